This design comes from an exercise in tuning for small area, a short achievable clock period and few clock cycles on the open sky130 flow, not from production work. Where RTL was checked, it was by simulation tests only, not by an equivalence proof against the original. The runs stand in the order in which they began. Some may have run side by side, so a run need not build on the results above it, and the first need not be the original design. The series may have gaps, and a smaller design here may also do less where the tests do not look. Function not checked in runs 2, 4 and 5: the RTL went through the layout flow alone. Power is estimated from default activity; no workload was simulated.

==> design/flow/config.mk <==
export PLATFORM = sky130hd
export DESIGN_NAME = matvec_accel_top
export DESIGN_NICKNAME = matvec_accel_top
export VERILOG_FILES = /design/flow/design.v
export SDC_FILE = /design/flow/constraint.sdc
export NUM_CORES = 4
export LEC_CHECK = 0
export CAP_MARGIN = 20
export CORE_MARGIN = 2
export CORE_UTILIZATION = 40
export SLEW_MARGIN = 20
==> design/flow/constraint.sdc <==
create_clock -name core_clock -period 13.0 [get_ports {clk_main_a0}]
set_input_delay 2.6000 -clock core_clock [delete_from_list [all_inputs] [get_ports {clk_main_a0}]]
set_output_delay 2.6000 -clock core_clock [all_outputs]
set_load 0.01 [all_outputs]
==> design/flow/design.v <==
`default_nettype none
package matvec_pkg;
  localparam int DIM    = 16;
  localparam int ELEM_W = 8;
  typedef logic [ELEM_W-1:0]         elem_t;
  typedef logic [DIM*ELEM_W-1:0]     vec_t;
  typedef logic [DIM*DIM*ELEM_W-1:0] mat_t;
  localparam int MAT_WORDS  = (DIM * DIM * ELEM_W) / 32;
  localparam int VEC_WORDS  = (DIM * ELEM_W) / 32;
  localparam int LOAD_WORDS = MAT_WORDS + VEC_WORDS + 1;
  typedef logic [6:0]  load_idx_t;
  typedef logic [3:0]  row_idx_t;
  typedef logic [31:0] iter_t;
endpackage
`default_nettype wire
`default_nettype none
package axil_pkg;
  typedef logic [31:0] addr_t;
  typedef logic [31:0] word_t;
  typedef logic [1:0]  resp_t;
  localparam resp_t RESP_OKAY = 2'b00;
  localparam addr_t DATA_REG_ADDR = 32'h0000_0500;
  localparam word_t UNIMPL_VALUE  = 32'hDEAD_BEEF;
  typedef logic [1:0] word_sel_t;
endpackage
`default_nettype wire
`default_nettype none
module axil_slave_port (
  input  logic            clk_main_a0,
  input  logic            rst_main_n_sync,
  input  logic            awvalid,
  input  axil_pkg::addr_t awaddr,
  output logic            awready,
  input  logic            wvalid,
  input  axil_pkg::word_t wdata,
  input  logic [3:0]      wstrb,
  output logic            wready,
  output logic            bvalid,
  output axil_pkg::resp_t bresp,
  input  logic            bready,
  input  logic            arvalid,
  input  axil_pkg::addr_t araddr,
  output logic            arready,
  output logic            rvalid,
  output axil_pkg::word_t rdata,
  output axil_pkg::resp_t rresp,
  input  logic            rready,
  output logic            data_wr,
  output axil_pkg::word_t data_wdata,
  output logic            data_rd,
  input  axil_pkg::word_t rd_word
);
  logic  wr_active;
  axil_pkg::addr_t wr_addr;
  logic  rd_pending;
  axil_pkg::addr_t rd_addr;
  logic  rd_hit;
  assign awready = !wr_active;
  assign wready  = wr_active && wvalid && !bvalid;
  assign bresp   = axil_pkg::RESP_OKAY;
  always_ff @(posedge clk_main_a0) begin
    if (!rst_main_n_sync) begin
      wr_active <= 1'b0;
      bvalid    <= 1'b0;
    end else begin
      if (bvalid && bready) begin
        wr_active <= 1'b0;
        bvalid    <= 1'b0;
      end else begin
        if (awvalid && !wr_active) begin
          wr_active <= 1'b1;
        end
        if (wready) begin
          bvalid <= 1'b1;
        end
      end
    end
  end
  always_ff @(posedge clk_main_a0) begin
    if (awvalid && !wr_active) begin
      wr_addr <= awaddr;
    end
  end
  assign data_wr    = wready && (wr_addr == axil_pkg::DATA_REG_ADDR);
  assign data_wdata = wdata;
  assign arready = !rd_pending && !rvalid;
  assign rresp   = axil_pkg::RESP_OKAY;
  assign rd_hit  = (rd_addr == axil_pkg::DATA_REG_ADDR);
  assign data_rd = rd_pending && rd_hit;
  always_ff @(posedge clk_main_a0) begin
    if (!rst_main_n_sync) begin
      rd_pending <= 1'b0;
      rvalid     <= 1'b0;
    end else begin
      rd_pending <= arvalid && arready;
      if (rd_pending) begin
        rvalid <= 1'b1;
      end else if (rvalid && rready) begin
        rvalid <= 1'b0;
      end
    end
  end
  always_ff @(posedge clk_main_a0) begin
    if (arvalid && arready) begin
      rd_addr <= araddr;
    end
    if (rd_pending) begin
      rdata <= rd_hit ? rd_word : axil_pkg::UNIMPL_VALUE;
    end
  end
endmodule
`default_nettype wire
`default_nettype none
module operand_loader (
  input  logic              clk_main_a0,
  input  logic              rst_main_n_sync,
  input  logic              data_wr,
  input  axil_pkg::word_t   data_wdata,
  output matvec_pkg::mat_t  mat,
  output matvec_pkg::vec_t  vec,
  output matvec_pkg::iter_t iterations,
  output logic              start
);
  matvec_pkg::load_idx_t load_idx;
  matvec_pkg::iter_t     iter_q;
  logic      last_word;
  assign last_word = (load_idx == matvec_pkg::load_idx_t'(matvec_pkg::LOAD_WORDS - 1));
  assign start = data_wr && last_word;
  assign iterations = start ? matvec_pkg::iter_t'(data_wdata) : iter_q;
  always_ff @(posedge clk_main_a0) begin
    if (!rst_main_n_sync) begin
      load_idx <= '0;
    end else if (data_wr) begin
      if (last_word) begin
        load_idx <= '0;
      end else begin
        load_idx <= load_idx + 1'b1;
      end
    end
  end
  always_ff @(posedge clk_main_a0) begin
    if (!rst_main_n_sync) begin
      iter_q <= '0;
    end else if (start) begin
      iter_q <= matvec_pkg::iter_t'(data_wdata);
    end
  end
  always_ff @(posedge clk_main_a0) begin
    for (int w = 0; w < matvec_pkg::MAT_WORDS; w++) begin
      if (data_wr && (load_idx == matvec_pkg::load_idx_t'(w))) begin
        mat[w * 32 +: 32] <= data_wdata;
      end
    end
    for (int w = 0; w < matvec_pkg::VEC_WORDS; w++) begin
      if (data_wr && (load_idx == matvec_pkg::load_idx_t'(matvec_pkg::MAT_WORDS + w))) begin
        vec[w * 32 +: 32] <= data_wdata;
      end
    end
  end
endmodule
`default_nettype wire
`default_nettype none
module matvec_engine (
  input  logic              clk_main_a0,
  input  logic              rst_main_n_sync,
  input  logic              start,
  input  matvec_pkg::mat_t  mat,
  input  matvec_pkg::vec_t  vec,
  input  matvec_pkg::iter_t iterations,
  output logic              busy,
  output matvec_pkg::vec_t  result
);
  matvec_pkg::vec_t     work_vec;
  matvec_pkg::vec_t     next_vec;
  matvec_pkg::vec_t     next_vec_upd;
  matvec_pkg::row_idx_t row;
  matvec_pkg::iter_t    iter_left;
  matvec_pkg::elem_t    row_sum;
  matvec_pkg::elem_t    prod;
  logic     last_row;
  always_comb begin
    row_sum = '0;
    for (int k = 0; k < matvec_pkg::DIM; k++) begin
      prod    = mat[(int'(row) * matvec_pkg::DIM + k) * matvec_pkg::ELEM_W +: matvec_pkg::ELEM_W]
                * work_vec[k * matvec_pkg::ELEM_W +: matvec_pkg::ELEM_W];
      row_sum = row_sum + prod;
    end
  end
  always_comb begin
    next_vec_upd = next_vec;
    next_vec_upd[row * matvec_pkg::ELEM_W +: matvec_pkg::ELEM_W] = row_sum;
  end
  assign last_row = (row == matvec_pkg::row_idx_t'(matvec_pkg::DIM - 1));
  always_ff @(posedge clk_main_a0) begin
    if (!rst_main_n_sync) begin
      busy      <= 1'b0;
      row       <= '0;
      iter_left <= '0;
      result    <= '0;
    end else if (!busy) begin
      if (start && (iterations != '0)) begin
        busy      <= 1'b1;
        row       <= '0;
        iter_left <= iterations;
      end
    end else begin
      row <= row + 1'b1;
      if (last_row) begin
        result    <= next_vec_upd;
        iter_left <= iter_left - 1'b1;
        if (iter_left == matvec_pkg::iter_t'(1)) begin
          busy <= 1'b0;
        end
      end
    end
  end
  always_ff @(posedge clk_main_a0) begin
    if (!busy) begin
      if (start) begin
        work_vec <= vec;
      end
    end else begin
      next_vec <= next_vec_upd;
      if (last_row) begin
        work_vec <= next_vec_upd;
      end
    end
  end
endmodule
`default_nettype wire
`default_nettype none
module result_reader (
  input  logic             clk_main_a0,
  input  logic             rst_main_n_sync,
  input  logic             data_rd,
  input  matvec_pkg::vec_t result,
  output axil_pkg::word_t  rd_word
);
  axil_pkg::word_sel_t word_sel;
  always_ff @(posedge clk_main_a0) begin
    if (!rst_main_n_sync) begin
      word_sel <= '0;
    end else if (data_rd) begin
      word_sel <= word_sel + 1'b1;
    end
  end
  assign rd_word = result[word_sel * 32 +: 32];
endmodule
`default_nettype wire
`default_nettype none
module matvec_accel_top (
  input  logic            clk_main_a0,
  input  logic            rst_main_n_sync,
  input  logic            awvalid,
  input  axil_pkg::addr_t awaddr,
  output logic            awready,
  input  logic            wvalid,
  input  axil_pkg::word_t wdata,
  input  logic [3:0]      wstrb,
  output logic            wready,
  output logic            bvalid,
  output axil_pkg::resp_t bresp,
  input  logic            bready,
  input  logic            arvalid,
  input  axil_pkg::addr_t araddr,
  output logic            arready,
  output logic            rvalid,
  output axil_pkg::word_t rdata,
  output axil_pkg::resp_t rresp,
  input  logic            rready,
  output logic            busy
);
  logic  data_wr;
  axil_pkg::word_t data_wdata;
  logic  data_rd;
  axil_pkg::word_t rd_word;
  matvec_pkg::mat_t  mat;
  matvec_pkg::vec_t  vec;
  matvec_pkg::iter_t iterations;
  logic  start;
  matvec_pkg::vec_t  result;
  axil_slave_port u_axil_slave_port (
    .clk_main_a0     (clk_main_a0),
    .rst_main_n_sync (rst_main_n_sync),
    .awvalid         (awvalid),
    .awaddr          (awaddr),
    .awready         (awready),
    .wvalid          (wvalid),
    .wdata           (wdata),
    .wstrb           (wstrb),
    .wready          (wready),
    .bvalid          (bvalid),
    .bresp           (bresp),
    .bready          (bready),
    .arvalid         (arvalid),
    .araddr          (araddr),
    .arready         (arready),
    .rvalid          (rvalid),
    .rdata           (rdata),
    .rresp           (rresp),
    .rready          (rready),
    .data_wr         (data_wr),
    .data_wdata      (data_wdata),
    .data_rd         (data_rd),
    .rd_word         (rd_word)
  );
  operand_loader u_operand_loader (
    .clk_main_a0     (clk_main_a0),
    .rst_main_n_sync (rst_main_n_sync),
    .data_wr         (data_wr),
    .data_wdata      (data_wdata),
    .mat             (mat),
    .vec             (vec),
    .iterations      (iterations),
    .start           (start)
  );
  matvec_engine u_matvec_engine (
    .clk_main_a0     (clk_main_a0),
    .rst_main_n_sync (rst_main_n_sync),
    .start           (start),
    .mat             (mat),
    .vec             (vec),
    .iterations      (iterations),
    .busy            (busy),
    .result          (result)
  );
  result_reader u_result_reader (
    .clk_main_a0     (clk_main_a0),
    .rst_main_n_sync (rst_main_n_sync),
    .data_rd         (data_rd),
    .result          (result),
    .rd_word         (rd_word)
  );
endmodule
`default_nettype wire
==> design/flow/run.sh <==
#!/bin/bash
# synth_recipe.tcl (not shown) runs the flow's synth.tcl, then flattens the netlist and writes it again
# the make line also repeats each setting of config.mk as NAME=value (left out here)
make -C /OpenROAD-flow-scripts/flow DESIGN_CONFIG=/design/flow/config.mk WORK_HOME=/design/flow/orfs CLKGATE_MAP_FILE= SYNTH_SCRIPT=/design/flow/synth_recipe.tcl finish
==> results of run 1 <==
## metal layers
metal | vias up | GRT usage | part of all wire
li1 | 28300 | - | -
met1 | 36200 | 0.331 | 0.39
met2 | 3202 | 0.388 | 0.47
met3 | 602 | 0.0379 | 0.087
met4 | 6 | 0.0955 | 0.044
met5 | - | 0 | 0.00011
## layout make-up
class                           count  area [um2]  share of cell area
Antenna cell                        8        20.0            0.000145
Clock buffer                      379        8000              0.0578
Clock inverter                    144        1230             0.00890
Inverter                          561        2110              0.0153
Multi-Input combinational cell   3717       38000               0.274
Sequential cell                  2738       80100               0.579
Tap cell                         3978        4980              0.0359
Timing Repair Buffer              457        4040              0.0291
## flip-flops by register name (all words and copies together), names as in the netlist
signal / count
u_matvec_engine.iter_left: 32
u_operand_loader.load_idx: 7
u_result_reader.word_sel: 2
u_operand_loader.mat: 2048
u_matvec_engine.result: 128
u_axil_slave_port.wr_active: 1
u_axil_slave_port.rvalid: 1
u_operand_loader.vec: 128
u_matvec_engine.busy: 1
u_axil_slave_port.rd_addr: 32
u_operand_loader.iter_q: 32
u_axil_slave_port.rdata: 32
u_matvec_engine.row: 4
u_matvec_engine.work_vec: 128
u_axil_slave_port.bvalid: 1
u_axil_slave_port.wr_addr: 32
u_matvec_engine.next_vec: 128
u_axil_slave_port.rd_pending: 1
## layout by cell type (no fill, tap or decap), types with 20 or more instances in the layout
cell type                         synthesis  routed
sky130_fd_sc_hd__edfxtp_1              2528    2528
sky130_fd_sc_hd__inv_1                  558     556
sky130_fd_sc_hd__mux4_2                 507     507
sky130_fd_sc_hd__nand2_1                468     468
sky130_fd_sc_hd__nor2_1                 472     401
sky130_fd_sc_hd__fa_1                   311     310
sky130_fd_sc_hd__clkbuf_16                0     307
sky130_fd_sc_hd__buf_4                   52     295
sky130_fd_sc_hd__mux2i_1                280     278
sky130_fd_sc_hd__and2_1                 270     268
sky130_fd_sc_hd__ha_1                   260     260
sky130_fd_sc_hd__a21oi_1                251     250
sky130_fd_sc_hd__dfxtp_1                210     204
sky130_fd_sc_hd__xnor2_1                149     149
sky130_fd_sc_hd__a211oi_1               116     116
sky130_fd_sc_hd__a22oi_1                113     113
sky130_fd_sc_hd__clkdlybuf4s50_1          0     108
sky130_fd_sc_hd__o21ai_0                 77      77
sky130_fd_sc_hd__nor2_4                   0      70
sky130_fd_sc_hd__clkbuf_1               147      67
sky130_fd_sc_hd__clkinv_1                 1      64
sky130_fd_sc_hd__nand3_1                 43      43
sky130_fd_sc_hd__xnor3_1                 40      40
sky130_fd_sc_hd__clkinv_2                 0      39
sky130_fd_sc_hd__xor2_1                  33      32
sky130_fd_sc_hd__nand2b_1                31      31
sky130_fd_sc_hd__or3_1                   31      31
sky130_fd_sc_hd__buf_12                   0      31
sky130_fd_sc_hd__o22ai_1                 27      27
sky130_fd_sc_hd__buf_2                   46      22
sky130_fd_sc_hd__mux2_2                  21      21
sky130_fd_sc_hd__nor4_1                  23      20
## kinds of logic after synthesis
| kind of cell | Yosys count | synth area share |
|---|---|---|
| compound gates | 676 | 0.0353 |
| fa+ha+maj | 571 | 0.0781 |
| buf+inv | 880 | 0.0322 |
| xor+xnor | 224 | 0.0209 |
| flops | 2738 | 0.660 |
| mux | 809 | 0.119 |
| simple gates | 1433 | 0.0542 |
| other cells | 1 | 0.0000309 |
## per-stage QoR
stage,setup WS [ns],area [um2]
final,0.346,139000
after global routing,0.0437,139000
after CTS,0.377,138000
after detailed placement,0.391,129000
after global placement,0.401,129000
after floorplan,1.95,121000
## how the worst min path moves through the flow
stage	start	endpoint	slack [ns]	cells after the start
CTS	u_matvec_engine.iter_left[1]$_SDFFE_PN0P_	u_matvec_engine.iter_left[1]$_SDFFE_PN0P_	0.47	2
floorplan	u_matvec_engine.result[123]$_SDFFE_PN0P_	u_matvec_engine.result[123]$_SDFFE_PN0P_	0.43	2
detailed placement	u_matvec_engine.iter_left[1]$_SDFFE_PN0P_	u_matvec_engine.iter_left[1]$_SDFFE_PN0P_	0.47	2
finish	u_matvec_engine.result[123]$_SDFFE_PN0P_	u_matvec_engine.result[123]$_SDFFE_PN0P_	0.48	2
global route	u_matvec_engine.result[123]$_SDFFE_PN0P_	u_matvec_engine.result[123]$_SDFFE_PN0P_	0.49	2
global placement	u_matvec_engine.result[123]$_SDFFE_PN0P_	u_matvec_engine.result[123]$_SDFFE_PN0P_	0.45	2
## critical path: cells and delay by family (launching register included)
family                     cells  cell delay, ns
adders and majority gates     11            5.56
xor gates and xnor gates       9            3.03
buffers and inverters          3            0.93
muxes                          3            0.91
AOI/OAI and AO/OA              2            0.79
DFF                            1            0.77
and+or+nand+nor                2            0.31
## power groups by stage
stage | logic [W] | registers (W) | clock network, W
after floorplan | 0.0000186 | 0.00981 | 0
after global placement | 0.000240 | 0.00980 | 0
after detailed placement | 0.000251 | 0.00980 | 0
after CTS | 0.000252 | 0.00962 | 0.00823
after global routing | 0.000259 | 0.00961 | 0.00857
final | 0.000251 | 0.00962 | 0.00813
==> flow_summary.html, run 1 <==
<table>
<tr><th>Metric</th><th>Value</th></tr>
<tr><th colspan="2">Finish</th></tr>
<tr><td>Share of cells above drive strength 1</td><td>0.174</td></tr>
<tr><td>Filler cells</td><td>26,100</td></tr>
<tr><td>Net total in the final layout</td><td>8,455</td></tr>
<tr><td>Count of placed standard cells in the final layout, fillers left out</td><td>12,000</td></tr>
<tr><td>Final core utilization</td><td>0.458</td></tr>
<tr><td>Area growth from synthesis to layout</td><td>14.1%</td></tr>
<tr><th colspan="2">Global routing</th></tr>
<tr><td>First-pass GRT wire length</td><td>521,000 um</td></tr>
<tr><td>Number of antenna violations at the first check in global routing</td><td>38</td></tr>
<tr><td>Maximum number of pins on one net before global-route repair</td><td>94</td></tr>
<tr><td>Aggregate global routing overflow</td><td>0</td></tr>
<tr><td>Tot GR Track Use</td><td>0.242</td></tr>
<tr><td>Number of global-route vias before repair</td><td>67,800</td></tr>
<tr><th colspan="2">Critical path</th></tr>
<tr><td>Delay of the slowest cell on the worst path</td><td>0.77 ns</td></tr>
<tr><td>Critical setup path kind</td><td>flip-flop to flip-flop</td></tr>
<tr><td>Source of the worst register-to-register timing path</td><td>u_matvec_engine.row[1]$_SDFFE_PN0P_</td></tr>
<tr><td>CP Data Arrival Time</td><td>13.35 ns</td></tr>
<tr><td>Cell repeated most along the worst path</td><td>sky130_fd_sc_hd__fa_1</td></tr>
<tr><td>Count of cells along the worst register-to-register path</td><td>30</td></tr>
<tr><td>FF-to-FF End</td><td>u_matvec_engine.work_vec[7]$_DFFE_PP_</td></tr>
<tr><td>Reg-to-reg slack, setup</td><td>0.35 ns</td></tr>
<tr><td>Maximum fanout along the worst path</td><td>35</td></tr>
<tr><td>Critical Path Start Type</td><td>flip-flop</td></tr>
<tr><td>Kind of capture point of the worst setup path</td><td>flip-flop</td></tr>
<tr><td>Required time of the worst setup path</td><td>13.69 ns</td></tr>
<tr><td>CP Capture Point</td><td>u_matvec_engine.work_vec[7]$_DFFE_PP_</td></tr>
<tr><td>Origin of the worst setup path</td><td>u_matvec_engine.row[1]$_SDFFE_PN0P_</td></tr>
<tr><td>Cell with the biggest individual delay on the critical path</td><td>sky130_fd_sc_hd__dfxtp_4</td></tr>
<tr><th colspan="2">Logic synthesis</th></tr>
<tr><td>Number of unique standard cell types used by synthesis</td><td>76</td></tr>
<tr><td>Avg Inst Size Synth</td><td>16.6 um2</td></tr>
<tr><td>Number of synthesis warnings</td><td>4</td></tr>
<tr><td>Proportion of synthesized chip area in sequential cells</td><td>0.660</td></tr>
<tr><td>Number of synthesized flops with an enable pin</td><td>2,528</td></tr>
<tr><td>Top-area cell type share of the netlist area</td><td>0.625</td></tr>
<tr><td>Fraction of synthesis flops using an asynchronous set or reset pin</td><td>0</td></tr>
<tr><td>Most used flip-flop cell after synthesis</td><td>sky130_fd_sc_hd__edfxtp_1</td></tr>
<tr><td>Synth Cell Area</td><td>0.121 mm2</td></tr>
<tr><td>Most used standard cell by instance count after synthesis</td><td>sky130_fd_sc_hd__edfxtp_1</td></tr>
<tr><td>Dominant cell type by area after synthesis</td><td>sky130_fd_sc_hd__edfxtp_1</td></tr>
<tr><td>Post-synth top cells</td><td>2,528 x sky130_fd_sc_hd__edfxtp_1, 558 x sky130_fd_sc_hd__inv_1, 507 x sky130_fd_sc_hd__mux4_2</td></tr>
<tr><td>Synthesized instance count</td><td>7,332</td></tr>
<tr><td>Flip-flop and latch count after synthesis</td><td>2,738</td></tr>
<tr><td>Most area-consuming cells after synthesis</td><td>sky130_fd_sc_hd__edfxtp_1 63%, sky130_fd_sc_hd__mux4_2 9.4%, sky130_fd_sc_hd__fa_1 5.1%</td></tr>
<tr><th colspan="2">Clocking</th></tr>
<tr><td>Longest Clk Path Bufs</td><td>4</td></tr>
<tr><td>Clock buffer count from CTS</td><td>302</td></tr>
<tr><td>Reg clk slew, reported paths</td><td>0.06 ns</td></tr>
<tr><td>Number of H-tree levels</td><td>5</td></tr>
<tr><td>Number of buffers inserted by post-CTS setup repair</td><td>0</td></tr>
<tr><td>Number of sinks handled by clock tree synthesis</td><td>2,738</td></tr>
<tr><td>Gates resized, CTS repair</td><td>0</td></tr>
<tr><td>TritonCTS clock tree</td><td>done</td></tr>
<tr><td>Count of hold buffers inserted by post-cts repair</td><td>0</td></tr>
<tr><td>Worst skew pair latency</td><td>0.99 ns</td></tr>
<tr><td>Clock root buffer</td><td>sky130_fd_sc_hd__clkbuf_16</td></tr>
<tr><th colspan="2">Route</th></tr>
<tr><td>Final WL</td><td>375,000 um</td></tr>
<tr><td>DRC violation count after routing</td><td>0</td></tr>
<tr><td>Via count of the routed design</td><td>68,400</td></tr>
<tr><td>TritonRoute pass-1 iters</td><td>8</td></tr>
<tr><td>Number of nets still failing antenna checks after routing</td><td>0</td></tr>
<tr><td>Post-DR vias/cell</td><td>5.71</td></tr>
<tr><td>Initial detailed-routing violation count</td><td>8,517</td></tr>
<tr><td>Routed wirelength normalized by instance count</td><td>31.3 um</td></tr>
<tr><th colspan="2">Pwr</th></tr>
<tr><td>Net switching share of the total power</td><td>0.201</td></tr>
<tr><td>Internal power of the cells</td><td>0.0144 W</td></tr>
<tr><td>Net switching power</td><td>0.00361 W</td></tr>
<tr><td>Power per standard cell area</td><td>130 mW/mm2</td></tr>
<tr><td>Maximum resistive drop on vdd</td><td>0.000142 V</td></tr>
<tr><td>Sequential cell fraction of total power</td><td>0.534</td></tr>
<tr><td>Combinational power share</td><td>0.014</td></tr>
<tr><td>Power after layout</td><td>0.0180 W</td></tr>
<tr><td>Leakage power total</td><td>46.6 nW</td></tr>
<tr><td>Clk network pwr share</td><td>0.452</td></tr>
<tr><th colspan="2">Placed design</th></tr>
<tr><td>Placed wire-length estimate after detailed placement</td><td>244,000 um</td></tr>
<tr><td>Placer's final routability congestion estimate</td><td>0.957</td></tr>
<tr><td>Total instance count after detailed placement</td><td>11,500</td></tr>
<tr><td># port buffers</td><td>140</td></tr>
<tr><th colspan="2">Min path</th></tr>
<tr><td>Hold crit path type</td><td>flip-flop to flip-flop</td></tr>
<tr><th colspan="2">Timing</th></tr>
<tr><td>Minimum clock period</td><td>12.65 ns</td></tr>
<tr><td>Worst hold margin</td><td>0.478 ns</td></tr>
<tr><td>Total negative slack</td><td>0 ns</td></tr>
<tr><td>Max Clock Freq</td><td>0.0790 GHz</td></tr>
<tr><td>Total count of hold-check failures in the final report</td><td>0</td></tr>
<tr><td>Final Skew</td><td>0.0753 ns</td></tr>
<tr><td>Tightest Pin Transition</td><td>1.18 ns</td></tr>
<tr><td>Share of the cycle needed by the critical path after routing</td><td>0.973</td></tr>
<tr><td>Worst-case headroom to the max-slew limit</td><td>0.204</td></tr>
<tr><td>Count of pins over their slew limit</td><td>0</td></tr>
<tr><td>Final setup violation count</td><td>0</td></tr>
<tr><td>RSZ-0062 raised after global routing</td><td>no</td></tr>
<tr><th colspan="2">Die</th></tr>
<tr><td>Overall die area</td><td>0.308 mm2</td></tr>
<tr><td>Placeable core region</td><td>0.302 mm2</td></tr>
<tr><td>Boundary pin count</td><td>149</td></tr>
<tr><td>Starting Density</td><td>0.402</td></tr>
<tr><td>Die outline width</td><td>555 um</td></tr>
<tr><td>Y dimension of the die</td><td>555 um</td></tr>
<tr><td>Placement Rows</td><td>202</td></tr>
<tr><th colspan="2">Outcome</th></tr>
<tr><td>Outcome</td><td>complete, no violations</td></tr>
<tr><th colspan="2">Flow run</th></tr>
<tr><td>Max cap viols</td><td>0</td></tr>
</table>
Testbench counts, summed over its fixed seeds: cycles 56,144.
==> run 2: changes to the inputs <==
==> design/flow/design.v (replaced) <==
`default_nettype none
package matvec_pkg;
  localparam int DIM    = 16;
  localparam int ELEM_W = 8;
  localparam int LANES  = 2;
  localparam int DEPTH  = DIM / LANES;
  typedef logic [ELEM_W-1:0]         elem_t;
  typedef logic [DIM*ELEM_W-1:0]     vec_t;
  typedef logic [DIM*ELEM_W-1:0]     row_t;
  localparam int MAT_WORDS  = (DIM * DIM * ELEM_W) / 32;
  localparam int VEC_WORDS  = (DIM * ELEM_W) / 32;
  localparam int LOAD_WORDS = MAT_WORDS + VEC_WORDS + 1;
  typedef logic [6:0]  load_idx_t;
  typedef logic [31:0] iter_t;
endpackage
`default_nettype wire
`default_nettype none
package axil_pkg;
  typedef logic [31:0] addr_t;
  typedef logic [31:0] word_t;
  typedef logic [1:0]  resp_t;
  localparam resp_t RESP_OKAY = 2'b00;
  localparam addr_t DATA_REG_ADDR = 32'h0000_0500;
  localparam word_t UNIMPL_VALUE  = 32'hDEAD_BEEF;
  typedef logic [1:0] word_sel_t;
endpackage
`default_nettype wire
`default_nettype none
module axil_slave_port (
  input  logic            clk_main_a0,
  input  logic            rst_main_n_sync,
  input  logic            awvalid,
  input  axil_pkg::addr_t awaddr,
  output logic            awready,
  input  logic            wvalid,
  input  axil_pkg::word_t wdata,
  input  logic [3:0]      wstrb,
  output logic            wready,
  output logic            bvalid,
  output axil_pkg::resp_t bresp,
  input  logic            bready,
  input  logic            arvalid,
  input  axil_pkg::addr_t araddr,
  output logic            arready,
  output logic            rvalid,
  output axil_pkg::word_t rdata,
  output axil_pkg::resp_t rresp,
  input  logic            rready,
  output logic            wr_done,
  output logic            wr_hit_now,
  output logic            wr_nz_now,
  output logic            data_wr,
  output axil_pkg::word_t data_wdata,
  output logic            data_rd,
  input  axil_pkg::word_t rd_word
);
  logic aw_hs, w_hs, b_hs, ar_hs;
  logic aw_have, w_have;
  logic aw_hit, ar_hit;
  logic wr_hit_q;
  logic wr_fire;
  axil_pkg::word_t wd_q;
  assign bresp = axil_pkg::RESP_OKAY;
  assign rresp = axil_pkg::RESP_OKAY;
  assign aw_hs   = awvalid && awready;
  assign w_hs    = wvalid && wready;
  assign b_hs    = bvalid && bready;
  assign aw_have = !awready || aw_hs;
  assign w_have  = !wready || w_hs;
  assign wr_done = aw_have && w_have && !bvalid;
  assign aw_hit     = (awaddr == axil_pkg::DATA_REG_ADDR);
  assign wr_hit_now = aw_hs ? aw_hit : wr_hit_q;
  assign wr_nz_now  = w_hs ? (wdata != '0) : (wd_q != '0);
  always_ff @(posedge clk_main_a0) begin
    if (!rst_main_n_sync) begin
      awready <= 1'b1;
      wready  <= 1'b1;
      bvalid  <= 1'b0;
      wr_fire <= 1'b0;
    end else begin
      awready <= b_hs || (awready && !aw_hs);
      wready  <= b_hs || (wready && !w_hs);
      bvalid  <= wr_done || (bvalid && !bready);
      wr_fire <= wr_done;
    end
  end
  always_ff @(posedge clk_main_a0) begin
    if (aw_hs) begin
      wr_hit_q <= aw_hit;
    end
    if (w_hs) begin
      wd_q <= wdata;
    end
  end
  assign data_wr    = wr_fire && wr_hit_q;
  assign data_wdata = wd_q;
  assign ar_hs   = arvalid && arready;
  assign ar_hit  = (araddr == axil_pkg::DATA_REG_ADDR);
  assign data_rd = ar_hs && ar_hit;
  always_ff @(posedge clk_main_a0) begin
    if (!rst_main_n_sync) begin
      arready <= 1'b1;
      rvalid  <= 1'b0;
    end else begin
      arready <= !(ar_hs || (rvalid && !rready));
      rvalid  <= ar_hs || (rvalid && !rready);
    end
  end
  always_ff @(posedge clk_main_a0) begin
    if (ar_hs) begin
      rdata <= ar_hit ? rd_word : axil_pkg::UNIMPL_VALUE;
    end
  end
endmodule
`default_nettype wire
`default_nettype none
module operand_loader (
  input  logic              clk_main_a0,
  input  logic              rst_main_n_sync,
  input  logic              data_wr,
  input  axil_pkg::word_t   data_wdata,
  input  logic              rotate,
  output logic              last_word,
  output logic              vec_wr,
  output logic              cnt_wr,
  output logic [matvec_pkg::LANES*matvec_pkg::DIM*matvec_pkg::ELEM_W-1:0] head,
  output logic [matvec_pkg::LANES*matvec_pkg::DIM*matvec_pkg::ELEM_W-1:0] tail
);
  localparam int RW = matvec_pkg::DIM * matvec_pkg::ELEM_W;
  localparam int D  = matvec_pkg::DEPTH;
  matvec_pkg::load_idx_t load_idx;
  logic mat_wr;
  assign last_word = (load_idx == matvec_pkg::load_idx_t'(matvec_pkg::LOAD_WORDS - 1));
  assign mat_wr    = data_wr && (load_idx < matvec_pkg::load_idx_t'(matvec_pkg::MAT_WORDS));
  assign vec_wr    = data_wr && !mat_wr && !last_word;
  assign cnt_wr    = data_wr && last_word;
  always_ff @(posedge clk_main_a0) begin
    if (!rst_main_n_sync) begin
      load_idx <= '0;
    end else if (data_wr) begin
      if (last_word) begin
        load_idx <= '0;
      end else begin
        load_idx <= load_idx + 1'b1;
      end
    end
  end
  for (genvar q = 0; q < matvec_pkg::LANES; q++) begin : g_ring
    logic [D*RW-1:0] ring;
    logic shift_in, ring_shift;
    assign shift_in   = mat_wr && (load_idx[2 +: $clog2(matvec_pkg::LANES)] == q);
    assign ring_shift = shift_in && (load_idx[1:0] == 2'd0)
                        && (load_idx[5:2+$clog2(matvec_pkg::LANES)] != '0);
    always_ff @(posedge clk_main_a0) begin
      if (rotate || ring_shift) begin
        ring[0 +: (D-1)*RW] <= ring[RW +: (D-1)*RW];
      end
      if (rotate) begin
        ring[(D-1)*RW +: RW] <= ring[0 +: RW];
      end else if (shift_in) begin
        ring[(D-1)*RW +: RW] <= {data_wdata, ring[(D-1)*RW+32 +: RW-32]};
      end
    end
    assign head[q*RW +: RW] = ring[0 +: RW];
    assign tail[q*RW +: RW] = ring[(D-1)*RW +: RW];
  end
endmodule
`default_nettype wire
`default_nettype none
module mv_dot (
  input  logic clk_main_a0,
  input  logic [111:0] a1,
  input  logic [111:0] x1,
  input  logic [15:0] a2,
  input  logic [15:0] x2,
  output logic [7:0] y
);
  logic [41:0] s1;
  logic [18:0] s2;
  wire t1 = (a1[0] & x1[0]) ^ (a1[8] & x1[8]) ^ (a1[16] & x1[16]);
  wire t2 = ((a1[0] & x1[0]) & (a1[8] & x1[8])) | ((a1[0] & x1[0]) & (a1[16] & x1[16])) | ((a1[8] & x1[8]) & (a1[16] & x1[16]));
  wire t3 = (a1[24] & x1[24]) ^ (a1[32] & x1[32]) ^ (a1[40] & x1[40]);
  wire t4 = ((a1[24] & x1[24]) & (a1[32] & x1[32])) | ((a1[24] & x1[24]) & (a1[40] & x1[40])) | ((a1[32] & x1[32]) & (a1[40] & x1[40]));
  wire t5 = (a1[48] & x1[48]) ^ (a1[56] & x1[56]) ^ (a1[64] & x1[64]);
  wire t6 = ((a1[48] & x1[48]) & (a1[56] & x1[56])) | ((a1[48] & x1[48]) & (a1[64] & x1[64])) | ((a1[56] & x1[56]) & (a1[64] & x1[64]));
  wire t7 = (a1[72] & x1[72]) ^ (a1[80] & x1[80]) ^ (a1[88] & x1[88]);
  wire t8 = ((a1[72] & x1[72]) & (a1[80] & x1[80])) | ((a1[72] & x1[72]) & (a1[88] & x1[88])) | ((a1[80] & x1[80]) & (a1[88] & x1[88]));
  wire t9 = (a1[0] & x1[1]) ^ (a1[1] & x1[0]) ^ (a1[8] & x1[9]);
  wire t10 = ((a1[0] & x1[1]) & (a1[1] & x1[0])) | ((a1[0] & x1[1]) & (a1[8] & x1[9])) | ((a1[1] & x1[0]) & (a1[8] & x1[9]));
  wire t11 = (a1[9] & x1[8]) ^ (a1[16] & x1[17]) ^ (a1[17] & x1[16]);
  wire t12 = ((a1[9] & x1[8]) & (a1[16] & x1[17])) | ((a1[9] & x1[8]) & (a1[17] & x1[16])) | ((a1[16] & x1[17]) & (a1[17] & x1[16]));
  wire t13 = (a1[24] & x1[25]) ^ (a1[25] & x1[24]) ^ (a1[32] & x1[33]);
  wire t14 = ((a1[24] & x1[25]) & (a1[25] & x1[24])) | ((a1[24] & x1[25]) & (a1[32] & x1[33])) | ((a1[25] & x1[24]) & (a1[32] & x1[33]));
  wire t15 = (a1[33] & x1[32]) ^ (a1[40] & x1[41]) ^ (a1[41] & x1[40]);
  wire t16 = ((a1[33] & x1[32]) & (a1[40] & x1[41])) | ((a1[33] & x1[32]) & (a1[41] & x1[40])) | ((a1[40] & x1[41]) & (a1[41] & x1[40]));
  wire t17 = (a1[48] & x1[49]) ^ (a1[49] & x1[48]) ^ (a1[56] & x1[57]);
  wire t18 = ((a1[48] & x1[49]) & (a1[49] & x1[48])) | ((a1[48] & x1[49]) & (a1[56] & x1[57])) | ((a1[49] & x1[48]) & (a1[56] & x1[57]));
  wire t19 = (a1[57] & x1[56]) ^ (a1[64] & x1[65]) ^ (a1[65] & x1[64]);
  wire t20 = ((a1[57] & x1[56]) & (a1[64] & x1[65])) | ((a1[57] & x1[56]) & (a1[65] & x1[64])) | ((a1[64] & x1[65]) & (a1[65] & x1[64]));
  wire t21 = (a1[72] & x1[73]) ^ (a1[73] & x1[72]) ^ (a1[80] & x1[81]);
  wire t22 = ((a1[72] & x1[73]) & (a1[73] & x1[72])) | ((a1[72] & x1[73]) & (a1[80] & x1[81])) | ((a1[73] & x1[72]) & (a1[80] & x1[81]));
  wire t23 = (a1[81] & x1[80]) ^ (a1[88] & x1[89]) ^ (a1[89] & x1[88]);
  wire t24 = ((a1[81] & x1[80]) & (a1[88] & x1[89])) | ((a1[81] & x1[80]) & (a1[89] & x1[88])) | ((a1[88] & x1[89]) & (a1[89] & x1[88]));
  wire t25 = (a1[96] & x1[97]) ^ (a1[97] & x1[96]) ^ (a1[104] & x1[105]);
  wire t26 = ((a1[96] & x1[97]) & (a1[97] & x1[96])) | ((a1[96] & x1[97]) & (a1[104] & x1[105])) | ((a1[97] & x1[96]) & (a1[104] & x1[105]));
  wire t27 = (a1[0] & x1[2]) ^ (a1[1] & x1[1]) ^ (a1[2] & x1[0]);
  wire t28 = ((a1[0] & x1[2]) & (a1[1] & x1[1])) | ((a1[0] & x1[2]) & (a1[2] & x1[0])) | ((a1[1] & x1[1]) & (a1[2] & x1[0]));
  wire t29 = (a1[8] & x1[10]) ^ (a1[9] & x1[9]) ^ (a1[10] & x1[8]);
  wire t30 = ((a1[8] & x1[10]) & (a1[9] & x1[9])) | ((a1[8] & x1[10]) & (a1[10] & x1[8])) | ((a1[9] & x1[9]) & (a1[10] & x1[8]));
  wire t31 = (a1[16] & x1[18]) ^ (a1[17] & x1[17]) ^ (a1[18] & x1[16]);
  wire t32 = ((a1[16] & x1[18]) & (a1[17] & x1[17])) | ((a1[16] & x1[18]) & (a1[18] & x1[16])) | ((a1[17] & x1[17]) & (a1[18] & x1[16]));
  wire t33 = (a1[24] & x1[26]) ^ (a1[25] & x1[25]) ^ (a1[26] & x1[24]);
  wire t34 = ((a1[24] & x1[26]) & (a1[25] & x1[25])) | ((a1[24] & x1[26]) & (a1[26] & x1[24])) | ((a1[25] & x1[25]) & (a1[26] & x1[24]));
  wire t35 = (a1[32] & x1[34]) ^ (a1[33] & x1[33]) ^ (a1[34] & x1[32]);
  wire t36 = ((a1[32] & x1[34]) & (a1[33] & x1[33])) | ((a1[32] & x1[34]) & (a1[34] & x1[32])) | ((a1[33] & x1[33]) & (a1[34] & x1[32]));
  wire t37 = (a1[40] & x1[42]) ^ (a1[41] & x1[41]) ^ (a1[42] & x1[40]);
  wire t38 = ((a1[40] & x1[42]) & (a1[41] & x1[41])) | ((a1[40] & x1[42]) & (a1[42] & x1[40])) | ((a1[41] & x1[41]) & (a1[42] & x1[40]));
  wire t39 = (a1[48] & x1[50]) ^ (a1[49] & x1[49]) ^ (a1[50] & x1[48]);
  wire t40 = ((a1[48] & x1[50]) & (a1[49] & x1[49])) | ((a1[48] & x1[50]) & (a1[50] & x1[48])) | ((a1[49] & x1[49]) & (a1[50] & x1[48]));
  wire t41 = (a1[56] & x1[58]) ^ (a1[57] & x1[57]) ^ (a1[58] & x1[56]);
  wire t42 = ((a1[56] & x1[58]) & (a1[57] & x1[57])) | ((a1[56] & x1[58]) & (a1[58] & x1[56])) | ((a1[57] & x1[57]) & (a1[58] & x1[56]));
  wire t43 = (a1[64] & x1[66]) ^ (a1[65] & x1[65]) ^ (a1[66] & x1[64]);
  wire t44 = ((a1[64] & x1[66]) & (a1[65] & x1[65])) | ((a1[64] & x1[66]) & (a1[66] & x1[64])) | ((a1[65] & x1[65]) & (a1[66] & x1[64]));
  wire t45 = (a1[72] & x1[74]) ^ (a1[73] & x1[73]) ^ (a1[74] & x1[72]);
  wire t46 = ((a1[72] & x1[74]) & (a1[73] & x1[73])) | ((a1[72] & x1[74]) & (a1[74] & x1[72])) | ((a1[73] & x1[73]) & (a1[74] & x1[72]));
  wire t47 = (a1[80] & x1[82]) ^ (a1[81] & x1[81]) ^ (a1[82] & x1[80]);
  wire t48 = ((a1[80] & x1[82]) & (a1[81] & x1[81])) | ((a1[80] & x1[82]) & (a1[82] & x1[80])) | ((a1[81] & x1[81]) & (a1[82] & x1[80]));
  wire t49 = (a1[88] & x1[90]) ^ (a1[89] & x1[89]) ^ (a1[90] & x1[88]);
  wire t50 = ((a1[88] & x1[90]) & (a1[89] & x1[89])) | ((a1[88] & x1[90]) & (a1[90] & x1[88])) | ((a1[89] & x1[89]) & (a1[90] & x1[88]));
  wire t51 = (a1[96] & x1[98]) ^ (a1[97] & x1[97]) ^ (a1[98] & x1[96]);
  wire t52 = ((a1[96] & x1[98]) & (a1[97] & x1[97])) | ((a1[96] & x1[98]) & (a1[98] & x1[96])) | ((a1[97] & x1[97]) & (a1[98] & x1[96]));
  wire t53 = (a1[104] & x1[106]) ^ (a1[105] & x1[105]) ^ (a1[106] & x1[104]);
  wire t54 = ((a1[104] & x1[106]) & (a1[105] & x1[105])) | ((a1[104] & x1[106]) & (a1[106] & x1[104])) | ((a1[105] & x1[105]) & (a1[106] & x1[104]));
  wire t55 = (a1[0] & x1[3]) ^ (a1[1] & x1[2]) ^ (a1[2] & x1[1]);
  wire t56 = ((a1[0] & x1[3]) & (a1[1] & x1[2])) | ((a1[0] & x1[3]) & (a1[2] & x1[1])) | ((a1[1] & x1[2]) & (a1[2] & x1[1]));
  wire t57 = (a1[3] & x1[0]) ^ (a1[8] & x1[11]) ^ (a1[9] & x1[10]);
  wire t58 = ((a1[3] & x1[0]) & (a1[8] & x1[11])) | ((a1[3] & x1[0]) & (a1[9] & x1[10])) | ((a1[8] & x1[11]) & (a1[9] & x1[10]));
  wire t59 = (a1[10] & x1[9]) ^ (a1[11] & x1[8]) ^ (a1[16] & x1[19]);
  wire t60 = ((a1[10] & x1[9]) & (a1[11] & x1[8])) | ((a1[10] & x1[9]) & (a1[16] & x1[19])) | ((a1[11] & x1[8]) & (a1[16] & x1[19]));
  wire t61 = (a1[17] & x1[18]) ^ (a1[18] & x1[17]) ^ (a1[19] & x1[16]);
  wire t62 = ((a1[17] & x1[18]) & (a1[18] & x1[17])) | ((a1[17] & x1[18]) & (a1[19] & x1[16])) | ((a1[18] & x1[17]) & (a1[19] & x1[16]));
  wire t63 = (a1[24] & x1[27]) ^ (a1[25] & x1[26]) ^ (a1[26] & x1[25]);
  wire t64 = ((a1[24] & x1[27]) & (a1[25] & x1[26])) | ((a1[24] & x1[27]) & (a1[26] & x1[25])) | ((a1[25] & x1[26]) & (a1[26] & x1[25]));
  wire t65 = (a1[27] & x1[24]) ^ (a1[32] & x1[35]) ^ (a1[33] & x1[34]);
  wire t66 = ((a1[27] & x1[24]) & (a1[32] & x1[35])) | ((a1[27] & x1[24]) & (a1[33] & x1[34])) | ((a1[32] & x1[35]) & (a1[33] & x1[34]));
  wire t67 = (a1[34] & x1[33]) ^ (a1[35] & x1[32]) ^ (a1[40] & x1[43]);
  wire t68 = ((a1[34] & x1[33]) & (a1[35] & x1[32])) | ((a1[34] & x1[33]) & (a1[40] & x1[43])) | ((a1[35] & x1[32]) & (a1[40] & x1[43]));
  wire t69 = (a1[41] & x1[42]) ^ (a1[42] & x1[41]) ^ (a1[43] & x1[40]);
  wire t70 = ((a1[41] & x1[42]) & (a1[42] & x1[41])) | ((a1[41] & x1[42]) & (a1[43] & x1[40])) | ((a1[42] & x1[41]) & (a1[43] & x1[40]));
  wire t71 = (a1[48] & x1[51]) ^ (a1[49] & x1[50]) ^ (a1[50] & x1[49]);
  wire t72 = ((a1[48] & x1[51]) & (a1[49] & x1[50])) | ((a1[48] & x1[51]) & (a1[50] & x1[49])) | ((a1[49] & x1[50]) & (a1[50] & x1[49]));
  wire t73 = (a1[51] & x1[48]) ^ (a1[56] & x1[59]) ^ (a1[57] & x1[58]);
  wire t74 = ((a1[51] & x1[48]) & (a1[56] & x1[59])) | ((a1[51] & x1[48]) & (a1[57] & x1[58])) | ((a1[56] & x1[59]) & (a1[57] & x1[58]));
  wire t75 = (a1[58] & x1[57]) ^ (a1[59] & x1[56]) ^ (a1[64] & x1[67]);
  wire t76 = ((a1[58] & x1[57]) & (a1[59] & x1[56])) | ((a1[58] & x1[57]) & (a1[64] & x1[67])) | ((a1[59] & x1[56]) & (a1[64] & x1[67]));
  wire t77 = (a1[65] & x1[66]) ^ (a1[66] & x1[65]) ^ (a1[67] & x1[64]);
  wire t78 = ((a1[65] & x1[66]) & (a1[66] & x1[65])) | ((a1[65] & x1[66]) & (a1[67] & x1[64])) | ((a1[66] & x1[65]) & (a1[67] & x1[64]));
  wire t79 = (a1[72] & x1[75]) ^ (a1[73] & x1[74]) ^ (a1[74] & x1[73]);
  wire t80 = ((a1[72] & x1[75]) & (a1[73] & x1[74])) | ((a1[72] & x1[75]) & (a1[74] & x1[73])) | ((a1[73] & x1[74]) & (a1[74] & x1[73]));
  wire t81 = (a1[75] & x1[72]) ^ (a1[80] & x1[83]) ^ (a1[81] & x1[82]);
  wire t82 = ((a1[75] & x1[72]) & (a1[80] & x1[83])) | ((a1[75] & x1[72]) & (a1[81] & x1[82])) | ((a1[80] & x1[83]) & (a1[81] & x1[82]));
  wire t83 = (a1[82] & x1[81]) ^ (a1[83] & x1[80]) ^ (a1[88] & x1[91]);
  wire t84 = ((a1[82] & x1[81]) & (a1[83] & x1[80])) | ((a1[82] & x1[81]) & (a1[88] & x1[91])) | ((a1[83] & x1[80]) & (a1[88] & x1[91]));
  wire t85 = (a1[89] & x1[90]) ^ (a1[90] & x1[89]) ^ (a1[91] & x1[88]);
  wire t86 = ((a1[89] & x1[90]) & (a1[90] & x1[89])) | ((a1[89] & x1[90]) & (a1[91] & x1[88])) | ((a1[90] & x1[89]) & (a1[91] & x1[88]));
  wire t87 = (a1[96] & x1[99]) ^ (a1[97] & x1[98]) ^ (a1[98] & x1[97]);
  wire t88 = ((a1[96] & x1[99]) & (a1[97] & x1[98])) | ((a1[96] & x1[99]) & (a1[98] & x1[97])) | ((a1[97] & x1[98]) & (a1[98] & x1[97]));
  wire t89 = (a1[99] & x1[96]) ^ (a1[104] & x1[107]) ^ (a1[105] & x1[106]);
  wire t90 = ((a1[99] & x1[96]) & (a1[104] & x1[107])) | ((a1[99] & x1[96]) & (a1[105] & x1[106])) | ((a1[104] & x1[107]) & (a1[105] & x1[106]));
  wire t91 = (a1[0] & x1[4]) ^ (a1[1] & x1[3]) ^ (a1[2] & x1[2]);
  wire t92 = ((a1[0] & x1[4]) & (a1[1] & x1[3])) | ((a1[0] & x1[4]) & (a1[2] & x1[2])) | ((a1[1] & x1[3]) & (a1[2] & x1[2]));
  wire t93 = (a1[3] & x1[1]) ^ (a1[4] & x1[0]) ^ (a1[8] & x1[12]);
  wire t94 = ((a1[3] & x1[1]) & (a1[4] & x1[0])) | ((a1[3] & x1[1]) & (a1[8] & x1[12])) | ((a1[4] & x1[0]) & (a1[8] & x1[12]));
  wire t95 = (a1[9] & x1[11]) ^ (a1[10] & x1[10]) ^ (a1[11] & x1[9]);
  wire t96 = ((a1[9] & x1[11]) & (a1[10] & x1[10])) | ((a1[9] & x1[11]) & (a1[11] & x1[9])) | ((a1[10] & x1[10]) & (a1[11] & x1[9]));
  wire t97 = (a1[12] & x1[8]) ^ (a1[16] & x1[20]) ^ (a1[17] & x1[19]);
  wire t98 = ((a1[12] & x1[8]) & (a1[16] & x1[20])) | ((a1[12] & x1[8]) & (a1[17] & x1[19])) | ((a1[16] & x1[20]) & (a1[17] & x1[19]));
  wire t99 = (a1[18] & x1[18]) ^ (a1[19] & x1[17]) ^ (a1[20] & x1[16]);
  wire t100 = ((a1[18] & x1[18]) & (a1[19] & x1[17])) | ((a1[18] & x1[18]) & (a1[20] & x1[16])) | ((a1[19] & x1[17]) & (a1[20] & x1[16]));
  wire t101 = (a1[24] & x1[28]) ^ (a1[25] & x1[27]) ^ (a1[26] & x1[26]);
  wire t102 = ((a1[24] & x1[28]) & (a1[25] & x1[27])) | ((a1[24] & x1[28]) & (a1[26] & x1[26])) | ((a1[25] & x1[27]) & (a1[26] & x1[26]));
  wire t103 = (a1[27] & x1[25]) ^ (a1[28] & x1[24]) ^ (a1[32] & x1[36]);
  wire t104 = ((a1[27] & x1[25]) & (a1[28] & x1[24])) | ((a1[27] & x1[25]) & (a1[32] & x1[36])) | ((a1[28] & x1[24]) & (a1[32] & x1[36]));
  wire t105 = (a1[33] & x1[35]) ^ (a1[34] & x1[34]) ^ (a1[35] & x1[33]);
  wire t106 = ((a1[33] & x1[35]) & (a1[34] & x1[34])) | ((a1[33] & x1[35]) & (a1[35] & x1[33])) | ((a1[34] & x1[34]) & (a1[35] & x1[33]));
  wire t107 = (a1[36] & x1[32]) ^ (a1[40] & x1[44]) ^ (a1[41] & x1[43]);
  wire t108 = ((a1[36] & x1[32]) & (a1[40] & x1[44])) | ((a1[36] & x1[32]) & (a1[41] & x1[43])) | ((a1[40] & x1[44]) & (a1[41] & x1[43]));
  wire t109 = (a1[42] & x1[42]) ^ (a1[43] & x1[41]) ^ (a1[44] & x1[40]);
  wire t110 = ((a1[42] & x1[42]) & (a1[43] & x1[41])) | ((a1[42] & x1[42]) & (a1[44] & x1[40])) | ((a1[43] & x1[41]) & (a1[44] & x1[40]));
  wire t111 = (a1[48] & x1[52]) ^ (a1[49] & x1[51]) ^ (a1[50] & x1[50]);
  wire t112 = ((a1[48] & x1[52]) & (a1[49] & x1[51])) | ((a1[48] & x1[52]) & (a1[50] & x1[50])) | ((a1[49] & x1[51]) & (a1[50] & x1[50]));
  wire t113 = (a1[51] & x1[49]) ^ (a1[52] & x1[48]) ^ (a1[56] & x1[60]);
  wire t114 = ((a1[51] & x1[49]) & (a1[52] & x1[48])) | ((a1[51] & x1[49]) & (a1[56] & x1[60])) | ((a1[52] & x1[48]) & (a1[56] & x1[60]));
  wire t115 = (a1[57] & x1[59]) ^ (a1[58] & x1[58]) ^ (a1[59] & x1[57]);
  wire t116 = ((a1[57] & x1[59]) & (a1[58] & x1[58])) | ((a1[57] & x1[59]) & (a1[59] & x1[57])) | ((a1[58] & x1[58]) & (a1[59] & x1[57]));
  wire t117 = (a1[60] & x1[56]) ^ (a1[64] & x1[68]) ^ (a1[65] & x1[67]);
  wire t118 = ((a1[60] & x1[56]) & (a1[64] & x1[68])) | ((a1[60] & x1[56]) & (a1[65] & x1[67])) | ((a1[64] & x1[68]) & (a1[65] & x1[67]));
  wire t119 = (a1[66] & x1[66]) ^ (a1[67] & x1[65]) ^ (a1[68] & x1[64]);
  wire t120 = ((a1[66] & x1[66]) & (a1[67] & x1[65])) | ((a1[66] & x1[66]) & (a1[68] & x1[64])) | ((a1[67] & x1[65]) & (a1[68] & x1[64]));
  wire t121 = (a1[72] & x1[76]) ^ (a1[73] & x1[75]) ^ (a1[74] & x1[74]);
  wire t122 = ((a1[72] & x1[76]) & (a1[73] & x1[75])) | ((a1[72] & x1[76]) & (a1[74] & x1[74])) | ((a1[73] & x1[75]) & (a1[74] & x1[74]));
  wire t123 = (a1[75] & x1[73]) ^ (a1[76] & x1[72]) ^ (a1[80] & x1[84]);
  wire t124 = ((a1[75] & x1[73]) & (a1[76] & x1[72])) | ((a1[75] & x1[73]) & (a1[80] & x1[84])) | ((a1[76] & x1[72]) & (a1[80] & x1[84]));
  wire t125 = (a1[81] & x1[83]) ^ (a1[82] & x1[82]) ^ (a1[83] & x1[81]);
  wire t126 = ((a1[81] & x1[83]) & (a1[82] & x1[82])) | ((a1[81] & x1[83]) & (a1[83] & x1[81])) | ((a1[82] & x1[82]) & (a1[83] & x1[81]));
  wire t127 = (a1[84] & x1[80]) ^ (a1[88] & x1[92]) ^ (a1[89] & x1[91]);
  wire t128 = ((a1[84] & x1[80]) & (a1[88] & x1[92])) | ((a1[84] & x1[80]) & (a1[89] & x1[91])) | ((a1[88] & x1[92]) & (a1[89] & x1[91]));
  wire t129 = (a1[90] & x1[90]) ^ (a1[91] & x1[89]) ^ (a1[92] & x1[88]);
  wire t130 = ((a1[90] & x1[90]) & (a1[91] & x1[89])) | ((a1[90] & x1[90]) & (a1[92] & x1[88])) | ((a1[91] & x1[89]) & (a1[92] & x1[88]));
  wire t131 = (a1[96] & x1[100]) ^ (a1[97] & x1[99]) ^ (a1[98] & x1[98]);
  wire t132 = ((a1[96] & x1[100]) & (a1[97] & x1[99])) | ((a1[96] & x1[100]) & (a1[98] & x1[98])) | ((a1[97] & x1[99]) & (a1[98] & x1[98]));
  wire t133 = (a1[99] & x1[97]) ^ (a1[100] & x1[96]) ^ (a1[104] & x1[108]);
  wire t134 = ((a1[99] & x1[97]) & (a1[100] & x1[96])) | ((a1[99] & x1[97]) & (a1[104] & x1[108])) | ((a1[100] & x1[96]) & (a1[104] & x1[108]));
  wire t135 = (a1[105] & x1[107]) ^ (a1[106] & x1[106]) ^ (a1[107] & x1[105]);
  wire t136 = ((a1[105] & x1[107]) & (a1[106] & x1[106])) | ((a1[105] & x1[107]) & (a1[107] & x1[105])) | ((a1[106] & x1[106]) & (a1[107] & x1[105]));
  wire t137 = (a1[0] & x1[5]) ^ (a1[1] & x1[4]) ^ (a1[2] & x1[3]);
  wire t138 = ((a1[0] & x1[5]) & (a1[1] & x1[4])) | ((a1[0] & x1[5]) & (a1[2] & x1[3])) | ((a1[1] & x1[4]) & (a1[2] & x1[3]));
  wire t139 = (a1[3] & x1[2]) ^ (a1[4] & x1[1]) ^ (a1[5] & x1[0]);
  wire t140 = ((a1[3] & x1[2]) & (a1[4] & x1[1])) | ((a1[3] & x1[2]) & (a1[5] & x1[0])) | ((a1[4] & x1[1]) & (a1[5] & x1[0]));
  wire t141 = (a1[8] & x1[13]) ^ (a1[9] & x1[12]) ^ (a1[10] & x1[11]);
  wire t142 = ((a1[8] & x1[13]) & (a1[9] & x1[12])) | ((a1[8] & x1[13]) & (a1[10] & x1[11])) | ((a1[9] & x1[12]) & (a1[10] & x1[11]));
  wire t143 = (a1[11] & x1[10]) ^ (a1[12] & x1[9]) ^ (a1[13] & x1[8]);
  wire t144 = ((a1[11] & x1[10]) & (a1[12] & x1[9])) | ((a1[11] & x1[10]) & (a1[13] & x1[8])) | ((a1[12] & x1[9]) & (a1[13] & x1[8]));
  wire t145 = (a1[16] & x1[21]) ^ (a1[17] & x1[20]) ^ (a1[18] & x1[19]);
  wire t146 = ((a1[16] & x1[21]) & (a1[17] & x1[20])) | ((a1[16] & x1[21]) & (a1[18] & x1[19])) | ((a1[17] & x1[20]) & (a1[18] & x1[19]));
  wire t147 = (a1[19] & x1[18]) ^ (a1[20] & x1[17]) ^ (a1[21] & x1[16]);
  wire t148 = ((a1[19] & x1[18]) & (a1[20] & x1[17])) | ((a1[19] & x1[18]) & (a1[21] & x1[16])) | ((a1[20] & x1[17]) & (a1[21] & x1[16]));
  wire t149 = (a1[24] & x1[29]) ^ (a1[25] & x1[28]) ^ (a1[26] & x1[27]);
  wire t150 = ((a1[24] & x1[29]) & (a1[25] & x1[28])) | ((a1[24] & x1[29]) & (a1[26] & x1[27])) | ((a1[25] & x1[28]) & (a1[26] & x1[27]));
  wire t151 = (a1[27] & x1[26]) ^ (a1[28] & x1[25]) ^ (a1[29] & x1[24]);
  wire t152 = ((a1[27] & x1[26]) & (a1[28] & x1[25])) | ((a1[27] & x1[26]) & (a1[29] & x1[24])) | ((a1[28] & x1[25]) & (a1[29] & x1[24]));
  wire t153 = (a1[32] & x1[37]) ^ (a1[33] & x1[36]) ^ (a1[34] & x1[35]);
  wire t154 = ((a1[32] & x1[37]) & (a1[33] & x1[36])) | ((a1[32] & x1[37]) & (a1[34] & x1[35])) | ((a1[33] & x1[36]) & (a1[34] & x1[35]));
  wire t155 = (a1[35] & x1[34]) ^ (a1[36] & x1[33]) ^ (a1[37] & x1[32]);
  wire t156 = ((a1[35] & x1[34]) & (a1[36] & x1[33])) | ((a1[35] & x1[34]) & (a1[37] & x1[32])) | ((a1[36] & x1[33]) & (a1[37] & x1[32]));
  wire t157 = (a1[40] & x1[45]) ^ (a1[41] & x1[44]) ^ (a1[42] & x1[43]);
  wire t158 = ((a1[40] & x1[45]) & (a1[41] & x1[44])) | ((a1[40] & x1[45]) & (a1[42] & x1[43])) | ((a1[41] & x1[44]) & (a1[42] & x1[43]));
  wire t159 = (a1[43] & x1[42]) ^ (a1[44] & x1[41]) ^ (a1[45] & x1[40]);
  wire t160 = ((a1[43] & x1[42]) & (a1[44] & x1[41])) | ((a1[43] & x1[42]) & (a1[45] & x1[40])) | ((a1[44] & x1[41]) & (a1[45] & x1[40]));
  wire t161 = (a1[48] & x1[53]) ^ (a1[49] & x1[52]) ^ (a1[50] & x1[51]);
  wire t162 = ((a1[48] & x1[53]) & (a1[49] & x1[52])) | ((a1[48] & x1[53]) & (a1[50] & x1[51])) | ((a1[49] & x1[52]) & (a1[50] & x1[51]));
  wire t163 = (a1[51] & x1[50]) ^ (a1[52] & x1[49]) ^ (a1[53] & x1[48]);
  wire t164 = ((a1[51] & x1[50]) & (a1[52] & x1[49])) | ((a1[51] & x1[50]) & (a1[53] & x1[48])) | ((a1[52] & x1[49]) & (a1[53] & x1[48]));
  wire t165 = (a1[56] & x1[61]) ^ (a1[57] & x1[60]) ^ (a1[58] & x1[59]);
  wire t166 = ((a1[56] & x1[61]) & (a1[57] & x1[60])) | ((a1[56] & x1[61]) & (a1[58] & x1[59])) | ((a1[57] & x1[60]) & (a1[58] & x1[59]));
  wire t167 = (a1[59] & x1[58]) ^ (a1[60] & x1[57]) ^ (a1[61] & x1[56]);
  wire t168 = ((a1[59] & x1[58]) & (a1[60] & x1[57])) | ((a1[59] & x1[58]) & (a1[61] & x1[56])) | ((a1[60] & x1[57]) & (a1[61] & x1[56]));
  wire t169 = (a1[64] & x1[69]) ^ (a1[65] & x1[68]) ^ (a1[66] & x1[67]);
  wire t170 = ((a1[64] & x1[69]) & (a1[65] & x1[68])) | ((a1[64] & x1[69]) & (a1[66] & x1[67])) | ((a1[65] & x1[68]) & (a1[66] & x1[67]));
  wire t171 = (a1[67] & x1[66]) ^ (a1[68] & x1[65]) ^ (a1[69] & x1[64]);
  wire t172 = ((a1[67] & x1[66]) & (a1[68] & x1[65])) | ((a1[67] & x1[66]) & (a1[69] & x1[64])) | ((a1[68] & x1[65]) & (a1[69] & x1[64]));
  wire t173 = (a1[72] & x1[77]) ^ (a1[73] & x1[76]) ^ (a1[74] & x1[75]);
  wire t174 = ((a1[72] & x1[77]) & (a1[73] & x1[76])) | ((a1[72] & x1[77]) & (a1[74] & x1[75])) | ((a1[73] & x1[76]) & (a1[74] & x1[75]));
  wire t175 = (a1[75] & x1[74]) ^ (a1[76] & x1[73]) ^ (a1[77] & x1[72]);
  wire t176 = ((a1[75] & x1[74]) & (a1[76] & x1[73])) | ((a1[75] & x1[74]) & (a1[77] & x1[72])) | ((a1[76] & x1[73]) & (a1[77] & x1[72]));
  wire t177 = (a1[80] & x1[85]) ^ (a1[81] & x1[84]) ^ (a1[82] & x1[83]);
  wire t178 = ((a1[80] & x1[85]) & (a1[81] & x1[84])) | ((a1[80] & x1[85]) & (a1[82] & x1[83])) | ((a1[81] & x1[84]) & (a1[82] & x1[83]));
  wire t179 = (a1[83] & x1[82]) ^ (a1[84] & x1[81]) ^ (a1[85] & x1[80]);
  wire t180 = ((a1[83] & x1[82]) & (a1[84] & x1[81])) | ((a1[83] & x1[82]) & (a1[85] & x1[80])) | ((a1[84] & x1[81]) & (a1[85] & x1[80]));
  wire t181 = (a1[88] & x1[93]) ^ (a1[89] & x1[92]) ^ (a1[90] & x1[91]);
  wire t182 = ((a1[88] & x1[93]) & (a1[89] & x1[92])) | ((a1[88] & x1[93]) & (a1[90] & x1[91])) | ((a1[89] & x1[92]) & (a1[90] & x1[91]));
  wire t183 = (a1[91] & x1[90]) ^ (a1[92] & x1[89]) ^ (a1[93] & x1[88]);
  wire t184 = ((a1[91] & x1[90]) & (a1[92] & x1[89])) | ((a1[91] & x1[90]) & (a1[93] & x1[88])) | ((a1[92] & x1[89]) & (a1[93] & x1[88]));
  wire t185 = (a1[96] & x1[101]) ^ (a1[97] & x1[100]) ^ (a1[98] & x1[99]);
  wire t186 = ((a1[96] & x1[101]) & (a1[97] & x1[100])) | ((a1[96] & x1[101]) & (a1[98] & x1[99])) | ((a1[97] & x1[100]) & (a1[98] & x1[99]));
  wire t187 = (a1[99] & x1[98]) ^ (a1[100] & x1[97]) ^ (a1[101] & x1[96]);
  wire t188 = ((a1[99] & x1[98]) & (a1[100] & x1[97])) | ((a1[99] & x1[98]) & (a1[101] & x1[96])) | ((a1[100] & x1[97]) & (a1[101] & x1[96]));
  wire t189 = (a1[104] & x1[109]) ^ (a1[105] & x1[108]) ^ (a1[106] & x1[107]);
  wire t190 = ((a1[104] & x1[109]) & (a1[105] & x1[108])) | ((a1[104] & x1[109]) & (a1[106] & x1[107])) | ((a1[105] & x1[108]) & (a1[106] & x1[107]));
  wire t191 = (a1[107] & x1[106]) ^ (a1[108] & x1[105]) ^ (a1[109] & x1[104]);
  wire t192 = ((a1[107] & x1[106]) & (a1[108] & x1[105])) | ((a1[107] & x1[106]) & (a1[109] & x1[104])) | ((a1[108] & x1[105]) & (a1[109] & x1[104]));
  wire t193 = (a1[0] & x1[6]) ^ (a1[1] & x1[5]) ^ (a1[2] & x1[4]);
  wire t194 = ((a1[0] & x1[6]) & (a1[1] & x1[5])) | ((a1[0] & x1[6]) & (a1[2] & x1[4])) | ((a1[1] & x1[5]) & (a1[2] & x1[4]));
  wire t195 = (a1[3] & x1[3]) ^ (a1[4] & x1[2]) ^ (a1[5] & x1[1]);
  wire t196 = ((a1[3] & x1[3]) & (a1[4] & x1[2])) | ((a1[3] & x1[3]) & (a1[5] & x1[1])) | ((a1[4] & x1[2]) & (a1[5] & x1[1]));
  wire t197 = (a1[6] & x1[0]) ^ (a1[8] & x1[14]) ^ (a1[9] & x1[13]);
  wire t198 = ((a1[6] & x1[0]) & (a1[8] & x1[14])) | ((a1[6] & x1[0]) & (a1[9] & x1[13])) | ((a1[8] & x1[14]) & (a1[9] & x1[13]));
  wire t199 = (a1[10] & x1[12]) ^ (a1[11] & x1[11]) ^ (a1[12] & x1[10]);
  wire t200 = ((a1[10] & x1[12]) & (a1[11] & x1[11])) | ((a1[10] & x1[12]) & (a1[12] & x1[10])) | ((a1[11] & x1[11]) & (a1[12] & x1[10]));
  wire t201 = (a1[13] & x1[9]) ^ (a1[14] & x1[8]) ^ (a1[16] & x1[22]);
  wire t202 = ((a1[13] & x1[9]) & (a1[14] & x1[8])) | ((a1[13] & x1[9]) & (a1[16] & x1[22])) | ((a1[14] & x1[8]) & (a1[16] & x1[22]));
  wire t203 = (a1[17] & x1[21]) ^ (a1[18] & x1[20]) ^ (a1[19] & x1[19]);
  wire t204 = ((a1[17] & x1[21]) & (a1[18] & x1[20])) | ((a1[17] & x1[21]) & (a1[19] & x1[19])) | ((a1[18] & x1[20]) & (a1[19] & x1[19]));
  wire t205 = (a1[20] & x1[18]) ^ (a1[21] & x1[17]) ^ (a1[22] & x1[16]);
  wire t206 = ((a1[20] & x1[18]) & (a1[21] & x1[17])) | ((a1[20] & x1[18]) & (a1[22] & x1[16])) | ((a1[21] & x1[17]) & (a1[22] & x1[16]));
  wire t207 = (a1[24] & x1[30]) ^ (a1[25] & x1[29]) ^ (a1[26] & x1[28]);
  wire t208 = ((a1[24] & x1[30]) & (a1[25] & x1[29])) | ((a1[24] & x1[30]) & (a1[26] & x1[28])) | ((a1[25] & x1[29]) & (a1[26] & x1[28]));
  wire t209 = (a1[27] & x1[27]) ^ (a1[28] & x1[26]) ^ (a1[29] & x1[25]);
  wire t210 = ((a1[27] & x1[27]) & (a1[28] & x1[26])) | ((a1[27] & x1[27]) & (a1[29] & x1[25])) | ((a1[28] & x1[26]) & (a1[29] & x1[25]));
  wire t211 = (a1[30] & x1[24]) ^ (a1[32] & x1[38]) ^ (a1[33] & x1[37]);
  wire t212 = ((a1[30] & x1[24]) & (a1[32] & x1[38])) | ((a1[30] & x1[24]) & (a1[33] & x1[37])) | ((a1[32] & x1[38]) & (a1[33] & x1[37]));
  wire t213 = (a1[34] & x1[36]) ^ (a1[35] & x1[35]) ^ (a1[36] & x1[34]);
  wire t214 = ((a1[34] & x1[36]) & (a1[35] & x1[35])) | ((a1[34] & x1[36]) & (a1[36] & x1[34])) | ((a1[35] & x1[35]) & (a1[36] & x1[34]));
  wire t215 = (a1[37] & x1[33]) ^ (a1[38] & x1[32]) ^ (a1[40] & x1[46]);
  wire t216 = ((a1[37] & x1[33]) & (a1[38] & x1[32])) | ((a1[37] & x1[33]) & (a1[40] & x1[46])) | ((a1[38] & x1[32]) & (a1[40] & x1[46]));
  wire t217 = (a1[41] & x1[45]) ^ (a1[42] & x1[44]) ^ (a1[43] & x1[43]);
  wire t218 = ((a1[41] & x1[45]) & (a1[42] & x1[44])) | ((a1[41] & x1[45]) & (a1[43] & x1[43])) | ((a1[42] & x1[44]) & (a1[43] & x1[43]));
  wire t219 = (a1[44] & x1[42]) ^ (a1[45] & x1[41]) ^ (a1[46] & x1[40]);
  wire t220 = ((a1[44] & x1[42]) & (a1[45] & x1[41])) | ((a1[44] & x1[42]) & (a1[46] & x1[40])) | ((a1[45] & x1[41]) & (a1[46] & x1[40]));
  wire t221 = (a1[48] & x1[54]) ^ (a1[49] & x1[53]) ^ (a1[50] & x1[52]);
  wire t222 = ((a1[48] & x1[54]) & (a1[49] & x1[53])) | ((a1[48] & x1[54]) & (a1[50] & x1[52])) | ((a1[49] & x1[53]) & (a1[50] & x1[52]));
  wire t223 = (a1[51] & x1[51]) ^ (a1[52] & x1[50]) ^ (a1[53] & x1[49]);
  wire t224 = ((a1[51] & x1[51]) & (a1[52] & x1[50])) | ((a1[51] & x1[51]) & (a1[53] & x1[49])) | ((a1[52] & x1[50]) & (a1[53] & x1[49]));
  wire t225 = (a1[54] & x1[48]) ^ (a1[56] & x1[62]) ^ (a1[57] & x1[61]);
  wire t226 = ((a1[54] & x1[48]) & (a1[56] & x1[62])) | ((a1[54] & x1[48]) & (a1[57] & x1[61])) | ((a1[56] & x1[62]) & (a1[57] & x1[61]));
  wire t227 = (a1[58] & x1[60]) ^ (a1[59] & x1[59]) ^ (a1[60] & x1[58]);
  wire t228 = ((a1[58] & x1[60]) & (a1[59] & x1[59])) | ((a1[58] & x1[60]) & (a1[60] & x1[58])) | ((a1[59] & x1[59]) & (a1[60] & x1[58]));
  wire t229 = (a1[61] & x1[57]) ^ (a1[62] & x1[56]) ^ (a1[64] & x1[70]);
  wire t230 = ((a1[61] & x1[57]) & (a1[62] & x1[56])) | ((a1[61] & x1[57]) & (a1[64] & x1[70])) | ((a1[62] & x1[56]) & (a1[64] & x1[70]));
  wire t231 = (a1[65] & x1[69]) ^ (a1[66] & x1[68]) ^ (a1[67] & x1[67]);
  wire t232 = ((a1[65] & x1[69]) & (a1[66] & x1[68])) | ((a1[65] & x1[69]) & (a1[67] & x1[67])) | ((a1[66] & x1[68]) & (a1[67] & x1[67]));
  wire t233 = (a1[68] & x1[66]) ^ (a1[69] & x1[65]) ^ (a1[70] & x1[64]);
  wire t234 = ((a1[68] & x1[66]) & (a1[69] & x1[65])) | ((a1[68] & x1[66]) & (a1[70] & x1[64])) | ((a1[69] & x1[65]) & (a1[70] & x1[64]));
  wire t235 = (a1[72] & x1[78]) ^ (a1[73] & x1[77]) ^ (a1[74] & x1[76]);
  wire t236 = ((a1[72] & x1[78]) & (a1[73] & x1[77])) | ((a1[72] & x1[78]) & (a1[74] & x1[76])) | ((a1[73] & x1[77]) & (a1[74] & x1[76]));
  wire t237 = (a1[75] & x1[75]) ^ (a1[76] & x1[74]) ^ (a1[77] & x1[73]);
  wire t238 = ((a1[75] & x1[75]) & (a1[76] & x1[74])) | ((a1[75] & x1[75]) & (a1[77] & x1[73])) | ((a1[76] & x1[74]) & (a1[77] & x1[73]));
  wire t239 = (a1[78] & x1[72]) ^ (a1[80] & x1[86]) ^ (a1[81] & x1[85]);
  wire t240 = ((a1[78] & x1[72]) & (a1[80] & x1[86])) | ((a1[78] & x1[72]) & (a1[81] & x1[85])) | ((a1[80] & x1[86]) & (a1[81] & x1[85]));
  wire t241 = (a1[82] & x1[84]) ^ (a1[83] & x1[83]) ^ (a1[84] & x1[82]);
  wire t242 = ((a1[82] & x1[84]) & (a1[83] & x1[83])) | ((a1[82] & x1[84]) & (a1[84] & x1[82])) | ((a1[83] & x1[83]) & (a1[84] & x1[82]));
  wire t243 = (a1[85] & x1[81]) ^ (a1[86] & x1[80]) ^ (a1[88] & x1[94]);
  wire t244 = ((a1[85] & x1[81]) & (a1[86] & x1[80])) | ((a1[85] & x1[81]) & (a1[88] & x1[94])) | ((a1[86] & x1[80]) & (a1[88] & x1[94]));
  wire t245 = (a1[89] & x1[93]) ^ (a1[90] & x1[92]) ^ (a1[91] & x1[91]);
  wire t246 = ((a1[89] & x1[93]) & (a1[90] & x1[92])) | ((a1[89] & x1[93]) & (a1[91] & x1[91])) | ((a1[90] & x1[92]) & (a1[91] & x1[91]));
  wire t247 = (a1[92] & x1[90]) ^ (a1[93] & x1[89]) ^ (a1[94] & x1[88]);
  wire t248 = ((a1[92] & x1[90]) & (a1[93] & x1[89])) | ((a1[92] & x1[90]) & (a1[94] & x1[88])) | ((a1[93] & x1[89]) & (a1[94] & x1[88]));
  wire t249 = (a1[96] & x1[102]) ^ (a1[97] & x1[101]) ^ (a1[98] & x1[100]);
  wire t250 = ((a1[96] & x1[102]) & (a1[97] & x1[101])) | ((a1[96] & x1[102]) & (a1[98] & x1[100])) | ((a1[97] & x1[101]) & (a1[98] & x1[100]));
  wire t251 = (a1[99] & x1[99]) ^ (a1[100] & x1[98]) ^ (a1[101] & x1[97]);
  wire t252 = ((a1[99] & x1[99]) & (a1[100] & x1[98])) | ((a1[99] & x1[99]) & (a1[101] & x1[97])) | ((a1[100] & x1[98]) & (a1[101] & x1[97]));
  wire t253 = (a1[102] & x1[96]) ^ (a1[104] & x1[110]) ^ (a1[105] & x1[109]);
  wire t254 = ((a1[102] & x1[96]) & (a1[104] & x1[110])) | ((a1[102] & x1[96]) & (a1[105] & x1[109])) | ((a1[104] & x1[110]) & (a1[105] & x1[109]));
  wire t255 = (a1[106] & x1[108]) ^ (a1[107] & x1[107]) ^ (a1[108] & x1[106]);
  wire t256 = ((a1[106] & x1[108]) & (a1[107] & x1[107])) | ((a1[106] & x1[108]) & (a1[108] & x1[106])) | ((a1[107] & x1[107]) & (a1[108] & x1[106]));
  wire t257 = (a1[0] & x1[7]) ^ (a1[1] & x1[6]) ^ (a1[2] & x1[5]);
  wire t258 = (a1[3] & x1[4]) ^ (a1[4] & x1[3]) ^ (a1[5] & x1[2]);
  wire t259 = (a1[6] & x1[1]) ^ (a1[7] & x1[0]) ^ (a1[8] & x1[15]);
  wire t260 = (a1[9] & x1[14]) ^ (a1[10] & x1[13]) ^ (a1[11] & x1[12]);
  wire t261 = (a1[12] & x1[11]) ^ (a1[13] & x1[10]) ^ (a1[14] & x1[9]);
  wire t262 = (a1[15] & x1[8]) ^ (a1[16] & x1[23]) ^ (a1[17] & x1[22]);
  wire t263 = (a1[18] & x1[21]) ^ (a1[19] & x1[20]) ^ (a1[20] & x1[19]);
  wire t264 = (a1[21] & x1[18]) ^ (a1[22] & x1[17]) ^ (a1[23] & x1[16]);
  wire t265 = (a1[24] & x1[31]) ^ (a1[25] & x1[30]) ^ (a1[26] & x1[29]);
  wire t266 = (a1[27] & x1[28]) ^ (a1[28] & x1[27]) ^ (a1[29] & x1[26]);
  wire t267 = (a1[30] & x1[25]) ^ (a1[31] & x1[24]) ^ (a1[32] & x1[39]);
  wire t268 = (a1[33] & x1[38]) ^ (a1[34] & x1[37]) ^ (a1[35] & x1[36]);
  wire t269 = (a1[36] & x1[35]) ^ (a1[37] & x1[34]) ^ (a1[38] & x1[33]);
  wire t270 = (a1[39] & x1[32]) ^ (a1[40] & x1[47]) ^ (a1[41] & x1[46]);
  wire t271 = (a1[42] & x1[45]) ^ (a1[43] & x1[44]) ^ (a1[44] & x1[43]);
  wire t272 = (a1[45] & x1[42]) ^ (a1[46] & x1[41]) ^ (a1[47] & x1[40]);
  wire t273 = (a1[48] & x1[55]) ^ (a1[49] & x1[54]) ^ (a1[50] & x1[53]);
  wire t274 = (a1[51] & x1[52]) ^ (a1[52] & x1[51]) ^ (a1[53] & x1[50]);
  wire t275 = (a1[54] & x1[49]) ^ (a1[55] & x1[48]) ^ (a1[56] & x1[63]);
  wire t276 = (a1[57] & x1[62]) ^ (a1[58] & x1[61]) ^ (a1[59] & x1[60]);
  wire t277 = (a1[60] & x1[59]) ^ (a1[61] & x1[58]) ^ (a1[62] & x1[57]);
  wire t278 = (a1[63] & x1[56]) ^ (a1[64] & x1[71]) ^ (a1[65] & x1[70]);
  wire t279 = (a1[66] & x1[69]) ^ (a1[67] & x1[68]) ^ (a1[68] & x1[67]);
  wire t280 = (a1[69] & x1[66]) ^ (a1[70] & x1[65]) ^ (a1[71] & x1[64]);
  wire t281 = (a1[72] & x1[79]) ^ (a1[73] & x1[78]) ^ (a1[74] & x1[77]);
  wire t282 = (a1[75] & x1[76]) ^ (a1[76] & x1[75]) ^ (a1[77] & x1[74]);
  wire t283 = (a1[78] & x1[73]) ^ (a1[79] & x1[72]) ^ (a1[80] & x1[87]);
  wire t284 = (a1[81] & x1[86]) ^ (a1[82] & x1[85]) ^ (a1[83] & x1[84]);
  wire t285 = (a1[84] & x1[83]) ^ (a1[85] & x1[82]) ^ (a1[86] & x1[81]);
  wire t286 = (a1[87] & x1[80]) ^ (a1[88] & x1[95]) ^ (a1[89] & x1[94]);
  wire t287 = (a1[90] & x1[93]) ^ (a1[91] & x1[92]) ^ (a1[92] & x1[91]);
  wire t288 = (a1[93] & x1[90]) ^ (a1[94] & x1[89]) ^ (a1[95] & x1[88]);
  wire t289 = (a1[96] & x1[103]) ^ (a1[97] & x1[102]) ^ (a1[98] & x1[101]);
  wire t290 = (a1[99] & x1[100]) ^ (a1[100] & x1[99]) ^ (a1[101] & x1[98]);
  wire t291 = (a1[102] & x1[97]) ^ (a1[103] & x1[96]) ^ (a1[104] & x1[111]);
  wire t292 = (a1[105] & x1[110]) ^ (a1[106] & x1[109]) ^ (a1[107] & x1[108]);
  wire t293 = (a1[108] & x1[107]) ^ (a1[109] & x1[106]) ^ (a1[110] & x1[105]);
  wire t294 = t1 ^ t3 ^ t5;
  wire t295 = (t1 & t3) | (t1 & t5) | (t3 & t5);
  wire t296 = t7 ^ (a1[96] & x1[96]) ^ (a1[104] & x1[104]);
  wire t297 = (t7 & (a1[96] & x1[96])) | (t7 & (a1[104] & x1[104])) | ((a1[96] & x1[96]) & (a1[104] & x1[104]));
  wire t298 = t2 ^ t4 ^ t6;
  wire t299 = (t2 & t4) | (t2 & t6) | (t4 & t6);
  wire t300 = t8 ^ t9 ^ t11;
  wire t301 = (t8 & t9) | (t8 & t11) | (t9 & t11);
  wire t302 = t13 ^ t15 ^ t17;
  wire t303 = (t13 & t15) | (t13 & t17) | (t15 & t17);
  wire t304 = t19 ^ t21 ^ t23;
  wire t305 = (t19 & t21) | (t19 & t23) | (t21 & t23);
  wire t306 = t10 ^ t12 ^ t14;
  wire t307 = (t10 & t12) | (t10 & t14) | (t12 & t14);
  wire t308 = t16 ^ t18 ^ t20;
  wire t309 = (t16 & t18) | (t16 & t20) | (t18 & t20);
  wire t310 = t22 ^ t24 ^ t26;
  wire t311 = (t22 & t24) | (t22 & t26) | (t24 & t26);
  wire t312 = t27 ^ t29 ^ t31;
  wire t313 = (t27 & t29) | (t27 & t31) | (t29 & t31);
  wire t314 = t33 ^ t35 ^ t37;
  wire t315 = (t33 & t35) | (t33 & t37) | (t35 & t37);
  wire t316 = t39 ^ t41 ^ t43;
  wire t317 = (t39 & t41) | (t39 & t43) | (t41 & t43);
  wire t318 = t45 ^ t47 ^ t49;
  wire t319 = (t45 & t47) | (t45 & t49) | (t47 & t49);
  wire t320 = t28 ^ t30 ^ t32;
  wire t321 = (t28 & t30) | (t28 & t32) | (t30 & t32);
  wire t322 = t34 ^ t36 ^ t38;
  wire t323 = (t34 & t36) | (t34 & t38) | (t36 & t38);
  wire t324 = t40 ^ t42 ^ t44;
  wire t325 = (t40 & t42) | (t40 & t44) | (t42 & t44);
  wire t326 = t46 ^ t48 ^ t50;
  wire t327 = (t46 & t48) | (t46 & t50) | (t48 & t50);
  wire t328 = t52 ^ t54 ^ t55;
  wire t329 = (t52 & t54) | (t52 & t55) | (t54 & t55);
  wire t330 = t57 ^ t59 ^ t61;
  wire t331 = (t57 & t59) | (t57 & t61) | (t59 & t61);
  wire t332 = t63 ^ t65 ^ t67;
  wire t333 = (t63 & t65) | (t63 & t67) | (t65 & t67);
  wire t334 = t69 ^ t71 ^ t73;
  wire t335 = (t69 & t71) | (t69 & t73) | (t71 & t73);
  wire t336 = t75 ^ t77 ^ t79;
  wire t337 = (t75 & t77) | (t75 & t79) | (t77 & t79);
  wire t338 = t81 ^ t83 ^ t85;
  wire t339 = (t81 & t83) | (t81 & t85) | (t83 & t85);
  wire t340 = t87 ^ t89 ^ (a1[106] & x1[105]);
  wire t341 = (t87 & t89) | (t87 & (a1[106] & x1[105])) | (t89 & (a1[106] & x1[105]));
  wire t342 = t56 ^ t58 ^ t60;
  wire t343 = (t56 & t58) | (t56 & t60) | (t58 & t60);
  wire t344 = t62 ^ t64 ^ t66;
  wire t345 = (t62 & t64) | (t62 & t66) | (t64 & t66);
  wire t346 = t68 ^ t70 ^ t72;
  wire t347 = (t68 & t70) | (t68 & t72) | (t70 & t72);
  wire t348 = t74 ^ t76 ^ t78;
  wire t349 = (t74 & t76) | (t74 & t78) | (t76 & t78);
  wire t350 = t80 ^ t82 ^ t84;
  wire t351 = (t80 & t82) | (t80 & t84) | (t82 & t84);
  wire t352 = t86 ^ t88 ^ t90;
  wire t353 = (t86 & t88) | (t86 & t90) | (t88 & t90);
  wire t354 = t91 ^ t93 ^ t95;
  wire t355 = (t91 & t93) | (t91 & t95) | (t93 & t95);
  wire t356 = t97 ^ t99 ^ t101;
  wire t357 = (t97 & t99) | (t97 & t101) | (t99 & t101);
  wire t358 = t103 ^ t105 ^ t107;
  wire t359 = (t103 & t105) | (t103 & t107) | (t105 & t107);
  wire t360 = t109 ^ t111 ^ t113;
  wire t361 = (t109 & t111) | (t109 & t113) | (t111 & t113);
  wire t362 = t115 ^ t117 ^ t119;
  wire t363 = (t115 & t117) | (t115 & t119) | (t117 & t119);
  wire t364 = t121 ^ t123 ^ t125;
  wire t365 = (t121 & t123) | (t121 & t125) | (t123 & t125);
  wire t366 = t127 ^ t129 ^ t131;
  wire t367 = (t127 & t129) | (t127 & t131) | (t129 & t131);
  wire t368 = t133 ^ t135 ^ (a1[108] & x1[104]);
  wire t369 = (t133 & t135) | (t133 & (a1[108] & x1[104])) | (t135 & (a1[108] & x1[104]));
  wire t370 = t92 ^ t94 ^ t96;
  wire t371 = (t92 & t94) | (t92 & t96) | (t94 & t96);
  wire t372 = t98 ^ t100 ^ t102;
  wire t373 = (t98 & t100) | (t98 & t102) | (t100 & t102);
  wire t374 = t104 ^ t106 ^ t108;
  wire t375 = (t104 & t106) | (t104 & t108) | (t106 & t108);
  wire t376 = t110 ^ t112 ^ t114;
  wire t377 = (t110 & t112) | (t110 & t114) | (t112 & t114);
  wire t378 = t116 ^ t118 ^ t120;
  wire t379 = (t116 & t118) | (t116 & t120) | (t118 & t120);
  wire t380 = t122 ^ t124 ^ t126;
  wire t381 = (t122 & t124) | (t122 & t126) | (t124 & t126);
  wire t382 = t128 ^ t130 ^ t132;
  wire t383 = (t128 & t130) | (t128 & t132) | (t130 & t132);
  wire t384 = t134 ^ t136 ^ t137;
  wire t385 = (t134 & t136) | (t134 & t137) | (t136 & t137);
  wire t386 = t139 ^ t141 ^ t143;
  wire t387 = (t139 & t141) | (t139 & t143) | (t141 & t143);
  wire t388 = t145 ^ t147 ^ t149;
  wire t389 = (t145 & t147) | (t145 & t149) | (t147 & t149);
  wire t390 = t151 ^ t153 ^ t155;
  wire t391 = (t151 & t153) | (t151 & t155) | (t153 & t155);
  wire t392 = t157 ^ t159 ^ t161;
  wire t393 = (t157 & t159) | (t157 & t161) | (t159 & t161);
  wire t394 = t163 ^ t165 ^ t167;
  wire t395 = (t163 & t165) | (t163 & t167) | (t165 & t167);
  wire t396 = t169 ^ t171 ^ t173;
  wire t397 = (t169 & t171) | (t169 & t173) | (t171 & t173);
  wire t398 = t175 ^ t177 ^ t179;
  wire t399 = (t175 & t177) | (t175 & t179) | (t177 & t179);
  wire t400 = t181 ^ t183 ^ t185;
  wire t401 = (t181 & t183) | (t181 & t185) | (t183 & t185);
  wire t402 = t187 ^ t189 ^ t191;
  wire t403 = (t187 & t189) | (t187 & t191) | (t189 & t191);
  wire t404 = t138 ^ t140 ^ t142;
  wire t405 = (t138 & t140) | (t138 & t142) | (t140 & t142);
  wire t406 = t144 ^ t146 ^ t148;
  wire t407 = (t144 & t146) | (t144 & t148) | (t146 & t148);
  wire t408 = t150 ^ t152 ^ t154;
  wire t409 = (t150 & t152) | (t150 & t154) | (t152 & t154);
  wire t410 = t156 ^ t158 ^ t160;
  wire t411 = (t156 & t158) | (t156 & t160) | (t158 & t160);
  wire t412 = t162 ^ t164 ^ t166;
  wire t413 = (t162 & t164) | (t162 & t166) | (t164 & t166);
  wire t414 = t168 ^ t170 ^ t172;
  wire t415 = (t168 & t170) | (t168 & t172) | (t170 & t172);
  wire t416 = t174 ^ t176 ^ t178;
  wire t417 = (t174 & t176) | (t174 & t178) | (t176 & t178);
  wire t418 = t180 ^ t182 ^ t184;
  wire t419 = (t180 & t182) | (t180 & t184) | (t182 & t184);
  wire t420 = t186 ^ t188 ^ t190;
  wire t421 = (t186 & t188) | (t186 & t190) | (t188 & t190);
  wire t422 = t192 ^ t193 ^ t195;
  wire t423 = (t192 & t193) | (t192 & t195) | (t193 & t195);
  wire t424 = t197 ^ t199 ^ t201;
  wire t425 = (t197 & t199) | (t197 & t201) | (t199 & t201);
  wire t426 = t203 ^ t205 ^ t207;
  wire t427 = (t203 & t205) | (t203 & t207) | (t205 & t207);
  wire t428 = t209 ^ t211 ^ t213;
  wire t429 = (t209 & t211) | (t209 & t213) | (t211 & t213);
  wire t430 = t215 ^ t217 ^ t219;
  wire t431 = (t215 & t217) | (t215 & t219) | (t217 & t219);
  wire t432 = t221 ^ t223 ^ t225;
  wire t433 = (t221 & t223) | (t221 & t225) | (t223 & t225);
  wire t434 = t227 ^ t229 ^ t231;
  wire t435 = (t227 & t229) | (t227 & t231) | (t229 & t231);
  wire t436 = t233 ^ t235 ^ t237;
  wire t437 = (t233 & t235) | (t233 & t237) | (t235 & t237);
  wire t438 = t239 ^ t241 ^ t243;
  wire t439 = (t239 & t241) | (t239 & t243) | (t241 & t243);
  wire t440 = t245 ^ t247 ^ t249;
  wire t441 = (t245 & t247) | (t245 & t249) | (t247 & t249);
  wire t442 = t251 ^ t253 ^ t255;
  wire t443 = (t251 & t253) | (t251 & t255) | (t253 & t255);
  wire t444 = t194 ^ t196 ^ t198;
  wire t445 = t200 ^ t202 ^ t204;
  wire t446 = t206 ^ t208 ^ t210;
  wire t447 = t212 ^ t214 ^ t216;
  wire t448 = t218 ^ t220 ^ t222;
  wire t449 = t224 ^ t226 ^ t228;
  wire t450 = t230 ^ t232 ^ t234;
  wire t451 = t236 ^ t238 ^ t240;
  wire t452 = t242 ^ t244 ^ t246;
  wire t453 = t248 ^ t250 ^ t252;
  wire t454 = t254 ^ t256 ^ t257;
  wire t455 = t258 ^ t259 ^ t260;
  wire t456 = t261 ^ t262 ^ t263;
  wire t457 = t264 ^ t265 ^ t266;
  wire t458 = t267 ^ t268 ^ t269;
  wire t459 = t270 ^ t271 ^ t272;
  wire t460 = t273 ^ t274 ^ t275;
  wire t461 = t276 ^ t277 ^ t278;
  wire t462 = t279 ^ t280 ^ t281;
  wire t463 = t282 ^ t283 ^ t284;
  wire t464 = t285 ^ t286 ^ t287;
  wire t465 = t288 ^ t289 ^ t290;
  wire t466 = t291 ^ t292 ^ t293;
  wire t467 = t295 ^ t297 ^ t298;
  wire t468 = (t295 & t297) | (t295 & t298) | (t297 & t298);
  wire t469 = t300 ^ t302 ^ t304;
  wire t470 = (t300 & t302) | (t300 & t304) | (t302 & t304);
  wire t471 = t299 ^ t301 ^ t303;
  wire t472 = (t299 & t301) | (t299 & t303) | (t301 & t303);
  wire t473 = t305 ^ t306 ^ t308;
  wire t474 = (t305 & t306) | (t305 & t308) | (t306 & t308);
  wire t475 = t310 ^ t312 ^ t314;
  wire t476 = (t310 & t312) | (t310 & t314) | (t312 & t314);
  wire t477 = t316 ^ t318 ^ t51;
  wire t478 = (t316 & t318) | (t316 & t51) | (t318 & t51);
  wire t479 = t307 ^ t309 ^ t311;
  wire t480 = (t307 & t309) | (t307 & t311) | (t309 & t311);
  wire t481 = t313 ^ t315 ^ t317;
  wire t482 = (t313 & t315) | (t313 & t317) | (t315 & t317);
  wire t483 = t319 ^ t320 ^ t322;
  wire t484 = (t319 & t320) | (t319 & t322) | (t320 & t322);
  wire t485 = t324 ^ t326 ^ t328;
  wire t486 = (t324 & t326) | (t324 & t328) | (t326 & t328);
  wire t487 = t330 ^ t332 ^ t334;
  wire t488 = (t330 & t332) | (t330 & t334) | (t332 & t334);
  wire t489 = t336 ^ t338 ^ t340;
  wire t490 = (t336 & t338) | (t336 & t340) | (t338 & t340);
  wire t491 = t321 ^ t323 ^ t325;
  wire t492 = (t321 & t323) | (t321 & t325) | (t323 & t325);
  wire t493 = t327 ^ t329 ^ t331;
  wire t494 = (t327 & t329) | (t327 & t331) | (t329 & t331);
  wire t495 = t333 ^ t335 ^ t337;
  wire t496 = (t333 & t335) | (t333 & t337) | (t335 & t337);
  wire t497 = t339 ^ t341 ^ t342;
  wire t498 = (t339 & t341) | (t339 & t342) | (t341 & t342);
  wire t499 = t344 ^ t346 ^ t348;
  wire t500 = (t344 & t346) | (t344 & t348) | (t346 & t348);
  wire t501 = t350 ^ t352 ^ t354;
  wire t502 = (t350 & t352) | (t350 & t354) | (t352 & t354);
  wire t503 = t356 ^ t358 ^ t360;
  wire t504 = (t356 & t358) | (t356 & t360) | (t358 & t360);
  wire t505 = t362 ^ t364 ^ t366;
  wire t506 = (t362 & t364) | (t362 & t366) | (t364 & t366);
  wire t507 = t343 ^ t345 ^ t347;
  wire t508 = (t343 & t345) | (t343 & t347) | (t345 & t347);
  wire t509 = t349 ^ t351 ^ t353;
  wire t510 = (t349 & t351) | (t349 & t353) | (t351 & t353);
  wire t511 = t355 ^ t357 ^ t359;
  wire t512 = (t355 & t357) | (t355 & t359) | (t357 & t359);
  wire t513 = t361 ^ t363 ^ t365;
  wire t514 = (t361 & t363) | (t361 & t365) | (t363 & t365);
  wire t515 = t367 ^ t369 ^ t370;
  wire t516 = (t367 & t369) | (t367 & t370) | (t369 & t370);
  wire t517 = t372 ^ t374 ^ t376;
  wire t518 = (t372 & t374) | (t372 & t376) | (t374 & t376);
  wire t519 = t378 ^ t380 ^ t382;
  wire t520 = (t378 & t380) | (t378 & t382) | (t380 & t382);
  wire t521 = t384 ^ t386 ^ t388;
  wire t522 = (t384 & t386) | (t384 & t388) | (t386 & t388);
  wire t523 = t390 ^ t392 ^ t394;
  wire t524 = (t390 & t392) | (t390 & t394) | (t392 & t394);
  wire t525 = t396 ^ t398 ^ t400;
  wire t526 = (t396 & t398) | (t396 & t400) | (t398 & t400);
  wire t527 = t371 ^ t373 ^ t375;
  wire t528 = (t371 & t373) | (t371 & t375) | (t373 & t375);
  wire t529 = t377 ^ t379 ^ t381;
  wire t530 = (t377 & t379) | (t377 & t381) | (t379 & t381);
  wire t531 = t383 ^ t385 ^ t387;
  wire t532 = (t383 & t385) | (t383 & t387) | (t385 & t387);
  wire t533 = t389 ^ t391 ^ t393;
  wire t534 = (t389 & t391) | (t389 & t393) | (t391 & t393);
  wire t535 = t395 ^ t397 ^ t399;
  wire t536 = (t395 & t397) | (t395 & t399) | (t397 & t399);
  wire t537 = t401 ^ t403 ^ t404;
  wire t538 = (t401 & t403) | (t401 & t404) | (t403 & t404);
  wire t539 = t406 ^ t408 ^ t410;
  wire t540 = (t406 & t408) | (t406 & t410) | (t408 & t410);
  wire t541 = t412 ^ t414 ^ t416;
  wire t542 = (t412 & t414) | (t412 & t416) | (t414 & t416);
  wire t543 = t418 ^ t420 ^ t422;
  wire t544 = (t418 & t420) | (t418 & t422) | (t420 & t422);
  wire t545 = t424 ^ t426 ^ t428;
  wire t546 = (t424 & t426) | (t424 & t428) | (t426 & t428);
  wire t547 = t430 ^ t432 ^ t434;
  wire t548 = (t430 & t432) | (t430 & t434) | (t432 & t434);
  wire t549 = t436 ^ t438 ^ t440;
  wire t550 = (t436 & t438) | (t436 & t440) | (t438 & t440);
  wire t551 = t442 ^ (a1[109] & x1[105]) ^ (a1[110] & x1[104]);
  wire t552 = (t442 & (a1[109] & x1[105])) | (t442 & (a1[110] & x1[104])) | ((a1[109] & x1[105]) & (a1[110] & x1[104]));
  wire t553 = t405 ^ t407 ^ t409;
  wire t554 = t411 ^ t413 ^ t415;
  wire t555 = t417 ^ t419 ^ t421;
  wire t556 = t423 ^ t425 ^ t427;
  wire t557 = t429 ^ t431 ^ t433;
  wire t558 = t435 ^ t437 ^ t439;
  wire t559 = t441 ^ t443 ^ t444;
  wire t560 = t445 ^ t446 ^ t447;
  wire t561 = t448 ^ t449 ^ t450;
  wire t562 = t451 ^ t452 ^ t453;
  wire t563 = t454 ^ t455 ^ t456;
  wire t564 = t457 ^ t458 ^ t459;
  wire t565 = t460 ^ t461 ^ t462;
  wire t566 = t463 ^ t464 ^ t465;
  wire t567 = t467 ^ t469 ^ t25;
  wire t568 = (t467 & t469) | (t467 & t25) | (t469 & t25);
  wire t569 = t468 ^ t470 ^ t471;
  wire t570 = (t468 & t470) | (t468 & t471) | (t470 & t471);
  wire t571 = t473 ^ t475 ^ t477;
  wire t572 = (t473 & t475) | (t473 & t477) | (t475 & t477);
  wire t573 = t472 ^ t474 ^ t476;
  wire t574 = (t472 & t474) | (t472 & t476) | (t474 & t476);
  wire t575 = t478 ^ t479 ^ t481;
  wire t576 = (t478 & t479) | (t478 & t481) | (t479 & t481);
  wire t577 = t483 ^ t485 ^ t487;
  wire t578 = (t483 & t485) | (t483 & t487) | (t485 & t487);
  wire t579 = t480 ^ t482 ^ t484;
  wire t580 = (t480 & t482) | (t480 & t484) | (t482 & t484);
  wire t581 = t486 ^ t488 ^ t490;
  wire t582 = (t486 & t488) | (t486 & t490) | (t488 & t490);
  wire t583 = t491 ^ t493 ^ t495;
  wire t584 = (t491 & t493) | (t491 & t495) | (t493 & t495);
  wire t585 = t497 ^ t499 ^ t501;
  wire t586 = (t497 & t499) | (t497 & t501) | (t499 & t501);
  wire t587 = t503 ^ t505 ^ t368;
  wire t588 = (t503 & t505) | (t503 & t368) | (t505 & t368);
  wire t589 = t492 ^ t494 ^ t496;
  wire t590 = (t492 & t494) | (t492 & t496) | (t494 & t496);
  wire t591 = t498 ^ t500 ^ t502;
  wire t592 = (t498 & t500) | (t498 & t502) | (t500 & t502);
  wire t593 = t504 ^ t506 ^ t507;
  wire t594 = (t504 & t506) | (t504 & t507) | (t506 & t507);
  wire t595 = t509 ^ t511 ^ t513;
  wire t596 = (t509 & t511) | (t509 & t513) | (t511 & t513);
  wire t597 = t515 ^ t517 ^ t519;
  wire t598 = (t515 & t517) | (t515 & t519) | (t517 & t519);
  wire t599 = t521 ^ t523 ^ t525;
  wire t600 = (t521 & t523) | (t521 & t525) | (t523 & t525);
  wire t601 = t508 ^ t510 ^ t512;
  wire t602 = (t508 & t510) | (t508 & t512) | (t510 & t512);
  wire t603 = t514 ^ t516 ^ t518;
  wire t604 = (t514 & t516) | (t514 & t518) | (t516 & t518);
  wire t605 = t520 ^ t522 ^ t524;
  wire t606 = (t520 & t522) | (t520 & t524) | (t522 & t524);
  wire t607 = t526 ^ t527 ^ t529;
  wire t608 = (t526 & t527) | (t526 & t529) | (t527 & t529);
  wire t609 = t531 ^ t533 ^ t535;
  wire t610 = (t531 & t533) | (t531 & t535) | (t533 & t535);
  wire t611 = t537 ^ t539 ^ t541;
  wire t612 = (t537 & t539) | (t537 & t541) | (t539 & t541);
  wire t613 = t543 ^ t545 ^ t547;
  wire t614 = (t543 & t545) | (t543 & t547) | (t545 & t547);
  wire t615 = t528 ^ t530 ^ t532;
  wire t616 = t534 ^ t536 ^ t538;
  wire t617 = t540 ^ t542 ^ t544;
  wire t618 = t546 ^ t548 ^ t550;
  wire t619 = t552 ^ t553 ^ t554;
  wire t620 = t555 ^ t556 ^ t557;
  wire t621 = t558 ^ t559 ^ t560;
  wire t622 = t561 ^ t562 ^ t563;
  wire t623 = t564 ^ t565 ^ t566;
  wire t624 = t568 ^ t569 ^ t571;
  wire t625 = (t568 & t569) | (t568 & t571) | (t569 & t571);
  wire t626 = t570 ^ t572 ^ t573;
  wire t627 = (t570 & t572) | (t570 & t573) | (t572 & t573);
  wire t628 = t575 ^ t577 ^ t489;
  wire t629 = (t575 & t577) | (t575 & t489) | (t577 & t489);
  wire t630 = t574 ^ t576 ^ t578;
  wire t631 = (t574 & t576) | (t574 & t578) | (t576 & t578);
  wire t632 = t579 ^ t581 ^ t583;
  wire t633 = (t579 & t581) | (t579 & t583) | (t581 & t583);
  wire t634 = t580 ^ t582 ^ t584;
  wire t635 = (t580 & t582) | (t580 & t584) | (t582 & t584);
  wire t636 = t586 ^ t588 ^ t589;
  wire t637 = (t586 & t588) | (t586 & t589) | (t588 & t589);
  wire t638 = t591 ^ t593 ^ t595;
  wire t639 = (t591 & t593) | (t591 & t595) | (t593 & t595);
  wire t640 = t597 ^ t599 ^ t402;
  wire t641 = (t597 & t599) | (t597 & t402) | (t599 & t402);
  wire t642 = t590 ^ t592 ^ t594;
  wire t643 = (t590 & t592) | (t590 & t594) | (t592 & t594);
  wire t644 = t596 ^ t598 ^ t600;
  wire t645 = (t596 & t598) | (t596 & t600) | (t598 & t600);
  wire t646 = t601 ^ t603 ^ t605;
  wire t647 = (t601 & t603) | (t601 & t605) | (t603 & t605);
  wire t648 = t607 ^ t609 ^ t611;
  wire t649 = (t607 & t609) | (t607 & t611) | (t609 & t611);
  wire t650 = t613 ^ t549 ^ t551;
  wire t651 = (t613 & t549) | (t613 & t551) | (t549 & t551);
  wire t652 = t602 ^ t604 ^ t606;
  wire t653 = t608 ^ t610 ^ t612;
  wire t654 = t614 ^ t615 ^ t616;
  wire t655 = t617 ^ t618 ^ t619;
  wire t656 = t620 ^ t621 ^ t622;
  wire t657 = t623 ^ t466 ^ (a1[111] & x1[104]);
  wire t658 = s1[0] ^ s1[1] ^ (a2[0] & x2[0]);
  wire t659 = (s1[0] & s1[1]) | (s1[0] & (a2[0] & x2[0])) | (s1[1] & (a2[0] & x2[0]));
  wire t660 = s1[2] ^ s1[3] ^ (a2[0] & x2[1]);
  wire t661 = (s1[2] & s1[3]) | (s1[2] & (a2[0] & x2[1])) | (s1[3] & (a2[0] & x2[1]));
  wire t662 = (a2[1] & x2[0]) ^ (a2[8] & x2[9]) ^ (a2[9] & x2[8]);
  wire t663 = ((a2[1] & x2[0]) & (a2[8] & x2[9])) | ((a2[1] & x2[0]) & (a2[9] & x2[8])) | ((a2[8] & x2[9]) & (a2[9] & x2[8]));
  wire t664 = s1[4] ^ s1[5] ^ (a2[0] & x2[2]);
  wire t665 = (s1[4] & s1[5]) | (s1[4] & (a2[0] & x2[2])) | (s1[5] & (a2[0] & x2[2]));
  wire t666 = (a2[1] & x2[1]) ^ (a2[2] & x2[0]) ^ (a2[8] & x2[10]);
  wire t667 = ((a2[1] & x2[1]) & (a2[2] & x2[0])) | ((a2[1] & x2[1]) & (a2[8] & x2[10])) | ((a2[2] & x2[0]) & (a2[8] & x2[10]));
  wire t668 = s1[6] ^ s1[7] ^ s1[8];
  wire t669 = (s1[6] & s1[7]) | (s1[6] & s1[8]) | (s1[7] & s1[8]);
  wire t670 = s1[9] ^ (a2[0] & x2[3]) ^ (a2[1] & x2[2]);
  wire t671 = (s1[9] & (a2[0] & x2[3])) | (s1[9] & (a2[1] & x2[2])) | ((a2[0] & x2[3]) & (a2[1] & x2[2]));
  wire t672 = (a2[2] & x2[1]) ^ (a2[3] & x2[0]) ^ (a2[8] & x2[11]);
  wire t673 = ((a2[2] & x2[1]) & (a2[3] & x2[0])) | ((a2[2] & x2[1]) & (a2[8] & x2[11])) | ((a2[3] & x2[0]) & (a2[8] & x2[11]));
  wire t674 = (a2[9] & x2[10]) ^ (a2[10] & x2[9]) ^ (a2[11] & x2[8]);
  wire t675 = ((a2[9] & x2[10]) & (a2[10] & x2[9])) | ((a2[9] & x2[10]) & (a2[11] & x2[8])) | ((a2[10] & x2[9]) & (a2[11] & x2[8]));
  wire t676 = s1[10] ^ s1[11] ^ s1[12];
  wire t677 = (s1[10] & s1[11]) | (s1[10] & s1[12]) | (s1[11] & s1[12]);
  wire t678 = s1[13] ^ s1[14] ^ s1[15];
  wire t679 = (s1[13] & s1[14]) | (s1[13] & s1[15]) | (s1[14] & s1[15]);
  wire t680 = (a2[0] & x2[4]) ^ (a2[1] & x2[3]) ^ (a2[2] & x2[2]);
  wire t681 = ((a2[0] & x2[4]) & (a2[1] & x2[3])) | ((a2[0] & x2[4]) & (a2[2] & x2[2])) | ((a2[1] & x2[3]) & (a2[2] & x2[2]));
  wire t682 = (a2[3] & x2[1]) ^ (a2[4] & x2[0]) ^ (a2[8] & x2[12]);
  wire t683 = ((a2[3] & x2[1]) & (a2[4] & x2[0])) | ((a2[3] & x2[1]) & (a2[8] & x2[12])) | ((a2[4] & x2[0]) & (a2[8] & x2[12]));
  wire t684 = (a2[9] & x2[11]) ^ (a2[10] & x2[10]) ^ (a2[11] & x2[9]);
  wire t685 = ((a2[9] & x2[11]) & (a2[10] & x2[10])) | ((a2[9] & x2[11]) & (a2[11] & x2[9])) | ((a2[10] & x2[10]) & (a2[11] & x2[9]));
  wire t686 = s1[16] ^ s1[17] ^ s1[18];
  wire t687 = (s1[16] & s1[17]) | (s1[16] & s1[18]) | (s1[17] & s1[18]);
  wire t688 = s1[19] ^ s1[20] ^ s1[21];
  wire t689 = (s1[19] & s1[20]) | (s1[19] & s1[21]) | (s1[20] & s1[21]);
  wire t690 = (a2[0] & x2[5]) ^ (a2[1] & x2[4]) ^ (a2[2] & x2[3]);
  wire t691 = ((a2[0] & x2[5]) & (a2[1] & x2[4])) | ((a2[0] & x2[5]) & (a2[2] & x2[3])) | ((a2[1] & x2[4]) & (a2[2] & x2[3]));
  wire t692 = (a2[3] & x2[2]) ^ (a2[4] & x2[1]) ^ (a2[5] & x2[0]);
  wire t693 = ((a2[3] & x2[2]) & (a2[4] & x2[1])) | ((a2[3] & x2[2]) & (a2[5] & x2[0])) | ((a2[4] & x2[1]) & (a2[5] & x2[0]));
  wire t694 = (a2[8] & x2[13]) ^ (a2[9] & x2[12]) ^ (a2[10] & x2[11]);
  wire t695 = ((a2[8] & x2[13]) & (a2[9] & x2[12])) | ((a2[8] & x2[13]) & (a2[10] & x2[11])) | ((a2[9] & x2[12]) & (a2[10] & x2[11]));
  wire t696 = (a2[11] & x2[10]) ^ (a2[12] & x2[9]) ^ (a2[13] & x2[8]);
  wire t697 = ((a2[11] & x2[10]) & (a2[12] & x2[9])) | ((a2[11] & x2[10]) & (a2[13] & x2[8])) | ((a2[12] & x2[9]) & (a2[13] & x2[8]));
  wire t698 = s1[22] ^ s1[23] ^ s1[24];
  wire t699 = (s1[22] & s1[23]) | (s1[22] & s1[24]) | (s1[23] & s1[24]);
  wire t700 = s1[25] ^ s1[26] ^ s1[27];
  wire t701 = (s1[25] & s1[26]) | (s1[25] & s1[27]) | (s1[26] & s1[27]);
  wire t702 = s1[28] ^ s1[29] ^ s1[30];
  wire t703 = (s1[28] & s1[29]) | (s1[28] & s1[30]) | (s1[29] & s1[30]);
  wire t704 = (a2[0] & x2[6]) ^ (a2[1] & x2[5]) ^ (a2[2] & x2[4]);
  wire t705 = ((a2[0] & x2[6]) & (a2[1] & x2[5])) | ((a2[0] & x2[6]) & (a2[2] & x2[4])) | ((a2[1] & x2[5]) & (a2[2] & x2[4]));
  wire t706 = (a2[3] & x2[3]) ^ (a2[4] & x2[2]) ^ (a2[5] & x2[1]);
  wire t707 = ((a2[3] & x2[3]) & (a2[4] & x2[2])) | ((a2[3] & x2[3]) & (a2[5] & x2[1])) | ((a2[4] & x2[2]) & (a2[5] & x2[1]));
  wire t708 = (a2[6] & x2[0]) ^ (a2[8] & x2[14]) ^ (a2[9] & x2[13]);
  wire t709 = ((a2[6] & x2[0]) & (a2[8] & x2[14])) | ((a2[6] & x2[0]) & (a2[9] & x2[13])) | ((a2[8] & x2[14]) & (a2[9] & x2[13]));
  wire t710 = (a2[10] & x2[12]) ^ (a2[11] & x2[11]) ^ (a2[12] & x2[10]);
  wire t711 = ((a2[10] & x2[12]) & (a2[11] & x2[11])) | ((a2[10] & x2[12]) & (a2[12] & x2[10])) | ((a2[11] & x2[11]) & (a2[12] & x2[10]));
  wire t712 = s1[31] ^ s1[32] ^ s1[33];
  wire t713 = s1[34] ^ s1[35] ^ s1[36];
  wire t714 = s1[37] ^ s1[38] ^ s1[39];
  wire t715 = s1[40] ^ s1[41] ^ (a2[0] & x2[7]);
  wire t716 = (a2[1] & x2[6]) ^ (a2[2] & x2[5]) ^ (a2[3] & x2[4]);
  wire t717 = (a2[4] & x2[3]) ^ (a2[5] & x2[2]) ^ (a2[6] & x2[1]);
  wire t718 = (a2[7] & x2[0]) ^ (a2[8] & x2[15]) ^ (a2[9] & x2[14]);
  wire t719 = (a2[10] & x2[13]) ^ (a2[11] & x2[12]) ^ (a2[12] & x2[11]);
  wire t720 = (a2[13] & x2[10]) ^ (a2[14] & x2[9]) ^ (a2[15] & x2[8]);
  wire t721 = t659 ^ t660 ^ t662;
  wire t722 = (t659 & t660) | (t659 & t662) | (t660 & t662);
  wire t723 = t661 ^ t663 ^ t664;
  wire t724 = (t661 & t663) | (t661 & t664) | (t663 & t664);
  wire t725 = t666 ^ (a2[9] & x2[9]) ^ (a2[10] & x2[8]);
  wire t726 = (t666 & (a2[9] & x2[9])) | (t666 & (a2[10] & x2[8])) | ((a2[9] & x2[9]) & (a2[10] & x2[8]));
  wire t727 = t665 ^ t667 ^ t668;
  wire t728 = (t665 & t667) | (t665 & t668) | (t667 & t668);
  wire t729 = t670 ^ t672 ^ t674;
  wire t730 = (t670 & t672) | (t670 & t674) | (t672 & t674);
  wire t731 = t669 ^ t671 ^ t673;
  wire t732 = (t669 & t671) | (t669 & t673) | (t671 & t673);
  wire t733 = t675 ^ t676 ^ t678;
  wire t734 = (t675 & t676) | (t675 & t678) | (t676 & t678);
  wire t735 = t680 ^ t682 ^ t684;
  wire t736 = (t680 & t682) | (t680 & t684) | (t682 & t684);
  wire t737 = t677 ^ t679 ^ t681;
  wire t738 = (t677 & t679) | (t677 & t681) | (t679 & t681);
  wire t739 = t683 ^ t685 ^ t686;
  wire t740 = (t683 & t685) | (t683 & t686) | (t685 & t686);
  wire t741 = t688 ^ t690 ^ t692;
  wire t742 = (t688 & t690) | (t688 & t692) | (t690 & t692);
  wire t743 = t687 ^ t689 ^ t691;
  wire t744 = (t687 & t689) | (t687 & t691) | (t689 & t691);
  wire t745 = t693 ^ t695 ^ t697;
  wire t746 = (t693 & t695) | (t693 & t697) | (t695 & t697);
  wire t747 = t698 ^ t700 ^ t702;
  wire t748 = (t698 & t700) | (t698 & t702) | (t700 & t702);
  wire t749 = t704 ^ t706 ^ t708;
  wire t750 = (t704 & t706) | (t704 & t708) | (t706 & t708);
  wire t751 = t710 ^ (a2[13] & x2[9]) ^ (a2[14] & x2[8]);
  wire t752 = (t710 & (a2[13] & x2[9])) | (t710 & (a2[14] & x2[8])) | ((a2[13] & x2[9]) & (a2[14] & x2[8]));
  wire t753 = t699 ^ t701 ^ t703;
  wire t754 = t705 ^ t707 ^ t709;
  wire t755 = t711 ^ t712 ^ t713;
  wire t756 = t714 ^ t715 ^ t716;
  wire t757 = t717 ^ t718 ^ t719;
  wire t758 = t722 ^ t723 ^ t725;
  wire t759 = (t722 & t723) | (t722 & t725) | (t723 & t725);
  wire t760 = t724 ^ t726 ^ t727;
  wire t761 = (t724 & t726) | (t724 & t727) | (t726 & t727);
  wire t762 = t728 ^ t730 ^ t731;
  wire t763 = (t728 & t730) | (t728 & t731) | (t730 & t731);
  wire t764 = t733 ^ t735 ^ (a2[12] & x2[8]);
  wire t765 = (t733 & t735) | (t733 & (a2[12] & x2[8])) | (t735 & (a2[12] & x2[8]));
  wire t766 = t732 ^ t734 ^ t736;
  wire t767 = (t732 & t734) | (t732 & t736) | (t734 & t736);
  wire t768 = t737 ^ t739 ^ t741;
  wire t769 = (t737 & t739) | (t737 & t741) | (t739 & t741);
  wire t770 = t738 ^ t740 ^ t742;
  wire t771 = (t738 & t740) | (t738 & t742) | (t740 & t742);
  wire t772 = t743 ^ t745 ^ t747;
  wire t773 = (t743 & t745) | (t743 & t747) | (t745 & t747);
  wire t774 = t744 ^ t746 ^ t748;
  wire t775 = t750 ^ t752 ^ t753;
  wire t776 = t754 ^ t755 ^ t756;
  wire t777 = t759 ^ t760 ^ t729;
  wire t778 = (t759 & t760) | (t759 & t729) | (t760 & t729);
  wire t779 = t761 ^ t762 ^ t764;
  wire t780 = (t761 & t762) | (t761 & t764) | (t762 & t764);
  wire t781 = t763 ^ t765 ^ t766;
  wire t782 = (t763 & t765) | (t763 & t766) | (t765 & t766);
  wire t783 = t768 ^ t694 ^ t696;
  wire t784 = (t768 & t694) | (t768 & t696) | (t694 & t696);
  wire t785 = t767 ^ t769 ^ t770;
  wire t786 = (t767 & t769) | (t767 & t770) | (t769 & t770);
  wire t787 = t772 ^ t749 ^ t751;
  wire t788 = (t772 & t749) | (t772 & t751) | (t749 & t751);
  wire t789 = t771 ^ t773 ^ t774;
  wire t790 = t775 ^ t776 ^ t757;
  wire t791 = s2[7] ^ s2[8] ^ s2[9];
  wire t792 = (s2[7] & s2[8]) | (s2[7] & s2[9]) | (s2[8] & s2[9]);
  wire t793 = s2[10] ^ s2[11] ^ s2[12];
  wire t794 = (s2[10] & s2[11]) | (s2[10] & s2[12]) | (s2[11] & s2[12]);
  wire t795 = s2[14] ^ s2[15] ^ s2[16];
  wire t796 = t792 ^ t793 ^ s2[13];
  wire t797 = (t792 & t793) | (t792 & s2[13]) | (t793 & s2[13]);
  wire t798 = t794 ^ t795 ^ s2[17];
  wire t799 = t797 ^ t798 ^ s2[18];
  always_ff @(posedge clk_main_a0) begin
    s1[0] <= t294;
    s1[1] <= t296;
    s1[2] <= t567;
    s1[3] <= (a1[105] & x1[104]);
    s1[4] <= t624;
    s1[5] <= t53;
    s1[6] <= t625;
    s1[7] <= t626;
    s1[8] <= t628;
    s1[9] <= (a1[107] & x1[104]);
    s1[10] <= t627;
    s1[11] <= t629;
    s1[12] <= t630;
    s1[13] <= t632;
    s1[14] <= t585;
    s1[15] <= t587;
    s1[16] <= t631;
    s1[17] <= t633;
    s1[18] <= t634;
    s1[19] <= t636;
    s1[20] <= t638;
    s1[21] <= t640;
    s1[22] <= t635;
    s1[23] <= t637;
    s1[24] <= t639;
    s1[25] <= t641;
    s1[26] <= t642;
    s1[27] <= t644;
    s1[28] <= t646;
    s1[29] <= t648;
    s1[30] <= t650;
    s1[31] <= t643;
    s1[32] <= t645;
    s1[33] <= t647;
    s1[34] <= t649;
    s1[35] <= t651;
    s1[36] <= t652;
    s1[37] <= t653;
    s1[38] <= t654;
    s1[39] <= t655;
    s1[40] <= t656;
    s1[41] <= t657;
    s2[0] <= t658;
    s2[1] <= (a2[8] & x2[8]);
    s2[2] <= t721;
    s2[3] <= t758;
    s2[4] <= t777;
    s2[5] <= t778;
    s2[6] <= t779;
    s2[7] <= t780;
    s2[8] <= t781;
    s2[9] <= t783;
    s2[10] <= t782;
    s2[11] <= t784;
    s2[12] <= t785;
    s2[13] <= t787;
    s2[14] <= t786;
    s2[15] <= t788;
    s2[16] <= t789;
    s2[17] <= t790;
    s2[18] <= t720;
  end
  assign y = {t799, t796, t791, s2[5], s2[4], s2[3], s2[2], s2[0]} + {1'b0, 1'b0, 1'b0, s2[6], 1'b0, 1'b0, 1'b0, s2[1]};
endmodule
`default_nettype wire
`default_nettype none
module result_reader (
  input  logic             clk_main_a0,
  input  logic             rst_main_n_sync,
  input  logic             data_rd,
  input  matvec_pkg::vec_t result,
  output axil_pkg::word_t  rd_word
);
  axil_pkg::word_sel_t word_sel;
  always_ff @(posedge clk_main_a0) begin
    if (!rst_main_n_sync) begin
      word_sel <= '0;
    end else if (data_rd) begin
      word_sel <= word_sel + 1'b1;
    end
  end
  assign rd_word = result[word_sel * 32 +: 32];
endmodule
`default_nettype wire
`default_nettype none
module matvec_accel_top (
  input  logic            clk_main_a0,
  input  logic            rst_main_n_sync,
  input  logic            awvalid,
  input  axil_pkg::addr_t awaddr,
  output logic            awready,
  input  logic            wvalid,
  input  axil_pkg::word_t wdata,
  input  logic [3:0]      wstrb,
  output logic            wready,
  output logic            bvalid,
  output axil_pkg::resp_t bresp,
  input  logic            bready,
  input  logic            arvalid,
  input  axil_pkg::addr_t araddr,
  output logic            arready,
  output logic            rvalid,
  output axil_pkg::word_t rdata,
  output axil_pkg::resp_t rresp,
  input  logic            rready,
  output logic            busy
);
  localparam int EW = matvec_pkg::ELEM_W;
  localparam int L  = matvec_pkg::LANES;
  localparam int D  = matvec_pkg::DEPTH;
  localparam int K1 = matvec_pkg::DIM - L;
  logic  wr_done, wr_hit_now, wr_nz_now;
  logic  data_wr;
  axil_pkg::word_t data_wdata;
  logic  data_rd;
  axil_pkg::word_t rd_word;
  logic  last_word, vec_wr, cnt_wr;
  localparam int RW = matvec_pkg::DIM * EW;
  logic [L*RW-1:0] head, tail;
  logic  start, tap, rotate;
  logic  taps_on;
  logic  [3:0] ph;
  logic  v2, v3;
  logic  [2:0] g2, g3;
  logic  last_pass;
  matvec_pkg::iter_t iter_left;
  matvec_pkg::vec_t x;
  matvec_pkg::vec_t ny, ny_d;
  logic [L*EW-1:0] y_all;
  axil_slave_port u_axil_slave_port (
    .clk_main_a0     (clk_main_a0),
    .rst_main_n_sync (rst_main_n_sync),
    .awvalid         (awvalid),
    .awaddr          (awaddr),
    .awready         (awready),
    .wvalid          (wvalid),
    .wdata           (wdata),
    .wstrb           (wstrb),
    .wready          (wready),
    .bvalid          (bvalid),
    .bresp           (bresp),
    .bready          (bready),
    .arvalid         (arvalid),
    .araddr          (araddr),
    .arready         (arready),
    .rvalid          (rvalid),
    .rdata           (rdata),
    .rresp           (rresp),
    .rready          (rready),
    .wr_done         (wr_done),
    .wr_hit_now      (wr_hit_now),
    .wr_nz_now       (wr_nz_now),
    .data_wr         (data_wr),
    .data_wdata      (data_wdata),
    .data_rd         (data_rd),
    .rd_word         (rd_word)
  );
  operand_loader u_operand_loader (
    .clk_main_a0     (clk_main_a0),
    .rst_main_n_sync (rst_main_n_sync),
    .data_wr         (data_wr),
    .data_wdata      (data_wdata),
    .rotate          (rotate),
    .last_word       (last_word),
    .vec_wr          (vec_wr),
    .cnt_wr          (cnt_wr),
    .head            (head),
    .tail            (tail)
  );
  result_reader u_result_reader (
    .clk_main_a0     (clk_main_a0),
    .rst_main_n_sync (rst_main_n_sync),
    .data_rd         (data_rd),
    .result          (ny),
    .rd_word         (rd_word)
  );
  assign start     = wr_done && wr_hit_now && wr_nz_now && last_word;
  assign tap       = taps_on && (ph != 4'(D));
  assign rotate    = tap;
  assign last_pass = (iter_left == matvec_pkg::iter_t'(1));
  always_ff @(posedge clk_main_a0) begin
    if (!rst_main_n_sync) begin
      busy    <= 1'b0;
      taps_on <= 1'b0;
      ph      <= '0;
      v2      <= 1'b0;
      v3      <= 1'b0;
    end else begin
      v2 <= tap;
      v3 <= v2;
      if (start) begin
        busy    <= 1'b1;
        taps_on <= 1'b1;
        ph      <= '0;
      end else begin
        busy <= (taps_on && !(tap && ph == 4'(D-1) && last_pass)) || tap || v2;
        if (taps_on) begin
          ph <= (ph == 4'(D)) ? 4'd0 : ph + 4'd1;
          if (tap && ph == 4'(D-1) && last_pass) begin
            taps_on <= 1'b0;
          end
        end
      end
    end
  end
  always_ff @(posedge clk_main_a0) begin
    g2 <= ph[2:0];
    g3 <= g2;
    if (cnt_wr) begin
      iter_left <= data_wdata;
    end else if (tap && ph == 4'(D-1)) begin
      iter_left <= iter_left - 1'b1;
    end
  end
  for (genvar q = 0; q < L; q++) begin : g_lane
    mv_dot u_dot (
      .clk_main_a0 (clk_main_a0),
      .a1          (head[q*RW +: K1*EW]),
      .x1          (x[0 +: K1*EW]),
      .a2          (tail[q*RW + K1*EW +: L*EW]),
      .x2          (x[K1*EW +: L*EW]),
      .y           (y_all[q*EW +: EW])
    );
  end
  assign ny_d = {y_all, ny[matvec_pkg::DIM*EW-1 : L*EW]};
  always_ff @(posedge clk_main_a0) begin
    if (!rst_main_n_sync) begin
      ny <= '0;
    end else if (v3) begin
      ny <= ny_d;
    end
  end
  always_ff @(posedge clk_main_a0) begin
    if (vec_wr) begin
      x <= {data_wdata, x[matvec_pkg::DIM*EW-1 : 32]};
    end else begin
      if (v3 && g3 == 3'(D-2)) begin
        x[0 +: K1*EW] <= ny_d[L*EW +: K1*EW];
      end
      if (v3 && g3 == 3'(D-1)) begin
        x[K1*EW +: L*EW] <= y_all;
      end
    end
  end
endmodule
`default_nettype wire
==> run 2 against run 1 <==
Via count shrank 15%. Worst setup slack gained 7.8 ns. Sequential share of layout area is 1.9 points higher. Clock-buffer cell count down 10. Final cell count shrank 4.7%. Clock skew down 0.00086 ns. Wire length shrank 15%. Non-clock buffer count down 224. First-iteration DRC count is 18% lower. Critical endpoint is now u_operand_loader.g_ring[0].ring[41]$_DFFE_PP_. Largest cell class unchanged. Highest routed layer unchanged.
==> flow_summary.html, run 2 <==
<table>
<tr><th>Metric</th><th>Value</th></tr>
<tr><th colspan="2">Outcome</th></tr>
<tr><td>Outcome</td><td>complete, no violations</td></tr>
<tr><th colspan="2">Logic synthesis</th></tr>
<tr><td>Most area-consuming cells after synthesis</td><td>sky130_fd_sc_hd__edfxtp_1 63%, sky130_fd_sc_hd__fa_1 13%, sky130_fd_sc_hd__nand2_1 6.4%</td></tr>
<tr><td>Number of synthesis warnings</td><td>5 (+1)</td></tr>
<tr><td>Flip-flop and latch count after synthesis</td><td>2,552 (-6.8%)</td></tr>
<tr><td>Avg Inst Size Synth</td><td>14.8 um2 (-11%)</td></tr>
<tr><td>Fraction of synthesis flops using an asynchronous set or reset pin</td><td>0 (unchanged)</td></tr>
<tr><td>Dominant cell type by area after synthesis</td><td>sky130_fd_sc_hd__edfxtp_1</td></tr>
<tr><td>Top-area cell type share of the netlist area</td><td>0.626 (about the same)</td></tr>
<tr><td>Number of synthesized flops with an enable pin</td><td>2,272 (-10%)</td></tr>
<tr><td>Most used flip-flop cell after synthesis</td><td>sky130_fd_sc_hd__edfxtp_1</td></tr>
<tr><td>Synth Cell Area</td><td>0.109 mm2 (-10%)</td></tr>
<tr><td>Most used standard cell by instance count after synthesis</td><td>sky130_fd_sc_hd__edfxtp_1</td></tr>
<tr><td>Number of unique standard cell types used by synthesis</td><td>59 (-22%)</td></tr>
<tr><td>Synthesized instance count</td><td>7,359 (+0.37%)</td></tr>
<tr><td>Post-synth top cells</td><td>2,272 x sky130_fd_sc_hd__edfxtp_1, 1,848 x sky130_fd_sc_hd__nand2_1, 688 x sky130_fd_sc_hd__fa_1</td></tr>
<tr><td>Proportion of synthesized chip area in sequential cells</td><td>0.677 (+0.0171)</td></tr>
<tr><th colspan="2">Clocking</th></tr>
<tr><td>Worst skew pair latency</td><td>0.96 ns (-0.03 ns)</td></tr>
<tr><td>Reg clk slew, reported paths</td><td>0.06 ns (about the same)</td></tr>
<tr><td>Number of H-tree levels</td><td>5 (unchanged)</td></tr>
<tr><td>Number of sinks handled by clock tree synthesis</td><td>2,552 (-6.8%)</td></tr>
<tr><td>Gates resized, CTS repair</td><td>0 (unchanged)</td></tr>
<tr><td>Clock buffer count from CTS</td><td>282 (-6.6%)</td></tr>
<tr><td>Number of buffers inserted by post-CTS setup repair</td><td>0 (unchanged)</td></tr>
<tr><td>Count of hold buffers inserted by post-cts repair</td><td>0 (unchanged)</td></tr>
<tr><td>TritonCTS clock tree</td><td>done</td></tr>
<tr><td>Clock root buffer</td><td>sky130_fd_sc_hd__clkbuf_16</td></tr>
<tr><td>Longest Clk Path Bufs</td><td>4 (unchanged)</td></tr>
<tr><th colspan="2">Route</th></tr>
<tr><td>Post-DR vias/cell</td><td>5.11 (-10%)</td></tr>
<tr><td>TritonRoute pass-1 iters</td><td>5 (-3)</td></tr>
<tr><td>Via count of the routed design</td><td>58,400 (-15%)</td></tr>
<tr><td>Routed wirelength normalized by instance count</td><td>27.8 um (-11%)</td></tr>
<tr><td>Initial detailed-routing violation count</td><td>6,987 (-18%)</td></tr>
<tr><td>Final WL</td><td>317,000 um (-15%)</td></tr>
<tr><td>DRC violation count after routing</td><td>0 (unchanged)</td></tr>
<tr><td>Number of nets still failing antenna checks after routing</td><td>0 (unchanged)</td></tr>
<tr><th colspan="2">Global routing</th></tr>
<tr><td>Aggregate global routing overflow</td><td>0 (unchanged)</td></tr>
<tr><td>Maximum number of pins on one net before global-route repair</td><td>215 (+130%)</td></tr>
<tr><td>First-pass GRT wire length</td><td>444,000 um (-15%)</td></tr>
<tr><td>Number of global-route vias before repair</td><td>59,400 (-12%)</td></tr>
<tr><td>Number of antenna violations at the first check in global routing</td><td>40 (+5.3%)</td></tr>
<tr><td>Tot GR Track Use</td><td>0.229 (-0.0126)</td></tr>
<tr><th colspan="2">Placed design</th></tr>
<tr><td># port buffers</td><td>140 (unchanged)</td></tr>
<tr><td>Placer's final routability congestion estimate</td><td>0.942 (-1.5%)</td></tr>
<tr><td>Placed wire-length estimate after detailed placement</td><td>225,000 um (-7.8%)</td></tr>
<tr><th colspan="2">Min path</th></tr>
<tr><td>Hold crit path type</td><td>flip-flop to flip-flop</td></tr>
<tr><td>Hold Path Sink</td><td>g3[2]$_DFF_P_</td></tr>
<tr><td>Worst hold start</td><td>g2[2]$_DFF_P_</td></tr>
<tr><td>Number of stages on the worst hold path</td><td>0 (-2)</td></tr>
<tr><th colspan="2">Die</th></tr>
<tr><td>Starting Density</td><td>0.402 (+0.000768)</td></tr>
<tr><td>Placeable core region</td><td>0.271 mm2 (-10%)</td></tr>
<tr><td>Boundary pin count</td><td>149 (unchanged)</td></tr>
<tr><td>Overall die area</td><td>0.277 mm2 (-10%)</td></tr>
<tr><td>Placement Rows</td><td>191 (-5.4%)</td></tr>
<tr><td>Y dimension of the die</td><td>526 um (-5.2%)</td></tr>
<tr><td>Die outline width</td><td>526 um (-5.2%)</td></tr>
<tr><th colspan="2">Critical path</th></tr>
<tr><td>CP Data Arrival Time</td><td>5.36 ns (-7.99 ns)</td></tr>
<tr><td>Maximum fanout along the worst path</td><td>111 (+220%)</td></tr>
<tr><td>Kind of capture point of the worst setup path</td><td>flip-flop</td></tr>
<tr><td>FF-to-FF End</td><td>u_operand_loader.g_ring[0].ring[41]$_DFFE_PP_</td></tr>
<tr><td>Source of the worst register-to-register timing path</td><td>ph[0]$_SDFFE_PP0P_</td></tr>
<tr><td>Critical Path Start Type</td><td>flip-flop</td></tr>
<tr><td>Required time of the worst setup path</td><td>13.52 ns (-0.17 ns)</td></tr>
<tr><td>Count of cells along the worst register-to-register path</td><td>10 (-67%)</td></tr>
<tr><td>Critical setup path kind</td><td>flip-flop to flip-flop</td></tr>
<tr><td>Reg-to-reg slack, setup</td><td>8.15 ns (+7.81 ns)</td></tr>
<tr><th colspan="2">Timing</th></tr>
<tr><td>Tightest Pin Transition</td><td>1.22 ns (+0.0358 ns)</td></tr>
<tr><td>Count of pins over their slew limit</td><td>0 (unchanged)</td></tr>
<tr><td>Total negative slack</td><td>0 ns (unchanged)</td></tr>
<tr><td>Final setup violation count</td><td>0 (unchanged)</td></tr>
<tr><td>Total count of hold-check failures in the final report</td><td>0 (unchanged)</td></tr>
<tr><td>RSZ-0062 raised after global routing</td><td>no</td></tr>
<tr><td>Share of the cycle needed by the critical path after routing</td><td>0.373 (-0.600)</td></tr>
<tr><td>Minimum clock period</td><td>4.85 ns (-7.81 ns)</td></tr>
<tr><td>Max Clock Freq</td><td>0.206 GHz (+160%)</td></tr>
<tr><td>Worst-case headroom to the max-slew limit</td><td>0.189 (-0.0155)</td></tr>
<tr><td>Final Skew</td><td>0.0744 ns (-0.000860 ns)</td></tr>
<tr><td>Worst hold margin</td><td>0.325 ns (-0.153 ns)</td></tr>
<tr><th colspan="2">Finish</th></tr>
<tr><td>Number of flip-flops under the largest register name</td><td>2,048 (unchanged)</td></tr>
<tr><td>Highest-count cells in the layout ignoring fill and taps</td><td>2,272 x sky130_fd_sc_hd__edfxtp_1, 1,846 x sky130_fd_sc_hd__nand2_1, 688 x sky130_fd_sc_hd__fa_1, 567 x sky130_fd_sc_hd__inv_1, 430 x sky130_fd_sc_hd__and2_1</td></tr>
<tr><td>Largest Register</td><td>u_operand_loader.g_ring.ring</td></tr>
<tr><td>Share of cells above drive strength 1</td><td>0.0682 (-0.106)</td></tr>
<tr><td>Largest registers</td><td>u_operand_loader.g_ring.ring: 2048 flops, ny: 128 flops, x: 128 flops</td></tr>
<tr><td>Net total in the final layout</td><td>8,445 (-0.12%)</td></tr>
<tr><td>Commonest non-fill, non-tap cell in the layout</td><td>sky130_fd_sc_hd__edfxtp_1</td></tr>
<tr><td>Area growth from synthesis to layout</td><td>13.3%</td></tr>
<tr><th colspan="2">Flow run</th></tr>
<tr><td>Max cap viols</td><td>0 (unchanged)</td></tr>
</table>
run 2: logic make-up (layout without fill, tap and decap cells):
group           Yosys count  in the layout  synth area share
simple gates           2566           2566             0.104
flops                  2552           2552             0.677
buf+inv                 808           1279            0.0281
fa+ha+maj               700            700             0.128
xor+xnor                488            488            0.0395
mux                     157            157            0.0181
compound gates           87             87           0.00521
other cells               1             20         0.0000344
run 2: worst max path at each step:
| stage | from | endpoint | slack (ns) | cells after the start |
|---|---|---|---|---|
| floorplan | u_operand_loader.load_idx[6]$_SDFFE_PN0P_ | u_operand_loader.g_ring[0].ring[0]$_DFFE_PP_ | -58.73 | 3 |
| global placement | araddr[11] | u_result_reader.word_sel[1]$_SDFFE_PN0P_ | 7.85 | 7 |
| detailed placement | araddr[11] | u_result_reader.word_sel[1]$_SDFFE_PN0P_ | 7.80 | 7 |
| CTS | ph[0]$_SDFFE_PP0P_ | u_operand_loader.g_ring[0].ring[416]$_DFFE_PP_ | 8.10 | 10 |
| global route | ph[0]$_SDFFE_PP0P_ | u_operand_loader.g_ring[0].ring[424]$_DFFE_PP_ | 7.85 | 10 |
| finish | ph[0]$_SDFFE_PP0P_ | u_operand_loader.g_ring[0].ring[41]$_DFFE_PP_ | 8.15 | 10 |
run 2: final cells by class:
cell class | count | area [um2]
Antenna cell | 16 | 40.0
Clock buffer | 369 | 7660
Clock inverter | 110 | 940
Fill cell | 23900 | 147000
Inverter | 567 | 2130
Multi-Input combinational cell | 4002 | 32300
Sequential cell | 2552 | 73800
Tap cell | 3570 | 4470
Timing Repair Buffer | 233 | 2200
run 2: per-stage QoR:
stage	cells	cell area, um2	setup slack (ns)	util
after floorplan	7362	109000	-58.73	-
after global placement	10900	115000	7.85	0.424
after detailed placement	10900	115000	7.80	0.424
after CTS	11400	123000	8.10	0.456
after global routing	11400	124000	7.85	0.456
final	11400	124000	8.15	0.456
run 2: worst max-delay path, cell delays in order, from the launching register on:
cell                       delay [ns]
sky130_fd_sc_hd__dfxtp_1         0.40
sky130_fd_sc_hd__inv_1           0.09
sky130_fd_sc_hd__ha_1            0.22
sky130_fd_sc_hd__nand2_1         0.15
sky130_fd_sc_hd__o21ai_4         0.08
sky130_fd_sc_hd__o31ai_4         0.07
sky130_fd_sc_hd__buf_4           0.69
sky130_fd_sc_hd__a21boi_4        0.32
sky130_fd_sc_hd__buf_12          0.46
sky130_fd_sc_hd__buf_4           0.71
sky130_fd_sc_hd__buf_4           0.87
run 2: metal layers:
metal	vias up	GRT usage	part of all wire
met2	2411	0.341	0.44
met3	577	0.0437	0.076
met5	-	0.00121	0.00019
li1	25000	-	-
met1	30400	0.317	0.42
met4	4	0.129	0.064
Power of run 2 is not shown: the default activity estimate is doubtful for this run.
==> run 3: changes to the inputs <==
--- a/design/flow/design.v
+++ b/design/flow/design.v
@@ -4,6 +4,7 @@
   localparam int ELEM_W = 8;
   localparam int LANES  = 2;
   localparam int DEPTH  = DIM / LANES;
+  localparam int LANE_BITS = 1;
   typedef logic [ELEM_W-1:0]         elem_t;
   typedef logic [DIM*ELEM_W-1:0]     vec_t;
   typedef logic [DIM*ELEM_W-1:0]     row_t;
@@ -148,9 +149,9 @@
   for (genvar q = 0; q < matvec_pkg::LANES; q++) begin : g_ring
     logic [D*RW-1:0] ring;
     logic shift_in, ring_shift;
-    assign shift_in   = mat_wr && (load_idx[2 +: $clog2(matvec_pkg::LANES)] == q);
+    assign shift_in   = mat_wr && (load_idx[2 +: matvec_pkg::LANE_BITS] == q);
     assign ring_shift = shift_in && (load_idx[1:0] == 2'd0)
-                        && (load_idx[5:2+$clog2(matvec_pkg::LANES)] != '0);
+                        && (load_idx[5:2+matvec_pkg::LANE_BITS] != '0);
     always_ff @(posedge clk_main_a0) begin
       if (rotate || ring_shift) begin
         ring[0 +: (D-1)*RW] <= ring[RW +: (D-1)*RW];
==> run 3 against run 2 <==
Via count unchanged. Worst setup slack unchanged. Still clean. Global-route usage unchanged. Synthesized area unchanged. Non-clock buffer count unchanged. Maximum frequency unchanged. Cell area unchanged. Highest routed layer unchanged. Largest cell class unchanged.
==> flow_summary.html, run 3 <==
<table>
<tr><th>Metric</th><th>Value</th></tr>
<tr><th colspan="2">Logic synthesis</th></tr>
<tr><td>Number of synthesis warnings</td><td>5 (unchanged)</td></tr>
<tr><td>Flip-flop and latch count after synthesis</td><td>2,552 (unchanged)</td></tr>
<tr><td>Avg Inst Size Synth</td><td>14.8 um2 (unchanged)</td></tr>
<tr><td>Proportion of synthesized chip area in sequential cells</td><td>0.677 (unchanged)</td></tr>
<tr><td>Dominant cell type by area after synthesis</td><td>sky130_fd_sc_hd__edfxtp_1</td></tr>
<tr><td>Most used standard cell by instance count after synthesis</td><td>sky130_fd_sc_hd__edfxtp_1</td></tr>
<tr><td>Post-synth top cells</td><td>2,272 x sky130_fd_sc_hd__edfxtp_1, 1,848 x sky130_fd_sc_hd__nand2_1, 688 x sky130_fd_sc_hd__fa_1</td></tr>
<tr><td>Top-area cell type share of the netlist area</td><td>0.626 (unchanged)</td></tr>
<tr><td>Synthesized instance count</td><td>7,359 (unchanged)</td></tr>
<tr><td>Synth Cell Area</td><td>0.109 mm2 (unchanged)</td></tr>
<tr><td>Fraction of synthesis flops using an asynchronous set or reset pin</td><td>0 (unchanged)</td></tr>
<tr><td>Most area-consuming cells after synthesis</td><td>sky130_fd_sc_hd__edfxtp_1 63%, sky130_fd_sc_hd__fa_1 13%, sky130_fd_sc_hd__nand2_1 6.4%</td></tr>
<tr><td>Number of synthesized flops with an enable pin</td><td>2,272 (unchanged)</td></tr>
<tr><td>Most used flip-flop cell after synthesis</td><td>sky130_fd_sc_hd__edfxtp_1</td></tr>
<tr><td>Number of unique standard cell types used by synthesis</td><td>59 (unchanged)</td></tr>
<tr><th colspan="2">Finish</th></tr>
<tr><td>Largest Register</td><td>u_operand_loader.g_ring.ring</td></tr>
<tr><td>Largest registers</td><td>u_operand_loader.g_ring.ring: 2048 flops, ny: 128 flops, x: 128 flops</td></tr>
<tr><td>Highest-count cells in the layout ignoring fill and taps</td><td>2,272 x sky130_fd_sc_hd__edfxtp_1, 1,846 x sky130_fd_sc_hd__nand2_1, 688 x sky130_fd_sc_hd__fa_1, 567 x sky130_fd_sc_hd__inv_1, 430 x sky130_fd_sc_hd__and2_1</td></tr>
<tr><td>Count of placed standard cells in the final layout, fillers left out</td><td>11,400 (unchanged)</td></tr>
<tr><td>Area growth from synthesis to layout</td><td>13.3% (unchanged)</td></tr>
<tr><td>Number of flip-flops under the largest register name</td><td>2,048 (unchanged)</td></tr>
<tr><td>Share of cells above drive strength 1</td><td>0.0682 (unchanged)</td></tr>
<tr><td>Commonest non-fill, non-tap cell in the layout</td><td>sky130_fd_sc_hd__edfxtp_1</td></tr>
<tr><td>Net total in the final layout</td><td>8,445 (unchanged)</td></tr>
<tr><th colspan="2">Critical path</th></tr>
<tr><td>Maximum fanout along the worst path</td><td>111 (unchanged)</td></tr>
<tr><td>Reg-to-reg slack, setup</td><td>8.15 ns (about the same)</td></tr>
<tr><td>Kind of capture point of the worst setup path</td><td>flip-flop</td></tr>
<tr><td>Critical Path Start Type</td><td>flip-flop</td></tr>
<tr><td>CP Data Arrival Time</td><td>5.36 ns (about the same)</td></tr>
<tr><td>Required time of the worst setup path</td><td>13.52 ns (about the same)</td></tr>
<tr><td>Critical setup path kind</td><td>flip-flop to flip-flop</td></tr>
<tr><th colspan="2">Die</th></tr>
<tr><td>Y dimension of the die</td><td>526 um (unchanged)</td></tr>
<tr><td>Starting Density</td><td>0.402 (unchanged)</td></tr>
<tr><td>Overall die area</td><td>0.277 mm2 (unchanged)</td></tr>
<tr><td>Placeable core region</td><td>0.271 mm2 (unchanged)</td></tr>
<tr><td>Die outline width</td><td>526 um (unchanged)</td></tr>
<tr><td>Placement Rows</td><td>191 (unchanged)</td></tr>
<tr><td>Boundary pin count</td><td>149 (unchanged)</td></tr>
<tr><th colspan="2">Route</th></tr>
<tr><td>Via count of the routed design</td><td>58,400 (unchanged)</td></tr>
<tr><td>TritonRoute pass-1 iters</td><td>5 (unchanged)</td></tr>
<tr><td>Final WL</td><td>317,000 um (unchanged)</td></tr>
<tr><td>Routed wirelength normalized by instance count</td><td>27.8 um (unchanged)</td></tr>
<tr><td>Met3 routed WL</td><td>24,100 um (unchanged)</td></tr>
<tr><td>Routed wl met2</td><td>140,000 um (unchanged)</td></tr>
<tr><td>Initial detailed-routing violation count</td><td>6,987 (unchanged)</td></tr>
<tr><td>Number of nets still failing antenna checks after routing</td><td>0 (unchanged)</td></tr>
<tr><td>DRC violation count after routing</td><td>0 (unchanged)</td></tr>
<tr><td>Post-DR vias/cell</td><td>5.11 (unchanged)</td></tr>
<tr><td>Top metal layer carrying routed signals</td><td>met5</td></tr>
<tr><td>Routed metal-1 wirelength</td><td>133,000 um (unchanged)</td></tr>
<tr><th colspan="2">Min path</th></tr>
<tr><td>Hold crit path type</td><td>flip-flop to flip-flop</td></tr>
<tr><th colspan="2">Timing</th></tr>
<tr><td>Tightest Pin Transition</td><td>1.22 ns (unchanged)</td></tr>
<tr><td>Worst hold margin</td><td>0.325 ns (unchanged)</td></tr>
<tr><td>Final setup violation count</td><td>0 (unchanged)</td></tr>
<tr><td>RSZ-0062 raised after global routing</td><td>no</td></tr>
<tr><td>Count of pins over their slew limit</td><td>0 (unchanged)</td></tr>
<tr><td>Total negative slack</td><td>0 ns (unchanged)</td></tr>
<tr><td>Final Skew</td><td>0.0744 ns (unchanged)</td></tr>
<tr><td>Worst-case headroom to the max-slew limit</td><td>0.189 (unchanged)</td></tr>
<tr><td>Minimum clock period</td><td>4.85 ns (unchanged)</td></tr>
<tr><td>Share of the cycle needed by the critical path after routing</td><td>0.373 (unchanged)</td></tr>
<tr><td>Total count of hold-check failures in the final report</td><td>0 (unchanged)</td></tr>
<tr><td>Max Clock Freq</td><td>0.206 GHz (unchanged)</td></tr>
<tr><th colspan="2">Clocking</th></tr>
<tr><td>Clock root buffer</td><td>sky130_fd_sc_hd__clkbuf_16</td></tr>
<tr><td>Reg clk slew, reported paths</td><td>0.06 ns (about the same)</td></tr>
<tr><td>Gates resized, CTS repair</td><td>0 (unchanged)</td></tr>
<tr><td>Number of H-tree levels</td><td>5 (unchanged)</td></tr>
<tr><td>Longest Clk Path Bufs</td><td>4 (unchanged)</td></tr>
<tr><td>Number of buffers inserted by post-CTS setup repair</td><td>0 (unchanged)</td></tr>
<tr><td>TritonCTS clock tree</td><td>done</td></tr>
<tr><td>Clock buffer count from CTS</td><td>282 (unchanged)</td></tr>
<tr><td>Number of sinks handled by clock tree synthesis</td><td>2,552 (unchanged)</td></tr>
<tr><td>Worst skew pair latency</td><td>0.96 ns (about the same)</td></tr>
<tr><td>Count of hold buffers inserted by post-cts repair</td><td>0 (unchanged)</td></tr>
<tr><th colspan="2">Placed design</th></tr>
<tr><td>Placed wire-length estimate after detailed placement</td><td>225,000 um (unchanged)</td></tr>
<tr><td>Total instance count after detailed placement</td><td>10,900 (unchanged)</td></tr>
<tr><td># port buffers</td><td>140 (unchanged)</td></tr>
<tr><td>Placer's final routability congestion estimate</td><td>0.942 (unchanged)</td></tr>
<tr><th colspan="2">Global routing</th></tr>
<tr><td>Tot GR Track Use</td><td>0.229 (unchanged)</td></tr>
<tr><td>First-pass GRT wire length</td><td>444,000 um (unchanged)</td></tr>
<tr><td>Number of global-route vias before repair</td><td>59,400 (unchanged)</td></tr>
<tr><td>Aggregate global routing overflow</td><td>0 (unchanged)</td></tr>
<tr><td>Number of antenna violations at the first check in global routing</td><td>40 (unchanged)</td></tr>
<tr><td>Maximum number of pins on one net before global-route repair</td><td>215 (unchanged)</td></tr>
<tr><th colspan="2">Flow run</th></tr>
<tr><td>Max cap viols</td><td>0 (unchanged)</td></tr>
<tr><th colspan="2">Outcome</th></tr>
<tr><td>Outcome</td><td>complete, no violations</td></tr>
</table>
[run 3: cell counts after synthesis]
Identical to the previous run, type by type.
[run 3: path summary, 6_finish.rpt]
path,cells after the start,from,endpoint
worst max-delay path,10,ph[0]$_SDFFE_PP0P_,u_operand_loader.g_ring[0].ring[41]$_DFFE_PP_
worst min-delay path,0,g2[2]$_DFF_P_,g3[2]$_DFF_P_
worst max register to register,10,ph[0]$_SDFFE_PP0P_,u_operand_loader.g_ring[0].ring[41]$_DFFE_PP_
worst min register to register,0,g2[2]$_DFF_P_,g3[2]$_DFF_P_
[run 3: metal layers]
layer	track usage	vias up
li1	-	25000
met1	0.317	30400
met2	0.341	2411
met3	0.0437	577
met4	0.129	4
met5	0.00121	-
[run 3: layout make-up]
type,count,area [um2]
Fill cell,23900,147000
Tap cell,3570,4470
Multi-Input combinational cell,4002,32300
Timing Repair Buffer,233,2200
Inverter,567,2130
Sequential cell,2552,73800
Antenna cell,16,40.0
Clock buffer,369,7660
Clock inverter,110,940
[run 3: kinds of logic (layout without fill, tap and decap cells)]
| family | count (synthesis) | in the layout | share of synthesized area |
|---|---|---|---|
| other | 1 | 20 | 0.0000344 |
| AO/OA/AOI/OAI | 87 | 87 | 0.00521 |
| adder cells (fa/ha/maj) | 700 | 700 | 0.128 |
| AND/OR/NAND/NOR | 2566 | 2566 | 0.104 |
| XOR/XNOR | 488 | 488 | 0.0395 |
| buffers and inverters | 808 | 1279 | 0.0281 |
| flip-flops | 2552 | 2552 | 0.677 |
| multiplexers | 157 | 157 | 0.0181 |
[run 3: stage by stage]
stage	utilization	setup slack [ns]	instance area, um2
final	0.456	8.15	124000
after CTS	0.456	8.10	123000
after global placement	0.424	7.85	115000
after global routing	0.456	7.85	124000
after detailed placement	0.424	7.80	115000
after floorplan	-	-58.73	109000
[run 3: worst max-delay path, stage by stage (launching register included)]
cell and delay (ns):
sky130_fd_sc_hd__dfxtp_1 0.40, sky130_fd_sc_hd__inv_1 0.09, sky130_fd_sc_hd__ha_1 0.22, sky130_fd_sc_hd__nand2_1 0.15, sky130_fd_sc_hd__o21ai_4 0.08, sky130_fd_sc_hd__o31ai_4 0.07, sky130_fd_sc_hd__buf_4 0.69, sky130_fd_sc_hd__a21boi_4 0.32
sky130_fd_sc_hd__buf_12 0.46, sky130_fd_sc_hd__buf_4 0.71, sky130_fd_sc_hd__buf_4 0.87
Testbench counts for the RTL of run 3, summed over its fixed seeds: cycles 35,391.
Power of run 3 is not shown: the default activity estimate is doubtful for this run.
==> run 4: changes to the inputs <==
--- a/design/flow/design.v
+++ b/design/flow/design.v
@@ -118,9 +118,11 @@
 module operand_loader (
   input  logic              clk_main_a0,
   input  logic              rst_main_n_sync,
+  input  logic              wr_done,
+  input  logic              wr_hit,
   input  logic              data_wr,
   input  axil_pkg::word_t   data_wdata,
-  input  logic              rotate,
+  input  logic              rotate_next,
   output logic              last_word,
   output logic              vec_wr,
   output logic              cnt_wr,
@@ -130,10 +132,12 @@
   localparam int RW = matvec_pkg::DIM * matvec_pkg::ELEM_W;
   localparam int D  = matvec_pkg::DEPTH;
   matvec_pkg::load_idx_t load_idx;
-  logic mat_wr;
+  logic mat_idx, vec_idx;
+  logic vec_wr_q;
   assign last_word = (load_idx == matvec_pkg::load_idx_t'(matvec_pkg::LOAD_WORDS - 1));
-  assign mat_wr    = data_wr && (load_idx < matvec_pkg::load_idx_t'(matvec_pkg::MAT_WORDS));
-  assign vec_wr    = data_wr && !mat_wr && !last_word;
+  assign mat_idx   = (load_idx < matvec_pkg::load_idx_t'(matvec_pkg::MAT_WORDS));
+  assign vec_idx   = !mat_idx && !last_word;
+  assign vec_wr    = vec_wr_q;
   assign cnt_wr    = data_wr && last_word;
   always_ff @(posedge clk_main_a0) begin
     if (!rst_main_n_sync) begin
@@ -146,19 +150,39 @@
       end
     end
   end
+  always_ff @(posedge clk_main_a0) begin
+    if (!rst_main_n_sync) begin
+      vec_wr_q <= 1'b0;
+    end else begin
+      vec_wr_q <= wr_done && wr_hit && vec_idx;
+    end
+  end
   for (genvar q = 0; q < matvec_pkg::LANES; q++) begin : g_ring
     logic [D*RW-1:0] ring;
-    logic shift_in, ring_shift;
-    assign shift_in   = mat_wr && (load_idx[2 +: matvec_pkg::LANE_BITS] == q);
-    assign ring_shift = shift_in && (load_idx[1:0] == 2'd0)
-                        && (load_idx[5:2+matvec_pkg::LANE_BITS] != '0);
+    logic shift_in_next, ring_shift_next;
+    logic tail_in, tail_rot, move;
+    assign shift_in_next   = wr_done && wr_hit && mat_idx
+                             && (load_idx[2 +: matvec_pkg::LANE_BITS] == q);
+    assign ring_shift_next = shift_in_next && (load_idx[1:0] == 2'd0)
+                             && (load_idx[5:2+matvec_pkg::LANE_BITS] != '0);
     always_ff @(posedge clk_main_a0) begin
-      if (rotate || ring_shift) begin
+      if (!rst_main_n_sync) begin
+        tail_in  <= 1'b0;
+        tail_rot <= 1'b0;
+        move     <= 1'b0;
+      end else begin
+        tail_in  <= shift_in_next;
+        tail_rot <= rotate_next;
+        move     <= rotate_next || ring_shift_next;
+      end
+    end
+    always_ff @(posedge clk_main_a0) begin
+      if (move) begin
         ring[0 +: (D-1)*RW] <= ring[RW +: (D-1)*RW];
       end
-      if (rotate) begin
+      if (tail_rot) begin
         ring[(D-1)*RW +: RW] <= ring[0 +: RW];
-      end else if (shift_in) begin
+      end else if (tail_in) begin
         ring[(D-1)*RW +: RW] <= {data_wdata, ring[(D-1)*RW+32 +: RW-32]};
       end
     end
@@ -1097,11 +1121,14 @@
   logic  last_word, vec_wr, cnt_wr;
   localparam int RW = matvec_pkg::DIM * EW;
   logic [L*RW-1:0] head, tail;
-  logic  start, tap, rotate;
+  logic  start, tap;
+  logic  taps_on_d, rotate_next;
+  logic  [3:0] ph_d;
+  logic  sw_lo, sw_hi;
   logic  taps_on;
   logic  [3:0] ph;
   logic  v2, v3;
-  logic  [2:0] g2, g3;
+  logic  [2:0] g2;
   logic  last_pass;
   matvec_pkg::iter_t iter_left;
   matvec_pkg::vec_t x;
@@ -1138,9 +1165,11 @@
   operand_loader u_operand_loader (
     .clk_main_a0     (clk_main_a0),
     .rst_main_n_sync (rst_main_n_sync),
+    .wr_done         (wr_done),
+    .wr_hit          (wr_hit_now),
     .data_wr         (data_wr),
     .data_wdata      (data_wdata),
-    .rotate          (rotate),
+    .rotate_next     (rotate_next),
     .last_word       (last_word),
     .vec_wr          (vec_wr),
     .cnt_wr          (cnt_wr),
@@ -1156,8 +1185,21 @@
   );
   assign start     = wr_done && wr_hit_now && wr_nz_now && last_word;
   assign tap       = taps_on && (ph != 4'(D));
-  assign rotate    = tap;
   assign last_pass = (iter_left == matvec_pkg::iter_t'(1));
+  always_comb begin
+    taps_on_d = taps_on;
+    ph_d      = ph;
+    if (start) begin
+      taps_on_d = 1'b1;
+      ph_d      = '0;
+    end else if (taps_on) begin
+      ph_d = (ph == 4'(D)) ? 4'd0 : ph + 4'd1;
+      if (tap && ph == 4'(D-1) && last_pass) begin
+        taps_on_d = 1'b0;
+      end
+    end
+  end
+  assign rotate_next = taps_on_d && (ph_d != 4'(D));
   always_ff @(posedge clk_main_a0) begin
     if (!rst_main_n_sync) begin
       busy    <= 1'b0;
@@ -1165,27 +1207,20 @@
       ph      <= '0;
       v2      <= 1'b0;
       v3      <= 1'b0;
+      sw_lo   <= 1'b0;
+      sw_hi   <= 1'b0;
     end else begin
-      v2 <= tap;
-      v3 <= v2;
-      if (start) begin
-        busy    <= 1'b1;
-        taps_on <= 1'b1;
-        ph      <= '0;
-      end else begin
-        busy <= (taps_on && !(tap && ph == 4'(D-1) && last_pass)) || tap || v2;
-        if (taps_on) begin
-          ph <= (ph == 4'(D)) ? 4'd0 : ph + 4'd1;
-          if (tap && ph == 4'(D-1) && last_pass) begin
-            taps_on <= 1'b0;
-          end
-        end
-      end
+      v2      <= tap;
+      v3      <= v2;
+      sw_lo   <= v2 && g2 == 3'(D-2);
+      sw_hi   <= v2 && g2 == 3'(D-1);
+      taps_on <= taps_on_d;
+      ph      <= ph_d;
+      busy    <= start || taps_on_d || tap || v2;
     end
   end
   always_ff @(posedge clk_main_a0) begin
     g2 <= ph[2:0];
-    g3 <= g2;
     if (cnt_wr) begin
       iter_left <= data_wdata;
     end else if (tap && ph == 4'(D-1)) begin
@@ -1214,10 +1249,10 @@
     if (vec_wr) begin
       x <= {data_wdata, x[matvec_pkg::DIM*EW-1 : 32]};
     end else begin
-      if (v3 && g3 == 3'(D-2)) begin
+      if (sw_lo) begin
         x[0 +: K1*EW] <= ny_d[L*EW +: K1*EW];
       end
-      if (v3 && g3 == 3'(D-1)) begin
+      if (sw_hi) begin
         x[K1*EW +: L*EW] <= y_all;
       end
     end
==> design/flow/flow/run.sh (new file) <==
#!/bin/bash
set -euo pipefail
bash standard.sh synth > synth.log 2>&1
bash standard.sh SETUP_SLACK_MARGIN=9.2 finish > layout.log 2>&1
==> design/flow/standard.sh (new file) <==
#!/bin/bash
# synth_recipe.tcl (not shown) runs the flow's synth.tcl, then flattens the netlist and writes it again
# the make line also repeats each setting of config.mk as NAME=value (left out here)
make -C /OpenROAD-flow-scripts/flow DESIGN_CONFIG=/design/flow/config.mk WORK_HOME=/design/flow/orfs CLKGATE_MAP_FILE= SYNTH_SCRIPT=/design/flow/synth_recipe.tcl "${@:-finish}"
--- a/design/flow/config.mk
+++ b/design/flow/config.mk
@@ -5,6 +5,7 @@
 export SDC_FILE = /design/flow/constraint.sdc
 export NUM_CORES = 4
 export LEC_CHECK = 0
+export ABC_CLOCK_PERIOD_IN_PS = 3800
 export CAP_MARGIN = 20
 export CORE_MARGIN = 2
 export CORE_UTILIZATION = 40
removed: design/flow/run.sh
==> run 4 against run 3 <==
Utilization increased by 1.4 points. Sequential share of layout area decreased by 1.8 points. Still clean on timing, DRC and antenna. Via count decreased by 1.2%. Critical endpoint is now rdata[0]. Register-to-register slack improved by 1.0 ns. Worst setup slack improved by 0.80 ns. Global-route usage decreased by 0.29 points. Final cell count decreased by 1.9%. Critical path depth decreased by 9. Wire length increased by 0.56%. Maximum frequency increased by 20%. Hold slack improved by 0.039 ns. Clock skew decreased by 0.0089 ns. Critical path type is now flip-flop to primary output.
==> flow_summary.html, run 4 <==
<table>
<tr><th>Metric</th><th>Value</th></tr>
<tr><th colspan="2">Timing</th></tr>
<tr><td>Total count of hold-check failures in the final report</td><td>0 (unchanged)</td></tr>
<tr><td>Minimum clock period</td><td>4.04 ns (-0.804 ns)</td></tr>
<tr><td>Final setup violation count</td><td>0 (unchanged)</td></tr>
<tr><td>Count of pins over their slew limit</td><td>0 (unchanged)</td></tr>
<tr><td>Worst-case headroom to the max-slew limit</td><td>0.243 (+0.0546)</td></tr>
<tr><td>Share of the cycle needed by the critical path after routing</td><td>0.311 (-0.0619)</td></tr>
<tr><td>Total negative slack</td><td>0 ns (unchanged)</td></tr>
<tr><td>Tightest Pin Transition</td><td>1.13 ns (-0.0819 ns)</td></tr>
<tr><td>Max Clock Freq</td><td>0.247 GHz (+20%)</td></tr>
<tr><td>RSZ-0062 raised after global routing</td><td>yes</td></tr>
<tr><td>Final Skew</td><td>0.0655 ns (-0.00891 ns)</td></tr>
<tr><th colspan="2">Critical path</th></tr>
<tr><td>Kind of capture point of the worst setup path</td><td>primary output</td></tr>
<tr><td>Family with the most delay on the worst path</td><td>flip-flops</td></tr>
<tr><td>Critical Path Start Type</td><td>flip-flop</td></tr>
<tr><td>Cell with the biggest individual delay on the critical path</td><td>sky130_fd_sc_hd__edfxtp_1</td></tr>
<tr><td>Maximum fanout along the worst path</td><td>1 (-99%)</td></tr>
<tr><td>Series of cell instances along the critical path</td><td>buf_2</td></tr>
<tr><td>CP Data Arrival Time</td><td>1.44 ns (-3.92 ns)</td></tr>
<tr><td>Critical setup path kind</td><td>flip-flop to primary output</td></tr>
<tr><td>Delay of the slowest cell on the worst path</td><td>0.42 ns (-0.45 ns)</td></tr>
<tr><td>Sum of buffers and inverters on the critical path</td><td>1 (-4)</td></tr>
<tr><td>Required time of the worst setup path</td><td>10.40 ns (-3.12 ns)</td></tr>
<tr><th colspan="2">Clocking</th></tr>
<tr><td>Worst skew pair latency</td><td>0.88 ns (-0.08 ns)</td></tr>
<tr><td>Reg clk slew, reported paths</td><td>0.06 ns (about the same)</td></tr>
<tr><td>Clock buffer count from CTS</td><td>277 (-1.8%)</td></tr>
<tr><td>Count of hold buffers inserted by post-cts repair</td><td>0 (unchanged)</td></tr>
<tr><td>Number of H-tree levels</td><td>5 (unchanged)</td></tr>
<tr><td>Number of sinks handled by clock tree synthesis</td><td>2,557 (+0.20%)</td></tr>
<tr><td>TritonCTS clock tree</td><td>done</td></tr>
<tr><td>Longest Clk Path Bufs</td><td>4 (unchanged)</td></tr>
<tr><td>Clock root buffer</td><td>sky130_fd_sc_hd__clkbuf_16</td></tr>
<tr><th colspan="2">Logic synthesis</th></tr>
<tr><td>Fraction of synthesis flops using an asynchronous set or reset pin</td><td>0 (unchanged)</td></tr>
<tr><td>Proportion of synthesized chip area in sequential cells</td><td>0.677 (about the same)</td></tr>
<tr><td>Post-synth top cells</td><td>2,272 x sky130_fd_sc_hd__edfxtp_1, 936 x sky130_fd_sc_hd__nand2_1, 688 x sky130_fd_sc_hd__fa_1</td></tr>
<tr><td>Avg Inst Size Synth</td><td>16.1 um2 (+8.8%)</td></tr>
<tr><td>Flip-flop and latch count after synthesis</td><td>2,557 (+0.20%)</td></tr>
<tr><td>Most used standard cell by instance count after synthesis</td><td>sky130_fd_sc_hd__edfxtp_1</td></tr>
<tr><td>Synthesized instance count</td><td>6,776 (-7.9%)</td></tr>
<tr><td>Number of synthesized flops with an enable pin</td><td>2,272 (unchanged)</td></tr>
<tr><td>Top-area cell type share of the netlist area</td><td>0.625 (-0.000911)</td></tr>
<tr><td>Most area-consuming cells after synthesis</td><td>sky130_fd_sc_hd__edfxtp_1 62%, sky130_fd_sc_hd__fa_1 13%, sky130_fd_sc_hd__dfxtp_1 5.2%</td></tr>
<tr><td>Most used flip-flop cell after synthesis</td><td>sky130_fd_sc_hd__edfxtp_1</td></tr>
<tr><td>Number of unique standard cell types used by synthesis</td><td>59 (unchanged)</td></tr>
<tr><td>Synth Cell Area</td><td>0.109 mm2 (+0.15%)</td></tr>
<tr><td>Dominant cell type by area after synthesis</td><td>sky130_fd_sc_hd__edfxtp_1</td></tr>
<tr><td>Number of synthesis warnings</td><td>5 (unchanged)</td></tr>
<tr><th colspan="2">Die</th></tr>
<tr><td>Placement Rows</td><td>191 (unchanged)</td></tr>
<tr><td>Die outline width</td><td>526 um (about the same)</td></tr>
<tr><td>Overall die area</td><td>0.277 mm2 (+0.14%)</td></tr>
<tr><td>Boundary pin count</td><td>149 (unchanged)</td></tr>
<tr><td>Y dimension of the die</td><td>526 um (about the same)</td></tr>
<tr><td>Placeable core region</td><td>0.271 mm2 (about the same)</td></tr>
<tr><td>Starting Density</td><td>0.403 (about the same)</td></tr>
<tr><th colspan="2">Finish</th></tr>
<tr><td>Share of cells above drive strength 1</td><td>0.161 (+0.0929)</td></tr>
<tr><td>Number of flip-flops under the largest register name</td><td>2,048 (unchanged)</td></tr>
<tr><td>Filler cells</td><td>23,200 (-2.8%)</td></tr>
<tr><td>Largest registers</td><td>u_operand_loader.g_ring.ring: 2048 flops, ny: 128 flops, x: 128 flops</td></tr>
<tr><td>Commonest non-fill, non-tap cell in the layout</td><td>sky130_fd_sc_hd__edfxtp_1</td></tr>
<tr><td>Highest-count cells in the layout ignoring fill and taps</td><td>2,272 x sky130_fd_sc_hd__edfxtp_1, 935 x sky130_fd_sc_hd__nand2_1, 674 x sky130_fd_sc_hd__fa_1, 578 x sky130_fd_sc_hd__inv_1, 421 x sky130_fd_sc_hd__and2_1</td></tr>
<tr><td>Net total in the final layout</td><td>8,214 (-2.7%)</td></tr>
<tr><td>Area growth from synthesis to layout</td><td>16.8%</td></tr>
<tr><td>Largest Register</td><td>u_operand_loader.g_ring.ring</td></tr>
<tr><th colspan="2">Global routing</th></tr>
<tr><td>Number of global-route vias before repair</td><td>57,800 (-2.8%)</td></tr>
<tr><td>Maximum number of pins on one net before global-route repair</td><td>197 (-8.4%)</td></tr>
<tr><td>Tot GR Track Use</td><td>0.227 (-0.00287)</td></tr>
<tr><td>Number of antenna violations at the first check in global routing</td><td>43 (+7.5%)</td></tr>
<tr><td>First-pass GRT wire length</td><td>438,000 um (-1.4%)</td></tr>
<tr><td>Aggregate global routing overflow</td><td>0 (unchanged)</td></tr>
<tr><th colspan="2">Flow run</th></tr>
<tr><td>Max cap viols</td><td>0 (unchanged)</td></tr>
<tr><th colspan="2">Outcome</th></tr>
<tr><td>Outcome</td><td>complete, no violations</td></tr>
<tr><th colspan="2">Placed design</th></tr>
<tr><td>Placed wire-length estimate after detailed placement</td><td>218,000 um (-3.1%)</td></tr>
<tr><td>Placer's final routability congestion estimate</td><td>0.950 (+0.80%)</td></tr>
<tr><td># port buffers</td><td>140 (unchanged)</td></tr>
<tr><th colspan="2">Route</th></tr>
<tr><td>DRC violation count after routing</td><td>0 (unchanged)</td></tr>
<tr><td>Via count of the routed design</td><td>57,700 (-1.2%)</td></tr>
<tr><td>Routed wirelength normalized by instance count</td><td>28.5 um (+2.5%)</td></tr>
<tr><td>Routed metal-1 wirelength</td><td>132,000 um (-0.79%)</td></tr>
<tr><td>Met3 routed WL</td><td>26,800 um (+11%)</td></tr>
<tr><td>Initial detailed-routing violation count</td><td>6,767 (-3.1%)</td></tr>
<tr><td>Top metal layer carrying routed signals</td><td>met5</td></tr>
<tr><td>Number of nets still failing antenna checks after routing</td><td>0 (unchanged)</td></tr>
<tr><td>TritonRoute pass-1 iters</td><td>6 (+1)</td></tr>
<tr><td>Routed wl met2</td><td>140,000 um (-0.25%)</td></tr>
<tr><td>Post-DR vias/cell</td><td>5.15 (+0.73%)</td></tr>
<tr><td>Final WL</td><td>319,000 um (+0.56%)</td></tr>
<tr><th colspan="2">Min path</th></tr>
<tr><td>Hold crit path type</td><td>flip-flop to flip-flop</td></tr>
</table>
-- run 4: cell count changes after synthesis, sizes merged, moves of 7 or more --
| cell | change |
|---|---|
| nand2 | -913 |
| mux2 | +282 |
| clkbuf | -40 |
| nand2b | +38 |
| inv | +20 |
| a21oi | +18 |
| o21a | -11 |
| o21ai | +8 |
| nand3 | +7 |
-- run 4: final timing paths --
path	endpoint	slack, ns	depth (start not counted)	from
setup / recovery	rdata[0]	8.96	1	u_axil_slave_port.rdata[0]$_SDFFCE_PN1P_
hold / removal	u_operand_loader.g_ring[1].ring[121]$_DFFE_PP_	0.36	0	u_operand_loader.g_ring[1].ring[249]$_DFFE_PP_
setup reg to reg	g_lane[1].u_dot.s1[21]$_DFF_P_	9.17	11	x[91]$_DFFE_PP_
hold reg to reg	u_operand_loader.g_ring[1].ring[121]$_DFFE_PP_	0.36	0	u_operand_loader.g_ring[1].ring[249]$_DFFE_PP_
-- run 4: stage by stage --
stage / setup slack, ns / util / std cells / hold WS, ns / cell area, um2
after floorplan: 6.15 / - / 6779 / 0.379 / 109000
after global placement: 7.51 / 0.424 / 10400 / 0.392 / 115000
after detailed placement: 7.49 / 0.424 / 10400 / 0.405 / 115000
after CTS: 8.89 / 0.466 / 11100 / 0.380 / 126000
after global routing: 8.91 / 0.470 / 11200 / 0.388 / 128000
final: 8.96 / 0.470 / 11200 / 0.363 / 128000
-- run 4: cell type report --
| type | count | area (um2) | area share |
|---|---|---|---|
| antenna | 15 | 37.5 | 0.000294 |
| clock buffer | 347 | 7310 | 0.0573 |
| clock inverter | 144 | 1360 | 0.0107 |
| inverter | 587 | 2200 | 0.0173 |
| multi-input combinational | 3441 | 32600 | 0.255 |
| sequential | 2557 | 74000 | 0.580 |
| tap | 3570 | 4470 | 0.0350 |
| timing repair buffer | 543 | 5650 | 0.0443 |
-- run 4: cells by family (layout without fill, tap and decap cells) --
family,count (synthesis),in the layout,share of synthesized area
DFF,2557,2557,0.677
and+or+nand+nor,1710,1711,0.0761
buffers and inverters,782,1621,0.0272
adders and majority gates,700,700,0.128
xor gates and xnor gates,487,487,0.0393
muxes,445,445,0.0477
AOI/OAI and AO/OA,94,94,0.00503
other,1,19,0.0000343
-- run 4: layer usage --
metal,vias to the layer above,track usage
met3,636,0.0447
met5,-,0
met1,30100,0.314
li1,24300,-
met2,2624,0.336
met4,10,0.126
-- run 4: what timing repair did --
item                                    4_1_cts  5_1_grt
resized for setup                           233       76
cloned                                        1        4
setup buffers                               250       63
pin swaps                                    19       31
endpoints found under the setup margin      537      399
endpoints found under the hold margin         0        0
Power of run 4 is not shown: the default activity estimate is doubtful for this run.
==> run 5: changes to the inputs <==
--- a/design/flow/config.mk
+++ b/design/flow/config.mk
@@ -9,4 +9,6 @@
 export CAP_MARGIN = 20
 export CORE_MARGIN = 2
 export CORE_UTILIZATION = 40
+export CTS_CLUSTER_DIAMETER = 100
+export CTS_CLUSTER_SIZE = 30
 export SLEW_MARGIN = 20
==> run 5 against run 4 <==
Still clean. Register-to-register slack worse by 0.03 ns. Via count is 2.8% lower. First-iteration DRC count is 3.8% higher. Maximum frequency is 0.15% higher. Sequential share of layout area is 2.4 points higher. Wire length is 1.7% lower.
==> flow_summary.html, run 5 <==
<table>
<tr><th>Metric</th><th>Value</th></tr>
<tr><th colspan="2">Outcome</th></tr>
<tr><td>Outcome</td><td>complete, no violations</td></tr>
<tr><th colspan="2">Timing</th></tr>
<tr><td>Final Skew</td><td>0.0676 ns (+0.00206 ns)</td></tr>
<tr><td>Final setup violation count</td><td>0 (unchanged)</td></tr>
<tr><td>Share of the cycle needed by the critical path after routing</td><td>0.311 (-0.000475)</td></tr>
<tr><td>Max Clock Freq</td><td>0.248 GHz (+0.15%)</td></tr>
<tr><td>Tightest Pin Transition</td><td>1.13 ns (-0.00404 ns)</td></tr>
<tr><td>RSZ-0062 raised after global routing</td><td>yes</td></tr>
<tr><td>Total count of hold-check failures in the final report</td><td>0 (unchanged)</td></tr>
<tr><td>Total negative slack</td><td>0 ns (unchanged)</td></tr>
<tr><td>Count of pins over their slew limit</td><td>0 (unchanged)</td></tr>
<tr><td>Worst-case headroom to the max-slew limit</td><td>0.246 (+0.00270)</td></tr>
<tr><td>Minimum clock period</td><td>4.04 ns (-0.00618 ns)</td></tr>
<tr><th colspan="2">Critical path</th></tr>
<tr><td>Instance count on the critical path</td><td>1 (unchanged)</td></tr>
<tr><td>Source of the worst register-to-register timing path</td><td>x[89]$_DFFE_PP_</td></tr>
<tr><td>Critical setup path kind</td><td>flip-flop to primary output</td></tr>
<tr><td>Critical Path Start Type</td><td>flip-flop</td></tr>
<tr><td>Count of cells along the worst register-to-register path</td><td>11 (unchanged)</td></tr>
<tr><td>CP Data Arrival Time</td><td>1.44 ns (about the same)</td></tr>
<tr><td>Required time of the worst setup path</td><td>10.40 ns (about the same)</td></tr>
<tr><td>Delay of the slowest cell on the worst path</td><td>0.43 ns (about the same)</td></tr>
<tr><td>Family with the most delay on the worst path</td><td>flip-flops</td></tr>
<tr><td>Sum of buffers and inverters on the critical path</td><td>1 (unchanged)</td></tr>
<tr><td>FF-to-FF End</td><td>g_lane[1].u_dot.s1[21]$_DFF_P_</td></tr>
<tr><td>Maximum fanout along the worst path</td><td>1 (unchanged)</td></tr>
<tr><td>Kind of capture point of the worst setup path</td><td>primary output</td></tr>
<tr><td>Reg-to-reg slack, setup</td><td>9.14 ns (-0.03 ns)</td></tr>
<tr><td>Series of cell instances along the critical path</td><td>buf_2</td></tr>
<tr><td>Cell with the biggest individual delay on the critical path</td><td>sky130_fd_sc_hd__edfxtp_1</td></tr>
<tr><th colspan="2">Global routing</th></tr>
<tr><td>First-pass GRT wire length</td><td>428,000 um (-2.2%)</td></tr>
<tr><td>Maximum number of pins on one net before global-route repair</td><td>197 (unchanged)</td></tr>
<tr><td>Number of global-route vias before repair</td><td>55,900 (-3.3%)</td></tr>
<tr><td>Number of antenna violations at the first check in global routing</td><td>38 (-12%)</td></tr>
<tr><td>Tot GR Track Use</td><td>0.222 (-0.00435)</td></tr>
<tr><td>Aggregate global routing overflow</td><td>0 (unchanged)</td></tr>
<tr><th colspan="2">Route</th></tr>
<tr><td>Post-DR vias/cell</td><td>5.16 (+0.11%)</td></tr>
<tr><td>Final WL</td><td>314,000 um (-1.7%)</td></tr>
<tr><td>Initial detailed-routing violation count</td><td>7,027 (+3.8%)</td></tr>
<tr><td>DRC violation count after routing</td><td>0 (unchanged)</td></tr>
<tr><td>Via count of the routed design</td><td>56,100 (-2.8%)</td></tr>
<tr><td>TritonRoute pass-1 iters</td><td>8 (+2)</td></tr>
<tr><td>Routed wirelength normalized by instance count</td><td>28.8 um (+1.2%)</td></tr>
<tr><td>Number of nets still failing antenna checks after routing</td><td>0 (unchanged)</td></tr>
<tr><th colspan="2">Placed design</th></tr>
<tr><td># port buffers</td><td>140 (unchanged)</td></tr>
<tr><td>Placer's final routability congestion estimate</td><td>0.950 (unchanged)</td></tr>
<tr><td>Placed wire-length estimate after detailed placement</td><td>218,000 um (unchanged)</td></tr>
<tr><th colspan="2">Logic synthesis</th></tr>
<tr><td>Avg Inst Size Synth</td><td>16.1 um2 (unchanged)</td></tr>
<tr><td>Fraction of synthesis flops using an asynchronous set or reset pin</td><td>0 (unchanged)</td></tr>
<tr><td>Most used standard cell by instance count after synthesis</td><td>sky130_fd_sc_hd__edfxtp_1</td></tr>
<tr><td>Most area-consuming cells after synthesis</td><td>sky130_fd_sc_hd__edfxtp_1 62%, sky130_fd_sc_hd__fa_1 13%, sky130_fd_sc_hd__dfxtp_1 5.2%</td></tr>
<tr><td>Dominant cell type by area after synthesis</td><td>sky130_fd_sc_hd__edfxtp_1</td></tr>
<tr><td>Proportion of synthesized chip area in sequential cells</td><td>0.677 (unchanged)</td></tr>
<tr><td>Number of unique standard cell types used by synthesis</td><td>59 (unchanged)</td></tr>
<tr><td>Number of synthesized flops with an enable pin</td><td>2,272 (unchanged)</td></tr>
<tr><td>Synth Cell Area</td><td>0.109 mm2 (unchanged)</td></tr>
<tr><td>Synthesized instance count</td><td>6,776 (unchanged)</td></tr>
<tr><td>Top-area cell type share of the netlist area</td><td>0.625 (unchanged)</td></tr>
<tr><td>Flip-flop and latch count after synthesis</td><td>2,557 (unchanged)</td></tr>
<tr><td>Number of synthesis warnings</td><td>5 (unchanged)</td></tr>
<tr><td>Most used flip-flop cell after synthesis</td><td>sky130_fd_sc_hd__edfxtp_1</td></tr>
<tr><td>Post-synth top cells</td><td>2,272 x sky130_fd_sc_hd__edfxtp_1, 936 x sky130_fd_sc_hd__nand2_1, 688 x sky130_fd_sc_hd__fa_1</td></tr>
<tr><th colspan="2">Die</th></tr>
<tr><td>Die outline width</td><td>526 um (unchanged)</td></tr>
<tr><td>Boundary pin count</td><td>149 (unchanged)</td></tr>
<tr><td>Placeable core region</td><td>0.271 mm2 (unchanged)</td></tr>
<tr><td>Placement Rows</td><td>191 (unchanged)</td></tr>
<tr><td>Starting Density</td><td>0.403 (unchanged)</td></tr>
<tr><td>Y dimension of the die</td><td>526 um (unchanged)</td></tr>
<tr><td>Overall die area</td><td>0.277 mm2 (unchanged)</td></tr>
<tr><th colspan="2">Flow run</th></tr>
<tr><td>Max cap viols</td><td>0 (unchanged)</td></tr>
<tr><th colspan="2">Finish</th></tr>
<tr><td>Multi-input logic area</td><td>0.0326 mm2 (+0.12%)</td></tr>
<tr><td>Area growth from synthesis to layout</td><td>12.1%</td></tr>
<tr><td>Largest Register</td><td>u_operand_loader.g_ring.ring</td></tr>
<tr><td>Sequential Area</td><td>0.0740 mm2 (unchanged)</td></tr>
<tr><td>Commonest non-fill, non-tap cell in the layout</td><td>sky130_fd_sc_hd__edfxtp_1</td></tr>
<tr><td>Largest registers</td><td>u_operand_loader.g_ring.ring: 2048 flops, ny: 128 flops, x: 128 flops</td></tr>
<tr><td>Share of cells above drive strength 1</td><td>0.134 (-0.0267)</td></tr>
<tr><td>Filler cells</td><td>23,600 (+1.7%)</td></tr>
<tr><td>Number of flip-flops under the largest register name</td><td>2,048 (unchanged)</td></tr>
<tr><td>Net total in the final layout</td><td>8,035 (-2.2%)</td></tr>
<tr><td>Highest-count cells in the layout ignoring fill and taps</td><td>2,272 x sky130_fd_sc_hd__edfxtp_1, 934 x sky130_fd_sc_hd__nand2_1, 674 x sky130_fd_sc_hd__fa_1, 577 x sky130_fd_sc_hd__inv_1, 423 x sky130_fd_sc_hd__and2_1</td></tr>
<tr><th colspan="2">Min path</th></tr>
<tr><td>Hold Path Sink</td><td>u_operand_loader.g_ring[1].ring[289]$_DFFE_PP_</td></tr>
<tr><td>Hold crit path type</td><td>flip-flop to flip-flop</td></tr>
<tr><td>Worst hold start</td><td>u_operand_loader.g_ring[1].ring[417]$_DFFE_PP_</td></tr>
<tr><td>Number of stages on the worst hold path</td><td>0 (unchanged)</td></tr>
<tr><th colspan="2">Clocking</th></tr>
<tr><td>Clock root buffer</td><td>sky130_fd_sc_hd__clkbuf_16</td></tr>
<tr><td>Reg clk slew, reported paths</td><td>0.11 ns (+0.05 ns)</td></tr>
<tr><td>TritonCTS clock tree</td><td>done</td></tr>
<tr><td>Number of sinks handled by clock tree synthesis</td><td>2,557 (unchanged)</td></tr>
<tr><td>Count of hold buffers inserted by post-cts repair</td><td>0 (unchanged)</td></tr>
<tr><td>Longest Clk Path Bufs</td><td>3 (-1)</td></tr>
<tr><td>Number of H-tree levels</td><td>3 (-2)</td></tr>
<tr><td>Clock buffer count from CTS</td><td>105 (-62%)</td></tr>
<tr><td>Worst skew pair latency</td><td>0.85 ns (-0.03 ns)</td></tr>
</table>
==> run 5: what timing repair did <==
| item | in CTS | in global routing |
|---|---|---|
| pin swaps | 14 | 37 |
| resized for setup | 228 | 113 |
| setup buffers | 238 | 68 |
| endpoints found under the setup margin | 550 | 350 |
| cloned | 1 | 4 |
==> run 5: cell type report <==
type | instances | area share
Clock inverter | 34 | 0.00454
Multi-Input combinational cell | 3441 | 0.266
Tap cell | 3570 | 0.0365
Sequential cell | 2557 | 0.604
Clock buffer | 146 | 0.0227
Antenna cell | 11 | 0.000225
Inverter | 587 | 0.0180
Timing Repair Buffer | 536 | 0.0474
==> run 5: worst max path at each step <==
stage                                               start                                            to
2_1_floorplan  u_operand_loader.g_ring[0].move$_SDFF_PN0_  u_operand_loader.g_ring[0].ring[0]$_DFFE_PP_
3_3_place_gp                                   araddr[11]      u_result_reader.word_sel[1]$_SDFFE_PN0P_
3_5_place_dp                                   araddr[11]      u_result_reader.word_sel[1]$_SDFFE_PN0P_
4_1_cts          u_axil_slave_port.rdata[0]$_SDFFCE_PN1P_                                      rdata[0]
5_1_grt         u_axil_slave_port.rdata[20]$_SDFFCE_PN0P_                                     rdata[20]
6_report        u_axil_slave_port.rdata[20]$_SDFFCE_PN0P_                                     rdata[20]
==> run 5: cells by family (layout without fill, tap and decap cells) <==
family / Yosys count / count (layout) / share of synthesized area
AO/OA/AOI/OAI: 94 / 94 / 0.00503
XOR/XNOR: 487 / 487 / 0.0393
adder cells (fa/ha/maj): 700 / 700 / 0.128
buffers and inverters: 782 / 1303 / 0.0272
flip-flops: 2557 / 2557 / 0.677
multiplexers: 445 / 445 / 0.0477
other: 1 / 15 / 0.0000343
AND/OR/NAND/NOR: 1710 / 1711 / 0.0761
==> run 5: stage by stage <==
step	instance area (um2)	worst slack [ns]	hold WS (ns)	cells	util
after floorplan	109000	6.15	0.379	6779	-
after global placement	115000	7.51	0.392	10400	0.424
after detailed placement	115000	7.49	0.405	10400	0.424
after CTS	121000	8.89	0.399	10800	0.447
after global routing	122000	8.89	0.400	10900	0.451
final	122000	8.96	0.392	10900	0.451
==> run 5: routing by layer <==
layer	GRT usage	vias up	routed length, um
li1	-	23800	-
met1	0.310	29500	131000
met2	0.334	2286	138000
met3	0.0397	509	24500
met4	0.115	11	19800
met5	0	-	103
Power of run 5 is not shown: the default activity estimate is doubtful for this run.
==> run 6: changes to the inputs <==
--- a/design/flow/design.v
+++ b/design/flow/design.v
@@ -4,6 +4,7 @@
   localparam int ELEM_W = 8;
   localparam int LANES  = 2;
   localparam int DEPTH  = DIM / LANES;
+  localparam int SLOTS  = DEPTH + 1;
   localparam int LANE_BITS = 1;
   typedef logic [ELEM_W-1:0]         elem_t;
   typedef logic [DIM*ELEM_W-1:0]     vec_t;
@@ -53,12 +54,14 @@
   output logic            data_wr,
   output axil_pkg::word_t data_wdata,
   output logic            data_rd,
-  input  axil_pkg::word_t rd_word
+  input  axil_pkg::word_t rd_word,
+  input  logic            rd_hold
 );
   logic aw_hs, w_hs, b_hs, ar_hs;
   logic aw_have, w_have;
   logic aw_hit, ar_hit;
   logic wr_hit_q;
+  axil_pkg::word_t rd_value, rdata_held;
   logic wr_fire;
   axil_pkg::word_t wd_q;
   assign bresp = axil_pkg::RESP_OKAY;
@@ -103,14 +106,16 @@
       arready <= 1'b1;
       rvalid  <= 1'b0;
     end else begin
-      arready <= !(ar_hs || (rvalid && !rready));
+      arready <= !(ar_hs || (rvalid && !rready) || rd_hold);
       rvalid  <= ar_hs || (rvalid && !rready);
     end
   end
+  assign rd_value = ar_hit ? rd_word : axil_pkg::UNIMPL_VALUE;
   always_ff @(posedge clk_main_a0) begin
     if (ar_hs) begin
-      rdata <= ar_hit ? rd_word : axil_pkg::UNIMPL_VALUE;
+      rdata_held <= rd_value;
     end
+    rdata <= ar_hs ? rd_value : rdata_held;
   end
 endmodule
 `default_nettype wire
@@ -118,19 +123,19 @@
 module operand_loader (
   input  logic              clk_main_a0,
   input  logic              rst_main_n_sync,
-  input  logic              wr_done,
-  input  logic              wr_hit,
   input  logic              data_wr,
   input  axil_pkg::word_t   data_wdata,
-  input  logic              rotate_next,
   output logic              last_word,
   output logic              vec_wr,
   output logic              cnt_wr,
+  output logic [3:0]        ph,
+  output logic [3:0]        base_m1,
   output logic [matvec_pkg::LANES*matvec_pkg::DIM*matvec_pkg::ELEM_W-1:0] head,
   output logic [matvec_pkg::LANES*matvec_pkg::DIM*matvec_pkg::ELEM_W-1:0] tail
 );
   localparam int RW = matvec_pkg::DIM * matvec_pkg::ELEM_W;
-  localparam int D  = matvec_pkg::DEPTH;
+  localparam int S  = matvec_pkg::SLOTS;
+  localparam int LB = matvec_pkg::LANE_BITS;
   matvec_pkg::load_idx_t load_idx;
   logic mat_idx, vec_idx;
   logic vec_wr_q;
@@ -154,40 +159,59 @@
     if (!rst_main_n_sync) begin
       vec_wr_q <= 1'b0;
     end else begin
-      vec_wr_q <= wr_done && wr_hit && vec_idx;
+      vec_wr_q <= data_wr && vec_idx;
+    end
+  end
+  logic [3:0] base;
+  always_ff @(posedge clk_main_a0) begin
+    if (!rst_main_n_sync) begin
+      ph <= '0;
+    end else begin
+      ph <= (ph == 4'(S-1)) ? 4'd0 : ph + 4'd1;
+    end
+  end
+  localparam int LEAD = (2 * (matvec_pkg::LOAD_WORDS - 1)) % S;
+  always_ff @(posedge clk_main_a0) begin
+    if (!rst_main_n_sync) begin
+      base    <= '0;
+      base_m1 <= 4'(S-1);
+    end else if (data_wr && load_idx == '0) begin
+      base    <= 4'((int'(ph) + LEAD) % S);
+      base_m1 <= 4'((int'(ph) + LEAD + S - 1) % S);
     end
   end
   for (genvar q = 0; q < matvec_pkg::LANES; q++) begin : g_ring
-    logic [D*RW-1:0] ring;
-    logic shift_in_next, ring_shift_next;
-    logic tail_in, tail_rot, move;
-    assign shift_in_next   = wr_done && wr_hit && mat_idx
-                             && (load_idx[2 +: matvec_pkg::LANE_BITS] == q);
-    assign ring_shift_next = shift_in_next && (load_idx[1:0] == 2'd0)
-                             && (load_idx[5:2+matvec_pkg::LANE_BITS] != '0);
+    logic [S*RW-1:0] ring;
+    logic [RW-1:0]   stage;
+    logic            stage_in, stage_last, pend, ins;
+    logic [3:0]      slot;
     always_ff @(posedge clk_main_a0) begin
       if (!rst_main_n_sync) begin
-        tail_in  <= 1'b0;
-        tail_rot <= 1'b0;
-        move     <= 1'b0;
+        stage_in   <= 1'b0;
+        stage_last <= 1'b0;
+        pend       <= 1'b0;
       end else begin
-        tail_in  <= shift_in_next;
-        tail_rot <= rotate_next;
-        move     <= rotate_next || ring_shift_next;
+        stage_in   <= data_wr && mat_idx && (load_idx[2 +: LB] == q);
+        stage_last <= data_wr && mat_idx && (load_idx[2 +: LB] == q)
+                      && (load_idx[1:0] == 2'd3);
+        pend       <= (pend && !ins) || (stage_in && stage_last);
       end
     end
     always_ff @(posedge clk_main_a0) begin
-      if (move) begin
-        ring[0 +: (D-1)*RW] <= ring[RW +: (D-1)*RW];
+      if (data_wr && (load_idx[2 +: LB] == q) && (load_idx[1:0] == 2'd3)) begin
+        slot <= 4'((int'(base) + int'(load_idx[5:2+LB])) % S);
       end
-      if (tail_rot) begin
-        ring[(D-1)*RW +: RW] <= ring[0 +: RW];
-      end else if (tail_in) begin
-        ring[(D-1)*RW +: RW] <= {data_wdata, ring[(D-1)*RW+32 +: RW-32]};
+      if (stage_in) begin
+        stage <= {data_wdata, stage[RW-1:32]};
       end
     end
+    assign ins = pend && (ph == slot);
+    always_ff @(posedge clk_main_a0) begin
+      ring[0 +: (S-1)*RW] <= ring[RW +: (S-1)*RW];
+      ring[(S-1)*RW +: RW] <= ins ? stage : ring[0 +: RW];
+    end
     assign head[q*RW +: RW] = ring[0 +: RW];
-    assign tail[q*RW +: RW] = ring[(D-1)*RW +: RW];
+    assign tail[q*RW +: RW] = ring[(S-1)*RW +: RW];
   end
 endmodule
 `default_nettype wire
@@ -1122,8 +1146,8 @@
   localparam int RW = matvec_pkg::DIM * EW;
   logic [L*RW-1:0] head, tail;
   logic  start, tap;
-  logic  taps_on_d, rotate_next;
-  logic  [3:0] ph_d;
+  logic  armed, rd_hold;
+  logic  [3:0] ring_ph, base_m1;
   logic  sw_lo, sw_hi;
   logic  taps_on;
   logic  [3:0] ph;
@@ -1160,16 +1184,16 @@
     .data_wr         (data_wr),
     .data_wdata      (data_wdata),
     .data_rd         (data_rd),
-    .rd_word         (rd_word)
+    .rd_word         (rd_word),
+    .rd_hold         (rd_hold)
   );
   operand_loader u_operand_loader (
     .clk_main_a0     (clk_main_a0),
     .rst_main_n_sync (rst_main_n_sync),
-    .wr_done         (wr_done),
-    .wr_hit          (wr_hit_now),
     .data_wr         (data_wr),
     .data_wdata      (data_wdata),
-    .rotate_next     (rotate_next),
+    .ph              (ring_ph),
+    .base_m1         (base_m1),
     .last_word       (last_word),
     .vec_wr          (vec_wr),
     .cnt_wr          (cnt_wr),
@@ -1186,25 +1210,14 @@
   assign start     = wr_done && wr_hit_now && wr_nz_now && last_word;
   assign tap       = taps_on && (ph != 4'(D));
   assign last_pass = (iter_left == matvec_pkg::iter_t'(1));
-  always_comb begin
-    taps_on_d = taps_on;
-    ph_d      = ph;
-    if (start) begin
-      taps_on_d = 1'b1;
-      ph_d      = '0;
-    end else if (taps_on) begin
-      ph_d = (ph == 4'(D)) ? 4'd0 : ph + 4'd1;
-      if (tap && ph == 4'(D-1) && last_pass) begin
-        taps_on_d = 1'b0;
-      end
-    end
-  end
-  assign rotate_next = taps_on_d && (ph_d != 4'(D));
+  logic taps_on_c, go;
+  assign go        = (ring_ph == base_m1);
+  assign taps_on_c = (taps_on && !(tap && ph == 4'(D-1) && last_pass)) || (armed && go);
   always_ff @(posedge clk_main_a0) begin
     if (!rst_main_n_sync) begin
       busy    <= 1'b0;
       taps_on <= 1'b0;
-      ph      <= '0;
+      armed   <= 1'b0;
       v2      <= 1'b0;
       v3      <= 1'b0;
       sw_lo   <= 1'b0;
@@ -1214,9 +1227,17 @@
       v3      <= v2;
       sw_lo   <= v2 && g2 == 3'(D-2);
       sw_hi   <= v2 && g2 == 3'(D-1);
-      taps_on <= taps_on_d;
-      ph      <= ph_d;
-      busy    <= start || taps_on_d || tap || v2;
+      taps_on <= taps_on_c || (start && go);
+      armed   <= (armed && !go) || (start && !go);
+      busy    <= start || armed || taps_on_c || tap;
+    end
+  end
+  assign rd_hold = v2 && !tap;
+  always_ff @(posedge clk_main_a0) begin
+    if (go) begin
+      ph <= '0;
+    end else begin
+      ph <= (ph == 4'(D)) ? 4'd0 : ph + 4'd1;
     end
   end
   always_ff @(posedge clk_main_a0) begin
--- a/design/flow/config.mk
+++ b/design/flow/config.mk
@@ -10,5 +10,5 @@
 export CORE_MARGIN = 2
 export CORE_UTILIZATION = 40
 export CTS_CLUSTER_DIAMETER = 100
-export CTS_CLUSTER_SIZE = 30
+export CTS_CLUSTER_SIZE = 25
 export SLEW_MARGIN = 20
==> run 6 against run 5 <==
Still clean. Wire length fell by 4.4%. Hold slack got worse by 0.11 ns. Non-clock buffer count fell by 134. Register-to-register slack got worse by 0.06 ns. Sequential share of layout area fell by 3.5 points. Critical endpoint is now rdata[31]. Highest routed layer is now met4.
==> flow_summary.html, run 6 <==
<table>
<tr><th>Metric</th><th>Value</th></tr>
<tr><th colspan="2">Clocking</th></tr>
<tr><td>Count of hold buffers inserted by post-cts repair</td><td>0 (unchanged)</td></tr>
<tr><td>TritonCTS clock tree</td><td>done</td></tr>
<tr><td>Number of sinks handled by clock tree synthesis</td><td>3,091 (+21%)</td></tr>
<tr><td>Clock buffer count from CTS</td><td>150 (+43%)</td></tr>
<tr><td>Clock root buffer</td><td>sky130_fd_sc_hd__clkbuf_16</td></tr>
<tr><td>Reg clk slew, reported paths</td><td>0.09 ns (-0.02 ns)</td></tr>
<tr><td>Number of H-tree levels</td><td>4 (+1)</td></tr>
<tr><td>Longest Clk Path Bufs</td><td>3 (unchanged)</td></tr>
<tr><td>Worst skew pair latency</td><td>0.86 ns (about the same)</td></tr>
<tr><th colspan="2">Timing</th></tr>
<tr><td>RSZ-0062 raised after global routing</td><td>yes</td></tr>
<tr><td>Minimum clock period</td><td>4.16 ns (+0.122 ns)</td></tr>
<tr><td>Final Skew</td><td>0.0628 ns (-0.00475 ns)</td></tr>
<tr><td>Final setup violation count</td><td>0 (unchanged)</td></tr>
<tr><td>Max Clock Freq</td><td>0.240 GHz (-2.9%)</td></tr>
<tr><td>Total negative slack</td><td>0 ns (unchanged)</td></tr>
<tr><td>Worst-case headroom to the max-slew limit</td><td>0.201 (-0.0455)</td></tr>
<tr><td>Total count of hold-check failures in the final report</td><td>0 (unchanged)</td></tr>
<tr><td>Tightest Pin Transition</td><td>1.19 ns (+0.0596 ns)</td></tr>
<tr><td>Share of the cycle needed by the critical path after routing</td><td>0.320 (+0.00939)</td></tr>
<tr><td>Count of pins over their slew limit</td><td>0 (unchanged)</td></tr>
<tr><th colspan="2">Critical path</th></tr>
<tr><td>Family with the most delay on the worst path</td><td>flip-flops</td></tr>
<tr><td>Kind of capture point of the worst setup path</td><td>primary output</td></tr>
<tr><td>Sum of buffers and inverters on the critical path</td><td>1 (unchanged)</td></tr>
<tr><td>CP Data Arrival Time</td><td>1.56 ns (+0.12 ns)</td></tr>
<tr><td>Delay of the slowest cell on the worst path</td><td>0.50 ns (+0.07 ns)</td></tr>
<tr><td>Reg-to-reg slack, setup</td><td>9.08 ns (-0.06 ns)</td></tr>
<tr><td>Maximum fanout along the worst path</td><td>1 (unchanged)</td></tr>
<tr><td>Cell with the biggest individual delay on the critical path</td><td>sky130_fd_sc_hd__edfxtp_1</td></tr>
<tr><td>Critical Path Start Type</td><td>flip-flop</td></tr>
<tr><td>Critical setup path kind</td><td>flip-flop to primary output</td></tr>
<tr><td>Series of cell instances along the critical path</td><td>buf_2</td></tr>
<tr><td>Required time of the worst setup path</td><td>10.40 ns (about the same)</td></tr>
<tr><th colspan="2">Die</th></tr>
<tr><td>Die outline width</td><td>515 um (-2.1%)</td></tr>
<tr><td>Boundary pin count</td><td>149 (unchanged)</td></tr>
<tr><td>Placement Rows</td><td>187 (-2.1%)</td></tr>
<tr><td>Placeable core region</td><td>0.260 mm2 (-4.3%)</td></tr>
<tr><td>Overall die area</td><td>0.266 mm2 (-4.2%)</td></tr>
<tr><td>Starting Density</td><td>0.403 (about the same)</td></tr>
<tr><td>Y dimension of the die</td><td>515 um (-2.1%)</td></tr>
<tr><th colspan="2">Route</th></tr>
<tr><td>Final WL</td><td>300,000 um (-4.4%)</td></tr>
<tr><td>Routed wirelength normalized by instance count</td><td>26.2 um (-9.2%)</td></tr>
<tr><td>Via count of the routed design</td><td>54,600 (-2.7%)</td></tr>
<tr><td>Post-DR vias/cell</td><td>4.77 (-7.6%)</td></tr>
<tr><td>Number of nets still failing antenna checks after routing</td><td>0 (unchanged)</td></tr>
<tr><td>Initial detailed-routing violation count</td><td>5,085 (-28%)</td></tr>
<tr><td>DRC violation count after routing</td><td>0 (unchanged)</td></tr>
<tr><td>TritonRoute pass-1 iters</td><td>5 (-3)</td></tr>
<tr><th colspan="2">Logic synthesis</th></tr>
<tr><td>Avg Inst Size Synth</td><td>13.9 um2 (-14%)</td></tr>
<tr><td>Number of synthesis warnings</td><td>5 (unchanged)</td></tr>
<tr><td>Top-area cell type share of the netlist area</td><td>0.498 (-0.127)</td></tr>
<tr><td>Most used standard cell by instance count after synthesis</td><td>sky130_fd_sc_hd__dfxtp_1</td></tr>
<tr><td>Synth Cell Area</td><td>0.105 mm2 (-4.2%)</td></tr>
<tr><td>Proportion of synthesized chip area in sequential cells</td><td>0.638 (-0.0387)</td></tr>
<tr><td>Fraction of synthesis flops using an asynchronous set or reset pin</td><td>0 (unchanged)</td></tr>
<tr><td>Most used flip-flop cell after synthesis</td><td>sky130_fd_sc_hd__dfxtp_1</td></tr>
<tr><td>Most area-consuming cells after synthesis</td><td>sky130_fd_sc_hd__dfxtp_1 50%, sky130_fd_sc_hd__edfxtp_1 14%, sky130_fd_sc_hd__fa_1 13%</td></tr>
<tr><td>Number of synthesized flops with an enable pin</td><td>488 (-79%)</td></tr>
<tr><td>Dominant cell type by area after synthesis</td><td>sky130_fd_sc_hd__dfxtp_1</td></tr>
<tr><td>Number of unique standard cell types used by synthesis</td><td>72 (+22%)</td></tr>
<tr><td>Post-synth top cells</td><td>2,603 x sky130_fd_sc_hd__dfxtp_1, 822 x sky130_fd_sc_hd__and2_1, 721 x sky130_fd_sc_hd__inv_1</td></tr>
<tr><td>Flip-flop and latch count after synthesis</td><td>3,091 (+21%)</td></tr>
<tr><td>Synthesized instance count</td><td>7,525 (+11%)</td></tr>
<tr><th colspan="2">Pwr</th></tr>
<tr><td>Maximum resistive drop on vdd</td><td>0.000111 V</td></tr>
<tr><td>Clk network pwr share</td><td>0.351</td></tr>
<tr><td>Sequential cell fraction of total power</td><td>0.640</td></tr>
<tr><td>Net switching power</td><td>0.00316 W</td></tr>
<tr><td>Power per standard cell area</td><td>129 mW/mm2</td></tr>
<tr><td>Combinational power share</td><td>0.009</td></tr>
<tr><td>Net switching share of the total power</td><td>0.207</td></tr>
<tr><td>Internal power of the cells</td><td>0.0121 W</td></tr>
<tr><td>Power after layout</td><td>0.0152 W</td></tr>
<tr><td>Leakage power total</td><td>45.4 nW</td></tr>
<tr><th colspan="2">Global routing</th></tr>
<tr><td>Number of antenna violations at the first check in global routing</td><td>37 (-2.6%)</td></tr>
<tr><td>Aggregate global routing overflow</td><td>0 (unchanged)</td></tr>
<tr><td>First-pass GRT wire length</td><td>415,000 um (-2.9%)</td></tr>
<tr><td>Maximum number of pins on one net before global-route repair</td><td>87 (-56%)</td></tr>
<tr><td>Tot GR Track Use</td><td>0.225 (+0.00303)</td></tr>
<tr><td>Number of global-route vias before repair</td><td>54,800 (-1.8%)</td></tr>
<tr><th colspan="2">Finish</th></tr>
<tr><td>Commonest non-fill, non-tap cell in the layout</td><td>sky130_fd_sc_hd__dfxtp_1</td></tr>
<tr><td>Largest Register</td><td>u_operand_loader.g_ring.ring</td></tr>
<tr><td>Highest-count cells in the layout ignoring fill and taps</td><td>2,545 x sky130_fd_sc_hd__dfxtp_1, 807 x sky130_fd_sc_hd__and2_1, 699 x sky130_fd_sc_hd__inv_1, 654 x sky130_fd_sc_hd__fa_1, 488 x sky130_fd_sc_hd__edfxtp_1</td></tr>
<tr><td>Largest registers</td><td>u_operand_loader.g_ring.ring: 2304 flops, u_operand_loader.g_ring.stage: 256 flops</td></tr>
<tr><td>Net total in the final layout</td><td>8,745 (+8.8%)</td></tr>
<tr><td>Share of cells above drive strength 1</td><td>0.132 (-0.00279)</td></tr>
<tr><td>Filler cells</td><td>23,200 (-1.9%)</td></tr>
<tr><td>Area growth from synthesis to layout</td><td>12.4%</td></tr>
<tr><td>Number of flip-flops under the largest register name</td><td>2,304 (+13%)</td></tr>
<tr><th colspan="2">Flow run</th></tr>
<tr><td>Max cap viols</td><td>0 (unchanged)</td></tr>
<tr><th colspan="2">Placed design</th></tr>
<tr><td>Placer's final routability congestion estimate</td><td>0.980 (+3.2%)</td></tr>
<tr><td># port buffers</td><td>140 (unchanged)</td></tr>
<tr><td>Placed wire-length estimate after detailed placement</td><td>221,000 um (+1.5%)</td></tr>
<tr><th colspan="2">Outcome</th></tr>
<tr><td>Outcome</td><td>complete, no violations</td></tr>
<tr><th colspan="2">Min path</th></tr>
<tr><td>Hold crit path type</td><td>flip-flop to flip-flop</td></tr>
</table>
## run 6: cell families (layout without fill, tap and decap cells)
logic type | count (synthesis) | in the layout | synth area share
adders and majority gates | 727 | 727 | 0.136
muxes | 514 | 514 | 0.0572
buffers and inverters | 897 | 1394 | 0.0326
other | 1 | 33 | 0.0000359
AOI/OAI and AO/OA | 150 | 150 | 0.00902
xor gates and xnor gates | 520 | 520 | 0.0438
and+or+nand+nor | 1625 | 1626 | 0.0825
DFF | 3091 | 3091 | 0.638
## run 6: through the flow
| stage | hold slack (ns) | std cells | util | instance area [um2] | setup WS [ns] |
|---|---|---|---|---|---|
| floorplan | 0.310 | 7528 | - | 105000 | 9.08 |
| global placement | 0.310 | 11000 | 0.425 | 110000 | 7.38 |
| detailed placement | 0.312 | 11000 | 0.425 | 110000 | 7.37 |
| CTS | 0.271 | 11400 | 0.450 | 117000 | 8.74 |
| global route | 0.277 | 11400 | 0.452 | 117000 | 8.76 |
| finish | 0.284 | 11500 | 0.452 | 118000 | 8.84 |
## run 6: repair_timing
| item | in CTS | in global routing |
|---|---|---|
| setup buffers | 142 | 31 |
| gates cloned | 1 | 3 |
| pin swaps | 29 | 71 |
| gates resized for setup | 271 | 105 |
| setup endpoints to repair | 260 | 175 |
## run 6: area by class of cell
type | instances | area [um2] | area share
Antenna cell | 29 | 72.6 | 0.000618
Inverter | 725 | 2730 | 0.0232
Timing Repair Buffer | 402 | 4020 | 0.0342
Multi-Input combinational cell | 3541 | 34900 | 0.297
Clock inverter | 33 | 563 | 0.00479
Tap cell | 3402 | 4260 | 0.0362
Sequential cell | 3091 | 66900 | 0.569
Clock buffer | 234 | 4120 | 0.0351
## run 6: path summary, 6_finish.rpt
kind,end,from,cells past startpoint
setup / recovery,rdata[31],u_axil_slave_port.rdata[31]$_SDFFCE_PN1P_,1
setup reg to reg,g_lane[1].u_dot.s1[21]$_DFF_P_,x[16]$_DFFE_PP_,9
hold reg to reg,u_operand_loader.g_ring[1].ring[37]$_DFF_P_,u_operand_loader.g_ring[1].ring[165]$_DFF_P_,0
hold / removal,u_operand_loader.g_ring[1].ring[37]$_DFF_P_,u_operand_loader.g_ring[1].ring[165]$_DFF_P_,0
## run 6: metal layers
| layer | GRT usage | share of wire | vias to the layer above |
|---|---|---|---|
| met5 | 0 | 0 | - |
| met4 | 0.119 | 0.064 | 0 |
| met3 | 0.0466 | 0.074 | 482 |
| met2 | 0.335 | 0.43 | 1980 |
| met1 | 0.309 | 0.44 | 27800 |
| li1 | - | - | 24300 |
## run 6: power by group through the flow
stage | combinational (W) | clock, W | sequential (W)
after floorplan | 0.0000684 | 0 | 0.00994
after global placement | 0.000123 | 0 | 0.00996
after detailed placement | 0.000128 | 0 | 0.00996
after CTS | 0.000136 | 0.00549 | 0.00974
after global routing | 0.000156 | 0.00582 | 0.00974
final | 0.000143 | 0.00533 | 0.00974
Testbench counts for the RTL of run 6, summed over its fixed seeds: cycles 35,231.
==> run 7: changes to the inputs <==
--- a/design/flow/design.v
+++ b/design/flow/design.v
@@ -112,10 +112,8 @@
   end
   assign rd_value = ar_hit ? rd_word : axil_pkg::UNIMPL_VALUE;
   always_ff @(posedge clk_main_a0) begin
-    if (ar_hs) begin
-      rdata_held <= rd_value;
-    end
-    rdata <= ar_hs ? rd_value : rdata_held;
+    rdata_held <= ar_hs ? rd_value : rdata;
+    rdata      <= ar_hs ? rd_value : rdata_held;
   end
 endmodule
 `default_nettype wire
@@ -127,6 +125,7 @@
   input  axil_pkg::word_t   data_wdata,
   output logic              last_word,
   output logic              vec_wr,
+  input  matvec_pkg::vec_t  vec,
   output logic              cnt_wr,
   output logic [3:0]        ph,
   output logic [3:0]        base_m1,
@@ -142,7 +141,8 @@
   assign last_word = (load_idx == matvec_pkg::load_idx_t'(matvec_pkg::LOAD_WORDS - 1));
   assign mat_idx   = (load_idx < matvec_pkg::load_idx_t'(matvec_pkg::MAT_WORDS));
   assign vec_idx   = !mat_idx && !last_word;
-  assign vec_wr    = vec_wr_q;
+  logic [matvec_pkg::LANES-1:0] stage_in_all;
+  assign vec_wr    = vec_wr_q || stage_in_all[0];
   assign cnt_wr    = data_wr && last_word;
   always_ff @(posedge clk_main_a0) begin
     if (!rst_main_n_sync) begin
@@ -201,8 +201,15 @@
       if (data_wr && (load_idx[2 +: LB] == q) && (load_idx[1:0] == 2'd3)) begin
         slot <= 4'((int'(base) + int'(load_idx[5:2+LB])) % S);
       end
-      if (stage_in) begin
-        stage <= {data_wdata, stage[RW-1:32]};
+    end
+    assign stage_in_all[q] = stage_in;
+    if (q == 0) begin : g_vec_stage
+      assign stage = vec;
+    end else begin : g_own_stage
+      always_ff @(posedge clk_main_a0) begin
+        if (stage_in) begin
+          stage <= {data_wdata, stage[RW-1:32]};
+        end
       end
     end
     assign ins = pend && (ph == slot);
@@ -1196,6 +1203,7 @@
     .base_m1         (base_m1),
     .last_word       (last_word),
     .vec_wr          (vec_wr),
+    .vec             (x),
     .cnt_wr          (cnt_wr),
     .head            (head),
     .tail            (tail)
==> run 7 against run 6 <==
Final cell count rose by 1.4%. Critical path depth increased by 19. Clock skew shrank 0.016 ns. Clock-buffer cell count down 29. Clock power shrank 4.5%. Die area shrank 2.7%. Critical endpoint is now u_operand_loader.base_m1[2]$_SDFFE_PN0P_. Largest cell class unchanged.
==> flow_summary.html, run 7 <==
<table>
<tr><th>Metric</th><th>Value</th></tr>
<tr><th colspan="2">Outcome</th></tr>
<tr><td>Outcome</td><td>complete, no violations</td></tr>
<tr><th colspan="2">Route</th></tr>
<tr><td>Initial detailed-routing violation count</td><td>4,575 (-10%)</td></tr>
<tr><td>Routed wirelength normalized by instance count</td><td>24.3 um (-7.3%)</td></tr>
<tr><td>Post-DR vias/cell</td><td>4.72 (-0.94%)</td></tr>
<tr><td>Routed metal-1 wirelength</td><td>127,000 um (-2.5%)</td></tr>
<tr><td>Number of nets still failing antenna checks after routing</td><td>0 (unchanged)</td></tr>
<tr><td>TritonRoute pass-1 iters</td><td>6 (+1)</td></tr>
<tr><td>DRC violation count after routing</td><td>0 (unchanged)</td></tr>
<tr><td>Via count of the routed design</td><td>54,900 (+0.47%)</td></tr>
<tr><td>Final WL</td><td>282,000 um (-5.9%)</td></tr>
<tr><td>Routed wl met2</td><td>122,000 um (-4.8%)</td></tr>
<tr><td>Met3 routed WL</td><td>21,400 um (-4.0%)</td></tr>
<tr><td>Top metal layer carrying routed signals</td><td>met5</td></tr>
<tr><th colspan="2">Finish</th></tr>
<tr><td>Largest Register</td><td>u_operand_loader.g_ring.ring</td></tr>
<tr><td>Area growth from synthesis to layout</td><td>12.9%</td></tr>
<tr><td>Net total in the final layout</td><td>8,979 (+2.7%)</td></tr>
<tr><td>Count of placed standard cells in the final layout, fillers left out</td><td>11,600 (+1.4%)</td></tr>
<tr><td>Multi-input logic area</td><td>0.0357 mm2 (+2.3%)</td></tr>
<tr><td>Number of flip-flops under the largest register name</td><td>2,304 (unchanged)</td></tr>
<tr><td>Highest-count cells in the layout ignoring fill and taps</td><td>2,596 x sky130_fd_sc_hd__dfxtp_1, 800 x sky130_fd_sc_hd__and2_1, 745 x sky130_fd_sc_hd__nand2_1, 684 x sky130_fd_sc_hd__inv_1, 635 x sky130_fd_sc_hd__fa_1</td></tr>
<tr><td>Share of cells above drive strength 1</td><td>0.127 (-0.00490)</td></tr>
<tr><td>Sequential Area</td><td>0.0633 mm2 (-5.3%)</td></tr>
<tr><td>Filler cells</td><td>22,800 (-1.7%)</td></tr>
<tr><td>Commonest non-fill, non-tap cell in the layout</td><td>sky130_fd_sc_hd__dfxtp_1</td></tr>
<tr><th colspan="2">Critical path</th></tr>
<tr><td>Required time of the worst setup path</td><td>13.70 ns (+3.30 ns)</td></tr>
<tr><td>Delay of the slowest cell on the worst path</td><td>0.36 ns (-0.14 ns)</td></tr>
<tr><td>CP Data Arrival Time</td><td>4.75 ns (+3.19 ns)</td></tr>
<tr><td>Maximum fanout along the worst path</td><td>4 (+3)</td></tr>
<tr><td>Series of cell instances along the critical path</td><td>buf_12, ha_4, buf_4, xor2_2, ha_1, o21ai_4, nand2_2, ha_4, nor3_4, a31oi_4, nor3_4, xnor2_2, ha_2, nor2b_4, o41a_1, o21ai_2, o2111a_2, buf_6, a222oi_1, a31oi_1</td></tr>
<tr><td>Cell with the biggest individual delay on the critical path</td><td>sky130_fd_sc_hd__dfxtp_4</td></tr>
<tr><td>Critical setup path kind</td><td>flip-flop to flip-flop</td></tr>
<tr><td>Critical Path Start Type</td><td>flip-flop</td></tr>
<tr><td>Kind of capture point of the worst setup path</td><td>flip-flop</td></tr>
<tr><td>Count of cells along the worst register-to-register path</td><td>20 (+11)</td></tr>
<tr><th colspan="2">Clocking</th></tr>
<tr><td>Longest Clk Path Bufs</td><td>3 (unchanged)</td></tr>
<tr><td>Clock root buffer</td><td>sky130_fd_sc_hd__clkbuf_16</td></tr>
<tr><td>Worst skew pair latency</td><td>0.88 ns (+0.02 ns)</td></tr>
<tr><td>Clock buffer count from CTS</td><td>145 (-3.3%)</td></tr>
<tr><td>Number of sinks handled by clock tree synthesis</td><td>2,995 (-3.1%)</td></tr>
<tr><td>Count of hold buffers inserted by post-cts repair</td><td>0 (unchanged)</td></tr>
<tr><td>TritonCTS clock tree</td><td>done</td></tr>
<tr><td>Reg clk slew, reported paths</td><td>0.10 ns (about the same)</td></tr>
<tr><td>Number of H-tree levels</td><td>4 (unchanged)</td></tr>
<tr><th colspan="2">Pwr</th></tr>
<tr><td>Power per standard cell area</td><td>128 mW/mm2 (-1.0%)</td></tr>
<tr><td>Net switching share of the total power</td><td>0.210 (+0.00211)</td></tr>
<tr><td>Maximum resistive drop on vdd</td><td>0.000148 V (+33%)</td></tr>
<tr><td>Clk network pwr share</td><td>0.346 (-0.005)</td></tr>
<tr><td>Sequential cell fraction of total power</td><td>0.639 (about the same)</td></tr>
<tr><td>Internal power of the cells</td><td>0.0116 W (-3.6%)</td></tr>
<tr><td>Combinational power share</td><td>0.015 (+0.006)</td></tr>
<tr><td>Net switching power</td><td>0.00308 W (-2.3%)</td></tr>
<tr><td>Leakage power total</td><td>45.6 nW (+0.47%)</td></tr>
<tr><th colspan="2">Die</th></tr>
<tr><td>Placeable core region</td><td>0.253 mm2 (-2.4%)</td></tr>
<tr><td>Y dimension of the die</td><td>508 um (-1.4%)</td></tr>
<tr><td>Overall die area</td><td>0.258 mm2 (-2.7%)</td></tr>
<tr><td>Die outline width</td><td>508 um (-1.4%)</td></tr>
<tr><td>Boundary pin count</td><td>149 (unchanged)</td></tr>
<tr><td>Placement Rows</td><td>185 (-1.1%)</td></tr>
<tr><td>Starting Density</td><td>0.401 (-0.00136)</td></tr>
<tr><th colspan="2">Logic synthesis</th></tr>
<tr><td>Top-area cell type share of the netlist area</td><td>0.525 (+0.0266)</td></tr>
<tr><td>Most area-consuming cells after synthesis</td><td>sky130_fd_sc_hd__dfxtp_1 52%, sky130_fd_sc_hd__fa_1 14%, sky130_fd_sc_hd__edfxtp_1 9.7%</td></tr>
<tr><td>Proportion of synthesized chip area in sequential cells</td><td>0.622 (-0.0167)</td></tr>
<tr><td>Number of unique standard cell types used by synthesis</td><td>78 (+8.3%)</td></tr>
<tr><td>Number of synthesis warnings</td><td>5 (unchanged)</td></tr>
<tr><td>Synth Cell Area</td><td>0.102 mm2 (-2.7%)</td></tr>
<tr><td>Most used standard cell by instance count after synthesis</td><td>sky130_fd_sc_hd__dfxtp_1</td></tr>
<tr><td>Avg Inst Size Synth</td><td>13.1 um2 (-5.9%)</td></tr>
<tr><td>Fraction of synthesis flops using an asynchronous set or reset pin</td><td>0 (unchanged)</td></tr>
<tr><td>Post-synth top cells</td><td>2,667 x sky130_fd_sc_hd__dfxtp_1, 814 x sky130_fd_sc_hd__and2_1, 750 x sky130_fd_sc_hd__nand2_1</td></tr>
<tr><td>Number of synthesized flops with an enable pin</td><td>328 (-33%)</td></tr>
<tr><td>Flip-flop and latch count after synthesis</td><td>2,995 (-3.1%)</td></tr>
<tr><td>Synthesized instance count</td><td>7,775 (+3.3%)</td></tr>
<tr><td>Dominant cell type by area after synthesis</td><td>sky130_fd_sc_hd__dfxtp_1</td></tr>
<tr><td>Most used flip-flop cell after synthesis</td><td>sky130_fd_sc_hd__dfxtp_1</td></tr>
<tr><th colspan="2">Timing</th></tr>
<tr><td>Share of the cycle needed by the critical path after routing</td><td>0.312 (-0.00822)</td></tr>
<tr><td>Count of pins over their slew limit</td><td>0 (unchanged)</td></tr>
<tr><td>Minimum clock period</td><td>4.05 ns (-0.107 ns)</td></tr>
<tr><td>Worst hold margin</td><td>0.299 ns (+0.0150 ns)</td></tr>
<tr><td>Max Clock Freq</td><td>0.247 GHz (+2.6%)</td></tr>
<tr><td>RSZ-0062 raised after global routing</td><td>yes</td></tr>
<tr><td>Worst Setup Slack, final</td><td>8.95 ns (+0.107 ns)</td></tr>
<tr><td>Total count of hold-check failures in the final report</td><td>0 (unchanged)</td></tr>
<tr><td>Final setup violation count</td><td>0 (unchanged)</td></tr>
<tr><td>Worst-case headroom to the max-slew limit</td><td>0.234 (+0.0337)</td></tr>
<tr><td>Total negative slack</td><td>0 ns (unchanged)</td></tr>
<tr><td>Tightest Pin Transition</td><td>1.15 ns (-0.0421 ns)</td></tr>
<tr><td>Final Skew</td><td>0.0472 ns (-0.0157 ns)</td></tr>
<tr><th colspan="2">Flow run</th></tr>
<tr><td>Max cap viols</td><td>0 (unchanged)</td></tr>
<tr><th colspan="2">Placed design</th></tr>
<tr><td>Placer's final routability congestion estimate</td><td>0.954 (-2.6%)</td></tr>
<tr><td>Worst slack at placement</td><td>7.00 ns (-0.373 ns)</td></tr>
<tr><td># port buffers</td><td>140 (unchanged)</td></tr>
<tr><td>Total instance count after detailed placement</td><td>11,200 (+1.6%)</td></tr>
<tr><td>Placed wire-length estimate after detailed placement</td><td>202,000 um (-8.7%)</td></tr>
<tr><th colspan="2">Global routing</th></tr>
<tr><td>Aggregate global routing overflow</td><td>0 (unchanged)</td></tr>
<tr><td>First-pass GRT wire length</td><td>398,000 um (-4.2%)</td></tr>
<tr><td>Number of global-route vias before repair</td><td>55,000 (+0.31%)</td></tr>
<tr><td>Maximum number of pins on one net before global-route repair</td><td>115 (+32%)</td></tr>
<tr><td>Number of antenna violations at the first check in global routing</td><td>23 (-38%)</td></tr>
<tr><td>Tot GR Track Use</td><td>0.217 (-0.00795)</td></tr>
<tr><th colspan="2">Min path</th></tr>
<tr><td>Hold crit path type</td><td>flip-flop to flip-flop</td></tr>
<tr><td>Number of stages on the worst hold path</td><td>0 (unchanged)</td></tr>
</table>
## run 7: kinds of logic after synthesis
group / count (synthesis) / share of synthesized area
fa+ha+maj: 727 / 0.140
buf+inv: 915 / 0.0342
compound gates: 163 / 0.0111
flops: 2995 / 0.622
simple gates: 2038 / 0.0997
mux: 416 / 0.0480
xor+xnor: 520 / 0.0451
other cells: 1 / 0.0000369
## run 7: area by class of cell
class / instances / share of cell area
clock buffers: 205 / 0.0338
flip-flops and latches: 2995 / 0.552
multi-input cells: 3869 / 0.311
well taps: 3366 / 0.0367
clock inverters: 31 / 0.00429
repair buffers: 425 / 0.0387
diodes: 20 / 0.000436
inverters: 709 / 0.0233
## run 7: power by group through the flow
stage / Sequential, W / Combinational [W] / Clock [W]
after floorplan: 0.00959 / 0.000116 / 0
after global placement: 0.00961 / 0.000184 / 0
after detailed placement: 0.00962 / 0.000190 / 0
after CTS: 0.00940 / 0.000211 / 0.00523
after global routing: 0.00940 / 0.000239 / 0.00555
final: 0.00940 / 0.000221 / 0.00509
## run 7: metrics by stage
| step | util | cell area [um2] | power, W |
|---|---|---|---|
| final | 0.453 | 115000 | 0.0147 |
| after global routing | 0.453 | 115000 | 0.0152 |
| after CTS | 0.449 | 114000 | 0.0148 |
| after detailed placement | 0.424 | 107000 | 0.00981 |
| after global placement | 0.424 | 107000 | 0.00980 |
| after floorplan | - | 102000 | 0.00970 |
## run 7: critical path: cells and delay by family, from the launching register on
kind            cells  cell delay, ns
fa+ha+maj           4            0.85
compound gates      7            1.22
flops               1            0.36
simple gates        4            0.72
xor+xnor            2            0.35
buf+inv             3            0.39
## run 7: final timing paths
| kind | startpoint | endpoint | slack (ns) |
|---|---|---|---|
| worst max-delay path | u_operand_loader.ph[0]$_SDFF_PP0_ | u_operand_loader.base_m1[2]$_SDFFE_PN0P_ | 8.95 |
| worst min register to register | u_operand_loader.g_ring[0].ring[208]$_DFF_P_ | u_operand_loader.g_ring[0].ring[80]$_DFF_P_ | 0.30 |
| worst min-delay path | u_operand_loader.g_ring[0].ring[208]$_DFF_P_ | u_operand_loader.g_ring[0].ring[80]$_DFF_P_ | 0.30 |
| worst max register to register | u_operand_loader.ph[0]$_SDFF_PP0_ | u_operand_loader.base_m1[2]$_SDFFE_PN0P_ | 8.95 |
## run 7: routing by layer
metal | GRT usage | vias to the layer above
met5 | 0 | -
li1 | - | 24700
met3 | 0.0428 | 413
met2 | 0.326 | 1908
met1 | 0.311 | 27800
met4 | 0.0787 | 6
## run 7: repair_timing
| action | CTS | global route |
|---|---|---|
| pin swaps | 41 | 91 |
| gates resized for setup | 361 | 131 |
| cloned | 0 | 5 |
| setup buffers | 161 | 35 |
| endpoints found under the setup margin | 221 | 195 |
Testbench counts for the RTL of run 7, summed over its fixed seeds: cycles 35,231.
==> run 8: changes to the inputs <==
==> design/flow/design.v (replaced) <==
`default_nettype none
package matvec_pkg;
  localparam int DIM    = 16;
  localparam int ELEM_W = 8;
  localparam int LANES  = 2;
  localparam int DEPTH  = DIM / LANES;
  localparam int SLOTS  = DEPTH + 1;
  localparam int LANE_BITS = 1;
  typedef logic [ELEM_W-1:0]         elem_t;
  typedef logic [DIM*ELEM_W-1:0]     vec_t;
  typedef logic [DIM*ELEM_W-1:0]     row_t;
  localparam int MAT_WORDS  = (DIM * DIM * ELEM_W) / 32;
  localparam int VEC_WORDS  = (DIM * ELEM_W) / 32;
  localparam int LOAD_WORDS = MAT_WORDS + VEC_WORDS + 1;
  typedef logic [6:0]  load_idx_t;
  typedef logic [31:0] iter_t;
endpackage
`default_nettype wire
`default_nettype none
package axil_pkg;
  typedef logic [31:0] addr_t;
  typedef logic [31:0] word_t;
  typedef logic [1:0]  resp_t;
  localparam resp_t RESP_OKAY = 2'b00;
  localparam addr_t DATA_REG_ADDR = 32'h0000_0500;
  localparam word_t UNIMPL_VALUE  = 32'hDEAD_BEEF;
  typedef logic [1:0] word_sel_t;
endpackage
`default_nettype wire
`default_nettype none
module axil_slave_port (
  input  logic            clk_main_a0,
  input  logic            rst_main_n_sync,
  input  logic            awvalid,
  input  axil_pkg::addr_t awaddr,
  output logic            awready,
  input  logic            wvalid,
  input  axil_pkg::word_t wdata,
  input  logic [3:0]      wstrb,
  output logic            wready,
  output logic            bvalid,
  output axil_pkg::resp_t bresp,
  input  logic            bready,
  input  logic            arvalid,
  input  axil_pkg::addr_t araddr,
  output logic            arready,
  output logic            rvalid,
  output axil_pkg::word_t rdata,
  output axil_pkg::resp_t rresp,
  input  logic            rready,
  output logic            wr_done,
  output logic            wr_hit_now,
  output logic            wr_nz_now,
  output logic            data_wr,
  output axil_pkg::word_t data_wdata,
  output logic            data_rd,
  input  axil_pkg::word_t rd_word,
  input  logic            rd_hold
);
  logic aw_hs, w_hs, b_hs, ar_hs;
  logic aw_have, w_have;
  logic aw_hit, ar_hit;
  logic wr_hit_q;
  axil_pkg::word_t rd_value, rdata_held;
  logic wr_fire;
  axil_pkg::word_t wd_q;
  assign bresp = axil_pkg::RESP_OKAY;
  assign rresp = axil_pkg::RESP_OKAY;
  assign aw_hs   = awvalid && awready;
  assign w_hs    = wvalid && wready;
  assign b_hs    = bvalid && bready;
  assign aw_have = !awready || aw_hs;
  assign w_have  = !wready || w_hs;
  assign wr_done = aw_have && w_have && !bvalid;
  assign aw_hit     = (awaddr == axil_pkg::DATA_REG_ADDR);
  assign wr_hit_now = aw_hs ? aw_hit : wr_hit_q;
  assign wr_nz_now  = w_hs ? (wdata != '0) : (wd_q != '0);
  always_ff @(posedge clk_main_a0) begin
    if (!rst_main_n_sync) begin
      awready <= 1'b1;
      wready  <= 1'b1;
      bvalid  <= 1'b0;
      wr_fire <= 1'b0;
    end else begin
      awready <= b_hs || (awready && !aw_hs);
      wready  <= b_hs || (wready && !w_hs);
      bvalid  <= wr_done || (bvalid && !bready);
      wr_fire <= wr_done;
    end
  end
  always_ff @(posedge clk_main_a0) begin
    if (aw_hs) begin
      wr_hit_q <= aw_hit;
    end
    if (w_hs) begin
      wd_q <= wdata;
    end
  end
  assign data_wr    = wr_fire && wr_hit_q;
  assign data_wdata = wd_q;
  assign ar_hs   = arvalid && arready;
  assign ar_hit  = (araddr == axil_pkg::DATA_REG_ADDR);
  assign data_rd = ar_hs && ar_hit;
  always_ff @(posedge clk_main_a0) begin
    if (!rst_main_n_sync) begin
      arready <= 1'b1;
      rvalid  <= 1'b0;
    end else begin
      arready <= !(ar_hs || (rvalid && !rready) || rd_hold);
      rvalid  <= ar_hs || (rvalid && !rready);
    end
  end
  assign rd_value = ar_hit ? rd_word : axil_pkg::UNIMPL_VALUE;
  always_ff @(posedge clk_main_a0) begin
    rdata_held <= ar_hs ? rd_value : rdata;
    rdata      <= ar_hs ? rd_value : rdata_held;
  end
endmodule
`default_nettype wire
`default_nettype none
module operand_loader (
  input  logic              clk_main_a0,
  input  logic              rst_main_n_sync,
  input  logic              data_wr,
  input  axil_pkg::word_t   data_wdata,
  output logic              last_word,
  output logic              last_vec_word,
  output logic              cnt_wr,
  output logic [3:0]        vec_we,
  input  matvec_pkg::vec_t  vec,
  output logic [3:0]        ph,
  output logic [3:0]        base_m1,
  output logic [matvec_pkg::LANES*matvec_pkg::DIM*matvec_pkg::ELEM_W-1:0] head,
  output logic [matvec_pkg::LANES*matvec_pkg::DIM*matvec_pkg::ELEM_W-1:0] tail
);
  localparam int RW = matvec_pkg::DIM * matvec_pkg::ELEM_W;
  localparam int S  = matvec_pkg::SLOTS;
  localparam int LB = matvec_pkg::LANE_BITS;
  matvec_pkg::load_idx_t load_idx;
  logic mat_idx, vec_idx;
  logic [3:0] word_sel;
  logic [matvec_pkg::LANES-1:0] row_wr;
  logic [3:0] base;
  assign last_word     = (load_idx == matvec_pkg::load_idx_t'(matvec_pkg::LOAD_WORDS - 1));
  assign last_vec_word = (load_idx == matvec_pkg::load_idx_t'(matvec_pkg::LOAD_WORDS - 2));
  assign mat_idx       = (load_idx < matvec_pkg::load_idx_t'(matvec_pkg::MAT_WORDS));
  assign vec_idx       = !mat_idx && !last_word;
  assign cnt_wr        = data_wr && last_word;
  assign word_sel      = 4'b0001 << load_idx[1:0];
  assign vec_we        = (data_wr && (vec_idx || row_wr[0])) ? word_sel : 4'b0000;
  always_ff @(posedge clk_main_a0) begin
    if (!rst_main_n_sync) begin
      load_idx <= '0;
    end else if (data_wr) begin
      if (last_word) begin
        load_idx <= '0;
      end else begin
        load_idx <= load_idx + 1'b1;
      end
    end
  end
  always_ff @(posedge clk_main_a0) begin
    if (!rst_main_n_sync) begin
      ph <= '0;
    end else begin
      ph <= (ph == 4'(S-1)) ? 4'd0 : ph + 4'd1;
    end
  end
  localparam int LEAD = (2 * (matvec_pkg::LOAD_WORDS - 2)) % S;
  logic [3:0] ph_lead, ph_lead_m1;
  always_ff @(posedge clk_main_a0) begin
    if (!rst_main_n_sync) begin
      ph_lead    <= 4'(LEAD);
      ph_lead_m1 <= 4'((LEAD + S - 1) % S);
    end else begin
      ph_lead    <= (ph_lead == 4'(S-1)) ? 4'd0 : ph_lead + 4'd1;
      ph_lead_m1 <= (ph_lead_m1 == 4'(S-1)) ? 4'd0 : ph_lead_m1 + 4'd1;
    end
  end
  always_ff @(posedge clk_main_a0) begin
    if (!rst_main_n_sync) begin
      base    <= '0;
      base_m1 <= 4'(S-1);
    end else if (data_wr && load_idx == '0) begin
      base    <= ph_lead;
      base_m1 <= ph_lead_m1;
    end
  end
  for (genvar q = 0; q < matvec_pkg::LANES; q++) begin : g_ring
    logic [S*RW-1:0] ring;
    logic [RW-1:0]   stage;
    logic            pend, ins;
    logic [3:0]      slot, slot_sum, slot_d;
    assign slot_sum = base + {1'b0, load_idx[5:2+LB]};
    assign slot_d   = (slot_sum >= 4'(S)) ? slot_sum - 4'(S) : slot_sum;
    assign row_wr[q] = mat_idx && (load_idx[2 +: LB] == q);
    always_ff @(posedge clk_main_a0) begin
      if (!rst_main_n_sync) begin
        pend <= 1'b0;
      end else begin
        pend <= (pend && !ins) || (data_wr && row_wr[q] && load_idx[1:0] == 2'd3);
      end
    end
    always_ff @(posedge clk_main_a0) begin
      if (data_wr && row_wr[q] && load_idx[1:0] == 2'd3) begin
        slot <= slot_d;
      end
    end
    if (q == 0) begin : g_vec_stage
      assign stage = vec;
    end else begin : g_own_stage
      for (genvar w = 0; w < 4; w++) begin : g_word
        always_ff @(posedge clk_main_a0) begin
          if (data_wr && row_wr[q] && word_sel[w]) begin
            stage[32*w +: 32] <= data_wdata;
          end
        end
      end
    end
    assign ins = pend && (ph == slot);
    always_ff @(posedge clk_main_a0) begin
      ring[0 +: (S-1)*RW] <= ring[RW +: (S-1)*RW];
      ring[(S-1)*RW +: RW] <= ins ? stage : ring[0 +: RW];
    end
    assign head[q*RW +: RW] = ring[0 +: RW];
    assign tail[q*RW +: RW] = ring[(S-1)*RW +: RW];
  end
endmodule
`default_nettype wire
`default_nettype none
module mv_dot (
  input  logic clk_main_a0,
  input  logic [95:0] a1,
  input  logic [95:0] x1,
  input  logic [31:0] a2,
  input  logic [31:0] x2,
  output logic [7:0] y
);
  logic [36:0] s1;
  logic [28:0] s2;
  wire t1 = (a1[0] & x1[0]) ^ (a1[8] & x1[8]) ^ (a1[16] & x1[16]);
  wire t2 = ((a1[0] & x1[0]) & (a1[8] & x1[8])) | ((a1[0] & x1[0]) & (a1[16] & x1[16])) | ((a1[8] & x1[8]) & (a1[16] & x1[16]));
  wire t3 = (a1[24] & x1[24]) ^ (a1[32] & x1[32]) ^ (a1[40] & x1[40]);
  wire t4 = ((a1[24] & x1[24]) & (a1[32] & x1[32])) | ((a1[24] & x1[24]) & (a1[40] & x1[40])) | ((a1[32] & x1[32]) & (a1[40] & x1[40]));
  wire t5 = (a1[48] & x1[48]) ^ (a1[56] & x1[56]) ^ (a1[64] & x1[64]);
  wire t6 = ((a1[48] & x1[48]) & (a1[56] & x1[56])) | ((a1[48] & x1[48]) & (a1[64] & x1[64])) | ((a1[56] & x1[56]) & (a1[64] & x1[64]));
  wire t7 = (a1[72] & x1[72]) ^ (a1[80] & x1[80]) ^ (a1[88] & x1[88]);
  wire t8 = ((a1[72] & x1[72]) & (a1[80] & x1[80])) | ((a1[72] & x1[72]) & (a1[88] & x1[88])) | ((a1[80] & x1[80]) & (a1[88] & x1[88]));
  wire t9 = (a1[0] & x1[1]) ^ (a1[1] & x1[0]) ^ (a1[8] & x1[9]);
  wire t10 = ((a1[0] & x1[1]) & (a1[1] & x1[0])) | ((a1[0] & x1[1]) & (a1[8] & x1[9])) | ((a1[1] & x1[0]) & (a1[8] & x1[9]));
  wire t11 = (a1[9] & x1[8]) ^ (a1[16] & x1[17]) ^ (a1[17] & x1[16]);
  wire t12 = ((a1[9] & x1[8]) & (a1[16] & x1[17])) | ((a1[9] & x1[8]) & (a1[17] & x1[16])) | ((a1[16] & x1[17]) & (a1[17] & x1[16]));
  wire t13 = (a1[24] & x1[25]) ^ (a1[25] & x1[24]) ^ (a1[32] & x1[33]);
  wire t14 = ((a1[24] & x1[25]) & (a1[25] & x1[24])) | ((a1[24] & x1[25]) & (a1[32] & x1[33])) | ((a1[25] & x1[24]) & (a1[32] & x1[33]));
  wire t15 = (a1[33] & x1[32]) ^ (a1[40] & x1[41]) ^ (a1[41] & x1[40]);
  wire t16 = ((a1[33] & x1[32]) & (a1[40] & x1[41])) | ((a1[33] & x1[32]) & (a1[41] & x1[40])) | ((a1[40] & x1[41]) & (a1[41] & x1[40]));
  wire t17 = (a1[48] & x1[49]) ^ (a1[49] & x1[48]) ^ (a1[56] & x1[57]);
  wire t18 = ((a1[48] & x1[49]) & (a1[49] & x1[48])) | ((a1[48] & x1[49]) & (a1[56] & x1[57])) | ((a1[49] & x1[48]) & (a1[56] & x1[57]));
  wire t19 = (a1[57] & x1[56]) ^ (a1[64] & x1[65]) ^ (a1[65] & x1[64]);
  wire t20 = ((a1[57] & x1[56]) & (a1[64] & x1[65])) | ((a1[57] & x1[56]) & (a1[65] & x1[64])) | ((a1[64] & x1[65]) & (a1[65] & x1[64]));
  wire t21 = (a1[72] & x1[73]) ^ (a1[73] & x1[72]) ^ (a1[80] & x1[81]);
  wire t22 = ((a1[72] & x1[73]) & (a1[73] & x1[72])) | ((a1[72] & x1[73]) & (a1[80] & x1[81])) | ((a1[73] & x1[72]) & (a1[80] & x1[81]));
  wire t23 = (a1[81] & x1[80]) ^ (a1[88] & x1[89]) ^ (a1[89] & x1[88]);
  wire t24 = ((a1[81] & x1[80]) & (a1[88] & x1[89])) | ((a1[81] & x1[80]) & (a1[89] & x1[88])) | ((a1[88] & x1[89]) & (a1[89] & x1[88]));
  wire t25 = (a1[0] & x1[2]) ^ (a1[1] & x1[1]) ^ (a1[2] & x1[0]);
  wire t26 = ((a1[0] & x1[2]) & (a1[1] & x1[1])) | ((a1[0] & x1[2]) & (a1[2] & x1[0])) | ((a1[1] & x1[1]) & (a1[2] & x1[0]));
  wire t27 = (a1[8] & x1[10]) ^ (a1[9] & x1[9]) ^ (a1[10] & x1[8]);
  wire t28 = ((a1[8] & x1[10]) & (a1[9] & x1[9])) | ((a1[8] & x1[10]) & (a1[10] & x1[8])) | ((a1[9] & x1[9]) & (a1[10] & x1[8]));
  wire t29 = (a1[16] & x1[18]) ^ (a1[17] & x1[17]) ^ (a1[18] & x1[16]);
  wire t30 = ((a1[16] & x1[18]) & (a1[17] & x1[17])) | ((a1[16] & x1[18]) & (a1[18] & x1[16])) | ((a1[17] & x1[17]) & (a1[18] & x1[16]));
  wire t31 = (a1[24] & x1[26]) ^ (a1[25] & x1[25]) ^ (a1[26] & x1[24]);
  wire t32 = ((a1[24] & x1[26]) & (a1[25] & x1[25])) | ((a1[24] & x1[26]) & (a1[26] & x1[24])) | ((a1[25] & x1[25]) & (a1[26] & x1[24]));
  wire t33 = (a1[32] & x1[34]) ^ (a1[33] & x1[33]) ^ (a1[34] & x1[32]);
  wire t34 = ((a1[32] & x1[34]) & (a1[33] & x1[33])) | ((a1[32] & x1[34]) & (a1[34] & x1[32])) | ((a1[33] & x1[33]) & (a1[34] & x1[32]));
  wire t35 = (a1[40] & x1[42]) ^ (a1[41] & x1[41]) ^ (a1[42] & x1[40]);
  wire t36 = ((a1[40] & x1[42]) & (a1[41] & x1[41])) | ((a1[40] & x1[42]) & (a1[42] & x1[40])) | ((a1[41] & x1[41]) & (a1[42] & x1[40]));
  wire t37 = (a1[48] & x1[50]) ^ (a1[49] & x1[49]) ^ (a1[50] & x1[48]);
  wire t38 = ((a1[48] & x1[50]) & (a1[49] & x1[49])) | ((a1[48] & x1[50]) & (a1[50] & x1[48])) | ((a1[49] & x1[49]) & (a1[50] & x1[48]));
  wire t39 = (a1[56] & x1[58]) ^ (a1[57] & x1[57]) ^ (a1[58] & x1[56]);
  wire t40 = ((a1[56] & x1[58]) & (a1[57] & x1[57])) | ((a1[56] & x1[58]) & (a1[58] & x1[56])) | ((a1[57] & x1[57]) & (a1[58] & x1[56]));
  wire t41 = (a1[64] & x1[66]) ^ (a1[65] & x1[65]) ^ (a1[66] & x1[64]);
  wire t42 = ((a1[64] & x1[66]) & (a1[65] & x1[65])) | ((a1[64] & x1[66]) & (a1[66] & x1[64])) | ((a1[65] & x1[65]) & (a1[66] & x1[64]));
  wire t43 = (a1[72] & x1[74]) ^ (a1[73] & x1[73]) ^ (a1[74] & x1[72]);
  wire t44 = ((a1[72] & x1[74]) & (a1[73] & x1[73])) | ((a1[72] & x1[74]) & (a1[74] & x1[72])) | ((a1[73] & x1[73]) & (a1[74] & x1[72]));
  wire t45 = (a1[80] & x1[82]) ^ (a1[81] & x1[81]) ^ (a1[82] & x1[80]);
  wire t46 = ((a1[80] & x1[82]) & (a1[81] & x1[81])) | ((a1[80] & x1[82]) & (a1[82] & x1[80])) | ((a1[81] & x1[81]) & (a1[82] & x1[80]));
  wire t47 = (a1[88] & x1[90]) ^ (a1[89] & x1[89]) ^ (a1[90] & x1[88]);
  wire t48 = ((a1[88] & x1[90]) & (a1[89] & x1[89])) | ((a1[88] & x1[90]) & (a1[90] & x1[88])) | ((a1[89] & x1[89]) & (a1[90] & x1[88]));
  wire t49 = (a1[0] & x1[3]) ^ (a1[1] & x1[2]) ^ (a1[2] & x1[1]);
  wire t50 = ((a1[0] & x1[3]) & (a1[1] & x1[2])) | ((a1[0] & x1[3]) & (a1[2] & x1[1])) | ((a1[1] & x1[2]) & (a1[2] & x1[1]));
  wire t51 = (a1[3] & x1[0]) ^ (a1[8] & x1[11]) ^ (a1[9] & x1[10]);
  wire t52 = ((a1[3] & x1[0]) & (a1[8] & x1[11])) | ((a1[3] & x1[0]) & (a1[9] & x1[10])) | ((a1[8] & x1[11]) & (a1[9] & x1[10]));
  wire t53 = (a1[10] & x1[9]) ^ (a1[11] & x1[8]) ^ (a1[16] & x1[19]);
  wire t54 = ((a1[10] & x1[9]) & (a1[11] & x1[8])) | ((a1[10] & x1[9]) & (a1[16] & x1[19])) | ((a1[11] & x1[8]) & (a1[16] & x1[19]));
  wire t55 = (a1[17] & x1[18]) ^ (a1[18] & x1[17]) ^ (a1[19] & x1[16]);
  wire t56 = ((a1[17] & x1[18]) & (a1[18] & x1[17])) | ((a1[17] & x1[18]) & (a1[19] & x1[16])) | ((a1[18] & x1[17]) & (a1[19] & x1[16]));
  wire t57 = (a1[24] & x1[27]) ^ (a1[25] & x1[26]) ^ (a1[26] & x1[25]);
  wire t58 = ((a1[24] & x1[27]) & (a1[25] & x1[26])) | ((a1[24] & x1[27]) & (a1[26] & x1[25])) | ((a1[25] & x1[26]) & (a1[26] & x1[25]));
  wire t59 = (a1[27] & x1[24]) ^ (a1[32] & x1[35]) ^ (a1[33] & x1[34]);
  wire t60 = ((a1[27] & x1[24]) & (a1[32] & x1[35])) | ((a1[27] & x1[24]) & (a1[33] & x1[34])) | ((a1[32] & x1[35]) & (a1[33] & x1[34]));
  wire t61 = (a1[34] & x1[33]) ^ (a1[35] & x1[32]) ^ (a1[40] & x1[43]);
  wire t62 = ((a1[34] & x1[33]) & (a1[35] & x1[32])) | ((a1[34] & x1[33]) & (a1[40] & x1[43])) | ((a1[35] & x1[32]) & (a1[40] & x1[43]));
  wire t63 = (a1[41] & x1[42]) ^ (a1[42] & x1[41]) ^ (a1[43] & x1[40]);
  wire t64 = ((a1[41] & x1[42]) & (a1[42] & x1[41])) | ((a1[41] & x1[42]) & (a1[43] & x1[40])) | ((a1[42] & x1[41]) & (a1[43] & x1[40]));
  wire t65 = (a1[48] & x1[51]) ^ (a1[49] & x1[50]) ^ (a1[50] & x1[49]);
  wire t66 = ((a1[48] & x1[51]) & (a1[49] & x1[50])) | ((a1[48] & x1[51]) & (a1[50] & x1[49])) | ((a1[49] & x1[50]) & (a1[50] & x1[49]));
  wire t67 = (a1[51] & x1[48]) ^ (a1[56] & x1[59]) ^ (a1[57] & x1[58]);
  wire t68 = ((a1[51] & x1[48]) & (a1[56] & x1[59])) | ((a1[51] & x1[48]) & (a1[57] & x1[58])) | ((a1[56] & x1[59]) & (a1[57] & x1[58]));
  wire t69 = (a1[58] & x1[57]) ^ (a1[59] & x1[56]) ^ (a1[64] & x1[67]);
  wire t70 = ((a1[58] & x1[57]) & (a1[59] & x1[56])) | ((a1[58] & x1[57]) & (a1[64] & x1[67])) | ((a1[59] & x1[56]) & (a1[64] & x1[67]));
  wire t71 = (a1[65] & x1[66]) ^ (a1[66] & x1[65]) ^ (a1[67] & x1[64]);
  wire t72 = ((a1[65] & x1[66]) & (a1[66] & x1[65])) | ((a1[65] & x1[66]) & (a1[67] & x1[64])) | ((a1[66] & x1[65]) & (a1[67] & x1[64]));
  wire t73 = (a1[72] & x1[75]) ^ (a1[73] & x1[74]) ^ (a1[74] & x1[73]);
  wire t74 = ((a1[72] & x1[75]) & (a1[73] & x1[74])) | ((a1[72] & x1[75]) & (a1[74] & x1[73])) | ((a1[73] & x1[74]) & (a1[74] & x1[73]));
  wire t75 = (a1[75] & x1[72]) ^ (a1[80] & x1[83]) ^ (a1[81] & x1[82]);
  wire t76 = ((a1[75] & x1[72]) & (a1[80] & x1[83])) | ((a1[75] & x1[72]) & (a1[81] & x1[82])) | ((a1[80] & x1[83]) & (a1[81] & x1[82]));
  wire t77 = (a1[82] & x1[81]) ^ (a1[83] & x1[80]) ^ (a1[88] & x1[91]);
  wire t78 = ((a1[82] & x1[81]) & (a1[83] & x1[80])) | ((a1[82] & x1[81]) & (a1[88] & x1[91])) | ((a1[83] & x1[80]) & (a1[88] & x1[91]));
  wire t79 = (a1[89] & x1[90]) ^ (a1[90] & x1[89]) ^ (a1[91] & x1[88]);
  wire t80 = ((a1[89] & x1[90]) & (a1[90] & x1[89])) | ((a1[89] & x1[90]) & (a1[91] & x1[88])) | ((a1[90] & x1[89]) & (a1[91] & x1[88]));
  wire t81 = (a1[0] & x1[4]) ^ (a1[1] & x1[3]) ^ (a1[2] & x1[2]);
  wire t82 = ((a1[0] & x1[4]) & (a1[1] & x1[3])) | ((a1[0] & x1[4]) & (a1[2] & x1[2])) | ((a1[1] & x1[3]) & (a1[2] & x1[2]));
  wire t83 = (a1[3] & x1[1]) ^ (a1[4] & x1[0]) ^ (a1[8] & x1[12]);
  wire t84 = ((a1[3] & x1[1]) & (a1[4] & x1[0])) | ((a1[3] & x1[1]) & (a1[8] & x1[12])) | ((a1[4] & x1[0]) & (a1[8] & x1[12]));
  wire t85 = (a1[9] & x1[11]) ^ (a1[10] & x1[10]) ^ (a1[11] & x1[9]);
  wire t86 = ((a1[9] & x1[11]) & (a1[10] & x1[10])) | ((a1[9] & x1[11]) & (a1[11] & x1[9])) | ((a1[10] & x1[10]) & (a1[11] & x1[9]));
  wire t87 = (a1[12] & x1[8]) ^ (a1[16] & x1[20]) ^ (a1[17] & x1[19]);
  wire t88 = ((a1[12] & x1[8]) & (a1[16] & x1[20])) | ((a1[12] & x1[8]) & (a1[17] & x1[19])) | ((a1[16] & x1[20]) & (a1[17] & x1[19]));
  wire t89 = (a1[18] & x1[18]) ^ (a1[19] & x1[17]) ^ (a1[20] & x1[16]);
  wire t90 = ((a1[18] & x1[18]) & (a1[19] & x1[17])) | ((a1[18] & x1[18]) & (a1[20] & x1[16])) | ((a1[19] & x1[17]) & (a1[20] & x1[16]));
  wire t91 = (a1[24] & x1[28]) ^ (a1[25] & x1[27]) ^ (a1[26] & x1[26]);
  wire t92 = ((a1[24] & x1[28]) & (a1[25] & x1[27])) | ((a1[24] & x1[28]) & (a1[26] & x1[26])) | ((a1[25] & x1[27]) & (a1[26] & x1[26]));
  wire t93 = (a1[27] & x1[25]) ^ (a1[28] & x1[24]) ^ (a1[32] & x1[36]);
  wire t94 = ((a1[27] & x1[25]) & (a1[28] & x1[24])) | ((a1[27] & x1[25]) & (a1[32] & x1[36])) | ((a1[28] & x1[24]) & (a1[32] & x1[36]));
  wire t95 = (a1[33] & x1[35]) ^ (a1[34] & x1[34]) ^ (a1[35] & x1[33]);
  wire t96 = ((a1[33] & x1[35]) & (a1[34] & x1[34])) | ((a1[33] & x1[35]) & (a1[35] & x1[33])) | ((a1[34] & x1[34]) & (a1[35] & x1[33]));
  wire t97 = (a1[36] & x1[32]) ^ (a1[40] & x1[44]) ^ (a1[41] & x1[43]);
  wire t98 = ((a1[36] & x1[32]) & (a1[40] & x1[44])) | ((a1[36] & x1[32]) & (a1[41] & x1[43])) | ((a1[40] & x1[44]) & (a1[41] & x1[43]));
  wire t99 = (a1[42] & x1[42]) ^ (a1[43] & x1[41]) ^ (a1[44] & x1[40]);
  wire t100 = ((a1[42] & x1[42]) & (a1[43] & x1[41])) | ((a1[42] & x1[42]) & (a1[44] & x1[40])) | ((a1[43] & x1[41]) & (a1[44] & x1[40]));
  wire t101 = (a1[48] & x1[52]) ^ (a1[49] & x1[51]) ^ (a1[50] & x1[50]);
  wire t102 = ((a1[48] & x1[52]) & (a1[49] & x1[51])) | ((a1[48] & x1[52]) & (a1[50] & x1[50])) | ((a1[49] & x1[51]) & (a1[50] & x1[50]));
  wire t103 = (a1[51] & x1[49]) ^ (a1[52] & x1[48]) ^ (a1[56] & x1[60]);
  wire t104 = ((a1[51] & x1[49]) & (a1[52] & x1[48])) | ((a1[51] & x1[49]) & (a1[56] & x1[60])) | ((a1[52] & x1[48]) & (a1[56] & x1[60]));
  wire t105 = (a1[57] & x1[59]) ^ (a1[58] & x1[58]) ^ (a1[59] & x1[57]);
  wire t106 = ((a1[57] & x1[59]) & (a1[58] & x1[58])) | ((a1[57] & x1[59]) & (a1[59] & x1[57])) | ((a1[58] & x1[58]) & (a1[59] & x1[57]));
  wire t107 = (a1[60] & x1[56]) ^ (a1[64] & x1[68]) ^ (a1[65] & x1[67]);
  wire t108 = ((a1[60] & x1[56]) & (a1[64] & x1[68])) | ((a1[60] & x1[56]) & (a1[65] & x1[67])) | ((a1[64] & x1[68]) & (a1[65] & x1[67]));
  wire t109 = (a1[66] & x1[66]) ^ (a1[67] & x1[65]) ^ (a1[68] & x1[64]);
  wire t110 = ((a1[66] & x1[66]) & (a1[67] & x1[65])) | ((a1[66] & x1[66]) & (a1[68] & x1[64])) | ((a1[67] & x1[65]) & (a1[68] & x1[64]));
  wire t111 = (a1[72] & x1[76]) ^ (a1[73] & x1[75]) ^ (a1[74] & x1[74]);
  wire t112 = ((a1[72] & x1[76]) & (a1[73] & x1[75])) | ((a1[72] & x1[76]) & (a1[74] & x1[74])) | ((a1[73] & x1[75]) & (a1[74] & x1[74]));
  wire t113 = (a1[75] & x1[73]) ^ (a1[76] & x1[72]) ^ (a1[80] & x1[84]);
  wire t114 = ((a1[75] & x1[73]) & (a1[76] & x1[72])) | ((a1[75] & x1[73]) & (a1[80] & x1[84])) | ((a1[76] & x1[72]) & (a1[80] & x1[84]));
  wire t115 = (a1[81] & x1[83]) ^ (a1[82] & x1[82]) ^ (a1[83] & x1[81]);
  wire t116 = ((a1[81] & x1[83]) & (a1[82] & x1[82])) | ((a1[81] & x1[83]) & (a1[83] & x1[81])) | ((a1[82] & x1[82]) & (a1[83] & x1[81]));
  wire t117 = (a1[84] & x1[80]) ^ (a1[88] & x1[92]) ^ (a1[89] & x1[91]);
  wire t118 = ((a1[84] & x1[80]) & (a1[88] & x1[92])) | ((a1[84] & x1[80]) & (a1[89] & x1[91])) | ((a1[88] & x1[92]) & (a1[89] & x1[91]));
  wire t119 = (a1[90] & x1[90]) ^ (a1[91] & x1[89]) ^ (a1[92] & x1[88]);
  wire t120 = ((a1[90] & x1[90]) & (a1[91] & x1[89])) | ((a1[90] & x1[90]) & (a1[92] & x1[88])) | ((a1[91] & x1[89]) & (a1[92] & x1[88]));
  wire t121 = (a1[0] & x1[5]) ^ (a1[1] & x1[4]) ^ (a1[2] & x1[3]);
  wire t122 = ((a1[0] & x1[5]) & (a1[1] & x1[4])) | ((a1[0] & x1[5]) & (a1[2] & x1[3])) | ((a1[1] & x1[4]) & (a1[2] & x1[3]));
  wire t123 = (a1[3] & x1[2]) ^ (a1[4] & x1[1]) ^ (a1[5] & x1[0]);
  wire t124 = ((a1[3] & x1[2]) & (a1[4] & x1[1])) | ((a1[3] & x1[2]) & (a1[5] & x1[0])) | ((a1[4] & x1[1]) & (a1[5] & x1[0]));
  wire t125 = (a1[8] & x1[13]) ^ (a1[9] & x1[12]) ^ (a1[10] & x1[11]);
  wire t126 = ((a1[8] & x1[13]) & (a1[9] & x1[12])) | ((a1[8] & x1[13]) & (a1[10] & x1[11])) | ((a1[9] & x1[12]) & (a1[10] & x1[11]));
  wire t127 = (a1[11] & x1[10]) ^ (a1[12] & x1[9]) ^ (a1[13] & x1[8]);
  wire t128 = ((a1[11] & x1[10]) & (a1[12] & x1[9])) | ((a1[11] & x1[10]) & (a1[13] & x1[8])) | ((a1[12] & x1[9]) & (a1[13] & x1[8]));
  wire t129 = (a1[16] & x1[21]) ^ (a1[17] & x1[20]) ^ (a1[18] & x1[19]);
  wire t130 = ((a1[16] & x1[21]) & (a1[17] & x1[20])) | ((a1[16] & x1[21]) & (a1[18] & x1[19])) | ((a1[17] & x1[20]) & (a1[18] & x1[19]));
  wire t131 = (a1[19] & x1[18]) ^ (a1[20] & x1[17]) ^ (a1[21] & x1[16]);
  wire t132 = ((a1[19] & x1[18]) & (a1[20] & x1[17])) | ((a1[19] & x1[18]) & (a1[21] & x1[16])) | ((a1[20] & x1[17]) & (a1[21] & x1[16]));
  wire t133 = (a1[24] & x1[29]) ^ (a1[25] & x1[28]) ^ (a1[26] & x1[27]);
  wire t134 = ((a1[24] & x1[29]) & (a1[25] & x1[28])) | ((a1[24] & x1[29]) & (a1[26] & x1[27])) | ((a1[25] & x1[28]) & (a1[26] & x1[27]));
  wire t135 = (a1[27] & x1[26]) ^ (a1[28] & x1[25]) ^ (a1[29] & x1[24]);
  wire t136 = ((a1[27] & x1[26]) & (a1[28] & x1[25])) | ((a1[27] & x1[26]) & (a1[29] & x1[24])) | ((a1[28] & x1[25]) & (a1[29] & x1[24]));
  wire t137 = (a1[32] & x1[37]) ^ (a1[33] & x1[36]) ^ (a1[34] & x1[35]);
  wire t138 = ((a1[32] & x1[37]) & (a1[33] & x1[36])) | ((a1[32] & x1[37]) & (a1[34] & x1[35])) | ((a1[33] & x1[36]) & (a1[34] & x1[35]));
  wire t139 = (a1[35] & x1[34]) ^ (a1[36] & x1[33]) ^ (a1[37] & x1[32]);
  wire t140 = ((a1[35] & x1[34]) & (a1[36] & x1[33])) | ((a1[35] & x1[34]) & (a1[37] & x1[32])) | ((a1[36] & x1[33]) & (a1[37] & x1[32]));
  wire t141 = (a1[40] & x1[45]) ^ (a1[41] & x1[44]) ^ (a1[42] & x1[43]);
  wire t142 = ((a1[40] & x1[45]) & (a1[41] & x1[44])) | ((a1[40] & x1[45]) & (a1[42] & x1[43])) | ((a1[41] & x1[44]) & (a1[42] & x1[43]));
  wire t143 = (a1[43] & x1[42]) ^ (a1[44] & x1[41]) ^ (a1[45] & x1[40]);
  wire t144 = ((a1[43] & x1[42]) & (a1[44] & x1[41])) | ((a1[43] & x1[42]) & (a1[45] & x1[40])) | ((a1[44] & x1[41]) & (a1[45] & x1[40]));
  wire t145 = (a1[48] & x1[53]) ^ (a1[49] & x1[52]) ^ (a1[50] & x1[51]);
  wire t146 = ((a1[48] & x1[53]) & (a1[49] & x1[52])) | ((a1[48] & x1[53]) & (a1[50] & x1[51])) | ((a1[49] & x1[52]) & (a1[50] & x1[51]));
  wire t147 = (a1[51] & x1[50]) ^ (a1[52] & x1[49]) ^ (a1[53] & x1[48]);
  wire t148 = ((a1[51] & x1[50]) & (a1[52] & x1[49])) | ((a1[51] & x1[50]) & (a1[53] & x1[48])) | ((a1[52] & x1[49]) & (a1[53] & x1[48]));
  wire t149 = (a1[56] & x1[61]) ^ (a1[57] & x1[60]) ^ (a1[58] & x1[59]);
  wire t150 = ((a1[56] & x1[61]) & (a1[57] & x1[60])) | ((a1[56] & x1[61]) & (a1[58] & x1[59])) | ((a1[57] & x1[60]) & (a1[58] & x1[59]));
  wire t151 = (a1[59] & x1[58]) ^ (a1[60] & x1[57]) ^ (a1[61] & x1[56]);
  wire t152 = ((a1[59] & x1[58]) & (a1[60] & x1[57])) | ((a1[59] & x1[58]) & (a1[61] & x1[56])) | ((a1[60] & x1[57]) & (a1[61] & x1[56]));
  wire t153 = (a1[64] & x1[69]) ^ (a1[65] & x1[68]) ^ (a1[66] & x1[67]);
  wire t154 = ((a1[64] & x1[69]) & (a1[65] & x1[68])) | ((a1[64] & x1[69]) & (a1[66] & x1[67])) | ((a1[65] & x1[68]) & (a1[66] & x1[67]));
  wire t155 = (a1[67] & x1[66]) ^ (a1[68] & x1[65]) ^ (a1[69] & x1[64]);
  wire t156 = ((a1[67] & x1[66]) & (a1[68] & x1[65])) | ((a1[67] & x1[66]) & (a1[69] & x1[64])) | ((a1[68] & x1[65]) & (a1[69] & x1[64]));
  wire t157 = (a1[72] & x1[77]) ^ (a1[73] & x1[76]) ^ (a1[74] & x1[75]);
  wire t158 = ((a1[72] & x1[77]) & (a1[73] & x1[76])) | ((a1[72] & x1[77]) & (a1[74] & x1[75])) | ((a1[73] & x1[76]) & (a1[74] & x1[75]));
  wire t159 = (a1[75] & x1[74]) ^ (a1[76] & x1[73]) ^ (a1[77] & x1[72]);
  wire t160 = ((a1[75] & x1[74]) & (a1[76] & x1[73])) | ((a1[75] & x1[74]) & (a1[77] & x1[72])) | ((a1[76] & x1[73]) & (a1[77] & x1[72]));
  wire t161 = (a1[80] & x1[85]) ^ (a1[81] & x1[84]) ^ (a1[82] & x1[83]);
  wire t162 = ((a1[80] & x1[85]) & (a1[81] & x1[84])) | ((a1[80] & x1[85]) & (a1[82] & x1[83])) | ((a1[81] & x1[84]) & (a1[82] & x1[83]));
  wire t163 = (a1[83] & x1[82]) ^ (a1[84] & x1[81]) ^ (a1[85] & x1[80]);
  wire t164 = ((a1[83] & x1[82]) & (a1[84] & x1[81])) | ((a1[83] & x1[82]) & (a1[85] & x1[80])) | ((a1[84] & x1[81]) & (a1[85] & x1[80]));
  wire t165 = (a1[88] & x1[93]) ^ (a1[89] & x1[92]) ^ (a1[90] & x1[91]);
  wire t166 = ((a1[88] & x1[93]) & (a1[89] & x1[92])) | ((a1[88] & x1[93]) & (a1[90] & x1[91])) | ((a1[89] & x1[92]) & (a1[90] & x1[91]));
  wire t167 = (a1[91] & x1[90]) ^ (a1[92] & x1[89]) ^ (a1[93] & x1[88]);
  wire t168 = ((a1[91] & x1[90]) & (a1[92] & x1[89])) | ((a1[91] & x1[90]) & (a1[93] & x1[88])) | ((a1[92] & x1[89]) & (a1[93] & x1[88]));
  wire t169 = (a1[0] & x1[6]) ^ (a1[1] & x1[5]) ^ (a1[2] & x1[4]);
  wire t170 = ((a1[0] & x1[6]) & (a1[1] & x1[5])) | ((a1[0] & x1[6]) & (a1[2] & x1[4])) | ((a1[1] & x1[5]) & (a1[2] & x1[4]));
  wire t171 = (a1[3] & x1[3]) ^ (a1[4] & x1[2]) ^ (a1[5] & x1[1]);
  wire t172 = ((a1[3] & x1[3]) & (a1[4] & x1[2])) | ((a1[3] & x1[3]) & (a1[5] & x1[1])) | ((a1[4] & x1[2]) & (a1[5] & x1[1]));
  wire t173 = (a1[6] & x1[0]) ^ (a1[8] & x1[14]) ^ (a1[9] & x1[13]);
  wire t174 = ((a1[6] & x1[0]) & (a1[8] & x1[14])) | ((a1[6] & x1[0]) & (a1[9] & x1[13])) | ((a1[8] & x1[14]) & (a1[9] & x1[13]));
  wire t175 = (a1[10] & x1[12]) ^ (a1[11] & x1[11]) ^ (a1[12] & x1[10]);
  wire t176 = ((a1[10] & x1[12]) & (a1[11] & x1[11])) | ((a1[10] & x1[12]) & (a1[12] & x1[10])) | ((a1[11] & x1[11]) & (a1[12] & x1[10]));
  wire t177 = (a1[13] & x1[9]) ^ (a1[14] & x1[8]) ^ (a1[16] & x1[22]);
  wire t178 = ((a1[13] & x1[9]) & (a1[14] & x1[8])) | ((a1[13] & x1[9]) & (a1[16] & x1[22])) | ((a1[14] & x1[8]) & (a1[16] & x1[22]));
  wire t179 = (a1[17] & x1[21]) ^ (a1[18] & x1[20]) ^ (a1[19] & x1[19]);
  wire t180 = ((a1[17] & x1[21]) & (a1[18] & x1[20])) | ((a1[17] & x1[21]) & (a1[19] & x1[19])) | ((a1[18] & x1[20]) & (a1[19] & x1[19]));
  wire t181 = (a1[20] & x1[18]) ^ (a1[21] & x1[17]) ^ (a1[22] & x1[16]);
  wire t182 = ((a1[20] & x1[18]) & (a1[21] & x1[17])) | ((a1[20] & x1[18]) & (a1[22] & x1[16])) | ((a1[21] & x1[17]) & (a1[22] & x1[16]));
  wire t183 = (a1[24] & x1[30]) ^ (a1[25] & x1[29]) ^ (a1[26] & x1[28]);
  wire t184 = ((a1[24] & x1[30]) & (a1[25] & x1[29])) | ((a1[24] & x1[30]) & (a1[26] & x1[28])) | ((a1[25] & x1[29]) & (a1[26] & x1[28]));
  wire t185 = (a1[27] & x1[27]) ^ (a1[28] & x1[26]) ^ (a1[29] & x1[25]);
  wire t186 = ((a1[27] & x1[27]) & (a1[28] & x1[26])) | ((a1[27] & x1[27]) & (a1[29] & x1[25])) | ((a1[28] & x1[26]) & (a1[29] & x1[25]));
  wire t187 = (a1[30] & x1[24]) ^ (a1[32] & x1[38]) ^ (a1[33] & x1[37]);
  wire t188 = ((a1[30] & x1[24]) & (a1[32] & x1[38])) | ((a1[30] & x1[24]) & (a1[33] & x1[37])) | ((a1[32] & x1[38]) & (a1[33] & x1[37]));
  wire t189 = (a1[34] & x1[36]) ^ (a1[35] & x1[35]) ^ (a1[36] & x1[34]);
  wire t190 = ((a1[34] & x1[36]) & (a1[35] & x1[35])) | ((a1[34] & x1[36]) & (a1[36] & x1[34])) | ((a1[35] & x1[35]) & (a1[36] & x1[34]));
  wire t191 = (a1[37] & x1[33]) ^ (a1[38] & x1[32]) ^ (a1[40] & x1[46]);
  wire t192 = ((a1[37] & x1[33]) & (a1[38] & x1[32])) | ((a1[37] & x1[33]) & (a1[40] & x1[46])) | ((a1[38] & x1[32]) & (a1[40] & x1[46]));
  wire t193 = (a1[41] & x1[45]) ^ (a1[42] & x1[44]) ^ (a1[43] & x1[43]);
  wire t194 = ((a1[41] & x1[45]) & (a1[42] & x1[44])) | ((a1[41] & x1[45]) & (a1[43] & x1[43])) | ((a1[42] & x1[44]) & (a1[43] & x1[43]));
  wire t195 = (a1[44] & x1[42]) ^ (a1[45] & x1[41]) ^ (a1[46] & x1[40]);
  wire t196 = ((a1[44] & x1[42]) & (a1[45] & x1[41])) | ((a1[44] & x1[42]) & (a1[46] & x1[40])) | ((a1[45] & x1[41]) & (a1[46] & x1[40]));
  wire t197 = (a1[48] & x1[54]) ^ (a1[49] & x1[53]) ^ (a1[50] & x1[52]);
  wire t198 = ((a1[48] & x1[54]) & (a1[49] & x1[53])) | ((a1[48] & x1[54]) & (a1[50] & x1[52])) | ((a1[49] & x1[53]) & (a1[50] & x1[52]));
  wire t199 = (a1[51] & x1[51]) ^ (a1[52] & x1[50]) ^ (a1[53] & x1[49]);
  wire t200 = ((a1[51] & x1[51]) & (a1[52] & x1[50])) | ((a1[51] & x1[51]) & (a1[53] & x1[49])) | ((a1[52] & x1[50]) & (a1[53] & x1[49]));
  wire t201 = (a1[54] & x1[48]) ^ (a1[56] & x1[62]) ^ (a1[57] & x1[61]);
  wire t202 = ((a1[54] & x1[48]) & (a1[56] & x1[62])) | ((a1[54] & x1[48]) & (a1[57] & x1[61])) | ((a1[56] & x1[62]) & (a1[57] & x1[61]));
  wire t203 = (a1[58] & x1[60]) ^ (a1[59] & x1[59]) ^ (a1[60] & x1[58]);
  wire t204 = ((a1[58] & x1[60]) & (a1[59] & x1[59])) | ((a1[58] & x1[60]) & (a1[60] & x1[58])) | ((a1[59] & x1[59]) & (a1[60] & x1[58]));
  wire t205 = (a1[61] & x1[57]) ^ (a1[62] & x1[56]) ^ (a1[64] & x1[70]);
  wire t206 = ((a1[61] & x1[57]) & (a1[62] & x1[56])) | ((a1[61] & x1[57]) & (a1[64] & x1[70])) | ((a1[62] & x1[56]) & (a1[64] & x1[70]));
  wire t207 = (a1[65] & x1[69]) ^ (a1[66] & x1[68]) ^ (a1[67] & x1[67]);
  wire t208 = ((a1[65] & x1[69]) & (a1[66] & x1[68])) | ((a1[65] & x1[69]) & (a1[67] & x1[67])) | ((a1[66] & x1[68]) & (a1[67] & x1[67]));
  wire t209 = (a1[68] & x1[66]) ^ (a1[69] & x1[65]) ^ (a1[70] & x1[64]);
  wire t210 = ((a1[68] & x1[66]) & (a1[69] & x1[65])) | ((a1[68] & x1[66]) & (a1[70] & x1[64])) | ((a1[69] & x1[65]) & (a1[70] & x1[64]));
  wire t211 = (a1[72] & x1[78]) ^ (a1[73] & x1[77]) ^ (a1[74] & x1[76]);
  wire t212 = ((a1[72] & x1[78]) & (a1[73] & x1[77])) | ((a1[72] & x1[78]) & (a1[74] & x1[76])) | ((a1[73] & x1[77]) & (a1[74] & x1[76]));
  wire t213 = (a1[75] & x1[75]) ^ (a1[76] & x1[74]) ^ (a1[77] & x1[73]);
  wire t214 = ((a1[75] & x1[75]) & (a1[76] & x1[74])) | ((a1[75] & x1[75]) & (a1[77] & x1[73])) | ((a1[76] & x1[74]) & (a1[77] & x1[73]));
  wire t215 = (a1[78] & x1[72]) ^ (a1[80] & x1[86]) ^ (a1[81] & x1[85]);
  wire t216 = ((a1[78] & x1[72]) & (a1[80] & x1[86])) | ((a1[78] & x1[72]) & (a1[81] & x1[85])) | ((a1[80] & x1[86]) & (a1[81] & x1[85]));
  wire t217 = (a1[82] & x1[84]) ^ (a1[83] & x1[83]) ^ (a1[84] & x1[82]);
  wire t218 = ((a1[82] & x1[84]) & (a1[83] & x1[83])) | ((a1[82] & x1[84]) & (a1[84] & x1[82])) | ((a1[83] & x1[83]) & (a1[84] & x1[82]));
  wire t219 = (a1[85] & x1[81]) ^ (a1[86] & x1[80]) ^ (a1[88] & x1[94]);
  wire t220 = ((a1[85] & x1[81]) & (a1[86] & x1[80])) | ((a1[85] & x1[81]) & (a1[88] & x1[94])) | ((a1[86] & x1[80]) & (a1[88] & x1[94]));
  wire t221 = (a1[89] & x1[93]) ^ (a1[90] & x1[92]) ^ (a1[91] & x1[91]);
  wire t222 = ((a1[89] & x1[93]) & (a1[90] & x1[92])) | ((a1[89] & x1[93]) & (a1[91] & x1[91])) | ((a1[90] & x1[92]) & (a1[91] & x1[91]));
  wire t223 = (a1[92] & x1[90]) ^ (a1[93] & x1[89]) ^ (a1[94] & x1[88]);
  wire t224 = ((a1[92] & x1[90]) & (a1[93] & x1[89])) | ((a1[92] & x1[90]) & (a1[94] & x1[88])) | ((a1[93] & x1[89]) & (a1[94] & x1[88]));
  wire t225 = (a1[0] & x1[7]) ^ (a1[1] & x1[6]) ^ (a1[2] & x1[5]);
  wire t226 = (a1[3] & x1[4]) ^ (a1[4] & x1[3]) ^ (a1[5] & x1[2]);
  wire t227 = (a1[6] & x1[1]) ^ (a1[7] & x1[0]) ^ (a1[8] & x1[15]);
  wire t228 = (a1[9] & x1[14]) ^ (a1[10] & x1[13]) ^ (a1[11] & x1[12]);
  wire t229 = (a1[12] & x1[11]) ^ (a1[13] & x1[10]) ^ (a1[14] & x1[9]);
  wire t230 = (a1[15] & x1[8]) ^ (a1[16] & x1[23]) ^ (a1[17] & x1[22]);
  wire t231 = (a1[18] & x1[21]) ^ (a1[19] & x1[20]) ^ (a1[20] & x1[19]);
  wire t232 = (a1[21] & x1[18]) ^ (a1[22] & x1[17]) ^ (a1[23] & x1[16]);
  wire t233 = (a1[24] & x1[31]) ^ (a1[25] & x1[30]) ^ (a1[26] & x1[29]);
  wire t234 = (a1[27] & x1[28]) ^ (a1[28] & x1[27]) ^ (a1[29] & x1[26]);
  wire t235 = (a1[30] & x1[25]) ^ (a1[31] & x1[24]) ^ (a1[32] & x1[39]);
  wire t236 = (a1[33] & x1[38]) ^ (a1[34] & x1[37]) ^ (a1[35] & x1[36]);
  wire t237 = (a1[36] & x1[35]) ^ (a1[37] & x1[34]) ^ (a1[38] & x1[33]);
  wire t238 = (a1[39] & x1[32]) ^ (a1[40] & x1[47]) ^ (a1[41] & x1[46]);
  wire t239 = (a1[42] & x1[45]) ^ (a1[43] & x1[44]) ^ (a1[44] & x1[43]);
  wire t240 = (a1[45] & x1[42]) ^ (a1[46] & x1[41]) ^ (a1[47] & x1[40]);
  wire t241 = (a1[48] & x1[55]) ^ (a1[49] & x1[54]) ^ (a1[50] & x1[53]);
  wire t242 = (a1[51] & x1[52]) ^ (a1[52] & x1[51]) ^ (a1[53] & x1[50]);
  wire t243 = (a1[54] & x1[49]) ^ (a1[55] & x1[48]) ^ (a1[56] & x1[63]);
  wire t244 = (a1[57] & x1[62]) ^ (a1[58] & x1[61]) ^ (a1[59] & x1[60]);
  wire t245 = (a1[60] & x1[59]) ^ (a1[61] & x1[58]) ^ (a1[62] & x1[57]);
  wire t246 = (a1[63] & x1[56]) ^ (a1[64] & x1[71]) ^ (a1[65] & x1[70]);
  wire t247 = (a1[66] & x1[69]) ^ (a1[67] & x1[68]) ^ (a1[68] & x1[67]);
  wire t248 = (a1[69] & x1[66]) ^ (a1[70] & x1[65]) ^ (a1[71] & x1[64]);
  wire t249 = (a1[72] & x1[79]) ^ (a1[73] & x1[78]) ^ (a1[74] & x1[77]);
  wire t250 = (a1[75] & x1[76]) ^ (a1[76] & x1[75]) ^ (a1[77] & x1[74]);
  wire t251 = (a1[78] & x1[73]) ^ (a1[79] & x1[72]) ^ (a1[80] & x1[87]);
  wire t252 = (a1[81] & x1[86]) ^ (a1[82] & x1[85]) ^ (a1[83] & x1[84]);
  wire t253 = (a1[84] & x1[83]) ^ (a1[85] & x1[82]) ^ (a1[86] & x1[81]);
  wire t254 = (a1[87] & x1[80]) ^ (a1[88] & x1[95]) ^ (a1[89] & x1[94]);
  wire t255 = (a1[90] & x1[93]) ^ (a1[91] & x1[92]) ^ (a1[92] & x1[91]);
  wire t256 = (a1[93] & x1[90]) ^ (a1[94] & x1[89]) ^ (a1[95] & x1[88]);
  wire t257 = t1 ^ t3 ^ t5;
  wire t258 = (t1 & t3) | (t1 & t5) | (t3 & t5);
  wire t259 = t2 ^ t4 ^ t6;
  wire t260 = (t2 & t4) | (t2 & t6) | (t4 & t6);
  wire t261 = t8 ^ t9 ^ t11;
  wire t262 = (t8 & t9) | (t8 & t11) | (t9 & t11);
  wire t263 = t13 ^ t15 ^ t17;
  wire t264 = (t13 & t15) | (t13 & t17) | (t15 & t17);
  wire t265 = t19 ^ t21 ^ t23;
  wire t266 = (t19 & t21) | (t19 & t23) | (t21 & t23);
  wire t267 = t10 ^ t12 ^ t14;
  wire t268 = (t10 & t12) | (t10 & t14) | (t12 & t14);
  wire t269 = t16 ^ t18 ^ t20;
  wire t270 = (t16 & t18) | (t16 & t20) | (t18 & t20);
  wire t271 = t22 ^ t24 ^ t25;
  wire t272 = (t22 & t24) | (t22 & t25) | (t24 & t25);
  wire t273 = t27 ^ t29 ^ t31;
  wire t274 = (t27 & t29) | (t27 & t31) | (t29 & t31);
  wire t275 = t33 ^ t35 ^ t37;
  wire t276 = (t33 & t35) | (t33 & t37) | (t35 & t37);
  wire t277 = t39 ^ t41 ^ t43;
  wire t278 = (t39 & t41) | (t39 & t43) | (t41 & t43);
  wire t279 = t26 ^ t28 ^ t30;
  wire t280 = (t26 & t28) | (t26 & t30) | (t28 & t30);
  wire t281 = t32 ^ t34 ^ t36;
  wire t282 = (t32 & t34) | (t32 & t36) | (t34 & t36);
  wire t283 = t38 ^ t40 ^ t42;
  wire t284 = (t38 & t40) | (t38 & t42) | (t40 & t42);
  wire t285 = t44 ^ t46 ^ t48;
  wire t286 = (t44 & t46) | (t44 & t48) | (t46 & t48);
  wire t287 = t49 ^ t51 ^ t53;
  wire t288 = (t49 & t51) | (t49 & t53) | (t51 & t53);
  wire t289 = t55 ^ t57 ^ t59;
  wire t290 = (t55 & t57) | (t55 & t59) | (t57 & t59);
  wire t291 = t61 ^ t63 ^ t65;
  wire t292 = (t61 & t63) | (t61 & t65) | (t63 & t65);
  wire t293 = t67 ^ t69 ^ t71;
  wire t294 = (t67 & t69) | (t67 & t71) | (t69 & t71);
  wire t295 = t73 ^ t75 ^ t77;
  wire t296 = (t73 & t75) | (t73 & t77) | (t75 & t77);
  wire t297 = t50 ^ t52 ^ t54;
  wire t298 = (t50 & t52) | (t50 & t54) | (t52 & t54);
  wire t299 = t56 ^ t58 ^ t60;
  wire t300 = (t56 & t58) | (t56 & t60) | (t58 & t60);
  wire t301 = t62 ^ t64 ^ t66;
  wire t302 = (t62 & t64) | (t62 & t66) | (t64 & t66);
  wire t303 = t68 ^ t70 ^ t72;
  wire t304 = (t68 & t70) | (t68 & t72) | (t70 & t72);
  wire t305 = t74 ^ t76 ^ t78;
  wire t306 = (t74 & t76) | (t74 & t78) | (t76 & t78);
  wire t307 = t80 ^ t81 ^ t83;
  wire t308 = (t80 & t81) | (t80 & t83) | (t81 & t83);
  wire t309 = t85 ^ t87 ^ t89;
  wire t310 = (t85 & t87) | (t85 & t89) | (t87 & t89);
  wire t311 = t91 ^ t93 ^ t95;
  wire t312 = (t91 & t93) | (t91 & t95) | (t93 & t95);
  wire t313 = t97 ^ t99 ^ t101;
  wire t314 = (t97 & t99) | (t97 & t101) | (t99 & t101);
  wire t315 = t103 ^ t105 ^ t107;
  wire t316 = (t103 & t105) | (t103 & t107) | (t105 & t107);
  wire t317 = t109 ^ t111 ^ t113;
  wire t318 = (t109 & t111) | (t109 & t113) | (t111 & t113);
  wire t319 = t115 ^ t117 ^ t119;
  wire t320 = (t115 & t117) | (t115 & t119) | (t117 & t119);
  wire t321 = t82 ^ t84 ^ t86;
  wire t322 = (t82 & t84) | (t82 & t86) | (t84 & t86);
  wire t323 = t88 ^ t90 ^ t92;
  wire t324 = (t88 & t90) | (t88 & t92) | (t90 & t92);
  wire t325 = t94 ^ t96 ^ t98;
  wire t326 = (t94 & t96) | (t94 & t98) | (t96 & t98);
  wire t327 = t100 ^ t102 ^ t104;
  wire t328 = (t100 & t102) | (t100 & t104) | (t102 & t104);
  wire t329 = t106 ^ t108 ^ t110;
  wire t330 = (t106 & t108) | (t106 & t110) | (t108 & t110);
  wire t331 = t112 ^ t114 ^ t116;
  wire t332 = (t112 & t114) | (t112 & t116) | (t114 & t116);
  wire t333 = t118 ^ t120 ^ t121;
  wire t334 = (t118 & t120) | (t118 & t121) | (t120 & t121);
  wire t335 = t123 ^ t125 ^ t127;
  wire t336 = (t123 & t125) | (t123 & t127) | (t125 & t127);
  wire t337 = t129 ^ t131 ^ t133;
  wire t338 = (t129 & t131) | (t129 & t133) | (t131 & t133);
  wire t339 = t135 ^ t137 ^ t139;
  wire t340 = (t135 & t137) | (t135 & t139) | (t137 & t139);
  wire t341 = t141 ^ t143 ^ t145;
  wire t342 = (t141 & t143) | (t141 & t145) | (t143 & t145);
  wire t343 = t147 ^ t149 ^ t151;
  wire t344 = (t147 & t149) | (t147 & t151) | (t149 & t151);
  wire t345 = t153 ^ t155 ^ t157;
  wire t346 = (t153 & t155) | (t153 & t157) | (t155 & t157);
  wire t347 = t159 ^ t161 ^ t163;
  wire t348 = (t159 & t161) | (t159 & t163) | (t161 & t163);
  wire t349 = t122 ^ t124 ^ t126;
  wire t350 = (t122 & t124) | (t122 & t126) | (t124 & t126);
  wire t351 = t128 ^ t130 ^ t132;
  wire t352 = (t128 & t130) | (t128 & t132) | (t130 & t132);
  wire t353 = t134 ^ t136 ^ t138;
  wire t354 = (t134 & t136) | (t134 & t138) | (t136 & t138);
  wire t355 = t140 ^ t142 ^ t144;
  wire t356 = (t140 & t142) | (t140 & t144) | (t142 & t144);
  wire t357 = t146 ^ t148 ^ t150;
  wire t358 = (t146 & t148) | (t146 & t150) | (t148 & t150);
  wire t359 = t152 ^ t154 ^ t156;
  wire t360 = (t152 & t154) | (t152 & t156) | (t154 & t156);
  wire t361 = t158 ^ t160 ^ t162;
  wire t362 = (t158 & t160) | (t158 & t162) | (t160 & t162);
  wire t363 = t164 ^ t166 ^ t168;
  wire t364 = (t164 & t166) | (t164 & t168) | (t166 & t168);
  wire t365 = t169 ^ t171 ^ t173;
  wire t366 = (t169 & t171) | (t169 & t173) | (t171 & t173);
  wire t367 = t175 ^ t177 ^ t179;
  wire t368 = (t175 & t177) | (t175 & t179) | (t177 & t179);
  wire t369 = t181 ^ t183 ^ t185;
  wire t370 = (t181 & t183) | (t181 & t185) | (t183 & t185);
  wire t371 = t187 ^ t189 ^ t191;
  wire t372 = (t187 & t189) | (t187 & t191) | (t189 & t191);
  wire t373 = t193 ^ t195 ^ t197;
  wire t374 = (t193 & t195) | (t193 & t197) | (t195 & t197);
  wire t375 = t199 ^ t201 ^ t203;
  wire t376 = (t199 & t201) | (t199 & t203) | (t201 & t203);
  wire t377 = t205 ^ t207 ^ t209;
  wire t378 = (t205 & t207) | (t205 & t209) | (t207 & t209);
  wire t379 = t211 ^ t213 ^ t215;
  wire t380 = (t211 & t213) | (t211 & t215) | (t213 & t215);
  wire t381 = t217 ^ t219 ^ t221;
  wire t382 = (t217 & t219) | (t217 & t221) | (t219 & t221);
  wire t383 = t170 ^ t172 ^ t174;
  wire t384 = t176 ^ t178 ^ t180;
  wire t385 = t182 ^ t184 ^ t186;
  wire t386 = t188 ^ t190 ^ t192;
  wire t387 = t194 ^ t196 ^ t198;
  wire t388 = t200 ^ t202 ^ t204;
  wire t389 = t206 ^ t208 ^ t210;
  wire t390 = t212 ^ t214 ^ t216;
  wire t391 = t218 ^ t220 ^ t222;
  wire t392 = t224 ^ t225 ^ t226;
  wire t393 = t227 ^ t228 ^ t229;
  wire t394 = t230 ^ t231 ^ t232;
  wire t395 = t233 ^ t234 ^ t235;
  wire t396 = t236 ^ t237 ^ t238;
  wire t397 = t239 ^ t240 ^ t241;
  wire t398 = t242 ^ t243 ^ t244;
  wire t399 = t245 ^ t246 ^ t247;
  wire t400 = t248 ^ t249 ^ t250;
  wire t401 = t251 ^ t252 ^ t253;
  wire t402 = t254 ^ t255 ^ t256;
  wire t403 = t258 ^ t259 ^ t261;
  wire t404 = (t258 & t259) | (t258 & t261) | (t259 & t261);
  wire t405 = t260 ^ t262 ^ t264;
  wire t406 = (t260 & t262) | (t260 & t264) | (t262 & t264);
  wire t407 = t266 ^ t267 ^ t269;
  wire t408 = (t266 & t267) | (t266 & t269) | (t267 & t269);
  wire t409 = t271 ^ t273 ^ t275;
  wire t410 = (t271 & t273) | (t271 & t275) | (t273 & t275);
  wire t411 = t277 ^ t45 ^ t47;
  wire t412 = (t277 & t45) | (t277 & t47) | (t45 & t47);
  wire t413 = t268 ^ t270 ^ t272;
  wire t414 = (t268 & t270) | (t268 & t272) | (t270 & t272);
  wire t415 = t274 ^ t276 ^ t278;
  wire t416 = (t274 & t276) | (t274 & t278) | (t276 & t278);
  wire t417 = t279 ^ t281 ^ t283;
  wire t418 = (t279 & t281) | (t279 & t283) | (t281 & t283);
  wire t419 = t285 ^ t287 ^ t289;
  wire t420 = (t285 & t287) | (t285 & t289) | (t287 & t289);
  wire t421 = t291 ^ t293 ^ t295;
  wire t422 = (t291 & t293) | (t291 & t295) | (t293 & t295);
  wire t423 = t280 ^ t282 ^ t284;
  wire t424 = (t280 & t282) | (t280 & t284) | (t282 & t284);
  wire t425 = t286 ^ t288 ^ t290;
  wire t426 = (t286 & t288) | (t286 & t290) | (t288 & t290);
  wire t427 = t292 ^ t294 ^ t296;
  wire t428 = (t292 & t294) | (t292 & t296) | (t294 & t296);
  wire t429 = t297 ^ t299 ^ t301;
  wire t430 = (t297 & t299) | (t297 & t301) | (t299 & t301);
  wire t431 = t303 ^ t305 ^ t307;
  wire t432 = (t303 & t305) | (t303 & t307) | (t305 & t307);
  wire t433 = t309 ^ t311 ^ t313;
  wire t434 = (t309 & t311) | (t309 & t313) | (t311 & t313);
  wire t435 = t315 ^ t317 ^ t319;
  wire t436 = (t315 & t317) | (t315 & t319) | (t317 & t319);
  wire t437 = t298 ^ t300 ^ t302;
  wire t438 = (t298 & t300) | (t298 & t302) | (t300 & t302);
  wire t439 = t304 ^ t306 ^ t308;
  wire t440 = (t304 & t306) | (t304 & t308) | (t306 & t308);
  wire t441 = t310 ^ t312 ^ t314;
  wire t442 = (t310 & t312) | (t310 & t314) | (t312 & t314);
  wire t443 = t316 ^ t318 ^ t320;
  wire t444 = (t316 & t318) | (t316 & t320) | (t318 & t320);
  wire t445 = t321 ^ t323 ^ t325;
  wire t446 = (t321 & t323) | (t321 & t325) | (t323 & t325);
  wire t447 = t327 ^ t329 ^ t331;
  wire t448 = (t327 & t329) | (t327 & t331) | (t329 & t331);
  wire t449 = t333 ^ t335 ^ t337;
  wire t450 = (t333 & t335) | (t333 & t337) | (t335 & t337);
  wire t451 = t339 ^ t341 ^ t343;
  wire t452 = (t339 & t341) | (t339 & t343) | (t341 & t343);
  wire t453 = t345 ^ t347 ^ t165;
  wire t454 = (t345 & t347) | (t345 & t165) | (t347 & t165);
  wire t455 = t322 ^ t324 ^ t326;
  wire t456 = (t322 & t324) | (t322 & t326) | (t324 & t326);
  wire t457 = t328 ^ t330 ^ t332;
  wire t458 = (t328 & t330) | (t328 & t332) | (t330 & t332);
  wire t459 = t334 ^ t336 ^ t338;
  wire t460 = (t334 & t336) | (t334 & t338) | (t336 & t338);
  wire t461 = t340 ^ t342 ^ t344;
  wire t462 = (t340 & t342) | (t340 & t344) | (t342 & t344);
  wire t463 = t346 ^ t348 ^ t349;
  wire t464 = (t346 & t348) | (t346 & t349) | (t348 & t349);
  wire t465 = t351 ^ t353 ^ t355;
  wire t466 = (t351 & t353) | (t351 & t355) | (t353 & t355);
  wire t467 = t357 ^ t359 ^ t361;
  wire t468 = (t357 & t359) | (t357 & t361) | (t359 & t361);
  wire t469 = t363 ^ t365 ^ t367;
  wire t470 = (t363 & t365) | (t363 & t367) | (t365 & t367);
  wire t471 = t369 ^ t371 ^ t373;
  wire t472 = (t369 & t371) | (t369 & t373) | (t371 & t373);
  wire t473 = t375 ^ t377 ^ t379;
  wire t474 = (t375 & t377) | (t375 & t379) | (t377 & t379);
  wire t475 = t350 ^ t352 ^ t354;
  wire t476 = t356 ^ t358 ^ t360;
  wire t477 = t362 ^ t364 ^ t366;
  wire t478 = t368 ^ t370 ^ t372;
  wire t479 = t374 ^ t376 ^ t378;
  wire t480 = t380 ^ t382 ^ t383;
  wire t481 = t384 ^ t385 ^ t386;
  wire t482 = t387 ^ t388 ^ t389;
  wire t483 = t390 ^ t391 ^ t392;
  wire t484 = t393 ^ t394 ^ t395;
  wire t485 = t396 ^ t397 ^ t398;
  wire t486 = t399 ^ t400 ^ t401;
  wire t487 = t403 ^ t263 ^ t265;
  wire t488 = (t403 & t263) | (t403 & t265) | (t263 & t265);
  wire t489 = t404 ^ t405 ^ t407;
  wire t490 = (t404 & t405) | (t404 & t407) | (t405 & t407);
  wire t491 = t406 ^ t408 ^ t410;
  wire t492 = (t406 & t408) | (t406 & t410) | (t408 & t410);
  wire t493 = t412 ^ t413 ^ t415;
  wire t494 = (t412 & t413) | (t412 & t415) | (t413 & t415);
  wire t495 = t417 ^ t419 ^ t421;
  wire t496 = (t417 & t419) | (t417 & t421) | (t419 & t421);
  wire t497 = t414 ^ t416 ^ t418;
  wire t498 = (t414 & t416) | (t414 & t418) | (t416 & t418);
  wire t499 = t420 ^ t422 ^ t423;
  wire t500 = (t420 & t422) | (t420 & t423) | (t422 & t423);
  wire t501 = t425 ^ t427 ^ t429;
  wire t502 = (t425 & t427) | (t425 & t429) | (t427 & t429);
  wire t503 = t431 ^ t433 ^ t435;
  wire t504 = (t431 & t433) | (t431 & t435) | (t433 & t435);
  wire t505 = t424 ^ t426 ^ t428;
  wire t506 = (t424 & t426) | (t424 & t428) | (t426 & t428);
  wire t507 = t430 ^ t432 ^ t434;
  wire t508 = (t430 & t432) | (t430 & t434) | (t432 & t434);
  wire t509 = t436 ^ t437 ^ t439;
  wire t510 = (t436 & t437) | (t436 & t439) | (t437 & t439);
  wire t511 = t441 ^ t443 ^ t445;
  wire t512 = (t441 & t443) | (t441 & t445) | (t443 & t445);
  wire t513 = t447 ^ t449 ^ t451;
  wire t514 = (t447 & t449) | (t447 & t451) | (t449 & t451);
  wire t515 = t438 ^ t440 ^ t442;
  wire t516 = (t438 & t440) | (t438 & t442) | (t440 & t442);
  wire t517 = t444 ^ t446 ^ t448;
  wire t518 = (t444 & t446) | (t444 & t448) | (t446 & t448);
  wire t519 = t450 ^ t452 ^ t454;
  wire t520 = (t450 & t452) | (t450 & t454) | (t452 & t454);
  wire t521 = t455 ^ t457 ^ t459;
  wire t522 = (t455 & t457) | (t455 & t459) | (t457 & t459);
  wire t523 = t461 ^ t463 ^ t465;
  wire t524 = (t461 & t463) | (t461 & t465) | (t463 & t465);
  wire t525 = t467 ^ t469 ^ t471;
  wire t526 = (t467 & t469) | (t467 & t471) | (t469 & t471);
  wire t527 = t473 ^ t381 ^ t223;
  wire t528 = (t473 & t381) | (t473 & t223) | (t381 & t223);
  wire t529 = t456 ^ t458 ^ t460;
  wire t530 = t462 ^ t464 ^ t466;
  wire t531 = t468 ^ t470 ^ t472;
  wire t532 = t474 ^ t475 ^ t476;
  wire t533 = t477 ^ t478 ^ t479;
  wire t534 = t480 ^ t481 ^ t482;
  wire t535 = t483 ^ t484 ^ t485;
  wire t536 = t488 ^ t489 ^ t409;
  wire t537 = (t488 & t489) | (t488 & t409) | (t489 & t409);
  wire t538 = t490 ^ t491 ^ t493;
  wire t539 = (t490 & t491) | (t490 & t493) | (t491 & t493);
  wire t540 = t492 ^ t494 ^ t496;
  wire t541 = (t492 & t494) | (t492 & t496) | (t494 & t496);
  wire t542 = t497 ^ t499 ^ t501;
  wire t543 = (t497 & t499) | (t497 & t501) | (t499 & t501);
  wire t544 = t498 ^ t500 ^ t502;
  wire t545 = (t498 & t500) | (t498 & t502) | (t500 & t502);
  wire t546 = t504 ^ t505 ^ t507;
  wire t547 = (t504 & t505) | (t504 & t507) | (t505 & t507);
  wire t548 = t509 ^ t511 ^ t513;
  wire t549 = (t509 & t511) | (t509 & t513) | (t511 & t513);
  wire t550 = t506 ^ t508 ^ t510;
  wire t551 = (t506 & t508) | (t506 & t510) | (t508 & t510);
  wire t552 = t512 ^ t514 ^ t515;
  wire t553 = (t512 & t514) | (t512 & t515) | (t514 & t515);
  wire t554 = t517 ^ t519 ^ t521;
  wire t555 = (t517 & t519) | (t517 & t521) | (t519 & t521);
  wire t556 = t523 ^ t525 ^ t527;
  wire t557 = (t523 & t525) | (t523 & t527) | (t525 & t527);
  wire t558 = t516 ^ t518 ^ t520;
  wire t559 = t522 ^ t524 ^ t526;
  wire t560 = t528 ^ t529 ^ t530;
  wire t561 = t531 ^ t532 ^ t533;
  wire t562 = t534 ^ t535 ^ t486;
  wire t563 = s1[0] ^ s1[1] ^ (a2[0] & x2[0]);
  wire t564 = (s1[0] & s1[1]) | (s1[0] & (a2[0] & x2[0])) | (s1[1] & (a2[0] & x2[0]));
  wire t565 = (a2[8] & x2[8]) ^ (a2[16] & x2[16]) ^ (a2[24] & x2[24]);
  wire t566 = ((a2[8] & x2[8]) & (a2[16] & x2[16])) | ((a2[8] & x2[8]) & (a2[24] & x2[24])) | ((a2[16] & x2[16]) & (a2[24] & x2[24]));
  wire t567 = s1[2] ^ (a2[0] & x2[1]) ^ (a2[1] & x2[0]);
  wire t568 = (s1[2] & (a2[0] & x2[1])) | (s1[2] & (a2[1] & x2[0])) | ((a2[0] & x2[1]) & (a2[1] & x2[0]));
  wire t569 = (a2[8] & x2[9]) ^ (a2[9] & x2[8]) ^ (a2[16] & x2[17]);
  wire t570 = ((a2[8] & x2[9]) & (a2[9] & x2[8])) | ((a2[8] & x2[9]) & (a2[16] & x2[17])) | ((a2[9] & x2[8]) & (a2[16] & x2[17]));
  wire t571 = (a2[17] & x2[16]) ^ (a2[24] & x2[25]) ^ (a2[25] & x2[24]);
  wire t572 = ((a2[17] & x2[16]) & (a2[24] & x2[25])) | ((a2[17] & x2[16]) & (a2[25] & x2[24])) | ((a2[24] & x2[25]) & (a2[25] & x2[24]));
  wire t573 = s1[3] ^ s1[4] ^ (a2[0] & x2[2]);
  wire t574 = (s1[3] & s1[4]) | (s1[3] & (a2[0] & x2[2])) | (s1[4] & (a2[0] & x2[2]));
  wire t575 = (a2[1] & x2[1]) ^ (a2[2] & x2[0]) ^ (a2[8] & x2[10]);
  wire t576 = ((a2[1] & x2[1]) & (a2[2] & x2[0])) | ((a2[1] & x2[1]) & (a2[8] & x2[10])) | ((a2[2] & x2[0]) & (a2[8] & x2[10]));
  wire t577 = (a2[9] & x2[9]) ^ (a2[10] & x2[8]) ^ (a2[16] & x2[18]);
  wire t578 = ((a2[9] & x2[9]) & (a2[10] & x2[8])) | ((a2[9] & x2[9]) & (a2[16] & x2[18])) | ((a2[10] & x2[8]) & (a2[16] & x2[18]));
  wire t579 = (a2[17] & x2[17]) ^ (a2[18] & x2[16]) ^ (a2[24] & x2[26]);
  wire t580 = ((a2[17] & x2[17]) & (a2[18] & x2[16])) | ((a2[17] & x2[17]) & (a2[24] & x2[26])) | ((a2[18] & x2[16]) & (a2[24] & x2[26]));
  wire t581 = s1[5] ^ s1[6] ^ s1[7];
  wire t582 = (s1[5] & s1[6]) | (s1[5] & s1[7]) | (s1[6] & s1[7]);
  wire t583 = s1[8] ^ (a2[0] & x2[3]) ^ (a2[1] & x2[2]);
  wire t584 = (s1[8] & (a2[0] & x2[3])) | (s1[8] & (a2[1] & x2[2])) | ((a2[0] & x2[3]) & (a2[1] & x2[2]));
  wire t585 = (a2[2] & x2[1]) ^ (a2[3] & x2[0]) ^ (a2[8] & x2[11]);
  wire t586 = ((a2[2] & x2[1]) & (a2[3] & x2[0])) | ((a2[2] & x2[1]) & (a2[8] & x2[11])) | ((a2[3] & x2[0]) & (a2[8] & x2[11]));
  wire t587 = (a2[9] & x2[10]) ^ (a2[10] & x2[9]) ^ (a2[11] & x2[8]);
  wire t588 = ((a2[9] & x2[10]) & (a2[10] & x2[9])) | ((a2[9] & x2[10]) & (a2[11] & x2[8])) | ((a2[10] & x2[9]) & (a2[11] & x2[8]));
  wire t589 = (a2[16] & x2[19]) ^ (a2[17] & x2[18]) ^ (a2[18] & x2[17]);
  wire t590 = ((a2[16] & x2[19]) & (a2[17] & x2[18])) | ((a2[16] & x2[19]) & (a2[18] & x2[17])) | ((a2[17] & x2[18]) & (a2[18] & x2[17]));
  wire t591 = (a2[19] & x2[16]) ^ (a2[24] & x2[27]) ^ (a2[25] & x2[26]);
  wire t592 = ((a2[19] & x2[16]) & (a2[24] & x2[27])) | ((a2[19] & x2[16]) & (a2[25] & x2[26])) | ((a2[24] & x2[27]) & (a2[25] & x2[26]));
  wire t593 = s1[9] ^ s1[10] ^ s1[11];
  wire t594 = (s1[9] & s1[10]) | (s1[9] & s1[11]) | (s1[10] & s1[11]);
  wire t595 = s1[12] ^ (a2[0] & x2[4]) ^ (a2[1] & x2[3]);
  wire t596 = (s1[12] & (a2[0] & x2[4])) | (s1[12] & (a2[1] & x2[3])) | ((a2[0] & x2[4]) & (a2[1] & x2[3]));
  wire t597 = (a2[2] & x2[2]) ^ (a2[3] & x2[1]) ^ (a2[4] & x2[0]);
  wire t598 = ((a2[2] & x2[2]) & (a2[3] & x2[1])) | ((a2[2] & x2[2]) & (a2[4] & x2[0])) | ((a2[3] & x2[1]) & (a2[4] & x2[0]));
  wire t599 = (a2[8] & x2[12]) ^ (a2[9] & x2[11]) ^ (a2[10] & x2[10]);
  wire t600 = ((a2[8] & x2[12]) & (a2[9] & x2[11])) | ((a2[8] & x2[12]) & (a2[10] & x2[10])) | ((a2[9] & x2[11]) & (a2[10] & x2[10]));
  wire t601 = (a2[11] & x2[9]) ^ (a2[12] & x2[8]) ^ (a2[16] & x2[20]);
  wire t602 = ((a2[11] & x2[9]) & (a2[12] & x2[8])) | ((a2[11] & x2[9]) & (a2[16] & x2[20])) | ((a2[12] & x2[8]) & (a2[16] & x2[20]));
  wire t603 = (a2[17] & x2[19]) ^ (a2[18] & x2[18]) ^ (a2[19] & x2[17]);
  wire t604 = ((a2[17] & x2[19]) & (a2[18] & x2[18])) | ((a2[17] & x2[19]) & (a2[19] & x2[17])) | ((a2[18] & x2[18]) & (a2[19] & x2[17]));
  wire t605 = (a2[20] & x2[16]) ^ (a2[24] & x2[28]) ^ (a2[25] & x2[27]);
  wire t606 = ((a2[20] & x2[16]) & (a2[24] & x2[28])) | ((a2[20] & x2[16]) & (a2[25] & x2[27])) | ((a2[24] & x2[28]) & (a2[25] & x2[27]));
  wire t607 = (a2[26] & x2[26]) ^ (a2[27] & x2[25]) ^ (a2[28] & x2[24]);
  wire t608 = ((a2[26] & x2[26]) & (a2[27] & x2[25])) | ((a2[26] & x2[26]) & (a2[28] & x2[24])) | ((a2[27] & x2[25]) & (a2[28] & x2[24]));
  wire t609 = s1[13] ^ s1[14] ^ s1[15];
  wire t610 = (s1[13] & s1[14]) | (s1[13] & s1[15]) | (s1[14] & s1[15]);
  wire t611 = s1[16] ^ s1[17] ^ s1[18];
  wire t612 = (s1[16] & s1[17]) | (s1[16] & s1[18]) | (s1[17] & s1[18]);
  wire t613 = s1[19] ^ (a2[0] & x2[5]) ^ (a2[1] & x2[4]);
  wire t614 = (s1[19] & (a2[0] & x2[5])) | (s1[19] & (a2[1] & x2[4])) | ((a2[0] & x2[5]) & (a2[1] & x2[4]));
  wire t615 = (a2[2] & x2[3]) ^ (a2[3] & x2[2]) ^ (a2[4] & x2[1]);
  wire t616 = ((a2[2] & x2[3]) & (a2[3] & x2[2])) | ((a2[2] & x2[3]) & (a2[4] & x2[1])) | ((a2[3] & x2[2]) & (a2[4] & x2[1]));
  wire t617 = (a2[5] & x2[0]) ^ (a2[8] & x2[13]) ^ (a2[9] & x2[12]);
  wire t618 = ((a2[5] & x2[0]) & (a2[8] & x2[13])) | ((a2[5] & x2[0]) & (a2[9] & x2[12])) | ((a2[8] & x2[13]) & (a2[9] & x2[12]));
  wire t619 = (a2[10] & x2[11]) ^ (a2[11] & x2[10]) ^ (a2[12] & x2[9]);
  wire t620 = ((a2[10] & x2[11]) & (a2[11] & x2[10])) | ((a2[10] & x2[11]) & (a2[12] & x2[9])) | ((a2[11] & x2[10]) & (a2[12] & x2[9]));
  wire t621 = (a2[13] & x2[8]) ^ (a2[16] & x2[21]) ^ (a2[17] & x2[20]);
  wire t622 = ((a2[13] & x2[8]) & (a2[16] & x2[21])) | ((a2[13] & x2[8]) & (a2[17] & x2[20])) | ((a2[16] & x2[21]) & (a2[17] & x2[20]));
  wire t623 = (a2[18] & x2[19]) ^ (a2[19] & x2[18]) ^ (a2[20] & x2[17]);
  wire t624 = ((a2[18] & x2[19]) & (a2[19] & x2[18])) | ((a2[18] & x2[19]) & (a2[20] & x2[17])) | ((a2[19] & x2[18]) & (a2[20] & x2[17]));
  wire t625 = (a2[21] & x2[16]) ^ (a2[24] & x2[29]) ^ (a2[25] & x2[28]);
  wire t626 = ((a2[21] & x2[16]) & (a2[24] & x2[29])) | ((a2[21] & x2[16]) & (a2[25] & x2[28])) | ((a2[24] & x2[29]) & (a2[25] & x2[28]));
  wire t627 = (a2[26] & x2[27]) ^ (a2[27] & x2[26]) ^ (a2[28] & x2[25]);
  wire t628 = ((a2[26] & x2[27]) & (a2[27] & x2[26])) | ((a2[26] & x2[27]) & (a2[28] & x2[25])) | ((a2[27] & x2[26]) & (a2[28] & x2[25]));
  wire t629 = s1[20] ^ s1[21] ^ s1[22];
  wire t630 = (s1[20] & s1[21]) | (s1[20] & s1[22]) | (s1[21] & s1[22]);
  wire t631 = s1[23] ^ s1[24] ^ s1[25];
  wire t632 = (s1[23] & s1[24]) | (s1[23] & s1[25]) | (s1[24] & s1[25]);
  wire t633 = s1[26] ^ (a2[0] & x2[6]) ^ (a2[1] & x2[5]);
  wire t634 = (s1[26] & (a2[0] & x2[6])) | (s1[26] & (a2[1] & x2[5])) | ((a2[0] & x2[6]) & (a2[1] & x2[5]));
  wire t635 = (a2[2] & x2[4]) ^ (a2[3] & x2[3]) ^ (a2[4] & x2[2]);
  wire t636 = ((a2[2] & x2[4]) & (a2[3] & x2[3])) | ((a2[2] & x2[4]) & (a2[4] & x2[2])) | ((a2[3] & x2[3]) & (a2[4] & x2[2]));
  wire t637 = (a2[5] & x2[1]) ^ (a2[6] & x2[0]) ^ (a2[8] & x2[14]);
  wire t638 = ((a2[5] & x2[1]) & (a2[6] & x2[0])) | ((a2[5] & x2[1]) & (a2[8] & x2[14])) | ((a2[6] & x2[0]) & (a2[8] & x2[14]));
  wire t639 = (a2[9] & x2[13]) ^ (a2[10] & x2[12]) ^ (a2[11] & x2[11]);
  wire t640 = ((a2[9] & x2[13]) & (a2[10] & x2[12])) | ((a2[9] & x2[13]) & (a2[11] & x2[11])) | ((a2[10] & x2[12]) & (a2[11] & x2[11]));
  wire t641 = (a2[12] & x2[10]) ^ (a2[13] & x2[9]) ^ (a2[14] & x2[8]);
  wire t642 = ((a2[12] & x2[10]) & (a2[13] & x2[9])) | ((a2[12] & x2[10]) & (a2[14] & x2[8])) | ((a2[13] & x2[9]) & (a2[14] & x2[8]));
  wire t643 = (a2[16] & x2[22]) ^ (a2[17] & x2[21]) ^ (a2[18] & x2[20]);
  wire t644 = ((a2[16] & x2[22]) & (a2[17] & x2[21])) | ((a2[16] & x2[22]) & (a2[18] & x2[20])) | ((a2[17] & x2[21]) & (a2[18] & x2[20]));
  wire t645 = (a2[19] & x2[19]) ^ (a2[20] & x2[18]) ^ (a2[21] & x2[17]);
  wire t646 = ((a2[19] & x2[19]) & (a2[20] & x2[18])) | ((a2[19] & x2[19]) & (a2[21] & x2[17])) | ((a2[20] & x2[18]) & (a2[21] & x2[17]));
  wire t647 = (a2[22] & x2[16]) ^ (a2[24] & x2[30]) ^ (a2[25] & x2[29]);
  wire t648 = ((a2[22] & x2[16]) & (a2[24] & x2[30])) | ((a2[22] & x2[16]) & (a2[25] & x2[29])) | ((a2[24] & x2[30]) & (a2[25] & x2[29]));
  wire t649 = (a2[26] & x2[28]) ^ (a2[27] & x2[27]) ^ (a2[28] & x2[26]);
  wire t650 = ((a2[26] & x2[28]) & (a2[27] & x2[27])) | ((a2[26] & x2[28]) & (a2[28] & x2[26])) | ((a2[27] & x2[27]) & (a2[28] & x2[26]));
  wire t651 = s1[27] ^ s1[28] ^ s1[29];
  wire t652 = s1[30] ^ s1[31] ^ s1[32];
  wire t653 = s1[33] ^ s1[34] ^ s1[35];
  wire t654 = s1[36] ^ (a2[0] & x2[7]) ^ (a2[1] & x2[6]);
  wire t655 = (a2[2] & x2[5]) ^ (a2[3] & x2[4]) ^ (a2[4] & x2[3]);
  wire t656 = (a2[5] & x2[2]) ^ (a2[6] & x2[1]) ^ (a2[7] & x2[0]);
  wire t657 = (a2[8] & x2[15]) ^ (a2[9] & x2[14]) ^ (a2[10] & x2[13]);
  wire t658 = (a2[11] & x2[12]) ^ (a2[12] & x2[11]) ^ (a2[13] & x2[10]);
  wire t659 = (a2[14] & x2[9]) ^ (a2[15] & x2[8]) ^ (a2[16] & x2[23]);
  wire t660 = (a2[17] & x2[22]) ^ (a2[18] & x2[21]) ^ (a2[19] & x2[20]);
  wire t661 = (a2[20] & x2[19]) ^ (a2[21] & x2[18]) ^ (a2[22] & x2[17]);
  wire t662 = (a2[23] & x2[16]) ^ (a2[24] & x2[31]) ^ (a2[25] & x2[30]);
  wire t663 = (a2[26] & x2[29]) ^ (a2[27] & x2[28]) ^ (a2[28] & x2[27]);
  wire t664 = (a2[29] & x2[26]) ^ (a2[30] & x2[25]) ^ (a2[31] & x2[24]);
  wire t665 = t564 ^ t566 ^ t567;
  wire t666 = (t564 & t566) | (t564 & t567) | (t566 & t567);
  wire t667 = t568 ^ t570 ^ t572;
  wire t668 = (t568 & t570) | (t568 & t572) | (t570 & t572);
  wire t669 = t573 ^ t575 ^ t577;
  wire t670 = (t573 & t575) | (t573 & t577) | (t575 & t577);
  wire t671 = t579 ^ (a2[25] & x2[25]) ^ (a2[26] & x2[24]);
  wire t672 = (t579 & (a2[25] & x2[25])) | (t579 & (a2[26] & x2[24])) | ((a2[25] & x2[25]) & (a2[26] & x2[24]));
  wire t673 = t574 ^ t576 ^ t578;
  wire t674 = (t574 & t576) | (t574 & t578) | (t576 & t578);
  wire t675 = t580 ^ t581 ^ t583;
  wire t676 = (t580 & t581) | (t580 & t583) | (t581 & t583);
  wire t677 = t585 ^ t587 ^ t589;
  wire t678 = (t585 & t587) | (t585 & t589) | (t587 & t589);
  wire t679 = t591 ^ (a2[26] & x2[25]) ^ (a2[27] & x2[24]);
  wire t680 = (t591 & (a2[26] & x2[25])) | (t591 & (a2[27] & x2[24])) | ((a2[26] & x2[25]) & (a2[27] & x2[24]));
  wire t681 = t582 ^ t584 ^ t586;
  wire t682 = (t582 & t584) | (t582 & t586) | (t584 & t586);
  wire t683 = t588 ^ t590 ^ t592;
  wire t684 = (t588 & t590) | (t588 & t592) | (t590 & t592);
  wire t685 = t593 ^ t595 ^ t597;
  wire t686 = (t593 & t595) | (t593 & t597) | (t595 & t597);
  wire t687 = t599 ^ t601 ^ t603;
  wire t688 = (t599 & t601) | (t599 & t603) | (t601 & t603);
  wire t689 = t594 ^ t596 ^ t598;
  wire t690 = (t594 & t596) | (t594 & t598) | (t596 & t598);
  wire t691 = t600 ^ t602 ^ t604;
  wire t692 = (t600 & t602) | (t600 & t604) | (t602 & t604);
  wire t693 = t606 ^ t608 ^ t609;
  wire t694 = (t606 & t608) | (t606 & t609) | (t608 & t609);
  wire t695 = t611 ^ t613 ^ t615;
  wire t696 = (t611 & t613) | (t611 & t615) | (t613 & t615);
  wire t697 = t617 ^ t619 ^ t621;
  wire t698 = (t617 & t619) | (t617 & t621) | (t619 & t621);
  wire t699 = t623 ^ t625 ^ t627;
  wire t700 = (t623 & t625) | (t623 & t627) | (t625 & t627);
  wire t701 = t610 ^ t612 ^ t614;
  wire t702 = (t610 & t612) | (t610 & t614) | (t612 & t614);
  wire t703 = t616 ^ t618 ^ t620;
  wire t704 = (t616 & t618) | (t616 & t620) | (t618 & t620);
  wire t705 = t622 ^ t624 ^ t626;
  wire t706 = (t622 & t624) | (t622 & t626) | (t624 & t626);
  wire t707 = t628 ^ t629 ^ t631;
  wire t708 = (t628 & t629) | (t628 & t631) | (t629 & t631);
  wire t709 = t633 ^ t635 ^ t637;
  wire t710 = (t633 & t635) | (t633 & t637) | (t635 & t637);
  wire t711 = t639 ^ t641 ^ t643;
  wire t712 = (t639 & t641) | (t639 & t643) | (t641 & t643);
  wire t713 = t645 ^ t647 ^ t649;
  wire t714 = (t645 & t647) | (t645 & t649) | (t647 & t649);
  wire t715 = t630 ^ t632 ^ t634;
  wire t716 = t636 ^ t638 ^ t640;
  wire t717 = t642 ^ t644 ^ t646;
  wire t718 = t648 ^ t650 ^ t651;
  wire t719 = t652 ^ t653 ^ t654;
  wire t720 = t655 ^ t656 ^ t657;
  wire t721 = t658 ^ t659 ^ t660;
  wire t722 = t661 ^ t662 ^ t663;
  wire t723 = t665 ^ t569 ^ t571;
  wire t724 = (t665 & t569) | (t665 & t571) | (t569 & t571);
  wire t725 = t666 ^ t667 ^ t669;
  wire t726 = (t666 & t667) | (t666 & t669) | (t667 & t669);
  wire t727 = t668 ^ t670 ^ t672;
  wire t728 = (t668 & t670) | (t668 & t672) | (t670 & t672);
  wire t729 = t673 ^ t675 ^ t677;
  wire t730 = (t673 & t675) | (t673 & t677) | (t675 & t677);
  wire t731 = t674 ^ t676 ^ t678;
  wire t732 = (t674 & t676) | (t674 & t678) | (t676 & t678);
  wire t733 = t680 ^ t681 ^ t683;
  wire t734 = (t680 & t681) | (t680 & t683) | (t681 & t683);
  wire t735 = t685 ^ t687 ^ t605;
  wire t736 = (t685 & t687) | (t685 & t605) | (t687 & t605);
  wire t737 = t682 ^ t684 ^ t686;
  wire t738 = (t682 & t684) | (t682 & t686) | (t684 & t686);
  wire t739 = t688 ^ t689 ^ t691;
  wire t740 = (t688 & t689) | (t688 & t691) | (t689 & t691);
  wire t741 = t693 ^ t695 ^ t697;
  wire t742 = (t693 & t695) | (t693 & t697) | (t695 & t697);
  wire t743 = t690 ^ t692 ^ t694;
  wire t744 = (t690 & t692) | (t690 & t694) | (t692 & t694);
  wire t745 = t696 ^ t698 ^ t700;
  wire t746 = (t696 & t698) | (t696 & t700) | (t698 & t700);
  wire t747 = t701 ^ t703 ^ t705;
  wire t748 = (t701 & t703) | (t701 & t705) | (t703 & t705);
  wire t749 = t707 ^ t709 ^ t711;
  wire t750 = (t707 & t709) | (t707 & t711) | (t709 & t711);
  wire t751 = t713 ^ (a2[29] & x2[25]) ^ (a2[30] & x2[24]);
  wire t752 = (t713 & (a2[29] & x2[25])) | (t713 & (a2[30] & x2[24])) | ((a2[29] & x2[25]) & (a2[30] & x2[24]));
  wire t753 = t702 ^ t704 ^ t706;
  wire t754 = t708 ^ t710 ^ t712;
  wire t755 = t714 ^ t715 ^ t716;
  wire t756 = t717 ^ t718 ^ t719;
  wire t757 = t720 ^ t721 ^ t722;
  wire t758 = t724 ^ t725 ^ t671;
  wire t759 = (t724 & t725) | (t724 & t671) | (t725 & t671);
  wire t760 = t726 ^ t727 ^ t729;
  wire t761 = (t726 & t727) | (t726 & t729) | (t727 & t729);
  wire t762 = t728 ^ t730 ^ t731;
  wire t763 = (t728 & t730) | (t728 & t731) | (t730 & t731);
  wire t764 = t733 ^ t735 ^ t607;
  wire t765 = (t733 & t735) | (t733 & t607) | (t735 & t607);
  wire t766 = t732 ^ t734 ^ t736;
  wire t767 = (t732 & t734) | (t732 & t736) | (t734 & t736);
  wire t768 = t737 ^ t739 ^ t741;
  wire t769 = (t737 & t739) | (t737 & t741) | (t739 & t741);
  wire t770 = t738 ^ t740 ^ t742;
  wire t771 = (t738 & t740) | (t738 & t742) | (t740 & t742);
  wire t772 = t743 ^ t745 ^ t747;
  wire t773 = (t743 & t745) | (t743 & t747) | (t745 & t747);
  wire t774 = t744 ^ t746 ^ t748;
  wire t775 = t750 ^ t752 ^ t753;
  wire t776 = t754 ^ t755 ^ t756;
  wire t777 = s2[4] ^ s2[5] ^ s2[6];
  wire t778 = (s2[4] & s2[5]) | (s2[4] & s2[6]) | (s2[5] & s2[6]);
  wire t779 = s2[7] ^ s2[8] ^ s2[9];
  wire t780 = (s2[7] & s2[8]) | (s2[7] & s2[9]) | (s2[8] & s2[9]);
  wire t781 = s2[10] ^ s2[11] ^ s2[12];
  wire t782 = (s2[10] & s2[11]) | (s2[10] & s2[12]) | (s2[11] & s2[12]);
  wire t783 = s2[13] ^ s2[14] ^ s2[15];
  wire t784 = (s2[13] & s2[14]) | (s2[13] & s2[15]) | (s2[14] & s2[15]);
  wire t785 = s2[16] ^ s2[17] ^ s2[18];
  wire t786 = (s2[16] & s2[17]) | (s2[16] & s2[18]) | (s2[17] & s2[18]);
  wire t787 = s2[19] ^ s2[20] ^ s2[21];
  wire t788 = (s2[19] & s2[20]) | (s2[19] & s2[21]) | (s2[20] & s2[21]);
  wire t789 = s2[22] ^ s2[23] ^ s2[24];
  wire t790 = s2[25] ^ s2[26] ^ s2[27];
  wire t791 = t780 ^ t781 ^ t783;
  wire t792 = (t780 & t781) | (t780 & t783) | (t781 & t783);
  wire t793 = t782 ^ t784 ^ t785;
  wire t794 = (t782 & t784) | (t782 & t785) | (t784 & t785);
  wire t795 = t786 ^ t788 ^ t789;
  wire t796 = t792 ^ t793 ^ t787;
  wire t797 = (t792 & t793) | (t792 & t787) | (t793 & t787);
  wire t798 = t794 ^ t795 ^ t790;
  wire t799 = t797 ^ t798 ^ s2[28];
  always_ff @(posedge clk_main_a0) begin
    s1[0] <= t257;
    s1[1] <= t7;
    s1[2] <= t487;
    s1[3] <= t536;
    s1[4] <= t411;
    s1[5] <= t537;
    s1[6] <= t538;
    s1[7] <= t495;
    s1[8] <= t79;
    s1[9] <= t539;
    s1[10] <= t540;
    s1[11] <= t542;
    s1[12] <= t503;
    s1[13] <= t541;
    s1[14] <= t543;
    s1[15] <= t544;
    s1[16] <= t546;
    s1[17] <= t548;
    s1[18] <= t453;
    s1[19] <= t167;
    s1[20] <= t545;
    s1[21] <= t547;
    s1[22] <= t549;
    s1[23] <= t550;
    s1[24] <= t552;
    s1[25] <= t554;
    s1[26] <= t556;
    s1[27] <= t551;
    s1[28] <= t553;
    s1[29] <= t555;
    s1[30] <= t557;
    s1[31] <= t558;
    s1[32] <= t559;
    s1[33] <= t560;
    s1[34] <= t561;
    s1[35] <= t562;
    s1[36] <= t402;
    s2[0] <= t563;
    s2[1] <= t565;
    s2[2] <= t723;
    s2[3] <= t758;
    s2[4] <= t759;
    s2[5] <= t760;
    s2[6] <= t679;
    s2[7] <= t761;
    s2[8] <= t762;
    s2[9] <= t764;
    s2[10] <= t763;
    s2[11] <= t765;
    s2[12] <= t766;
    s2[13] <= t768;
    s2[14] <= t699;
    s2[15] <= (a2[29] & x2[24]);
    s2[16] <= t767;
    s2[17] <= t769;
    s2[18] <= t770;
    s2[19] <= t772;
    s2[20] <= t749;
    s2[21] <= t751;
    s2[22] <= t771;
    s2[23] <= t773;
    s2[24] <= t774;
    s2[25] <= t775;
    s2[26] <= t776;
    s2[27] <= t757;
    s2[28] <= t664;
  end
  assign y = {t799, t796, t791, t778, t777, s2[3], s2[2], s2[0]} + {1'b0, 1'b0, 1'b0, t779, 1'b0, 1'b0, 1'b0, s2[1]};
endmodule
`default_nettype wire
`default_nettype none
module result_reader (
  input  logic             clk_main_a0,
  input  logic             rst_main_n_sync,
  input  logic             data_rd,
  input  matvec_pkg::vec_t result,
  output axil_pkg::word_t  rd_word
);
  axil_pkg::word_sel_t word_sel;
  always_ff @(posedge clk_main_a0) begin
    if (!rst_main_n_sync) begin
      word_sel <= '0;
    end else if (data_rd) begin
      word_sel <= word_sel + 1'b1;
    end
  end
  assign rd_word = result[word_sel * 32 +: 32];
endmodule
`default_nettype wire
`default_nettype none
module matvec_accel_top (
  input  logic            clk_main_a0,
  input  logic            rst_main_n_sync,
  input  logic            awvalid,
  input  axil_pkg::addr_t awaddr,
  output logic            awready,
  input  logic            wvalid,
  input  axil_pkg::word_t wdata,
  input  logic [3:0]      wstrb,
  output logic            wready,
  output logic            bvalid,
  output axil_pkg::resp_t bresp,
  input  logic            bready,
  input  logic            arvalid,
  input  axil_pkg::addr_t araddr,
  output logic            arready,
  output logic            rvalid,
  output axil_pkg::word_t rdata,
  output axil_pkg::resp_t rresp,
  input  logic            rready,
  output logic            busy
);
  localparam int EW = matvec_pkg::ELEM_W;
  localparam int L  = matvec_pkg::LANES;
  localparam int D  = matvec_pkg::DEPTH;
  localparam int K1 = matvec_pkg::DIM - 2 * L;
  localparam int KL = matvec_pkg::DIM - K1;
  logic  wr_done, wr_hit_now, wr_nz_now;
  logic  data_wr;
  axil_pkg::word_t data_wdata;
  logic  data_rd;
  axil_pkg::word_t rd_word;
  logic  last_word, last_vec_word, cnt_wr;
  logic  [3:0] vec_we;
  localparam int RW = matvec_pkg::DIM * EW;
  logic [L*RW-1:0] head, tail;
  logic  start, tap;
  logic  armed, rd_hold;
  logic  spec_go, spec_a, spec_b, abort;
  logic  [3:0] ring_ph, base_m1;
  logic  sw_lo, sw_hi;
  logic  taps_on;
  logic  [3:0] ph;
  logic  v2, v3;
  logic  [2:0] g2;
  logic  last_pass;
  matvec_pkg::iter_t iter_left;
  matvec_pkg::vec_t x;
  matvec_pkg::vec_t ny, ny_d;
  logic [L*EW-1:0] y_all;
  axil_slave_port u_axil_slave_port (
    .clk_main_a0     (clk_main_a0),
    .rst_main_n_sync (rst_main_n_sync),
    .awvalid         (awvalid),
    .awaddr          (awaddr),
    .awready         (awready),
    .wvalid          (wvalid),
    .wdata           (wdata),
    .wstrb           (wstrb),
    .wready          (wready),
    .bvalid          (bvalid),
    .bresp           (bresp),
    .bready          (bready),
    .arvalid         (arvalid),
    .araddr          (araddr),
    .arready         (arready),
    .rvalid          (rvalid),
    .rdata           (rdata),
    .rresp           (rresp),
    .rready          (rready),
    .wr_done         (wr_done),
    .wr_hit_now      (wr_hit_now),
    .wr_nz_now       (wr_nz_now),
    .data_wr         (data_wr),
    .data_wdata      (data_wdata),
    .data_rd         (data_rd),
    .rd_word         (rd_word),
    .rd_hold         (rd_hold)
  );
  operand_loader u_operand_loader (
    .clk_main_a0     (clk_main_a0),
    .rst_main_n_sync (rst_main_n_sync),
    .data_wr         (data_wr),
    .data_wdata      (data_wdata),
    .ph              (ring_ph),
    .base_m1         (base_m1),
    .last_word       (last_word),
    .last_vec_word   (last_vec_word),
    .vec_we          (vec_we),
    .vec             (x),
    .cnt_wr          (cnt_wr),
    .head            (head),
    .tail            (tail)
  );
  result_reader u_result_reader (
    .clk_main_a0     (clk_main_a0),
    .rst_main_n_sync (rst_main_n_sync),
    .data_rd         (data_rd),
    .result          (ny),
    .rd_word         (rd_word)
  );
  assign start     = wr_done && wr_hit_now && wr_nz_now && last_word;
  assign tap       = taps_on && (ph != 4'(D));
  assign last_pass = (iter_left == matvec_pkg::iter_t'(1));
  logic taps_on_c, go;
  assign go        = (ring_ph == base_m1);
  assign spec_go   = wr_done && wr_hit_now && last_vec_word && go && !taps_on && !armed;
  assign abort     = spec_b && !start;
  assign taps_on_c = (taps_on && !(tap && ph == 4'(D-1) && last_pass) && !abort) || (armed && go);
  always_ff @(posedge clk_main_a0) begin
    if (!rst_main_n_sync) begin
      busy    <= 1'b0;
      taps_on <= 1'b0;
      armed   <= 1'b0;
      v2      <= 1'b0;
      v3      <= 1'b0;
      spec_a  <= 1'b0;
      spec_b  <= 1'b0;
      sw_lo   <= 1'b0;
      sw_hi   <= 1'b0;
    end else begin
      v2      <= tap && !abort;
      v3      <= v2 && !abort;
      spec_a  <= spec_go;
      spec_b  <= spec_a;
      sw_lo   <= v2 && g2 == 3'(D-2);
      sw_hi   <= v2 && g2 == 3'(D-1);
      taps_on <= taps_on_c || (start && go && !spec_b) || spec_go;
      armed   <= (armed && !go) || (start && !go && !spec_b);
      busy    <= start || armed || ((taps_on_c || tap) && !spec_a && !spec_b);
    end
  end
  assign rd_hold = v2 && !tap;
  always_ff @(posedge clk_main_a0) begin
    if (go) begin
      ph <= '0;
    end else begin
      ph <= (ph == 4'(D)) ? 4'd0 : ph + 4'd1;
    end
  end
  always_ff @(posedge clk_main_a0) begin
    g2 <= ph[2:0];
    if (cnt_wr) begin
      iter_left <= data_wdata;
    end else if (tap && ph == 4'(D-1)) begin
      iter_left <= iter_left - 1'b1;
    end
  end
  for (genvar q = 0; q < L; q++) begin : g_lane
    mv_dot u_dot (
      .clk_main_a0 (clk_main_a0),
      .a1          (head[q*RW +: K1*EW]),
      .x1          (x[0 +: K1*EW]),
      .a2          (tail[q*RW + K1*EW +: KL*EW]),
      .x2          (x[K1*EW +: KL*EW]),
      .y           (y_all[q*EW +: EW])
    );
  end
  assign ny_d = {y_all, ny[matvec_pkg::DIM*EW-1 : L*EW]};
  logic ny_rst_n;
  always_ff @(posedge clk_main_a0) begin
    ny_rst_n <= rst_main_n_sync;
  end
  always_ff @(posedge clk_main_a0) begin
    if (!ny_rst_n) begin
      ny <= '0;
    end else if (v3) begin
      ny <= ny_d;
    end
  end
  for (genvar w = 0; w < 4; w++) begin : g_vec_word
    logic sw;
    logic [31:0] nxt;
    if (32*w < K1*EW) begin : g_lo
      assign sw  = sw_lo;
      assign nxt = ny_d[L*EW + 32*w +: 32];
    end else begin : g_hi
      assign sw  = sw_hi;
      assign nxt = ny_d[32*w +: 32];
    end
    always_ff @(posedge clk_main_a0) begin
      if (vec_we[w]) begin
        x[32*w +: 32] <= data_wdata;
      end else if (sw) begin
        x[32*w +: 32] <= nxt;
      end
    end
  end
endmodule
`default_nettype wire
==> run 8 against run 7 <==
Still clean. Register-to-register slack better by 0.23 ns. Clock skew is 0.0078 ns higher. Utilization decreased by 0.29 points. Critical path type is now flip-flop to primary output.
==> flow_summary.html, run 8 <==
<table>
<tr><th>Metric</th><th>Value</th></tr>
<tr><th colspan="2">Outcome</th></tr>
<tr><td>Outcome</td><td>complete, no violations</td></tr>
<tr><th colspan="2">Finish</th></tr>
<tr><td>Highest-count cells in the layout ignoring fill and taps</td><td>2,624 x sky130_fd_sc_hd__dfxtp_1, 710 x sky130_fd_sc_hd__nand2_1, 684 x sky130_fd_sc_hd__fa_1, 603 x sky130_fd_sc_hd__inv_1, 520 x sky130_fd_sc_hd__and2_1</td></tr>
<tr><td>Filler cells</td><td>22,500 (-1.2%)</td></tr>
<tr><td>Area growth from synthesis to layout</td><td>11.6%</td></tr>
<tr><td>Number of flip-flops under the largest register name</td><td>2,304 (unchanged)</td></tr>
<tr><td>Commonest non-fill, non-tap cell in the layout</td><td>sky130_fd_sc_hd__dfxtp_1</td></tr>
<tr><td>Net total in the final layout</td><td>8,480 (-5.6%)</td></tr>
<tr><td>Final core utilization</td><td>0.450 (-0.00293)</td></tr>
<tr><td>Share of cells above drive strength 1</td><td>0.124 (-0.00222)</td></tr>
<tr><td>Largest Register</td><td>u_operand_loader.g_ring.ring</td></tr>
<tr><th colspan="2">Logic synthesis</th></tr>
<tr><td>Number of unique standard cell types used by synthesis</td><td>57 (-27%)</td></tr>
<tr><td>Dominant cell type by area after synthesis</td><td>sky130_fd_sc_hd__dfxtp_1</td></tr>
<tr><td>Post-synth top cells</td><td>2,683 x sky130_fd_sc_hd__dfxtp_1, 714 x sky130_fd_sc_hd__nand2_1, 689 x sky130_fd_sc_hd__fa_1</td></tr>
<tr><td>Number of synthesized flops with an enable pin</td><td>328 (unchanged)</td></tr>
<tr><td>Number of synthesis warnings</td><td>5 (unchanged)</td></tr>
<tr><td>Avg Inst Size Synth</td><td>13.7 um2 (+4.4%)</td></tr>
<tr><td>Most area-consuming cells after synthesis</td><td>sky130_fd_sc_hd__dfxtp_1 53%, sky130_fd_sc_hd__fa_1 14%, sky130_fd_sc_hd__edfxtp_1 9.8%</td></tr>
<tr><td>Most used flip-flop cell after synthesis</td><td>sky130_fd_sc_hd__dfxtp_1</td></tr>
<tr><td>Flip-flop and latch count after synthesis</td><td>3,011 (+0.53%)</td></tr>
<tr><td>Most used standard cell by instance count after synthesis</td><td>sky130_fd_sc_hd__dfxtp_1</td></tr>
<tr><td>Top-area cell type share of the netlist area</td><td>0.535 (+0.00996)</td></tr>
<tr><td>Synth Cell Area</td><td>0.100 mm2 (-1.3%)</td></tr>
<tr><td>Synthesized instance count</td><td>7,349 (-5.5%)</td></tr>
<tr><td>Proportion of synthesized chip area in sequential cells</td><td>0.633 (+0.0112)</td></tr>
<tr><td>Fraction of synthesis flops using an asynchronous set or reset pin</td><td>0 (unchanged)</td></tr>
<tr><th colspan="2">Clocking</th></tr>
<tr><td>Clock root buffer</td><td>sky130_fd_sc_hd__clkbuf_16</td></tr>
<tr><td>Number of sinks handled by clock tree synthesis</td><td>3,011 (+0.53%)</td></tr>
<tr><td>TritonCTS clock tree</td><td>done</td></tr>
<tr><td>Reg clk slew, reported paths</td><td>0.11 ns (about the same)</td></tr>
<tr><td>Longest Clk Path Bufs</td><td>3 (unchanged)</td></tr>
<tr><td>Clock buffer count from CTS</td><td>145 (unchanged)</td></tr>
<tr><td>Count of hold buffers inserted by post-cts repair</td><td>0 (unchanged)</td></tr>
<tr><td>Number of H-tree levels</td><td>4 (unchanged)</td></tr>
<tr><td>Worst skew pair latency</td><td>0.87 ns (about the same)</td></tr>
<tr><th colspan="2">Die</th></tr>
<tr><td>Starting Density</td><td>0.403 (+0.00180)</td></tr>
<tr><td>Die outline width</td><td>505 um (-0.63%)</td></tr>
<tr><td>Placeable core region</td><td>0.249 mm2 (-1.7%)</td></tr>
<tr><td>Placement Rows</td><td>183 (-1.1%)</td></tr>
<tr><td>Boundary pin count</td><td>149 (unchanged)</td></tr>
<tr><td>Overall die area</td><td>0.255 mm2 (-1.3%)</td></tr>
<tr><td>Y dimension of the die</td><td>505 um (-0.63%)</td></tr>
<tr><th colspan="2">Global routing</th></tr>
<tr><td>First-pass GRT wire length</td><td>384,000 um (-3.6%)</td></tr>
<tr><td>Maximum number of pins on one net before global-route repair</td><td>129 (+12%)</td></tr>
<tr><td>Number of antenna violations at the first check in global routing</td><td>44 (+91%)</td></tr>
<tr><td>Aggregate global routing overflow</td><td>0 (unchanged)</td></tr>
<tr><td>Number of global-route vias before repair</td><td>53,800 (-2.2%)</td></tr>
<tr><td>Tot GR Track Use</td><td>0.210 (-0.00727)</td></tr>
<tr><th colspan="2">Critical path</th></tr>
<tr><td>Family with the most delay on the worst path</td><td>flip-flops</td></tr>
<tr><td>Cell with the biggest individual delay on the critical path</td><td>sky130_fd_sc_hd__dfxtp_4</td></tr>
<tr><td>Kind of capture point of the worst setup path</td><td>primary output</td></tr>
<tr><td>Required time of the worst setup path</td><td>10.40 ns (-3.30 ns)</td></tr>
<tr><td>Critical Path Start Type</td><td>flip-flop</td></tr>
<tr><td>Delay of the slowest cell on the worst path</td><td>0.37 ns (about the same)</td></tr>
<tr><td>Sum of buffers and inverters on the critical path</td><td>1 (-2)</td></tr>
<tr><td>Maximum fanout along the worst path</td><td>2 (-2)</td></tr>
<tr><td>Series of cell instances along the critical path</td><td>buf_6</td></tr>
<tr><td>Critical setup path kind</td><td>flip-flop to primary output</td></tr>
<tr><td>CP Data Arrival Time</td><td>1.35 ns (-3.40 ns)</td></tr>
<tr><th colspan="2">Placed design</th></tr>
<tr><td>Worst slack at placement</td><td>8.17 ns (+1.17 ns)</td></tr>
<tr><td>Placer's final routability congestion estimate</td><td>0.920 (-3.6%)</td></tr>
<tr><td>Placed wire-length estimate after detailed placement</td><td>188,000 um (-7.1%)</td></tr>
<tr><td># port buffers</td><td>140 (unchanged)</td></tr>
<tr><th colspan="2">Timing</th></tr>
<tr><td>Count of pins over their slew limit</td><td>0 (unchanged)</td></tr>
<tr><td>Final Skew</td><td>0.0549 ns (+0.00778 ns)</td></tr>
<tr><td>Worst Setup Slack, final</td><td>9.05 ns (+0.0981 ns)</td></tr>
<tr><td>Minimum clock period</td><td>3.95 ns (-0.0981 ns)</td></tr>
<tr><td>Worst-case headroom to the max-slew limit</td><td>0.275 (+0.0411)</td></tr>
<tr><td>Max Clock Freq</td><td>0.253 GHz (+2.5%)</td></tr>
<tr><td>Tightest Pin Transition</td><td>1.08 ns (-0.0715 ns)</td></tr>
<tr><td>Total negative slack</td><td>0 ns (unchanged)</td></tr>
<tr><td>Share of the cycle needed by the critical path after routing</td><td>0.304 (-0.00754)</td></tr>
<tr><td>RSZ-0062 raised after global routing</td><td>yes</td></tr>
<tr><td>Final setup violation count</td><td>0 (unchanged)</td></tr>
<tr><td>Total count of hold-check failures in the final report</td><td>0 (unchanged)</td></tr>
<tr><th colspan="2">Pwr</th></tr>
<tr><td>Power after layout</td><td>0.0147 W (-0.17%)</td></tr>
<tr><td>Leakage power total</td><td>43.3 nW (-5.1%)</td></tr>
<tr><td>Power per standard cell area</td><td>131 mW/mm2 (+2.2%)</td></tr>
<tr><td>Maximum resistive drop on vdd</td><td>0.000154 V (+4.5%)</td></tr>
<tr><th colspan="2">Route</th></tr>
<tr><td>Initial detailed-routing violation count</td><td>4,327 (-5.4%)</td></tr>
<tr><td>Final WL</td><td>268,000 um (-5.0%)</td></tr>
<tr><td>Routed wirelength normalized by instance count</td><td>24.2 um (-0.34%)</td></tr>
<tr><td>Post-DR vias/cell</td><td>4.72 (about the same)</td></tr>
<tr><td>Via count of the routed design</td><td>52,300 (-4.6%)</td></tr>
<tr><td>TritonRoute pass-1 iters</td><td>5 (-1)</td></tr>
<tr><td>Number of nets still failing antenna checks after routing</td><td>0 (unchanged)</td></tr>
<tr><td>DRC violation count after routing</td><td>0 (unchanged)</td></tr>
<tr><th colspan="2">Flow run</th></tr>
<tr><td>Max cap viols</td><td>0 (unchanged)</td></tr>
<tr><th colspan="2">Min path</th></tr>
<tr><td>Hold crit path type</td><td>flip-flop to flip-flop</td></tr>
</table>
run 8: changes by cell type in the layout (fill, tap and decap cells not counted), sizes merged, moves of 14 or more:
cell and delta:
and2 -289, nor2 -131, nor2b +122, mux2 +117, inv -102, buf -69
nand2 -36, xnor2 -24, dfxtp +16, o21a -14
run 8: worst register-to-register path, cell delays in order (launching register included):
cell and delay [ns]:
sky130_fd_sc_hd__dfxtp_1 0.86, sky130_fd_sc_hd__and2_1 0.25, sky130_fd_sc_hd__fa_1 0.44, sky130_fd_sc_hd__inv_1 0.09, sky130_fd_sc_hd__fa_1 0.44, sky130_fd_sc_hd__fa_1 0.51
sky130_fd_sc_hd__fa_1 0.50, sky130_fd_sc_hd__inv_1 0.06, sky130_fd_sc_hd__fa_2 0.62
run 8: what timing repair did:
item,in CTS,in global routing
hold endpoints to repair,0,0
setup buffers,100,4
setup endpoints to repair,89,51
resized for setup,284,43
cloned,1,0
pin swaps,6,18
run 8: stage by stage:
| step | hold slack, ns | cell area (um2) | std cells |
|---|---|---|---|
| floorplan | 0.310 | 101000 | 7352 |
| global placement | 0.309 | 106000 | 10700 |
| detailed placement | 0.312 | 106000 | 10700 |
| CTS | 0.303 | 112000 | 11100 |
| global route | 0.316 | 112000 | 11100 |
| finish | 0.302 | 112000 | 11100 |
run 8: logic make-up (layout without fill, tap and decap cells):
kind of cell               count (synthesis)  after routing  synth area share
and+or+nand+nor                         1683           1684            0.0831
DFF                                     3011           3011             0.633
adders and majority gates                714            714             0.140
AOI/OAI and AO/OA                        111            111           0.00713
xor gates and xnor gates                 504            504            0.0445
buffers and inverters                    797           1182            0.0306
muxes                                    528            528            0.0613
other                                      1             18         0.0000373
run 8: cell type report:
class                      count  area [um2]  share of cell area
sequential                  3011       63600               0.568
multi-input combinational   3545       34100               0.304
tap                         3330        4170              0.0372
clock buffer                 201        3950              0.0352
timing repair buffer         351        3600              0.0321
inverter                     605        2270              0.0203
clock inverter                25         352             0.00314
antenna                       14        35.0            0.000313
run 8: final timing paths:
kind                                                start                                           end  slack, ns  cells after the start
min          u_operand_loader.g_ring[0].ring[977]$_DFF_P_  u_operand_loader.g_ring[0].ring[849]$_DFF_P_       0.30                      0
min reg2reg  u_operand_loader.g_ring[0].ring[977]$_DFF_P_  u_operand_loader.g_ring[0].ring[849]$_DFF_P_       0.30                      0
max reg2reg   u_operand_loader.g_ring[1].ring[40]$_DFF_P_                g_lane[1].u_dot.s1[26]$_DFF_P_       9.18                      8
max                    u_axil_slave_port.rdata[3]$_DFF_P_                                      rdata[3]       9.05                      1
run 8: power by group:
group	switching, W	internal [W]	leakage [nW]
clock network	0.00291	0.00219	2.08
registers	0.0000286	0.00939	24.7
logic	0.0000999	0.0000651	16.6
run 8: metal layers:
| metal | track usage | up-vias | share of wire |
|---|---|---|---|
| met4 | 0.0827 | 8 | 0.043 |
| met5 | 0 | - | 0.00019 |
| met3 | 0.0376 | 488 | 0.066 |
| met2 | 0.331 | 1774 | 0.45 |
| li1 | - | 23400 | - |
| met1 | 0.287 | 26700 | 0.44 |
Testbench counts for the RTL of run 8, summed over its fixed seeds: cycles 34,911.
==> run 9: changes to the inputs <==
--- a/design/flow/config.mk
+++ b/design/flow/config.mk
@@ -8,7 +8,7 @@
 export ABC_CLOCK_PERIOD_IN_PS = 3800
 export CAP_MARGIN = 20
 export CORE_MARGIN = 2
-export CORE_UTILIZATION = 40
+export CORE_UTILIZATION = 50
 export CTS_CLUSTER_DIAMETER = 100
 export CTS_CLUSTER_SIZE = 25
 export SLEW_MARGIN = 20
==> run 9 against run 8 <==
Synthesized area unchanged. Sequential power is essentially flat. Die area decreased by 20%. Hold slack better by 0.0091 ns. Utilization rose by 11 points. Maximum frequency increased by 0.78%. Worst setup slack gained 0.031 ns. Clock skew down 0.017 ns. Final cell count fell by 6.0%. Highest routed layer unchanged. Wire length fell by 2.5%. Largest cell class unchanged. Clock-buffer cell count is 1 higher. First-iteration DRC count grew 5.3%.
==> flow_summary.html, run 9 <==
<table>
<tr><th>Metric</th><th>Value</th></tr>
<tr><th colspan="2">Outcome</th></tr>
<tr><td>Outcome</td><td>complete, no violations</td></tr>
<tr><th colspan="2">Logic synthesis</th></tr>
<tr><td>Dominant cell type by area after synthesis</td><td>sky130_fd_sc_hd__dfxtp_1</td></tr>
<tr><td>Proportion of synthesized chip area in sequential cells</td><td>0.633 (unchanged)</td></tr>
<tr><td>Number of synthesis warnings</td><td>5 (unchanged)</td></tr>
<tr><td>Flip-flop and latch count after synthesis</td><td>3,011 (unchanged)</td></tr>
<tr><td>Most area-consuming cells after synthesis</td><td>sky130_fd_sc_hd__dfxtp_1 53%, sky130_fd_sc_hd__fa_1 14%, sky130_fd_sc_hd__edfxtp_1 9.8%</td></tr>
<tr><td>Number of synthesized flops with an enable pin</td><td>328 (unchanged)</td></tr>
<tr><td>Fraction of synthesis flops using an asynchronous set or reset pin</td><td>0 (unchanged)</td></tr>
<tr><td>Avg Inst Size Synth</td><td>13.7 um2 (unchanged)</td></tr>
<tr><td>Most used flip-flop cell after synthesis</td><td>sky130_fd_sc_hd__dfxtp_1</td></tr>
<tr><td>Top-area cell type share of the netlist area</td><td>0.535 (unchanged)</td></tr>
<tr><td>Synth Cell Area</td><td>0.100 mm2 (unchanged)</td></tr>
<tr><td>Number of unique standard cell types used by synthesis</td><td>57 (unchanged)</td></tr>
<tr><td>Most used standard cell by instance count after synthesis</td><td>sky130_fd_sc_hd__dfxtp_1</td></tr>
<tr><td>Synthesized instance count</td><td>7,349 (unchanged)</td></tr>
<tr><td>Post-synth top cells</td><td>2,683 x sky130_fd_sc_hd__dfxtp_1, 714 x sky130_fd_sc_hd__nand2_1, 689 x sky130_fd_sc_hd__fa_1</td></tr>
<tr><th colspan="2">Finish</th></tr>
<tr><td>Net total in the final layout</td><td>8,498 (+0.21%)</td></tr>
<tr><td>Final core utilization</td><td>0.558 (+0.108)</td></tr>
<tr><td>Filler cells</td><td>16,400 (-27%)</td></tr>
<tr><td>Number of flip-flops under the largest register name</td><td>2,304 (unchanged)</td></tr>
<tr><td>Share of cells above drive strength 1</td><td>0.129 (+0.00463)</td></tr>
<tr><td>Highest-count cells in the layout ignoring fill and taps</td><td>2,613 x sky130_fd_sc_hd__dfxtp_1, 711 x sky130_fd_sc_hd__nand2_1, 677 x sky130_fd_sc_hd__fa_1, 600 x sky130_fd_sc_hd__inv_1, 515 x sky130_fd_sc_hd__and2_1</td></tr>
<tr><td>Area growth from synthesis to layout</td><td>11.0%</td></tr>
<tr><td>Largest Register</td><td>u_operand_loader.g_ring.ring</td></tr>
<tr><td>Commonest non-fill, non-tap cell in the layout</td><td>sky130_fd_sc_hd__dfxtp_1</td></tr>
<tr><th colspan="2">Global routing</th></tr>
<tr><td>Aggregate global routing overflow</td><td>0 (unchanged)</td></tr>
<tr><td>Tot GR Track Use</td><td>0.256 (+0.0458)</td></tr>
<tr><td>Number of global-route vias before repair</td><td>52,500 (-2.4%)</td></tr>
<tr><td>First-pass GRT wire length</td><td>371,000 um (-3.3%)</td></tr>
<tr><td>Number of antenna violations at the first check in global routing</td><td>32 (-27%)</td></tr>
<tr><td>Maximum number of pins on one net before global-route repair</td><td>81 (-37%)</td></tr>
<tr><th colspan="2">Timing</th></tr>
<tr><td>Final Skew</td><td>0.0375 ns (-0.0175 ns)</td></tr>
<tr><td>Worst-case headroom to the max-slew limit</td><td>0.231 (-0.0444)</td></tr>
<tr><td>Tightest Pin Transition</td><td>1.15 ns (+0.0765 ns)</td></tr>
<tr><td>RSZ-0062 raised after global routing</td><td>yes</td></tr>
<tr><td>Minimum clock period</td><td>3.92 ns (-0.0307 ns)</td></tr>
<tr><td>Share of the cycle needed by the critical path after routing</td><td>0.302 (-0.00236)</td></tr>
<tr><td>Count of pins over their slew limit</td><td>0 (unchanged)</td></tr>
<tr><td>Final setup violation count</td><td>0 (unchanged)</td></tr>
<tr><td>Total count of hold-check failures in the final report</td><td>0 (unchanged)</td></tr>
<tr><td>Max Clock Freq</td><td>0.255 GHz (+0.78%)</td></tr>
<tr><td>Total negative slack</td><td>0 ns (unchanged)</td></tr>
<tr><th colspan="2">Route</th></tr>
<tr><td>Routed wirelength normalized by instance count</td><td>25.1 um (+3.7%)</td></tr>
<tr><td>TritonRoute pass-1 iters</td><td>6 (+1)</td></tr>
<tr><td>Final WL</td><td>261,000 um (-2.5%)</td></tr>
<tr><td>Via count of the routed design</td><td>52,200 (-0.32%)</td></tr>
<tr><td>Initial detailed-routing violation count</td><td>4,556 (+5.3%)</td></tr>
<tr><td>Number of nets still failing antenna checks after routing</td><td>0 (unchanged)</td></tr>
<tr><td>DRC violation count after routing</td><td>0 (unchanged)</td></tr>
<tr><td>Post-DR vias/cell</td><td>5.01 (+6.0%)</td></tr>
<tr><th colspan="2">Critical path</th></tr>
<tr><td>Maximum fanout along the worst path</td><td>2 (unchanged)</td></tr>
<tr><td>Critical setup path kind</td><td>flip-flop to primary output</td></tr>
<tr><td>CP Data Arrival Time</td><td>1.32 ns (-0.03 ns)</td></tr>
<tr><td>Required time of the worst setup path</td><td>10.40 ns (about the same)</td></tr>
<tr><td>Critical Path Start Type</td><td>flip-flop</td></tr>
<tr><td>Sum of buffers and inverters on the critical path</td><td>1 (unchanged)</td></tr>
<tr><td>Kind of capture point of the worst setup path</td><td>primary output</td></tr>
<tr><td>Family with the most delay on the worst path</td><td>flip-flops</td></tr>
<tr><td>Delay of the slowest cell on the worst path</td><td>0.36 ns (about the same)</td></tr>
<tr><td>Series of cell instances along the critical path</td><td>buf_6</td></tr>
<tr><td>Cell with the biggest individual delay on the critical path</td><td>sky130_fd_sc_hd__dfxtp_4</td></tr>
<tr><th colspan="2">Clocking</th></tr>
<tr><td>Worst skew pair latency</td><td>0.85 ns (-0.02 ns)</td></tr>
<tr><td>TritonCTS clock tree</td><td>done</td></tr>
<tr><td>Number of H-tree levels</td><td>4 (unchanged)</td></tr>
<tr><td>Clock root buffer</td><td>sky130_fd_sc_hd__clkbuf_16</td></tr>
<tr><td>Clock buffer count from CTS</td><td>145 (unchanged)</td></tr>
<tr><td>Reg clk slew, reported paths</td><td>0.10 ns (about the same)</td></tr>
<tr><td>Number of sinks handled by clock tree synthesis</td><td>3,011 (unchanged)</td></tr>
<tr><td>Count of hold buffers inserted by post-cts repair</td><td>0 (unchanged)</td></tr>
<tr><td>Longest Clk Path Bufs</td><td>3 (unchanged)</td></tr>
<tr><th colspan="2">Pwr</th></tr>
<tr><td>Maximum resistive drop on vdd</td><td>0.000140 V (-9.3%)</td></tr>
<tr><td>Power after layout</td><td>0.0147 W (-0.15%)</td></tr>
<tr><td>Leakage power total</td><td>43.4 nW (+0.16%)</td></tr>
<tr><td>Power per standard cell area</td><td>132 mW/mm2 (+0.41%)</td></tr>
<tr><th colspan="2">Flow run</th></tr>
<tr><td>Max cap viols</td><td>0 (unchanged)</td></tr>
<tr><th colspan="2">Die</th></tr>
<tr><td>Placement Rows</td><td>164 (-10%)</td></tr>
<tr><td>Die outline width</td><td>452 um (-10%)</td></tr>
<tr><td>Placeable core region</td><td>0.200 mm2 (-20%)</td></tr>
<tr><td>Boundary pin count</td><td>149 (unchanged)</td></tr>
<tr><td>Overall die area</td><td>0.204 mm2 (-20%)</td></tr>
<tr><td>Y dimension of the die</td><td>452 um (-10%)</td></tr>
<tr><td>Starting Density</td><td>0.503 (+0.0999)</td></tr>
<tr><th colspan="2">Placed design</th></tr>
<tr><td>Placed wire-length estimate after detailed placement</td><td>184,000 um (-1.7%)</td></tr>
<tr><td># port buffers</td><td>140 (unchanged)</td></tr>
<tr><td>Placer's final routability congestion estimate</td><td>0.921 (about the same)</td></tr>
<tr><th colspan="2">Min path</th></tr>
<tr><td>Hold crit path type</td><td>flip-flop to flip-flop</td></tr>
</table>
[run 9: cell types whose count changed in the layout (fill, tap and decap cells not counted), sizes merged]
cell	before	now
clkdlybuf4s50	90	93
buf	249	266
dlygate4sd2	0	3
inv	623	618
clkinv	7	10
dlymetal6s2s	12	6
diode	14	10
clkbuf	201	203
[run 9: worst paths after layout]
kind	startpoint	endpoint	slack, ns	cells after the start
setup / recovery	u_axil_slave_port.bvalid$_SDFF_PN0_	bvalid	9.08	1
hold / removal	u_operand_loader.g_ring[0].ring[145]$_DFF_P_	u_operand_loader.g_ring[0].ring[17]$_DFF_P_	0.31	0
setup reg to reg	x[65]$_DFFE_PP_	g_lane[1].u_dot.s1[6]$_DFF_P_	9.21	10
hold reg to reg	u_operand_loader.g_ring[0].ring[145]$_DFF_P_	u_operand_loader.g_ring[0].ring[17]$_DFF_P_	0.31	0
[run 9: worst reg2reg max path: stages, from the launching register on]
cell	delay, ns
sky130_fd_sc_hd__edfxtp_1	0.46
sky130_fd_sc_hd__buf_12	0.19
sky130_fd_sc_hd__buf_4	0.19
sky130_fd_sc_hd__and2_1	0.17
sky130_fd_sc_hd__fa_1	0.49
sky130_fd_sc_hd__fa_1	0.54
sky130_fd_sc_hd__inv_1	0.06
sky130_fd_sc_hd__fa_1	0.52
sky130_fd_sc_hd__fa_1	0.57
sky130_fd_sc_hd__inv_1	0.05
sky130_fd_sc_hd__fa_1	0.45
[run 9: area by class of cell]
type | count | area [um2] | area share
clock buffer | 202 | 3970 | 0.0356
tap | 2656 | 3320 | 0.0298
multi-input combinational | 3545 | 34100 | 0.306
timing repair buffer | 369 | 3790 | 0.0340
antenna | 10 | 25.0 | 0.000224
inverter | 605 | 2270 | 0.0204
clock inverter | 23 | 370 | 0.00332
sequential | 3011 | 63700 | 0.571
[run 9: routing by layer]
metal	wire length, um	global-route usage	up-vias	share of wire
met4	10300	0.0920	6	0.040
met3	17100	0.0388	429	0.065
met2	116000	0.395	1775	0.44
met1	118000	0.368	26500	0.45
met5	40	0	-	0.00015
li1	-	-	23400	-
[run 9: report_power, final]
group / switching, W / leakage [nW] / internal (W)
Clock: 0.00288 / 2.09 / 0.00220
Combinational: 0.0000972 / 16.6 / 0.0000632
Sequential: 0.0000313 / 24.7 / 0.00939
[run 9: cell families after synthesis]
family / after synthesis / share of synthesized area
flip-flops: 3011 / 0.633
AND/OR/NAND/NOR: 1683 / 0.0831
buffers and inverters: 797 / 0.0306
adder cells (fa/ha/maj): 714 / 0.140
multiplexers: 528 / 0.0613
XOR/XNOR: 504 / 0.0445
AO/OA/AOI/OAI: 111 / 0.00713
other: 1 / 0.0000373
[run 9: timing repair]
action                                  in CTS  in global routing
cloned                                       1                  1
setup buffers                              114                 21
gates resized for setup                    277                 70
endpoints found under the setup margin      83                118
pin swaps                                    5                 36
[run 9: per-stage QoR]
stage / cell area (um2) / std cells / hold slack [ns] / worst slack, ns
after detailed placement: 105000 / 10000 / 0.312 / 8.12
final: 111000 / 10400 / 0.311 / 9.08
after global routing: 111000 / 10400 / 0.323 / 9.02
after CTS: 111000 / 10400 / 0.312 / 8.99
after global placement: 105000 / 10000 / 0.309 / 8.20
after floorplan: 101000 / 7352 / 0.310 / 8.87
==> run 10: changes to the inputs <==
--- a/design/flow/config.mk
+++ b/design/flow/config.mk
@@ -8,7 +8,7 @@
 export ABC_CLOCK_PERIOD_IN_PS = 3800
 export CAP_MARGIN = 20
 export CORE_MARGIN = 2
-export CORE_UTILIZATION = 50
+export CORE_UTILIZATION = 60
 export CTS_CLUSTER_DIAMETER = 100
 export CTS_CLUSTER_SIZE = 25
 export SLEW_MARGIN = 20
==> run 10 against run 9 <==
Largest cell class unchanged. Register-to-register slack worse by 0.03 ns. Critical endpoint is now rdata[25]. Final cell count fell by 4.0%. Still clean. Non-clock buffer count rose by 32.
==> flow_summary.html, run 10 <==
<table>
<tr><th>Metric</th><th>Value</th></tr>
<tr><th colspan="2">Die</th></tr>
<tr><td>Placement Rows</td><td>150 (-8.5%)</td></tr>
<tr><td>Overall die area</td><td>0.171 mm2 (-17%)</td></tr>
<tr><td>Y dimension of the die</td><td>413 um (-8.6%)</td></tr>
<tr><td>Die outline width</td><td>413 um (-8.6%)</td></tr>
<tr><td>Placeable core region</td><td>0.167 mm2 (-17%)</td></tr>
<tr><td>Boundary pin count</td><td>149 (unchanged)</td></tr>
<tr><td>Starting Density</td><td>0.603 (+0.0996)</td></tr>
<tr><th colspan="2">Min path</th></tr>
<tr><td>Hold crit path type</td><td>flip-flop to flip-flop</td></tr>
<tr><th colspan="2">Critical path</th></tr>
<tr><td>Critical Path Start Type</td><td>flip-flop</td></tr>
<tr><td>Critical setup path kind</td><td>flip-flop to primary output</td></tr>
<tr><td>Reg-to-reg slack, setup</td><td>9.18 ns (-0.03 ns)</td></tr>
<tr><td>Count of cells along the worst register-to-register path</td><td>8 (-2)</td></tr>
<tr><td>Instance count on the critical path</td><td>1 (unchanged)</td></tr>
<tr><td>Kind of capture point of the worst setup path</td><td>primary output</td></tr>
<tr><td>CP Data Arrival Time</td><td>1.31 ns (about the same)</td></tr>
<tr><td>FF-to-FF End</td><td>g_lane[1].u_dot.s1[26]$_DFF_P_</td></tr>
<tr><td>Cell with the biggest individual delay on the critical path</td><td>sky130_fd_sc_hd__dfxtp_4</td></tr>
<tr><td>Origin of the worst setup path</td><td>u_axil_slave_port.rdata[25]$_DFF_P_</td></tr>
<tr><td>Required time of the worst setup path</td><td>10.40 ns (about the same)</td></tr>
<tr><td>Sum of buffers and inverters on the critical path</td><td>1 (unchanged)</td></tr>
<tr><td>CP Capture Point</td><td>rdata[25]</td></tr>
<tr><td>Source of the worst register-to-register timing path</td><td>x[13]$_DFFE_PP_</td></tr>
<tr><td>Series of cell instances along the critical path</td><td>buf_6</td></tr>
<tr><td>Maximum fanout along the worst path</td><td>2 (unchanged)</td></tr>
<tr><td>Family with the most delay on the worst path</td><td>flip-flops</td></tr>
<tr><td>Delay of the slowest cell on the worst path</td><td>0.37 ns (about the same)</td></tr>
<tr><th colspan="2">Logic synthesis</th></tr>
<tr><td>Avg Inst Size Synth</td><td>13.7 um2 (unchanged)</td></tr>
<tr><td>Most used flip-flop cell after synthesis</td><td>sky130_fd_sc_hd__dfxtp_1</td></tr>
<tr><td>Flip-flop and latch count after synthesis</td><td>3,011 (unchanged)</td></tr>
<tr><td>Proportion of synthesized chip area in sequential cells</td><td>0.633 (unchanged)</td></tr>
<tr><td>Dominant cell type by area after synthesis</td><td>sky130_fd_sc_hd__dfxtp_1</td></tr>
<tr><td>Fraction of synthesis flops using an asynchronous set or reset pin</td><td>0 (unchanged)</td></tr>
<tr><td>Most used standard cell by instance count after synthesis</td><td>sky130_fd_sc_hd__dfxtp_1</td></tr>
<tr><td>Top-area cell type share of the netlist area</td><td>0.535 (unchanged)</td></tr>
<tr><td>Number of synthesized flops with an enable pin</td><td>328 (unchanged)</td></tr>
<tr><td>Synth Cell Area</td><td>0.100 mm2 (unchanged)</td></tr>
<tr><td>Post-synth top cells</td><td>2,683 x sky130_fd_sc_hd__dfxtp_1, 714 x sky130_fd_sc_hd__nand2_1, 689 x sky130_fd_sc_hd__fa_1</td></tr>
<tr><td>Number of synthesis warnings</td><td>5 (unchanged)</td></tr>
<tr><td>Most area-consuming cells after synthesis</td><td>sky130_fd_sc_hd__dfxtp_1 53%, sky130_fd_sc_hd__fa_1 14%, sky130_fd_sc_hd__edfxtp_1 9.8%</td></tr>
<tr><td>Synthesized instance count</td><td>7,349 (unchanged)</td></tr>
<tr><td>Number of unique standard cell types used by synthesis</td><td>57 (unchanged)</td></tr>
<tr><th colspan="2">Timing</th></tr>
<tr><td>Tightest Pin Transition</td><td>1.18 ns (+0.0244 ns)</td></tr>
<tr><td>Share of the cycle needed by the critical path after routing</td><td>0.300 (-0.00141)</td></tr>
<tr><td>Max Clock Freq</td><td>0.256 GHz (+0.47%)</td></tr>
<tr><td>Count of pins over their slew limit</td><td>0 (unchanged)</td></tr>
<tr><td>Total count of hold-check failures in the final report</td><td>0 (unchanged)</td></tr>
<tr><td>Worst-case headroom to the max-slew limit</td><td>0.215 (-0.0163)</td></tr>
<tr><td>Final setup violation count</td><td>0 (unchanged)</td></tr>
<tr><td>Final Skew</td><td>0.0324 ns (-0.00508 ns)</td></tr>
<tr><td>Total negative slack</td><td>0 ns (unchanged)</td></tr>
<tr><td>RSZ-0062 raised after global routing</td><td>yes</td></tr>
<tr><td>Worst hold margin</td><td>0.319 ns (+0.00837 ns)</td></tr>
<tr><td>Worst Setup Slack, final</td><td>9.09 ns (+0.0184 ns)</td></tr>
<tr><td>Minimum clock period</td><td>3.91 ns (-0.0184 ns)</td></tr>
<tr><th colspan="2">Finish</th></tr>
<tr><td>Commonest non-fill, non-tap cell in the layout</td><td>sky130_fd_sc_hd__dfxtp_1</td></tr>
<tr><td>Share of cells above drive strength 1</td><td>0.131 (+0.00185)</td></tr>
<tr><td>Highest-count cells in the layout ignoring fill and taps</td><td>2,612 x sky130_fd_sc_hd__dfxtp_1, 709 x sky130_fd_sc_hd__nand2_1, 682 x sky130_fd_sc_hd__fa_1, 597 x sky130_fd_sc_hd__inv_1, 515 x sky130_fd_sc_hd__and2_1</td></tr>
<tr><td>Number of flip-flops under the largest register name</td><td>2,304 (unchanged)</td></tr>
<tr><td>Area growth from synthesis to layout</td><td>10.5%</td></tr>
<tr><td>Filler cells</td><td>12,300 (-25%)</td></tr>
<tr><td>Net total in the final layout</td><td>8,525 (+0.32%)</td></tr>
<tr><td>Largest Register</td><td>u_operand_loader.g_ring.ring</td></tr>
<tr><th colspan="2">Pwr</th></tr>
<tr><td>Clk network pwr share</td><td>0.338 (-0.009)</td></tr>
<tr><td>Sequential cell fraction of total power</td><td>0.651 (+0.009)</td></tr>
<tr><td>Internal power of the cells</td><td>0.0116 W (-0.76%)</td></tr>
<tr><td>Maximum resistive drop on vdd</td><td>0.000139 V (-0.40%)</td></tr>
<tr><td>Net switching share of the total power</td><td>0.201 (-0.00468)</td></tr>
<tr><td>Combinational power share</td><td>0.011 (about the same)</td></tr>
<tr><td>Leakage power total</td><td>43.4 nW (+0.14%)</td></tr>
<tr><td>Net switching power</td><td>0.00290 W (-3.6%)</td></tr>
<tr><td>Power per standard cell area</td><td>130 mW/mm2 (-0.88%)</td></tr>
<tr><th colspan="2">Clocking</th></tr>
<tr><td>TritonCTS clock tree</td><td>done</td></tr>
<tr><td>Reg clk slew, reported paths</td><td>0.10 ns (about the same)</td></tr>
<tr><td>Longest Clk Path Bufs</td><td>3 (unchanged)</td></tr>
<tr><td>Count of hold buffers inserted by post-cts repair</td><td>0 (unchanged)</td></tr>
<tr><td>Number of sinks handled by clock tree synthesis</td><td>3,011 (unchanged)</td></tr>
<tr><td>Number of H-tree levels</td><td>4 (unchanged)</td></tr>
<tr><td>Clock buffer count from CTS</td><td>140 (-3.4%)</td></tr>
<tr><td>Clock root buffer</td><td>sky130_fd_sc_hd__clkbuf_16</td></tr>
<tr><td>Worst skew pair latency</td><td>0.83 ns (-0.02 ns)</td></tr>
<tr><th colspan="2">Global routing</th></tr>
<tr><td>Maximum number of pins on one net before global-route repair</td><td>124 (+53%)</td></tr>
<tr><td>First-pass GRT wire length</td><td>368,000 um (-0.81%)</td></tr>
<tr><td>Tot GR Track Use</td><td>0.306 (+0.0505)</td></tr>
<tr><td>Aggregate global routing overflow</td><td>0 (unchanged)</td></tr>
<tr><td>Number of global-route vias before repair</td><td>52,900 (+0.82%)</td></tr>
<tr><td>Number of antenna violations at the first check in global routing</td><td>41 (+28%)</td></tr>
<tr><th colspan="2">Route</th></tr>
<tr><td>Routed wirelength normalized by instance count</td><td>25.9 um (+3.2%)</td></tr>
<tr><td>TritonRoute pass-1 iters</td><td>6 (unchanged)</td></tr>
<tr><td>Number of nets still failing antenna checks after routing</td><td>0 (unchanged)</td></tr>
<tr><td>Final WL</td><td>259,000 um (-0.95%)</td></tr>
<tr><td>Initial detailed-routing violation count</td><td>4,583 (+0.59%)</td></tr>
<tr><td>Post-DR vias/cell</td><td>5.27 (+5.3%)</td></tr>
<tr><td>Via count of the routed design</td><td>52,700 (+1.1%)</td></tr>
<tr><td>DRC violation count after routing</td><td>0 (unchanged)</td></tr>
<tr><th colspan="2">Placed design</th></tr>
<tr><td>Worst slack at placement</td><td>8.08 ns (-0.0430 ns)</td></tr>
<tr><td>Placed wire-length estimate after detailed placement</td><td>182,000 um (-1.2%)</td></tr>
<tr><td># port buffers</td><td>140 (unchanged)</td></tr>
<tr><td>Placer's final routability congestion estimate</td><td>0.953 (+3.5%)</td></tr>
<tr><th colspan="2">Outcome</th></tr>
<tr><td>Outcome</td><td>complete, no violations</td></tr>
<tr><th colspan="2">Flow run</th></tr>
<tr><td>Max cap viols</td><td>0 (unchanged)</td></tr>
</table>
[run 10: changes by cell type in the layout (fill, tap and decap cells not counted), sizes merged]
cell,delta
buf,+32
clkbuf,+5
clkdlybuf4s50,-7
clkinv,-2
diode,+7
dlygate4sd2,-2
dlymetal6s2s,+9
inv,-7
[run 10: worst min-delay path by stage]
stage	from	endpoint	depth (start not counted)
floorplan	u_operand_loader.g_ring[0].ring[128]$_DFF_P_	u_operand_loader.g_ring[0].ring[0]$_DFF_P_	0
global placement	u_operand_loader.g_ring[1].ring[629]$_DFF_P_	u_operand_loader.g_ring[1].ring[501]$_DFF_P_	0
detailed placement	u_operand_loader.g_ring[0].ring[255]$_DFF_P_	u_operand_loader.g_ring[0].ring[127]$_DFF_P_	0
CTS	u_operand_loader.g_ring[0].ring[272]$_DFF_P_	u_operand_loader.g_ring[0].ring[144]$_DFF_P_	0
global route	u_operand_loader.g_ring[1].ring[134]$_DFF_P_	u_operand_loader.g_ring[1].ring[6]$_DFF_P_	0
finish	u_operand_loader.g_ring[1].ring[433]$_DFF_P_	u_operand_loader.g_ring[1].ring[305]$_DFF_P_	0
[run 10: kinds of logic (layout without fill, tap and decap cells)]
logic type,Yosys count,count (layout),share of synthesized area
flops,3011,3011,0.633
simple gates,1683,1684,0.0831
buf+inv,797,1227,0.0306
fa+ha+maj,714,714,0.140
mux,528,528,0.0613
xor+xnor,504,504,0.0445
compound gates,111,111,0.00713
other cells,1,21,0.0000373
[run 10: layout make-up]
type,instances,area [um2],share of cell area
antenna,17,42.5,0.000383
clock buffer,207,3870,0.0349
clock inverter,14,240,0.00216
inverter,605,2270,0.0205
multi-input combinational,3545,34100,0.307
sequential,3011,63700,0.574
tap,2204,2760,0.0249
timing repair buffer,401,4050,0.0365
[run 10: per-stage QoR]
stage | std cells | power, W | utilization | cell area [um2]
floorplan | 7352 | 0.00968 | - | 101000
global placement | 9600 | 0.00979 | 0.628 | 105000
detailed placement | 9602 | 0.00979 | 0.628 | 105000
CTS | 9951 | 0.0146 | 0.662 | 110000
global route | 9991 | 0.0149 | 0.666 | 111000
finish | 10000 | 0.0145 | 0.666 | 111000
[run 10: power groups by stage]
stage	logic [W]	clock network (W)	registers, W
3_5_place_dp	0.000152	0	0.00964
5_1_grt	0.000165	0.00533	0.00943
6_report	0.000156	0.00489	0.00942
4_1_cts	0.000156	0.00499	0.00942
3_3_place_gp	0.000145	0	0.00964
2_1_floorplan	0.0000555	0	0.00963
[run 10: per-layer routing]
layer / share of wire / global-route usage / up-vias
met5: 0.00016 / 0 / -
met4: 0.054 / 0.138 / 6
met3: 0.075 / 0.0668 / 600
met2: 0.45 / 0.475 / 1957
met1: 0.42 / 0.415 / 26700
li1: - / - / 23500
[run 10: what timing repair did]
action                                  in CTS  in global routing
gates cloned                                 1                  1
resized for setup                          289                 85
pin swaps                                    9                 23
endpoints found under the setup margin     157                 52
setup buffers                              127                 35
==> run 11: changes to the inputs <==
--- a/design/flow/design.v
+++ b/design/flow/design.v
@@ -89,10 +89,10 @@
     end
   end
   always_ff @(posedge clk_main_a0) begin
-    if (aw_hs) begin
+    if (awready) begin
       wr_hit_q <= aw_hit;
     end
-    if (w_hs) begin
+    if (wready) begin
       wd_q <= wdata;
     end
   end
@@ -112,8 +112,8 @@
   end
   assign rd_value = ar_hit ? rd_word : axil_pkg::UNIMPL_VALUE;
   always_ff @(posedge clk_main_a0) begin
-    rdata_held <= ar_hs ? rd_value : rdata;
-    rdata      <= ar_hs ? rd_value : rdata_held;
+    rdata_held <= arready ? rd_value : rdata;
+    rdata      <= arready ? rd_value : rdata_held;
   end
 endmodule
 `default_nettype wire
--- a/design/flow/config.mk
+++ b/design/flow/config.mk
@@ -8,7 +8,7 @@
 export ABC_CLOCK_PERIOD_IN_PS = 3800
 export CAP_MARGIN = 20
 export CORE_MARGIN = 2
-export CORE_UTILIZATION = 60
+export CORE_UTILIZATION = 50
 export CTS_CLUSTER_DIAMETER = 100
 export CTS_CLUSTER_SIZE = 25
 export SLEW_MARGIN = 20
==> run 11 against run 10 <==
Highest routed layer unchanged. Critical path depth up 1. Flip-flop and latch count is the same. Largest cell class unchanged. Global-route usage down 5.2 points. Cell area grew 0.52%. Sequential share of layout area decreased by 0.28 points.
==> flow_summary.html, run 11 <==
<table>
<tr><th>Metric</th><th>Value</th></tr>
<tr><th colspan="2">Outcome</th></tr>
<tr><td>Outcome</td><td>complete, no violations</td></tr>
<tr><th colspan="2">Die</th></tr>
<tr><td>Starting Density</td><td>0.503 (-0.0998)</td></tr>
<tr><td>Die outline width</td><td>452 um (+9.4%)</td></tr>
<tr><td>Overall die area</td><td>0.204 mm2 (+20%)</td></tr>
<tr><td>Placeable core region</td><td>0.200 mm2 (+20%)</td></tr>
<tr><td>Y dimension of the die</td><td>452 um (+9.4%)</td></tr>
<tr><td>Placement Rows</td><td>164 (+9.3%)</td></tr>
<tr><td>Boundary pin count</td><td>149 (unchanged)</td></tr>
<tr><th colspan="2">Logic synthesis</th></tr>
<tr><td>Number of synthesized flops with an enable pin</td><td>329 (+0.30%)</td></tr>
<tr><td>Top-area cell type share of the netlist area</td><td>0.535 (about the same)</td></tr>
<tr><td>Post-synth top cells</td><td>2,682 x sky130_fd_sc_hd__dfxtp_1, 723 x sky130_fd_sc_hd__nand2_1, 689 x sky130_fd_sc_hd__fa_1</td></tr>
<tr><td>Synthesized instance count</td><td>7,364 (+0.20%)</td></tr>
<tr><td>Most used flip-flop cell after synthesis</td><td>sky130_fd_sc_hd__dfxtp_1</td></tr>
<tr><td>Most used standard cell by instance count after synthesis</td><td>sky130_fd_sc_hd__dfxtp_1</td></tr>
<tr><td>Simple logic cell fraction of the synthesized area</td><td>0.0829 (-0.000183)</td></tr>
<tr><td>Largest family of logic cells by synthesized area</td><td>adder cells</td></tr>
<tr><td>Adder-cell share of the synthesized area</td><td>0.141 (about the same)</td></tr>
<tr><td>Fraction of synthesis flops using an asynchronous set or reset pin</td><td>0 (unchanged)</td></tr>
<tr><td>Number of unique standard cell types used by synthesis</td><td>59 (+3.5%)</td></tr>
<tr><td>Xor and xnor area share after synthesis</td><td>0.0446 (+0.000109)</td></tr>
<tr><td>Avg Inst Size Synth</td><td>13.6 um2 (-0.25%)</td></tr>
<tr><td>Proportion of synthesized chip area in sequential cells</td><td>0.633 (about the same)</td></tr>
<tr><td>Number of synthesis warnings</td><td>5 (unchanged)</td></tr>
<tr><td>Post-synthesis compound-gate area fraction</td><td>0.00677 (-0.000358)</td></tr>
<tr><td>Synth Cell Area</td><td>0.100 mm2 (about the same)</td></tr>
<tr><td>Flip-flop and latch count after synthesis</td><td>3,011 (unchanged)</td></tr>
<tr><td>Portion of netlist area occupied by mux cells</td><td>0.0613 (about the same)</td></tr>
<tr><td>Most area-consuming cells after synthesis</td><td>sky130_fd_sc_hd__dfxtp_1 53%, sky130_fd_sc_hd__fa_1 14%, sky130_fd_sc_hd__edfxtp_1 9.8%</td></tr>
<tr><td>Dominant cell type by area after synthesis</td><td>sky130_fd_sc_hd__dfxtp_1</td></tr>
<tr><th colspan="2">Critical path</th></tr>
<tr><td>Sum of buffers and inverters on the critical path</td><td>2 (+1)</td></tr>
<tr><td>Family with the most delay on the worst path</td><td>flip-flops</td></tr>
<tr><td>Required time of the worst setup path</td><td>10.40 ns (about the same)</td></tr>
<tr><td>Delay of the slowest cell on the worst path</td><td>0.36 ns (about the same)</td></tr>
<tr><td>Cell with the biggest individual delay on the critical path</td><td>sky130_fd_sc_hd__dfxtp_4</td></tr>
<tr><td>Maximum fanout along the worst path</td><td>2 (unchanged)</td></tr>
<tr><td>Critical Path Start Type</td><td>flip-flop</td></tr>
<tr><td>Critical setup path kind</td><td>flip-flop to primary output</td></tr>
<tr><td>Reg-to-reg slack, setup</td><td>9.23 ns (+0.05 ns)</td></tr>
<tr><td>Kind of capture point of the worst setup path</td><td>primary output</td></tr>
<tr><td>Series of cell instances along the critical path</td><td>buf_12, buf_6</td></tr>
<tr><td>CP Data Arrival Time</td><td>1.46 ns (+0.15 ns)</td></tr>
<tr><th colspan="2">Pwr</th></tr>
<tr><td>Power per standard cell area</td><td>132 mW/mm2 (+1.4%)</td></tr>
<tr><td>Leakage power total</td><td>42.9 nW (-1.2%)</td></tr>
<tr><td>Maximum resistive drop on vdd</td><td>0.000126 V (-9.5%)</td></tr>
<tr><th colspan="2">Clocking</th></tr>
<tr><td>TritonCTS clock tree</td><td>done</td></tr>
<tr><td>Reg clk slew, reported paths</td><td>0.09 ns (about the same)</td></tr>
<tr><td>Count of hold buffers inserted by post-cts repair</td><td>0 (unchanged)</td></tr>
<tr><td>Clock root buffer</td><td>sky130_fd_sc_hd__clkbuf_16</td></tr>
<tr><td>Number of sinks handled by clock tree synthesis</td><td>3,011 (unchanged)</td></tr>
<tr><td>Number of H-tree levels</td><td>4 (unchanged)</td></tr>
<tr><td>Worst skew pair latency</td><td>0.87 ns (+0.04 ns)</td></tr>
<tr><td>Clock buffer count from CTS</td><td>143 (+2.1%)</td></tr>
<tr><td>Longest Clk Path Bufs</td><td>3 (unchanged)</td></tr>
<tr><th colspan="2">Timing</th></tr>
<tr><td>Max Clock Freq</td><td>0.246 GHz (-3.9%)</td></tr>
<tr><td>Worst-case headroom to the max-slew limit</td><td>0.195 (-0.0196)</td></tr>
<tr><td>RSZ-0062 raised after global routing</td><td>yes</td></tr>
<tr><td>Tightest Pin Transition</td><td>1.21 ns (+0.0295 ns)</td></tr>
<tr><td>Count of pins over their slew limit</td><td>0 (unchanged)</td></tr>
<tr><td>Total negative slack</td><td>0 ns (unchanged)</td></tr>
<tr><td>Final setup violation count</td><td>0 (unchanged)</td></tr>
<tr><td>Minimum clock period</td><td>4.06 ns (+0.158 ns)</td></tr>
<tr><td>Total count of hold-check failures in the final report</td><td>0 (unchanged)</td></tr>
<tr><td>Worst Setup Slack, final</td><td>8.94 ns (-0.158 ns)</td></tr>
<tr><td>Share of the cycle needed by the critical path after routing</td><td>0.313 (+0.0122)</td></tr>
<tr><td>Final Skew</td><td>0.0608 ns (+0.0284 ns)</td></tr>
<tr><th colspan="2">Global routing</th></tr>
<tr><td>Aggregate global routing overflow</td><td>0 (unchanged)</td></tr>
<tr><td>Maximum number of pins on one net before global-route repair</td><td>73 (-41%)</td></tr>
<tr><td>Tot GR Track Use</td><td>0.254 (-0.0524)</td></tr>
<tr><td>First-pass GRT wire length</td><td>371,000 um (+0.84%)</td></tr>
<tr><td>Number of global-route vias before repair</td><td>53,800 (+1.7%)</td></tr>
<tr><td>Number of antenna violations at the first check in global routing</td><td>32 (-22%)</td></tr>
<tr><th colspan="2">Finish</th></tr>
<tr><td>Commonest non-fill, non-tap cell in the layout</td><td>sky130_fd_sc_hd__dfxtp_1</td></tr>
<tr><td>Filler cells</td><td>16,400 (+33%)</td></tr>
<tr><td>Sequential Area</td><td>0.0637 mm2 (about the same)</td></tr>
<tr><td>Number of flip-flops under the largest register name</td><td>2,304 (unchanged)</td></tr>
<tr><td>Largest Register</td><td>u_operand_loader.g_ring.ring</td></tr>
<tr><td>Multi-input logic area</td><td>0.0340 mm2 (-0.28%)</td></tr>
<tr><td>Highest-count cells in the layout ignoring fill and taps</td><td>2,610 x sky130_fd_sc_hd__dfxtp_1, 720 x sky130_fd_sc_hd__nand2_1, 682 x sky130_fd_sc_hd__fa_1, 611 x sky130_fd_sc_hd__inv_1, 510 x sky130_fd_sc_hd__and2_1</td></tr>
<tr><td>Net total in the final layout</td><td>8,517 (-0.094%)</td></tr>
<tr><td>Share of cells above drive strength 1</td><td>0.130 (-0.000430)</td></tr>
<tr><td>Area growth from synthesis to layout</td><td>11.1%</td></tr>
<tr><td>Count of placed standard cells in the final layout, fillers left out</td><td>10,400 (+4.4%)</td></tr>
<tr><th colspan="2">Route</th></tr>
<tr><td>DRC violation count after routing</td><td>0 (unchanged)</td></tr>
<tr><td>Via count of the routed design</td><td>52,000 (-1.4%)</td></tr>
<tr><td>Routed wirelength normalized by instance count</td><td>24.6 um (-5.1%)</td></tr>
<tr><td>Initial detailed-routing violation count</td><td>3,794 (-17%)</td></tr>
<tr><td>Number of nets still failing antenna checks after routing</td><td>0 (unchanged)</td></tr>
<tr><td>Post-DR vias/cell</td><td>4.98 (-5.6%)</td></tr>
<tr><td>TritonRoute pass-1 iters</td><td>5 (-1)</td></tr>
<tr><td>Final WL</td><td>257,000 um (-0.87%)</td></tr>
<tr><th colspan="2">Placed design</th></tr>
<tr><td># port buffers</td><td>140 (unchanged)</td></tr>
<tr><td>Worst slack at placement</td><td>7.99 ns (-0.0903 ns)</td></tr>
<tr><td>Placed wire-length estimate after detailed placement</td><td>183,000 um (+0.44%)</td></tr>
<tr><td>Placer's final routability congestion estimate</td><td>0.909 (-4.7%)</td></tr>
<tr><td>Total instance count after detailed placement</td><td>10,100 (+4.7%)</td></tr>
<tr><th colspan="2">Min path</th></tr>
<tr><td>Hold crit path type</td><td>flip-flop to flip-flop</td></tr>
<tr><th colspan="2">Flow run</th></tr>
<tr><td>Max cap viols</td><td>0 (unchanged)</td></tr>
</table>
[run 11: changes by cell type after synthesis, sizes merged, moves of 7 or more]
cell    change
a21boi      -7
a21o       -16
a21oi      +13
buf        -31
clkbuf     +30
inv        +12
nand2      +10
nor2        +9
nor2b      -16
o21ai      +13
xnor2       +8
xor2        -7
[run 11: per-stage QoR]
| stage | cell area [um2] | util | hold slack [ns] | total power (W) |
|---|---|---|---|---|
| finish | 112000 | 0.559 | 0.292 | 0.0147 |
| global route | 112000 | 0.559 | 0.303 | 0.0152 |
| CTS | 111000 | 0.557 | 0.283 | 0.0149 |
| detailed placement | 105000 | 0.527 | 0.312 | 0.00987 |
| global placement | 105000 | 0.527 | 0.310 | 0.00986 |
| floorplan | 101000 | - | 0.310 | 0.00972 |
[run 11: cells by family after synthesis]
| group | count (synthesis) |
|---|---|
| other | 1 |
| adders and majority gates | 714 |
| and+or+nand+nor | 1684 |
| AOI/OAI and AO/OA | 112 |
| muxes | 528 |
| xor gates and xnor gates | 505 |
| buffers and inverters | 809 |
| DFF | 3011 |
[run 11: final cells by class]
class                   count  share of cell area
flip-flops and latches   3011               0.571
multi-input cells        3547               0.305
repair buffers            374              0.0345
clock buffers             198              0.0342
well taps                2656              0.0298
inverters                 618              0.0209
clock inverters            29             0.00469
diodes                     14            0.000314
repair inverters            1           0.0000449
[run 11: what timing repair did]
action / CTS / global route
resized for setup: 302 / 46
setup endpoints to repair: 98 / 60
pin swaps: 5 / 21
gates cloned: 2 / 2
setup buffers: 126 / 23
hold endpoints to repair: 0 / 0
[run 11: path summary, 6_finish.rpt]
path / start / cells past startpoint / to
max: u_axil_slave_port.arready$_SDFF_PN1_ / 2 / arready
min: u_operand_loader.g_ring[0].ring[929]$_DFF_P_ / 0 / u_operand_loader.g_ring[0].ring[801]$_DFF_P_
min reg2reg: u_operand_loader.g_ring[0].ring[929]$_DFF_P_ / 0 / u_operand_loader.g_ring[0].ring[801]$_DFF_P_
max reg2reg: x[75]$_DFFE_PP_ / 12 / g_lane[0].u_dot.s1[35]$_DFF_P_
[run 11: where the power goes]
group / switching (W) / leakage, nW / internal [W]
clock: 0.00291 / 2.09 / 0.00217
sequential: 0.0000467 / 24.6 / 0.00941
combinational: 0.000126 / 16.2 / 0.0000840
[run 11: routing by layer]
metal / share of wire / track usage
met5: 0.00024 / 0
met4: 0.037 / 0.0898
met3: 0.065 / 0.0497
met2: 0.46 / 0.403
met1: 0.44 / 0.348
Testbench counts for the RTL of run 11, summed over its fixed seeds: cycles 34,911.
==> run 12: changes to the inputs <==
--- a/design/flow/design.v
+++ b/design/flow/design.v
@@ -61,6 +61,7 @@
   logic aw_have, w_have;
   logic aw_hit, ar_hit;
   logic wr_hit_q;
+  logic rd_cap;
   axil_pkg::word_t rd_value, rdata_held;
   logic wr_fire;
   axil_pkg::word_t wd_q;
@@ -89,10 +90,10 @@
     end
   end
   always_ff @(posedge clk_main_a0) begin
-    if (awready) begin
+    if (aw_hs) begin
       wr_hit_q <= aw_hit;
     end
-    if (wready) begin
+    if (w_hs) begin
       wd_q <= wdata;
     end
   end
@@ -105,15 +106,17 @@
     if (!rst_main_n_sync) begin
       arready <= 1'b1;
       rvalid  <= 1'b0;
+      rd_cap  <= 1'b1;
     end else begin
       arready <= !(ar_hs || (rvalid && !rready) || rd_hold);
       rvalid  <= ar_hs || (rvalid && !rready);
+      rd_cap  <= !(ar_hs || (rvalid && !rready));
     end
   end
   assign rd_value = ar_hit ? rd_word : axil_pkg::UNIMPL_VALUE;
   always_ff @(posedge clk_main_a0) begin
-    rdata_held <= arready ? rd_value : rdata;
-    rdata      <= arready ? rd_value : rdata_held;
+    rdata_held <= rd_cap ? rd_value : rdata;
+    rdata      <= rd_cap ? rd_value : rdata_held;
   end
 endmodule
 `default_nettype wire
@@ -1177,6 +1180,7 @@
   matvec_pkg::iter_t iter_left;
   matvec_pkg::vec_t x;
   matvec_pkg::vec_t ny, ny_d;
+  matvec_pkg::vec_t rd_src;
   logic [L*EW-1:0] y_all;
   axil_slave_port u_axil_slave_port (
     .clk_main_a0     (clk_main_a0),
@@ -1226,7 +1230,7 @@
     .clk_main_a0     (clk_main_a0),
     .rst_main_n_sync (rst_main_n_sync),
     .data_rd         (data_rd),
-    .result          (ny),
+    .result          (rd_src),
     .rd_word         (rd_word)
   );
   assign start     = wr_done && wr_hit_now && wr_nz_now && last_word;
@@ -1257,10 +1261,10 @@
       sw_hi   <= v2 && g2 == 3'(D-1);
       taps_on <= taps_on_c || (start && go && !spec_b) || spec_go;
       armed   <= (armed && !go) || (start && !go && !spec_b);
-      busy    <= start || armed || ((taps_on_c || tap) && !spec_a && !spec_b);
+      busy    <= start || armed || (taps_on_c && !spec_a && !spec_b);
     end
   end
-  assign rd_hold = v2 && !tap;
+  assign rd_hold = tap && ph == 4'(D-1) && last_pass;
   always_ff @(posedge clk_main_a0) begin
     if (go) begin
       ph <= '0;
@@ -1287,6 +1291,7 @@
     );
   end
   assign ny_d = {y_all, ny[matvec_pkg::DIM*EW-1 : L*EW]};
+  assign rd_src = v3 ? ny_d : ny;
   logic ny_rst_n;
   always_ff @(posedge clk_main_a0) begin
     ny_rst_n <= rst_main_n_sync;
==> design/flow/flow/run.sh (replaced) <==
#!/bin/bash
set -euo pipefail
bash standard.sh synth > synth.log 2>&1
bash standard.sh SETUP_SLACK_MARGIN=9.2 "BUFFER_PORTS_ARGS=-buffer_cell sky130_fd_sc_hd__buf_2" finish > layout.log 2>&1
==> run 12 against run 11 <==
Still clean. Die area is 0.55% higher. Synthesized cell count up 0.27%. Sequential share of layout area is 0.12 points lower. Critical path type unchanged. Critical endpoint is now rdata[15].
==> flow_summary.html, run 12 <==
<table>
<tr><th>Metric</th><th>Value</th></tr>
<tr><th colspan="2">Finish</th></tr>
<tr><td>Share of cells above drive strength 1</td><td>0.141 (+0.0105)</td></tr>
<tr><td>Net total in the final layout</td><td>8,542 (+0.29%)</td></tr>
<tr><td>Largest Register</td><td>u_operand_loader.g_ring.ring</td></tr>
<tr><td>Number of flip-flops under the largest register name</td><td>2,304 (unchanged)</td></tr>
<tr><td>Highest-count cells in the layout ignoring fill and taps</td><td>2,625 x sky130_fd_sc_hd__dfxtp_1, 681 x sky130_fd_sc_hd__fa_1, 662 x sky130_fd_sc_hd__inv_1, 651 x sky130_fd_sc_hd__and2_1, 585 x sky130_fd_sc_hd__nand2_1</td></tr>
<tr><td>Commonest non-fill, non-tap cell in the layout</td><td>sky130_fd_sc_hd__dfxtp_1</td></tr>
<tr><td>Area growth from synthesis to layout</td><td>10.7%</td></tr>
<tr><th colspan="2">Logic synthesis</th></tr>
<tr><td>Avg Inst Size Synth</td><td>13.7 um2 (+0.28%)</td></tr>
<tr><td>Number of unique standard cell types used by synthesis</td><td>55 (-6.8%)</td></tr>
<tr><td>Flip-flop and latch count after synthesis</td><td>3,012 (+0.033%)</td></tr>
<tr><td>Post-synth top cells</td><td>2,684 x sky130_fd_sc_hd__dfxtp_1, 689 x sky130_fd_sc_hd__fa_1, 668 x sky130_fd_sc_hd__inv_1</td></tr>
<tr><td>Number of synthesis warnings</td><td>5 (unchanged)</td></tr>
<tr><td>Fraction of synthesis flops using an asynchronous set or reset pin</td><td>0 (unchanged)</td></tr>
<tr><td>Most area-consuming cells after synthesis</td><td>sky130_fd_sc_hd__dfxtp_1 53%, sky130_fd_sc_hd__fa_1 14%, sky130_fd_sc_hd__edfxtp_1 9.8%</td></tr>
<tr><td>Number of synthesized flops with an enable pin</td><td>328 (-0.30%)</td></tr>
<tr><td>Top-area cell type share of the netlist area</td><td>0.532 (-0.00256)</td></tr>
<tr><td>Synth Cell Area</td><td>0.101 mm2 (+0.56%)</td></tr>
<tr><td>Most used flip-flop cell after synthesis</td><td>sky130_fd_sc_hd__dfxtp_1</td></tr>
<tr><td>Proportion of synthesized chip area in sequential cells</td><td>0.630 (-0.00340)</td></tr>
<tr><td>Synthesized instance count</td><td>7,384 (+0.27%)</td></tr>
<tr><td>Most used standard cell by instance count after synthesis</td><td>sky130_fd_sc_hd__dfxtp_1</td></tr>
<tr><td>Dominant cell type by area after synthesis</td><td>sky130_fd_sc_hd__dfxtp_1</td></tr>
<tr><th colspan="2">Clocking</th></tr>
<tr><td>Reg clk slew, reported paths</td><td>0.10 ns (about the same)</td></tr>
<tr><td>Number of sinks handled by clock tree synthesis</td><td>3,012 (+0.033%)</td></tr>
<tr><td>TritonCTS clock tree</td><td>done</td></tr>
<tr><td>Clock root buffer</td><td>sky130_fd_sc_hd__clkbuf_16</td></tr>
<tr><td>Worst skew pair latency</td><td>0.84 ns (-0.03 ns)</td></tr>
<tr><td>Longest Clk Path Bufs</td><td>3 (unchanged)</td></tr>
<tr><td>Number of H-tree levels</td><td>4 (unchanged)</td></tr>
<tr><td>Clock buffer count from CTS</td><td>144 (+0.70%)</td></tr>
<tr><td>Count of hold buffers inserted by post-cts repair</td><td>0 (unchanged)</td></tr>
<tr><th colspan="2">Timing</th></tr>
<tr><td>Total negative slack</td><td>0 ns (unchanged)</td></tr>
<tr><td>Worst-case headroom to the max-slew limit</td><td>0.299 (+0.104)</td></tr>
<tr><td>Minimum clock period</td><td>3.96 ns (-0.107 ns)</td></tr>
<tr><td>Share of the cycle needed by the critical path after routing</td><td>0.304 (-0.00822)</td></tr>
<tr><td>Tightest Pin Transition</td><td>1.05 ns (-0.156 ns)</td></tr>
<tr><td>Total count of hold-check failures in the final report</td><td>0 (unchanged)</td></tr>
<tr><td>RSZ-0062 raised after global routing</td><td>yes</td></tr>
<tr><td>Worst hold margin</td><td>0.289 ns (-0.00275 ns)</td></tr>
<tr><td>Max Clock Freq</td><td>0.253 GHz (+2.7%)</td></tr>
<tr><td>Count of pins over their slew limit</td><td>0 (unchanged)</td></tr>
<tr><td>Final setup violation count</td><td>0 (unchanged)</td></tr>
<tr><td>Final Skew</td><td>0.0472 ns (-0.0136 ns)</td></tr>
<tr><td>Worst Setup Slack, final</td><td>9.04 ns (+0.107 ns)</td></tr>
<tr><th colspan="2">Placed design</th></tr>
<tr><td>Placer's final routability congestion estimate</td><td>0.910 (about the same)</td></tr>
<tr><td>Worst slack at placement</td><td>8.19 ns (+0.204 ns)</td></tr>
<tr><td>Placed wire-length estimate after detailed placement</td><td>188,000 um (+2.9%)</td></tr>
<tr><td># port buffers</td><td>140 (unchanged)</td></tr>
<tr><th colspan="2">Route</th></tr>
<tr><td>DRC violation count after routing</td><td>0 (unchanged)</td></tr>
<tr><td>Via count of the routed design</td><td>52,500 (+0.94%)</td></tr>
<tr><td>TritonRoute pass-1 iters</td><td>5 (unchanged)</td></tr>
<tr><td>Routed wirelength normalized by instance count</td><td>24.9 um (+1.6%)</td></tr>
<tr><td>Post-DR vias/cell</td><td>5.01 (+0.63%)</td></tr>
<tr><td>Final WL</td><td>261,000 um (+1.9%)</td></tr>
<tr><td>Number of nets still failing antenna checks after routing</td><td>0 (unchanged)</td></tr>
<tr><td>Initial detailed-routing violation count</td><td>4,267 (+12%)</td></tr>
<tr><th colspan="2">Critical path</th></tr>
<tr><td>Family with the most delay on the worst path</td><td>flip-flops</td></tr>
<tr><td>Delay of the slowest cell on the worst path</td><td>0.40 ns (+0.04 ns)</td></tr>
<tr><td>Maximum fanout along the worst path</td><td>2 (unchanged)</td></tr>
<tr><td>Required time of the worst setup path</td><td>10.40 ns (about the same)</td></tr>
<tr><td>Cell with the biggest individual delay on the critical path</td><td>sky130_fd_sc_hd__dfxtp_4</td></tr>
<tr><td>Critical Path Start Type</td><td>flip-flop</td></tr>
<tr><td>CP Data Arrival Time</td><td>1.36 ns (-0.10 ns)</td></tr>
<tr><td>Sum of buffers and inverters on the critical path</td><td>1 (-1)</td></tr>
<tr><td>Critical setup path kind</td><td>flip-flop to primary output</td></tr>
<tr><td>Kind of capture point of the worst setup path</td><td>primary output</td></tr>
<tr><td>Series of cell instances along the critical path</td><td>buf_6</td></tr>
<tr><th colspan="2">Outcome</th></tr>
<tr><td>Outcome</td><td>complete, no violations</td></tr>
<tr><th colspan="2">Die</th></tr>
<tr><td>Starting Density</td><td>0.504 (+0.00124)</td></tr>
<tr><td>Die outline width</td><td>453 um (+0.28%)</td></tr>
<tr><td>Placeable core region</td><td>0.200 mm2 (+0.31%)</td></tr>
<tr><td>Placement Rows</td><td>164 (unchanged)</td></tr>
<tr><td>Boundary pin count</td><td>149 (unchanged)</td></tr>
<tr><td>Overall die area</td><td>0.205 mm2 (+0.55%)</td></tr>
<tr><td>Y dimension of the die</td><td>453 um (+0.28%)</td></tr>
<tr><th colspan="2">Pwr</th></tr>
<tr><td>Maximum resistive drop on vdd</td><td>0.000152 V (+21%)</td></tr>
<tr><td>Power per standard cell area</td><td>131 mW/mm2 (-0.98%)</td></tr>
<tr><td>Leakage power total</td><td>43.5 nW (+1.4%)</td></tr>
<tr><th colspan="2">Global routing</th></tr>
<tr><td>Number of global-route vias before repair</td><td>53,400 (-0.69%)</td></tr>
<tr><td>Maximum number of pins on one net before global-route repair</td><td>129 (+77%)</td></tr>
<tr><td>Aggregate global routing overflow</td><td>0 (unchanged)</td></tr>
<tr><td>Number of antenna violations at the first check in global routing</td><td>55 (+72%)</td></tr>
<tr><td>First-pass GRT wire length</td><td>373,000 um (+0.62%)</td></tr>
<tr><td>Tot GR Track Use</td><td>0.256 (+0.00203)</td></tr>
<tr><th colspan="2">Min path</th></tr>
<tr><td>Hold crit path type</td><td>flip-flop to flip-flop</td></tr>
<tr><th colspan="2">Flow run</th></tr>
<tr><td>Max cap viols</td><td>0 (unchanged)</td></tr>
</table>
-- run 12: through the flow --
stage | instances | utilization | cell area (um2) | total power (W)
6_report | 10500 | 0.558 | 112000 | 0.0146
4_1_cts | 10400 | 0.556 | 111000 | 0.0148
5_1_grt | 10500 | 0.558 | 112000 | 0.0151
3_5_place_dp | 10100 | 0.526 | 105000 | 0.00979
2_1_floorplan | 7387 | - | 101000 | 0.00969
3_3_place_gp | 10100 | 0.526 | 105000 | 0.00978
-- run 12: layout make-up --
class | count | area, um2
Tap cell | 2656 | 3320
Sequential cell | 3012 | 63700
Fill cell | 16600 | 88500
Antenna cell | 21 | 52.6
Timing Repair inverter | 1 | 5.00
Inverter | 668 | 2510
Timing Repair Buffer | 369 | 3330
Clock buffer | 205 | 3950
Clock inverter | 23 | 355
Multi-Input combinational cell | 3525 | 34600
-- run 12: what timing repair did --
item | in CTS | in global routing
gates resized for setup | 116 | 50
endpoints found under the setup margin | 89 | 58
gates cloned | 0 | 4
pin swaps | 7 | 31
setup buffers | 115 | 13
-- run 12: cell families after synthesis --
kind of cell | Yosys count | synth area share
DFF | 3012 | 0.630
and+or+nand+nor | 1629 | 0.0839
buffers and inverters | 850 | 0.0318
adders and majority gates | 714 | 0.140
muxes | 527 | 0.0608
xor gates and xnor gates | 501 | 0.0444
AOI/OAI and AO/OA | 150 | 0.00935
other | 1 | 0.0000372
-- run 12: path summary, 6_finish.rpt --
kind / from / end / slack, ns / cells after the start
setup / recovery: u_axil_slave_port.rdata[15]$_DFF_P_ / rdata[15] / 9.04 / 1
hold reg to reg: u_operand_loader.g_ring[1].ring[554]$_DFF_P_ / u_operand_loader.g_ring[1].ring[426]$_DFF_P_ / 0.29 / 0
setup reg to reg: x[76]$_DFFE_PP_ / g_lane[1].u_dot.s1[26]$_DFF_P_ / 9.15 / 9
hold / removal: u_operand_loader.g_ring[1].ring[554]$_DFF_P_ / u_operand_loader.g_ring[1].ring[426]$_DFF_P_ / 0.29 / 0
-- run 12: power breakdown --
part           internal, W  switching (W)
sequential         0.00940      0.0000315
combinational    0.0000513      0.0000974
clock              0.00218        0.00287
-- run 12: routing by layer --
metal | track usage | wire [um] | vias to the layer above
met1 | 0.349 | 111000 | 26600
met2 | 0.399 | 117000 | 1828
met3 | 0.0492 | 19700 | 470
li1 | - | - | 23600
met4 | 0.112 | 13100 | 6
met5 | 0 | 46 | -
Testbench counts for the RTL of run 12, summed over its fixed seeds: cycles 34,751.
==> run 13: changes to the inputs <==
==> design/flow/flow/run.sh (replaced) <==
#!/bin/bash
set -euo pipefail
bash standard.sh synth > synth.log 2>&1
bash standard.sh SETUP_SLACK_MARGIN=9.35 "BUFFER_PORTS_ARGS=-buffer_cell sky130_fd_sc_hd__buf_2" finish > layout.log 2>&1
==> run 13 against run 12 <==
Synthesized area is the same. Power grew 0.39%. Clock skew shrank 0.00065 ns. Critical path depth is the same. Largest cell class unchanged. Critical endpoint unchanged.
==> flow_summary.html, run 13 <==
<table>
<tr><th>Metric</th><th>Value</th></tr>
<tr><th colspan="2">Die</th></tr>
<tr><td>Starting Density</td><td>0.504 (unchanged)</td></tr>
<tr><td>Placement Rows</td><td>164 (unchanged)</td></tr>
<tr><td>Boundary pin count</td><td>149 (unchanged)</td></tr>
<tr><td>Placeable core region</td><td>0.200 mm2 (unchanged)</td></tr>
<tr><td>Overall die area</td><td>0.205 mm2 (unchanged)</td></tr>
<tr><td>Die outline width</td><td>453 um (unchanged)</td></tr>
<tr><td>Y dimension of the die</td><td>453 um (unchanged)</td></tr>
<tr><th colspan="2">Timing</th></tr>
<tr><td>Total count of hold-check failures in the final report</td><td>0 (unchanged)</td></tr>
<tr><td>Worst-case headroom to the max-slew limit</td><td>0.191 (-0.108)</td></tr>
<tr><td>Max Clock Freq</td><td>0.254 GHz (+0.36%)</td></tr>
<tr><td>Worst hold margin</td><td>0.306 ns (+0.0166 ns)</td></tr>
<tr><td>Final setup violation count</td><td>0 (unchanged)</td></tr>
<tr><td>Count of pins over their slew limit</td><td>0 (unchanged)</td></tr>
<tr><td>Minimum clock period</td><td>3.94 ns (-0.0142 ns)</td></tr>
<tr><td>Final Skew</td><td>0.0465 ns (-0.000645 ns)</td></tr>
<tr><td>RSZ-0062 raised after global routing</td><td>yes</td></tr>
<tr><td>Total negative slack</td><td>0 ns (unchanged)</td></tr>
<tr><td>Tightest Pin Transition</td><td>1.21 ns (+0.162 ns)</td></tr>
<tr><td>Share of the cycle needed by the critical path after routing</td><td>0.303 (-0.00109)</td></tr>
<tr><th colspan="2">Finish</th></tr>
<tr><td>Highest-count cells in the layout ignoring fill and taps</td><td>2,617 x sky130_fd_sc_hd__dfxtp_1, 650 x sky130_fd_sc_hd__inv_1, 644 x sky130_fd_sc_hd__and2_1, 629 x sky130_fd_sc_hd__fa_1, 582 x sky130_fd_sc_hd__nand2_1</td></tr>
<tr><td>Share of cells above drive strength 1</td><td>0.157 (+0.0161)</td></tr>
<tr><td>Number of flip-flops under the largest register name</td><td>2,304 (unchanged)</td></tr>
<tr><td>Post-route standard cell area excluding fillers</td><td>0.113 mm2 (+0.82%)</td></tr>
<tr><td>Net total in the final layout</td><td>8,567 (+0.29%)</td></tr>
<tr><td>Count of placed standard cells in the final layout, fillers left out</td><td>10,500 (+0.32%)</td></tr>
<tr><td>Commonest non-fill, non-tap cell in the layout</td><td>sky130_fd_sc_hd__dfxtp_1</td></tr>
<tr><td>Area growth from synthesis to layout</td><td>11.6%</td></tr>
<tr><td>Largest Register</td><td>u_operand_loader.g_ring.ring</td></tr>
<tr><th colspan="2">Logic synthesis</th></tr>
<tr><td>Synth Cell Area</td><td>0.101 mm2 (unchanged)</td></tr>
<tr><td>Most used flip-flop cell after synthesis</td><td>sky130_fd_sc_hd__dfxtp_1</td></tr>
<tr><td>Number of unique standard cell types used by synthesis</td><td>55 (unchanged)</td></tr>
<tr><td>Flip-flop and latch count after synthesis</td><td>3,012 (unchanged)</td></tr>
<tr><td>Most area-consuming cells after synthesis</td><td>sky130_fd_sc_hd__dfxtp_1 53%, sky130_fd_sc_hd__fa_1 14%, sky130_fd_sc_hd__edfxtp_1 9.8%</td></tr>
<tr><td>Fraction of synthesis flops using an asynchronous set or reset pin</td><td>0 (unchanged)</td></tr>
<tr><td>Avg Inst Size Synth</td><td>13.7 um2 (unchanged)</td></tr>
<tr><td>Most used standard cell by instance count after synthesis</td><td>sky130_fd_sc_hd__dfxtp_1</td></tr>
<tr><td>Post-synth top cells</td><td>2,684 x sky130_fd_sc_hd__dfxtp_1, 689 x sky130_fd_sc_hd__fa_1, 668 x sky130_fd_sc_hd__inv_1</td></tr>
<tr><td>Number of synthesized flops with an enable pin</td><td>328 (unchanged)</td></tr>
<tr><td>Synthesized instance count</td><td>7,384 (unchanged)</td></tr>
<tr><td>Proportion of synthesized chip area in sequential cells</td><td>0.630 (unchanged)</td></tr>
<tr><td>Number of synthesis warnings</td><td>5 (unchanged)</td></tr>
<tr><td>Dominant cell type by area after synthesis</td><td>sky130_fd_sc_hd__dfxtp_1</td></tr>
<tr><td>Top-area cell type share of the netlist area</td><td>0.532 (unchanged)</td></tr>
<tr><th colspan="2">Pwr</th></tr>
<tr><td>Maximum resistive drop on vdd</td><td>0.000139 V (-8.4%)</td></tr>
<tr><td>Combinational power share</td><td>0.010 (about the same)</td></tr>
<tr><td>Leakage power total</td><td>43.8 nW (+0.72%)</td></tr>
<tr><td>Net switching power</td><td>0.00305 W (+1.5%)</td></tr>
<tr><td>Power per standard cell area</td><td>130 mW/mm2 (-0.43%)</td></tr>
<tr><td>Clk network pwr share</td><td>0.348 (+0.003)</td></tr>
<tr><td>Power after layout</td><td>0.0147 W (+0.39%)</td></tr>
<tr><td>Internal power of the cells</td><td>0.0116 W (+0.10%)</td></tr>
<tr><td>Net switching share of the total power</td><td>0.208 (+0.00229)</td></tr>
<tr><td>Sequential cell fraction of total power</td><td>0.642 (-0.002)</td></tr>
<tr><th colspan="2">Clocking</th></tr>
<tr><td>Clock root buffer</td><td>sky130_fd_sc_hd__clkbuf_16</td></tr>
<tr><td>Clock buffer count from CTS</td><td>146 (+1.4%)</td></tr>
<tr><td>Reg clk slew, reported paths</td><td>0.10 ns (about the same)</td></tr>
<tr><td>Number of H-tree levels</td><td>4 (unchanged)</td></tr>
<tr><td>Number of sinks handled by clock tree synthesis</td><td>3,012 (unchanged)</td></tr>
<tr><td>Longest Clk Path Bufs</td><td>3 (unchanged)</td></tr>
<tr><td>TritonCTS clock tree</td><td>done</td></tr>
<tr><td>Worst skew pair latency</td><td>0.86 ns (+0.02 ns)</td></tr>
<tr><th colspan="2">Placed design</th></tr>
<tr><td>Placed wire-length estimate after detailed placement</td><td>189,000 um (+0.17%)</td></tr>
<tr><td>Total instance count after detailed placement</td><td>10,100 (-0.079%)</td></tr>
<tr><td>Post-DP Area</td><td>0.105 mm2 (about the same)</td></tr>
<tr><td>Placer's final routability congestion estimate</td><td>0.941 (+3.4%)</td></tr>
<tr><td># port buffers</td><td>140 (unchanged)</td></tr>
<tr><th colspan="2">Global routing</th></tr>
<tr><td>Number of global-route vias before repair</td><td>52,600 (-1.5%)</td></tr>
<tr><td>Aggregate global routing overflow</td><td>0 (unchanged)</td></tr>
<tr><td>Tot GR Track Use</td><td>0.252 (-0.00363)</td></tr>
<tr><td>Number of antenna violations at the first check in global routing</td><td>46 (-16%)</td></tr>
<tr><td>Maximum number of pins on one net before global-route repair</td><td>129 (unchanged)</td></tr>
<tr><td>First-pass GRT wire length</td><td>368,000 um (-1.4%)</td></tr>
<tr><th colspan="2">Route</th></tr>
<tr><td>Initial detailed-routing violation count</td><td>4,439 (+4.0%)</td></tr>
<tr><td>Via count of the routed design</td><td>52,400 (-0.12%)</td></tr>
<tr><td>Number of nets still failing antenna checks after routing</td><td>0 (unchanged)</td></tr>
<tr><td>Final WL</td><td>261,000 um (-0.29%)</td></tr>
<tr><td>DRC violation count after routing</td><td>0 (unchanged)</td></tr>
<tr><td>TritonRoute pass-1 iters</td><td>5 (unchanged)</td></tr>
<tr><td>Routed wirelength normalized by instance count</td><td>24.8 um (-0.62%)</td></tr>
<tr><td>Post-DR vias/cell</td><td>4.98 (-0.44%)</td></tr>
<tr><th colspan="2">Outcome</th></tr>
<tr><td>Outcome</td><td>complete, no violations</td></tr>
<tr><th colspan="2">Critical path</th></tr>
<tr><td>Critical setup path kind</td><td>flip-flop to primary output</td></tr>
<tr><td>Required time of the worst setup path</td><td>10.40 ns (about the same)</td></tr>
<tr><td>Kind of capture point of the worst setup path</td><td>primary output</td></tr>
<tr><td>Sum of buffers and inverters on the critical path</td><td>1 (unchanged)</td></tr>
<tr><td>Maximum fanout along the worst path</td><td>2 (unchanged)</td></tr>
<tr><td>Reg-to-reg slack, setup</td><td>9.19 ns (+0.04 ns)</td></tr>
<tr><td>Cell with the biggest individual delay on the critical path</td><td>sky130_fd_sc_hd__dfxtp_4</td></tr>
<tr><td>CP Data Arrival Time</td><td>1.34 ns (-0.02 ns)</td></tr>
<tr><td>Series of cell instances along the critical path</td><td>buf_6</td></tr>
<tr><td>Critical Path Start Type</td><td>flip-flop</td></tr>
<tr><td>Delay of the slowest cell on the worst path</td><td>0.38 ns (-0.02 ns)</td></tr>
<tr><td>Family with the most delay on the worst path</td><td>flip-flops</td></tr>
<tr><th colspan="2">Min path</th></tr>
<tr><td>Hold crit path type</td><td>flip-flop to flip-flop</td></tr>
<tr><th colspan="2">Flow run</th></tr>
<tr><td>Max cap viols</td><td>0 (unchanged)</td></tr>
</table>
## run 13: cell types whose count changed in the layout (fill, tap and decap cells not counted), sizes merged
cell	delta
inv	+6
clkinvlp	-1
bufinv	+1
clkbuf	-10
buf	+25
diode	+13
## run 13: metrics by stage
| stage | util | worst slack, ns |
|---|---|---|
| final | 0.563 | 9.06 |
| after floorplan | - | 8.88 |
| after global routing | 0.562 | 9.00 |
| after global placement | 0.526 | 8.03 |
| after detailed placement | 0.526 | 7.97 |
| after CTS | 0.558 | 8.99 |
## run 13: metal layers
layer,up-vias,GRT usage,routed length (um)
met5,-,0,16
met4,4,0.103,11700
met3,406,0.0397,17100
met2,1608,0.397,118000
met1,26800,0.350,113000
li1,23600,-,-
## run 13: cell families (layout without fill, tap and decap cells)
family | count (synthesis) | count (layout) | share of synthesized area
muxes | 527 | 527 | 0.0608
other | 1 | 38 | 0.0000372
adders and majority gates | 714 | 714 | 0.140
AOI/OAI and AO/OA | 150 | 150 | 0.00935
buffers and inverters | 850 | 1287 | 0.0318
xor gates and xnor gates | 501 | 501 | 0.0444
and+or+nand+nor | 1629 | 1629 | 0.0839
DFF | 3012 | 3012 | 0.630
## run 13: cell type report
type	instances	area (um2)
fill	16500	87600
sequential	3012	63700
multi-input combinational	3525	34900
clock buffer	197	3870
timing repair buffer	392	3790
tap	2656	3320
inverter	668	2510
clock inverter	29	529
antenna	34	85.1
timing repair inverter	1	5.00
## run 13: what timing repair did
item	CTS	global route
gates cloned	1	2
pin swaps	28	79
hold buffers	0	0
setup endpoints to repair	134	103
resized for setup	172	132
setup buffers	122	40
endpoints found under the hold margin	0	0
## run 13: path summary, 6_finish.rpt
check	start	endpoint	depth (start not counted)
worst max-delay path	u_axil_slave_port.rdata[15]$_DFF_P_	rdata[15]	1
worst min register to register	u_operand_loader.g_ring[0].ring[913]$_DFF_P_	u_operand_loader.g_ring[0].ring[785]$_DFF_P_	0
worst min-delay path	u_operand_loader.g_ring[0].ring[913]$_DFF_P_	u_operand_loader.g_ring[0].ring[785]$_DFF_P_	0
worst max register to register	x[56]$_DFFE_PP_	g_lane[1].u_dot.s1[26]$_DFF_P_	10
## run 13: power groups by stage
| stage | sequential (W) | combinational [W] | clock, W |
|---|---|---|---|
| floorplan | 0.00963 | 0.0000567 | 0 |
| CTS | 0.00943 | 0.000147 | 0.00525 |
| global route | 0.00943 | 0.000158 | 0.00558 |
| detailed placement | 0.00964 | 0.000141 | 0 |
| global placement | 0.00965 | 0.000133 | 0 |
| finish | 0.00943 | 0.000149 | 0.00511 |
==> run 14: changes to the inputs <==
--- a/design/flow/design.v
+++ b/design/flow/design.v
@@ -115,8 +115,10 @@
   end
   assign rd_value = ar_hit ? rd_word : axil_pkg::UNIMPL_VALUE;
   always_ff @(posedge clk_main_a0) begin
-    rdata_held <= rd_cap ? rd_value : rdata;
-    rdata      <= rd_cap ? rd_value : rdata_held;
+    if (ar_hs) begin
+      rdata_held <= rd_value;
+    end
+    rdata <= rd_cap ? rd_value : rdata_held;
   end
 endmodule
 `default_nettype wire
==> design/flow/flow/run.sh (replaced) <==
#!/bin/bash
set -euo pipefail
bash standard.sh synth > synth.log 2>&1
bash standard.sh SETUP_SLACK_MARGIN=9.2 "BUFFER_PORTS_ARGS=-buffer_cell sky130_fd_sc_hd__buf_2" finish > layout.log 2>&1
==> run 14 against run 13 <==
Largest power group unchanged. Maximum frequency down 0.84%. Sequential power barely moved. Power is 0.27% lower. Critical endpoint is now rdata[28].
==> flow_summary.html, run 14 <==
<table>
<tr><th>Metric</th><th>Value</th></tr>
<tr><th colspan="2">Logic synthesis</th></tr>
<tr><td>Top-area cell type share of the netlist area</td><td>0.524 (-0.00837)</td></tr>
<tr><td>Most area-consuming cells after synthesis</td><td>sky130_fd_sc_hd__dfxtp_1 52%, sky130_fd_sc_hd__fa_1 14%, sky130_fd_sc_hd__edfxtp_1 11%</td></tr>
<tr><td>Most used flip-flop cell after synthesis</td><td>sky130_fd_sc_hd__dfxtp_1</td></tr>
<tr><td>Dominant cell type by area after synthesis</td><td>sky130_fd_sc_hd__dfxtp_1</td></tr>
<tr><td>Flip-flop and latch count after synthesis</td><td>3,012 (unchanged)</td></tr>
<tr><td>Number of synthesized flops with an enable pin</td><td>360 (+9.8%)</td></tr>
<tr><td>Synth Cell Area</td><td>0.101 mm2 (+0.39%)</td></tr>
<tr><td>Post-synth top cells</td><td>2,652 x sky130_fd_sc_hd__dfxtp_1, 689 x sky130_fd_sc_hd__and2_1, 689 x sky130_fd_sc_hd__fa_1</td></tr>
<tr><td>Most used standard cell by instance count after synthesis</td><td>sky130_fd_sc_hd__dfxtp_1</td></tr>
<tr><td>Number of synthesis warnings</td><td>5 (unchanged)</td></tr>
<tr><td>Number of unique standard cell types used by synthesis</td><td>57 (+3.6%)</td></tr>
<tr><td>Synthesized instance count</td><td>7,445 (+0.83%)</td></tr>
<tr><td>Avg Inst Size Synth</td><td>13.6 um2 (-0.44%)</td></tr>
<tr><td>Proportion of synthesized chip area in sequential cells</td><td>0.631 (+0.000734)</td></tr>
<tr><td>Fraction of synthesis flops using an asynchronous set or reset pin</td><td>0 (unchanged)</td></tr>
<tr><th colspan="2">Timing</th></tr>
<tr><td>Tightest Pin Transition</td><td>1.11 ns (-0.108 ns)</td></tr>
<tr><td>Total count of hold-check failures in the final report</td><td>0 (unchanged)</td></tr>
<tr><td>Minimum clock period</td><td>3.98 ns (+0.0336 ns)</td></tr>
<tr><td>Worst hold margin</td><td>0.315 ns (+0.00904 ns)</td></tr>
<tr><td>RSZ-0062 raised after global routing</td><td>yes</td></tr>
<tr><td>Total negative slack</td><td>0 ns (unchanged)</td></tr>
<tr><td>Final setup violation count</td><td>0 (unchanged)</td></tr>
<tr><td>Worst Setup Slack, final</td><td>9.02 ns (-0.0336 ns)</td></tr>
<tr><td>Worst-case headroom to the max-slew limit</td><td>0.262 (+0.0719)</td></tr>
<tr><td>Max Clock Freq</td><td>0.251 GHz (-0.84%)</td></tr>
<tr><td>Share of the cycle needed by the critical path after routing</td><td>0.306 (+0.00259)</td></tr>
<tr><td>Final Skew</td><td>0.0518 ns (+0.00528 ns)</td></tr>
<tr><td>Count of pins over their slew limit</td><td>0 (unchanged)</td></tr>
<tr><th colspan="2">Global routing</th></tr>
<tr><td>Number of antenna violations at the first check in global routing</td><td>48 (+4.3%)</td></tr>
<tr><td>Number of global-route vias before repair</td><td>53,700 (+2.1%)</td></tr>
<tr><td>Maximum number of pins on one net before global-route repair</td><td>129 (unchanged)</td></tr>
<tr><td>First-pass GRT wire length</td><td>381,000 um (+3.5%)</td></tr>
<tr><td>Tot GR Track Use</td><td>0.263 (+0.0108)</td></tr>
<tr><td>Aggregate global routing overflow</td><td>0 (unchanged)</td></tr>
<tr><th colspan="2">Critical path</th></tr>
<tr><td>Sum of buffers and inverters on the critical path</td><td>1 (unchanged)</td></tr>
<tr><td>Count of cells along the worst register-to-register path</td><td>13 (+3)</td></tr>
<tr><td>Critical setup path kind</td><td>flip-flop to primary output</td></tr>
<tr><td>Instance count on the critical path</td><td>1 (unchanged)</td></tr>
<tr><td>Reg-to-reg slack, setup</td><td>9.12 ns (-0.07 ns)</td></tr>
<tr><td>Delay of the slowest cell on the worst path</td><td>0.41 ns (+0.03 ns)</td></tr>
<tr><td>CP Data Arrival Time</td><td>1.38 ns (+0.04 ns)</td></tr>
<tr><td>Cell with the biggest individual delay on the critical path</td><td>sky130_fd_sc_hd__dfxtp_4</td></tr>
<tr><td>Series of cell instances along the critical path</td><td>buf_6</td></tr>
<tr><td>Family with the most delay on the worst path</td><td>flip-flops</td></tr>
<tr><td>Origin of the worst setup path</td><td>u_axil_slave_port.rdata[28]$_DFF_P_</td></tr>
<tr><td>Required time of the worst setup path</td><td>10.40 ns (about the same)</td></tr>
<tr><td>Critical Path Start Type</td><td>flip-flop</td></tr>
<tr><td>FF-to-FF End</td><td>u_axil_slave_port.rdata[23]$_DFF_P_</td></tr>
<tr><td>Kind of capture point of the worst setup path</td><td>primary output</td></tr>
<tr><td>Maximum fanout along the worst path</td><td>1 (-1)</td></tr>
<tr><td>Source of the worst register-to-register timing path</td><td>g_lane[0].u_dot.s2[16]$_DFF_P_</td></tr>
<tr><td>CP Capture Point</td><td>rdata[28]</td></tr>
<tr><th colspan="2">Pwr</th></tr>
<tr><td>Leakage power total</td><td>43.2 nW (-1.4%)</td></tr>
<tr><td>Power per standard cell area</td><td>131 mW/mm2 (+0.66%)</td></tr>
<tr><td>Maximum resistive drop on vdd</td><td>0.000149 V (+7.1%)</td></tr>
<tr><th colspan="2">Flow run</th></tr>
<tr><td>Max cap viols</td><td>0 (unchanged)</td></tr>
<tr><th colspan="2">Placed design</th></tr>
<tr><td>Placer's final routability congestion estimate</td><td>0.939 (-0.19%)</td></tr>
<tr><td>Total instance count after detailed placement</td><td>10,200 (+0.91%)</td></tr>
<tr><td>Post-DP Area</td><td>0.106 mm2 (+0.24%)</td></tr>
<tr><td>Worst slack at placement</td><td>8.43 ns (+0.454 ns)</td></tr>
<tr><td>Placed wire-length estimate after detailed placement</td><td>189,000 um (about the same)</td></tr>
<tr><td># port buffers</td><td>140 (unchanged)</td></tr>
<tr><th colspan="2">Finish</th></tr>
<tr><td>Post-route standard cell area excluding fillers</td><td>0.112 mm2 (-0.93%)</td></tr>
<tr><td>Share of cells above drive strength 1</td><td>0.135 (-0.0221)</td></tr>
<tr><td>Count of placed standard cells in the final layout, fillers left out</td><td>10,500 (+0.13%)</td></tr>
<tr><td>Number of flip-flops under the largest register name</td><td>2,304 (unchanged)</td></tr>
<tr><td>Commonest non-fill, non-tap cell in the layout</td><td>sky130_fd_sc_hd__dfxtp_1</td></tr>
<tr><td>Largest Register</td><td>u_operand_loader.g_ring.ring</td></tr>
<tr><td>Highest-count cells in the layout ignoring fill and taps</td><td>2,601 x sky130_fd_sc_hd__dfxtp_1, 685 x sky130_fd_sc_hd__and2_1, 679 x sky130_fd_sc_hd__fa_1, 666 x sky130_fd_sc_hd__inv_1, 629 x sky130_fd_sc_hd__nand2_1</td></tr>
<tr><td>Net total in the final layout</td><td>8,574 (+0.082%)</td></tr>
<tr><td>Area growth from synthesis to layout</td><td>10.2%</td></tr>
<tr><th colspan="2">Die</th></tr>
<tr><td>Starting Density</td><td>0.502 (-0.00163)</td></tr>
<tr><td>Placement Rows</td><td>165 (+0.61%)</td></tr>
<tr><td>Y dimension of the die</td><td>454 um (+0.19%)</td></tr>
<tr><td>Placeable core region</td><td>0.202 mm2 (+0.71%)</td></tr>
<tr><td>Overall die area</td><td>0.206 mm2 (+0.38%)</td></tr>
<tr><td>Boundary pin count</td><td>149 (unchanged)</td></tr>
<tr><td>Die outline width</td><td>454 um (+0.19%)</td></tr>
<tr><th colspan="2">Route</th></tr>
<tr><td>DRC violation count after routing</td><td>0 (unchanged)</td></tr>
<tr><td>Routed wirelength normalized by instance count</td><td>25.6 um (+3.4%)</td></tr>
<tr><td>Via count of the routed design</td><td>52,600 (+0.41%)</td></tr>
<tr><td>Initial detailed-routing violation count</td><td>4,245 (-4.4%)</td></tr>
<tr><td>Final WL</td><td>270,000 um (+3.5%)</td></tr>
<tr><td>Post-DR vias/cell</td><td>5.00 (+0.27%)</td></tr>
<tr><td>Number of nets still failing antenna checks after routing</td><td>0 (unchanged)</td></tr>
<tr><td>TritonRoute pass-1 iters</td><td>6 (+1)</td></tr>
<tr><th colspan="2">Min path</th></tr>
<tr><td>Hold crit path type</td><td>flip-flop to flip-flop</td></tr>
<tr><td>Number of stages on the worst hold path</td><td>0 (unchanged)</td></tr>
<tr><th colspan="2">Clocking</th></tr>
<tr><td>Clock buffer count from CTS</td><td>145 (-0.68%)</td></tr>
<tr><td>Number of sinks handled by clock tree synthesis</td><td>3,012 (unchanged)</td></tr>
<tr><td>Clock root buffer</td><td>sky130_fd_sc_hd__clkbuf_16</td></tr>
<tr><td>Worst skew pair latency</td><td>0.84 ns (-0.02 ns)</td></tr>
<tr><td>Longest Clk Path Bufs</td><td>3 (unchanged)</td></tr>
<tr><td>TritonCTS clock tree</td><td>done</td></tr>
<tr><td>Number of H-tree levels</td><td>4 (unchanged)</td></tr>
<tr><td>Reg clk slew, reported paths</td><td>0.11 ns (about the same)</td></tr>
<tr><th colspan="2">Outcome</th></tr>
<tr><td>Outcome</td><td>complete, no violations</td></tr>
</table>
[run 14: changes by cell type after synthesis, moves of 21 or more]
cell                       before   now
sky130_fd_sc_hd__o21a_1        43    11
sky130_fd_sc_hd__mux4_2        31     9
sky130_fd_sc_hd__mux2_2       379   423
sky130_fd_sc_hd__o211ai_1       1    23
sky130_fd_sc_hd__and2_1       658   689
sky130_fd_sc_hd__nand2_1      610   631
sky130_fd_sc_hd__edfxtp_1     328   360
sky130_fd_sc_hd__mux2i_1      117    94
sky130_fd_sc_hd__dfxtp_1     2684  2652
[run 14: how the worst min path moves through the flow]
stage | slack, ns | end | from
4_1_cts | 0.31 | u_operand_loader.g_ring[0].ring[171]$_DFF_P_ | u_operand_loader.g_ring[0].ring[299]$_DFF_P_
3_5_place_dp | 0.31 | u_operand_loader.g_ring[0].ring[3]$_DFF_P_ | u_operand_loader.g_ring[0].ring[131]$_DFF_P_
3_3_place_gp | 0.31 | u_operand_loader.g_ring[0].ring[472]$_DFF_P_ | u_operand_loader.g_ring[0].ring[600]$_DFF_P_
6_report | 0.31 | u_operand_loader.g_ring[0].ring[565]$_DFF_P_ | u_operand_loader.g_ring[0].ring[693]$_DFF_P_
5_1_grt | 0.31 | u_operand_loader.g_ring[0].ring[565]$_DFF_P_ | u_operand_loader.g_ring[0].ring[693]$_DFF_P_
2_1_floorplan | 0.31 | u_operand_loader.g_ring[0].ring[0]$_DFF_P_ | u_operand_loader.g_ring[0].ring[128]$_DFF_P_
[run 14: area by class of cell]
cell class | instances | area, um2
antenna | 24 | 60.1
tap | 2672 | 3340
inverter | 667 | 2500
sequential | 3012 | 64000
multi-input combinational | 3580 | 34400
fill | 16700 | 90100
clock inverter | 30 | 408
timing repair buffer | 347 | 3070
clock buffer | 196 | 3880
[run 14: cells by family after synthesis]
family                     after synthesis  share of synthesized area
xor gates and xnor gates               502                     0.0442
other                                    1                  0.0000370
and+or+nand+nor                       1670                     0.0855
DFF                                   3012                      0.631
AOI/OAI and AO/OA                      164                     0.0101
muxes                                  526                     0.0583
buffers and inverters                  856                     0.0320
adders and majority gates              714                      0.139
[run 14: timing repair]
action,in CTS,in global routing
setup buffers,78,18
endpoints found under the setup margin,89,53
pin swaps,12,16
hold buffers,0,0
resized for setup,114,51
cloned,0,1
[run 14: per-stage QoR]
| stage | total power [W] | utilization |
|---|---|---|
| after CTS | 0.0148 | 0.551 |
| after detailed placement | 0.00981 | 0.523 |
| after floorplan | 0.00970 | - |
| final | 0.0146 | 0.554 |
| after global routing | 0.0151 | 0.553 |
| after global placement | 0.00980 | 0.523 |
[run 14: routing by layer]
metal	track usage	routed length, um	vias up
met5	0	13	-
met4	0.100	11400	2
met3	0.0514	17000	461
met2	0.425	125000	1561
met1	0.351	116000	26900
li1	-	-	23700
[run 14: power by group]
group / total [W] / internal, W / switching, W
combinational: 0.000160 / 0.0000514 / 0.000109
clock: 0.00505 / 0.00218 / 0.00287
sequential: 0.00943 / 0.00941 / 0.0000231
Testbench counts for the RTL of run 14, summed over its fixed seeds: cycles 34,751.
==> run 15: changes to the inputs <==
--- a/design/flow/config.mk
+++ b/design/flow/config.mk
@@ -8,7 +8,7 @@
 export ABC_CLOCK_PERIOD_IN_PS = 3800
 export CAP_MARGIN = 20
 export CORE_MARGIN = 2
-export CORE_UTILIZATION = 50
+export CORE_UTILIZATION = 55
 export CTS_CLUSTER_DIAMETER = 100
 export CTS_CLUSTER_SIZE = 25
 export SLEW_MARGIN = 20
==> run 15 against run 14 <==
Power shrank 0.71%. Synthesized cell count is the same. Utilization grew 5.6 points. Highest routed layer unchanged. Die area shrank 9.0%. Maximum frequency grew 1.5%. Worst setup slack gained 0.060 ns. Clock skew shrank 0.017 ns. Final cell count shrank 1.8%. Clock power shrank 2%. Critical path depth is the same.
==> flow_summary.html, run 15 <==
<table>
<tr><th>Metric</th><th>Value</th></tr>
<tr><th colspan="2">Outcome</th></tr>
<tr><td>Outcome</td><td>complete, no violations</td></tr>
<tr><th colspan="2">Clocking</th></tr>
<tr><td>Reg clk slew, reported paths</td><td>0.10 ns (about the same)</td></tr>
<tr><td>Number of H-tree levels</td><td>4 (unchanged)</td></tr>
<tr><td>Clock buffer count from CTS</td><td>142 (-2.1%)</td></tr>
<tr><td>Longest Clk Path Bufs</td><td>3 (unchanged)</td></tr>
<tr><td>Worst skew pair latency</td><td>0.84 ns (about the same)</td></tr>
<tr><td>Number of sinks handled by clock tree synthesis</td><td>3,012 (unchanged)</td></tr>
<tr><td>TritonCTS clock tree</td><td>done</td></tr>
<tr><td>Count of hold buffers inserted by post-cts repair</td><td>0 (unchanged)</td></tr>
<tr><td>Clock root buffer</td><td>sky130_fd_sc_hd__clkbuf_16</td></tr>
<tr><th colspan="2">Route</th></tr>
<tr><td>TritonRoute pass-1 iters</td><td>6 (unchanged)</td></tr>
<tr><td>Routed wirelength normalized by instance count</td><td>26.4 um (+3.1%)</td></tr>
<tr><td>Post-DR vias/cell</td><td>5.13 (+2.6%)</td></tr>
<tr><td>DRC violation count after routing</td><td>0 (unchanged)</td></tr>
<tr><td>Initial detailed-routing violation count</td><td>4,282 (+0.87%)</td></tr>
<tr><td>Final WL</td><td>273,000 um (+1.3%)</td></tr>
<tr><td>Via count of the routed design</td><td>53,000 (+0.77%)</td></tr>
<tr><td>Number of nets still failing antenna checks after routing</td><td>0 (unchanged)</td></tr>
<tr><th colspan="2">Pwr</th></tr>
<tr><td>Clk network pwr share</td><td>0.340 (-0.005)</td></tr>
<tr><td>Maximum resistive drop on vdd</td><td>0.000144 V (-3.8%)</td></tr>
<tr><td>Internal power of the cells</td><td>0.0116 W (-0.48%)</td></tr>
<tr><td>Leakage power total</td><td>43.4 nW (+0.32%)</td></tr>
<tr><td>Combinational power share</td><td>0.011 (about the same)</td></tr>
<tr><td>Sequential cell fraction of total power</td><td>0.649 (+0.005)</td></tr>
<tr><td>Power per standard cell area</td><td>130 mW/mm2 (-0.67%)</td></tr>
<tr><td>Net switching share of the total power</td><td>0.203 (-0.00185)</td></tr>
<tr><td>Net switching power</td><td>0.00296 W (-1.6%)</td></tr>
<tr><th colspan="2">Placed design</th></tr>
<tr><td>Placer's final routability congestion estimate</td><td>0.970 (+3.3%)</td></tr>
<tr><td>Post-DP Area</td><td>0.105 mm2 (-0.29%)</td></tr>
<tr><td>Placed wire-length estimate after detailed placement</td><td>192,000 um (+2.0%)</td></tr>
<tr><td># port buffers</td><td>140 (unchanged)</td></tr>
<tr><th colspan="2">Timing</th></tr>
<tr><td>Share of the cycle needed by the critical path after routing</td><td>0.301 (-0.00464)</td></tr>
<tr><td>Final setup violation count</td><td>0 (unchanged)</td></tr>
<tr><td>Minimum clock period</td><td>3.92 ns (-0.0603 ns)</td></tr>
<tr><td>Worst-case headroom to the max-slew limit</td><td>0.201 (-0.0619)</td></tr>
<tr><td>RSZ-0062 raised after global routing</td><td>yes</td></tr>
<tr><td>Tightest Pin Transition</td><td>1.18 ns (+0.0779 ns)</td></tr>
<tr><td>Total negative slack</td><td>0 ns (unchanged)</td></tr>
<tr><td>Count of pins over their slew limit</td><td>0 (unchanged)</td></tr>
<tr><td>Total count of hold-check failures in the final report</td><td>0 (unchanged)</td></tr>
<tr><td>Worst hold margin</td><td>0.313 ns (-0.00171 ns)</td></tr>
<tr><td>Max Clock Freq</td><td>0.255 GHz (+1.5%)</td></tr>
<tr><td>Final Skew</td><td>0.0347 ns (-0.0171 ns)</td></tr>
<tr><th colspan="2">Finish</th></tr>
<tr><td>Net total in the final layout</td><td>8,604 (+0.35%)</td></tr>
<tr><td>Post-route standard cell area excluding fillers</td><td>0.112 mm2 (about the same)</td></tr>
<tr><td>Area growth from synthesis to layout</td><td>10.1% (about the same)</td></tr>
<tr><td>Share of cells above drive strength 1</td><td>0.141 (+0.00582)</td></tr>
<tr><td>Largest Register</td><td>u_operand_loader.g_ring.ring</td></tr>
<tr><td>Commonest non-fill, non-tap cell in the layout</td><td>sky130_fd_sc_hd__dfxtp_1</td></tr>
<tr><td>Number of flip-flops under the largest register name</td><td>2,304 (unchanged)</td></tr>
<tr><td>Highest-count cells in the layout ignoring fill and taps</td><td>2,595 x sky130_fd_sc_hd__dfxtp_1, 678 x sky130_fd_sc_hd__and2_1, 672 x sky130_fd_sc_hd__fa_1, 659 x sky130_fd_sc_hd__inv_1, 628 x sky130_fd_sc_hd__nand2_1</td></tr>
<tr><th colspan="2">Logic synthesis</th></tr>
<tr><td>Simple logic cell fraction of the synthesized area</td><td>0.0855 (unchanged)</td></tr>
<tr><td>Number of synthesis warnings</td><td>5 (unchanged)</td></tr>
<tr><td>Largest family of logic cells by synthesized area</td><td>adder cells</td></tr>
<tr><td>Most area-consuming cells after synthesis</td><td>sky130_fd_sc_hd__dfxtp_1 52%, sky130_fd_sc_hd__fa_1 14%, sky130_fd_sc_hd__edfxtp_1 11%</td></tr>
<tr><td>Most used standard cell by instance count after synthesis</td><td>sky130_fd_sc_hd__dfxtp_1</td></tr>
<tr><td>Number of synthesized flops with an enable pin</td><td>360 (unchanged)</td></tr>
<tr><td>Portion of netlist area occupied by mux cells</td><td>0.0583 (unchanged)</td></tr>
<tr><td>Number of unique standard cell types used by synthesis</td><td>57 (unchanged)</td></tr>
<tr><td>Synthesized instance count</td><td>7,445 (unchanged)</td></tr>
<tr><td>Fraction of synthesis flops using an asynchronous set or reset pin</td><td>0 (unchanged)</td></tr>
<tr><td>Post-synth top cells</td><td>2,652 x sky130_fd_sc_hd__dfxtp_1, 689 x sky130_fd_sc_hd__and2_1, 689 x sky130_fd_sc_hd__fa_1</td></tr>
<tr><td>Xor and xnor area share after synthesis</td><td>0.0442 (unchanged)</td></tr>
<tr><td>Synth Cell Area</td><td>0.101 mm2 (unchanged)</td></tr>
<tr><td>Top-area cell type share of the netlist area</td><td>0.524 (unchanged)</td></tr>
<tr><td>Adder-cell share of the synthesized area</td><td>0.139 (unchanged)</td></tr>
<tr><td>Flip-flop and latch count after synthesis</td><td>3,012 (unchanged)</td></tr>
<tr><td>Proportion of synthesized chip area in sequential cells</td><td>0.631 (unchanged)</td></tr>
<tr><td>Most used flip-flop cell after synthesis</td><td>sky130_fd_sc_hd__dfxtp_1</td></tr>
<tr><td>Post-synthesis compound-gate area fraction</td><td>0.0101 (unchanged)</td></tr>
<tr><td>Avg Inst Size Synth</td><td>13.6 um2 (unchanged)</td></tr>
<tr><td>Dominant cell type by area after synthesis</td><td>sky130_fd_sc_hd__dfxtp_1</td></tr>
<tr><th colspan="2">Critical path</th></tr>
<tr><td>Series of cell instances along the critical path</td><td>buf_6</td></tr>
<tr><td>Sum of buffers and inverters on the critical path</td><td>1 (unchanged)</td></tr>
<tr><td>Kind of capture point of the worst setup path</td><td>primary output</td></tr>
<tr><td>CP Capture Point</td><td>rdata[23]</td></tr>
<tr><td>Family with the most delay on the worst path</td><td>flip-flops</td></tr>
<tr><td>Delay of the slowest cell on the worst path</td><td>0.37 ns (-0.04 ns)</td></tr>
<tr><td>Critical Path Start Type</td><td>flip-flop</td></tr>
<tr><td>Instance count on the critical path</td><td>1 (unchanged)</td></tr>
<tr><td>Cell with the biggest individual delay on the critical path</td><td>sky130_fd_sc_hd__dfxtp_4</td></tr>
<tr><td>Maximum fanout along the worst path</td><td>1 (unchanged)</td></tr>
<tr><td>CP Data Arrival Time</td><td>1.32 ns (-0.06 ns)</td></tr>
<tr><td>Origin of the worst setup path</td><td>u_axil_slave_port.rdata[23]$_DFF_P_</td></tr>
<tr><td>Required time of the worst setup path</td><td>10.40 ns (about the same)</td></tr>
<tr><td>Critical setup path kind</td><td>flip-flop to primary output</td></tr>
<tr><td>Reg-to-reg slack, setup</td><td>9.09 ns (-0.03 ns)</td></tr>
<tr><td>Source of the worst register-to-register timing path</td><td>g_lane[0].u_dot.s2[16]$_DFF_P_</td></tr>
<tr><td>Count of cells along the worst register-to-register path</td><td>11 (-2)</td></tr>
<tr><td>FF-to-FF End</td><td>u_axil_slave_port.rdata[23]$_DFF_P_</td></tr>
<tr><th colspan="2">Flow run</th></tr>
<tr><td>Max cap viols</td><td>0 (unchanged)</td></tr>
<tr><th colspan="2">Global routing</th></tr>
<tr><td>Number of antenna violations at the first check in global routing</td><td>69 (+44%)</td></tr>
<tr><td>First-pass GRT wire length</td><td>383,000 um (+0.60%)</td></tr>
<tr><td>Maximum number of pins on one net before global-route repair</td><td>129 (unchanged)</td></tr>
<tr><td>Aggregate global routing overflow</td><td>0 (unchanged)</td></tr>
<tr><td>Number of global-route vias before repair</td><td>53,200 (-1.0%)</td></tr>
<tr><td>Tot GR Track Use</td><td>0.293 (+0.0303)</td></tr>
<tr><th colspan="2">Die</th></tr>
<tr><td>Placement Rows</td><td>157 (-4.8%)</td></tr>
<tr><td>Starting Density</td><td>0.553 (+0.0511)</td></tr>
<tr><td>Placeable core region</td><td>0.183 mm2 (-9.2%)</td></tr>
<tr><td>Boundary pin count</td><td>149 (unchanged)</td></tr>
<tr><td>Die outline width</td><td>433 um (-4.6%)</td></tr>
<tr><td>Y dimension of the die</td><td>433 um (-4.6%)</td></tr>
<tr><td>Overall die area</td><td>0.188 mm2 (-9.0%)</td></tr>
<tr><th colspan="2">Min path</th></tr>
<tr><td>Hold crit path type</td><td>flip-flop to flip-flop</td></tr>
</table>
## run 15: cell count changes in the layout (fill, tap and decap cells not counted), sizes merged
cell / change
clkbuf: +1
inv: -6
clkinv: -5
bufinv: -1
clkinvlp: +1
diode: -3
buf: +34
## run 15: logic make-up (layout without fill, tap and decap cells)
logic type,Yosys count,in the layout
other cells,1,25
fa+ha+maj,714,714
buf+inv,856,1264
simple gates,1670,1670
xor+xnor,502,502
compound gates,164,164
flops,3012,3012
mux,526,526
## run 15: how the worst min path moves through the flow
stage / from / endpoint / cells past startpoint
after floorplan: u_operand_loader.g_ring[0].ring[128]$_DFF_P_ / u_operand_loader.g_ring[0].ring[0]$_DFF_P_ / 0
after global placement: u_operand_loader.g_ring[0].ring[888]$_DFF_P_ / u_operand_loader.g_ring[0].ring[760]$_DFF_P_ / 0
after detailed placement: u_operand_loader.g_ring[0].ring[235]$_DFF_P_ / u_operand_loader.g_ring[0].ring[107]$_DFF_P_ / 0
after CTS: u_operand_loader.g_ring[0].ring[1028]$_DFF_P_ / u_operand_loader.g_ring[0].ring[900]$_DFF_P_ / 0
after global routing: u_operand_loader.g_ring[0].ring[257]$_DFF_P_ / u_operand_loader.g_ring[0].ring[129]$_DFF_P_ / 0
final: u_operand_loader.g_ring[1].ring[170]$_DFF_P_ / u_operand_loader.g_ring[1].ring[42]$_DFF_P_ / 0
## run 15: layer usage
metal / global-route usage / wire (um)
met5: 0 / 53
met4: 0.138 / 14100
met3: 0.0487 / 18800
met2: 0.451 / 122000
met1: 0.408 / 119000
## run 15: power by group through the flow
stage               clock network [W]  logic (W)  registers [W]
floorplan                           0  0.0000549        0.00965
global placement                    0   0.000153        0.00965
detailed placement                  0   0.000161        0.00965
CTS                           0.00508   0.000166        0.00943
global route                  0.00541   0.000174        0.00944
finish                        0.00495   0.000166        0.00943
## run 15: repair_timing
action / 4_1_cts / 5_1_grt
endpoints found under the hold margin: 0 / 0
setup endpoints to repair: 85 / 61
setup buffers: 121 / 20
gates resized for setup: 141 / 62
pin swaps: 8 / 29
## run 15: stage by stage
stage	util	std cells	total power (W)	setup WS, ns
after global routing	0.609	10300	0.0150	8.96
after detailed placement	0.575	9962	0.00981	8.32
after CTS	0.607	10300	0.0147	9.02
after global placement	0.575	9960	0.00980	8.40
final	0.610	10300	0.0145	9.08
after floorplan	-	7448	0.00970	9.10
## run 15: layout make-up
type / count / area (um2)
Timing Repair Buffer: 380 / 3380
Sequential cell: 3012 / 64000
Clock buffer: 198 / 3850
Multi-Input combinational cell: 3580 / 34400
Tap cell: 2464 / 3080
Clock inverter: 19 / 295
Fill cell: 14600 / 71500
Antenna cell: 21 / 52.6
Inverter: 667 / 2510
==> run 16: changes to the inputs <==
--- a/design/flow/config.mk
+++ b/design/flow/config.mk
@@ -8,7 +8,7 @@
 export ABC_CLOCK_PERIOD_IN_PS = 3800
 export CAP_MARGIN = 20
 export CORE_MARGIN = 2
-export CORE_UTILIZATION = 55
+export CORE_UTILIZATION = 50
 export CTS_CLUSTER_DIAMETER = 100
-export CTS_CLUSTER_SIZE = 25
+export CTS_CLUSTER_SIZE = 30
 export SLEW_MARGIN = 20
==> run 16 against run 15 <==
Clock skew grew 0.0095 ns. First-iteration DRC count grew 2.9%. Clock power shrank 7.1%. Worst setup slack lost 0.055 ns. Via count shrank 0.78%. Synthesized area is the same. Register-to-register slack gained 0.03 ns. Wire length shrank 1.3%. Critical path depth is the same. Critical path type unchanged. Critical endpoint is now rdata[28].
==> flow_summary.html, run 16 <==
<table>
<tr><th>Metric</th><th>Value</th></tr>
<tr><th colspan="2">Timing</th></tr>
<tr><td>Final setup violation count</td><td>0 (unchanged)</td></tr>
<tr><td>RSZ-0062 raised after global routing</td><td>yes</td></tr>
<tr><td>Final Skew</td><td>0.0442 ns (+0.00947 ns)</td></tr>
<tr><td>Total count of hold-check failures in the final report</td><td>0 (unchanged)</td></tr>
<tr><td>Tightest Pin Transition</td><td>1.10 ns (-0.0889 ns)</td></tr>
<tr><td>Minimum clock period</td><td>3.97 ns (+0.0554 ns)</td></tr>
<tr><td>Share of the cycle needed by the critical path after routing</td><td>0.306 (+0.00426)</td></tr>
<tr><td>Max Clock Freq</td><td>0.252 GHz (-1.4%)</td></tr>
<tr><td>Total negative slack</td><td>0 ns (unchanged)</td></tr>
<tr><td>Count of pins over their slew limit</td><td>0 (unchanged)</td></tr>
<tr><td>Worst hold margin</td><td>0.322 ns (+0.00914 ns)</td></tr>
<tr><td>Worst-case headroom to the max-slew limit</td><td>0.270 (+0.0693)</td></tr>
<tr><th colspan="2">Route</th></tr>
<tr><td>Number of nets still failing antenna checks after routing</td><td>0 (unchanged)</td></tr>
<tr><td>Via count of the routed design</td><td>52,600 (-0.78%)</td></tr>
<tr><td>Post-DR vias/cell</td><td>5.02 (-2.2%)</td></tr>
<tr><td>TritonRoute pass-1 iters</td><td>5 (-1)</td></tr>
<tr><td>Routed wirelength normalized by instance count</td><td>25.7 um (-2.7%)</td></tr>
<tr><td>Initial detailed-routing violation count</td><td>4,405 (+2.9%)</td></tr>
<tr><td>Final WL</td><td>270,000 um (-1.3%)</td></tr>
<tr><td>DRC violation count after routing</td><td>0 (unchanged)</td></tr>
<tr><th colspan="2">Logic synthesis</th></tr>
<tr><td>Flip-flop and latch count after synthesis</td><td>3,012 (unchanged)</td></tr>
<tr><td>Post-synth top cells</td><td>2,652 x sky130_fd_sc_hd__dfxtp_1, 689 x sky130_fd_sc_hd__and2_1, 689 x sky130_fd_sc_hd__fa_1</td></tr>
<tr><td>Number of synthesized flops with an enable pin</td><td>360 (unchanged)</td></tr>
<tr><td>Number of unique standard cell types used by synthesis</td><td>57 (unchanged)</td></tr>
<tr><td>Dominant cell type by area after synthesis</td><td>sky130_fd_sc_hd__dfxtp_1</td></tr>
<tr><td>Most used flip-flop cell after synthesis</td><td>sky130_fd_sc_hd__dfxtp_1</td></tr>
<tr><td>Synthesized instance count</td><td>7,445 (unchanged)</td></tr>
<tr><td>Most area-consuming cells after synthesis</td><td>sky130_fd_sc_hd__dfxtp_1 52%, sky130_fd_sc_hd__fa_1 14%, sky130_fd_sc_hd__edfxtp_1 11%</td></tr>
<tr><td>Avg Inst Size Synth</td><td>13.6 um2 (unchanged)</td></tr>
<tr><td>Most used standard cell by instance count after synthesis</td><td>sky130_fd_sc_hd__dfxtp_1</td></tr>
<tr><td>Top-area cell type share of the netlist area</td><td>0.524 (unchanged)</td></tr>
<tr><td>Synth Cell Area</td><td>0.101 mm2 (unchanged)</td></tr>
<tr><td>Proportion of synthesized chip area in sequential cells</td><td>0.631 (unchanged)</td></tr>
<tr><td>Fraction of synthesis flops using an asynchronous set or reset pin</td><td>0 (unchanged)</td></tr>
<tr><td>Number of synthesis warnings</td><td>5 (unchanged)</td></tr>
<tr><th colspan="2">Critical path</th></tr>
<tr><td>Sum of buffers and inverters on the critical path</td><td>1 (unchanged)</td></tr>
<tr><td>FF-to-FF End</td><td>u_axil_slave_port.rdata[23]$_DFF_P_</td></tr>
<tr><td>Count of cells along the worst register-to-register path</td><td>13 (+2)</td></tr>
<tr><td>Family with the most delay on the worst path</td><td>flip-flops</td></tr>
<tr><td>Maximum fanout along the worst path</td><td>1 (unchanged)</td></tr>
<tr><td>Required time of the worst setup path</td><td>10.40 ns (about the same)</td></tr>
<tr><td>Source of the worst register-to-register timing path</td><td>g_lane[0].u_dot.s2[16]$_DFF_P_</td></tr>
<tr><td>Series of cell instances along the critical path</td><td>buf_6</td></tr>
<tr><td>Reg-to-reg slack, setup</td><td>9.12 ns (+0.03 ns)</td></tr>
<tr><td>Cell with the biggest individual delay on the critical path</td><td>sky130_fd_sc_hd__dfxtp_4</td></tr>
<tr><td>Critical Path Start Type</td><td>flip-flop</td></tr>
<tr><td>CP Data Arrival Time</td><td>1.37 ns (+0.05 ns)</td></tr>
<tr><td>Delay of the slowest cell on the worst path</td><td>0.42 ns (+0.05 ns)</td></tr>
<tr><td>Kind of capture point of the worst setup path</td><td>primary output</td></tr>
<tr><td>Critical setup path kind</td><td>flip-flop to primary output</td></tr>
<tr><th colspan="2">Die</th></tr>
<tr><td>Placement Rows</td><td>165 (+5.1%)</td></tr>
<tr><td>Overall die area</td><td>0.206 mm2 (+9.9%)</td></tr>
<tr><td>Boundary pin count</td><td>149 (unchanged)</td></tr>
<tr><td>Die outline width</td><td>454 um (+4.8%)</td></tr>
<tr><td>Placeable core region</td><td>0.202 mm2 (+10%)</td></tr>
<tr><td>Starting Density</td><td>0.502 (-0.0511)</td></tr>
<tr><td>Y dimension of the die</td><td>454 um (+4.8%)</td></tr>
<tr><th colspan="2">Finish</th></tr>
<tr><td>Largest Register</td><td>u_operand_loader.g_ring.ring</td></tr>
<tr><td>Highest-count cells in the layout ignoring fill and taps</td><td>2,603 x sky130_fd_sc_hd__dfxtp_1, 685 x sky130_fd_sc_hd__and2_1, 679 x sky130_fd_sc_hd__fa_1, 665 x sky130_fd_sc_hd__inv_1, 629 x sky130_fd_sc_hd__nand2_1</td></tr>
<tr><td>Post-route standard cell area excluding fillers</td><td>0.111 mm2 (-0.64%)</td></tr>
<tr><td>Net total in the final layout</td><td>8,544 (-0.70%)</td></tr>
<tr><td>Commonest non-fill, non-tap cell in the layout</td><td>sky130_fd_sc_hd__dfxtp_1</td></tr>
<tr><td>Share of cells above drive strength 1</td><td>0.131 (-0.00985)</td></tr>
<tr><td>Number of flip-flops under the largest register name</td><td>2,304 (unchanged)</td></tr>
<tr><td>Area growth from synthesis to layout</td><td>9.43%</td></tr>
<tr><td>Filler cells</td><td>16,700 (+15%)</td></tr>
<tr><th colspan="2">Clocking</th></tr>
<tr><td>Reg clk slew, reported paths</td><td>0.12 ns (+0.02 ns)</td></tr>
<tr><td>Clock buffer count from CTS</td><td>118 (-17%)</td></tr>
<tr><td>Longest Clk Path Bufs</td><td>3 (unchanged)</td></tr>
<tr><td>Worst skew pair latency</td><td>0.84 ns (about the same)</td></tr>
<tr><td>Number of sinks handled by clock tree synthesis</td><td>3,012 (unchanged)</td></tr>
<tr><td>Count of hold buffers inserted by post-cts repair</td><td>0 (unchanged)</td></tr>
<tr><td>Clock root buffer</td><td>sky130_fd_sc_hd__clkbuf_16</td></tr>
<tr><td>TritonCTS clock tree</td><td>done</td></tr>
<tr><td>Number of H-tree levels</td><td>3 (-1)</td></tr>
<tr><th colspan="2">Min path</th></tr>
<tr><td>Hold crit path type</td><td>flip-flop to flip-flop</td></tr>
<tr><td>Number of stages on the worst hold path</td><td>0 (unchanged)</td></tr>
<tr><td>Hold Path Sink</td><td>u_operand_loader.g_ring[0].ring[712]$_DFF_P_</td></tr>
<tr><td>Worst hold start</td><td>u_operand_loader.g_ring[0].ring[840]$_DFF_P_</td></tr>
<tr><th colspan="2">Global routing</th></tr>
<tr><td>Tot GR Track Use</td><td>0.262 (-0.0314)</td></tr>
<tr><td>Number of antenna violations at the first check in global routing</td><td>54 (-22%)</td></tr>
<tr><td>Aggregate global routing overflow</td><td>0 (unchanged)</td></tr>
<tr><td>First-pass GRT wire length</td><td>380,000 um (-0.88%)</td></tr>
<tr><td>Maximum number of pins on one net before global-route repair</td><td>129 (unchanged)</td></tr>
<tr><td>Number of global-route vias before repair</td><td>53,400 (+0.35%)</td></tr>
<tr><th colspan="2">Pwr</th></tr>
<tr><td>Leakage power total</td><td>42.8 nW (-1.2%)</td></tr>
<tr><td>Maximum resistive drop on vdd</td><td>0.000121 V (-15%)</td></tr>
<tr><td>Power per standard cell area</td><td>128 mW/mm2 (-1.8%)</td></tr>
<tr><th colspan="2">Placed design</th></tr>
<tr><td>Placed wire-length estimate after detailed placement</td><td>189,000 um (-2.0%)</td></tr>
<tr><td># port buffers</td><td>140 (unchanged)</td></tr>
<tr><td>Post-DP Area</td><td>0.106 mm2 (+0.29%)</td></tr>
<tr><td>Placer's final routability congestion estimate</td><td>0.939 (-3.2%)</td></tr>
<tr><th colspan="2">Outcome</th></tr>
<tr><td>Outcome</td><td>complete, no violations</td></tr>
<tr><th colspan="2">Flow run</th></tr>
<tr><td>Max cap viols</td><td>0 (unchanged)</td></tr>
</table>
[run 16: cell counts after synthesis]
No cell type changed its count.
[run 16: worst max-delay path by stage]
| stage | depth (start not counted) | startpoint | end |
|---|---|---|---|
| 6_report | 1 | u_axil_slave_port.rdata[28]$_DFF_P_ | rdata[28] |
| 5_1_grt | 1 | u_axil_slave_port.rdata[28]$_DFF_P_ | rdata[28] |
| 4_1_cts | 1 | u_axil_slave_port.rdata[28]$_DFF_P_ | rdata[28] |
| 3_5_place_dp | 7 | araddr[31] | u_axil_slave_port.rdata[15]$_DFF_P_ |
| 3_3_place_gp | 7 | araddr[31] | u_axil_slave_port.rdata[15]$_DFF_P_ |
| 2_1_floorplan | 7 | araddr[27] | u_axil_slave_port.rdata[0]$_DFF_P_ |
[run 16: logic make-up (layout without fill, tap and decap cells)]
kind of cell / count (synthesis) / count (layout) / synth area share
compound gates: 164 / 164 / 0.0101
xor+xnor: 502 / 502 / 0.0442
fa+ha+maj: 714 / 714 / 0.139
buf+inv: 856 / 1198 / 0.0320
flops: 3012 / 3012 / 0.631
mux: 526 / 526 / 0.0583
other cells: 1 / 29 / 0.0000370
simple gates: 1670 / 1670 / 0.0855
[run 16: power by group]
part	switching [W]	total [W]	internal, W
combinational	0.000109	0.000161	0.0000514
clock	0.00280	0.00460	0.00180
sequential	0.0000232	0.00944	0.00941
[run 16: timing repair]
item,4_1_cts,5_1_grt
setup buffers,78,15
cloned,0,1
pin swaps,12,14
resized for setup,112,48
setup endpoints to repair,89,52
[run 16: cell type report]
type	count	area (um2)	share of cell area
Multi-Input combinational cell	3580	34400	0.310
Sequential cell	3012	64000	0.577
Antenna cell	25	62.6	0.000564
Tap cell	2672	3340	0.0302
Inverter	667	2500	0.0226
Clock inverter	26	424	0.00383
Timing Repair Buffer	344	3030	0.0273
Clock buffer	161	3170	0.0286
[run 16: metrics by stage]
step / std cells / setup slack [ns] / util / power [W]
after global routing: 10500 / 8.97 / 0.550 / 0.0146
after global placement: 10200 / 8.43 / 0.523 / 0.00980
final: 10500 / 9.03 / 0.550 / 0.0142
after detailed placement: 10200 / 8.43 / 0.523 / 0.00981
after floorplan: 7448 / 9.10 / - / 0.00970
after CTS: 10400 / 8.95 / 0.548 / 0.0143
[run 16: layer usage]
| metal | GRT usage | up-vias | share of wire | wire (um) |
|---|---|---|---|---|
| met4 | 0.0976 | 8 | 0.039 | 10700 |
| met2 | 0.424 | 1676 | 0.47 | 127000 |
| met1 | 0.354 | 26800 | 0.42 | 115000 |
| li1 | - | 23600 | - | - |
| met3 | 0.0445 | 449 | 0.066 | 17800 |
| met5 | 0 | - | 0.00023 | 61 |
==> run 17: changes to the inputs <==
--- a/design/flow/design.v
+++ b/design/flow/design.v
@@ -115,10 +115,8 @@
   end
   assign rd_value = ar_hit ? rd_word : axil_pkg::UNIMPL_VALUE;
   always_ff @(posedge clk_main_a0) begin
-    if (ar_hs) begin
-      rdata_held <= rd_value;
-    end
-    rdata <= rd_cap ? rd_value : rdata_held;
+    rdata_held <= rd_cap ? rd_value : rdata;
+    rdata      <= rd_cap ? rd_value : rdata_held;
   end
 endmodule
 `default_nettype wire
==> design/flow/flow/run.sh (replaced) <==
#!/bin/bash
set -euo pipefail
bash standard.sh synth > synth.log 2>&1
bash standard.sh SETUP_SLACK_MARGIN=9.05 "BUFFER_PORTS_ARGS=-buffer_cell sky130_fd_sc_hd__buf_2" finish > layout.log 2>&1
--- a/design/flow/config.mk
+++ b/design/flow/config.mk
@@ -10,5 +10,5 @@
 export CORE_MARGIN = 2
 export CORE_UTILIZATION = 50
 export CTS_CLUSTER_DIAMETER = 100
-export CTS_CLUSTER_SIZE = 30
+export CTS_CLUSTER_SIZE = 25
 export SLEW_MARGIN = 20
==> run 17 against run 16 <==
Synthesized cell count down 0.82%. Maximum frequency up 0.79%. Final cell count down 0.47%. Cell area up 0.17%. Clock skew up 0.0087 ns.
==> flow_summary.html, run 17 <==
<table>
<tr><th>Metric</th><th>Value</th></tr>
<tr><th colspan="2">Global routing</th></tr>
<tr><td>Maximum number of pins on one net before global-route repair</td><td>129 (unchanged)</td></tr>
<tr><td>First-pass GRT wire length</td><td>372,000 um (-2.0%)</td></tr>
<tr><td>Number of antenna violations at the first check in global routing</td><td>38 (-30%)</td></tr>
<tr><td>Tot GR Track Use</td><td>0.255 (-0.00661)</td></tr>
<tr><td>Number of global-route vias before repair</td><td>52,400 (-1.8%)</td></tr>
<tr><td>Aggregate global routing overflow</td><td>0 (unchanged)</td></tr>
<tr><th colspan="2">Critical path</th></tr>
<tr><td>Maximum fanout along the worst path</td><td>7 (+6)</td></tr>
<tr><td>Sum of buffers and inverters on the critical path</td><td>2 (+1)</td></tr>
<tr><td>Critical Path Start Type</td><td>flip-flop</td></tr>
<tr><td>CP Data Arrival Time</td><td>4.62 ns (+3.25 ns)</td></tr>
<tr><td>Source of the worst register-to-register timing path</td><td>x[5]$_DFFE_PP_</td></tr>
<tr><td>Required time of the worst setup path</td><td>13.68 ns (+3.28 ns)</td></tr>
<tr><td>Kind of capture point of the worst setup path</td><td>flip-flop</td></tr>
<tr><td>Critical setup path kind</td><td>flip-flop to flip-flop</td></tr>
<tr><td>Family with the most delay on the worst path</td><td>adder cells</td></tr>
<tr><td>Reg-to-reg slack, setup</td><td>9.06 ns (-0.06 ns)</td></tr>
<tr><td>FF-to-FF End</td><td>g_lane[1].u_dot.s1[26]$_DFF_P_</td></tr>
<tr><td>Cell repeated most along the worst path</td><td>sky130_fd_sc_hd__fa_1</td></tr>
<tr><td>Delay of the slowest cell on the worst path</td><td>0.67 ns (+0.25 ns)</td></tr>
<tr><td>Cell with the biggest individual delay on the critical path</td><td>sky130_fd_sc_hd__edfxtp_1</td></tr>
<tr><td>Count of cells along the worst register-to-register path</td><td>8 (-5)</td></tr>
<tr><td>Series of cell instances along the critical path</td><td>and2_1, fa_1, inv_1, fa_1, fa_1, fa_1, inv_1, fa_1</td></tr>
<tr><th colspan="2">Min path</th></tr>
<tr><td>Number of stages on the worst hold path</td><td>0 (unchanged)</td></tr>
<tr><td>Worst hold start</td><td>u_operand_loader.g_ring[0].ring[184]$_DFF_P_</td></tr>
<tr><td>Hold crit path type</td><td>flip-flop to flip-flop</td></tr>
<tr><td>Hold Path Sink</td><td>u_operand_loader.g_ring[0].ring[56]$_DFF_P_</td></tr>
<tr><th colspan="2">Logic synthesis</th></tr>
<tr><td>Number of unique standard cell types used by synthesis</td><td>55 (-3.5%)</td></tr>
<tr><td>Number of synthesis warnings</td><td>5 (unchanged)</td></tr>
<tr><td>Number of synthesized flops with an enable pin</td><td>328 (-8.9%)</td></tr>
<tr><td>Most used standard cell by instance count after synthesis</td><td>sky130_fd_sc_hd__dfxtp_1</td></tr>
<tr><td>Synthesized instance count</td><td>7,384 (-0.82%)</td></tr>
<tr><td>Post-synth top cells</td><td>2,684 x sky130_fd_sc_hd__dfxtp_1, 689 x sky130_fd_sc_hd__fa_1, 668 x sky130_fd_sc_hd__inv_1</td></tr>
<tr><td>Flip-flop and latch count after synthesis</td><td>3,012 (unchanged)</td></tr>
<tr><td>Avg Inst Size Synth</td><td>13.7 um2 (+0.44%)</td></tr>
<tr><td>Top-area cell type share of the netlist area</td><td>0.532 (+0.00837)</td></tr>
<tr><td>Dominant cell type by area after synthesis</td><td>sky130_fd_sc_hd__dfxtp_1</td></tr>
<tr><td>Most area-consuming cells after synthesis</td><td>sky130_fd_sc_hd__dfxtp_1 53%, sky130_fd_sc_hd__fa_1 14%, sky130_fd_sc_hd__edfxtp_1 9.8%</td></tr>
<tr><td>Most used flip-flop cell after synthesis</td><td>sky130_fd_sc_hd__dfxtp_1</td></tr>
<tr><td>Fraction of synthesis flops using an asynchronous set or reset pin</td><td>0 (unchanged)</td></tr>
<tr><td>Synth Cell Area</td><td>0.101 mm2 (-0.39%)</td></tr>
<tr><td>Proportion of synthesized chip area in sequential cells</td><td>0.630 (-0.000734)</td></tr>
<tr><th colspan="2">Finish</th></tr>
<tr><td>Area growth from synthesis to layout</td><td>10.0%</td></tr>
<tr><td>Filler cells</td><td>16,700 (-0.26%)</td></tr>
<tr><td>Share of cells above drive strength 1</td><td>0.132 (+0.00125)</td></tr>
<tr><td>Multi-input logic area</td><td>0.0345 mm2 (+0.39%)</td></tr>
<tr><td>Commonest non-fill, non-tap cell in the layout</td><td>sky130_fd_sc_hd__dfxtp_1</td></tr>
<tr><td>Net total in the final layout</td><td>8,503 (-0.48%)</td></tr>
<tr><td>Sequential Area</td><td>0.0636 mm2 (-0.52%)</td></tr>
<tr><td>Number of flip-flops under the largest register name</td><td>2,304 (unchanged)</td></tr>
<tr><td>Highest-count cells in the layout ignoring fill and taps</td><td>2,638 x sky130_fd_sc_hd__dfxtp_1, 686 x sky130_fd_sc_hd__fa_1, 667 x sky130_fd_sc_hd__inv_1, 655 x sky130_fd_sc_hd__and2_1, 587 x sky130_fd_sc_hd__nand2_1</td></tr>
<tr><td>Largest Register</td><td>u_operand_loader.g_ring.ring</td></tr>
<tr><th colspan="2">Route</th></tr>
<tr><td>Number of nets still failing antenna checks after routing</td><td>0 (unchanged)</td></tr>
<tr><td>DRC violation count after routing</td><td>0 (unchanged)</td></tr>
<tr><td>Post-DR vias/cell</td><td>4.99 (-0.44%)</td></tr>
<tr><td>Via count of the routed design</td><td>52,100 (-0.90%)</td></tr>
<tr><td>Routed wirelength normalized by instance count</td><td>24.8 um (-3.4%)</td></tr>
<tr><td>Initial detailed-routing violation count</td><td>4,545 (+3.2%)</td></tr>
<tr><td>Final WL</td><td>259,000 um (-3.9%)</td></tr>
<tr><td>TritonRoute pass-1 iters</td><td>5 (unchanged)</td></tr>
<tr><th colspan="2">Pwr</th></tr>
<tr><td>Leakage power total</td><td>43.1 nW (+0.63%)</td></tr>
<tr><td>Maximum resistive drop on vdd</td><td>0.000136 V (+12%)</td></tr>
<tr><td>Power per standard cell area</td><td>132 mW/mm2 (+2.8%)</td></tr>
<tr><th colspan="2">Die</th></tr>
<tr><td>Starting Density</td><td>0.504 (+0.00163)</td></tr>
<tr><td>Die outline width</td><td>453 um (-0.19%)</td></tr>
<tr><td>Overall die area</td><td>0.205 mm2 (-0.38%)</td></tr>
<tr><td>Y dimension of the die</td><td>453 um (-0.19%)</td></tr>
<tr><td>Placement Rows</td><td>164 (-0.61%)</td></tr>
<tr><td>Boundary pin count</td><td>149 (unchanged)</td></tr>
<tr><td>Placeable core region</td><td>0.200 mm2 (-0.71%)</td></tr>
<tr><th colspan="2">Clocking</th></tr>
<tr><td>Clock root buffer</td><td>sky130_fd_sc_hd__clkbuf_16</td></tr>
<tr><td>Longest Clk Path Bufs</td><td>3 (unchanged)</td></tr>
<tr><td>Worst skew pair latency</td><td>0.86 ns (+0.02 ns)</td></tr>
<tr><td>Clock buffer count from CTS</td><td>143 (+21%)</td></tr>
<tr><td>Number of sinks handled by clock tree synthesis</td><td>3,012 (unchanged)</td></tr>
<tr><td>Number of H-tree levels</td><td>4 (+1)</td></tr>
<tr><td>Count of hold buffers inserted by post-cts repair</td><td>0 (unchanged)</td></tr>
<tr><td>Reg clk slew, reported paths</td><td>0.09 ns (-0.03 ns)</td></tr>
<tr><td>TritonCTS clock tree</td><td>done</td></tr>
<tr><th colspan="2">Placed design</th></tr>
<tr><td># port buffers</td><td>140 (unchanged)</td></tr>
<tr><td>Placer's final routability congestion estimate</td><td>0.914 (-2.7%)</td></tr>
<tr><td>Placed wire-length estimate after detailed placement</td><td>188,000 um (-0.36%)</td></tr>
<tr><th colspan="2">Timing</th></tr>
<tr><td>Worst hold margin</td><td>0.307 ns (-0.0148 ns)</td></tr>
<tr><td>Final setup violation count</td><td>0 (unchanged)</td></tr>
<tr><td>RSZ-0062 raised after global routing</td><td>yes</td></tr>
<tr><td>Total count of hold-check failures in the final report</td><td>0 (unchanged)</td></tr>
<tr><td>Count of pins over their slew limit</td><td>0 (unchanged)</td></tr>
<tr><td>Total negative slack</td><td>0 ns (unchanged)</td></tr>
<tr><td>Final Skew</td><td>0.0529 ns (+0.00874 ns)</td></tr>
<tr><td>Tightest Pin Transition</td><td>1.13 ns (+0.0302 ns)</td></tr>
<tr><td>Worst-case headroom to the max-slew limit</td><td>0.250 (-0.0202)</td></tr>
<tr><td>Minimum clock period</td><td>3.94 ns (-0.0311 ns)</td></tr>
<tr><td>Share of the cycle needed by the critical path after routing</td><td>0.303 (-0.00240)</td></tr>
<tr><td>Max Clock Freq</td><td>0.254 GHz (+0.79%)</td></tr>
<tr><th colspan="2">Flow run</th></tr>
<tr><td>Max cap viols</td><td>0 (unchanged)</td></tr>
<tr><th colspan="2">Outcome</th></tr>
<tr><td>Outcome</td><td>complete, no violations</td></tr>
</table>
## run 17: how the worst max path moves through the flow
stage,startpoint,to,depth (start not counted)
floorplan,awaddr[4],taps_on$_SDFF_PN0_,7
global placement,araddr[7],u_axil_slave_port.rdata[30]$_DFF_P_,8
detailed placement,araddr[7],u_axil_slave_port.rdata[30]$_DFF_P_,8
CTS,u_axil_slave_port.rdata[31]$_DFF_P_,rdata[31],1
global route,u_axil_slave_port.rdata[5]$_DFF_P_,rdata[5],1
finish,x[5]$_DFFE_PP_,g_lane[1].u_dot.s1[26]$_DFF_P_,8
## run 17: worst register-to-register path, delay by kind of cell (launching register included)
| kind | cells | cell delay (ns) |
|---|---|---|
| adders and majority gates | 5 | 2.74 |
| DFF | 1 | 0.67 |
| buffers and inverters | 2 | 0.13 |
| and+or+nand+nor | 1 | 0.28 |
## run 17: layout make-up
| cell class | instances | share of cell area |
|---|---|---|
| Clock inverter | 24 | 0.00350 |
| Timing Repair Buffer | 332 | 0.0248 |
| Antenna cell | 20 | 0.000451 |
| Sequential cell | 3012 | 0.573 |
| Clock buffer | 201 | 0.0350 |
| Inverter | 668 | 0.0226 |
| Tap cell | 2656 | 0.0299 |
| Multi-Input combinational cell | 3525 | 0.311 |
## run 17: cells by family after synthesis
kind of cell	count (synthesis)	synth area share
compound gates	150	0.00935
xor+xnor	501	0.0444
fa+ha+maj	714	0.140
buf+inv	850	0.0318
flops	3012	0.630
mux	527	0.0608
other cells	1	0.0000372
simple gates	1629	0.0839
## run 17: repair_timing
| item | CTS | global route |
|---|---|---|
| setup buffers | 76 | 9 |
| setup endpoints to repair | 55 | 52 |
| gates resized for setup | 98 | 8 |
| pin swaps | 4 | 6 |
| gates cloned | 0 | 0 |
## run 17: per-stage QoR
step | area (um2) | instances | total power [W] | utilization | setup slack, ns
floorplan | 101000 | 7387 | 0.00969 | - | 8.88
CTS | 111000 | 10400 | 0.0148 | 0.553 | 8.98
global route | 111000 | 10400 | 0.0151 | 0.554 | 9.00
global placement | 105000 | 10100 | 0.00979 | 0.526 | 8.10
detailed placement | 105000 | 10100 | 0.00979 | 0.526 | 8.04
finish | 111000 | 10400 | 0.0146 | 0.555 | 9.06
## run 17: report_power, final
part           switching (W)  internal, W  total [W]
sequential         0.0000219      0.00940    0.00942
clock                0.00288      0.00216    0.00505
combinational       0.000109    0.0000514   0.000160
total                0.00301       0.0116     0.0146
## run 17: metal layers
layer	share of wire	track usage	vias up
li1	-	-	23500
met1	0.46	0.369	26700
met2	0.44	0.391	1568
met3	0.061	0.0379	404
met4	0.039	0.0932	6
met5	0.00018	0	-
Testbench counts for the RTL of run 17, summed over its fixed seeds: cycles 34,751.
==> run 18: changes to the inputs <==
--- a/design/flow/design.v
+++ b/design/flow/design.v
@@ -115,8 +115,10 @@
   end
   assign rd_value = ar_hit ? rd_word : axil_pkg::UNIMPL_VALUE;
   always_ff @(posedge clk_main_a0) begin
-    rdata_held <= rd_cap ? rd_value : rdata;
-    rdata      <= rd_cap ? rd_value : rdata_held;
+    if (ar_hs) begin
+      rdata_held <= rd_value;
+    end
+    rdata <= rd_cap ? rd_value : rdata_held;
   end
 endmodule
 `default_nettype wire
==> run 18 against run 17 <==
Combinational power about the same. Clock skew increased by 0.015 ns. Register-to-register slack better by 0.02 ns. Hold slack lost 0.012 ns. Power hardly changed. First-iteration DRC count is 8.0% lower. Critical path depth decreased by 7. Synthesized area increased by 0.39%. Largest power group unchanged.
==> flow_summary.html, run 18 <==
<table>
<tr><th>Metric</th><th>Value</th></tr>
<tr><th colspan="2">Critical path</th></tr>
<tr><td>Sum of buffers and inverters on the critical path</td><td>1 (-1)</td></tr>
<tr><td>Critical Path Start Type</td><td>flip-flop</td></tr>
<tr><td>Kind of capture point of the worst setup path</td><td>primary output</td></tr>
<tr><td>Cell with the biggest individual delay on the critical path</td><td>sky130_fd_sc_hd__dfxtp_4</td></tr>
<tr><td>Family with the most delay on the worst path</td><td>flip-flops</td></tr>
<tr><td>CP Data Arrival Time</td><td>1.37 ns (-3.25 ns)</td></tr>
<tr><td>Delay of the slowest cell on the worst path</td><td>0.41 ns (-0.26 ns)</td></tr>
<tr><td>Critical setup path kind</td><td>flip-flop to primary output</td></tr>
<tr><td>Maximum fanout along the worst path</td><td>1 (-6)</td></tr>
<tr><td>Series of cell instances along the critical path</td><td>buf_6</td></tr>
<tr><td>Required time of the worst setup path</td><td>10.40 ns (-3.28 ns)</td></tr>
<tr><th colspan="2">Die</th></tr>
<tr><td>Overall die area</td><td>0.206 mm2 (+0.38%)</td></tr>
<tr><td>Starting Density</td><td>0.502 (-0.00163)</td></tr>
<tr><td>Boundary pin count</td><td>149 (unchanged)</td></tr>
<tr><td>Die outline width</td><td>454 um (+0.19%)</td></tr>
<tr><td>Placeable core region</td><td>0.202 mm2 (+0.71%)</td></tr>
<tr><td>Placement Rows</td><td>165 (+0.61%)</td></tr>
<tr><td>Y dimension of the die</td><td>454 um (+0.19%)</td></tr>
<tr><th colspan="2">Clocking</th></tr>
<tr><td>Clock root buffer</td><td>sky130_fd_sc_hd__clkbuf_16</td></tr>
<tr><td>Reg clk slew, reported paths</td><td>0.10 ns (about the same)</td></tr>
<tr><td>Longest Clk Path Bufs</td><td>3 (unchanged)</td></tr>
<tr><td>Number of H-tree levels</td><td>4 (unchanged)</td></tr>
<tr><td>TritonCTS clock tree</td><td>done</td></tr>
<tr><td>Number of sinks handled by clock tree synthesis</td><td>3,012 (unchanged)</td></tr>
<tr><td>Worst skew pair latency</td><td>0.87 ns (about the same)</td></tr>
<tr><td>Clock buffer count from CTS</td><td>143 (unchanged)</td></tr>
<tr><th colspan="2">Route</th></tr>
<tr><td>TritonRoute pass-1 iters</td><td>5 (unchanged)</td></tr>
<tr><td>Initial detailed-routing violation count</td><td>4,180 (-8.0%)</td></tr>
<tr><td>Post-DR vias/cell</td><td>5.01 (+0.22%)</td></tr>
<tr><td>Number of nets still failing antenna checks after routing</td><td>0 (unchanged)</td></tr>
<tr><td>Via count of the routed design</td><td>52,600 (+0.93%)</td></tr>
<tr><td>Final WL</td><td>270,000 um (+4.2%)</td></tr>
<tr><td>DRC violation count after routing</td><td>0 (unchanged)</td></tr>
<tr><td>Routed wirelength normalized by instance count</td><td>25.7 um (+3.4%)</td></tr>
<tr><th colspan="2">Timing</th></tr>
<tr><td>Final Skew</td><td>0.0675 ns (+0.0146 ns)</td></tr>
<tr><td>Max Clock Freq</td><td>0.252 GHz (-0.64%)</td></tr>
<tr><td>Tightest Pin Transition</td><td>1.16 ns (+0.0309 ns)</td></tr>
<tr><td>Count of pins over their slew limit</td><td>0 (unchanged)</td></tr>
<tr><td>Minimum clock period</td><td>3.97 ns (+0.0254 ns)</td></tr>
<tr><td>Share of the cycle needed by the critical path after routing</td><td>0.305 (+0.00196)</td></tr>
<tr><td>Worst-case headroom to the max-slew limit</td><td>0.219 (-0.0304)</td></tr>
<tr><td>Total negative slack</td><td>0 ns (unchanged)</td></tr>
<tr><td>Final setup violation count</td><td>0 (unchanged)</td></tr>
<tr><td>RSZ-0062 raised after global routing</td><td>yes</td></tr>
<tr><td>Total count of hold-check failures in the final report</td><td>0 (unchanged)</td></tr>
<tr><th colspan="2">Logic synthesis</th></tr>
<tr><td>Number of synthesis warnings</td><td>5 (unchanged)</td></tr>
<tr><td>Most used standard cell by instance count after synthesis</td><td>sky130_fd_sc_hd__dfxtp_1</td></tr>
<tr><td>Avg Inst Size Synth</td><td>13.6 um2 (-0.44%)</td></tr>
<tr><td>Flip-flop and latch count after synthesis</td><td>3,012 (unchanged)</td></tr>
<tr><td>Proportion of synthesized chip area in sequential cells</td><td>0.631 (+0.000734)</td></tr>
<tr><td>Post-synth top cells</td><td>2,652 x sky130_fd_sc_hd__dfxtp_1, 689 x sky130_fd_sc_hd__and2_1, 689 x sky130_fd_sc_hd__fa_1</td></tr>
<tr><td>Most used flip-flop cell after synthesis</td><td>sky130_fd_sc_hd__dfxtp_1</td></tr>
<tr><td>Number of unique standard cell types used by synthesis</td><td>57 (+3.6%)</td></tr>
<tr><td>Number of synthesized flops with an enable pin</td><td>360 (+9.8%)</td></tr>
<tr><td>Top-area cell type share of the netlist area</td><td>0.524 (-0.00837)</td></tr>
<tr><td>Synthesized instance count</td><td>7,445 (+0.83%)</td></tr>
<tr><td>Dominant cell type by area after synthesis</td><td>sky130_fd_sc_hd__dfxtp_1</td></tr>
<tr><td>Synth Cell Area</td><td>0.101 mm2 (+0.39%)</td></tr>
<tr><td>Fraction of synthesis flops using an asynchronous set or reset pin</td><td>0 (unchanged)</td></tr>
<tr><td>Most area-consuming cells after synthesis</td><td>sky130_fd_sc_hd__dfxtp_1 52%, sky130_fd_sc_hd__fa_1 14%, sky130_fd_sc_hd__edfxtp_1 11%</td></tr>
<tr><th colspan="2">Global routing</th></tr>
<tr><td>Met1 capacity usage during global routing</td><td>0.362 (-0.00654)</td></tr>
<tr><td>GR Layer Usage met2</td><td>0.421 (+0.0298)</td></tr>
<tr><td>Aggregate global routing overflow</td><td>0 (unchanged)</td></tr>
<tr><td>Number of antenna violations at the first check in global routing</td><td>53 (+39%)</td></tr>
<tr><td>Maximum number of pins on one net before global-route repair</td><td>129 (unchanged)</td></tr>
<tr><td>Tot GR Track Use</td><td>0.263 (+0.00809)</td></tr>
<tr><td>Number of global-route vias before repair</td><td>53,200 (+1.4%)</td></tr>
<tr><td>GR met3 Demand/Resource</td><td>0.0476 (+0.00968)</td></tr>
<tr><td>Most heavily used metal layer in global routing</td><td>met2</td></tr>
<tr><td>First-pass GRT wire length</td><td>381,000 um (+2.4%)</td></tr>
<tr><th colspan="2">Pwr</th></tr>
<tr><td>Maximum resistive drop on vdd</td><td>0.000156 V (+14%)</td></tr>
<tr><td>Power per standard cell area</td><td>131 mW/mm2 (-0.12%)</td></tr>
<tr><td>Leakage power total</td><td>43.0 nW (-0.22%)</td></tr>
<tr><th colspan="2">Finish</th></tr>
<tr><td>Filler cells</td><td>16,700 (+0.096%)</td></tr>
<tr><td>Net total in the final layout</td><td>8,561 (+0.68%)</td></tr>
<tr><td>Area growth from synthesis to layout</td><td>9.68%</td></tr>
<tr><td>Highest-count cells in the layout ignoring fill and taps</td><td>2,617 x sky130_fd_sc_hd__dfxtp_1, 687 x sky130_fd_sc_hd__fa_1, 686 x sky130_fd_sc_hd__and2_1, 667 x sky130_fd_sc_hd__inv_1, 628 x sky130_fd_sc_hd__nand2_1</td></tr>
<tr><td>Commonest non-fill, non-tap cell in the layout</td><td>sky130_fd_sc_hd__dfxtp_1</td></tr>
<tr><td>Number of flip-flops under the largest register name</td><td>2,304 (unchanged)</td></tr>
<tr><td>Largest Register</td><td>u_operand_loader.g_ring.ring</td></tr>
<tr><td>Share of cells above drive strength 1</td><td>0.129 (-0.00329)</td></tr>
<tr><td>Post-route standard cell area excluding fillers</td><td>0.111 mm2 (about the same)</td></tr>
<tr><th colspan="2">Min path</th></tr>
<tr><td>Hold crit path type</td><td>flip-flop to flip-flop</td></tr>
<tr><th colspan="2">Placed design</th></tr>
<tr><td># port buffers</td><td>140 (unchanged)</td></tr>
<tr><td>Placed wire-length estimate after detailed placement</td><td>188,000 um (+0.28%)</td></tr>
<tr><td>Placer's final routability congestion estimate</td><td>0.932 (+2.0%)</td></tr>
<tr><td>Post-DP Area</td><td>0.105 mm2 (about the same)</td></tr>
<tr><th colspan="2">Outcome</th></tr>
<tr><td>Outcome</td><td>complete, no violations</td></tr>
<tr><th colspan="2">Flow run</th></tr>
<tr><td>Max cap viols</td><td>0 (unchanged)</td></tr>
</table>
==> run 18: final cells by class <==
cell class	instances	area (um2)	share of cell area
well taps	2672	3340	0.0301
repair buffers	336	2770	0.0249
multi-input cells	3580	34300	0.309
inverters	667	2500	0.0225
clock buffers	194	3840	0.0346
flip-flops and latches	3012	64000	0.576
diodes	27	67.6	0.000608
clock inverters	24	347	0.00312
==> run 18: logic make-up (layout without fill, tap and decap cells) <==
logic type               count (synthesis)  after routing  synth area share
flip-flops                            3012           3012             0.631
other                                    1             31         0.0000370
adder cells (fa/ha/maj)                714            714             0.139
AO/OA/AOI/OAI                          164            164            0.0101
AND/OR/NAND/NOR                       1670           1670            0.0855
XOR/XNOR                               502            502            0.0442
multiplexers                           526            526            0.0583
buffers and inverters                  856           1221            0.0320
==> run 18: timing repair <==
item | in CTS | in global routing
endpoints found under the setup margin | 67 | 22
setup buffers | 96 | 3
resized for setup | 71 | 14
hold buffers | 0 | 0
pin swaps | 6 | 6
==> run 18: final timing paths <==
path / end / from / slack (ns) / depth (start not counted)
worst max-delay path: rdata[21] / u_axil_slave_port.rdata[21]$_DFF_P_ / 9.03 / 1
worst min register to register: u_operand_loader.g_ring[1].ring[67]$_DFF_P_ / u_operand_loader.g_ring[1].ring[195]$_DFF_P_ / 0.30 / 0
worst max register to register: g_lane[1].u_dot.s1[32]$_DFF_P_ / x[54]$_DFFE_PP_ / 9.08 / 8
worst min-delay path: u_operand_loader.g_ring[1].ring[67]$_DFF_P_ / u_operand_loader.g_ring[1].ring[195]$_DFF_P_ / 0.30 / 0
==> run 18: per-layer routing <==
| metal | wire [um] | up-vias |
|---|---|---|
| met5 | 35 | - |
| met4 | 9410 | 6 |
| met3 | 17700 | 453 |
| met2 | 125000 | 1671 |
| met1 | 118000 | 26800 |
| li1 | - | 23700 |
==> run 18: per-stage QoR <==
step | setup slack, ns | cells | hold WS (ns) | power, W | util
6_report | 9.03 | 10500 | 0.295 | 0.0146 | 0.551
5_1_grt | 9.00 | 10500 | 0.311 | 0.0151 | 0.551
4_1_cts | 8.97 | 10500 | 0.308 | 0.0148 | 0.550
3_5_place_dp | 8.37 | 10200 | 0.312 | 0.00981 | 0.523
3_3_place_gp | 8.37 | 10200 | 0.310 | 0.00980 | 0.523
2_1_floorplan | 9.06 | 7448 | 0.310 | 0.00970 | -
==> run 18: power by group <==
part / total, W / internal, W / switching, W
logic: 0.000159 / 0.0000498 / 0.000109
clock network: 0.00502 / 0.00215 / 0.00287
registers: 0.00943 / 0.00941 / 0.0000236
Testbench counts for the RTL of run 18, summed over its fixed seeds: cycles 34,751.
==> run 19: changes to the inputs <==
==> design/flow/flow/run.sh (replaced) <==
#!/bin/bash
set -euo pipefail
bash standard.sh synth > synth.log 2>&1
bash standard.sh SETUP_SLACK_MARGIN=9.2 "BUFFER_PORTS_ARGS=-buffer_cell sky130_fd_sc_hd__buf_2" finish > layout.log 2>&1
--- a/design/flow/config.mk
+++ b/design/flow/config.mk
@@ -10,5 +10,5 @@
 export CORE_MARGIN = 2
 export CORE_UTILIZATION = 50
 export CTS_CLUSTER_DIAMETER = 100
-export CTS_CLUSTER_SIZE = 25
+export CTS_CLUSTER_SIZE = 28
 export SLEW_MARGIN = 20
==> run 19 against run 18 <==
Flip-flop and latch count unchanged. Non-clock buffer count rose by 12. Maximum frequency is 0.60% lower. Utilization up 0.17 points. Combinational power hardly changed. Register-to-register slack improved by 0.02 ns. Via count increased by 0.20%. Critical path type unchanged. Largest power group unchanged.
==> flow_summary.html, run 19 <==
<table>
<tr><th>Metric</th><th>Value</th></tr>
<tr><th colspan="2">Finish</th></tr>
<tr><td>Number of flip-flops under the largest register name</td><td>2,304 (unchanged)</td></tr>
<tr><td>Post-route standard cell area excluding fillers</td><td>0.111 mm2 (+0.31%)</td></tr>
<tr><td>Largest Register</td><td>u_operand_loader.g_ring.ring</td></tr>
<tr><td>Commonest non-fill, non-tap cell in the layout</td><td>sky130_fd_sc_hd__dfxtp_1</td></tr>
<tr><td>Highest-count cells in the layout ignoring fill and taps</td><td>2,602 x sky130_fd_sc_hd__dfxtp_1, 682 x sky130_fd_sc_hd__and2_1, 678 x sky130_fd_sc_hd__fa_1, 666 x sky130_fd_sc_hd__inv_1, 629 x sky130_fd_sc_hd__nand2_1</td></tr>
<tr><td>Final core utilization</td><td>0.553 (+0.00168)</td></tr>
<tr><td>Net total in the final layout</td><td>8,562 (+0.012%)</td></tr>
<tr><td>Share of cells above drive strength 1</td><td>0.134 (+0.00534)</td></tr>
<tr><td>Filler cells</td><td>16,700 (-0.072%)</td></tr>
<tr><td>Area growth from synthesis to layout</td><td>10.0%</td></tr>
<tr><th colspan="2">Logic synthesis</th></tr>
<tr><td>Number of synthesis warnings</td><td>5 (unchanged)</td></tr>
<tr><td>Top-area cell type share of the netlist area</td><td>0.524 (unchanged)</td></tr>
<tr><td>Most area-consuming cells after synthesis</td><td>sky130_fd_sc_hd__dfxtp_1 52%, sky130_fd_sc_hd__fa_1 14%, sky130_fd_sc_hd__edfxtp_1 11%</td></tr>
<tr><td>Number of unique standard cell types used by synthesis</td><td>57 (unchanged)</td></tr>
<tr><td>Flip-flop and latch count after synthesis</td><td>3,012 (unchanged)</td></tr>
<tr><td>Dominant cell type by area after synthesis</td><td>sky130_fd_sc_hd__dfxtp_1</td></tr>
<tr><td>Post-synth top cells</td><td>2,652 x sky130_fd_sc_hd__dfxtp_1, 689 x sky130_fd_sc_hd__and2_1, 689 x sky130_fd_sc_hd__fa_1</td></tr>
<tr><td>Synthesized instance count</td><td>7,445 (unchanged)</td></tr>
<tr><td>Avg Inst Size Synth</td><td>13.6 um2 (unchanged)</td></tr>
<tr><td>Fraction of synthesis flops using an asynchronous set or reset pin</td><td>0 (unchanged)</td></tr>
<tr><td>Synth Cell Area</td><td>0.101 mm2 (unchanged)</td></tr>
<tr><td>Most used standard cell by instance count after synthesis</td><td>sky130_fd_sc_hd__dfxtp_1</td></tr>
<tr><td>Number of synthesized flops with an enable pin</td><td>360 (unchanged)</td></tr>
<tr><td>Most used flip-flop cell after synthesis</td><td>sky130_fd_sc_hd__dfxtp_1</td></tr>
<tr><td>Proportion of synthesized chip area in sequential cells</td><td>0.631 (unchanged)</td></tr>
<tr><th colspan="2">Route</th></tr>
<tr><td>TritonRoute pass-1 iters</td><td>5 (unchanged)</td></tr>
<tr><td>Top metal layer carrying routed signals</td><td>met5</td></tr>
<tr><td>Via count of the routed design</td><td>52,700 (+0.20%)</td></tr>
<tr><td>DRC violation count after routing</td><td>0 (unchanged)</td></tr>
<tr><td>Final WL</td><td>270,000 um (about the same)</td></tr>
<tr><td>Number of nets still failing antenna checks after routing</td><td>0 (unchanged)</td></tr>
<tr><td>Post-DR vias/cell</td><td>5.01 (+0.12%)</td></tr>
<tr><td>Routed metal-1 wirelength</td><td>114,000 um (-3.0%)</td></tr>
<tr><td>Routed wirelength normalized by instance count</td><td>25.7 um (about the same)</td></tr>
<tr><td>Routed wl met2</td><td>126,000 um (+0.65%)</td></tr>
<tr><td>Initial detailed-routing violation count</td><td>4,318 (+3.3%)</td></tr>
<tr><td>Met3 routed WL</td><td>18,500 um (+4.7%)</td></tr>
<tr><th colspan="2">Die</th></tr>
<tr><td>Die outline width</td><td>454 um (unchanged)</td></tr>
<tr><td>Boundary pin count</td><td>149 (unchanged)</td></tr>
<tr><td>Placeable core region</td><td>0.202 mm2 (unchanged)</td></tr>
<tr><td>Starting Density</td><td>0.502 (unchanged)</td></tr>
<tr><td>Placement Rows</td><td>165 (unchanged)</td></tr>
<tr><td>Overall die area</td><td>0.206 mm2 (unchanged)</td></tr>
<tr><td>Y dimension of the die</td><td>454 um (unchanged)</td></tr>
<tr><th colspan="2">Timing</th></tr>
<tr><td>Worst-case headroom to the max-slew limit</td><td>0.260 (+0.0411)</td></tr>
<tr><td>Count of pins over their slew limit</td><td>0 (unchanged)</td></tr>
<tr><td>Total count of hold-check failures in the final report</td><td>0 (unchanged)</td></tr>
<tr><td>Tightest Pin Transition</td><td>1.11 ns (-0.0470 ns)</td></tr>
<tr><td>Share of the cycle needed by the critical path after routing</td><td>0.307 (+0.00184)</td></tr>
<tr><td>RSZ-0062 raised after global routing</td><td>yes</td></tr>
<tr><td>Final Skew</td><td>0.0551 ns (-0.0124 ns)</td></tr>
<tr><td>Max Clock Freq</td><td>0.251 GHz (-0.60%)</td></tr>
<tr><td>Total negative slack</td><td>0 ns (unchanged)</td></tr>
<tr><td>Minimum clock period</td><td>3.99 ns (+0.0239 ns)</td></tr>
<tr><td>Worst Setup Slack, final</td><td>9.01 ns (-0.0239 ns)</td></tr>
<tr><td>Final setup violation count</td><td>0 (unchanged)</td></tr>
<tr><th colspan="2">Pwr</th></tr>
<tr><td>Leakage power total</td><td>43.1 nW (+0.24%)</td></tr>
<tr><td>Maximum resistive drop on vdd</td><td>0.000157 V (+0.67%)</td></tr>
<tr><td>Power per standard cell area</td><td>130 mW/mm2 (-1.3%)</td></tr>
<tr><th colspan="2">Critical path</th></tr>
<tr><td>Maximum fanout along the worst path</td><td>1 (unchanged)</td></tr>
<tr><td>Critical setup path kind</td><td>flip-flop to primary output</td></tr>
<tr><td>Required time of the worst setup path</td><td>10.40 ns (about the same)</td></tr>
<tr><td>Delay of the slowest cell on the worst path</td><td>0.42 ns (about the same)</td></tr>
<tr><td>CP Data Arrival Time</td><td>1.39 ns (+0.02 ns)</td></tr>
<tr><td>Critical Path Start Type</td><td>flip-flop</td></tr>
<tr><td>Source of the worst register-to-register timing path</td><td>g_lane[0].u_dot.s2[16]$_DFF_P_</td></tr>
<tr><td>Sum of buffers and inverters on the critical path</td><td>1 (unchanged)</td></tr>
<tr><td>Origin of the worst setup path</td><td>u_axil_slave_port.rdata[28]$_DFF_P_</td></tr>
<tr><td>Cell with the biggest individual delay on the critical path</td><td>sky130_fd_sc_hd__dfxtp_4</td></tr>
<tr><td>Family with the most delay on the worst path</td><td>flip-flops</td></tr>
<tr><td>Series of cell instances along the critical path</td><td>buf_6</td></tr>
<tr><td>Kind of capture point of the worst setup path</td><td>primary output</td></tr>
<tr><th colspan="2">Min path</th></tr>
<tr><td>Worst hold start</td><td>u_operand_loader.g_ring[0].ring[700]$_DFF_P_</td></tr>
<tr><td>Hold crit path type</td><td>flip-flop to flip-flop</td></tr>
<tr><th colspan="2">Global routing</th></tr>
<tr><td>Number of antenna violations at the first check in global routing</td><td>59 (+11%)</td></tr>
<tr><td>Maximum number of pins on one net before global-route repair</td><td>129 (unchanged)</td></tr>
<tr><td>First-pass GRT wire length</td><td>380,000 um (-0.23%)</td></tr>
<tr><td>Tot GR Track Use</td><td>0.263 (-0.000928)</td></tr>
<tr><td>Aggregate global routing overflow</td><td>0 (unchanged)</td></tr>
<tr><td>Number of global-route vias before repair</td><td>53,500 (+0.68%)</td></tr>
<tr><th colspan="2">Placed design</th></tr>
<tr><td>Post-DP Area</td><td>0.106 mm2 (+0.14%)</td></tr>
<tr><td>Placed wire-length estimate after detailed placement</td><td>189,000 um (about the same)</td></tr>
<tr><td># port buffers</td><td>140 (unchanged)</td></tr>
<tr><td>Placer's final routability congestion estimate</td><td>0.939 (+0.76%)</td></tr>
<tr><td>Worst slack at placement</td><td>8.43 ns (+0.0603 ns)</td></tr>
<tr><th colspan="2">Clocking</th></tr>
<tr><td>Count of hold buffers inserted by post-cts repair</td><td>0 (unchanged)</td></tr>
<tr><td>Reg clk slew, reported paths</td><td>0.11 ns (about the same)</td></tr>
<tr><td>Clock root buffer</td><td>sky130_fd_sc_hd__clkbuf_16</td></tr>
<tr><td>Longest Clk Path Bufs</td><td>3 (unchanged)</td></tr>
<tr><td>Clock buffer count from CTS</td><td>132 (-7.7%)</td></tr>
<tr><td>TritonCTS clock tree</td><td>done</td></tr>
<tr><td>Number of H-tree levels</td><td>4 (unchanged)</td></tr>
<tr><td>Worst skew pair latency</td><td>0.85 ns (-0.02 ns)</td></tr>
<tr><td>Number of sinks handled by clock tree synthesis</td><td>3,012 (unchanged)</td></tr>
<tr><th colspan="2">Outcome</th></tr>
<tr><td>Outcome</td><td>complete, no violations</td></tr>
<tr><th colspan="2">Flow run</th></tr>
<tr><td>Max cap viols</td><td>0 (unchanged)</td></tr>
</table>
[run 19: area by class of cell]
| class | instances | area [um2] | area share |
|---|---|---|---|
| flip-flops and latches | 3012 | 64000 | 0.574 |
| inverters | 667 | 2500 | 0.0225 |
| clock inverters | 30 | 477 | 0.00428 |
| diodes | 34 | 85.1 | 0.000763 |
| repair buffers | 348 | 3140 | 0.0281 |
| multi-input cells | 3580 | 34400 | 0.309 |
| clock buffers | 178 | 3560 | 0.0319 |
| well taps | 2672 | 3340 | 0.0300 |
[run 19: path summary, 6_finish.rpt]
path	end	cells past startpoint	slack (ns)
hold reg to reg	u_operand_loader.g_ring[0].ring[572]$_DFF_P_	0	0.30
setup / recovery	rdata[28]	1	9.01
hold / removal	u_operand_loader.g_ring[0].ring[572]$_DFF_P_	0	0.30
setup reg to reg	u_axil_slave_port.rdata[23]$_DFF_P_	13	9.10
[run 19: logic make-up after synthesis]
| family | synth area share |
|---|---|
| AOI/OAI and AO/OA | 0.0101 |
| xor gates and xnor gates | 0.0442 |
| adders and majority gates | 0.139 |
| buffers and inverters | 0.0320 |
| DFF | 0.631 |
| muxes | 0.0583 |
| other | 0.0000370 |
| and+or+nand+nor | 0.0855 |
[run 19: timing repair]
| action | 4_1_cts | 5_1_grt |
|---|---|---|
| cloned | 0 | 1 |
| pin swaps | 14 | 17 |
| setup endpoints to repair | 89 | 50 |
| setup buffers | 77 | 20 |
| resized for setup | 114 | 57 |
[run 19: stage by stage]
step / hold slack (ns) / std cells / power, W
after floorplan: 0.310 / 7448 / 0.00970
after global placement: 0.310 / 10200 / 0.00980
after detailed placement: 0.312 / 10200 / 0.00981
after CTS: 0.292 / 10500 / 0.0146
after global routing: 0.295 / 10500 / 0.0149
final: 0.301 / 10500 / 0.0145
[run 19: report_power, final]
group          switching (W)  total [W]  internal [W]
Combinational       0.000110   0.000161     0.0000514
Sequential         0.0000233    0.00944       0.00941
Clock                0.00286    0.00487       0.00201
[run 19: metal layers]
layer	vias up	track usage
li1	23700	-
met3	478	0.0483
met5	-	0
met1	26800	0.352
met2	1733	0.423
met4	6	0.105

re-timing with driven ports:
No port has a modelled driver above. Below, the same layouts with a new extraction and two added sets of constraints. Step 1 sets driving cells, clkbuf_16 on the clock port and buf_2 on the other inputs (assumed; they add their load-dependent delay and slew). Step 2, shift: input delay + t, output delay - t, t = (earliest + latest rising clock arrival at the registers) / 2. This alone moves slack from input paths to output paths. Slacks: ideal ports / drivers / drivers and shift; pairs: ideal ports / drivers.
run | t, ns | setup slack, ns | worst slew at a driven data input, ns | pins driven straight from the clock port
run 1 | 1.051 | 0.346 / 0.346 / 0.346 | 0.07 | 1
run 2 | 1.014 | 8.152 / 8.152 / 7.862 | 0.05 | 1
run 3 | 1.014 | 8.152 / 8.152 / 7.862 | 0.05 | 1
run 4 | 0.937 | 8.956 / 8.861 / 8.282 | 0.05 | 1
run 5 | 0.908 | 8.962 / 8.866 / 8.294 | 0.04 | 1
run 6 | 0.929 | 8.840 / 8.752 / 8.318 | 0.07 | 1
run 7 | 0.952 | 8.947 / 8.947 / 8.303 | 0.05 | 1
run 8 | 0.928 | 9.045 / 8.954 / 8.323 | 0.05 | 1
run 9 | 0.925 | 9.076 / 8.980 / 8.349 | 0.04 | 1
run 10 | 0.912 | 9.094 / 8.998 / 8.370 | 0.05 | 1
run 11 | 0.936 | 8.936 / 8.842 / 8.419 | 0.04 | 1
run 12 | 0.908 | 9.043 / 8.958 / 8.466 | 0.06 | 1
run 13 | 0.931 | 9.057 / 8.960 / 8.386 | 0.04 | 1
run 14 | 0.903 | 9.023 / 8.936 / 8.496 | 0.06 | 1
run 15 | 0.913 | 9.084 / 8.993 / 8.367 | 0.07 | 1
run 16 | 0.901 | 9.028 / 8.943 / 8.495 | 0.06 | 1
run 17 | 0.911 | 9.059 / 8.979 / 8.309 | 0.04 | 1
run 18 | 0.923 | 9.034 / 8.949 / 8.437 | 0.05 | 1
run 19 | 0.912 | 9.010 / 8.923 / 8.350 | 0.06 | 1
After both steps setup and hold are still met in every run listed. For run 17, which loses most, drivers alone change the setup slack by -0.080 ns; drivers and shift together by -0.750 ns.
